This is an optimization exercise on Yosys and OpenROAD, whose aim is small area, a short achievable clock period and few clock cycles per item, not a production implementation.
At most, simulation tests tie the RTL to the original design; equivalence was not proved.
Runs are listed by start time; runs that overlapped did not see each other's results, and the first one shown may already differ from the original design.
Some runs may be left out. An edit can pass the tests and still lose a function that they never use.
For runs 1, 2, 10, 13, 15, 17, 19, 21, 29 and 30, only the layout was checked, not whether the RTL still works.

## flow/config.mk

```make
export PLATFORM = sky130hd
export DESIGN_NAME = mul_pipe_unit
export DESIGN_NICKNAME = mul_pipe_unit
export VERILOG_FILES = /design/flow/design.v
export SDC_FILE = /design/flow/constraint.sdc
export NUM_CORES = 4
export LEC_CHECK = 0
export ABC_AREA = 1
export CAP_MARGIN = 20
export CORE_MARGIN = 2
export CORE_UTILIZATION = 40
export SETUP_SLACK_MARGIN = 5
export SLEW_MARGIN = 20
export SYNTH_HIERARCHICAL = 1
```

## flow/constraint.sdc

```tcl
create_clock -name core_clock -period 10.0 [get_ports {CLK_0}]
set_input_delay 2.0000 -clock core_clock [delete_from_list [all_inputs] [get_ports {CLK_0}]]
set_output_delay 2.0000 -clock core_clock [all_outputs]
set_load 0.01 [all_outputs]
```

## flow/design.v

```verilog
module mul_pipe_unit #(
    parameter int XLEN   = 32,
    parameter int STAGES = 3,
    parameter int TAG_W  = 5
) (
    input  logic              CLK_0,
    input  logic              RST_0,
    input  logic              in_valid,
    output logic              in_ready,
    input  logic [1:0]        in_op,
    input  logic [XLEN-1:0]   in_a,
    input  logic [XLEN-1:0]   in_b,
    input  logic [TAG_W-1:0]  in_tag,
    output logic              out_valid,
    input  logic              out_ready,
    output logic [XLEN-1:0]   out_result,
    output logic [TAG_W-1:0]  out_tag
);
    logic adv;
    logic v1, v2;
    assign adv      = !v2 || out_ready;
    assign in_ready = adv;
    always_ff @(posedge CLK_0) begin
        if (RST_0) begin
            v1 <= 1'b0;
            v2 <= 1'b0;
        end else if (adv) begin
            v1 <= in_valid;
            v2 <= v1;
        end
    end
    logic [32:0] a_ext;
    logic [33:0] b_ext;    
    logic [33:0] b_lo;     
    logic [16:0] one_d, two_d, neg_d;
    assign a_ext = {(in_op != 2'b11) & in_a[31], in_a};
    assign b_ext = {{2{!in_op[1] & in_b[31]}}, in_b};
    assign b_lo  = {b_ext[32:0], 1'b0};
    always_comb begin
        for (int i = 0; i < 17; i++) begin
            one_d[i] = b_ext[2*i] ^ b_lo[2*i];
            two_d[i] = (b_ext[2*i+1] & !b_ext[2*i] & !b_lo[2*i]) | (!b_ext[2*i+1] & b_ext[2*i] & b_lo[2*i]);
            neg_d[i] = b_ext[2*i+1];
        end
    end
    logic [32:0]      a_q;
    logic [16:0]      bone_q, btwo_q, bneg_q;
    logic             mul_q1;
    logic [TAG_W-1:0] tag_q1;
    always_ff @(posedge CLK_0) begin
        if (adv) begin
            a_q    <= a_ext;
            bone_q <= one_d;
            btwo_q <= two_d;
            bneg_q <= neg_d;
            mul_q1 <= (in_op == 2'b00);
            tag_q1 <= in_tag;
        end
    end
    logic [577:0] pp;
    logic [16:0]  ppn;
    logic [34:0]  a_sh;
    assign a_sh = {a_q[32], a_q, 1'b0};    
    always_comb begin
        for (int i = 0; i < 17; i++) begin
            for (int j = 0; j < 34; j++) begin
                pp[i*34+j] = ((bone_q[i] & a_sh[j+1]) | (btwo_q[i] & a_sh[j])) ^ bneg_q[i];
            end
            ppn[i] = !pp[i*34+33];
        end
    end
    logic k0;
    logic k1;
    logic k2;
    logic k3;
    logic k4;
    logic k5;
    logic k6;
    logic k7;
    logic k8;
    logic k9;
    logic k10;
    logic k11;
    logic k12;
    logic k13;
    logic k14;
    logic k15;
    logic h0s, h0c;
    logic h1s, h1c;
    logic f0s, f0c;
    logic h2s, h2c;
    logic f1s, f1c;
    logic h3s, h3c;
    logic f2s, f2c;
    logic f3s, f3c;
    logic h4s, h4c;
    logic f4s, f4c;
    logic f5s, f5c;
    logic h5s, h5c;
    logic f6s, f6c;
    logic f7s, f7c;
    logic f8s, f8c;
    logic h6s, h6c;
    logic f9s, f9c;
    logic f10s, f10c;
    logic f11s, f11c;
    logic h7s, h7c;
    logic f12s, f12c;
    logic f13s, f13c;
    logic f14s, f14c;
    logic f15s, f15c;
    logic h8s, h8c;
    logic f16s, f16c;
    logic f17s, f17c;
    logic f18s, f18c;
    logic f19s, f19c;
    logic h9s, h9c;
    logic f20s, f20c;
    logic f21s, f21c;
    logic f22s, f22c;
    logic f23s, f23c;
    logic h10s, h10c;
    logic f24s, f24c;
    logic f25s, f25c;
    logic f26s, f26c;
    logic f27s, f27c;
    logic h11s, h11c;
    logic f28s, f28c;
    logic f29s, f29c;
    logic f30s, f30c;
    logic h12s, h12c;
    logic f31s, f31c;
    logic f32s, f32c;
    logic f33s, f33c;
    logic h13s, h13c;
    logic f34s, f34c;
    logic f35s, f35c;
    logic h14s, h14c;
    logic f36s, f36c;
    logic f37s, f37c;
    logic h15s, h15c;
    logic f38s, f38c;
    logic h16s, h16c;
    logic f39s, f39c;
    logic h17s, h17c;
    logic h18s, h18c;
    logic h19s, h19c;
    logic h20s, h20c;
    logic h21s, h21c;
    logic f40s, f40c;
    logic h22s, h22c;
    logic f41s, f41c;
    logic h23s, h23c;
    logic f42s, f42c;
    logic f43s, f43c;
    logic h24s, h24c;
    logic f44s, f44c;
    logic f45s, f45c;
    logic h25s, h25c;
    logic f46s, f46c;
    logic f47s, f47c;
    logic f48s, f48c;
    logic h26s, h26c;
    logic f49s, f49c;
    logic f50s, f50c;
    logic f51s, f51c;
    logic h27s, h27c;
    logic f52s, f52c;
    logic f53s, f53c;
    logic f54s, f54c;
    logic f55s, f55c;
    logic f56s, f56c;
    logic f57s, f57c;
    logic f58s, f58c;
    logic f59s, f59c;
    logic f60s, f60c;
    logic f61s, f61c;
    logic f62s, f62c;
    logic f63s, f63c;
    logic f64s, f64c;
    logic f65s, f65c;
    logic f66s, f66c;
    logic f67s, f67c;
    logic f68s, f68c;
    logic f69s, f69c;
    logic f70s, f70c;
    logic f71s, f71c;
    logic f72s, f72c;
    logic f73s, f73c;
    logic f74s, f74c;
    logic f75s, f75c;
    logic f76s, f76c;
    logic f77s, f77c;
    logic f78s, f78c;
    logic f79s, f79c;
    logic f80s, f80c;
    logic f81s, f81c;
    logic f82s, f82c;
    logic f83s, f83c;
    logic f84s, f84c;
    logic f85s, f85c;
    logic f86s, f86c;
    logic f87s, f87c;
    logic f88s, f88c;
    logic f89s, f89c;
    logic f90s, f90c;
    logic f91s, f91c;
    logic f92s, f92c;
    logic f93s, f93c;
    logic f94s, f94c;
    logic f95s, f95c;
    logic f96s, f96c;
    logic f97s, f97c;
    logic f98s, f98c;
    logic f99s, f99c;
    logic f100s, f100c;
    logic f101s, f101c;
    logic f102s, f102c;
    logic f103s, f103c;
    logic f104s, f104c;
    logic f105s, f105c;
    logic f106s, f106c;
    logic f107s, f107c;
    logic f108s, f108c;
    logic f109s, f109c;
    logic f110s, f110c;
    logic f111s, f111c;
    logic f112s, f112c;
    logic f113s, f113c;
    logic f114s, f114c;
    logic f115s, f115c;
    logic f116s, f116c;
    logic f117s, f117c;
    logic f118s, f118c;
    logic f119s, f119c;
    logic f120s, f120c;
    logic f121s, f121c;
    logic f122s, f122c;
    logic f123s, f123c;
    logic f124s, f124c;
    logic f125s, f125c;
    logic f126s, f126c;
    logic f127s, f127c;
    logic f128s, f128c;
    logic f129s, f129c;
    logic f130s, f130c;
    logic f131s, f131c;
    logic f132s, f132c;
    logic f133s, f133c;
    logic f134s, f134c;
    logic h28s, h28c;
    logic f135s, f135c;
    logic f136s, f136c;
    logic f137s, f137c;
    logic h29s, h29c;
    logic f138s, f138c;
    logic f139s, f139c;
    logic h30s, h30c;
    logic f140s, f140c;
    logic f141s, f141c;
    logic h31s, h31c;
    logic f142s, f142c;
    logic h32s, h32c;
    logic f143s, f143c;
    logic h33s, h33c;
    logic h34s, h34c;
    logic h35s, h35c;
    logic h36s, h36c;
    logic h37s, h37c;
    logic f144s, f144c;
    logic h38s, h38c;
    logic f145s, f145c;
    logic h39s, h39c;
    logic f146s, f146c;
    logic f147s, f147c;
    logic h40s, h40c;
    logic f148s, f148c;
    logic f149s, f149c;
    logic h41s, h41c;
    logic f150s, f150c;
    logic f151s, f151c;
    logic f152s, f152c;
    logic f153s, f153c;
    logic f154s, f154c;
    logic f155s, f155c;
    logic f156s, f156c;
    logic f157s, f157c;
    logic f158s, f158c;
    logic f159s, f159c;
    logic f160s, f160c;
    logic f161s, f161c;
    logic f162s, f162c;
    logic f163s, f163c;
    logic f164s, f164c;
    logic f165s, f165c;
    logic f166s, f166c;
    logic f167s, f167c;
    logic f168s, f168c;
    logic f169s, f169c;
    logic f170s, f170c;
    logic f171s, f171c;
    logic f172s, f172c;
    logic f173s, f173c;
    logic f174s, f174c;
    logic f175s, f175c;
    logic f176s, f176c;
    logic f177s, f177c;
    logic f178s, f178c;
    logic f179s, f179c;
    logic f180s, f180c;
    logic f181s, f181c;
    logic f182s, f182c;
    logic f183s, f183c;
    logic f184s, f184c;
    logic f185s, f185c;
    logic f186s, f186c;
    logic f187s, f187c;
    logic f188s, f188c;
    logic f189s, f189c;
    logic f190s, f190c;
    logic f191s, f191c;
    logic f192s, f192c;
    logic f193s, f193c;
    logic f194s, f194c;
    logic f195s, f195c;
    logic f196s, f196c;
    logic f197s, f197c;
    logic f198s, f198c;
    logic f199s, f199c;
    logic f200s, f200c;
    logic f201s, f201c;
    logic f202s, f202c;
    logic f203s, f203c;
    logic f204s, f204c;
    logic f205s, f205c;
    logic f206s, f206c;
    logic f207s, f207c;
    logic f208s, f208c;
    logic f209s, f209c;
    logic f210s, f210c;
    logic f211s, f211c;
    logic f212s, f212c;
    logic f213s, f213c;
    logic f214s, f214c;
    logic f215s, f215c;
    logic f216s, f216c;
    logic f217s, f217c;
    logic f218s, f218c;
    logic f219s, f219c;
    logic f220s, f220c;
    logic f221s, f221c;
    logic f222s, f222c;
    logic f223s, f223c;
    logic f224s, f224c;
    logic f225s, f225c;
    logic f226s, f226c;
    logic f227s, f227c;
    logic f228s, f228c;
    logic f229s, f229c;
    logic f230s, f230c;
    logic f231s, f231c;
    logic f232s, f232c;
    logic f233s, f233c;
    logic f234s, f234c;
    logic f235s, f235c;
    logic f236s, f236c;
    logic f237s, f237c;
    logic f238s, f238c;
    logic f239s, f239c;
    logic f240s, f240c;
    logic f241s, f241c;
    logic f242s, f242c;
    logic f243s, f243c;
    logic f244s, f244c;
    logic f245s, f245c;
    logic f246s, f246c;
    logic f247s, f247c;
    logic f248s, f248c;
    logic f249s, f249c;
    logic f250s, f250c;
    logic f251s, f251c;
    logic f252s, f252c;
    logic f253s, f253c;
    logic f254s, f254c;
    logic f255s, f255c;
    logic f256s, f256c;
    logic f257s, f257c;
    logic f258s, f258c;
    logic f259s, f259c;
    logic h42s, h42c;
    logic f260s, f260c;
    logic f261s, f261c;
    logic h43s, h43c;
    logic f262s, f262c;
    logic h44s, h44c;
    logic f263s, f263c;
    logic h45s, h45c;
    logic h46s, h46c;
    logic h47s, h47c;
    logic h48s, h48c;
    logic h49s, h49c;
    logic f264s, f264c;
    logic h50s, h50c;
    logic f265s, f265c;
    logic h51s, h51c;
    logic f266s, f266c;
    logic f267s, f267c;
    logic f268s, f268c;
    logic f269s, f269c;
    logic f270s, f270c;
    logic f271s, f271c;
    logic f272s, f272c;
    logic f273s, f273c;
    logic f274s, f274c;
    logic f275s, f275c;
    logic f276s, f276c;
    logic f277s, f277c;
    logic f278s, f278c;
    logic f279s, f279c;
    logic f280s, f280c;
    logic f281s, f281c;
    logic f282s, f282c;
    logic f283s, f283c;
    logic f284s, f284c;
    logic f285s, f285c;
    logic f286s, f286c;
    logic f287s, f287c;
    logic f288s, f288c;
    logic f289s, f289c;
    logic f290s, f290c;
    logic f291s, f291c;
    logic f292s, f292c;
    logic f293s, f293c;
    logic f294s, f294c;
    logic f295s, f295c;
    logic f296s, f296c;
    logic f297s, f297c;
    logic f298s, f298c;
    logic f299s, f299c;
    logic f300s, f300c;
    logic f301s, f301c;
    logic f302s, f302c;
    logic f303s, f303c;
    logic f304s, f304c;
    logic f305s, f305c;
    logic f306s, f306c;
    logic f307s, f307c;
    logic f308s, f308c;
    logic f309s, f309c;
    logic f310s, f310c;
    logic f311s, f311c;
    logic f312s, f312c;
    logic f313s, f313c;
    logic f314s, f314c;
    logic f315s, f315c;
    logic f316s, f316c;
    logic f317s, f317c;
    logic f318s, f318c;
    logic f319s, f319c;
    logic f320s, f320c;
    logic f321s, f321c;
    logic f322s, f322c;
    logic f323s, f323c;
    logic f324s, f324c;
    logic f325s, f325c;
    logic f326s, f326c;
    logic f327s, f327c;
    logic f328s, f328c;
    logic f329s, f329c;
    logic f330s, f330c;
    logic f331s, f331c;
    logic f332s, f332c;
    logic f333s, f333c;
    logic f334s, f334c;
    logic f335s, f335c;
    logic f336s, f336c;
    logic f337s, f337c;
    logic f338s, f338c;
    logic f339s, f339c;
    logic f340s, f340c;
    logic f341s, f341c;
    logic f342s, f342c;
    logic f343s, f343c;
    logic f344s, f344c;
    logic f345s, f345c;
    logic f346s, f346c;
    logic f347s, f347c;
    logic f348s, f348c;
    logic f349s, f349c;
    logic f350s, f350c;
    logic f351s, f351c;
    logic f352s, f352c;
    logic f353s, f353c;
    logic f354s, f354c;
    logic f355s, f355c;
    logic f356s, f356c;
    logic f357s, f357c;
    logic f358s, f358c;
    logic f359s, f359c;
    logic f360s, f360c;
    logic f361s, f361c;
    logic f362s, f362c;
    logic h52s, h52c;
    logic f363s, f363c;
    logic h53s, h53c;
    logic h54s, h54c;
    logic h55s, h55c;
    logic h56s, h56c;
    logic h57s, h57c;
    logic f364s, f364c;
    logic f365s, f365c;
    logic f366s, f366c;
    logic f367s, f367c;
    logic f368s, f368c;
    logic f369s, f369c;
    logic f370s, f370c;
    logic f371s, f371c;
    logic f372s, f372c;
    logic f373s, f373c;
    logic f374s, f374c;
    logic f375s, f375c;
    logic f376s, f376c;
    logic f377s, f377c;
    logic f378s, f378c;
    logic f379s, f379c;
    logic f380s, f380c;
    logic f381s, f381c;
    logic f382s, f382c;
    logic f383s, f383c;
    logic f384s, f384c;
    logic f385s, f385c;
    logic f386s, f386c;
    logic f387s, f387c;
    logic f388s, f388c;
    logic f389s, f389c;
    logic f390s, f390c;
    logic f391s, f391c;
    logic f392s, f392c;
    logic f393s, f393c;
    logic f394s, f394c;
    logic f395s, f395c;
    logic f396s, f396c;
    logic f397s, f397c;
    logic f398s, f398c;
    logic f399s, f399c;
    logic f400s, f400c;
    logic f401s, f401c;
    logic f402s, f402c;
    logic f403s, f403c;
    logic f404s, f404c;
    logic f405s, f405c;
    logic f406s, f406c;
    logic f407s, f407c;
    logic f408s, f408c;
    logic f409s, f409c;
    logic f410s, f410c;
    logic f411s, f411c;
    logic f412s, f412c;
    logic f413s, f413c;
    logic f414s, f414c;
    logic f415s, f415c;
    logic f416s, f416c;
    logic f417s, f417c;
    logic f418s, f418c;
    logic f419s, f419c;
    logic h58s, h58c;
    logic h59s, h59c;
    logic h60s, h60c;
    logic h61s, h61c;
    logic f420s, f420c;
    logic f421s, f421c;
    logic f422s, f422c;
    logic f423s, f423c;
    logic f424s, f424c;
    logic f425s, f425c;
    logic f426s, f426c;
    logic f427s, f427c;
    logic f428s, f428c;
    logic f429s, f429c;
    logic f430s, f430c;
    logic f431s, f431c;
    logic f432s, f432c;
    logic f433s, f433c;
    logic f434s, f434c;
    logic f435s, f435c;
    logic f436s, f436c;
    logic f437s, f437c;
    logic f438s, f438c;
    logic f439s, f439c;
    logic f440s, f440c;
    logic f441s, f441c;
    logic f442s, f442c;
    logic f443s, f443c;
    logic f444s, f444c;
    logic f445s, f445c;
    logic f446s, f446c;
    logic f447s, f447c;
    logic f448s, f448c;
    logic f449s, f449c;
    logic f450s, f450c;
    logic f451s, f451c;
    logic f452s, f452c;
    logic f453s, f453c;
    logic f454s, f454c;
    logic f455s, f455c;
    logic f456s, f456c;
    logic f457s, f457c;
    logic f458s, f458c;
    logic f459s, f459c;
    logic f460s, f460c;
    logic f461s, f461c;
    logic f462s, f462c;
    logic f463s, f463c;
    logic f464s, f464c;
    logic f465s, f465c;
    logic f466s, f466c;
    logic f467s, f467c;
    logic f468s, f468c;
    logic f469s, f469c;
    logic f470s, f470c;
    logic f471s, f471c;
    logic f472s, f472c;
    logic f473s, f473c;
    logic f474s, f474c;
    logic f475s, f475c;
    logic f476s, f476c;
    logic f477s, f477c;
    logic f478s, f478c;
    logic f479s, f479c;
    assign k0 = ~ppn[0];
    assign k1 = ~pp[66];
    assign k2 = ~pp[100];
    assign k3 = ~pp[134];
    assign k4 = ~pp[168];
    assign k5 = ~pp[202];
    assign k6 = ~pp[236];
    assign k7 = ~pp[270];
    assign k8 = ~pp[304];
    assign k9 = ~pp[338];
    assign k10 = ~pp[372];
    assign k11 = ~pp[406];
    assign k12 = ~pp[440];
    assign k13 = ~pp[474];
    assign k14 = ~pp[508];
    assign k15 = ~pp[542];
    ha_cell u_h0 (.a(bneg_q[12]), .b(pp[24]), .co(h0c), .s(h0s));
    ha_cell u_h1 (.a(pp[25]), .b(pp[57]), .co(h1c), .s(h1s));
    fa_cell u_f0 (.a(bneg_q[13]), .b(pp[26]), .ci(pp[58]), .co(f0c), .s(f0s));
    ha_cell u_h2 (.a(pp[90]), .b(pp[122]), .co(h2c), .s(h2s));
    fa_cell u_f1 (.a(pp[27]), .b(pp[59]), .ci(pp[91]), .co(f1c), .s(f1s));
    ha_cell u_h3 (.a(pp[123]), .b(pp[155]), .co(h3c), .s(h3s));
    fa_cell u_f2 (.a(bneg_q[14]), .b(pp[28]), .ci(pp[60]), .co(f2c), .s(f2s));
    fa_cell u_f3 (.a(pp[92]), .b(pp[124]), .ci(pp[156]), .co(f3c), .s(f3s));
    ha_cell u_h4 (.a(pp[188]), .b(pp[220]), .co(h4c), .s(h4s));
    fa_cell u_f4 (.a(pp[29]), .b(pp[61]), .ci(pp[93]), .co(f4c), .s(f4s));
    fa_cell u_f5 (.a(pp[125]), .b(pp[157]), .ci(pp[189]), .co(f5c), .s(f5s));
    ha_cell u_h5 (.a(pp[221]), .b(pp[253]), .co(h5c), .s(h5s));
    fa_cell u_f6 (.a(bneg_q[15]), .b(pp[30]), .ci(pp[62]), .co(f6c), .s(f6s));
    fa_cell u_f7 (.a(pp[94]), .b(pp[126]), .ci(pp[158]), .co(f7c), .s(f7s));
    fa_cell u_f8 (.a(pp[190]), .b(pp[222]), .ci(pp[254]), .co(f8c), .s(f8s));
    ha_cell u_h6 (.a(pp[286]), .b(pp[318]), .co(h6c), .s(h6s));
    fa_cell u_f9 (.a(pp[31]), .b(pp[63]), .ci(pp[95]), .co(f9c), .s(f9s));
    fa_cell u_f10 (.a(pp[127]), .b(pp[159]), .ci(pp[191]), .co(f10c), .s(f10s));
    fa_cell u_f11 (.a(pp[223]), .b(pp[255]), .ci(pp[287]), .co(f11c), .s(f11s));
    ha_cell u_h7 (.a(pp[319]), .b(pp[351]), .co(h7c), .s(h7s));
    fa_cell u_f12 (.a(bneg_q[16]), .b(pp[32]), .ci(pp[64]), .co(f12c), .s(f12s));
    fa_cell u_f13 (.a(pp[96]), .b(pp[128]), .ci(pp[160]), .co(f13c), .s(f13s));
    fa_cell u_f14 (.a(pp[192]), .b(pp[224]), .ci(pp[256]), .co(f14c), .s(f14s));
    fa_cell u_f15 (.a(pp[288]), .b(pp[320]), .ci(pp[352]), .co(f15c), .s(f15s));
    ha_cell u_h8 (.a(pp[384]), .b(pp[416]), .co(h8c), .s(h8s));
    fa_cell u_f16 (.a(pp[65]), .b(pp[97]), .ci(pp[129]), .co(f16c), .s(f16s));
    fa_cell u_f17 (.a(pp[161]), .b(pp[193]), .ci(pp[225]), .co(f17c), .s(f17s));
    fa_cell u_f18 (.a(pp[257]), .b(pp[289]), .ci(pp[321]), .co(f18c), .s(f18s));
    fa_cell u_f19 (.a(pp[353]), .b(pp[385]), .ci(pp[417]), .co(f19c), .s(f19s));
    ha_cell u_h9 (.a(pp[449]), .b(pp[481]), .co(h9c), .s(h9s));
    fa_cell u_f20 (.a(pp[98]), .b(pp[130]), .ci(pp[162]), .co(f20c), .s(f20s));
    fa_cell u_f21 (.a(pp[194]), .b(pp[226]), .ci(pp[258]), .co(f21c), .s(f21s));
    fa_cell u_f22 (.a(pp[290]), .b(pp[322]), .ci(pp[354]), .co(f22c), .s(f22s));
    fa_cell u_f23 (.a(pp[386]), .b(pp[418]), .ci(pp[450]), .co(f23c), .s(f23s));
    ha_cell u_h10 (.a(pp[482]), .b(pp[514]), .co(h10c), .s(h10s));
    fa_cell u_f24 (.a(ppn[1]), .b(pp[99]), .ci(pp[131]), .co(f24c), .s(f24s));
    fa_cell u_f25 (.a(pp[163]), .b(pp[195]), .ci(pp[227]), .co(f25c), .s(f25s));
    fa_cell u_f26 (.a(pp[259]), .b(pp[291]), .ci(pp[323]), .co(f26c), .s(f26s));
    fa_cell u_f27 (.a(pp[355]), .b(pp[387]), .ci(pp[419]), .co(f27c), .s(f27s));
    ha_cell u_h11 (.a(pp[451]), .b(pp[483]), .co(h11c), .s(h11s));
    fa_cell u_f28 (.a(pp[132]), .b(pp[164]), .ci(pp[196]), .co(f28c), .s(f28s));
    fa_cell u_f29 (.a(pp[228]), .b(pp[260]), .ci(pp[292]), .co(f29c), .s(f29s));
    fa_cell u_f30 (.a(pp[324]), .b(pp[356]), .ci(pp[388]), .co(f30c), .s(f30s));
    ha_cell u_h12 (.a(pp[420]), .b(pp[452]), .co(h12c), .s(h12s));
    fa_cell u_f31 (.a(ppn[2]), .b(pp[133]), .ci(pp[165]), .co(f31c), .s(f31s));
    fa_cell u_f32 (.a(pp[197]), .b(pp[229]), .ci(pp[261]), .co(f32c), .s(f32s));
    fa_cell u_f33 (.a(pp[293]), .b(pp[325]), .ci(pp[357]), .co(f33c), .s(f33s));
    ha_cell u_h13 (.a(pp[389]), .b(pp[421]), .co(h13c), .s(h13s));
    fa_cell u_f34 (.a(pp[166]), .b(pp[198]), .ci(pp[230]), .co(f34c), .s(f34s));
    fa_cell u_f35 (.a(pp[262]), .b(pp[294]), .ci(pp[326]), .co(f35c), .s(f35s));
    ha_cell u_h14 (.a(pp[358]), .b(pp[390]), .co(h14c), .s(h14s));
    fa_cell u_f36 (.a(ppn[3]), .b(pp[167]), .ci(pp[199]), .co(f36c), .s(f36s));
    fa_cell u_f37 (.a(pp[231]), .b(pp[263]), .ci(pp[295]), .co(f37c), .s(f37s));
    ha_cell u_h15 (.a(pp[327]), .b(pp[359]), .co(h15c), .s(h15s));
    fa_cell u_f38 (.a(pp[200]), .b(pp[232]), .ci(pp[264]), .co(f38c), .s(f38s));
    ha_cell u_h16 (.a(pp[296]), .b(pp[328]), .co(h16c), .s(h16s));
    fa_cell u_f39 (.a(ppn[4]), .b(pp[201]), .ci(pp[233]), .co(f39c), .s(f39s));
    ha_cell u_h17 (.a(pp[265]), .b(pp[297]), .co(h17c), .s(h17s));
    ha_cell u_h18 (.a(pp[234]), .b(pp[266]), .co(h18c), .s(h18s));
    ha_cell u_h19 (.a(ppn[5]), .b(pp[235]), .co(h19c), .s(h19s));
    ha_cell u_h20 (.a(bneg_q[8]), .b(pp[16]), .co(h20c), .s(h20s));
    ha_cell u_h21 (.a(pp[17]), .b(pp[49]), .co(h21c), .s(h21s));
    fa_cell u_f40 (.a(bneg_q[9]), .b(pp[18]), .ci(pp[50]), .co(f40c), .s(f40s));
    ha_cell u_h22 (.a(pp[82]), .b(pp[114]), .co(h22c), .s(h22s));
    fa_cell u_f41 (.a(pp[19]), .b(pp[51]), .ci(pp[83]), .co(f41c), .s(f41s));
    ha_cell u_h23 (.a(pp[115]), .b(pp[147]), .co(h23c), .s(h23s));
    fa_cell u_f42 (.a(bneg_q[10]), .b(pp[20]), .ci(pp[52]), .co(f42c), .s(f42s));
    fa_cell u_f43 (.a(pp[84]), .b(pp[116]), .ci(pp[148]), .co(f43c), .s(f43s));
    ha_cell u_h24 (.a(pp[180]), .b(pp[212]), .co(h24c), .s(h24s));
    fa_cell u_f44 (.a(pp[21]), .b(pp[53]), .ci(pp[85]), .co(f44c), .s(f44s));
    fa_cell u_f45 (.a(pp[117]), .b(pp[149]), .ci(pp[181]), .co(f45c), .s(f45s));
    ha_cell u_h25 (.a(pp[213]), .b(pp[245]), .co(h25c), .s(h25s));
    fa_cell u_f46 (.a(bneg_q[11]), .b(pp[22]), .ci(pp[54]), .co(f46c), .s(f46s));
    fa_cell u_f47 (.a(pp[86]), .b(pp[118]), .ci(pp[150]), .co(f47c), .s(f47s));
    fa_cell u_f48 (.a(pp[182]), .b(pp[214]), .ci(pp[246]), .co(f48c), .s(f48s));
    ha_cell u_h26 (.a(pp[278]), .b(pp[310]), .co(h26c), .s(h26s));
    fa_cell u_f49 (.a(pp[23]), .b(pp[55]), .ci(pp[87]), .co(f49c), .s(f49s));
    fa_cell u_f50 (.a(pp[119]), .b(pp[151]), .ci(pp[183]), .co(f50c), .s(f50s));
    fa_cell u_f51 (.a(pp[215]), .b(pp[247]), .ci(pp[279]), .co(f51c), .s(f51s));
    ha_cell u_h27 (.a(pp[311]), .b(pp[343]), .co(h27c), .s(h27s));
    fa_cell u_f52 (.a(pp[56]), .b(pp[88]), .ci(pp[120]), .co(f52c), .s(f52s));
    fa_cell u_f53 (.a(pp[152]), .b(pp[184]), .ci(pp[216]), .co(f53c), .s(f53s));
    fa_cell u_f54 (.a(pp[248]), .b(pp[280]), .ci(pp[312]), .co(f54c), .s(f54s));
    fa_cell u_f55 (.a(pp[344]), .b(pp[376]), .ci(pp[408]), .co(f55c), .s(f55s));
    fa_cell u_f56 (.a(pp[89]), .b(pp[121]), .ci(pp[153]), .co(f56c), .s(f56s));
    fa_cell u_f57 (.a(pp[185]), .b(pp[217]), .ci(pp[249]), .co(f57c), .s(f57s));
    fa_cell u_f58 (.a(pp[281]), .b(pp[313]), .ci(pp[345]), .co(f58c), .s(f58s));
    fa_cell u_f59 (.a(pp[377]), .b(pp[409]), .ci(h0c), .co(f59c), .s(f59s));
    fa_cell u_f60 (.a(pp[154]), .b(pp[186]), .ci(pp[218]), .co(f60c), .s(f60s));
    fa_cell u_f61 (.a(pp[250]), .b(pp[282]), .ci(pp[314]), .co(f61c), .s(f61s));
    fa_cell u_f62 (.a(pp[346]), .b(pp[378]), .ci(pp[410]), .co(f62c), .s(f62s));
    fa_cell u_f63 (.a(pp[442]), .b(h1c), .ci(h2s), .co(f63c), .s(f63s));
    fa_cell u_f64 (.a(pp[187]), .b(pp[219]), .ci(pp[251]), .co(f64c), .s(f64s));
    fa_cell u_f65 (.a(pp[283]), .b(pp[315]), .ci(pp[347]), .co(f65c), .s(f65s));
    fa_cell u_f66 (.a(pp[379]), .b(pp[411]), .ci(pp[443]), .co(f66c), .s(f66s));
    fa_cell u_f67 (.a(h2c), .b(h3s), .ci(f0c), .co(f67c), .s(f67s));
    fa_cell u_f68 (.a(pp[252]), .b(pp[284]), .ci(pp[316]), .co(f68c), .s(f68s));
    fa_cell u_f69 (.a(pp[348]), .b(pp[380]), .ci(pp[412]), .co(f69c), .s(f69s));
    fa_cell u_f70 (.a(pp[444]), .b(pp[476]), .ci(h3c), .co(f70c), .s(f70s));
    fa_cell u_f71 (.a(h4s), .b(f1c), .ci(f2s), .co(f71c), .s(f71s));
    fa_cell u_f72 (.a(pp[285]), .b(pp[317]), .ci(pp[349]), .co(f72c), .s(f72s));
    fa_cell u_f73 (.a(pp[381]), .b(pp[413]), .ci(pp[445]), .co(f73c), .s(f73s));
    fa_cell u_f74 (.a(pp[477]), .b(h4c), .ci(h5s), .co(f74c), .s(f74s));
    fa_cell u_f75 (.a(f2c), .b(f3c), .ci(f4s), .co(f75c), .s(f75s));
    fa_cell u_f76 (.a(pp[350]), .b(pp[382]), .ci(pp[414]), .co(f76c), .s(f76s));
    fa_cell u_f77 (.a(pp[446]), .b(pp[478]), .ci(pp[510]), .co(f77c), .s(f77s));
    fa_cell u_f78 (.a(h5c), .b(h6s), .ci(f4c), .co(f78c), .s(f78s));
    fa_cell u_f79 (.a(f5c), .b(f6s), .ci(f7s), .co(f79c), .s(f79s));
    fa_cell u_f80 (.a(pp[383]), .b(pp[415]), .ci(pp[447]), .co(f80c), .s(f80s));
    fa_cell u_f81 (.a(pp[479]), .b(pp[511]), .ci(h6c), .co(f81c), .s(f81s));
    fa_cell u_f82 (.a(h7s), .b(f6c), .ci(f7c), .co(f82c), .s(f82s));
    fa_cell u_f83 (.a(f8c), .b(f9s), .ci(f10s), .co(f83c), .s(f83s));
    fa_cell u_f84 (.a(pp[448]), .b(pp[480]), .ci(pp[512]), .co(f84c), .s(f84s));
    fa_cell u_f85 (.a(pp[544]), .b(h7c), .ci(h8s), .co(f85c), .s(f85s));
    fa_cell u_f86 (.a(f9c), .b(f10c), .ci(f11c), .co(f86c), .s(f86s));
    fa_cell u_f87 (.a(f12s), .b(f13s), .ci(f14s), .co(f87c), .s(f87s));
    fa_cell u_f88 (.a(pp[513]), .b(pp[545]), .ci(k0), .co(f88c), .s(f88s));
    fa_cell u_f89 (.a(h8c), .b(h9s), .ci(f12c), .co(f89c), .s(f89s));
    fa_cell u_f90 (.a(f13c), .b(f14c), .ci(f15c), .co(f90c), .s(f90s));
    fa_cell u_f91 (.a(f16s), .b(f17s), .ci(f18s), .co(f91c), .s(f91s));
    fa_cell u_f92 (.a(pp[546]), .b(ppn[0]), .ci(k1), .co(f92c), .s(f92s));
    fa_cell u_f93 (.a(h9c), .b(h10s), .ci(f16c), .co(f93c), .s(f93s));
    fa_cell u_f94 (.a(f17c), .b(f18c), .ci(f19c), .co(f94c), .s(f94s));
    fa_cell u_f95 (.a(f20s), .b(f21s), .ci(f22s), .co(f95c), .s(f95s));
    fa_cell u_f96 (.a(pp[515]), .b(pp[547]), .ci(pp[66]), .co(f96c), .s(f96s));
    fa_cell u_f97 (.a(h10c), .b(h11s), .ci(f20c), .co(f97c), .s(f97s));
    fa_cell u_f98 (.a(f21c), .b(f22c), .ci(f23c), .co(f98c), .s(f98s));
    fa_cell u_f99 (.a(f24s), .b(f25s), .ci(f26s), .co(f99c), .s(f99s));
    fa_cell u_f100 (.a(pp[484]), .b(pp[516]), .ci(pp[548]), .co(f100c), .s(f100s));
    fa_cell u_f101 (.a(k2), .b(h11c), .ci(h12s), .co(f101c), .s(f101s));
    fa_cell u_f102 (.a(f24c), .b(f25c), .ci(f26c), .co(f102c), .s(f102s));
    fa_cell u_f103 (.a(f27c), .b(f28s), .ci(f29s), .co(f103c), .s(f103s));
    fa_cell u_f104 (.a(pp[453]), .b(pp[485]), .ci(pp[517]), .co(f104c), .s(f104s));
    fa_cell u_f105 (.a(pp[549]), .b(pp[100]), .ci(h12c), .co(f105c), .s(f105s));
    fa_cell u_f106 (.a(h13s), .b(f28c), .ci(f29c), .co(f106c), .s(f106s));
    fa_cell u_f107 (.a(f30c), .b(f31s), .ci(f32s), .co(f107c), .s(f107s));
    fa_cell u_f108 (.a(pp[422]), .b(pp[454]), .ci(pp[486]), .co(f108c), .s(f108s));
    fa_cell u_f109 (.a(pp[518]), .b(pp[550]), .ci(k3), .co(f109c), .s(f109s));
    fa_cell u_f110 (.a(h13c), .b(h14s), .ci(f31c), .co(f110c), .s(f110s));
    fa_cell u_f111 (.a(f32c), .b(f33c), .ci(f34s), .co(f111c), .s(f111s));
    fa_cell u_f112 (.a(pp[391]), .b(pp[423]), .ci(pp[455]), .co(f112c), .s(f112s));
    fa_cell u_f113 (.a(pp[487]), .b(pp[519]), .ci(pp[551]), .co(f113c), .s(f113s));
    fa_cell u_f114 (.a(pp[134]), .b(h14c), .ci(h15s), .co(f114c), .s(f114s));
    fa_cell u_f115 (.a(f34c), .b(f35c), .ci(f36s), .co(f115c), .s(f115s));
    fa_cell u_f116 (.a(pp[360]), .b(pp[392]), .ci(pp[424]), .co(f116c), .s(f116s));
    fa_cell u_f117 (.a(pp[456]), .b(pp[488]), .ci(pp[520]), .co(f117c), .s(f117s));
    fa_cell u_f118 (.a(pp[552]), .b(k4), .ci(h15c), .co(f118c), .s(f118s));
    fa_cell u_f119 (.a(h16s), .b(f36c), .ci(f37c), .co(f119c), .s(f119s));
    fa_cell u_f120 (.a(pp[329]), .b(pp[361]), .ci(pp[393]), .co(f120c), .s(f120s));
    fa_cell u_f121 (.a(pp[425]), .b(pp[457]), .ci(pp[489]), .co(f121c), .s(f121s));
    fa_cell u_f122 (.a(pp[521]), .b(pp[553]), .ci(pp[168]), .co(f122c), .s(f122s));
    fa_cell u_f123 (.a(h16c), .b(h17s), .ci(f38c), .co(f123c), .s(f123s));
    fa_cell u_f124 (.a(pp[298]), .b(pp[330]), .ci(pp[362]), .co(f124c), .s(f124s));
    fa_cell u_f125 (.a(pp[394]), .b(pp[426]), .ci(pp[458]), .co(f125c), .s(f125s));
    fa_cell u_f126 (.a(pp[490]), .b(pp[522]), .ci(pp[554]), .co(f126c), .s(f126s));
    fa_cell u_f127 (.a(k5), .b(h17c), .ci(h18s), .co(f127c), .s(f127s));
    fa_cell u_f128 (.a(pp[267]), .b(pp[299]), .ci(pp[331]), .co(f128c), .s(f128s));
    fa_cell u_f129 (.a(pp[363]), .b(pp[395]), .ci(pp[427]), .co(f129c), .s(f129s));
    fa_cell u_f130 (.a(pp[459]), .b(pp[491]), .ci(pp[523]), .co(f130c), .s(f130s));
    fa_cell u_f131 (.a(pp[555]), .b(pp[202]), .ci(h18c), .co(f131c), .s(f131s));
    fa_cell u_f132 (.a(pp[268]), .b(pp[300]), .ci(pp[332]), .co(f132c), .s(f132s));
    fa_cell u_f133 (.a(pp[364]), .b(pp[396]), .ci(pp[428]), .co(f133c), .s(f133s));
    fa_cell u_f134 (.a(pp[460]), .b(pp[492]), .ci(pp[524]), .co(f134c), .s(f134s));
    ha_cell u_h28 (.a(pp[556]), .b(k6), .co(h28c), .s(h28s));
    fa_cell u_f135 (.a(ppn[6]), .b(pp[269]), .ci(pp[301]), .co(f135c), .s(f135s));
    fa_cell u_f136 (.a(pp[333]), .b(pp[365]), .ci(pp[397]), .co(f136c), .s(f136s));
    fa_cell u_f137 (.a(pp[429]), .b(pp[461]), .ci(pp[493]), .co(f137c), .s(f137s));
    ha_cell u_h29 (.a(pp[525]), .b(pp[557]), .co(h29c), .s(h29s));
    fa_cell u_f138 (.a(pp[302]), .b(pp[334]), .ci(pp[366]), .co(f138c), .s(f138s));
    fa_cell u_f139 (.a(pp[398]), .b(pp[430]), .ci(pp[462]), .co(f139c), .s(f139s));
    ha_cell u_h30 (.a(pp[494]), .b(pp[526]), .co(h30c), .s(h30s));
    fa_cell u_f140 (.a(ppn[7]), .b(pp[303]), .ci(pp[335]), .co(f140c), .s(f140s));
    fa_cell u_f141 (.a(pp[367]), .b(pp[399]), .ci(pp[431]), .co(f141c), .s(f141s));
    ha_cell u_h31 (.a(pp[463]), .b(pp[495]), .co(h31c), .s(h31s));
    fa_cell u_f142 (.a(pp[336]), .b(pp[368]), .ci(pp[400]), .co(f142c), .s(f142s));
    ha_cell u_h32 (.a(pp[432]), .b(pp[464]), .co(h32c), .s(h32s));
    fa_cell u_f143 (.a(ppn[8]), .b(pp[337]), .ci(pp[369]), .co(f143c), .s(f143s));
    ha_cell u_h33 (.a(pp[401]), .b(pp[433]), .co(h33c), .s(h33s));
    ha_cell u_h34 (.a(pp[370]), .b(pp[402]), .co(h34c), .s(h34s));
    ha_cell u_h35 (.a(ppn[9]), .b(pp[371]), .co(h35c), .s(h35s));
    ha_cell u_h36 (.a(bneg_q[5]), .b(pp[10]), .co(h36c), .s(h36s));
    ha_cell u_h37 (.a(pp[11]), .b(pp[43]), .co(h37c), .s(h37s));
    fa_cell u_f144 (.a(bneg_q[6]), .b(pp[12]), .ci(pp[44]), .co(f144c), .s(f144s));
    ha_cell u_h38 (.a(pp[76]), .b(pp[108]), .co(h38c), .s(h38s));
    fa_cell u_f145 (.a(pp[13]), .b(pp[45]), .ci(pp[77]), .co(f145c), .s(f145s));
    ha_cell u_h39 (.a(pp[109]), .b(pp[141]), .co(h39c), .s(h39s));
    fa_cell u_f146 (.a(bneg_q[7]), .b(pp[14]), .ci(pp[46]), .co(f146c), .s(f146s));
    fa_cell u_f147 (.a(pp[78]), .b(pp[110]), .ci(pp[142]), .co(f147c), .s(f147s));
    ha_cell u_h40 (.a(pp[174]), .b(pp[206]), .co(h40c), .s(h40s));
    fa_cell u_f148 (.a(pp[15]), .b(pp[47]), .ci(pp[79]), .co(f148c), .s(f148s));
    fa_cell u_f149 (.a(pp[111]), .b(pp[143]), .ci(pp[175]), .co(f149c), .s(f149s));
    ha_cell u_h41 (.a(pp[207]), .b(pp[239]), .co(h41c), .s(h41s));
    fa_cell u_f150 (.a(pp[48]), .b(pp[80]), .ci(pp[112]), .co(f150c), .s(f150s));
    fa_cell u_f151 (.a(pp[144]), .b(pp[176]), .ci(pp[208]), .co(f151c), .s(f151s));
    fa_cell u_f152 (.a(pp[240]), .b(pp[272]), .ci(h20s), .co(f152c), .s(f152s));
    fa_cell u_f153 (.a(pp[81]), .b(pp[113]), .ci(pp[145]), .co(f153c), .s(f153s));
    fa_cell u_f154 (.a(pp[177]), .b(pp[209]), .ci(pp[241]), .co(f154c), .s(f154s));
    fa_cell u_f155 (.a(pp[273]), .b(h20c), .ci(h21s), .co(f155c), .s(f155s));
    fa_cell u_f156 (.a(pp[146]), .b(pp[178]), .ci(pp[210]), .co(f156c), .s(f156s));
    fa_cell u_f157 (.a(pp[242]), .b(pp[274]), .ci(pp[306]), .co(f157c), .s(f157s));
    fa_cell u_f158 (.a(h21c), .b(h22s), .ci(f40s), .co(f158c), .s(f158s));
    fa_cell u_f159 (.a(pp[179]), .b(pp[211]), .ci(pp[243]), .co(f159c), .s(f159s));
    fa_cell u_f160 (.a(pp[275]), .b(pp[307]), .ci(h22c), .co(f160c), .s(f160s));
    fa_cell u_f161 (.a(h23s), .b(f40c), .ci(f41s), .co(f161c), .s(f161s));
    fa_cell u_f162 (.a(pp[244]), .b(pp[276]), .ci(pp[308]), .co(f162c), .s(f162s));
    fa_cell u_f163 (.a(pp[340]), .b(h23c), .ci(h24s), .co(f163c), .s(f163s));
    fa_cell u_f164 (.a(f41c), .b(f42s), .ci(f43s), .co(f164c), .s(f164s));
    fa_cell u_f165 (.a(pp[277]), .b(pp[309]), .ci(pp[341]), .co(f165c), .s(f165s));
    fa_cell u_f166 (.a(h24c), .b(h25s), .ci(f42c), .co(f166c), .s(f166s));
    fa_cell u_f167 (.a(f43c), .b(f44s), .ci(f45s), .co(f167c), .s(f167s));
    fa_cell u_f168 (.a(pp[342]), .b(pp[374]), .ci(h25c), .co(f168c), .s(f168s));
    fa_cell u_f169 (.a(h26s), .b(f44c), .ci(f45c), .co(f169c), .s(f169s));
    fa_cell u_f170 (.a(f46s), .b(f47s), .ci(f48s), .co(f170c), .s(f170s));
    fa_cell u_f171 (.a(pp[375]), .b(h26c), .ci(h27s), .co(f171c), .s(f171s));
    fa_cell u_f172 (.a(f46c), .b(f47c), .ci(f48c), .co(f172c), .s(f172s));
    fa_cell u_f173 (.a(f49s), .b(f50s), .ci(f51s), .co(f173c), .s(f173s));
    fa_cell u_f174 (.a(h27c), .b(h0s), .ci(f49c), .co(f174c), .s(f174s));
    fa_cell u_f175 (.a(f50c), .b(f51c), .ci(f52s), .co(f175c), .s(f175s));
    fa_cell u_f176 (.a(f53s), .b(f54s), .ci(f55s), .co(f176c), .s(f176s));
    fa_cell u_f177 (.a(h1s), .b(f52c), .ci(f53c), .co(f177c), .s(f177s));
    fa_cell u_f178 (.a(f54c), .b(f55c), .ci(f56s), .co(f178c), .s(f178s));
    fa_cell u_f179 (.a(f57s), .b(f58s), .ci(f59s), .co(f179c), .s(f179s));
    fa_cell u_f180 (.a(f56c), .b(f57c), .ci(f58c), .co(f180c), .s(f180s));
    fa_cell u_f181 (.a(f0s), .b(f60s), .ci(f61s), .co(f181c), .s(f181s));
    fa_cell u_f182 (.a(f62s), .b(f59c), .ci(f63s), .co(f182c), .s(f182s));
    fa_cell u_f183 (.a(f60c), .b(f61c), .ci(f62c), .co(f183c), .s(f183s));
    fa_cell u_f184 (.a(f64s), .b(f65s), .ci(f66s), .co(f184c), .s(f184s));
    fa_cell u_f185 (.a(f1s), .b(f63c), .ci(f67s), .co(f185c), .s(f185s));
    fa_cell u_f186 (.a(f64c), .b(f65c), .ci(f66c), .co(f186c), .s(f186s));
    fa_cell u_f187 (.a(f68s), .b(f69s), .ci(f3s), .co(f187c), .s(f187s));
    fa_cell u_f188 (.a(f70s), .b(f67c), .ci(f71s), .co(f188c), .s(f188s));
    fa_cell u_f189 (.a(f68c), .b(f69c), .ci(f72s), .co(f189c), .s(f189s));
    fa_cell u_f190 (.a(f73s), .b(f5s), .ci(f70c), .co(f190c), .s(f190s));
    fa_cell u_f191 (.a(f74s), .b(f71c), .ci(f75s), .co(f191c), .s(f191s));
    fa_cell u_f192 (.a(f72c), .b(f73c), .ci(f76s), .co(f192c), .s(f192s));
    fa_cell u_f193 (.a(f77s), .b(f8s), .ci(f74c), .co(f193c), .s(f193s));
    fa_cell u_f194 (.a(f75c), .b(f78s), .ci(f79s), .co(f194c), .s(f194s));
    fa_cell u_f195 (.a(f76c), .b(f77c), .ci(f80s), .co(f195c), .s(f195s));
    fa_cell u_f196 (.a(f11s), .b(f81s), .ci(f78c), .co(f196c), .s(f196s));
    fa_cell u_f197 (.a(f79c), .b(f82s), .ci(f83s), .co(f197c), .s(f197s));
    fa_cell u_f198 (.a(f80c), .b(f84s), .ci(f15s), .co(f198c), .s(f198s));
    fa_cell u_f199 (.a(f81c), .b(f85s), .ci(f82c), .co(f199c), .s(f199s));
    fa_cell u_f200 (.a(f83c), .b(f86s), .ci(f87s), .co(f200c), .s(f200s));
    fa_cell u_f201 (.a(f84c), .b(f19s), .ci(f88s), .co(f201c), .s(f201s));
    fa_cell u_f202 (.a(f85c), .b(f86c), .ci(f89s), .co(f202c), .s(f202s));
    fa_cell u_f203 (.a(f87c), .b(f90s), .ci(f91s), .co(f203c), .s(f203s));
    fa_cell u_f204 (.a(f88c), .b(f23s), .ci(f92s), .co(f204c), .s(f204s));
    fa_cell u_f205 (.a(f89c), .b(f90c), .ci(f93s), .co(f205c), .s(f205s));
    fa_cell u_f206 (.a(f91c), .b(f94s), .ci(f95s), .co(f206c), .s(f206s));
    fa_cell u_f207 (.a(f92c), .b(f96s), .ci(f27s), .co(f207c), .s(f207s));
    fa_cell u_f208 (.a(f93c), .b(f94c), .ci(f97s), .co(f208c), .s(f208s));
    fa_cell u_f209 (.a(f95c), .b(f98s), .ci(f99s), .co(f209c), .s(f209s));
    fa_cell u_f210 (.a(f96c), .b(f100s), .ci(f30s), .co(f210c), .s(f210s));
    fa_cell u_f211 (.a(f101s), .b(f97c), .ci(f98c), .co(f211c), .s(f211s));
    fa_cell u_f212 (.a(f99c), .b(f102s), .ci(f103s), .co(f212c), .s(f212s));
    fa_cell u_f213 (.a(f100c), .b(f104s), .ci(f33s), .co(f213c), .s(f213s));
    fa_cell u_f214 (.a(f101c), .b(f105s), .ci(f102c), .co(f214c), .s(f214s));
    fa_cell u_f215 (.a(f103c), .b(f106s), .ci(f107s), .co(f215c), .s(f215s));
    fa_cell u_f216 (.a(f104c), .b(f108s), .ci(f35s), .co(f216c), .s(f216s));
    fa_cell u_f217 (.a(f109s), .b(f105c), .ci(f106c), .co(f217c), .s(f217s));
    fa_cell u_f218 (.a(f110s), .b(f107c), .ci(f111s), .co(f218c), .s(f218s));
    fa_cell u_f219 (.a(f108c), .b(f109c), .ci(f112s), .co(f219c), .s(f219s));
    fa_cell u_f220 (.a(f113s), .b(f37s), .ci(f114s), .co(f220c), .s(f220s));
    fa_cell u_f221 (.a(f110c), .b(f111c), .ci(f115s), .co(f221c), .s(f221s));
    fa_cell u_f222 (.a(f112c), .b(f113c), .ci(f116s), .co(f222c), .s(f222s));
    fa_cell u_f223 (.a(f117s), .b(f38s), .ci(f114c), .co(f223c), .s(f223s));
    fa_cell u_f224 (.a(f118s), .b(f115c), .ci(f119s), .co(f224c), .s(f224s));
    fa_cell u_f225 (.a(f116c), .b(f117c), .ci(f120s), .co(f225c), .s(f225s));
    fa_cell u_f226 (.a(f121s), .b(f122s), .ci(f39s), .co(f226c), .s(f226s));
    fa_cell u_f227 (.a(f118c), .b(f119c), .ci(f123s), .co(f227c), .s(f227s));
    fa_cell u_f228 (.a(f120c), .b(f121c), .ci(f122c), .co(f228c), .s(f228s));
    fa_cell u_f229 (.a(f39c), .b(f124s), .ci(f125s), .co(f229c), .s(f229s));
    fa_cell u_f230 (.a(f126s), .b(f127s), .ci(f123c), .co(f230c), .s(f230s));
    fa_cell u_f231 (.a(h19s), .b(f124c), .ci(f125c), .co(f231c), .s(f231s));
    fa_cell u_f232 (.a(f126c), .b(f128s), .ci(f129s), .co(f232c), .s(f232s));
    fa_cell u_f233 (.a(f130s), .b(f127c), .ci(f131s), .co(f233c), .s(f233s));
    fa_cell u_f234 (.a(h19c), .b(h28s), .ci(f128c), .co(f234c), .s(f234s));
    fa_cell u_f235 (.a(f129c), .b(f130c), .ci(f132s), .co(f235c), .s(f235s));
    fa_cell u_f236 (.a(f133s), .b(f134s), .ci(f131c), .co(f236c), .s(f236s));
    fa_cell u_f237 (.a(pp[236]), .b(h28c), .ci(h29s), .co(f237c), .s(f237s));
    fa_cell u_f238 (.a(f132c), .b(f133c), .ci(f134c), .co(f238c), .s(f238s));
    fa_cell u_f239 (.a(f135s), .b(f136s), .ci(f137s), .co(f239c), .s(f239s));
    fa_cell u_f240 (.a(pp[558]), .b(k7), .ci(h29c), .co(f240c), .s(f240s));
    fa_cell u_f241 (.a(h30s), .b(f135c), .ci(f136c), .co(f241c), .s(f241s));
    fa_cell u_f242 (.a(f137c), .b(f138s), .ci(f139s), .co(f242c), .s(f242s));
    fa_cell u_f243 (.a(pp[527]), .b(pp[559]), .ci(pp[270]), .co(f243c), .s(f243s));
    fa_cell u_f244 (.a(h30c), .b(h31s), .ci(f138c), .co(f244c), .s(f244s));
    fa_cell u_f245 (.a(f139c), .b(f140s), .ci(f141s), .co(f245c), .s(f245s));
    fa_cell u_f246 (.a(pp[496]), .b(pp[528]), .ci(pp[560]), .co(f246c), .s(f246s));
    fa_cell u_f247 (.a(k8), .b(h31c), .ci(h32s), .co(f247c), .s(f247s));
    fa_cell u_f248 (.a(f140c), .b(f141c), .ci(f142s), .co(f248c), .s(f248s));
    fa_cell u_f249 (.a(pp[465]), .b(pp[497]), .ci(pp[529]), .co(f249c), .s(f249s));
    fa_cell u_f250 (.a(pp[561]), .b(pp[304]), .ci(h32c), .co(f250c), .s(f250s));
    fa_cell u_f251 (.a(h33s), .b(f142c), .ci(f143s), .co(f251c), .s(f251s));
    fa_cell u_f252 (.a(pp[434]), .b(pp[466]), .ci(pp[498]), .co(f252c), .s(f252s));
    fa_cell u_f253 (.a(pp[530]), .b(pp[562]), .ci(k9), .co(f253c), .s(f253s));
    fa_cell u_f254 (.a(h33c), .b(h34s), .ci(f143c), .co(f254c), .s(f254s));
    fa_cell u_f255 (.a(pp[403]), .b(pp[435]), .ci(pp[467]), .co(f255c), .s(f255s));
    fa_cell u_f256 (.a(pp[499]), .b(pp[531]), .ci(pp[563]), .co(f256c), .s(f256s));
    fa_cell u_f257 (.a(pp[338]), .b(h34c), .ci(h35s), .co(f257c), .s(f257s));
    fa_cell u_f258 (.a(pp[404]), .b(pp[436]), .ci(pp[468]), .co(f258c), .s(f258s));
    fa_cell u_f259 (.a(pp[500]), .b(pp[532]), .ci(pp[564]), .co(f259c), .s(f259s));
    ha_cell u_h42 (.a(k10), .b(h35c), .co(h42c), .s(h42s));
    fa_cell u_f260 (.a(ppn[10]), .b(pp[405]), .ci(pp[437]), .co(f260c), .s(f260s));
    fa_cell u_f261 (.a(pp[469]), .b(pp[501]), .ci(pp[533]), .co(f261c), .s(f261s));
    ha_cell u_h43 (.a(pp[565]), .b(pp[372]), .co(h43c), .s(h43s));
    fa_cell u_f262 (.a(pp[438]), .b(pp[470]), .ci(pp[502]), .co(f262c), .s(f262s));
    ha_cell u_h44 (.a(pp[534]), .b(pp[566]), .co(h44c), .s(h44s));
    fa_cell u_f263 (.a(ppn[11]), .b(pp[439]), .ci(pp[471]), .co(f263c), .s(f263s));
    ha_cell u_h45 (.a(pp[503]), .b(pp[535]), .co(h45c), .s(h45s));
    ha_cell u_h46 (.a(pp[472]), .b(pp[504]), .co(h46c), .s(h46s));
    ha_cell u_h47 (.a(ppn[12]), .b(pp[473]), .co(h47c), .s(h47s));
    ha_cell u_h48 (.a(bneg_q[3]), .b(pp[6]), .co(h48c), .s(h48s));
    ha_cell u_h49 (.a(pp[7]), .b(pp[39]), .co(h49c), .s(h49s));
    fa_cell u_f264 (.a(bneg_q[4]), .b(pp[8]), .ci(pp[40]), .co(f264c), .s(f264s));
    ha_cell u_h50 (.a(pp[72]), .b(pp[104]), .co(h50c), .s(h50s));
    fa_cell u_f265 (.a(pp[9]), .b(pp[41]), .ci(pp[73]), .co(f265c), .s(f265s));
    ha_cell u_h51 (.a(pp[105]), .b(pp[137]), .co(h51c), .s(h51s));
    fa_cell u_f266 (.a(pp[42]), .b(pp[74]), .ci(pp[106]), .co(f266c), .s(f266s));
    fa_cell u_f267 (.a(pp[138]), .b(pp[170]), .ci(h36s), .co(f267c), .s(f267s));
    fa_cell u_f268 (.a(pp[75]), .b(pp[107]), .ci(pp[139]), .co(f268c), .s(f268s));
    fa_cell u_f269 (.a(pp[171]), .b(h36c), .ci(h37s), .co(f269c), .s(f269s));
    fa_cell u_f270 (.a(pp[140]), .b(pp[172]), .ci(pp[204]), .co(f270c), .s(f270s));
    fa_cell u_f271 (.a(h37c), .b(h38s), .ci(f144s), .co(f271c), .s(f271s));
    fa_cell u_f272 (.a(pp[173]), .b(pp[205]), .ci(h38c), .co(f272c), .s(f272s));
    fa_cell u_f273 (.a(h39s), .b(f144c), .ci(f145s), .co(f273c), .s(f273s));
    fa_cell u_f274 (.a(pp[238]), .b(h39c), .ci(h40s), .co(f274c), .s(f274s));
    fa_cell u_f275 (.a(f145c), .b(f146s), .ci(f147s), .co(f275c), .s(f275s));
    fa_cell u_f276 (.a(h40c), .b(h41s), .ci(f146c), .co(f276c), .s(f276s));
    fa_cell u_f277 (.a(f147c), .b(f148s), .ci(f149s), .co(f277c), .s(f277s));
    fa_cell u_f278 (.a(h41c), .b(f148c), .ci(f149c), .co(f278c), .s(f278s));
    fa_cell u_f279 (.a(f150s), .b(f151s), .ci(f152s), .co(f279c), .s(f279s));
    fa_cell u_f280 (.a(f150c), .b(f151c), .ci(f153s), .co(f280c), .s(f280s));
    fa_cell u_f281 (.a(f154s), .b(f152c), .ci(f155s), .co(f281c), .s(f281s));
    fa_cell u_f282 (.a(f153c), .b(f154c), .ci(f156s), .co(f282c), .s(f282s));
    fa_cell u_f283 (.a(f157s), .b(f155c), .ci(f158s), .co(f283c), .s(f283s));
    fa_cell u_f284 (.a(f156c), .b(f157c), .ci(f159s), .co(f284c), .s(f284s));
    fa_cell u_f285 (.a(f160s), .b(f158c), .ci(f161s), .co(f285c), .s(f285s));
    fa_cell u_f286 (.a(f159c), .b(f162s), .ci(f160c), .co(f286c), .s(f286s));
    fa_cell u_f287 (.a(f163s), .b(f161c), .ci(f164s), .co(f287c), .s(f287s));
    fa_cell u_f288 (.a(f162c), .b(f165s), .ci(f163c), .co(f288c), .s(f288s));
    fa_cell u_f289 (.a(f166s), .b(f164c), .ci(f167s), .co(f289c), .s(f289s));
    fa_cell u_f290 (.a(f165c), .b(f168s), .ci(f166c), .co(f290c), .s(f290s));
    fa_cell u_f291 (.a(f167c), .b(f169s), .ci(f170s), .co(f291c), .s(f291s));
    fa_cell u_f292 (.a(f168c), .b(f171s), .ci(f169c), .co(f292c), .s(f292s));
    fa_cell u_f293 (.a(f170c), .b(f172s), .ci(f173s), .co(f293c), .s(f293s));
    fa_cell u_f294 (.a(f171c), .b(f172c), .ci(f174s), .co(f294c), .s(f294s));
    fa_cell u_f295 (.a(f173c), .b(f175s), .ci(f176s), .co(f295c), .s(f295s));
    fa_cell u_f296 (.a(f174c), .b(f175c), .ci(f177s), .co(f296c), .s(f296s));
    fa_cell u_f297 (.a(f176c), .b(f178s), .ci(f179s), .co(f297c), .s(f297s));
    fa_cell u_f298 (.a(f177c), .b(f178c), .ci(f180s), .co(f298c), .s(f298s));
    fa_cell u_f299 (.a(f181s), .b(f179c), .ci(f182s), .co(f299c), .s(f299s));
    fa_cell u_f300 (.a(f180c), .b(f181c), .ci(f183s), .co(f300c), .s(f300s));
    fa_cell u_f301 (.a(f184s), .b(f182c), .ci(f185s), .co(f301c), .s(f301s));
    fa_cell u_f302 (.a(f183c), .b(f184c), .ci(f186s), .co(f302c), .s(f302s));
    fa_cell u_f303 (.a(f187s), .b(f185c), .ci(f188s), .co(f303c), .s(f303s));
    fa_cell u_f304 (.a(f186c), .b(f187c), .ci(f189s), .co(f304c), .s(f304s));
    fa_cell u_f305 (.a(f190s), .b(f188c), .ci(f191s), .co(f305c), .s(f305s));
    fa_cell u_f306 (.a(f189c), .b(f190c), .ci(f192s), .co(f306c), .s(f306s));
    fa_cell u_f307 (.a(f193s), .b(f191c), .ci(f194s), .co(f307c), .s(f307s));
    fa_cell u_f308 (.a(f192c), .b(f193c), .ci(f195s), .co(f308c), .s(f308s));
    fa_cell u_f309 (.a(f196s), .b(f194c), .ci(f197s), .co(f309c), .s(f309s));
    fa_cell u_f310 (.a(f195c), .b(f198s), .ci(f196c), .co(f310c), .s(f310s));
    fa_cell u_f311 (.a(f199s), .b(f197c), .ci(f200s), .co(f311c), .s(f311s));
    fa_cell u_f312 (.a(f198c), .b(f201s), .ci(f199c), .co(f312c), .s(f312s));
    fa_cell u_f313 (.a(f202s), .b(f200c), .ci(f203s), .co(f313c), .s(f313s));
    fa_cell u_f314 (.a(f201c), .b(f204s), .ci(f202c), .co(f314c), .s(f314s));
    fa_cell u_f315 (.a(f205s), .b(f203c), .ci(f206s), .co(f315c), .s(f315s));
    fa_cell u_f316 (.a(f204c), .b(f207s), .ci(f205c), .co(f316c), .s(f316s));
    fa_cell u_f317 (.a(f208s), .b(f206c), .ci(f209s), .co(f317c), .s(f317s));
    fa_cell u_f318 (.a(f207c), .b(f210s), .ci(f208c), .co(f318c), .s(f318s));
    fa_cell u_f319 (.a(f211s), .b(f209c), .ci(f212s), .co(f319c), .s(f319s));
    fa_cell u_f320 (.a(f210c), .b(f213s), .ci(f211c), .co(f320c), .s(f320s));
    fa_cell u_f321 (.a(f214s), .b(f212c), .ci(f215s), .co(f321c), .s(f321s));
    fa_cell u_f322 (.a(f213c), .b(f216s), .ci(f214c), .co(f322c), .s(f322s));
    fa_cell u_f323 (.a(f217s), .b(f215c), .ci(f218s), .co(f323c), .s(f323s));
    fa_cell u_f324 (.a(f216c), .b(f219s), .ci(f217c), .co(f324c), .s(f324s));
    fa_cell u_f325 (.a(f220s), .b(f218c), .ci(f221s), .co(f325c), .s(f325s));
    fa_cell u_f326 (.a(f219c), .b(f222s), .ci(f220c), .co(f326c), .s(f326s));
    fa_cell u_f327 (.a(f223s), .b(f221c), .ci(f224s), .co(f327c), .s(f327s));
    fa_cell u_f328 (.a(f222c), .b(f223c), .ci(f225s), .co(f328c), .s(f328s));
    fa_cell u_f329 (.a(f226s), .b(f224c), .ci(f227s), .co(f329c), .s(f329s));
    fa_cell u_f330 (.a(f225c), .b(f226c), .ci(f228s), .co(f330c), .s(f330s));
    fa_cell u_f331 (.a(f229s), .b(f227c), .ci(f230s), .co(f331c), .s(f331s));
    fa_cell u_f332 (.a(f228c), .b(f229c), .ci(f231s), .co(f332c), .s(f332s));
    fa_cell u_f333 (.a(f232s), .b(f233s), .ci(f230c), .co(f333c), .s(f333s));
    fa_cell u_f334 (.a(f231c), .b(f234s), .ci(f232c), .co(f334c), .s(f334s));
    fa_cell u_f335 (.a(f235s), .b(f233c), .ci(f236s), .co(f335c), .s(f335s));
    fa_cell u_f336 (.a(f237s), .b(f234c), .ci(f235c), .co(f336c), .s(f336s));
    fa_cell u_f337 (.a(f236c), .b(f238s), .ci(f239s), .co(f337c), .s(f337s));
    fa_cell u_f338 (.a(f237c), .b(f240s), .ci(f238c), .co(f338c), .s(f338s));
    fa_cell u_f339 (.a(f241s), .b(f239c), .ci(f242s), .co(f339c), .s(f339s));
    fa_cell u_f340 (.a(f243s), .b(f240c), .ci(f241c), .co(f340c), .s(f340s));
    fa_cell u_f341 (.a(f244s), .b(f242c), .ci(f245s), .co(f341c), .s(f341s));
    fa_cell u_f342 (.a(f243c), .b(f246s), .ci(f247s), .co(f342c), .s(f342s));
    fa_cell u_f343 (.a(f244c), .b(f245c), .ci(f248s), .co(f343c), .s(f343s));
    fa_cell u_f344 (.a(f246c), .b(f249s), .ci(f247c), .co(f344c), .s(f344s));
    fa_cell u_f345 (.a(f250s), .b(f248c), .ci(f251s), .co(f345c), .s(f345s));
    fa_cell u_f346 (.a(f249c), .b(f252s), .ci(f253s), .co(f346c), .s(f346s));
    fa_cell u_f347 (.a(f250c), .b(f251c), .ci(f254s), .co(f347c), .s(f347s));
    fa_cell u_f348 (.a(f252c), .b(f253c), .ci(f255s), .co(f348c), .s(f348s));
    fa_cell u_f349 (.a(f256s), .b(f257s), .ci(f254c), .co(f349c), .s(f349s));
    fa_cell u_f350 (.a(f255c), .b(f256c), .ci(h42s), .co(f350c), .s(f350s));
    fa_cell u_f351 (.a(f258s), .b(f259s), .ci(f257c), .co(f351c), .s(f351s));
    fa_cell u_f352 (.a(h43s), .b(h42c), .ci(f258c), .co(f352c), .s(f352s));
    fa_cell u_f353 (.a(f259c), .b(f260s), .ci(f261s), .co(f353c), .s(f353s));
    fa_cell u_f354 (.a(k11), .b(h43c), .ci(h44s), .co(f354c), .s(f354s));
    fa_cell u_f355 (.a(f260c), .b(f261c), .ci(f262s), .co(f355c), .s(f355s));
    fa_cell u_f356 (.a(pp[567]), .b(pp[406]), .ci(h44c), .co(f356c), .s(f356s));
    fa_cell u_f357 (.a(h45s), .b(f262c), .ci(f263s), .co(f357c), .s(f357s));
    fa_cell u_f358 (.a(pp[536]), .b(pp[568]), .ci(k12), .co(f358c), .s(f358s));
    fa_cell u_f359 (.a(h45c), .b(h46s), .ci(f263c), .co(f359c), .s(f359s));
    fa_cell u_f360 (.a(pp[505]), .b(pp[537]), .ci(pp[569]), .co(f360c), .s(f360s));
    fa_cell u_f361 (.a(pp[440]), .b(h46c), .ci(h47s), .co(f361c), .s(f361s));
    fa_cell u_f362 (.a(pp[506]), .b(pp[538]), .ci(pp[570]), .co(f362c), .s(f362s));
    ha_cell u_h52 (.a(k13), .b(h47c), .co(h52c), .s(h52s));
    fa_cell u_f363 (.a(ppn[13]), .b(pp[507]), .ci(pp[539]), .co(f363c), .s(f363s));
    ha_cell u_h53 (.a(pp[571]), .b(pp[474]), .co(h53c), .s(h53s));
    ha_cell u_h54 (.a(pp[540]), .b(pp[572]), .co(h54c), .s(h54s));
    ha_cell u_h55 (.a(ppn[14]), .b(pp[541]), .co(h55c), .s(h55s));
    ha_cell u_h56 (.a(bneg_q[2]), .b(pp[4]), .co(h56c), .s(h56s));
    ha_cell u_h57 (.a(pp[5]), .b(pp[37]), .co(h57c), .s(h57s));
    fa_cell u_f364 (.a(pp[38]), .b(pp[70]), .ci(pp[102]), .co(f364c), .s(f364s));
    fa_cell u_f365 (.a(pp[71]), .b(pp[103]), .ci(h48c), .co(f365c), .s(f365s));
    fa_cell u_f366 (.a(pp[136]), .b(h49c), .ci(h50s), .co(f366c), .s(f366s));
    fa_cell u_f367 (.a(h50c), .b(h51s), .ci(f264c), .co(f367c), .s(f367s));
    fa_cell u_f368 (.a(h51c), .b(f265c), .ci(f266s), .co(f368c), .s(f368s));
    fa_cell u_f369 (.a(f266c), .b(f268s), .ci(f267c), .co(f369c), .s(f369s));
    fa_cell u_f370 (.a(f268c), .b(f270s), .ci(f269c), .co(f370c), .s(f370s));
    fa_cell u_f371 (.a(f270c), .b(f272s), .ci(f271c), .co(f371c), .s(f371s));
    fa_cell u_f372 (.a(f272c), .b(f274s), .ci(f273c), .co(f372c), .s(f372s));
    fa_cell u_f373 (.a(f274c), .b(f276s), .ci(f275c), .co(f373c), .s(f373s));
    fa_cell u_f374 (.a(f276c), .b(f277c), .ci(f278s), .co(f374c), .s(f374s));
    fa_cell u_f375 (.a(f278c), .b(f280s), .ci(f279c), .co(f375c), .s(f375s));
    fa_cell u_f376 (.a(f280c), .b(f282s), .ci(f281c), .co(f376c), .s(f376s));
    fa_cell u_f377 (.a(f282c), .b(f284s), .ci(f283c), .co(f377c), .s(f377s));
    fa_cell u_f378 (.a(f284c), .b(f286s), .ci(f285c), .co(f378c), .s(f378s));
    fa_cell u_f379 (.a(f286c), .b(f288s), .ci(f287c), .co(f379c), .s(f379s));
    fa_cell u_f380 (.a(f288c), .b(f290s), .ci(f289c), .co(f380c), .s(f380s));
    fa_cell u_f381 (.a(f290c), .b(f292s), .ci(f291c), .co(f381c), .s(f381s));
    fa_cell u_f382 (.a(f292c), .b(f294s), .ci(f293c), .co(f382c), .s(f382s));
    fa_cell u_f383 (.a(f294c), .b(f296s), .ci(f295c), .co(f383c), .s(f383s));
    fa_cell u_f384 (.a(f296c), .b(f298s), .ci(f297c), .co(f384c), .s(f384s));
    fa_cell u_f385 (.a(f298c), .b(f300s), .ci(f299c), .co(f385c), .s(f385s));
    fa_cell u_f386 (.a(f300c), .b(f302s), .ci(f301c), .co(f386c), .s(f386s));
    fa_cell u_f387 (.a(f302c), .b(f304s), .ci(f303c), .co(f387c), .s(f387s));
    fa_cell u_f388 (.a(f304c), .b(f306s), .ci(f305c), .co(f388c), .s(f388s));
    fa_cell u_f389 (.a(f306c), .b(f308s), .ci(f307c), .co(f389c), .s(f389s));
    fa_cell u_f390 (.a(f308c), .b(f310s), .ci(f309c), .co(f390c), .s(f390s));
    fa_cell u_f391 (.a(f310c), .b(f312s), .ci(f311c), .co(f391c), .s(f391s));
    fa_cell u_f392 (.a(f312c), .b(f314s), .ci(f313c), .co(f392c), .s(f392s));
    fa_cell u_f393 (.a(f314c), .b(f316s), .ci(f315c), .co(f393c), .s(f393s));
    fa_cell u_f394 (.a(f316c), .b(f318s), .ci(f317c), .co(f394c), .s(f394s));
    fa_cell u_f395 (.a(f318c), .b(f320s), .ci(f319c), .co(f395c), .s(f395s));
    fa_cell u_f396 (.a(f320c), .b(f322s), .ci(f321c), .co(f396c), .s(f396s));
    fa_cell u_f397 (.a(f322c), .b(f324s), .ci(f323c), .co(f397c), .s(f397s));
    fa_cell u_f398 (.a(f324c), .b(f326s), .ci(f325c), .co(f398c), .s(f398s));
    fa_cell u_f399 (.a(f326c), .b(f328s), .ci(f327c), .co(f399c), .s(f399s));
    fa_cell u_f400 (.a(f328c), .b(f330s), .ci(f329c), .co(f400c), .s(f400s));
    fa_cell u_f401 (.a(f330c), .b(f332s), .ci(f333s), .co(f401c), .s(f401s));
    fa_cell u_f402 (.a(f332c), .b(f334s), .ci(f333c), .co(f402c), .s(f402s));
    fa_cell u_f403 (.a(f334c), .b(f336s), .ci(f335c), .co(f403c), .s(f403s));
    fa_cell u_f404 (.a(f336c), .b(f338s), .ci(f337c), .co(f404c), .s(f404s));
    fa_cell u_f405 (.a(f338c), .b(f340s), .ci(f339c), .co(f405c), .s(f405s));
    fa_cell u_f406 (.a(f340c), .b(f342s), .ci(f341c), .co(f406c), .s(f406s));
    fa_cell u_f407 (.a(f342c), .b(f344s), .ci(f343c), .co(f407c), .s(f407s));
    fa_cell u_f408 (.a(f344c), .b(f346s), .ci(f345c), .co(f408c), .s(f408s));
    fa_cell u_f409 (.a(f346c), .b(f348s), .ci(f349s), .co(f409c), .s(f409s));
    fa_cell u_f410 (.a(f348c), .b(f350s), .ci(f351s), .co(f410c), .s(f410s));
    fa_cell u_f411 (.a(f350c), .b(f352s), .ci(f351c), .co(f411c), .s(f411s));
    fa_cell u_f412 (.a(f354s), .b(f352c), .ci(f353c), .co(f412c), .s(f412s));
    fa_cell u_f413 (.a(f354c), .b(f356s), .ci(f355c), .co(f413c), .s(f413s));
    fa_cell u_f414 (.a(f358s), .b(f356c), .ci(f357c), .co(f414c), .s(f414s));
    fa_cell u_f415 (.a(f358c), .b(f360s), .ci(f361s), .co(f415c), .s(f415s));
    fa_cell u_f416 (.a(f360c), .b(h52s), .ci(f362s), .co(f416c), .s(f416s));
    fa_cell u_f417 (.a(h53s), .b(h52c), .ci(f362c), .co(f417c), .s(f417s));
    fa_cell u_f418 (.a(k14), .b(h53c), .ci(h54s), .co(f418c), .s(f418s));
    fa_cell u_f419 (.a(pp[573]), .b(pp[508]), .ci(h54c), .co(f419c), .s(f419s));
    ha_cell u_h58 (.a(pp[574]), .b(k15), .co(h58c), .s(h58s));
    ha_cell u_h59 (.a(ppn[15]), .b(pp[575]), .co(h59c), .s(h59s));
    ha_cell u_h60 (.a(bneg_q[1]), .b(pp[2]), .co(h60c), .s(h60s));
    ha_cell u_h61 (.a(pp[3]), .b(pp[35]), .co(h61c), .s(h61s));
    fa_cell u_f420 (.a(pp[36]), .b(pp[68]), .ci(h56s), .co(f420c), .s(f420s));
    fa_cell u_f421 (.a(pp[69]), .b(h56c), .ci(h57s), .co(f421c), .s(f421s));
    fa_cell u_f422 (.a(h57c), .b(h48s), .ci(f364s), .co(f422c), .s(f422s));
    fa_cell u_f423 (.a(h49s), .b(f364c), .ci(f365s), .co(f423c), .s(f423s));
    fa_cell u_f424 (.a(f264s), .b(f365c), .ci(f366s), .co(f424c), .s(f424s));
    fa_cell u_f425 (.a(f265s), .b(f366c), .ci(f367s), .co(f425c), .s(f425s));
    fa_cell u_f426 (.a(f267s), .b(f367c), .ci(f368s), .co(f426c), .s(f426s));
    fa_cell u_f427 (.a(f269s), .b(f368c), .ci(f369s), .co(f427c), .s(f427s));
    fa_cell u_f428 (.a(f369c), .b(f271s), .ci(f370s), .co(f428c), .s(f428s));
    fa_cell u_f429 (.a(f370c), .b(f273s), .ci(f371s), .co(f429c), .s(f429s));
    fa_cell u_f430 (.a(f275s), .b(f371c), .ci(f372s), .co(f430c), .s(f430s));
    fa_cell u_f431 (.a(f277s), .b(f372c), .ci(f373s), .co(f431c), .s(f431s));
    fa_cell u_f432 (.a(f279s), .b(f373c), .ci(f374s), .co(f432c), .s(f432s));
    fa_cell u_f433 (.a(f281s), .b(f374c), .ci(f375s), .co(f433c), .s(f433s));
    fa_cell u_f434 (.a(f375c), .b(f283s), .ci(f376s), .co(f434c), .s(f434s));
    fa_cell u_f435 (.a(f376c), .b(f285s), .ci(f377s), .co(f435c), .s(f435s));
    fa_cell u_f436 (.a(f287s), .b(f377c), .ci(f378s), .co(f436c), .s(f436s));
    fa_cell u_f437 (.a(f289s), .b(f378c), .ci(f379s), .co(f437c), .s(f437s));
    fa_cell u_f438 (.a(f291s), .b(f379c), .ci(f380s), .co(f438c), .s(f438s));
    fa_cell u_f439 (.a(f293s), .b(f380c), .ci(f381s), .co(f439c), .s(f439s));
    fa_cell u_f440 (.a(f295s), .b(f381c), .ci(f382s), .co(f440c), .s(f440s));
    fa_cell u_f441 (.a(f297s), .b(f382c), .ci(f383s), .co(f441c), .s(f441s));
    fa_cell u_f442 (.a(f299s), .b(f383c), .ci(f384s), .co(f442c), .s(f442s));
    fa_cell u_f443 (.a(f301s), .b(f384c), .ci(f385s), .co(f443c), .s(f443s));
    fa_cell u_f444 (.a(f385c), .b(f303s), .ci(f386s), .co(f444c), .s(f444s));
    fa_cell u_f445 (.a(f305s), .b(f386c), .ci(f387s), .co(f445c), .s(f445s));
    fa_cell u_f446 (.a(f307s), .b(f387c), .ci(f388s), .co(f446c), .s(f446s));
    fa_cell u_f447 (.a(f309s), .b(f388c), .ci(f389s), .co(f447c), .s(f447s));
    fa_cell u_f448 (.a(f311s), .b(f389c), .ci(f390s), .co(f448c), .s(f448s));
    fa_cell u_f449 (.a(f313s), .b(f390c), .ci(f391s), .co(f449c), .s(f449s));
    fa_cell u_f450 (.a(f315s), .b(f391c), .ci(f392s), .co(f450c), .s(f450s));
    fa_cell u_f451 (.a(f317s), .b(f392c), .ci(f393s), .co(f451c), .s(f451s));
    fa_cell u_f452 (.a(f319s), .b(f393c), .ci(f394s), .co(f452c), .s(f452s));
    fa_cell u_f453 (.a(f321s), .b(f394c), .ci(f395s), .co(f453c), .s(f453s));
    fa_cell u_f454 (.a(f323s), .b(f395c), .ci(f396s), .co(f454c), .s(f454s));
    fa_cell u_f455 (.a(f325s), .b(f396c), .ci(f397s), .co(f455c), .s(f455s));
    fa_cell u_f456 (.a(f327s), .b(f397c), .ci(f398s), .co(f456c), .s(f456s));
    fa_cell u_f457 (.a(f329s), .b(f398c), .ci(f399s), .co(f457c), .s(f457s));
    fa_cell u_f458 (.a(f331s), .b(f399c), .ci(f400s), .co(f458c), .s(f458s));
    fa_cell u_f459 (.a(f331c), .b(f400c), .ci(f401s), .co(f459c), .s(f459s));
    fa_cell u_f460 (.a(f335s), .b(f402s), .ci(f401c), .co(f460c), .s(f460s));
    fa_cell u_f461 (.a(f337s), .b(f402c), .ci(f403s), .co(f461c), .s(f461s));
    fa_cell u_f462 (.a(f339s), .b(f403c), .ci(f404s), .co(f462c), .s(f462s));
    fa_cell u_f463 (.a(f341s), .b(f404c), .ci(f405s), .co(f463c), .s(f463s));
    fa_cell u_f464 (.a(f343s), .b(f405c), .ci(f406s), .co(f464c), .s(f464s));
    fa_cell u_f465 (.a(f345s), .b(f406c), .ci(f407s), .co(f465c), .s(f465s));
    fa_cell u_f466 (.a(f347s), .b(f407c), .ci(f408s), .co(f466c), .s(f466s));
    fa_cell u_f467 (.a(f347c), .b(f408c), .ci(f409s), .co(f467c), .s(f467s));
    fa_cell u_f468 (.a(f349c), .b(f410s), .ci(f409c), .co(f468c), .s(f468s));
    fa_cell u_f469 (.a(f353s), .b(f410c), .ci(f411s), .co(f469c), .s(f469s));
    fa_cell u_f470 (.a(f355s), .b(f411c), .ci(f412s), .co(f470c), .s(f470s));
    fa_cell u_f471 (.a(f357s), .b(f412c), .ci(f413s), .co(f471c), .s(f471s));
    fa_cell u_f472 (.a(f359s), .b(f413c), .ci(f414s), .co(f472c), .s(f472s));
    fa_cell u_f473 (.a(f359c), .b(f415s), .ci(f414c), .co(f473c), .s(f473s));
    fa_cell u_f474 (.a(f361c), .b(f416s), .ci(f415c), .co(f474c), .s(f474s));
    fa_cell u_f475 (.a(f363s), .b(f416c), .ci(f417s), .co(f475c), .s(f475s));
    fa_cell u_f476 (.a(f363c), .b(f418s), .ci(f417c), .co(f476c), .s(f476s));
    fa_cell u_f477 (.a(h55s), .b(f418c), .ci(f419s), .co(f477c), .s(f477s));
    fa_cell u_f478 (.a(h55c), .b(h58s), .ci(f419c), .co(f478c), .s(f478s));
    fa_cell u_f479 (.a(pp[542]), .b(h58c), .ci(h59s), .co(f479c), .s(f479s));
    logic [63:0] cs_s, cs_c;
    assign cs_s = {f479s, f477c, f477s, f476s, f475s, f474s, f472c, f471c, f470c, f469c, f469s, f468s, f466c, f465c, f464c, f463c, f462c, f461c, f460c, f459c, f458c, f457c, f456c, f455c, f454c, f453c, f452c, f451c, f450c, f449c, f448c, f447c, f446c, f445c, f444c, f443c, f442c, f441c, f440c, f439c, f438c, f437c, f436c, f435c, f434c, f433c, f432c, f431c, f430c, f429c, f428c, f427c, f426c, f425c, f424c, f423c, f422c, f421c, f420c, h61c, h60c, pp[34], pp[1], bneg_q[0]};
    assign cs_c = {f478c, f478s, f476c, f475c, f474c, f473c, f473s, f472s, f471s, f470s, f468c, f467c, f467s, f466s, f465s, f464s, f463s, f462s, f461s, f460s, f459s, f458s, f457s, f456s, f455s, f454s, f453s, f452s, f451s, f450s, f449s, f448s, f447s, f446s, f445s, f444s, f443s, f442s, f441s, f440s, f439s, f438s, f437s, f436s, f435s, f434s, f433s, f432s, f431s, f430s, f429s, f428s, f427s, f426s, f425s, f424s, f423s, f422s, f421s, f420s, h61s, h60s, 1'b0, pp[0]};
    logic [26:0] low_sum;
    assign low_sum = {1'b0, cs_s[25:0]} + {1'b0, cs_c[25:0]};
    logic [31:0]      x_q, y_q;
    logic [5:0]  lx_q, ly_q;
    logic             lc_q;
    logic             mul_q2;
    logic [TAG_W-1:0] tag_q2;
    always_ff @(posedge CLK_0) begin
        if (adv) begin
            x_q    <= mul_q1 ? cs_s[31:0] : cs_s[63:32];
            y_q    <= mul_q1 ? cs_c[31:0] : cs_c[63:32];
            lx_q   <= cs_s[31:26];
            ly_q   <= cs_c[31:26];
            lc_q   <= low_sum[26];
            mul_q2 <= mul_q1;
            tag_q2 <= tag_q1;
        end
    end
    logic [6:0] lt_sum;
    logic         cin;
    assign lt_sum = {1'b0, lx_q} + {1'b0, ly_q} + {6'd0, lc_q};
    assign cin    = !mul_q2 & lt_sum[6];
    logic [32:0] fin;
    assign fin = {x_q, 1'b1} + {y_q, cin};
    assign out_valid  = v2;
    assign out_result = fin[32:1];
    assign out_tag    = tag_q2;
endmodule
module fa_cell (
    input  logic a,
    input  logic b,
    input  logic ci,
    output logic co,
    output logic s
);
    assign s  = a ^ b ^ ci;
    assign co = (a & b) | (a & ci) | (b & ci);
endmodule
module ha_cell (
    input  logic a,
    input  logic b,
    output logic co,
    output logic s
);
    assign s  = a ^ b;
    assign co = a & b;
endmodule
```

## flow/run.sh

```bash
#!/bin/bash
# synth_recipe.tcl (not shown) runs the flow's synth.tcl, then flattens the netlist and writes it again
# the make line also repeats each setting of config.mk as NAME=value (left out here)
make -C /OpenROAD-flow-scripts/flow DESIGN_CONFIG=/design/flow/config.mk WORK_HOME=/design/flow/orfs CLKGATE_MAP_FILE= SYNTH_SCRIPT=/design/flow/synth_recipe.tcl finish
```

==> impl_metrics.yaml, run 1 <==
clock_network:
  ctsRootBufferMaster: "sky130_fd_sc_hd__clkbuf_16"
  clock_path_buffers: 2
  clock_sink_count: 174
  cts_tree: "done"
  clk-insertion-delay-late_ns: 0.52
  h-tree-depth: 4
  worst_setup_hold_path_clk_slew_ns: 0.09
  numCtsBuffers: 17
  postCtsHoldBufs: 0
synthesis:
  simple_gate_portion_of_the_synthesized_area: 0.06552
  async_reset_ff_frac: 0
  synthesis.area_mm2: 0.02933
  synth.area.top_cells: "sky130_fd_sc_hd__fa_1 (33%), sky130_fd_sc_hd__xor2_1 (18%), sky130_fd_sc_hd__edfxtp_1 (18%), sky130_fd_sc_hd__o22ai_1 (11%), sky130_fd_sc_hd__ha_1 (5.3%)"
  cell_count_after_synthesis: 2951
  synth_xor_xnor_area_share: 0.1786
  synth-seq-cells: 174
  synthDominantAreaCellType: "sky130_fd_sc_hd__fa_1"
  synth_comb_area_leader: "adder cells"
  yosys.area.top_type_share: 0.3283
  synth_compound_area_frac: 0.1320
  synthFlopType: "sky130_fd_sc_hd__edfxtp_1"
  top_cells_by_count_synth: "sky130_fd_sc_hd__xor2_1 (593), sky130_fd_sc_hd__o22ai_1 (512), sky130_fd_sc_hd__fa_1 (481), sky130_fd_sc_hd__nand2_1 (353), sky130_fd_sc_hd__clkbuf_1 (199)"
  synth_edf_count: 172
  synthAdderAreaFrac: 0.3812
  postSynthAreaPerCell_um2: 9.940
  synthMuxAreaShare: 0.005375
  synthesis.yosys.warnings: 7
  ys_types: 41
  synth_sequential_area_ratio: 0.1774
  mappedNetlistNets: 3631
  synthMostInstantiatedCell: "sky130_fd_sc_hd__xor2_1"
run:
  timing.max_cap.violations: 0
sta:
  tightest_slew_ns: 0.9062
  rsz_0062_raised_after_global_routing: "yes"
  fin_crit_sh: 0.5223
  timing.fmax_mhz: 191.5
  timing_max_transition_violations_final: 0
  postLayoutSetupSlackWorst_ns: 4.777
  finalHoldViolations: 0
  fin_tns_setup_ns: 0
  slew_headroom: 0.3958
  min_period_ns: 5.223
  final-setup-viol-count: 0
  worst_clock_skew_ns: 0.02064
status:
  outcome: "no timing/DRC/antenna violations"
routing:
  detail_route.wl_per_cell_um: 27.23
  drt-total-wl_um: 106000
  detailedRoute.firstIterationViolations: 2927
  firstDrtPassIters: 8
  postRouteAntennaNets: 0
  vias_per_cell: 6.218
  drc: 0
  route.vias.total: 24200
global_route:
  globalRouteOverflowTotal: 0
  number_of_antenna_violations_at_the_first_check_in_global_routing: 0
  grt_first_pass_wirelength_um: 158200
  globalRouteTotalUtil: 0.2823
  grt_pass1_vias: 25930
  grt_start_max_net_pins: 88
setup_path:
  timing.critical_path.fanout_max: 3
  worst_r2r_startpoint: "bneg_q[8]"
  worst_setup_path_end_kind: "output port"
  critical_path.startpoint_type: "flop"
  crit_chain: "ha_4, a21o_1, nor2_4, a21oi_4, fa_2, nand3_2, nand2_4, nand3_2, nand2_2, nand2_2, o211ai_4, buf_4, buf_6, buf_6, xor2_1, buf_2"
  startpoint: "lx_q[5]"
  rr_endpoint: "lc_q"
  setup.reg_to_reg.worst_slack_ns: 5.01
  worst-setup-path-type: "flop to output port"
  cp_data_arrival_time_ns: 3.22
  reg2regPathDepth: 13
  critical_path.slowest_cell: "sky130_fd_sc_hd__edfxtp_1"
  crit_path_max_incr_delay_ns: 0.43
  crit_required_ns: 8.00
floorplanning:
  starting_density: 0.4027
  die_x_um: 274.8
  dieHeight_um: 274.8
  placementRows: 99
  num_io_pins: 114
  die_area_mm2: 0.07552
  core_region_area_mm2: 0.07283
min_path:
  classification_of_the_worst_slack_hold_path: "flop to flop"
  hold-path-cell-count: 0
  timing.hold.worst_endpoint: "tag_q2[1]"
  worst_hold_startpoint: "tag_q1[1]"
final_layout:
  final_cells: 3892
  antenna-diode-count: 0
  area.growth.synth_to_final_pct: 10.82
  stdcell_area_mm2: 0.03251
  layout.nets: 3600
  final_layout_size_suffix_gt1_frac: 0.07774
placed_design:
  preCtsSetupSlack_ns: 3.985
  buffer_ports.inserted: 113
  placed_area_mm2: 0.03123
  gp_congestion: 0.9147
  place_hpwl_um: 68590
  dp_cells: 3832
==> layout make-up <==
type	count	area [um2]
Timing Repair Buffer	228	2323
Fill cell	6890	40330
Sequential cell	174	5205
Tap cell	959	1200
Multi-Input combinational cell	2327	22510
Inverter	172	653.1
Clock inverter	15	193.9
Clock buffer	17	425.4
==> per-module statistics from Yosys (local to each module, per instance) <==
module         cell area [um2]  cells inside  flops+latches
fa_cell                  20.02             1              0
ha_cell                  12.51             1              0
mul_pipe_unit            18950          2409            174
==> worst max-delay path by stage <==
| stage | endpoint | depth (start not counted) |
|---|---|---|
| final | out_result[11] | 16 |
| after global routing | out_result[31] | 19 |
| after CTS | out_result[25] | 15 |
| after detailed placement | in_ready | 5 |
| after global placement | in_ready | 5 |
| after floorplan | in_ready | 2 |
==> worst max-delay path: cells and delay by family, from the launching register on <==
kind,cells,cell delay [ns]
adder cells (fa/ha/maj),2,0.64
AND/OR/NAND/NOR,6,0.56
buffers and inverters,4,0.52
flip-flops,1,0.43
AO/OA/AOI/OAI,3,0.40
XOR/XNOR,1,0.14
==> sequential cells by signal, indices dropped and copies added, names as in the netlist <==
name    count
a_q        33
x_q        32
y_q        32
bneg_q     17
bone_q     17
btwo_q     16
lx_q        6
ly_q        6
tag_q1      5
tag_q2      5
lc_q        1
mul_q1      1
mul_q2      1
v1          1
v2          1
==> cells in the final DEF, fill, tap and decap left out, types with 53 or more instances in the layout <==
master / instances
sky130_fd_sc_hd__a21oi_1: 53
sky130_fd_sc_hd__buf_4: 55
sky130_fd_sc_hd__clkdlybuf4s50_1: 90
sky130_fd_sc_hd__edfxtp_1: 172
sky130_fd_sc_hd__fa_1: 480
sky130_fd_sc_hd__ha_1: 122
sky130_fd_sc_hd__inv_1: 168
sky130_fd_sc_hd__nand2_1: 347
sky130_fd_sc_hd__nor2_1: 71
sky130_fd_sc_hd__o22ai_1: 512
sky130_fd_sc_hd__xor2_1: 592
==> logic make-up after synthesis <==
logic type,after synthesis
AOI/OAI and AO/OA,631
xor gates and xnor gates,598
adders and majority gates,605
buffers and inverters,450
DFF,174
muxes,14
and+or+nand+nor,479
==> what timing repair did <==
action                     4_1_cts  5_1_grt
gates cloned                     2        2
gates resized for setup         78      105
pin swaps                       19       17
setup buffers                   10       14
setup endpoints to repair       28       28
==> metal layers <==
metal,track usage,wire length [um]
met4,0.1697,6836
met1,0.3501,39080
met3,0.09523,13940
met2,0.4270,46130
met5,0,0
==> through the flow <==
stage	utilization	hold slack, ns
final	0.4463	0.4265
after global routing	0.4463	0.4458
after CTS	0.4397	0.4260
after detailed placement	0.4287	0.4045
after global placement	0.4287	0.4009
after floorplan	-	0.4003
Power of run 1 is left out: the tool's default activity adds up to more than one toggle a clock period on the data nets, which glitch-free logic cannot reach.
==> inputs of run 2 (changes only) <==
--- a/flow/config.mk
+++ b/flow/config.mk
@@ -5,7 +5,7 @@
 export SDC_FILE = /design/flow/constraint.sdc
 export NUM_CORES = 4
 export LEC_CHECK = 0
-export ABC_AREA = 1
+export ABC_CLOCK_PERIOD_IN_PS = 4500
 export CAP_MARGIN = 20
 export CORE_MARGIN = 2
 export CORE_UTILIZATION = 40
==> impl_metrics.yaml, run 2 <==
run:
  timing.max_cap.violations: 0
synthesis:
  cell_count_after_synthesis: 2693
  synthMostInstantiatedCell: "sky130_fd_sc_hd__xnor2_1"
  synthFlopType: "sky130_fd_sc_hd__edfxtp_1"
  top_cells_by_count_synth: "sky130_fd_sc_hd__xnor2_1 (579), sky130_fd_sc_hd__a22oi_1 (512), sky130_fd_sc_hd__fa_1 (481), sky130_fd_sc_hd__clkbuf_1 (290), sky130_fd_sc_hd__edfxtp_1 (172)"
  synth-seq-cells: 174
  postSynthAreaPerCell_um2: 11.05
  synthesis.area_mm2: 0.02976
  synthesis.yosys.warnings: 7
  synth_edf_count: 172
  async_reset_ff_frac: 0
  ys_types: 69
  synth_sequential_area_ratio: 0.1749
  yosys.area.top_type_share: 0.3236
  synth.area.top_cells: "sky130_fd_sc_hd__fa_1 (32%), sky130_fd_sc_hd__edfxtp_1 (17%), sky130_fd_sc_hd__xnor2_1 (17%), sky130_fd_sc_hd__a22oi_1 (13%), sky130_fd_sc_hd__ha_1 (5.2%)"
  mappedNetlistNets: 3373
  synthDominantAreaCellType: "sky130_fd_sc_hd__fa_1"
global_route:
  globalRouteOverflowTotal: 0
  grt_first_pass_wirelength_um: 155700
  globalRouteTotalUtil: 0.2710
  number_of_antenna_violations_at_the_first_check_in_global_routing: 6
  grt_pass1_vias: 24910
  grt_start_max_net_pins: 67
sta:
  final-setup-viol-count: 0
  fin_crit_sh: 0.5808
  timing.fmax_mhz: 172.2
  min_period_ns: 5.808
  worst_clock_skew_ns: 0.02059
  timing_max_transition_violations_final: 0
  finalHoldViolations: 0
  fin_tns_setup_ns: 0
  tightest_slew_ns: 0.9113
  slew_headroom: 0.3924
  rsz_0062_raised_after_global_routing: "yes"
min_path:
  classification_of_the_worst_slack_hold_path: "flop to flop"
  timing.hold.worst_endpoint: "tag_q2[1]"
  worst_hold_startpoint: "tag_q1[1]"
  hold-path-cell-count: 0
routing:
  firstDrtPassIters: 6
  drt-total-wl_um: 106500
  detail_route.wl_per_cell_um: 29.48
  route.vias.total: 23100
  postRouteAntennaNets: 0
  drc: 0
  detailedRoute.firstIterationViolations: 3003
  vias_per_cell: 6.393
clock_network:
  clk-insertion-delay-late_ns: 0.51
  postCtsHoldBufs: 0
  h-tree-depth: 4
  numCtsBuffers: 17
  clock_path_buffers: 2
  cts_tree: "done"
  clock_sink_count: 174
  worst_setup_hold_path_clk_slew_ns: 0.08
  ctsRootBufferMaster: "sky130_fd_sc_hd__clkbuf_16"
setup_path:
  cp_data_arrival_time_ns: 3.81
  reg2regPathDepth: 15
  worst_setup_path_end_kind: "output port"
  worst_r2r_startpoint: "a_q[14]"
  timing.critical_path.fanout_max: 3
  worst-setup-path-type: "flop to output port"
  setup.reg_to_reg.worst_slack_ns: 5.09
  rr_endpoint: "lc_q"
  critical_path.startpoint_type: "flop"
  crit_required_ns: 8.00
placed_design:
  gp_congestion: 0.8982
  place_hpwl_um: 68120
  placed_area_mm2: 0.03144
  buffer_ports.inserted: 113
final_layout:
  stdcell_area_mm2: 0.03339
  area.growth.synth_to_final_pct: 12.20
  nFillCells: 6828
  final_layout_size_suffix_gt1_frac: 0.1339
  layout.nets: 3310
  largest_reg_flops: 33
  final_core_util: 0.4508
  reg_top3: "a_q x33, x_q x32, y_q x32"
  layout_common_cells: "sky130_fd_sc_hd__xnor2_1 (572), sky130_fd_sc_hd__a22oi_1 (495), sky130_fd_sc_hd__fa_1 (478)"
  max_flop_register: "a_q"
  layout_commonest_cell: "sky130_fd_sc_hd__xnor2_1"
floorplanning:
  placementRows: 100
  starting_density: 0.4017
  dieHeight_um: 276.8
  die_area_mm2: 0.07659
  core_region_area_mm2: 0.07407
  die_x_um: 276.8
  num_io_pins: 114
status:
  outcome: "no timing/DRC/antenna violations"
[run 2: area by class of cell]
type                            count  area (um2)  share of cell area
Antenna cell                        2       5.005           0.0001499
Clock inverter                     15       153.9            0.004609
Clock buffer                       17       425.4             0.01274
Sequential cell                   174        5205              0.1559
Tap cell                          969        1212             0.03631
Timing Repair Buffer              266        2715             0.08132
Multi-Input combinational cell   2142       23560              0.7056
Inverter                           29       113.9            0.003410
[run 2: logic make-up (layout without fill, tap and decap cells)]
kind of cell | after synthesis | after routing | share of synthesized area
flops | 174 | 174 | 0.1749
simple gates | 172 | 173 | 0.02838
xor+xnor | 621 | 621 | 0.1828
buf+inv | 378 | 327 | 0.04894
other cells | 0 | 2 | 0
compound gates | 679 | 679 | 0.1651
fa+ha+maj | 605 | 605 | 0.3757
mux | 64 | 64 | 0.02413
[run 2: what timing repair did]
action / 4_1_cts / 5_1_grt
resized for setup: 151 / 161
setup buffers: 30 / 25
setup endpoints to repair: 53 / 36
pin swaps: 28 / 33
gates cloned: 1 / 7
[run 2: modules after synthesis, one instance, submodules excluded]
module,cell area (um2),cells inside,times used
mul_pipe_unit,19370,2151,1
fa_cell,20.02,1,480
ha_cell,12.51,1,62
[run 2: stage by stage]
step                std cells  hold WS (ns)  setup slack, ns
finish                   3614        0.4279            4.192
global route             3612        0.4411            4.029
CTS                      3580        0.4314            4.169
detailed placement       3517        0.4091            3.809
global placement         3517        0.4019            3.810
floorplan                2693        0.4003            4.731
[run 2: how the worst max path moves through the flow]
stage | startpoint | to | slack, ns | cells past startpoint
6_report | lx_q[5] | out_result[29] | 4.19 | 17
2_1_floorplan | out_ready | in_ready | 4.73 | 1
4_1_cts | ly_q[3] | out_result[31] | 4.17 | 16
5_1_grt | ly_q[3] | out_result[13] | 4.03 | 19
3_3_place_gp | lx_q[5] | out_result[31] | 3.81 | 14
3_5_place_dp | lx_q[5] | out_result[31] | 3.81 | 14
[run 2: worst max-delay path, cell delays in order (launching register included)]
cell,delay (ns)
sky130_fd_sc_hd__edfxtp_1,0.43
sky130_fd_sc_hd__ha_4,0.30
sky130_fd_sc_hd__nand3b_1,0.11
sky130_fd_sc_hd__buf_4,0.16
sky130_fd_sc_hd__o31a_1,0.25
sky130_fd_sc_hd__buf_6,0.14
sky130_fd_sc_hd__inv_6,0.05
sky130_fd_sc_hd__fa_2,0.20
sky130_fd_sc_hd__a21oi_2,0.06
sky130_fd_sc_hd__o211ai_1,0.34
sky130_fd_sc_hd__buf_4,0.19
sky130_fd_sc_hd__buf_6,0.10
sky130_fd_sc_hd__o21ai_4,0.05
sky130_fd_sc_hd__or2_4,0.30
sky130_fd_sc_hd__a21oi_4,0.20
sky130_fd_sc_hd__o2111a_1,0.24
sky130_fd_sc_hd__nor3_2,0.04
sky130_fd_sc_hd__buf_2,0.14
[run 2: per-layer routing]
| layer | wire (um) | vias to the layer above | track usage |
|---|---|---|---|
| li1 | - | 9299 | - |
| met1 | 40650 | 11790 | 0.3434 |
| met2 | 47540 | 1677 | 0.4137 |
| met3 | 13320 | 333 | 0.09019 |
| met4 | 5007 | 2 | 0.1374 |
| met5 | 13 | - | 0.001251 |
Power of run 2 is left out for the same reason.
==> inputs of run 3 (changes only) <==
--- a/flow/design.v
+++ b/flow/design.v
@@ -1188,32 +1188,26 @@
     logic [63:0] cs_s, cs_c;
     assign cs_s = {f479s, f477c, f477s, f476s, f475s, f474s, f472c, f471c, f470c, f469c, f469s, f468s, f466c, f465c, f464c, f463c, f462c, f461c, f460c, f459c, f458c, f457c, f456c, f455c, f454c, f453c, f452c, f451c, f450c, f449c, f448c, f447c, f446c, f445c, f444c, f443c, f442c, f441c, f440c, f439c, f438c, f437c, f436c, f435c, f434c, f433c, f432c, f431c, f430c, f429c, f428c, f427c, f426c, f425c, f424c, f423c, f422c, f421c, f420c, h61c, h60c, pp[34], pp[1], bneg_q[0]};
     assign cs_c = {f478c, f478s, f476c, f475c, f474c, f473c, f473s, f472s, f471s, f470s, f468c, f467c, f467s, f466s, f465s, f464s, f463s, f462s, f461s, f460s, f459s, f458s, f457s, f456s, f455s, f454s, f453s, f452s, f451s, f450s, f449s, f448s, f447s, f446s, f445s, f444s, f443s, f442s, f441s, f440s, f439s, f438s, f437s, f436s, f435s, f434s, f433s, f432s, f431s, f430s, f429s, f428s, f427s, f426s, f425s, f424s, f423s, f422s, f421s, f420s, h61s, h60s, 1'b0, pp[0]};
-    logic [26:0] low_sum;
-    assign low_sum = {1'b0, cs_s[25:0]} + {1'b0, cs_c[25:0]};
+    logic [24:0] low_sum;
+    assign low_sum = {1'b0, cs_s[23:0]} + {1'b0, cs_c[23:0]};
     logic [31:0]      x_q, y_q;
-    logic [5:0]  lx_q, ly_q;
+    logic [7:0]  lx_q, ly_q;
     logic             lc_q;
-    logic             mul_q2;
     logic [TAG_W-1:0] tag_q2;
     always_ff @(posedge CLK_0) begin
         if (adv) begin
             x_q    <= mul_q1 ? cs_s[31:0] : cs_s[63:32];
             y_q    <= mul_q1 ? cs_c[31:0] : cs_c[63:32];
-            lx_q   <= cs_s[31:26];
-            ly_q   <= cs_c[31:26];
-            lc_q   <= low_sum[26];
-            mul_q2 <= mul_q1;
+            lx_q   <= mul_q1 ? '0 : cs_s[31:24];
+            ly_q   <= mul_q1 ? '0 : cs_c[31:24];
+            lc_q   <= !mul_q1 & low_sum[24];
             tag_q2 <= tag_q1;
         end
     end
-    logic [6:0] lt_sum;
-    logic         cin;
-    assign lt_sum = {1'b0, lx_q} + {1'b0, ly_q} + {6'd0, lc_q};
-    assign cin    = !mul_q2 & lt_sum[6];
-    logic [32:0] fin;
-    assign fin = {x_q, 1'b1} + {y_q, cin};
+    logic [40:0] fin;
+    assign fin = {x_q, lx_q, 1'b1} + {y_q, ly_q, lc_q};
     assign out_valid  = v2;
-    assign out_result = fin[32:1];
+    assign out_result = fin[40:9];
     assign out_tag    = tag_q2;
 endmodule
 module fa_cell (
==> impl_metrics.yaml, run 3 <==
status:
  outcome: "no timing/DRC/antenna violations"
setup_path:
  crit_path_max_incr_delay_ns: 0.43
  startpoint: "ly_q[4]"
  worst_r2r_startpoint: "a_q[26]"
  worst_setup_path_end_kind: "output port"
  critical-path-top-cell-by-count: "sky130_fd_sc_hd__buf_6"
  setup.reg_to_reg.worst_slack_ns: 5.15
  worst-setup-path-type: "flop to output port"
  critical_path.slowest_cell: "sky130_fd_sc_hd__edfxtp_1"
  critical_path.startpoint_type: "flop"
  timing.critical_path.fanout_max: 3
  cp_data_arrival_time_ns: 3.40
  reg2regPathDepth: 10
  rr_endpoint: "y_q[29]"
  crit_chain: "ha_4, o21a_1, o2111a_2, a211oi_4, o21ai_4, buf_6, buf_6, o21ai_4, buf_6, o311ai_4, a221oi_2, xnor2_1, buf_2"
  crit_required_ns: 8.00
floorplanning:
  die_area_mm2: 0.07659
  die_x_um: 276.7
  core_region_area_mm2: 0.07407
  starting_density: 0.4017
  placementRows: 100
  num_io_pins: 114
  dieHeight_um: 276.7
routing:
  topRoutingLayerUsed: "met5"
  drt-total-wl_um: 106900
  drt-met1-wl_um: 40100
  detailedRoute.firstIterationViolations: 2861
  route.vias.total: 23030
  firstDrtPassIters: 9
  detail_route.wl_per_cell_um: 29.82
  met3_wirelength_um: 13550
  drc: 0
  met2RoutedLength_um: 47520
  postRouteAntennaNets: 0
  vias_per_cell: 6.426
final_layout:
  area.growth.synth_to_final_pct: 11.37
  largest_reg_flops: 33
  layout_common_cells: "sky130_fd_sc_hd__xnor2_1 (575), sky130_fd_sc_hd__a22oi_1 (510), sky130_fd_sc_hd__fa_1 (480)"
  layout_commonest_cell: "sky130_fd_sc_hd__xnor2_1"
  final_core_util: 0.4474
  nFillCells: 6817
  final_layout_size_suffix_gt1_frac: 0.1270
  max_flop_register: "a_q"
  layout.nets: 3282
  final_cells: 3584
  antenna-diode-count: 0
  reg_top3: "a_q x33, x_q x32, y_q x32"
synthesis:
  postSynthAreaPerCell_um2: 11.09
  mappedNetlistNets: 3363
  synth_edf_count: 175
  ys_types: 56
  synth.area.top_cells: "sky130_fd_sc_hd__fa_1 (32%), sky130_fd_sc_hd__edfxtp_1 (18%), sky130_fd_sc_hd__xnor2_1 (17%), sky130_fd_sc_hd__a22oi_1 (13%), sky130_fd_sc_hd__ha_1 (5.2%)"
  synthesis.area_mm2: 0.02975
  synthDominantAreaCellType: "sky130_fd_sc_hd__fa_1"
  synth-seq-cells: 177
  yosys.area.top_type_share: 0.3229
  synthMostInstantiatedCell: "sky130_fd_sc_hd__xnor2_1"
  async_reset_ff_frac: 0
  synthFlopType: "sky130_fd_sc_hd__edfxtp_1"
  cell_count_after_synthesis: 2684
  synth_sequential_area_ratio: 0.1780
  synthesis.yosys.warnings: 7
  top_cells_by_count_synth: "sky130_fd_sc_hd__xnor2_1 (577), sky130_fd_sc_hd__a22oi_1 (512), sky130_fd_sc_hd__fa_1 (480), sky130_fd_sc_hd__clkbuf_1 (292), sky130_fd_sc_hd__edfxtp_1 (175)"
sta:
  rsz_0062_raised_after_global_routing: "yes"
  timing_max_transition_violations_final: 0
  worst_clock_skew_ns: 0.01514
  final-setup-viol-count: 0
  timing.fmax_mhz: 185.3
  slew_headroom: 0.3620
  fin_tns_setup_ns: 0
  min_period_ns: 5.398
  fin_crit_sh: 0.5398
  finalHoldViolations: 0
  finalHoldWorstSlack_ns: 0.4236
  tightest_slew_ns: 0.9570
min_path:
  classification_of_the_worst_slack_hold_path: "flop to flop"
  worst_hold_startpoint: "tag_q1[0]"
  hold-path-cell-count: 0
  timing.hold.worst_endpoint: "tag_q2[0]"
clock_network:
  clock_path_buffers: 2
  ctsRootBufferMaster: "sky130_fd_sc_hd__clkbuf_16"
  h-tree-depth: 4
  clk-insertion-delay-late_ns: 0.49
  cts_tree: "done"
  postCtsHoldBufs: 0
  worst_setup_hold_path_clk_slew_ns: 0.07
  numCtsBuffers: 17
  clock_sink_count: 177
run:
  timing.max_cap.violations: 0
global_route:
  number_of_antenna_violations_at_the_first_check_in_global_routing: 4
  grt_start_max_net_pins: 80
  globalRouteTotalUtil: 0.2749
  grt_first_pass_wirelength_um: 158000
  globalRouteOverflowTotal: 0
  grt_pass1_vias: 25050
placed_design:
  gp_congestion: 0.9079
  buffer_ports.inserted: 113
  place_hpwl_um: 66940
  dp_cells: 3509
## run 3: changes by cell type in the layout (fill, tap and decap cells not counted), sizes merged, moves of 4 or more
cell,before,now
a21o,23,12
buf,164,145
clkbuf,28,24
clkinv,9,4
clkinvlp,0,4
inv,35,28
nand2,85,79
nand2b,16,20
nand3,12,7
nand4,13,8
nor2,13,19
nor2b,5,24
## run 3: layer usage
layer	track usage	vias to the layer above
li1	-	9197
met1	0.3456	11680
met2	0.4261	1742
met3	0.08875	411
met4	0.1377	2
met5	0	-
## run 3: layout make-up
cell class,instances,area [um2],share of cell area
multi-input cells,2142,23720,0.7159
clock inverters,13,130.1,0.003927
flip-flops and latches,177,5295,0.1598
inverters,24,90.09,0.002718
repair buffers,241,2260,0.06819
clock buffers,18,429.2,0.01295
well taps,969,1212,0.03659
## run 3: through the flow
| stage | cell area, um2 | worst slack [ns] |
|---|---|---|
| 6_report | 33140 | 4.602 |
| 5_1_grt | 33140 | 4.511 |
| 4_1_cts | 32490 | 4.531 |
| 3_5_place_dp | 31460 | 4.176 |
| 3_3_place_gp | 31460 | 4.176 |
| 2_1_floorplan | 29760 | 4.711 |
## run 3: worst max-delay path: cells and delay by family, from the launching register on
family          cells  cell delay [ns]
compound gates      7             1.50
fa+ha+maj           1             0.27
buf+inv             4             0.56
flops               1             0.43
xor+xnor            1             0.16
## run 3: Yosys stat by module (local to each module, per instance)
module         cells inside  cell area (um2)
fa_cell                   1            20.02
ha_cell                   1            12.51
mul_pipe_unit          2142            19370
## run 3: repair_timing
action                                 in CTS  in global routing
resized for setup                         135                139
setup endpoints to repair                  70                 28
setup buffers                              24                 15
endpoints found under the hold margin       0                  0
gates cloned                                2                  3
pin swaps                                  23                 47
## run 3: how the worst max path moves through the flow
| stage | endpoint | slack (ns) | cells past startpoint |
|---|---|---|---|
| after floorplan | in_ready | 4.71 | 1 |
| after global placement | in_ready | 4.18 | 3 |
| after detailed placement | in_ready | 4.18 | 3 |
| after CTS | out_result[24] | 4.53 | 11 |
| after global routing | out_result[21] | 4.51 | 13 |
| final | out_result[21] | 4.60 | 13 |
## run 3: cell families (layout without fill, tap and decap cells)
| group | count (synthesis) | after routing | synth area share |
|---|---|---|---|
| flip-flops | 177 | 177 | 0.1780 |
| adder cells (fa/ha/maj) | 604 | 604 | 0.3751 |
| XOR/XNOR | 618 | 618 | 0.1819 |
| AO/OA/AOI/OAI | 670 | 670 | 0.1636 |
| AND/OR/NAND/NOR | 184 | 186 | 0.03091 |
| multiplexers | 64 | 64 | 0.02414 |
| buffers and inverters | 367 | 296 | 0.04642 |
Testbench counts for the RTL of run 3, summed over its fixed seeds: cycles 3,216, items 3,200.
Power of run 3 is left out for the same reason.
==> inputs of run 4 (changes only) <==
--- a/flow/config.mk
+++ b/flow/config.mk
@@ -5,7 +5,7 @@
 export SDC_FILE = /design/flow/constraint.sdc
 export NUM_CORES = 4
 export LEC_CHECK = 0
-export ABC_CLOCK_PERIOD_IN_PS = 4500
+export ABC_CLOCK_PERIOD_IN_PS = 2500
 export CAP_MARGIN = 20
 export CORE_MARGIN = 2
 export CORE_UTILIZATION = 40
==> impl_metrics.yaml, run 4 <==
sta:
  tightest_slew_ns: 0.9570
  min_period_ns: 5.398
  fin_tns_setup_ns: 0
  rsz_0062_raised_after_global_routing: "yes"
  slew_headroom: 0.3620
  timing_max_transition_violations_final: 0
  worst_clock_skew_ns: 0.01514
  fin_crit_sh: 0.5398
  timing.fmax_mhz: 185.3
  postLayoutSetupSlackWorst_ns: 4.602
  finalHoldViolations: 0
  final-setup-viol-count: 0
routing:
  firstDrtPassIters: 9
  drc: 0
  detailedRoute.firstIterationViolations: 2861
  postRouteAntennaNets: 0
  vias_per_cell: 6.426
  drt-total-wl_um: 106900
  detail_route.wl_per_cell_um: 29.82
  route.vias.total: 23030
synthesis:
  synthesis.area_mm2: 0.02975
  synthFlopType: "sky130_fd_sc_hd__edfxtp_1"
  top_cells_by_count_synth: "sky130_fd_sc_hd__xnor2_1 (577), sky130_fd_sc_hd__a22oi_1 (512), sky130_fd_sc_hd__fa_1 (480), sky130_fd_sc_hd__clkbuf_1 (292), sky130_fd_sc_hd__edfxtp_1 (175)"
  mappedNetlistNets: 3363
  postSynthAreaPerCell_um2: 11.09
  synth.area.top_cells: "sky130_fd_sc_hd__fa_1 (32%), sky130_fd_sc_hd__edfxtp_1 (18%), sky130_fd_sc_hd__xnor2_1 (17%), sky130_fd_sc_hd__a22oi_1 (13%), sky130_fd_sc_hd__ha_1 (5.2%)"
  synth-seq-cells: 177
  synth_sequential_area_ratio: 0.1780
  synth_edf_count: 175
  async_reset_ff_frac: 0
  synthesis.yosys.warnings: 7
  ys_types: 56
  synthDominantAreaCellType: "sky130_fd_sc_hd__fa_1"
  cell_count_after_synthesis: 2684
  yosys.area.top_type_share: 0.3229
  synthMostInstantiatedCell: "sky130_fd_sc_hd__xnor2_1"
floorplanning:
  num_io_pins: 114
  starting_density: 0.4017
  placementRows: 100
  die_area_mm2: 0.07659
  dieHeight_um: 276.7
  die_x_um: 276.7
  core_region_area_mm2: 0.07407
clock_network:
  h-tree-depth: 4
  worst_setup_hold_path_clk_slew_ns: 0.07
  postCtsHoldBufs: 0
  numCtsBuffers: 17
  ctsRootBufferMaster: "sky130_fd_sc_hd__clkbuf_16"
  cts_tree: "done"
  clock_sink_count: 177
  clk-insertion-delay-late_ns: 0.49
  clock_path_buffers: 2
global_route:
  globalRouteMet1Util: 0.3456
  grt_first_pass_wirelength_um: 158000
  globalRouteTotalUtil: 0.2749
  grt_start_max_net_pins: 80
  globalRouteOverflowTotal: 0
  number_of_antenna_violations_at_the_first_check_in_global_routing: 4
  groute.layer.met3.usage: 0.08875
  grt_util_met2: 0.4261
  grt_pass1_vias: 25050
  globalRoute.busiestLayer: "met2"
min_path:
  classification_of_the_worst_slack_hold_path: "flop to flop"
setup_path:
  crit_required_ns: 8.00
  reg2regPathDepth: 10
  worst_r2r_startpoint: "a_q[26]"
  timing.critical_path.fanout_max: 3
  startpoint: "ly_q[4]"
  rr_endpoint: "y_q[29]"
  worst_setup_path_end_kind: "output port"
  critical_path.startpoint_type: "flop"
  worst-setup-path-type: "flop to output port"
  setup.reg_to_reg.worst_slack_ns: 5.15
  endpoint: "out_result[21]"
  cp_data_arrival_time_ns: 3.40
final_layout:
  layout.nets: 3282
  layout_common_cells: "sky130_fd_sc_hd__xnor2_1 (575), sky130_fd_sc_hd__a22oi_1 (510), sky130_fd_sc_hd__fa_1 (480)"
  area.growth.synth_to_final_pct: 11.37
  reg_top3: "a_q x33, x_q x32, y_q x32"
  final_layout_size_suffix_gt1_frac: 0.1270
  antenna-diode-count: 0
  max_flop_register: "a_q"
  largest_reg_flops: 33
  layout_commonest_cell: "sky130_fd_sc_hd__xnor2_1"
status:
  outcome: "no timing/DRC/antenna violations"
placed_design:
  buffer_ports.inserted: 113
  gp_congestion: 0.9079
  place_hpwl_um: 66940
  preCtsSetupSlack_ns: 4.176
run:
  timing.max_cap.violations: 0
==> run 4: cell counts in the layout (fill, tap and decap cells not counted) <==
No cell type changed its count.
==> run 4: stage by stage <==
| step | util | instance area (um2) | cells | hold WS (ns) |
|---|---|---|---|---|
| after floorplan | - | 29760 | 2684 | 0.4003 |
| after global placement | 0.4247 | 31460 | 3509 | 0.4014 |
| after detailed placement | 0.4247 | 31460 | 3509 | 0.4070 |
| after CTS | 0.4386 | 32490 | 3566 | 0.4223 |
| after global routing | 0.4474 | 33140 | 3584 | 0.4350 |
| final | 0.4474 | 33140 | 3584 | 0.4236 |
==> run 4: logic make-up after synthesis <==
kind of cell / Yosys count / share of synthesized area
multiplexers: 64 / 0.02414
AND/OR/NAND/NOR: 184 / 0.03091
XOR/XNOR: 618 / 0.1819
buffers and inverters: 367 / 0.04642
flip-flops: 177 / 0.1780
adder cells (fa/ha/maj): 604 / 0.3751
AO/OA/AOI/OAI: 670 / 0.1636
==> run 4: worst min-delay path by stage <==
stage | startpoint | to | slack (ns) | cells past startpoint
detailed placement | tag_q1[1] | tag_q2[1] | 0.41 | 0
CTS | tag_q1[0] | tag_q2[0] | 0.42 | 0
global placement | tag_q1[1] | tag_q2[1] | 0.40 | 0
floorplan | tag_q1[0] | tag_q2[0] | 0.40 | 0
finish | tag_q1[0] | tag_q2[0] | 0.42 | 0
global route | tag_q1[2] | tag_q2[2] | 0.44 | 0
==> run 4: per-module statistics from Yosys (local to each module, per instance) <==
module / cells inside / flip-flops and latches / cell area (um2) / times used
ha_cell: 1 / 0 / 12.51 / 62
mul_pipe_unit: 2142 / 177 / 19370 / 1
fa_cell: 1 / 0 / 20.02 / 480
==> run 4: repair_timing <==
item	in CTS	in global routing
resized for setup	135	139
gates cloned	2	3
pin swaps	23	47
setup buffers	24	15
setup endpoints to repair	70	28
==> run 4: cell type report <==
cell class | count | area, um2
Timing Repair Buffer | 241 | 2260
Clock buffer | 18 | 429.2
Clock inverter | 13 | 130.1
Multi-Input combinational cell | 2142 | 23720
Tap cell | 969 | 1212
Sequential cell | 177 | 5295
Inverter | 24 | 90.09
Fill cell | 6817 | 40930
==> run 4: layer usage <==
metal / wire, um / part of all wire
met3: 13550 / 0.13
met1: 40100 / 0.38
met4: 5690 / 0.053
met2: 47520 / 0.44
met5: 12 / 0.00011
==> run 4: worst max-delay path, stage by stage, from the launching register on <==
cell,delay [ns]
sky130_fd_sc_hd__edfxtp_1,0.43
sky130_fd_sc_hd__ha_4,0.27
sky130_fd_sc_hd__o21a_1,0.20
sky130_fd_sc_hd__o2111a_2,0.31
sky130_fd_sc_hd__a211oi_4,0.32
sky130_fd_sc_hd__o21ai_4,0.12
sky130_fd_sc_hd__buf_6,0.16
sky130_fd_sc_hd__buf_6,0.11
sky130_fd_sc_hd__o21ai_4,0.18
sky130_fd_sc_hd__buf_6,0.13
sky130_fd_sc_hd__o311ai_4,0.11
sky130_fd_sc_hd__a221oi_2,0.26
sky130_fd_sc_hd__xnor2_1,0.16
sky130_fd_sc_hd__buf_2,0.16
Power of run 4 is left out for the same reason.
==> inputs of run 5 (changes only) <==
--- a/flow/config.mk
+++ b/flow/config.mk
@@ -5,7 +5,7 @@
 export SDC_FILE = /design/flow/constraint.sdc
 export NUM_CORES = 4
 export LEC_CHECK = 0
-export ABC_CLOCK_PERIOD_IN_PS = 2500
+export ABC_CLOCK_PERIOD_IN_PS = 3500
 export CAP_MARGIN = 20
 export CORE_MARGIN = 2
 export CORE_UTILIZATION = 40
==> impl_metrics.yaml, run 5 <==
synthesis:
  synth_sequential_area_ratio: 0.1780
  synthesis.area_mm2: 0.02975
  cell_count_after_synthesis: 2684
  top_cells_by_count_synth: "sky130_fd_sc_hd__xnor2_1 (577), sky130_fd_sc_hd__a22oi_1 (512), sky130_fd_sc_hd__fa_1 (480), sky130_fd_sc_hd__clkbuf_1 (292), sky130_fd_sc_hd__edfxtp_1 (175)"
  synth_xor_xnor_area_share: 0.1819
  synth_edf_count: 175
  synth.area.top_cells: "sky130_fd_sc_hd__fa_1 (32%), sky130_fd_sc_hd__edfxtp_1 (18%), sky130_fd_sc_hd__xnor2_1 (17%), sky130_fd_sc_hd__a22oi_1 (13%), sky130_fd_sc_hd__ha_1 (5.2%)"
  synth_compound_area_frac: 0.1636
  simple_gate_portion_of_the_synthesized_area: 0.03091
  synthAdderAreaFrac: 0.3751
  yosys.area.top_type_share: 0.3229
  synthDominantAreaCellType: "sky130_fd_sc_hd__fa_1"
  synthFlopType: "sky130_fd_sc_hd__edfxtp_1"
  mappedNetlistNets: 3363
  async_reset_ff_frac: 0
  synth-seq-cells: 177
  ys_types: 56
  postSynthAreaPerCell_um2: 11.09
  synthesis.yosys.warnings: 7
  synthMuxAreaShare: 0.02414
  synth_comb_area_leader: "adder cells"
  synthMostInstantiatedCell: "sky130_fd_sc_hd__xnor2_1"
status:
  outcome: "no timing/DRC/antenna violations"
sta:
  finalHoldViolations: 0
  rsz_0062_raised_after_global_routing: "yes"
  fin_crit_sh: 0.5398
  fin_tns_setup_ns: 0
  final-setup-viol-count: 0
  postLayoutSetupSlackWorst_ns: 4.602
  slew_headroom: 0.3620
  timing.fmax_mhz: 185.3
  timing_max_transition_violations_final: 0
  worst_clock_skew_ns: 0.01514
  tightest_slew_ns: 0.9570
  min_period_ns: 5.398
setup_path:
  worst_setup_path_end_kind: "output port"
  worst_r2r_startpoint: "a_q[26]"
  worst-setup-path-type: "flop to output port"
  reg2regPathDepth: 10
  timing.critical_path.fanout_max: 3
  setup.reg_to_reg.worst_slack_ns: 5.15
  rr_endpoint: "y_q[29]"
  crit_required_ns: 8.00
  cp_data_arrival_time_ns: 3.40
  critical_path.startpoint_type: "flop"
floorplanning:
  placementRows: 100
  die_x_um: 276.7
  dieHeight_um: 276.7
  num_io_pins: 114
  die_area_mm2: 0.07659
  core_region_area_mm2: 0.07407
  starting_density: 0.4017
clock_network:
  cts_tree: "done"
  clock_path_buffers: 2
  clock_sink_count: 177
  worst_setup_hold_path_clk_slew_ns: 0.07
  numCtsBuffers: 17
  h-tree-depth: 4
  clk-insertion-delay-late_ns: 0.49
  ctsRootBufferMaster: "sky130_fd_sc_hd__clkbuf_16"
final_layout:
  layout_common_cells: "sky130_fd_sc_hd__xnor2_1 (575), sky130_fd_sc_hd__a22oi_1 (510), sky130_fd_sc_hd__fa_1 (480)"
  nFillCells: 6817
  layout.nets: 3282
  final_layout_size_suffix_gt1_frac: 0.1270
  antenna-diode-count: 0
  final_cells: 3584
  layout_commonest_cell: "sky130_fd_sc_hd__xnor2_1"
  reg_top3: "a_q x33, x_q x32, y_q x32"
  max_flop_register: "a_q"
  area.growth.synth_to_final_pct: 11.37
  largest_reg_flops: 33
  final_core_util: 0.4474
global_route:
  grt_start_max_net_pins: 80
  grt_first_pass_wirelength_um: 158000
  globalRouteOverflowTotal: 0
  number_of_antenna_violations_at_the_first_check_in_global_routing: 4
  globalRouteTotalUtil: 0.2749
  grt_pass1_vias: 25050
placed_design:
  gp_congestion: 0.9079
  place_hpwl_um: 66940
  preCtsSetupSlack_ns: 4.176
  buffer_ports.inserted: 113
  dp_cells: 3509
routing:
  drc: 0
  postRouteAntennaNets: 0
  firstDrtPassIters: 9
  vias_per_cell: 6.426
  detailedRoute.firstIterationViolations: 2861
  route.vias.total: 23030
  detail_route.wl_per_cell_um: 29.82
  drt-total-wl_um: 106900
min_path:
  hold-path-cell-count: 0
  timing.hold.worst_endpoint: "tag_q2[0]"
  worst_hold_startpoint: "tag_q1[0]"
  classification_of_the_worst_slack_hold_path: "flop to flop"
run:
  timing.max_cap.violations: 0
-- run 5: worst max path at each step --
| stage | from | end | slack (ns) | cells after the start |
|---|---|---|---|---|
| CTS | lx_q[4] | out_result[24] | 4.53 | 11 |
| global route | ly_q[4] | out_result[21] | 4.51 | 13 |
| finish | ly_q[4] | out_result[21] | 4.60 | 13 |
| floorplan | out_ready | in_ready | 4.71 | 1 |
| global placement | out_ready | in_ready | 4.18 | 3 |
| detailed placement | out_ready | in_ready | 4.18 | 3 |
-- run 5: logic make-up after synthesis --
| group | Yosys count |
|---|---|
| AOI/OAI and AO/OA | 670 |
| and+or+nand+nor | 184 |
| adders and majority gates | 604 |
| muxes | 64 |
| buffers and inverters | 367 |
| DFF | 177 |
| xor gates and xnor gates | 618 |
-- run 5: cell type report --
class,count,area (um2),area share
Inverter,24,90.09,0.002718
Sequential cell,177,5295,0.1598
Clock inverter,13,130.1,0.003927
Tap cell,969,1212,0.03659
Clock buffer,18,429.2,0.01295
Multi-Input combinational cell,2142,23720,0.7159
Timing Repair Buffer,241,2260,0.06819
-- run 5: through the flow --
| stage | area, um2 | hold WS (ns) |
|---|---|---|
| finish | 33140 | 0.4236 |
| global route | 33140 | 0.4350 |
| CTS | 32490 | 0.4223 |
| detailed placement | 31460 | 0.4070 |
| global placement | 31460 | 0.4014 |
| floorplan | 29760 | 0.4003 |
-- run 5: modules after synthesis (local to each module, per instance) --
module,copies in the design,cells
ha_cell,62,1
mul_pipe_unit,1,2142
fa_cell,480,1
-- run 5: routing by layer --
| layer | up-vias | share of wire | track usage |
|---|---|---|---|
| met2 | 1742 | 0.44 | 0.4261 |
| li1 | 9197 | - | - |
| met5 | - | 0.00011 | 0 |
| met4 | 2 | 0.053 | 0.1377 |
| met3 | 411 | 0.13 | 0.08875 |
| met1 | 11680 | 0.38 | 0.3456 |
-- run 5: timing repair --
item                                   CTS  global route
hold buffers                             0             0
cloned                                   2             3
endpoints found under the hold margin    0             0
setup buffers                           24            15
pin swaps                               23            47
setup endpoints to repair               70            28
gates resized for setup                135           139
-- run 5: worst max-delay path, stage by stage, from the launching register on --
cell,delay (ns)
sky130_fd_sc_hd__edfxtp_1,0.43
sky130_fd_sc_hd__ha_4,0.27
sky130_fd_sc_hd__o21a_1,0.20
sky130_fd_sc_hd__o2111a_2,0.31
sky130_fd_sc_hd__a211oi_4,0.32
sky130_fd_sc_hd__o21ai_4,0.12
sky130_fd_sc_hd__buf_6,0.16
sky130_fd_sc_hd__buf_6,0.11
sky130_fd_sc_hd__o21ai_4,0.18
sky130_fd_sc_hd__buf_6,0.13
sky130_fd_sc_hd__o311ai_4,0.11
sky130_fd_sc_hd__a221oi_2,0.26
sky130_fd_sc_hd__xnor2_1,0.16
sky130_fd_sc_hd__buf_2,0.16
Power of run 5 is left out for the same reason.
==> inputs of run 6 (changes only) <==
==> flow/flow/run.sh (new file) <==
#!/bin/bash
# Own layout flow: the standard ORFS flow (standard synthesis unchanged), with
# port buffers of a plain buffer cell and timing repair aimed below the clock period.
set -euo pipefail
bash standard.sh "BUFFER_PORTS_ARGS=-buffer_cell sky130_fd_sc_hd__buf_2" SETUP_SLACK_MARGIN=5.5 finish > flow_make.log 2>&1
==> flow/standard.sh (new file) <==
#!/bin/bash
# synth_recipe.tcl (not shown) runs the flow's synth.tcl, then flattens the netlist and writes it again
# the make line also repeats each setting of config.mk as NAME=value (left out here)
make -C /OpenROAD-flow-scripts/flow DESIGN_CONFIG=/design/flow/config.mk WORK_HOME=/design/flow/orfs CLKGATE_MAP_FILE= SYNTH_SCRIPT=/design/flow/synth_recipe.tcl "${@:-finish}"
--- a/flow/config.mk
+++ b/flow/config.mk
@@ -5,10 +5,9 @@
 export SDC_FILE = /design/flow/constraint.sdc
 export NUM_CORES = 4
 export LEC_CHECK = 0
-export ABC_CLOCK_PERIOD_IN_PS = 3500
+export ABC_AREA = 1
 export CAP_MARGIN = 20
 export CORE_MARGIN = 2
 export CORE_UTILIZATION = 40
-export SETUP_SLACK_MARGIN = 5
 export SLEW_MARGIN = 20
 export SYNTH_HIERARCHICAL = 1
removed: flow/run.sh
==> impl_metrics.yaml, run 6 <==
status:
  outcome: "no timing/DRC/antenna violations"
sta:
  finalHoldViolations: 0
  timing.fmax_mhz: 214.1
  slew_headroom: 0.2974
  final-setup-viol-count: 0
  tightest_slew_ns: 1.054
  timing_max_transition_violations_final: 0
  fin_tns_setup_ns: 0
  worst_clock_skew_ns: 0.02468
  min_period_ns: 4.670
  rsz_0062_raised_after_global_routing: "yes"
  fin_crit_sh: 0.4670
floorplanning:
  dieHeight_um: 279.9
  num_io_pins: 114
  core_region_area_mm2: 0.07570
  die_x_um: 279.9
  starting_density: 0.4022
  placementRows: 101
  die_area_mm2: 0.07833
setup_path:
  worst-setup-path-type: "flop to flop"
  timing.critical_path.fanout_max: 16
  worst_setup_path_end_kind: "flop"
  critical_path.startpoint_type: "flop"
  crit_required_ns: 10.36
  cp_data_arrival_time_ns: 5.03
  reg2regPathDepth: 16
global_route:
  number_of_antenna_violations_at_the_first_check_in_global_routing: 2
  globalRouteOverflowTotal: 0
  grt_start_max_net_pins: 84
  grt_first_pass_wirelength_um: 168600
  globalRouteTotalUtil: 0.2915
  grt_pass1_vias: 26090
clock_network:
  clock_path_buffers: 2
  clock_sink_count: 177
  h-tree-depth: 4
  ctsRootBufferMaster: "sky130_fd_sc_hd__clkbuf_16"
  numCtsBuffers: 17
  clk-insertion-delay-late_ns: 0.52
  cts_tree: "done"
  worst_setup_hold_path_clk_slew_ns: 0.08
final_layout:
  layout.nets: 3974
  max_flop_register: "a_q"
  largest_reg_flops: 33
  layout_commonest_cell: "sky130_fd_sc_hd__xor2_1"
  layout_common_cells: "sky130_fd_sc_hd__xor2_1 (572), sky130_fd_sc_hd__o22ai_1 (496), sky130_fd_sc_hd__nand2_1 (479)"
  area.growth.synth_to_final_pct: 17.24
  final_layout_size_suffix_gt1_frac: 0.1820
  final_core_util: 0.4715
  reg_top3: "a_q x33, x_q x32, y_q x32"
synthesis:
  mappedNetlistNets: 3935
  synthesis.area_mm2: 0.03044
  synthDominantAreaCellType: "sky130_fd_sc_hd__fa_1"
  synth-seq-cells: 177
  synth.area.top_cells: "sky130_fd_sc_hd__fa_1 (32%), sky130_fd_sc_hd__edfxtp_1 (17%), sky130_fd_sc_hd__xor2_1 (17%), sky130_fd_sc_hd__o22ai_1 (11%), sky130_fd_sc_hd__nand2_1 (6.3%)"
  synth_sequential_area_ratio: 0.1739
  async_reset_ff_frac: 0
  ys_types: 33
  synthFlopType: "sky130_fd_sc_hd__edfxtp_1"
  postSynthAreaPerCell_um2: 9.350
  synth_edf_count: 175
  synthesis.yosys.warnings: 7
  cell_count_after_synthesis: 3256
  synthMostInstantiatedCell: "sky130_fd_sc_hd__xor2_1"
  yosys.area.top_type_share: 0.3156
  top_cells_by_count_synth: "sky130_fd_sc_hd__xor2_1 (585), sky130_fd_sc_hd__nand2_1 (513), sky130_fd_sc_hd__o22ai_1 (511), sky130_fd_sc_hd__fa_1 (480), sky130_fd_sc_hd__inv_1 (276)"
placed_design:
  gp_congestion: 0.9601
  buffer_ports.inserted: 113
  place_hpwl_um: 75270
routing:
  firstDrtPassIters: 7
  detailedRoute.firstIterationViolations: 3453
  drt-total-wl_um: 117200
  detail_route.wl_per_cell_um: 27.35
  postRouteAntennaNets: 0
  route.vias.total: 26080
  vias_per_cell: 6.083
  drc: 0
run:
  timing.max_cap.violations: 0
min_path:
  classification_of_the_worst_slack_hold_path: "flop to flop"
  hold-path-cell-count: 0
## run 6: per-stage QoR
step           worst slack (ns)  hold slack (ns)  cells  instance area, um2
4_1_cts                   5.337           0.4281   4239               34200
5_1_grt                   5.164           0.4414   4286               35690
3_5_place_dp              4.892           0.4066   4155               31780
3_3_place_gp              4.869           0.4013   4155               31780
2_1_floorplan             3.905           0.4003   3256               30450
6_report                  5.330           0.4240   4287               35690
## run 6: critical path: stages (launching register included)
cell                         delay (ns)
sky130_fd_sc_hd__edfxtp_1          0.41
sky130_fd_sc_hd__clkinvlp_4        0.13
sky130_fd_sc_hd__buf_6             0.17
sky130_fd_sc_hd__o22ai_2           0.18
sky130_fd_sc_hd__xor2_1            0.22
sky130_fd_sc_hd__fa_1              0.48
sky130_fd_sc_hd__fa_1              0.53
sky130_fd_sc_hd__fa_2              0.37
sky130_fd_sc_hd__fa_1              0.51
sky130_fd_sc_hd__fa_1              0.45
sky130_fd_sc_hd__ha_1              0.31
sky130_fd_sc_hd__nand2_1           0.09
sky130_fd_sc_hd__nor2_2            0.13
sky130_fd_sc_hd__nand2_1           0.09
sky130_fd_sc_hd__nor4b_2           0.21
sky130_fd_sc_hd__nand2_1           0.10
sky130_fd_sc_hd__a21oi_2           0.13
## run 6: kinds of logic after synthesis
logic type / count (synthesis) / synth area share
flops: 177 / 0.1739
compound gates: 613 / 0.1226
buf+inv: 558 / 0.07106
fa+ha+maj: 604 / 0.3666
simple gates: 699 / 0.09058
xor+xnor: 591 / 0.1700
mux: 14 / 0.005179
## run 6: worst paths after layout
check,start,end,slack (ns)
worst max-delay path,bone_q[7],lc_q,5.33
worst min-delay path,tag_q1[4],tag_q2[4],0.42
worst max register to register,bone_q[7],lc_q,5.33
worst min register to register,tag_q1[4],tag_q2[4],0.42
## run 6: cell type report
cell class	count	area, um2
Fill cell	6986	40010
Sequential cell	177	5295
Antenna cell	1	2.502
Timing Repair Buffer	298	3421
Inverter	279	1080
Clock buffer	17	425.4
Timing Repair inverter	1	5.005
Tap cell	978	1224
Multi-Input combinational cell	2521	24030
Clock inverter	15	205.2
## run 6: repair_timing
item	CTS	global route
gates cloned	21	14
setup buffers	31	33
endpoints found under the hold margin	0	0
hold buffers	0	0
endpoints found under the setup margin	68	70
pin swaps	5	59
resized for setup	227	253
## run 6: modules after synthesis, one instance, submodules excluded
module         cell area (um2)  cells inside  flip-flops and latches
mul_pipe_unit            20060          2714                     177
ha_cell                  12.51             1                       0
fa_cell                  20.02             1                       0
## run 6: routing by layer
metal	part of all wire	global-route usage	vias up
met5	0.00025	0	-
met4	0.061	0.1316	4
met3	0.13	0.09933	516
met2	0.43	0.4381	1973
met1	0.38	0.3797	12720
li1	-	-	10870
Power of run 6 is left out for the same reason.
==> inputs of run 7 (changes only) <==
==> flow/flow/run.sh (replaced) <==
#!/bin/bash
# Own layout flow: the standard ORFS flow (standard synthesis unchanged), with
# port buffers of a plain buffer cell and timing repair aimed below the clock period.
set -euo pipefail
bash standard.sh "BUFFER_PORTS_ARGS=-buffer_cell sky130_fd_sc_hd__buf_2" SETUP_SLACK_MARGIN=6.0 finish > flow_make.log 2>&1
==> impl_metrics.yaml, run 7 <==
status:
  outcome: "no timing/DRC/antenna violations"
sta:
  min_period_ns: 4.649
  fin_crit_sh: 0.4649
  timing.fmax_mhz: 215.1
  slew_headroom: 0.2999
  tightest_slew_ns: 1.050
  worst_clock_skew_ns: 0.02196
  finalHoldViolations: 0
  rsz_0062_raised_after_global_routing: "yes"
  timing_max_transition_violations_final: 0
  final-setup-viol-count: 0
  fin_tns_setup_ns: 0
routing:
  route.vias.total: 27970
  drc: 0
  drt-total-wl_um: 131700
  firstDrtPassIters: 12
  detailedRoute.firstIterationViolations: 3957
  postRouteAntennaNets: 0
  detail_route.wl_per_cell_um: 29.65
  vias_per_cell: 6.296
clock_network:
  postCtsHoldBufs: 0
  h-tree-depth: 4
  numCtsBuffers: 17
  worst_setup_hold_path_clk_slew_ns: 0.08
  clk-insertion-delay-late_ns: 0.51
  ctsRootBufferMaster: "sky130_fd_sc_hd__clkbuf_16"
  clock_sink_count: 177
  cts_tree: "done"
  clock_path_buffers: 2
synthesis:
  postSynthAreaPerCell_um2: 9.350
  synth.area.top_cells: "sky130_fd_sc_hd__fa_1 (32%), sky130_fd_sc_hd__edfxtp_1 (17%), sky130_fd_sc_hd__xor2_1 (17%), sky130_fd_sc_hd__o22ai_1 (11%), sky130_fd_sc_hd__nand2_1 (6.3%)"
  async_reset_ff_frac: 0
  synth-seq-cells: 177
  ys_types: 33
  synthFlopType: "sky130_fd_sc_hd__edfxtp_1"
  synthesis.yosys.warnings: 7
  synthesis.area_mm2: 0.03044
  synth_edf_count: 175
  synth_sequential_area_ratio: 0.1739
  mappedNetlistNets: 3935
  cell_count_after_synthesis: 3256
  top_cells_by_count_synth: "sky130_fd_sc_hd__xor2_1 (585), sky130_fd_sc_hd__nand2_1 (513), sky130_fd_sc_hd__o22ai_1 (511), sky130_fd_sc_hd__fa_1 (480), sky130_fd_sc_hd__inv_1 (276)"
  synthMostInstantiatedCell: "sky130_fd_sc_hd__xor2_1"
  synthDominantAreaCellType: "sky130_fd_sc_hd__fa_1"
  yosys.area.top_type_share: 0.3156
final_layout:
  stdcell_area_mm2: 0.03999
  largest_reg_flops: 33
  final_core_util: 0.5283
  layout_common_cells: "sky130_fd_sc_hd__xor2_1 (539), sky130_fd_sc_hd__o22ai_1 (420), sky130_fd_sc_hd__nand2_1 (371)"
  reg_top3: "a_q x33, x_q x32, y_q x32"
  max_flop_register: "a_q"
  area.growth.synth_to_final_pct: 31.37
  final_layout_size_suffix_gt1_frac: 0.3474
  layout.nets: 4129
  final_cells: 4442
  layout_commonest_cell: "sky130_fd_sc_hd__xor2_1"
global_route:
  number_of_antenna_violations_at_the_first_check_in_global_routing: 3
  grt_pass1_vias: 28130
  grt_start_max_net_pins: 82
  grt_first_pass_wirelength_um: 186300
  globalRouteTotalUtil: 0.3278
  globalRouteOverflowTotal: 0
floorplanning:
  die_area_mm2: 0.07833
  num_io_pins: 114
  die_x_um: 279.9
  core_region_area_mm2: 0.07570
  dieHeight_um: 279.9
  placementRows: 101
  starting_density: 0.4022
setup_path:
  endpoint: "lc_q"
  crit_required_ns: 10.34
  reg2regPathDepth: 15
  worst_r2r_startpoint: "a_q[0]"
  cp_data_arrival_time_ns: 4.99
  rr_endpoint: "lc_q"
  timing.critical_path.fanout_max: 6
  startpoint: "a_q[0]"
  setup.reg_to_reg.worst_slack_ns: 5.35
  worst_setup_path_end_kind: "flop"
  worst-setup-path-type: "flop to flop"
  critical_path.startpoint_type: "flop"
placed_design:
  placed_area_mm2: 0.03173
  place_hpwl_um: 73920
  dp_cells: 4139
  buffer_ports.inserted: 113
  gp_congestion: 0.9258
run:
  timing.max_cap.violations: 0
min_path:
  classification_of_the_worst_slack_hold_path: "flop to flop"
## run 7: cell counts after synthesis
No cell type changed its count.
## run 7: routing by layer
| metal | track usage | vias to the layer above | share of wire |
|---|---|---|---|
| li1 | - | 11180 | - |
| met1 | 0.3809 | 13600 | 0.34 |
| met2 | 0.4808 | 2354 | 0.42 |
| met3 | 0.1567 | 818 | 0.15 |
| met4 | 0.2149 | 10 | 0.082 |
| met5 | 0.006254 | - | 0.0022 |
## run 7: kinds of logic (layout without fill, tap and decap cells)
group / Yosys count / count (layout) / share of synthesized area
simple gates: 699 / 699 / 0.09058
buf+inv: 558 / 765 / 0.07106
flops: 177 / 177 / 0.1739
fa+ha+maj: 604 / 604 / 0.3666
other cells: 0 / 1 / 0
mux: 14 / 14 / 0.005179
xor+xnor: 591 / 591 / 0.1700
compound gates: 613 / 613 / 0.1226
## run 7: stage by stage
step	hold slack (ns)	setup slack, ns
after floorplan	0.4003	3.905
after CTS	0.4239	5.398
after detailed placement	0.4065	4.860
final	0.4250	5.351
after global placement	0.4003	4.865
after global routing	0.4307	5.256
## run 7: area by class of cell
class | instances | area [um2]
clock inverter | 15 | 160.2
sequential | 177 | 5295
inverter | 279 | 1546
timing repair inverter | 20 | 202.7
multi-input combinational | 2521 | 26270
tap | 978 | 1224
timing repair buffer | 434 | 4863
clock buffer | 17 | 425.4
antenna | 1 | 2.502
fill | 6415 | 35700
## run 7: critical path, stage by stage (launching register included)
cell and delay, ns:
sky130_fd_sc_hd__edfxtp_1 0.42, sky130_fd_sc_hd__buf_12 0.18, sky130_fd_sc_hd__buf_4 0.19, sky130_fd_sc_hd__buf_4 0.20, sky130_fd_sc_hd__nand2_1 0.08, sky130_fd_sc_hd__xor2_1 0.74
sky130_fd_sc_hd__fa_1 0.58, sky130_fd_sc_hd__fa_1 0.47, sky130_fd_sc_hd__fa_1 0.51, sky130_fd_sc_hd__ha_1 0.31, sky130_fd_sc_hd__nand2_1 0.07, sky130_fd_sc_hd__nor2_1 0.26
sky130_fd_sc_hd__nand2_1 0.09, sky130_fd_sc_hd__nand2_1 0.14, sky130_fd_sc_hd__a21oi_1 0.08, sky130_fd_sc_hd__a21oi_1 0.14
## run 7: how the worst min path moves through the flow
stage                     cells after the start         to  slack (ns)  startpoint
after global routing                          0  tag_q2[0]        0.43   tag_q1[0]
after CTS                                     0  tag_q2[0]        0.42   tag_q1[0]
final                                         0  tag_q2[0]        0.43   tag_q1[0]
after detailed placement                      0  tag_q2[0]        0.41   tag_q1[0]
after global placement                        0  tag_q2[2]        0.40   tag_q1[2]
after floorplan                               0  tag_q2[0]        0.40   tag_q1[0]
## run 7: modules after synthesis (local to each module, per instance)
| module | times used | flops+latches | area, um2 | cells inside |
|---|---|---|---|---|
| fa_cell | 480 | 0 | 20.02 | 1 |
| ha_cell | 62 | 0 | 12.51 | 1 |
| mul_pipe_unit | 1 | 177 | 20060 | 2714 |
## run 7: repair_timing
item	CTS	global route
gates resized for setup	830	342
setup endpoints to repair	166	161
hold endpoints to repair	0	0
cloned	51	4
setup buffers	144	71
pin swaps	230	248
Power of run 7 is left out for the same reason.
==> inputs of run 8 (changes only) <==
==> flow/run.sh (new file) <==
#!/bin/bash
# synth_recipe.tcl (not shown) runs the flow's synth.tcl, then flattens the netlist and writes it again
# the make line also repeats each setting of config.mk as NAME=value (left out here)
make -C /OpenROAD-flow-scripts/flow DESIGN_CONFIG=/design/flow/config.mk WORK_HOME=/design/flow/orfs CLKGATE_MAP_FILE= SYNTH_SCRIPT=/design/flow/synth_recipe.tcl finish
--- a/flow/config.mk
+++ b/flow/config.mk
@@ -9,5 +9,6 @@
 export CAP_MARGIN = 20
 export CORE_MARGIN = 2
 export CORE_UTILIZATION = 40
+export SETUP_SLACK_MARGIN = 5
 export SLEW_MARGIN = 20
 export SYNTH_HIERARCHICAL = 1
removed: flow/flow/run.sh
removed: flow/standard.sh
==> impl_metrics.yaml, run 8 <==
sta:
  fin_crit_sh: 0.4932
  final-setup-viol-count: 0
  fin_tns_setup_ns: 0
  timing.fmax_mhz: 202.8
  rsz_0062_raised_after_global_routing: "yes"
  worst_clock_skew_ns: 0.02163
  timing_max_transition_violations_final: 0
  min_period_ns: 4.932
  slew_headroom: 0.3818
  tightest_slew_ns: 0.9273
  finalHoldViolations: 0
routing:
  detail_route.wl_per_cell_um: 25.87
  detailedRoute.firstIterationViolations: 2663
  vias_per_cell: 5.893
  route.vias.total: 24730
  drc: 0
  firstDrtPassIters: 5
  drt-total-wl_um: 108600
  postRouteAntennaNets: 0
final_layout:
  max_flop_register: "a_q"
  largest_reg_flops: 33
  layout_common_cells: "sky130_fd_sc_hd__xor2_1 (584), sky130_fd_sc_hd__o22ai_1 (511), sky130_fd_sc_hd__nand2_1 (509)"
  layout.nets: 3885
  final_layout_size_suffix_gt1_frac: 0.06897
  final_cells: 4197
  antenna-diode-count: 0
  reg_top3: "a_q x33, x_q x32, y_q x32"
  layout_commonest_cell: "sky130_fd_sc_hd__xor2_1"
  area.growth.synth_to_final_pct: 10.92
clock_network:
  cts_tree: "done"
  h-tree-depth: 4
  clock_sink_count: 177
  numCtsBuffers: 17
  clock_path_buffers: 2
  worst_setup_hold_path_clk_slew_ns: 0.08
  postCtsHoldBufs: 0
  ctsRootBufferMaster: "sky130_fd_sc_hd__clkbuf_16"
  clk-insertion-delay-late_ns: 0.52
placed_design:
  place_hpwl_um: 76680
  buffer_ports.inserted: 113
  gp_congestion: 0.9401
  dp_cells: 4156
setup_path:
  critical-path-top-cell-by-count: "sky130_fd_sc_hd__fa_1"
  worstSetupPathDepth: 16
  startpoint: "bone_q[5]"
  setup.reg_to_reg.worst_slack_ns: 5.07
  crit_required_ns: 10.35
  critical_path.slowest_cell: "sky130_fd_sc_hd__fa_1"
  cp_data_arrival_time_ns: 5.29
  timing.critical_path.fanout_max: 32
  crit_chain: "inv_1, buf_8, o22ai_1, xor2_1, fa_1, fa_1, fa_1, fa_1, fa_1, ha_1, nand2_1, nor2_1, nand2_1, nor4b_1, nand2_1, a21oi_1"
  path_buf_inv: 2
  worst_setup_path_end_kind: "flop"
  critical_path.startpoint_type: "flop"
  timing.critical_path.max_delay_family: "adder cells"
  worst-setup-path-type: "flop to flop"
  rr_endpoint: "lc_q"
  crit_path_max_incr_delay_ns: 0.60
  reg2regPathDepth: 16
  worst_r2r_startpoint: "bone_q[5]"
min_path:
  hold-path-cell-count: 0
  classification_of_the_worst_slack_hold_path: "flop to flop"
  timing.hold.worst_endpoint: "tag_q2[3]"
  worst_hold_startpoint: "tag_q1[3]"
synthesis:
  yosys.area.top_type_share: 0.3156
  top_cells_by_count_synth: "sky130_fd_sc_hd__xor2_1 (585), sky130_fd_sc_hd__nand2_1 (513), sky130_fd_sc_hd__o22ai_1 (511), sky130_fd_sc_hd__fa_1 (480), sky130_fd_sc_hd__inv_1 (276)"
  synth-seq-cells: 177
  synthesis.yosys.warnings: 7
  synthesis.area_mm2: 0.03044
  synthDominantAreaCellType: "sky130_fd_sc_hd__fa_1"
  async_reset_ff_frac: 0
  postSynthAreaPerCell_um2: 9.350
  synth.area.top_cells: "sky130_fd_sc_hd__fa_1 (32%), sky130_fd_sc_hd__edfxtp_1 (17%), sky130_fd_sc_hd__xor2_1 (17%), sky130_fd_sc_hd__o22ai_1 (11%), sky130_fd_sc_hd__nand2_1 (6.3%)"
  synthMostInstantiatedCell: "sky130_fd_sc_hd__xor2_1"
  cell_count_after_synthesis: 3256
  synth_sequential_area_ratio: 0.1739
  ys_types: 33
  synth_edf_count: 175
  synthFlopType: "sky130_fd_sc_hd__edfxtp_1"
  mappedNetlistNets: 3935
floorplanning:
  num_io_pins: 114
  core_region_area_mm2: 0.07570
  die_area_mm2: 0.07833
  starting_density: 0.4022
  die_x_um: 279.9
  placementRows: 101
  dieHeight_um: 279.9
status:
  outcome: "no timing/DRC/antenna violations"
global_route:
  number_of_antenna_violations_at_the_first_check_in_global_routing: 2
  grt_first_pass_wirelength_um: 163100
  globalRouteOverflowTotal: 0
  globalRouteTotalUtil: 0.2803
  grt_pass1_vias: 25530
  grt_start_max_net_pins: 82
run:
  timing.max_cap.violations: 0
==> run 8: cell counts after synthesis <==
No cell type changed its count.
==> run 8: kinds of logic (layout without fill, tap and decap cells) <==
logic type,count (synthesis),count (layout),share of synthesized area
xor gates and xnor gates,591,591,0.1700
muxes,14,14,0.005179
and+or+nand+nor,699,699,0.09058
AOI/OAI and AO/OA,613,613,0.1226
DFF,177,177,0.1739
buffers and inverters,558,521,0.07106
adders and majority gates,604,604,0.3666
==> run 8: layout make-up <==
class	instances	area [um2]
Multi-Input combinational cell	2521	23340
Timing Repair Buffer	210	2186
Fill cell	7259	41930
Sequential cell	177	5295
Clock buffer	17	425.4
Inverter	279	1055
Clock inverter	15	239.0
Tap cell	978	1224
==> run 8: modules after synthesis (local to each module, per instance) <==
module,times used,area [um2],cells
mul_pipe_unit,1,20060,2714
ha_cell,62,12.51,1
fa_cell,480,20.02,1
==> run 8: worst max-delay path by stage <==
stage	end	slack, ns
after floorplan	in_ready	3.90
after global placement	in_ready	4.25
after detailed placement	in_ready	4.21
after CTS	lc_q	5.00
after global routing	lc_q	4.89
final	lc_q	5.07
==> run 8: stage by stage <==
step / setup slack [ns] / hold WS, ns / utilization / cell area, um2
global route: 4.890 / 0.4316 / 0.4461 / 33770
global placement: 4.247 / 0.4011 / 0.4274 / 32350
finish: 5.068 / 0.4247 / 0.4461 / 33770
detailed placement: 4.213 / 0.4065 / 0.4274 / 32350
CTS: 5.000 / 0.4266 / 0.4398 / 33290
floorplan: 3.905 / 0.4003 / - / 30450
==> run 8: what timing repair did <==
action / CTS / global route
cloned: 2 / 0
pin swaps: 2 / 1
setup buffers: 7 / 0
endpoints found under the setup margin: 11 / 21
gates resized for setup: 42 / 116
==> run 8: routing by layer <==
| layer | GRT usage | up-vias | share of wire |
|---|---|---|---|
| li1 | - | 10690 | - |
| met1 | 0.3649 | 12260 | 0.39 |
| met2 | 0.4329 | 1495 | 0.45 |
| met3 | 0.08415 | 285 | 0.11 |
| met4 | 0.1209 | 2 | 0.046 |
| met5 | 0 | - | 0.000074 |
Power of run 8 is left out for the same reason.
==> inputs of run 9 (changes only) <==
--- a/flow/config.mk
+++ b/flow/config.mk
@@ -8,7 +8,8 @@
 export ABC_AREA = 1
 export CAP_MARGIN = 20
 export CORE_MARGIN = 2
-export CORE_UTILIZATION = 40
+export CORE_UTILIZATION = 60
+export PLACE_DENSITY = 0.75
 export SETUP_SLACK_MARGIN = 5
 export SLEW_MARGIN = 20
 export SYNTH_HIERARCHICAL = 1
==> impl_metrics.yaml, run 9 <==
setup_path:
  crit_required_ns: 10.35
  startpoint: "a_q[0]"
  setup.reg_to_reg.worst_slack_ns: 4.93
  critical_path.startpoint_type: "flop"
  worst_r2r_startpoint: "a_q[0]"
  worst_setup_path_end_kind: "flop"
  timing.critical_path.fanout_max: 19
  cp_data_arrival_time_ns: 5.43
  worst-setup-path-type: "flop to flop"
final_layout:
  layout_common_cells: "sky130_fd_sc_hd__xor2_1 (585), sky130_fd_sc_hd__o22ai_1 (511), sky130_fd_sc_hd__nand2_1 (509)"
  nFillCells: 3996
  reg_top3: "a_q x33, x_q x32, y_q x32"
  layout_commonest_cell: "sky130_fd_sc_hd__xor2_1"
  stdcell_area_mm2: 0.03303
  largest_reg_flops: 33
  max_flop_register: "a_q"
  layout.nets: 3884
  final_layout_size_suffix_gt1_frac: 0.06401
  area.growth.synth_to_final_pct: 8.487
sta:
  worst_clock_skew_ns: 0.01665
  rsz_0062_raised_after_global_routing: "yes"
  slew_headroom: 0.3193
  tightest_slew_ns: 1.021
  finalHoldViolations: 0
  min_period_ns: 5.073
  timing.fmax_mhz: 197.1
  finalHoldWorstSlack_ns: 0.4255
  fin_tns_setup_ns: 0
  timing_max_transition_violations_final: 0
  final-setup-viol-count: 0
  fin_crit_sh: 0.5073
synthesis:
  synth_edf_count: 175
  mappedNetlistNets: 3935
  synthFlopType: "sky130_fd_sc_hd__edfxtp_1"
  synth_sequential_area_ratio: 0.1739
  synthDominantAreaCellType: "sky130_fd_sc_hd__fa_1"
  synth.area.top_cells: "sky130_fd_sc_hd__fa_1 (32%), sky130_fd_sc_hd__edfxtp_1 (17%), sky130_fd_sc_hd__xor2_1 (17%), sky130_fd_sc_hd__o22ai_1 (11%), sky130_fd_sc_hd__nand2_1 (6.3%)"
  ys_types: 33
  async_reset_ff_frac: 0
  synthMostInstantiatedCell: "sky130_fd_sc_hd__xor2_1"
  cell_count_after_synthesis: 3256
  top_cells_by_count_synth: "sky130_fd_sc_hd__xor2_1 (585), sky130_fd_sc_hd__nand2_1 (513), sky130_fd_sc_hd__o22ai_1 (511), sky130_fd_sc_hd__fa_1 (480), sky130_fd_sc_hd__inv_1 (276)"
  synth-seq-cells: 177
  synthesis.yosys.warnings: 7
  yosys.area.top_type_share: 0.3156
  synthesis.area_mm2: 0.03044
  postSynthAreaPerCell_um2: 9.350
clock_network:
  ctsRootBufferMaster: "sky130_fd_sc_hd__clkbuf_16"
  worst_setup_hold_path_clk_slew_ns: 0.07
  clock_path_buffers: 2
  h-tree-depth: 4
  clk-insertion-delay-late_ns: 0.51
  cts_tree: "done"
  postCtsHoldBufs: 0
  numCtsBuffers: 17
  clock_sink_count: 177
floorplanning:
  num_io_pins: 114
  core_region_area_mm2: 0.05017
  starting_density: 0.6068
  placementRows: 82
  die_x_um: 229.3
  die_area_mm2: 0.05256
  dieHeight_um: 229.3
routing:
  drt-total-wl_um: 112500
  firstDrtPassIters: 9
  drc: 0
  route.vias.total: 26650
  vias_per_cell: 6.848
  detail_route.wl_per_cell_um: 28.92
  detailedRoute.firstIterationViolations: 3647
  postRouteAntennaNets: 0
status:
  outcome: "no timing/DRC/antenna violations"
run:
  timing.max_cap.violations: 0
placed_design:
  gp_congestion: 1.025
  place_hpwl_um: 74930
  buffer_ports.inserted: 113
  placed_area_mm2: 0.03196
global_route:
  grt_first_pass_wirelength_um: 167700
  globalRouteTotalUtil: 0.4317
  globalRouteOverflowTotal: 0
  grt_start_max_net_pins: 83
  number_of_antenna_violations_at_the_first_check_in_global_routing: 3
  grt_pass1_vias: 28200
min_path:
  classification_of_the_worst_slack_hold_path: "flop to flop"
  worst_hold_startpoint: "tag_q1[1]"
## run 9: cell counts after synthesis
No cell type changed its count.
## run 9: final timing paths
| check | end | cells after the start |
|---|---|---|
| max reg2reg | lc_q | 15 |
| min | tag_q2[1] | 0 |
| max | lc_q | 15 |
| min reg2reg | tag_q2[1] | 0 |
## run 9: per-stage QoR
stage / utilization / cells / setup slack (ns)
floorplan: - / 3256 / 3.905
global placement: 0.6369 / 3848 / 4.104
detailed placement: 0.6369 / 3848 / 4.028
CTS: 0.6534 / 3889 / 4.815
global route: 0.6582 / 3890 / 4.750
finish: 0.6583 / 3892 / 4.927
## run 9: layout make-up
class / count / area (um2) / area share
well taps: 672 / 840.8 / 0.02546
repair buffers: 207 / 1939 / 0.05872
inverters: 279 / 1059 / 0.03205
multi-input cells: 2521 / 23270 / 0.7046
flip-flops and latches: 177 / 5295 / 0.1603
diodes: 2 / 5.005 / 0.0001515
clock buffers: 18 / 429.2 / 0.01299
repair inverters: 2 / 10.01 / 0.0003031
clock inverters: 14 / 177.7 / 0.005380
## run 9: metal layers
metal / track usage / vias to the layer above / part of all wire / wire length [um]
li1: - / 10690 / - / -
met1: 0.5113 / 12750 / 0.34 / 38150
met2: 0.6438 / 2456 / 0.43 / 48240
met3: 0.1748 / 758 / 0.15 / 16670
met4: 0.2979 / 6 / 0.083 / 9352
met5: 0 / - / 0.0012 / 135
## run 9: per-module statistics from Yosys (local to each module, per instance)
module / copies in the design / flops+latches / area [um2] / cells
mul_pipe_unit: 1 / 177 / 20060 / 2714
fa_cell: 480 / 0 / 20.02 / 1
ha_cell: 62 / 0 / 12.51 / 1
## run 9: what timing repair did
item                                   in CTS  in global routing
setup endpoints to repair                  36                 20
endpoints found under the hold margin       0                  0
resized for setup                          46                 53
gates cloned                                2                  0
pin swaps                                   3                  2
setup buffers                               7                  1
## run 9: cell families (layout without fill, tap and decap cells)
kind of cell | after synthesis | in the layout | share of synthesized area
adders and majority gates | 604 | 604 | 0.3666
DFF | 177 | 177 | 0.1739
other | 0 | 2 | 0
xor gates and xnor gates | 591 | 591 | 0.1700
and+or+nand+nor | 699 | 699 | 0.09058
muxes | 14 | 14 | 0.005179
AOI/OAI and AO/OA | 613 | 613 | 0.1226
buffers and inverters | 558 | 520 | 0.07106
## run 9: critical path, stage by stage, from the launching register on
cell,delay (ns)
sky130_fd_sc_hd__edfxtp_1,0.37
sky130_fd_sc_hd__buf_4,0.28
sky130_fd_sc_hd__inv_1,0.69
sky130_fd_sc_hd__o22ai_1,0.22
sky130_fd_sc_hd__xor2_1,0.19
sky130_fd_sc_hd__fa_1,0.59
sky130_fd_sc_hd__fa_1,0.44
sky130_fd_sc_hd__fa_1,0.53
sky130_fd_sc_hd__fa_1,0.44
sky130_fd_sc_hd__ha_1,0.32
sky130_fd_sc_hd__nand2_1,0.09
sky130_fd_sc_hd__nor2_1,0.19
sky130_fd_sc_hd__nand2_1,0.11
sky130_fd_sc_hd__nor4b_1,0.24
sky130_fd_sc_hd__nand2_1,0.09
sky130_fd_sc_hd__a21oi_1,0.12
Power of run 9 is left out for the same reason.
==> inputs of run 10 (changes only) <==
--- a/flow/design.v
+++ b/flow/design.v
@@ -17,16 +17,18 @@
     output logic [TAG_W-1:0]  out_tag
 );
     logic adv;
-    logic v1, v2;
-    assign adv      = !v2 || out_ready;
+    logic v1, v2, v3;
+    assign adv      = !v3 || out_ready;
     assign in_ready = adv;
     always_ff @(posedge CLK_0) begin
         if (RST_0) begin
             v1 <= 1'b0;
             v2 <= 1'b0;
+            v3 <= 1'b0;
         end else if (adv) begin
             v1 <= in_valid;
             v2 <= v1;
+            v3 <= v2;
         end
     end
     logic [32:0] a_ext;
@@ -1206,9 +1208,17 @@
     end
     logic [40:0] fin;
     assign fin = {x_q, lx_q, 1'b1} + {y_q, ly_q, lc_q};
-    assign out_valid  = v2;
-    assign out_result = fin[40:9];
-    assign out_tag    = tag_q2;
+    logic [31:0]      res_q;
+    logic [TAG_W-1:0] tag_q3;
+    always_ff @(posedge CLK_0) begin
+        if (adv) begin
+            res_q  <= fin[40:9];
+            tag_q3 <= tag_q2;
+        end
+    end
+    assign out_valid  = v3;
+    assign out_result = res_q;
+    assign out_tag    = tag_q3;
 endmodule
 module fa_cell (
     input  logic a,
==> flow/flow/run.sh (new file) <==
#!/bin/bash
# Own layout flow: the standard ORFS flow with the standard synthesis unchanged;
# the port buffers are plain sky130_fd_sc_hd__buf_1 cells. make's full output
# goes to flow_make.log here; ORFS's per-step logs are under orfs/logs/.
set -euo pipefail
bash standard.sh "BUFFER_PORTS_ARGS=-buffer_cell sky130_fd_sc_hd__buf_1"  finish > flow_make.log 2>&1
==> flow/standard.sh (new file) <==
#!/bin/bash
# synth_recipe.tcl (not shown) runs the flow's synth.tcl, then flattens the netlist and writes it again
# the make line also repeats each setting of config.mk as NAME=value (left out here)
make -C /OpenROAD-flow-scripts/flow DESIGN_CONFIG=/design/flow/config.mk WORK_HOME=/design/flow/orfs CLKGATE_MAP_FILE= SYNTH_SCRIPT=/design/flow/synth_recipe.tcl "${@:-finish}"
==> flow/config.mk (replaced) <==
export PLATFORM = sky130hd
export DESIGN_NAME = mul_pipe_unit
export DESIGN_NICKNAME = mul_pipe_unit
export VERILOG_FILES = /design/flow/design.v
export SDC_FILE = /design/flow/constraint.sdc
export NUM_CORES = 4
export LEC_CHECK = 0
export CAP_MARGIN = 20
export CORE_MARGIN = 2
export CORE_UTILIZATION = 40
export SETUP_SLACK_MARGIN = 5
export SLEW_MARGIN = 20
export SYNTH_HIERARCHICAL = 1
removed: flow/run.sh
==> impl_metrics.yaml, run 10 <==
status:
  outcome: "no timing/DRC/antenna violations"
placed_design:
  buffer_ports.inserted: 113
  gp_congestion: 0.9210
  place_hpwl_um: 67990
synthesis:
  cell_count_after_synthesis: 2727
  synth.area.top_cells: "sky130_fd_sc_hd__fa_1 (31%), sky130_fd_sc_hd__edfxtp_1 (21%), sky130_fd_sc_hd__xnor2_1 (16%), sky130_fd_sc_hd__a22oi_1 (12%), sky130_fd_sc_hd__ha_1 (5.0%)"
  synth_compound_area_frac: 0.1576
  synthMostInstantiatedCell: "sky130_fd_sc_hd__xnor2_1"
  top_cells_by_count_synth: "sky130_fd_sc_hd__xnor2_1 (577), sky130_fd_sc_hd__a22oi_1 (512), sky130_fd_sc_hd__fa_1 (480), sky130_fd_sc_hd__clkbuf_1 (304), sky130_fd_sc_hd__edfxtp_1 (212)"
  synth_sequential_area_ratio: 0.2079
  postSynthAreaPerCell_um2: 11.34
  yosys.area.top_type_share: 0.3108
  synth-seq-cells: 215
  synthFlopType: "sky130_fd_sc_hd__edfxtp_1"
  synth_comb_area_leader: "adder cells"
  async_reset_ff_frac: 0
  synthMuxAreaShare: 0.02327
  mappedNetlistNets: 3406
  synthesis.yosys.warnings: 7
  synthDominantAreaCellType: "sky130_fd_sc_hd__fa_1"
  synthesis.area_mm2: 0.03092
  synth_edf_count: 212
  ys_types: 59
  synth_xor_xnor_area_share: 0.1751
  synthAdderAreaFrac: 0.3610
  simple_gate_portion_of_the_synthesized_area: 0.03039
setup_path:
  timing.critical_path.fanout_max: 33
  worst-setup-path-type: "flop to flop"
  reg2regPathDepth: 15
  setup.reg_to_reg.worst_slack_ns: 5.13
  worst_setup_path_end_kind: "flop"
  crit_required_ns: 10.33
  worst_r2r_startpoint: "btwo_q[2]"
  cp_data_arrival_time_ns: 5.21
  critical_path.startpoint_type: "flop"
  rr_endpoint: "lc_q"
global_route:
  globalRouteOverflowTotal: 0
  globalRouteMet1Util: 0.3269
  globalRoute.busiestLayer: "met2"
  globalRouteTotalUtil: 0.2561
  groute.layer.met3.usage: 0.07145
  grt_pass1_vias: 24510
  grt_start_max_net_pins: 76
  grt_first_pass_wirelength_um: 152900
  grt_util_met2: 0.4137
  number_of_antenna_violations_at_the_first_check_in_global_routing: 9
sta:
  worst_clock_skew_ns: 0.02759
  slew_headroom: 0.3554
  rsz_0062_raised_after_global_routing: "yes"
  tightest_slew_ns: 0.9669
  fin_crit_sh: 0.4875
  fin_tns_setup_ns: 0
  finalHoldViolations: 0
  timing.fmax_mhz: 205.1
  final-setup-viol-count: 0
  min_period_ns: 4.875
  timing_max_transition_violations_final: 0
routing:
  firstDrtPassIters: 6
  detail_route.wl_per_cell_um: 27.74
  detailedRoute.firstIterationViolations: 2906
  postRouteAntennaNets: 0
  vias_per_cell: 6.247
  route.vias.total: 22880
  drc: 0
  drt-total-wl_um: 101600
final_layout:
  layout_commonest_cell: "sky130_fd_sc_hd__xnor2_1"
  layout_common_cells: "sky130_fd_sc_hd__xnor2_1 (577), sky130_fd_sc_hd__a22oi_1 (512), sky130_fd_sc_hd__fa_1 (480)"
  nFillCells: 7126
  max_flop_register: "a_q"
  largest_reg_flops: 33
  layout.nets: 3293
  final_layout_size_suffix_gt1_frac: 0.07906
  area.growth.synth_to_final_pct: 6.568
run:
  timing.max_cap.violations: 0
clock_network:
  post-cts-setup-buffer-count: 0
  clk-insertion-delay-late_ns: 0.60
  clock_path_buffers: 3
  clock_sink_count: 215
  ctsRootBufferMaster: "sky130_fd_sc_hd__clkbuf_16"
  worst_setup_hold_path_clk_slew_ns: 0.06
  h-tree-depth: 1
  cts_tree: "done"
  postCtsHoldBufs: 0
  numCtsBuffers: 27
min_path:
  worst_hold_startpoint: "tag_q2[4]"
  hold-path-cell-count: 0
  classification_of_the_worst_slack_hold_path: "flop to flop"
  timing.hold.worst_endpoint: "tag_q3[4]"
floorplanning:
  die_area_mm2: 0.07953
  dieHeight_um: 282.0
  placementRows: 101
  num_io_pins: 114
  starting_density: 0.4057
  core_region_area_mm2: 0.07620
  die_x_um: 282.0
## run 10: repair_timing
action | 4_1_cts | 5_1_grt
resized for setup | 1 | 26
gates cloned | 0 | 0
endpoints found under the setup margin | 1 | 2
pin swaps | 0 | 1
## run 10: layer usage
metal / wire, um / vias to the layer above / part of all wire
met5: 41 / - / 0.00040
met4: 3894 / 8 / 0.038
met3: 11670 / 322 / 0.11
met2: 46840 / 1560 / 0.46
met1: 39140 / 11670 / 0.39
li1: - / 9316 / -
## run 10: per-stage QoR
| stage | setup slack [ns] | cell area (um2) | hold WS, ns | utilization | cells |
|---|---|---|---|---|---|
| floorplan | 3.467 | 30930 | 0.4003 | - | 2727 |
| CTS | 5.005 | 32850 | 0.4161 | 0.4311 | 3661 |
| finish | 5.125 | 32950 | 0.4142 | 0.4324 | 3662 |
| global placement | 5.090 | 32010 | 0.4002 | 0.4200 | 3615 |
| detailed placement | 5.001 | 32010 | 0.4052 | 0.4200 | 3615 |
| global route | 4.994 | 32940 | 0.4303 | 0.4323 | 3661 |
## run 10: layout make-up
class	count	area, um2	area share
inverters	24	93.84	0.002848
diodes	1	2.502	0.00007595
multi-input cells	2145	23120	0.7017
flip-flops and latches	215	6426	0.1950
well taps	1030	1289	0.03912
clock inverters	16	153.9	0.004671
repair buffers	201	1177	0.03574
clock buffers	30	686.9	0.02085
## run 10: Yosys stat by module, one instance, submodules excluded
module	times used	flops+latches	cells
ha_cell	62	0	1
mul_pipe_unit	1	215	2185
fa_cell	480	0	1
## run 10: worst max-delay path by stage
stage | from | endpoint | slack, ns
final | btwo_q[2] | lc_q | 5.13
after global routing | a_q[14] | lc_q | 4.99
after CTS | a_q[11] | lc_q | 5.01
after detailed placement | a_q[11] | lc_q | 5.00
after global placement | a_q[9] | lc_q | 5.09
after floorplan | out_ready | in_ready | 3.47
## run 10: logic make-up after synthesis
| kind of cell | count (synthesis) |
|---|---|
| and+or+nand+nor | 188 |
| buffers and inverters | 367 |
| AOI/OAI and AO/OA | 671 |
| adders and majority gates | 604 |
| xor gates and xnor gates | 618 |
| DFF | 215 |
| muxes | 64 |
## run 10: critical path, stage by stage, from the launching register on
cell                        delay (ns)
sky130_fd_sc_hd__edfxtp_1         0.33
sky130_fd_sc_hd__buf_4            0.37
sky130_fd_sc_hd__a22oi_1          0.20
sky130_fd_sc_hd__xnor2_1          0.28
sky130_fd_sc_hd__fa_1             0.47
sky130_fd_sc_hd__fa_1             0.40
sky130_fd_sc_hd__fa_1             0.51
sky130_fd_sc_hd__fa_1             0.47
sky130_fd_sc_hd__ha_1             0.32
sky130_fd_sc_hd__nand4_1          0.15
sky130_fd_sc_hd__nor2_1           0.09
sky130_fd_sc_hd__a21oi_1          0.15
sky130_fd_sc_hd__o211ai_1         0.21
sky130_fd_sc_hd__o2111ai_1        0.29
sky130_fd_sc_hd__a21oi_1          0.11
sky130_fd_sc_hd__o31a_1           0.25
Power of run 10 is left out for the same reason.
==> inputs of run 11 (changes only) <==
--- a/flow/design.v
+++ b/flow/design.v
@@ -17,18 +17,16 @@
     output logic [TAG_W-1:0]  out_tag
 );
     logic adv;
-    logic v1, v2, v3;
-    assign adv      = !v3 || out_ready;
+    logic v1, v2;
+    assign adv      = !v2 || out_ready;
     assign in_ready = adv;
     always_ff @(posedge CLK_0) begin
         if (RST_0) begin
             v1 <= 1'b0;
             v2 <= 1'b0;
-            v3 <= 1'b0;
         end else if (adv) begin
             v1 <= in_valid;
             v2 <= v1;
-            v3 <= v2;
         end
     end
     logic [32:0] a_ext;
@@ -1208,17 +1206,9 @@
     end
     logic [40:0] fin;
     assign fin = {x_q, lx_q, 1'b1} + {y_q, ly_q, lc_q};
-    logic [31:0]      res_q;
-    logic [TAG_W-1:0] tag_q3;
-    always_ff @(posedge CLK_0) begin
-        if (adv) begin
-            res_q  <= fin[40:9];
-            tag_q3 <= tag_q2;
-        end
-    end
-    assign out_valid  = v3;
-    assign out_result = res_q;
-    assign out_tag    = tag_q3;
+    assign out_valid  = v2;
+    assign out_result = fin[40:9];
+    assign out_tag    = tag_q2;
 endmodule
 module fa_cell (
     input  logic a,
==> flow/flow/run.sh (replaced) <==
#!/bin/bash
# Own layout flow: the standard ORFS flow with the standard synthesis unchanged;
# the port buffers are plain sky130_fd_sc_hd__buf_1 cells. make's full output
# goes to flow_make.log here; ORFS's per-step logs are under orfs/logs/.
set -euo pipefail
bash standard.sh "BUFFER_PORTS_ARGS=-buffer_cell sky130_fd_sc_hd__buf_1" SETUP_SLACK_MARGIN=5.3 finish > flow_make.log 2>&1
--- a/flow/config.mk
+++ b/flow/config.mk
@@ -5,9 +5,9 @@
 export SDC_FILE = /design/flow/constraint.sdc
 export NUM_CORES = 4
 export LEC_CHECK = 0
+export ABC_AREA = 1
 export CAP_MARGIN = 20
 export CORE_MARGIN = 2
 export CORE_UTILIZATION = 40
-export SETUP_SLACK_MARGIN = 5
 export SLEW_MARGIN = 20
 export SYNTH_HIERARCHICAL = 1
==> impl_metrics.yaml, run 11 <==
setup_path:
  timing.critical_path.fanout_max: 34
  critical_path.slowest_cell: "sky130_fd_sc_hd__buf_4"
  worst_setup_path_end_kind: "flop"
  critical_path.startpoint_type: "flop"
  cp_data_arrival_time_ns: 5.04
  crit_required_ns: 10.36
  worst-setup-path-type: "flop to flop"
  crit_chain: "buf_4, xor2_1, fa_1, fa_1, fa_2, fa_1, fa_2, ha_4, nand2_1, nor2_2, nand2_1, nor4b_2, nand2_1, a21oi_1"
  crit_path_max_incr_delay_ns: 0.52
sta:
  rsz_0062_raised_after_global_routing: "yes"
  min_period_ns: 4.680
  finalHoldWorstSlack_ns: 0.4238
  timing.fmax_mhz: 213.7
  tightest_slew_ns: 0.8655
  fin_tns_setup_ns: 0
  fin_crit_sh: 0.4680
  final-setup-viol-count: 0
  slew_headroom: 0.4230
  timing_max_transition_violations_final: 0
  finalHoldViolations: 0
  postLayoutSetupSlackWorst_ns: 5.320
  worst_clock_skew_ns: 0.01471
final_layout:
  layout.nets: 3916
  antenna-diode-count: 0
  max_flop_register: "a_q"
  area.growth.synth_to_final_pct: 10.82
  reg_top3: "a_q x33, x_q x32, y_q x32"
  largest_reg_flops: 33
  layout_commonest_cell: "sky130_fd_sc_hd__xor2_1"
  final_layout_size_suffix_gt1_frac: 0.08031
  layout_common_cells: "sky130_fd_sc_hd__xor2_1 (577), sky130_fd_sc_hd__nand2_1 (513), sky130_fd_sc_hd__o22ai_1 (507)"
floorplanning:
  die_area_mm2: 0.07833
  die_x_um: 279.9
  placementRows: 101
  core_region_area_mm2: 0.07570
  starting_density: 0.4022
  dieHeight_um: 279.9
  num_io_pins: 114
synthesis:
  synthDominantAreaCellType: "sky130_fd_sc_hd__fa_1"
  synth-seq-cells: 177
  cell_count_after_synthesis: 3256
  synth_compound_area_frac: 0.1226
  synth_sequential_area_ratio: 0.1739
  mappedNetlistNets: 3935
  synth.area.top_cells: "sky130_fd_sc_hd__fa_1 (32%), sky130_fd_sc_hd__edfxtp_1 (17%), sky130_fd_sc_hd__xor2_1 (17%), sky130_fd_sc_hd__o22ai_1 (11%), sky130_fd_sc_hd__nand2_1 (6.3%)"
  synth_edf_count: 175
  synthesis.area_mm2: 0.03044
  synthFlopType: "sky130_fd_sc_hd__edfxtp_1"
  postSynthAreaPerCell_um2: 9.350
  synth_xor_xnor_area_share: 0.1700
  synthMuxAreaShare: 0.005179
  synthesis.yosys.warnings: 7
  synth_comb_area_leader: "adder cells"
  synthAdderAreaFrac: 0.3666
  synthMostInstantiatedCell: "sky130_fd_sc_hd__xor2_1"
  simple_gate_portion_of_the_synthesized_area: 0.09058
  async_reset_ff_frac: 0
  top_cells_by_count_synth: "sky130_fd_sc_hd__xor2_1 (585), sky130_fd_sc_hd__nand2_1 (513), sky130_fd_sc_hd__o22ai_1 (511), sky130_fd_sc_hd__fa_1 (480), sky130_fd_sc_hd__inv_1 (276)"
  yosys.area.top_type_share: 0.3156
  ys_types: 33
routing:
  detail_route.wl_per_cell_um: 26.11
  topRoutingLayerUsed: "met5"
  firstDrtPassIters: 6
  drt-met1-wl_um: 43100
  vias_per_cell: 5.952
  drc: 0
  detailedRoute.firstIterationViolations: 3050
  met2RoutedLength_um: 48490
  route.vias.total: 25160
  met3_wirelength_um: 13070
  drt-total-wl_um: 110400
  postRouteAntennaNets: 0
min_path:
  classification_of_the_worst_slack_hold_path: "flop to flop"
placed_design:
  place_hpwl_um: 75450
  buffer_ports.inserted: 113
  gp_congestion: 0.9674
  preCtsSetupSlack_ns: 4.947
clock_network:
  clk-insertion-delay-late_ns: 0.52
  worst_setup_hold_path_clk_slew_ns: 0.08
  cts_tree: "done"
  h-tree-depth: 4
  numCtsBuffers: 17
  clock_sink_count: 177
  clock_path_buffers: 2
  ctsRootBufferMaster: "sky130_fd_sc_hd__clkbuf_16"
  postCtsHoldBufs: 0
run:
  timing.max_cap.violations: 0
global_route:
  grt_pass1_vias: 25190
  globalRouteOverflowTotal: 0
  grt_start_max_net_pins: 70
  globalRouteTotalUtil: 0.2740
  grt_first_pass_wirelength_um: 159200
  number_of_antenna_violations_at_the_first_check_in_global_routing: 3
status:
  outcome: "no timing/DRC/antenna violations"
-- run 11: cell types whose count changed in the layout (fill, tap and decap cells not counted), sizes merged, moves of 25 or more --
cell    before  now
nor2        22  130
xnor2      577    6
nor2b       25    0
inv         24  281
nand3        6   35
nand2       81  521
o22ai        0  511
xor2        41  585
mux2        63   14
edfxtp     212  175
a22oi      512    0
-- run 11: layout make-up --
cell class                      instances  area (um2)
Clock buffer                           17       425.4
Clock inverter                         15       185.2
Fill cell                            7299       41960
Inverter                              279        1079
Multi-Input combinational cell       2521       23210
Sequential cell                       177        5295
Tap cell                              978        1224
Timing Repair Buffer                  239        2305
Timing Repair inverter                  2       15.01
-- run 11: cell families after synthesis --
kind of cell	count (synthesis)
flip-flops	177
AO/OA/AOI/OAI	613
AND/OR/NAND/NOR	699
adder cells (fa/ha/maj)	604
XOR/XNOR	591
multiplexers	14
buffers and inverters	558
-- run 11: worst paths after layout --
path	startpoint	end	slack [ns]	cells after the start
max	bneg_q[7]	lc_q	5.32	14
min reg2reg	tag_q1[0]	tag_q2[0]	0.42	0
max reg2reg	bneg_q[7]	lc_q	5.32	14
min	tag_q1[0]	tag_q2[0]	0.42	0
-- run 11: timing repair --
action / 4_1_cts / 5_1_grt
setup endpoints to repair: 30 / 41
pin swaps: 0 / 10
setup buffers: 9 / 10
gates resized for setup: 100 / 121
gates cloned: 5 / 16
-- run 11: Yosys stat by module (local to each module, per instance) --
| module | area, um2 | times used |
|---|---|---|
| fa_cell | 20.02 | 480 |
| ha_cell | 12.51 | 62 |
| mul_pipe_unit | 20060 | 1 |
-- run 11: through the flow --
stage	util	instance area, um2	instances
2_1_floorplan	-	30450	3256
3_3_place_gp	0.4181	31650	4156
3_5_place_dp	0.4181	31650	4156
4_1_cts	0.4336	32820	4202
5_1_grt	0.4457	33740	4228
6_report	0.4457	33740	4228
-- run 11: per-layer routing --
layer,vias up,global-route usage
met1,12410,0.3594
met2,1623,0.4185
li1,10760,-
met4,4,0.1267
met5,-,0
met3,370,0.07865
-- run 11: critical path, delay by kind of cell, from the launching register on --
kind            cells  cell delay [ns]
simple gates        5             0.62
compound gates      1             0.12
xor+xnor            1             0.25
fa+ha+maj           6             2.62
flops               1             0.35
buf+inv             1             0.52
Testbench counts for the RTL of run 11, summed over its fixed seeds: cycles 3,216, items 3,200.
Power of run 11 is left out for the same reason.
==> inputs of run 12 (changes only) <==
==> flow/flow/run.sh (replaced) <==
#!/bin/bash
# Own layout flow: the standard ORFS flow with the standard synthesis unchanged;
# only the port buffers are plain sky130_fd_sc_hd__buf_1 cells. make's full output
# goes to flow_make.log here; ORFS's per-step logs are under orfs/logs/.
set -euo pipefail
bash standard.sh "BUFFER_PORTS_ARGS=-buffer_cell sky130_fd_sc_hd__buf_1" finish > flow_make.log 2>&1
--- a/flow/config.mk
+++ b/flow/config.mk
@@ -9,5 +9,6 @@
 export CAP_MARGIN = 20
 export CORE_MARGIN = 2
 export CORE_UTILIZATION = 40
+export SETUP_SLACK_MARGIN = 5
 export SLEW_MARGIN = 20
 export SYNTH_HIERARCHICAL = 1
==> impl_metrics.yaml, run 12 <==
synthesis:
  synthFlopType: "sky130_fd_sc_hd__edfxtp_1"
  synth.area.top_cells: "sky130_fd_sc_hd__fa_1 (32%), sky130_fd_sc_hd__edfxtp_1 (17%), sky130_fd_sc_hd__xor2_1 (17%), sky130_fd_sc_hd__o22ai_1 (11%), sky130_fd_sc_hd__nand2_1 (6.3%)"
  synth-seq-cells: 177
  synthMostInstantiatedCell: "sky130_fd_sc_hd__xor2_1"
  cell_count_after_synthesis: 3256
  mappedNetlistNets: 3935
  postSynthAreaPerCell_um2: 9.350
  synthesis.area_mm2: 0.03044
  synthesis.yosys.warnings: 7
  async_reset_ff_frac: 0
  yosys.area.top_type_share: 0.3156
  top_cells_by_count_synth: "sky130_fd_sc_hd__xor2_1 (585), sky130_fd_sc_hd__nand2_1 (513), sky130_fd_sc_hd__o22ai_1 (511), sky130_fd_sc_hd__fa_1 (480), sky130_fd_sc_hd__inv_1 (276)"
  synthDominantAreaCellType: "sky130_fd_sc_hd__fa_1"
  ys_types: 33
  synth_edf_count: 175
  synth_sequential_area_ratio: 0.1739
setup_path:
  critical_path.startpoint_type: "flop"
  crit_path_max_incr_delay_ns: 0.65
  worst-setup-path-type: "flop to flop"
  critical-path-top-cell-by-count: "sky130_fd_sc_hd__fa_1"
  crit_chain: "buf_4, inv_1, xor2_1, fa_1, fa_1, fa_1, fa_1, ha_1, a21oi_1, o21ai_0, nand2_1, nand3_1, a21oi_1, a21oi_1"
  timing.critical_path.max_delay_family: "adder cells"
  path_buf_inv: 2
  timing.critical_path.fanout_max: 34
  crit_required_ns: 10.22
  critical_path.slowest_cell: "sky130_fd_sc_hd__xor2_1"
  worst_setup_path_end_kind: "flop"
  cp_data_arrival_time_ns: 5.08
sta:
  finalHoldViolations: 0
  fin_tns_setup_ns: 0
  slew_headroom: 0.4261
  rsz_0062_raised_after_global_routing: "yes"
  final-setup-viol-count: 0
  min_period_ns: 4.857
  fin_crit_sh: 0.4857
  timing_max_transition_violations_final: 0
  tightest_slew_ns: 0.8609
  timing.fmax_mhz: 205.9
  worst_clock_skew_ns: 0.01431
  postLayoutSetupSlackWorst_ns: 5.143
global_route:
  globalRouteTotalUtil: 0.2779
  grt_first_pass_wirelength_um: 161500
  grt_pass1_vias: 25350
  number_of_antenna_violations_at_the_first_check_in_global_routing: 6
  globalRouteOverflowTotal: 0
  grt_start_max_net_pins: 65
placed_design:
  buffer_ports.inserted: 113
  gp_congestion: 0.9482
  preCtsSetupSlack_ns: 4.705
  place_hpwl_um: 75820
  dp_cells: 4154
clock_network:
  clock_sink_count: 177
  ctsRootBufferMaster: "sky130_fd_sc_hd__clkbuf_16"
  clk-insertion-delay-late_ns: 0.51
  postCtsHoldBufs: 0
  clock_path_buffers: 2
  cts_tree: "done"
  h-tree-depth: 4
  worst_setup_hold_path_clk_slew_ns: 0.08
  numCtsBuffers: 17
routing:
  postRouteAntennaNets: 0
  vias_per_cell: 5.948
  detail_route.wl_per_cell_um: 25.84
  firstDrtPassIters: 5
  drt-total-wl_um: 108600
  drc: 0
  route.vias.total: 25000
  detailedRoute.firstIterationViolations: 2924
floorplanning:
  starting_density: 0.4022
  num_io_pins: 114
  die_x_um: 279.9
  die_area_mm2: 0.07833
  core_region_area_mm2: 0.07570
  dieHeight_um: 279.9
  placementRows: 101
final_layout:
  reg_top3: "a_q x33, x_q x32, y_q x32"
  layout_common_cells: "sky130_fd_sc_hd__xor2_1 (585), sky130_fd_sc_hd__nand2_1 (513), sky130_fd_sc_hd__o22ai_1 (511)"
  area.growth.synth_to_final_pct: 6.839
  final_cells: 4204
  layout_commonest_cell: "sky130_fd_sc_hd__xor2_1"
  layout.nets: 3891
  final_layout_size_suffix_gt1_frac: 0.05488
  final_core_util: 0.4297
  largest_reg_flops: 33
  max_flop_register: "a_q"
min_path:
  classification_of_the_worst_slack_hold_path: "flop to flop"
status:
  outcome: "no timing/DRC/antenna violations"
run:
  timing.max_cap.violations: 0
-- run 12: cell counts after synthesis --
Identical to the previous run, type by type.
-- run 12: cells by family after synthesis --
family | synth area share
flip-flops | 0.1739
buffers and inverters | 0.07106
multiplexers | 0.005179
AO/OA/AOI/OAI | 0.1226
adder cells (fa/ha/maj) | 0.3666
AND/OR/NAND/NOR | 0.09058
XOR/XNOR | 0.1700
-- run 12: cell type report --
type | instances | area [um2]
Sequential cell | 177 | 5295
Fill cell | 7366 | 43170
Clock buffer | 17 | 425.4
Tap cell | 978 | 1224
Timing Repair Buffer | 214 | 1325
Timing Repair inverter | 2 | 15.01
Inverter | 279 | 1071
Antenna cell | 1 | 2.502
Multi-Input combinational cell | 2521 | 22990
Clock inverter | 15 | 175.2
-- run 12: per-module statistics from Yosys (local to each module, per instance) --
module	area, um2	flops+latches	cells
mul_pipe_unit	20060	177	2714
fa_cell	20.02	0	1
ha_cell	12.51	0	1
-- run 12: metal layers --
layer / routed length (um) / global-route usage / up-vias
met2: 46970 / 0.4174 / 1700
met3: 13060 / 0.08515 / 336
li1: - / - / 10700
met4: 5512 / 0.1336 / 8
met5: 220 / 0.01188 / -
met1: 42860 / 0.3639 / 12260
-- run 12: path summary, 6_finish.rpt --
check	start	endpoint	slack (ns)	cells past startpoint
min reg2reg	tag_q1[1]	tag_q2[1]	0.42	0
max	bneg_q[8]	lc_q	5.14	14
max reg2reg	bneg_q[8]	lc_q	5.14	14
min	tag_q1[1]	tag_q2[1]	0.42	0
-- run 12: timing repair --
| action | CTS | global route |
|---|---|---|
| endpoints found under the setup margin | 11 | 8 |
| gates resized for setup | 4 | 41 |
| setup buffers | 0 | 15 |
| gates cloned | 1 | 1 |
-- run 12: metrics by stage --
step	instance area [um2]	hold WS, ns
2_1_floorplan	30450	0.4003
3_3_place_gp	31630	0.4014
3_5_place_dp	31630	0.4061
4_1_cts	32250	0.4246
5_1_grt	32520	0.4387
6_report	32520	0.4232
Power of run 12 is left out for the same reason.
==> inputs of run 13 (changes only) <==
--- a/flow/design.v
+++ b/flow/design.v
@@ -1188,26 +1188,26 @@
     logic [63:0] cs_s, cs_c;
     assign cs_s = {f479s, f477c, f477s, f476s, f475s, f474s, f472c, f471c, f470c, f469c, f469s, f468s, f466c, f465c, f464c, f463c, f462c, f461c, f460c, f459c, f458c, f457c, f456c, f455c, f454c, f453c, f452c, f451c, f450c, f449c, f448c, f447c, f446c, f445c, f444c, f443c, f442c, f441c, f440c, f439c, f438c, f437c, f436c, f435c, f434c, f433c, f432c, f431c, f430c, f429c, f428c, f427c, f426c, f425c, f424c, f423c, f422c, f421c, f420c, h61c, h60c, pp[34], pp[1], bneg_q[0]};
     assign cs_c = {f478c, f478s, f476c, f475c, f474c, f473c, f473s, f472s, f471s, f470s, f468c, f467c, f467s, f466s, f465s, f464s, f463s, f462s, f461s, f460s, f459s, f458s, f457s, f456s, f455s, f454s, f453s, f452s, f451s, f450s, f449s, f448s, f447s, f446s, f445s, f444s, f443s, f442s, f441s, f440s, f439s, f438s, f437s, f436s, f435s, f434s, f433s, f432s, f431s, f430s, f429s, f428s, f427s, f426s, f425s, f424s, f423s, f422s, f421s, f420s, h61s, h60s, 1'b0, pp[0]};
-    logic [24:0] low_sum;
-    assign low_sum = {1'b0, cs_s[23:0]} + {1'b0, cs_c[23:0]};
+    logic [18:0] low_sum;
+    assign low_sum = {1'b0, cs_s[17:0]} + {1'b0, cs_c[17:0]};
     logic [31:0]      x_q, y_q;
-    logic [7:0]  lx_q, ly_q;
+    logic [13:0]  lx_q, ly_q;
     logic             lc_q;
     logic [TAG_W-1:0] tag_q2;
     always_ff @(posedge CLK_0) begin
         if (adv) begin
             x_q    <= mul_q1 ? cs_s[31:0] : cs_s[63:32];
             y_q    <= mul_q1 ? cs_c[31:0] : cs_c[63:32];
-            lx_q   <= mul_q1 ? '0 : cs_s[31:24];
-            ly_q   <= mul_q1 ? '0 : cs_c[31:24];
-            lc_q   <= !mul_q1 & low_sum[24];
+            lx_q   <= mul_q1 ? '0 : cs_s[31:18];
+            ly_q   <= mul_q1 ? '0 : cs_c[31:18];
+            lc_q   <= !mul_q1 & low_sum[18];
             tag_q2 <= tag_q1;
         end
     end
-    logic [40:0] fin;
+    logic [46:0] fin;
     assign fin = {x_q, lx_q, 1'b1} + {y_q, ly_q, lc_q};
     assign out_valid  = v2;
-    assign out_result = fin[40:9];
+    assign out_result = fin[46:15];
     assign out_tag    = tag_q2;
 endmodule
 module fa_cell (
==> flow/flow/run.sh (replaced) <==
#!/bin/bash
# Own layout flow: the standard ORFS flow with the standard synthesis unchanged;
# the port buffers are plain sky130_fd_sc_hd__buf_1 cells. make's full output
# goes to flow_make.log here; ORFS's per-step logs are under orfs/logs/.
set -euo pipefail
bash standard.sh "BUFFER_PORTS_ARGS=-buffer_cell sky130_fd_sc_hd__buf_1"  finish > flow_make.log 2>&1
==> impl_metrics.yaml, run 13 <==
status:
  outcome: "no timing/DRC/antenna violations"
clock_network:
  numCtsBuffers: 17
  clk-insertion-delay-late_ns: 0.53
  h-tree-depth: 4
  postCtsHoldBufs: 0
  cts_tree: "done"
  clock_path_buffers: 2
  clock_sink_count: 189
  ctsRootBufferMaster: "sky130_fd_sc_hd__clkbuf_16"
  worst_setup_hold_path_clk_slew_ns: 0.08
sta:
  finalHoldWorstSlack_ns: 0.4219
  worst_clock_skew_ns: 0.01718
  finalHoldViolations: 0
  tightest_slew_ns: 0.9938
  timing_max_transition_violations_final: 0
  rsz_0062_raised_after_global_routing: "no"
  slew_headroom: 0.3375
  min_period_ns: 4.844
  fin_crit_sh: 0.4844
  timing.fmax_mhz: 206.4
  fin_tns_setup_ns: 0
  final-setup-viol-count: 0
floorplanning:
  die_area_mm2: 0.08172
  core_region_area_mm2: 0.07887
  placementRows: 103
  starting_density: 0.4029
  dieHeight_um: 285.9
  num_io_pins: 114
  die_x_um: 285.9
routing:
  detail_route.wl_per_cell_um: 25.94
  postRouteAntennaNets: 0
  drt-total-wl_um: 116300
  detailedRoute.firstIterationViolations: 3144
  vias_per_cell: 5.874
  route.vias.total: 26330
  drc: 0
  firstDrtPassIters: 6
global_route:
  globalRouteOverflowTotal: 0
  grt_first_pass_wirelength_um: 172400
  globalRouteTotalUtil: 0.2853
  grt_pass1_vias: 27110
  number_of_antenna_violations_at_the_first_check_in_global_routing: 2
  grt_start_max_net_pins: 96
placed_design:
  placed_area_mm2: 0.03304
  buffer_ports.inserted: 113
  gp_congestion: 0.9854
  place_hpwl_um: 78850
final_layout:
  final_layout_size_suffix_gt1_frac: 0.06234
  layout.nets: 4099
  layout_common_cells: "sky130_fd_sc_hd__xor2_1 (586), sky130_fd_sc_hd__nand2_1 (585), sky130_fd_sc_hd__o22ai_1 (511)"
  layout_commonest_cell: "sky130_fd_sc_hd__xor2_1"
  max_flop_register: "a_q"
  reg_top3: "a_q x33, x_q x32, y_q x32"
  multi_input_area_mm2: 0.02361
  largest_reg_flops: 33
  stdcell_area_mm2: 0.03365
  area.growth.synth_to_final_pct: 5.894
  seqCellArea_mm2: 0.005655
  antenna-diode-count: 0
  nFillCells: 7798
run:
  timing.max_cap.violations: 0
synthesis:
  synth_compound_area_frac: 0.1155
  synthAdderAreaFrac: 0.3512
  synthMuxAreaShare: 0.004961
  mappedNetlistNets: 4162
  synth_sequential_area_ratio: 0.1780
  async_reset_ff_frac: 0
  synthFlopType: "sky130_fd_sc_hd__edfxtp_1"
  cell_count_after_synthesis: 3483
  synth_comb_area_leader: "adder cells"
  postSynthAreaPerCell_um2: 9.124
  top_cells_by_count_synth: "sky130_fd_sc_hd__xor2_1 (586), sky130_fd_sc_hd__nand2_1 (585), sky130_fd_sc_hd__o22ai_1 (511), sky130_fd_sc_hd__fa_1 (480), sky130_fd_sc_hd__inv_1 (355)"
  synthDominantAreaCellType: "sky130_fd_sc_hd__fa_1"
  synth_xor_xnor_area_share: 0.1621
  simple_gate_portion_of_the_synthesized_area: 0.1091
  synth_edf_count: 187
  synth.area.top_cells: "sky130_fd_sc_hd__fa_1 (30%), sky130_fd_sc_hd__edfxtp_1 (18%), sky130_fd_sc_hd__xor2_1 (16%), sky130_fd_sc_hd__o22ai_1 (10%), sky130_fd_sc_hd__nand2_1 (6.9%)"
  synthMostInstantiatedCell: "sky130_fd_sc_hd__xor2_1"
  synthesis.yosys.warnings: 7
  ys_types: 31
  yosys.area.top_type_share: 0.3024
  synthesis.area_mm2: 0.03178
  synth-seq-cells: 189
min_path:
  classification_of_the_worst_slack_hold_path: "flop to flop"
setup_path:
  crit_path_max_incr_delay_ns: 0.40
  worst_setup_path_end_kind: "output port"
  crit_chain: "buf_1, nor2_4, clkinvlp_4, buf_6, buf_1"
  critical-path-top-cell-by-count: "sky130_fd_sc_hd__buf_1"
  worst-setup-path-type: "input pin to output port"
  setup.reg_to_reg.worst_slack_ns: 5.17
  critical_path.slowest_cell: "sky130_fd_sc_hd__buf_6"
  critical_path.startpoint_type: "input pin"
  cp_data_arrival_time_ns: 2.84
  crit_required_ns: 8.00
  timing.critical_path.fanout_max: 51
## run 13: changes by cell type in the layout (fill, tap and decap cells not counted), sizes merged, moves of 5 or more
cell / delta
nand2: +89
inv: +86
nor2: +21
nand3: +16
buf: -14
edfxtp: +12
nand4: +11
a21oi: -8
clkinv: +8
clkinvlp: -5
o21ai: +5
## run 13: critical path: cells and delay by family
| kind | cells | cell delay, ns |
|---|---|---|
| buffers and inverters | 4 | 0.78 |
| and+or+nand+nor | 1 | 0.06 |
## run 13: cell type report
class	count	share of cell area
inverters	370	0.04138
clock buffers	18	0.01275
flip-flops and latches	189	0.1681
well taps	1050	0.03904
clock inverters	14	0.005205
multi-input cells	2643	0.7017
repair buffers	199	0.03190
## run 13: worst paths after layout
kind              from         to  cells after the start
min          tag_q1[2]  tag_q2[2]                      0
max          out_ready   in_ready                      5
min reg2reg  tag_q1[2]  tag_q2[2]                      0
max reg2reg  bneg_q[8]       lc_q                     14
## run 13: logic make-up (layout without fill, tap and decap cells)
family,after synthesis,count (layout)
XOR/XNOR,588,588
AO/OA/AOI/OAI,603,603
multiplexers,14,14
adder cells (fa/ha/maj),604,604
AND/OR/NAND/NOR,834,834
buffers and inverters,651,601
flip-flops,189,189
## run 13: per-layer routing
metal	vias up	track usage	wire length, um
met1	12770	0.3600	43770
met5	-	0.009884	122
met3	393	0.09769	15070
li1	11290	-	-
met4	4	0.1300	5724
met2	1871	0.4407	51600
## run 13: modules after synthesis, one instance, submodules excluded
module,cells inside,cell area (um2)
mul_pipe_unit,2941,21390
fa_cell,1,20.02
ha_cell,1,12.51
## run 13: per-stage QoR
| stage | cells | utilization | setup slack [ns] |
|---|---|---|---|
| floorplan | 3483 | - | 3.777 |
| global placement | 4451 | 0.4190 | 4.961 |
| detailed placement | 4451 | 0.4190 | 4.951 |
| CTS | 4483 | 0.4267 | 5.128 |
| global route | 4483 | 0.4267 | 5.021 |
| finish | 4483 | 0.4267 | 5.156 |
## run 13: what timing repair did
action | 4_1_cts | 5_1_grt
resized for setup | 1 | 0
setup buffers | 0 | 0
hold endpoints to repair | 0 | 0
setup endpoints to repair | 1 | 0
Power of run 13 is not shown: the default activity estimate is doubtful for this run.
==> inputs of run 14 (changes only) <==
--- a/flow/design.v
+++ b/flow/design.v
@@ -1188,26 +1188,26 @@
     logic [63:0] cs_s, cs_c;
     assign cs_s = {f479s, f477c, f477s, f476s, f475s, f474s, f472c, f471c, f470c, f469c, f469s, f468s, f466c, f465c, f464c, f463c, f462c, f461c, f460c, f459c, f458c, f457c, f456c, f455c, f454c, f453c, f452c, f451c, f450c, f449c, f448c, f447c, f446c, f445c, f444c, f443c, f442c, f441c, f440c, f439c, f438c, f437c, f436c, f435c, f434c, f433c, f432c, f431c, f430c, f429c, f428c, f427c, f426c, f425c, f424c, f423c, f422c, f421c, f420c, h61c, h60c, pp[34], pp[1], bneg_q[0]};
     assign cs_c = {f478c, f478s, f476c, f475c, f474c, f473c, f473s, f472s, f471s, f470s, f468c, f467c, f467s, f466s, f465s, f464s, f463s, f462s, f461s, f460s, f459s, f458s, f457s, f456s, f455s, f454s, f453s, f452s, f451s, f450s, f449s, f448s, f447s, f446s, f445s, f444s, f443s, f442s, f441s, f440s, f439s, f438s, f437s, f436s, f435s, f434s, f433s, f432s, f431s, f430s, f429s, f428s, f427s, f426s, f425s, f424s, f423s, f422s, f421s, f420s, h61s, h60s, 1'b0, pp[0]};
-    logic [18:0] low_sum;
-    assign low_sum = {1'b0, cs_s[17:0]} + {1'b0, cs_c[17:0]};
+    logic [24:0] low_sum;
+    assign low_sum = {1'b0, cs_s[23:0]} + {1'b0, cs_c[23:0]};
     logic [31:0]      x_q, y_q;
-    logic [13:0]  lx_q, ly_q;
+    logic [7:0]  lx_q, ly_q;
     logic             lc_q;
     logic [TAG_W-1:0] tag_q2;
     always_ff @(posedge CLK_0) begin
         if (adv) begin
             x_q    <= mul_q1 ? cs_s[31:0] : cs_s[63:32];
             y_q    <= mul_q1 ? cs_c[31:0] : cs_c[63:32];
-            lx_q   <= mul_q1 ? '0 : cs_s[31:18];
-            ly_q   <= mul_q1 ? '0 : cs_c[31:18];
-            lc_q   <= !mul_q1 & low_sum[18];
+            lx_q   <= mul_q1 ? '0 : cs_s[31:24];
+            ly_q   <= mul_q1 ? '0 : cs_c[31:24];
+            lc_q   <= !mul_q1 & low_sum[24];
             tag_q2 <= tag_q1;
         end
     end
-    logic [46:0] fin;
+    logic [40:0] fin;
     assign fin = {x_q, lx_q, 1'b1} + {y_q, ly_q, lc_q};
     assign out_valid  = v2;
-    assign out_result = fin[46:15];
+    assign out_result = fin[40:9];
     assign out_tag    = tag_q2;
 endmodule
 module fa_cell (
--- a/flow/config.mk
+++ b/flow/config.mk
@@ -9,6 +9,7 @@
 export CAP_MARGIN = 20
 export CORE_MARGIN = 2
 export CORE_UTILIZATION = 40
+export CTS_BUF_LIST = sky130_fd_sc_hd__clkbuf_4 sky130_fd_sc_hd__clkbuf_8
 export SETUP_SLACK_MARGIN = 5
 export SLEW_MARGIN = 20
 export SYNTH_HIERARCHICAL = 1
==> impl_metrics.yaml, run 14 <==
sta:
  timing_max_transition_violations_final: 0
  min_period_ns: 4.892
  tightest_slew_ns: 0.8724
  timing.fmax_mhz: 204.4
  finalHoldViolations: 0
  worst_clock_skew_ns: 0.02713
  final-setup-viol-count: 0
  fin_tns_setup_ns: 0
  slew_headroom: 0.4184
  rsz_0062_raised_after_global_routing: "yes"
  fin_crit_sh: 0.4892
final_layout:
  nFillCells: 7377
  largest_reg_flops: 33
  layout_commonest_cell: "sky130_fd_sc_hd__xor2_1"
  max_flop_register: "a_q"
  final_layout_size_suffix_gt1_frac: 0.05549
  reg_top3: "a_q x33, x_q x32, y_q x32"
  layout_common_cells: "sky130_fd_sc_hd__xor2_1 (585), sky130_fd_sc_hd__nand2_1 (513), sky130_fd_sc_hd__o22ai_1 (511)"
  area.growth.synth_to_final_pct: 6.264
  layout.nets: 3892
synthesis:
  synth_edf_count: 175
  yosys.area.top_type_share: 0.3156
  synth_sequential_area_ratio: 0.1739
  top_cells_by_count_synth: "sky130_fd_sc_hd__xor2_1 (585), sky130_fd_sc_hd__nand2_1 (513), sky130_fd_sc_hd__o22ai_1 (511), sky130_fd_sc_hd__fa_1 (480), sky130_fd_sc_hd__inv_1 (276)"
  cell_count_after_synthesis: 3256
  synth.area.top_cells: "sky130_fd_sc_hd__fa_1 (32%), sky130_fd_sc_hd__edfxtp_1 (17%), sky130_fd_sc_hd__xor2_1 (17%), sky130_fd_sc_hd__o22ai_1 (11%), sky130_fd_sc_hd__nand2_1 (6.3%)"
  synthDominantAreaCellType: "sky130_fd_sc_hd__fa_1"
  mappedNetlistNets: 3935
  postSynthAreaPerCell_um2: 9.350
  synthesis.yosys.warnings: 7
  synth-seq-cells: 177
  synthFlopType: "sky130_fd_sc_hd__edfxtp_1"
  synthMostInstantiatedCell: "sky130_fd_sc_hd__xor2_1"
  synthesis.area_mm2: 0.03044
  ys_types: 33
  async_reset_ff_frac: 0
routing:
  drt-total-wl_um: 108700
  detail_route.wl_per_cell_um: 25.83
  vias_per_cell: 5.936
  firstDrtPassIters: 6
  detailedRoute.firstIterationViolations: 2943
  postRouteAntennaNets: 0
  drc: 0
  route.vias.total: 24970
placed_design:
  buffer_ports.inserted: 113
  place_hpwl_um: 75820
  gp_congestion: 0.9482
setup_path:
  critical_path.startpoint_type: "flop"
  critical_path.slowest_cell: "sky130_fd_sc_hd__fa_1"
  crit_chain: "inv_1, buf_6, o22ai_1, xor2_1, fa_1, fa_1, fa_1, fa_1, fa_1, ha_1, nand2_1, nor2_1, nand2_1, nor4b_1, nand2_1, a21oi_1"
  worst_setup_path_end_kind: "flop"
  critical-path-top-cell-by-count: "sky130_fd_sc_hd__fa_1"
  timing.critical_path.fanout_max: 32
  crit_path_max_incr_delay_ns: 0.58
  cp_data_arrival_time_ns: 5.31
  worst-setup-path-type: "flop to flop"
  crit_required_ns: 10.42
clock_network:
  clk-insertion-delay-late_ns: 0.58
  clock_path_buffers: 2
  numCtsBuffers: 17
  ctsRootBufferMaster: "sky130_fd_sc_hd__clkbuf_8"
  clock_sink_count: 177
  h-tree-depth: 4
  postCtsHoldBufs: 0
  worst_setup_hold_path_clk_slew_ns: 0.11
  cts_tree: "done"
floorplanning:
  die_x_um: 279.9
  starting_density: 0.4022
  die_area_mm2: 0.07833
  num_io_pins: 114
  dieHeight_um: 279.9
  placementRows: 101
  core_region_area_mm2: 0.07570
global_route:
  globalRouteOverflowTotal: 0
  globalRouteTotalUtil: 0.2776
  grt_pass1_vias: 25390
  grt_start_max_net_pins: 65
  grt_first_pass_wirelength_um: 161500
  number_of_antenna_violations_at_the_first_check_in_global_routing: 6
run:
  timing.max_cap.violations: 0
min_path:
  classification_of_the_worst_slack_hold_path: "flop to flop"
status:
  outcome: "no timing/DRC/antenna violations"
==> run 14: cell count changes after synthesis, moves of 11 or more <==
cell	previous run	this run
sky130_fd_sc_hd__nand2_2	25	8
sky130_fd_sc_hd__nand4_1	12	1
sky130_fd_sc_hd__inv_2	15	3
sky130_fd_sc_hd__inv_1	355	276
sky130_fd_sc_hd__nand3_1	47	30
sky130_fd_sc_hd__nor2_2	18	5
sky130_fd_sc_hd__nand2_1	585	513
sky130_fd_sc_hd__edfxtp_1	187	175
==> run 14: per-module statistics from Yosys (local to each module, per instance) <==
| module | flops+latches | times used |
|---|---|---|
| mul_pipe_unit | 177 | 1 |
| fa_cell | 0 | 480 |
| ha_cell | 0 | 62 |
==> run 14: worst paths after layout <==
path              cells past startpoint      start  slack [ns]        end
setup / recovery                     16  bone_q[5]        5.11       lc_q
hold / removal                        0  tag_q1[1]        0.43  tag_q2[1]
setup reg to reg                     16  bone_q[5]        5.11       lc_q
hold reg to reg                       0  tag_q1[1]        0.43  tag_q2[1]
==> run 14: final cells by class <==
type                    count  area, um2  share of cell area
multi-input cells        2521      22990              0.7108
flip-flops and latches    177       5295              0.1637
repair buffers            215       1334             0.04123
well taps                 978       1224             0.03783
inverters                 279       1071             0.03311
clock buffers              17      234.0            0.007233
clock inverters            15      175.2            0.005415
repair inverters            2      15.01           0.0004641
diodes                      3      7.507           0.0002321
==> run 14: logic make-up after synthesis <==
logic type / Yosys count / synth area share
AO/OA/AOI/OAI: 613 / 0.1226
XOR/XNOR: 591 / 0.1700
buffers and inverters: 558 / 0.07106
multiplexers: 14 / 0.005179
AND/OR/NAND/NOR: 699 / 0.09058
adder cells (fa/ha/maj): 604 / 0.3666
flip-flops: 177 / 0.1739
==> run 14: metrics by stage <==
step / instances / utilization / hold slack [ns] / setup slack, ns / area [um2]
after global placement: 4154 / 0.4179 / 0.4014 / 4.568 / 31630
final: 4207 / 0.4274 / 0.4312 / 5.108 / 32350
after floorplan: 3256 / - / 0.4003 / 3.905 / 30450
after CTS: 4187 / 0.4235 / 0.4327 / 5.026 / 32060
after detailed placement: 4154 / 0.4179 / 0.4061 / 4.705 / 31630
after global routing: 4204 / 0.4273 / 0.4482 / 4.927 / 32340
==> run 14: critical path, delay by kind of cell, from the launching register on <==
kind / cells / cell delay, ns
adders and majority gates: 6 / 2.71
xor gates and xnor gates: 1 / 0.18
DFF: 1 / 0.48
AOI/OAI and AO/OA: 2 / 0.28
buffers and inverters: 2 / 0.42
and+or+nand+nor: 5 / 0.63
==> run 14: repair_timing <==
| action | CTS | global route |
|---|---|---|
| endpoints found under the setup margin | 12 | 11 |
| setup buffers | 0 | 16 |
| resized for setup | 4 | 43 |
| gates cloned | 1 | 1 |
==> run 14: per-layer routing <==
| metal | wire (um) | GRT usage | share of wire |
|---|---|---|---|
| met5 | 0 | 0 | 0 |
| met4 | 5419 | 0.1316 | 0.050 |
| met3 | 13690 | 0.09199 | 0.13 |
| met2 | 46990 | 0.4160 | 0.43 |
| met1 | 42580 | 0.3617 | 0.39 |
Testbench counts for the RTL of run 14, summed over its fixed seeds: cycles 3,216, items 3,200.
Power of run 14 is not shown: default switching activity piles up to over one toggle a cycle in this logic, so the estimate is an artifact.
==> inputs of run 15 (changes only) <==
--- a/flow/design.v
+++ b/flow/design.v
@@ -1188,26 +1188,26 @@
     logic [63:0] cs_s, cs_c;
     assign cs_s = {f479s, f477c, f477s, f476s, f475s, f474s, f472c, f471c, f470c, f469c, f469s, f468s, f466c, f465c, f464c, f463c, f462c, f461c, f460c, f459c, f458c, f457c, f456c, f455c, f454c, f453c, f452c, f451c, f450c, f449c, f448c, f447c, f446c, f445c, f444c, f443c, f442c, f441c, f440c, f439c, f438c, f437c, f436c, f435c, f434c, f433c, f432c, f431c, f430c, f429c, f428c, f427c, f426c, f425c, f424c, f423c, f422c, f421c, f420c, h61c, h60c, pp[34], pp[1], bneg_q[0]};
     assign cs_c = {f478c, f478s, f476c, f475c, f474c, f473c, f473s, f472s, f471s, f470s, f468c, f467c, f467s, f466s, f465s, f464s, f463s, f462s, f461s, f460s, f459s, f458s, f457s, f456s, f455s, f454s, f453s, f452s, f451s, f450s, f449s, f448s, f447s, f446s, f445s, f444s, f443s, f442s, f441s, f440s, f439s, f438s, f437s, f436s, f435s, f434s, f433s, f432s, f431s, f430s, f429s, f428s, f427s, f426s, f425s, f424s, f423s, f422s, f421s, f420s, h61s, h60s, 1'b0, pp[0]};
-    logic [24:0] low_sum;
-    assign low_sum = {1'b0, cs_s[23:0]} + {1'b0, cs_c[23:0]};
+    logic [28:0] low_sum;
+    assign low_sum = {1'b0, cs_s[27:0]} + {1'b0, cs_c[27:0]};
     logic [31:0]      x_q, y_q;
-    logic [7:0]  lx_q, ly_q;
+    logic [3:0]  lx_q, ly_q;
     logic             lc_q;
     logic [TAG_W-1:0] tag_q2;
     always_ff @(posedge CLK_0) begin
         if (adv) begin
             x_q    <= mul_q1 ? cs_s[31:0] : cs_s[63:32];
             y_q    <= mul_q1 ? cs_c[31:0] : cs_c[63:32];
-            lx_q   <= mul_q1 ? '0 : cs_s[31:24];
-            ly_q   <= mul_q1 ? '0 : cs_c[31:24];
-            lc_q   <= !mul_q1 & low_sum[24];
+            lx_q   <= mul_q1 ? '0 : cs_s[31:28];
+            ly_q   <= mul_q1 ? '0 : cs_c[31:28];
+            lc_q   <= !mul_q1 & low_sum[28];
             tag_q2 <= tag_q1;
         end
     end
-    logic [40:0] fin;
+    logic [36:0] fin;
     assign fin = {x_q, lx_q, 1'b1} + {y_q, ly_q, lc_q};
     assign out_valid  = v2;
-    assign out_result = fin[40:9];
+    assign out_result = fin[36:5];
     assign out_tag    = tag_q2;
 endmodule
 module fa_cell (
--- a/flow/config.mk
+++ b/flow/config.mk
@@ -9,7 +9,6 @@
 export CAP_MARGIN = 20
 export CORE_MARGIN = 2
 export CORE_UTILIZATION = 40
-export CTS_BUF_LIST = sky130_fd_sc_hd__clkbuf_4 sky130_fd_sc_hd__clkbuf_8
 export SETUP_SLACK_MARGIN = 5
 export SLEW_MARGIN = 20
 export SYNTH_HIERARCHICAL = 1
==> impl_metrics.yaml, run 15 <==
setup_path:
  worst-setup-path-type: "flop to flop"
  endpoint: "lc_q"
  rr_endpoint: "lc_q"
  critical_path.startpoint_type: "flop"
  worstSetupPathDepth: 15
  timing.critical_path.fanout_max: 32
  crit_chain: "inv_1, buf_6, o22ai_1, xor2_1, fa_1, fa_1, fa_1, fa_1, fa_1, ha_1, a21oi_1, o21ai_2, a21o_1, nor2_1, a21oi_1"
  cp_data_arrival_time_ns: 5.14
  timing.critical_path.max_delay_family: "adder cells"
  critical_path.slowest_cell: "sky130_fd_sc_hd__fa_1"
  worst_r2r_startpoint: "bone_q[7]"
  worst_setup_path_end_kind: "flop"
  crit_required_ns: 10.22
  path_buf_inv: 2
  critical-path-top-cell-by-count: "sky130_fd_sc_hd__fa_1"
  reg2regPathDepth: 15
  crit_path_max_incr_delay_ns: 0.60
  startpoint: "bone_q[7]"
  setup.reg_to_reg.worst_slack_ns: 5.09
synthesis:
  synth.area.top_cells: "sky130_fd_sc_hd__fa_1 (32%), sky130_fd_sc_hd__xor2_1 (17%), sky130_fd_sc_hd__edfxtp_1 (17%), sky130_fd_sc_hd__o22ai_1 (11%), sky130_fd_sc_hd__nand2_1 (5.9%)"
  synth_sequential_area_ratio: 0.1699
  synth_edf_count: 167
  top_cells_by_count_synth: "sky130_fd_sc_hd__xor2_1 (585), sky130_fd_sc_hd__o22ai_1 (511), sky130_fd_sc_hd__fa_1 (480), sky130_fd_sc_hd__nand2_1 (465), sky130_fd_sc_hd__inv_1 (236)"
  postSynthAreaPerCell_um2: 9.492
  yosys.area.top_type_share: 0.3229
  synthesis.area_mm2: 0.02976
  ys_types: 29
  synth-seq-cells: 169
  synthDominantAreaCellType: "sky130_fd_sc_hd__fa_1"
  synthesis.yosys.warnings: 7
  mappedNetlistNets: 3814
  synthFlopType: "sky130_fd_sc_hd__edfxtp_1"
  async_reset_ff_frac: 0
  cell_count_after_synthesis: 3135
  synthMostInstantiatedCell: "sky130_fd_sc_hd__xor2_1"
run:
  timing.max_cap.violations: 0
sta:
  min_period_ns: 4.912
  finalHoldViolations: 0
  timing.fmax_mhz: 203.6
  fin_tns_setup_ns: 0
  worst_clock_skew_ns: 0.01403
  slew_headroom: 0.3855
  postLayoutSetupSlackWorst_ns: 5.088
  tightest_slew_ns: 0.9186
  final-setup-viol-count: 0
  timing_max_transition_violations_final: 0
  fin_crit_sh: 0.4912
  rsz_0062_raised_after_global_routing: "yes"
routing:
  drt-met1-wl_um: 40080
  drt-total-wl_um: 101300
  met2RoutedLength_um: 44960
  detail_route.wl_per_cell_um: 24.83
  drc: 0
  met3_wirelength_um: 12200
  vias_per_cell: 5.897
  postRouteAntennaNets: 0
  firstDrtPassIters: 8
  route.vias.total: 24050
  topRoutingLayerUsed: "met5"
  detailedRoute.firstIterationViolations: 2887
clock_network:
  clock_path_buffers: 2
  worst_setup_hold_path_clk_slew_ns: 0.07
  clk-insertion-delay-late_ns: 0.50
  h-tree-depth: 4
  numCtsBuffers: 17
  postCtsHoldBufs: 0
  cts_tree: "done"
  ctsRootBufferMaster: "sky130_fd_sc_hd__clkbuf_16"
  clock_sink_count: 169
placed_design:
  preCtsSetupSlack_ns: 4.727
  gp_congestion: 0.9296
  buffer_ports.inserted: 113
  place_hpwl_um: 70950
  placed_area_mm2: 0.03095
floorplanning:
  num_io_pins: 114
  die_x_um: 276.8
  placementRows: 100
  dieHeight_um: 276.8
  die_area_mm2: 0.07659
  core_region_area_mm2: 0.07407
  starting_density: 0.4018
final_layout:
  largest_reg_flops: 33
  layout_commonest_cell: "sky130_fd_sc_hd__xor2_1"
  final_layout_size_suffix_gt1_frac: 0.05824
  reg_top3: "a_q x33, x_q x32, y_q x32"
  area.growth.synth_to_final_pct: 8.169
  final_core_util: 0.4346
  layout_common_cells: "sky130_fd_sc_hd__xor2_1 (585), sky130_fd_sc_hd__o22ai_1 (511), sky130_fd_sc_hd__fa_1 (480)"
  max_flop_register: "a_q"
  layout.nets: 3774
  stdcell_area_mm2: 0.03219
global_route:
  grt_start_max_net_pins: 89
  globalRouteOverflowTotal: 0
  grt_first_pass_wirelength_um: 151900
  globalRouteTotalUtil: 0.2631
  grt_pass1_vias: 24280
  number_of_antenna_violations_at_the_first_check_in_global_routing: 2
status:
  outcome: "no timing/DRC/antenna violations"
min_path:
  classification_of_the_worst_slack_hold_path: "flop to flop"
  worst_hold_startpoint: "tag_q1[2]"
==> run 15: modules after synthesis (local to each module, per instance) <==
module / flip-flops and latches / cells inside / times used / cell area (um2)
ha_cell: 0 / 1 / 62 / 12.51
mul_pipe_unit: 169 / 2593 / 1 / 19370
fa_cell: 0 / 1 / 480 / 20.02
==> run 15: per-layer routing <==
metal	global-route usage	vias to the layer above
li1	-	10400
met1	0.3471	11830
met2	0.4072	1552
met3	0.07838	261
met4	0.1017	4
met5	0	-
==> run 15: cells by family (layout without fill, tap and decap cells) <==
| logic type | after synthesis | count (layout) | synth area share |
|---|---|---|---|
| adders and majority gates | 604 | 604 | 0.3750 |
| and+or+nand+nor | 621 | 621 | 0.08190 |
| other | 0 | 1 | 0 |
| muxes | 14 | 14 | 0.005298 |
| AOI/OAI and AO/OA | 619 | 619 | 0.1264 |
| buffers and inverters | 517 | 490 | 0.06757 |
| xor gates and xnor gates | 591 | 591 | 0.1739 |
| DFF | 169 | 169 | 0.1699 |
==> run 15: worst min path at each step <==
stage	to	slack, ns	cells past startpoint
finish	tag_q2[2]	0.42	0
global route	tag_q2[2]	0.43	0
floorplan	tag_q2[0]	0.40	0
global placement	tag_q2[3]	0.40	0
detailed placement	tag_q2[3]	0.41	0
CTS	tag_q2[3]	0.42	0
==> run 15: cell type report <==
class,count,area [um2]
sequential,169,5055
timing repair inverter,1,5.005
inverter,239,912.1
antenna,1,2.502
multi-input combinational,2449,22720
fill,7269,41880
timing repair buffer,218,1682
clock inverter,15,180.2
tap,969,1212
clock buffer,17,425.4
==> run 15: per-stage QoR <==
step | hold WS [ns] | instances
after floorplan | 0.4003 | 3135
after global routing | 0.4290 | 4077
after CTS | 0.4239 | 4061
after global placement | 0.4009 | 4027
final | 0.4234 | 4078
after detailed placement | 0.4062 | 4027
==> run 15: what timing repair did <==
item / CTS / global route
setup buffers: 2 / 7
cloned: 0 / 9
setup endpoints to repair: 1 / 7
endpoints found under the hold margin: 0 / 0
resized for setup: 22 / 77
pin swaps: 0 / 0
Power of run 15 is left out for the same reason.
==> inputs of run 16 (changes only) <==
--- a/flow/design.v
+++ b/flow/design.v
@@ -1188,26 +1188,26 @@
     logic [63:0] cs_s, cs_c;
     assign cs_s = {f479s, f477c, f477s, f476s, f475s, f474s, f472c, f471c, f470c, f469c, f469s, f468s, f466c, f465c, f464c, f463c, f462c, f461c, f460c, f459c, f458c, f457c, f456c, f455c, f454c, f453c, f452c, f451c, f450c, f449c, f448c, f447c, f446c, f445c, f444c, f443c, f442c, f441c, f440c, f439c, f438c, f437c, f436c, f435c, f434c, f433c, f432c, f431c, f430c, f429c, f428c, f427c, f426c, f425c, f424c, f423c, f422c, f421c, f420c, h61c, h60c, pp[34], pp[1], bneg_q[0]};
     assign cs_c = {f478c, f478s, f476c, f475c, f474c, f473c, f473s, f472s, f471s, f470s, f468c, f467c, f467s, f466s, f465s, f464s, f463s, f462s, f461s, f460s, f459s, f458s, f457s, f456s, f455s, f454s, f453s, f452s, f451s, f450s, f449s, f448s, f447s, f446s, f445s, f444s, f443s, f442s, f441s, f440s, f439s, f438s, f437s, f436s, f435s, f434s, f433s, f432s, f431s, f430s, f429s, f428s, f427s, f426s, f425s, f424s, f423s, f422s, f421s, f420s, h61s, h60s, 1'b0, pp[0]};
-    logic [28:0] low_sum;
-    assign low_sum = {1'b0, cs_s[27:0]} + {1'b0, cs_c[27:0]};
+    logic [24:0] low_sum;
+    assign low_sum = {1'b0, cs_s[23:0]} + {1'b0, cs_c[23:0]};
     logic [31:0]      x_q, y_q;
-    logic [3:0]  lx_q, ly_q;
+    logic [7:0]  lx_q, ly_q;
     logic             lc_q;
     logic [TAG_W-1:0] tag_q2;
     always_ff @(posedge CLK_0) begin
         if (adv) begin
             x_q    <= mul_q1 ? cs_s[31:0] : cs_s[63:32];
             y_q    <= mul_q1 ? cs_c[31:0] : cs_c[63:32];
-            lx_q   <= mul_q1 ? '0 : cs_s[31:28];
-            ly_q   <= mul_q1 ? '0 : cs_c[31:28];
-            lc_q   <= !mul_q1 & low_sum[28];
+            lx_q   <= mul_q1 ? '0 : cs_s[31:24];
+            ly_q   <= mul_q1 ? '0 : cs_c[31:24];
+            lc_q   <= !mul_q1 & low_sum[24];
             tag_q2 <= tag_q1;
         end
     end
-    logic [36:0] fin;
+    logic [40:0] fin;
     assign fin = {x_q, lx_q, 1'b1} + {y_q, ly_q, lc_q};
     assign out_valid  = v2;
-    assign out_result = fin[36:5];
+    assign out_result = fin[40:9];
     assign out_tag    = tag_q2;
 endmodule
 module fa_cell (
--- a/flow/config.mk
+++ b/flow/config.mk
@@ -6,9 +6,9 @@
 export NUM_CORES = 4
 export LEC_CHECK = 0
 export ABC_AREA = 1
-export CAP_MARGIN = 20
+export CAP_MARGIN = 5
 export CORE_MARGIN = 2
 export CORE_UTILIZATION = 40
 export SETUP_SLACK_MARGIN = 5
-export SLEW_MARGIN = 20
+export SLEW_MARGIN = 5
 export SYNTH_HIERARCHICAL = 1
==> impl_metrics.yaml, run 16 <==
synthesis:
  cell_count_after_synthesis: 3256
  synth.area.top_cells: "sky130_fd_sc_hd__fa_1 (32%), sky130_fd_sc_hd__edfxtp_1 (17%), sky130_fd_sc_hd__xor2_1 (17%), sky130_fd_sc_hd__o22ai_1 (11%), sky130_fd_sc_hd__nand2_1 (6.3%)"
  synth_sequential_area_ratio: 0.1739
  synth_edf_count: 175
  synthFlopType: "sky130_fd_sc_hd__edfxtp_1"
  synthesis.yosys.warnings: 7
  synth-seq-cells: 177
  mappedNetlistNets: 3935
  yosys.area.top_type_share: 0.3156
  synthMostInstantiatedCell: "sky130_fd_sc_hd__xor2_1"
  async_reset_ff_frac: 0
  synthesis.area_mm2: 0.03044
  synthDominantAreaCellType: "sky130_fd_sc_hd__fa_1"
  top_cells_by_count_synth: "sky130_fd_sc_hd__xor2_1 (585), sky130_fd_sc_hd__nand2_1 (513), sky130_fd_sc_hd__o22ai_1 (511), sky130_fd_sc_hd__fa_1 (480), sky130_fd_sc_hd__inv_1 (276)"
  postSynthAreaPerCell_um2: 9.350
  ys_types: 33
floorplanning:
  die_x_um: 279.9
  placementRows: 101
  die_area_mm2: 0.07833
  starting_density: 0.4022
  dieHeight_um: 279.9
  num_io_pins: 114
  core_region_area_mm2: 0.07570
routing:
  drc: 0
  vias_per_cell: 5.939
  route.vias.total: 24970
  detail_route.wl_per_cell_um: 25.97
  postRouteAntennaNets: 0
  detailedRoute.firstIterationViolations: 2597
  drt-total-wl_um: 109200
  firstDrtPassIters: 5
final_layout:
  antenna-diode-count: 0
  reg_top3: "a_q x33, x_q x32, y_q x32"
  max_flop_register: "a_q"
  largest_reg_flops: 33
  nFillCells: 7354
  layout.nets: 3892
  multi_input_area_mm2: 0.02299
  layout_commonest_cell: "sky130_fd_sc_hd__xor2_1"
  layout_common_cells: "sky130_fd_sc_hd__xor2_1 (585), sky130_fd_sc_hd__nand2_1 (513), sky130_fd_sc_hd__o22ai_1 (511)"
  area.growth.synth_to_final_pct: 6.933
  seqCellArea_mm2: 0.005295
  final_layout_size_suffix_gt1_frac: 0.05518
setup_path:
  timing.critical_path.fanout_max: 34
  worst_setup_path_end_kind: "flop"
  crit_required_ns: 10.22
  critical_path.startpoint_type: "flop"
  reg2regPathDepth: 14
  worst-setup-path-type: "flop to flop"
  setup.reg_to_reg.worst_slack_ns: 5.11
  cp_data_arrival_time_ns: 5.12
sta:
  tightest_slew_ns: 0.8592
  final-setup-viol-count: 0
  worst_clock_skew_ns: 0.01361
  fin_tns_setup_ns: 0
  timing_max_transition_violations_final: 0
  fin_crit_sh: 0.4894
  rsz_0062_raised_after_global_routing: "yes"
  postLayoutSetupSlackWorst_ns: 5.106
  timing.fmax_mhz: 204.3
  slew_headroom: 0.4272
  finalHoldViolations: 0
  min_period_ns: 4.894
clock_network:
  ctsRootBufferMaster: "sky130_fd_sc_hd__clkbuf_16"
  clk-insertion-delay-late_ns: 0.51
  postCtsHoldBufs: 0
  clock_path_buffers: 2
  worst_setup_hold_path_clk_slew_ns: 0.08
  clock_sink_count: 177
  cts_tree: "done"
  numCtsBuffers: 17
  h-tree-depth: 4
global_route:
  number_of_antenna_violations_at_the_first_check_in_global_routing: 6
  grt_start_max_net_pins: 65
  globalRouteTotalUtil: 0.2782
  globalRouteOverflowTotal: 0
  grt_first_pass_wirelength_um: 161500
  grt_pass1_vias: 25390
min_path:
  classification_of_the_worst_slack_hold_path: "flop to flop"
  hold-path-cell-count: 0
status:
  outcome: "no timing/DRC/antenna violations"
placed_design:
  buffer_ports.inserted: 113
  place_hpwl_um: 75820
  preCtsSetupSlack_ns: 4.569
  gp_congestion: 0.9482
run:
  timing.max_cap.violations: 0
run 16: changes by cell type after synthesis, moves of 3 or more:
cell	before	now
sky130_fd_sc_hd__nand3_1	25	30
sky130_fd_sc_hd__nor2_2	0	5
sky130_fd_sc_hd__nand2_1	465	513
sky130_fd_sc_hd__nor2_1	102	124
sky130_fd_sc_hd__nor3_1	12	9
sky130_fd_sc_hd__inv_1	236	276
sky130_fd_sc_hd__edfxtp_1	167	175
sky130_fd_sc_hd__a21oi_1	50	44
run 16: logic make-up (layout without fill, tap and decap cells):
| logic type | count (synthesis) | after routing | share of synthesized area |
|---|---|---|---|
| compound gates | 613 | 613 | 0.1226 |
| mux | 14 | 14 | 0.005179 |
| fa+ha+maj | 604 | 604 | 0.3666 |
| simple gates | 699 | 699 | 0.09058 |
| xor+xnor | 591 | 591 | 0.1700 |
| flops | 177 | 177 | 0.1739 |
| buf+inv | 558 | 528 | 0.07106 |
run 16: area by class of cell:
cell class              instances  area share
multi-input cells            2521      0.7063
flip-flops and latches        177      0.1627
repair buffers                214     0.04147
well taps                     978     0.03759
inverters                     279     0.03286
clock buffers                  17     0.01307
clock inverters                15    0.005381
repair inverters                3   0.0006918
run 16: what timing repair did:
action / 4_1_cts / 5_1_grt
setup buffers: 3 / 12
gates resized for setup: 5 / 48
endpoints found under the setup margin: 20 / 8
gates cloned: 2 / 1
run 16: final timing paths:
| check | to | startpoint |
|---|---|---|
| setup / recovery | lc_q | bneg_q[8] |
| hold / removal | tag_q2[1] | tag_q1[1] |
| setup reg to reg | lc_q | bneg_q[8] |
| hold reg to reg | tag_q2[1] | tag_q1[1] |
run 16: per-layer routing:
metal  vias to the layer above  track usage  share of wire
met2                      1625       0.4177           0.43
met3                       344      0.09099           0.12
met5                         -      0.01188         0.0013
met4                         6       0.1349          0.051
met1                     12280       0.3603           0.39
li1                      10710            -              -
run 16: Yosys stat by module (local to each module, per instance):
module	cell area [um2]	flip-flops and latches
mul_pipe_unit	20060	177
fa_cell	20.02	0
ha_cell	12.51	0
run 16: worst max-delay path, cell delays in order, from the launching register on:
cell and delay [ns]:
sky130_fd_sc_hd__edfxtp_1 0.33, sky130_fd_sc_hd__buf_4 0.53, sky130_fd_sc_hd__inv_1 0.19, sky130_fd_sc_hd__xor2_1 0.68, sky130_fd_sc_hd__fa_1 0.57, sky130_fd_sc_hd__fa_1 0.40
sky130_fd_sc_hd__fa_1 0.51, sky130_fd_sc_hd__fa_1 0.44, sky130_fd_sc_hd__ha_1 0.31, sky130_fd_sc_hd__a21oi_1 0.20, sky130_fd_sc_hd__o21ai_0 0.12, sky130_fd_sc_hd__nand2_1 0.07
sky130_fd_sc_hd__nand3_1 0.06, sky130_fd_sc_hd__a21oi_1 0.12, sky130_fd_sc_hd__a21oi_1 0.08
run 16: metrics by stage:
stage	instances	util	hold WS, ns	instance area [um2]
3_3_place_gp	4154	0.4179	0.4014	31630
3_5_place_dp	4154	0.4179	0.4061	31630
5_1_grt	4204	0.4301	0.4387	32550
2_1_floorplan	3256	-	0.4003	30450
4_1_cts	4191	0.4265	0.4246	32280
6_report	4204	0.4301	0.4231	32550
Testbench counts for the RTL of run 16, summed over its fixed seeds: cycles 3,216, items 3,200.
Power of run 16 is left out for the same reason.
==> inputs of run 17 (changes only) <==
--- a/flow/design.v
+++ b/flow/design.v
@@ -1188,26 +1188,23 @@
     logic [63:0] cs_s, cs_c;
     assign cs_s = {f479s, f477c, f477s, f476s, f475s, f474s, f472c, f471c, f470c, f469c, f469s, f468s, f466c, f465c, f464c, f463c, f462c, f461c, f460c, f459c, f458c, f457c, f456c, f455c, f454c, f453c, f452c, f451c, f450c, f449c, f448c, f447c, f446c, f445c, f444c, f443c, f442c, f441c, f440c, f439c, f438c, f437c, f436c, f435c, f434c, f433c, f432c, f431c, f430c, f429c, f428c, f427c, f426c, f425c, f424c, f423c, f422c, f421c, f420c, h61c, h60c, pp[34], pp[1], bneg_q[0]};
     assign cs_c = {f478c, f478s, f476c, f475c, f474c, f473c, f473s, f472s, f471s, f470s, f468c, f467c, f467s, f466s, f465s, f464s, f463s, f462s, f461s, f460s, f459s, f458s, f457s, f456s, f455s, f454s, f453s, f452s, f451s, f450s, f449s, f448s, f447s, f446s, f445s, f444s, f443s, f442s, f441s, f440s, f439s, f438s, f437s, f436s, f435s, f434s, f433s, f432s, f431s, f430s, f429s, f428s, f427s, f426s, f425s, f424s, f423s, f422s, f421s, f420s, h61s, h60s, 1'b0, pp[0]};
-    logic [24:0] low_sum;
-    assign low_sum = {1'b0, cs_s[23:0]} + {1'b0, cs_c[23:0]};
+    logic [32:0] low_sum;
+    assign low_sum = {1'b0, cs_s[31:0]} + {1'b0, cs_c[31:0]};
     logic [31:0]      x_q, y_q;
-    logic [7:0]  lx_q, ly_q;
     logic             lc_q;
     logic [TAG_W-1:0] tag_q2;
     always_ff @(posedge CLK_0) begin
         if (adv) begin
             x_q    <= mul_q1 ? cs_s[31:0] : cs_s[63:32];
             y_q    <= mul_q1 ? cs_c[31:0] : cs_c[63:32];
-            lx_q   <= mul_q1 ? '0 : cs_s[31:24];
-            ly_q   <= mul_q1 ? '0 : cs_c[31:24];
-            lc_q   <= !mul_q1 & low_sum[24];
+            lc_q   <= !mul_q1 & low_sum[32];
             tag_q2 <= tag_q1;
         end
     end
-    logic [40:0] fin;
-    assign fin = {x_q, lx_q, 1'b1} + {y_q, ly_q, lc_q};
+    logic [32:0] fin;
+    assign fin = {x_q, 1'b1} + {y_q, lc_q};
     assign out_valid  = v2;
-    assign out_result = fin[40:9];
+    assign out_result = fin[32:1];
     assign out_tag    = tag_q2;
 endmodule
 module fa_cell (
--- a/flow/config.mk
+++ b/flow/config.mk
@@ -6,9 +6,9 @@
 export NUM_CORES = 4
 export LEC_CHECK = 0
 export ABC_AREA = 1
-export CAP_MARGIN = 5
+export CAP_MARGIN = 20
 export CORE_MARGIN = 2
 export CORE_UTILIZATION = 40
 export SETUP_SLACK_MARGIN = 5
-export SLEW_MARGIN = 5
+export SLEW_MARGIN = 20
 export SYNTH_HIERARCHICAL = 1
==> impl_metrics.yaml, run 17 <==
status:
  outcome: "no timing/DRC/antenna violations"
floorplanning:
  die_area_mm2: 0.07467
  starting_density: 0.4050
  placementRows: 98
  dieHeight_um: 273.3
  core_region_area_mm2: 0.07161
  die_x_um: 273.3
  num_io_pins: 114
sta:
  worst_clock_skew_ns: 0.01421
  timing.fmax_mhz: 196.1
  rsz_0062_raised_after_global_routing: "yes"
  timing_max_transition_violations_final: 0
  finalHoldWorstSlack_ns: 0.4193
  fin_crit_sh: 0.5099
  fin_tns_setup_ns: 0
  tightest_slew_ns: 1.033
  slew_headroom: 0.3092
  finalHoldViolations: 0
  final-setup-viol-count: 0
  min_period_ns: 5.099
setup_path:
  timing.critical_path.fanout_max: 5
  worst_setup_path_end_kind: "flop"
  path_buf_inv: 2
  crit_required_ns: 10.35
  critical_path.startpoint_type: "flop"
  cp_data_arrival_time_ns: 5.45
  critical_path.slowest_cell: "sky130_fd_sc_hd__fa_1"
  worst-setup-path-type: "flop to flop"
  crit_chain: "clkinvlp_4, buf_4, o22ai_1, xor2_1, fa_1, fa_1, fa_1, fa_2, fa_1, fa_2, ha_4, nand2_4, nor4_4, and3_1, nand2_1, a21oi_2"
  crit_path_max_incr_delay_ns: 0.58
  timing.critical_path.max_delay_family: "adder cells"
  critical-path-top-cell-by-count: "sky130_fd_sc_hd__fa_1"
final_layout:
  layout_commonest_cell: "sky130_fd_sc_hd__xor2_1"
  area.growth.synth_to_final_pct: 11.79
  final_cells: 3952
  layout.nets: 3670
  layout_common_cells: "sky130_fd_sc_hd__xor2_1 (585), sky130_fd_sc_hd__o22ai_1 (503), sky130_fd_sc_hd__fa_1 (474)"
  final_layout_size_suffix_gt1_frac: 0.08927
  max_flop_register: "a_q"
  reg_top3: "a_q x33, x_q x32, y_q x32"
  antenna-diode-count: 0
  largest_reg_flops: 33
routing:
  postRouteAntennaNets: 0
  firstDrtPassIters: 8
  met2RoutedLength_um: 46190
  drc: 0
  met3_wirelength_um: 13220
  drt-met1-wl_um: 40850
  topRoutingLayerUsed: "met5"
  route.vias.total: 24000
  detail_route.wl_per_cell_um: 26.69
  drt-total-wl_um: 105500
  vias_per_cell: 6.072
  detailedRoute.firstIterationViolations: 3069
global_route:
  grt_pass1_vias: 24690
  grt_start_max_net_pins: 156
  number_of_antenna_violations_at_the_first_check_in_global_routing: 1
  globalRouteOverflowTotal: 0
  globalRouteTotalUtil: 0.2850
  grt_first_pass_wirelength_um: 157200
clock_network:
  clk-insertion-delay-late_ns: 0.51
  ctsRootBufferMaster: "sky130_fd_sc_hd__clkbuf_16"
  cts_tree: "done"
  h-tree-depth: 4
  clock_path_buffers: 2
  worst_setup_hold_path_clk_slew_ns: 0.07
  clock_sink_count: 161
  numCtsBuffers: 17
placed_design:
  place_hpwl_um: 71040
  dp_cells: 3846
  gp_congestion: 0.9272
  buffer_ports.inserted: 113
synthesis:
  mappedNetlistNets: 3656
  synthDominantAreaCellType: "sky130_fd_sc_hd__fa_1"
  synth_sequential_area_ratio: 0.1660
  cell_count_after_synthesis: 2976
  synthFlopType: "sky130_fd_sc_hd__edfxtp_1"
  postSynthAreaPerCell_um2: 9.744
  synth.area.top_cells: "sky130_fd_sc_hd__fa_1 (33%), sky130_fd_sc_hd__xor2_1 (18%), sky130_fd_sc_hd__edfxtp_1 (16%), sky130_fd_sc_hd__o22ai_1 (11%), sky130_fd_sc_hd__ha_1 (5.4%)"
  synth-seq-cells: 161
  synthesis.yosys.warnings: 7
  yosys.area.top_type_share: 0.3321
  synthesis.area_mm2: 0.02900
  synth_edf_count: 159
  top_cells_by_count_synth: "sky130_fd_sc_hd__xor2_1 (591), sky130_fd_sc_hd__o22ai_1 (511), sky130_fd_sc_hd__fa_1 (481), sky130_fd_sc_hd__nand2_1 (396), sky130_fd_sc_hd__clkbuf_1 (217)"
  ys_types: 36
  async_reset_ff_frac: 0
  synthMostInstantiatedCell: "sky130_fd_sc_hd__xor2_1"
run:
  timing.max_cap.violations: 0
min_path:
  classification_of_the_worst_slack_hold_path: "flop to flop"
run 17: final timing paths:
kind,slack (ns),start,end,cells past startpoint
worst max-delay path,4.90,a_q[18],lc_q,16
worst min-delay path,0.42,tag_q1[3],tag_q2[3],0
worst max register to register,4.90,a_q[18],lc_q,16
worst min register to register,0.42,tag_q1[3],tag_q2[3],0
run 17: area by class of cell:
class	instances	area, um2
multi-input combinational	2379	22670
clock inverter	13	153.9
sequential	161	4815
fill	6828	39190
timing repair inverter	1	7.507
tap	950	1189
timing repair buffer	272	2530
inverter	158	621.8
clock buffer	18	429.2
run 17: per-layer routing:
metal  up-vias  GRT usage
met4         2     0.1356
li1      10120          -
met5         -          0
met2      1644     0.4276
met3       339    0.09105
met1     11890     0.3732
run 17: what timing repair did:
action / CTS / global route
pin swaps: 18 / 10
setup buffers: 52 / 4
gates resized for setup: 129 / 38
setup endpoints to repair: 9 / 18
gates cloned: 18 / 1
endpoints found under the hold margin: 0 / 0
hold buffers: 0 / 0
run 17: kinds of logic (layout without fill, tap and decap cells):
logic type	Yosys count	after routing	share of synthesized area
xor+xnor	594	594	0.1794
compound gates	626	626	0.1312
mux	14	14	0.005436
simple gates	540	540	0.07365
fa+ha+maj	605	605	0.3856
buf+inv	436	462	0.05877
flops	161	161	0.1660
run 17: worst reg2reg max path, stage by stage, from the launching register on:
cell	delay, ns
sky130_fd_sc_hd__edfxtp_1	0.41
sky130_fd_sc_hd__clkinvlp_4	0.22
sky130_fd_sc_hd__buf_4	0.21
sky130_fd_sc_hd__o22ai_1	0.14
sky130_fd_sc_hd__xor2_1	0.10
sky130_fd_sc_hd__fa_1	0.40
sky130_fd_sc_hd__fa_1	0.58
sky130_fd_sc_hd__fa_1	0.46
sky130_fd_sc_hd__fa_2	0.38
sky130_fd_sc_hd__fa_1	0.54
sky130_fd_sc_hd__fa_2	0.49
sky130_fd_sc_hd__ha_4	0.32
sky130_fd_sc_hd__nand2_4	0.06
sky130_fd_sc_hd__nor4_4	0.24
sky130_fd_sc_hd__and3_1	0.19
sky130_fd_sc_hd__nand2_1	0.06
sky130_fd_sc_hd__a21oi_2	0.15
run 17: Yosys stat by module (local to each module, per instance):
module | cells | times used | flip-flops and latches
mul_pipe_unit | 2434 | 1 | 161
ha_cell | 1 | 62 | 0
fa_cell | 1 | 480 | 0
run 17: metrics by stage:
step	util	instance area, um2	setup WS (ns)
after global placement	0.4212	30160	4.048
after global routing	0.4527	32420	4.739
after CTS	0.4497	32210	4.952
after floorplan	-	29010	4.075
after detailed placement	0.4212	30160	4.008
final	0.4527	32420	4.901
Power of run 17 is left out for the same reason.
==> inputs of run 18 (changes only) <==
--- a/flow/design.v
+++ b/flow/design.v
@@ -43,15 +43,16 @@
             neg_d[i] = b_ext[2*i+1];
         end
     end
-    logic [32:0]      a_q;
-    logic [16:0]      bone_q, btwo_q, bneg_q;
+    logic [32:0]      a_nq;                  
+    logic [16:0]      bone_nq, btwo_nq;      
+    logic [16:0]      bneg_q;
     logic             mul_q1;
     logic [TAG_W-1:0] tag_q1;
     always_ff @(posedge CLK_0) begin
         if (adv) begin
-            a_q    <= a_ext;
-            bone_q <= one_d;
-            btwo_q <= two_d;
+            a_nq    <= ~a_ext;
+            bone_nq <= ~one_d;
+            btwo_nq <= ~two_d;
             bneg_q <= neg_d;
             mul_q1 <= (in_op == 2'b00);
             tag_q1 <= in_tag;
@@ -59,12 +60,12 @@
     end
     logic [577:0] pp;
     logic [16:0]  ppn;
-    logic [34:0]  a_sh;
-    assign a_sh = {a_q[32], a_q, 1'b0};    
+    logic [34:0]  an_sh;
+    assign an_sh = {a_nq[32], a_nq, 1'b1};    
     always_comb begin
         for (int i = 0; i < 17; i++) begin
             for (int j = 0; j < 34; j++) begin
-                pp[i*34+j] = ((bone_q[i] & a_sh[j+1]) | (btwo_q[i] & a_sh[j])) ^ bneg_q[i];
+                pp[i*34+j] = !((bone_nq[i] | an_sh[j+1]) & (btwo_nq[i] | an_sh[j])) ^ bneg_q[i];
             end
             ppn[i] = !pp[i*34+33];
         end
@@ -1188,23 +1189,26 @@
     logic [63:0] cs_s, cs_c;
     assign cs_s = {f479s, f477c, f477s, f476s, f475s, f474s, f472c, f471c, f470c, f469c, f469s, f468s, f466c, f465c, f464c, f463c, f462c, f461c, f460c, f459c, f458c, f457c, f456c, f455c, f454c, f453c, f452c, f451c, f450c, f449c, f448c, f447c, f446c, f445c, f444c, f443c, f442c, f441c, f440c, f439c, f438c, f437c, f436c, f435c, f434c, f433c, f432c, f431c, f430c, f429c, f428c, f427c, f426c, f425c, f424c, f423c, f422c, f421c, f420c, h61c, h60c, pp[34], pp[1], bneg_q[0]};
     assign cs_c = {f478c, f478s, f476c, f475c, f474c, f473c, f473s, f472s, f471s, f470s, f468c, f467c, f467s, f466s, f465s, f464s, f463s, f462s, f461s, f460s, f459s, f458s, f457s, f456s, f455s, f454s, f453s, f452s, f451s, f450s, f449s, f448s, f447s, f446s, f445s, f444s, f443s, f442s, f441s, f440s, f439s, f438s, f437s, f436s, f435s, f434s, f433s, f432s, f431s, f430s, f429s, f428s, f427s, f426s, f425s, f424s, f423s, f422s, f421s, f420s, h61s, h60s, 1'b0, pp[0]};
-    logic [32:0] low_sum;
-    assign low_sum = {1'b0, cs_s[31:0]} + {1'b0, cs_c[31:0]};
+    logic [24:0] low_sum;
+    assign low_sum = {1'b0, cs_s[23:0]} + {1'b0, cs_c[23:0]};
     logic [31:0]      x_q, y_q;
+    logic [7:0]  lx_q, ly_q;
     logic             lc_q;
     logic [TAG_W-1:0] tag_q2;
     always_ff @(posedge CLK_0) begin
         if (adv) begin
             x_q    <= mul_q1 ? cs_s[31:0] : cs_s[63:32];
             y_q    <= mul_q1 ? cs_c[31:0] : cs_c[63:32];
-            lc_q   <= !mul_q1 & low_sum[32];
+            lx_q   <= mul_q1 ? '0 : cs_s[31:24];
+            ly_q   <= mul_q1 ? '0 : cs_c[31:24];
+            lc_q   <= !mul_q1 & low_sum[24];
             tag_q2 <= tag_q1;
         end
     end
-    logic [32:0] fin;
-    assign fin = {x_q, 1'b1} + {y_q, lc_q};
+    logic [40:0] fin;
+    assign fin = {x_q, lx_q, 1'b1} + {y_q, ly_q, lc_q};
     assign out_valid  = v2;
-    assign out_result = fin[32:1];
+    assign out_result = fin[40:9];
     assign out_tag    = tag_q2;
 endmodule
 module fa_cell (
==> impl_metrics.yaml, run 18 <==
global_route:
  globalRouteTotalUtil: 0.2719
  number_of_antenna_violations_at_the_first_check_in_global_routing: 1
  grt_pass1_vias: 25650
  grt_start_max_net_pins: 77
  grt_first_pass_wirelength_um: 159500
  globalRouteOverflowTotal: 0
routing:
  vias_per_cell: 5.941
  firstDrtPassIters: 7
  drc: 0
  route.vias.total: 24530
  detail_route.wl_per_cell_um: 25.53
  detailedRoute.firstIterationViolations: 2812
  drt-total-wl_um: 105400
  postRouteAntennaNets: 0
floorplanning:
  num_io_pins: 114
  starting_density: 0.4027
  placementRows: 101
  die_area_mm2: 0.07843
  die_x_um: 280.1
  core_region_area_mm2: 0.07570
  dieHeight_um: 280.1
clock_network:
  clock_path_buffers: 2
  postCtsHoldBufs: 0
  cts_tree: "done"
  numCtsBuffers: 17
  ctsRootBufferMaster: "sky130_fd_sc_hd__clkbuf_16"
  worst_setup_hold_path_clk_slew_ns: 0.08
  post-cts-setup-buffer-count: 0
  h-tree-depth: 4
  clock_sink_count: 177
  clk-insertion-delay-late_ns: 0.51
sta:
  min_period_ns: 4.832
  finalHoldWorstSlack_ns: 0.4237
  finalHoldViolations: 0
  fin_crit_sh: 0.4832
  timing.fmax_mhz: 207.0
  timing_max_transition_violations_final: 0
  slew_headroom: 0.3689
  worst_clock_skew_ns: 0.02032
  final-setup-viol-count: 0
  tightest_slew_ns: 0.9466
  fin_tns_setup_ns: 0
  rsz_0062_raised_after_global_routing: "no"
final_layout:
  layout.nets: 3817
  largest_reg_flops: 33
  layout_commonest_cell: "sky130_fd_sc_hd__xor2_1"
  stdcell_area_mm2: 0.03206
  max_flop_register: "a_nq"
  final_layout_size_suffix_gt1_frac: 0.04887
  layout_common_cells: "sky130_fd_sc_hd__xor2_1 (586), sky130_fd_sc_hd__o22ai_1 (511), sky130_fd_sc_hd__fa_1 (480)"
  antenna-diode-count: 0
  area.growth.synth_to_final_pct: 5.172
  reg_top3: "a_nq x33, x_q x32, y_q x32"
synthesis:
  synthesis.yosys.warnings: 7
  synthDominantAreaCellType: "sky130_fd_sc_hd__fa_1"
  yosys.area.top_type_share: 0.3152
  synth-seq-cells: 177
  mappedNetlistNets: 3939
  ys_types: 33
  synth_edf_count: 175
  cell_count_after_synthesis: 3260
  synth.area.top_cells: "sky130_fd_sc_hd__fa_1 (32%), sky130_fd_sc_hd__edfxtp_1 (17%), sky130_fd_sc_hd__xor2_1 (17%), sky130_fd_sc_hd__o22ai_1 (10%), sky130_fd_sc_hd__nand2_1 (5.6%)"
  synth_sequential_area_ratio: 0.1737
  synthFlopType: "sky130_fd_sc_hd__edfxtp_1"
  postSynthAreaPerCell_um2: 9.350
  async_reset_ff_frac: 0
  synthMostInstantiatedCell: "sky130_fd_sc_hd__xor2_1"
  synthesis.area_mm2: 0.03048
  top_cells_by_count_synth: "sky130_fd_sc_hd__xor2_1 (586), sky130_fd_sc_hd__o22ai_1 (511), sky130_fd_sc_hd__fa_1 (480), sky130_fd_sc_hd__nand2_1 (451), sky130_fd_sc_hd__clkbuf_1 (287)"
setup_path:
  worst_setup_path_end_kind: "output port"
  crit_required_ns: 8.00
  critical_path.startpoint_type: "input pin"
  timing.critical_path.fanout_max: 47
  worst-setup-path-type: "input pin to output port"
  cp_data_arrival_time_ns: 2.83
placed_design:
  gp_congestion: 0.9657
  place_hpwl_um: 69370
  placed_area_mm2: 0.03145
  buffer_ports.inserted: 113
run:
  timing.max_cap.violations: 0
status:
  outcome: "no timing/DRC/antenna violations"
min_path:
  classification_of_the_worst_slack_hold_path: "flop to flop"
## run 18: cell types whose count changed after synthesis, moves of 7 or more
cell,before,now
sky130_fd_sc_hd__a21oi_1,59,74
sky130_fd_sc_hd__edfxtp_1,159,175
sky130_fd_sc_hd__mux2_2,14,0
sky130_fd_sc_hd__nand2_2,3,13
sky130_fd_sc_hd__nand2_1,396,451
sky130_fd_sc_hd__xnor2_1,3,20
sky130_fd_sc_hd__clkbuf_1,217,287
sky130_fd_sc_hd__inv_1,155,211
sky130_fd_sc_hd__nand3_2,0,7
sky130_fd_sc_hd__o21ai_0,43,28
sky130_fd_sc_hd__nor2_1,88,169
## run 18: worst paths after layout
| path | start | endpoint | slack [ns] | depth (start not counted) |
|---|---|---|---|---|
| max | out_ready | in_ready | 5.17 | 5 |
| min | tag_q1[3] | tag_q2[3] | 0.42 | 0 |
| max reg2reg | a_nq[12] | lc_q | 5.19 | 15 |
| min reg2reg | tag_q1[3] | tag_q2[3] | 0.42 | 0 |
## run 18: Yosys stat by module (local to each module, per instance)
module | cell area, um2 | times used | flip-flops and latches | cells inside
fa_cell | 20.02 | 480 | 0 | 1
mul_pipe_unit | 20100 | 1 | 177 | 2718
ha_cell | 12.51 | 62 | 0 | 1
## run 18: layout make-up
class                      instances  area, um2
clock buffer                      17      425.4
timing repair buffer             201       1089
sequential                       177       5295
inverter                         215      810.8
fill                            7385      43640
clock inverter                    15      176.4
multi-input combinational       2526      23040
tap                              978       1224
## run 18: stage by stage
step	cells	util	worst slack, ns
CTS	4129	0.4235	5.130
detailed placement	4097	0.4155	4.987
global route	4129	0.4235	5.039
finish	4129	0.4235	5.168
global placement	4097	0.4155	4.982
floorplan	3260	-	3.905
## run 18: repair_timing
action | in CTS | in global routing
endpoints found under the hold margin | 0 | 0
endpoints found under the setup margin | 1 | 0
resized for setup | 1 | 0
## run 18: cells by family after synthesis
kind of cell	after synthesis	synth area share
AND/OR/NAND/NOR	690	0.09051
adder cells (fa/ha/maj)	604	0.3661
AO/OA/AOI/OAI	626	0.1248
XOR/XNOR	606	0.1741
buffers and inverters	557	0.07072
flip-flops	177	0.1737
## run 18: critical path: stages
cell and delay (ns):
sky130_fd_sc_hd__buf_1 0.12, sky130_fd_sc_hd__nor2_4 0.06, sky130_fd_sc_hd__clkinvlp_4 0.06, sky130_fd_sc_hd__buf_6 0.37
sky130_fd_sc_hd__buf_1 0.20
## run 18: metal layers
layer	up-vias	wire, um	GRT usage
met5	-	9	0
met4	2	4911	0.1337
met3	367	12010	0.08610
met2	1545	46610	0.4133
met1	12070	41880	0.3499
li1	10540	-	-
Testbench counts for the RTL of run 18, summed over its fixed seeds: cycles 3,216, items 3,200.
Power of run 18 is left out for the same reason.
==> inputs of run 19 (changes only) <==
--- a/flow/design.v
+++ b/flow/design.v
@@ -1189,26 +1189,26 @@
     logic [63:0] cs_s, cs_c;
     assign cs_s = {f479s, f477c, f477s, f476s, f475s, f474s, f472c, f471c, f470c, f469c, f469s, f468s, f466c, f465c, f464c, f463c, f462c, f461c, f460c, f459c, f458c, f457c, f456c, f455c, f454c, f453c, f452c, f451c, f450c, f449c, f448c, f447c, f446c, f445c, f444c, f443c, f442c, f441c, f440c, f439c, f438c, f437c, f436c, f435c, f434c, f433c, f432c, f431c, f430c, f429c, f428c, f427c, f426c, f425c, f424c, f423c, f422c, f421c, f420c, h61c, h60c, pp[34], pp[1], bneg_q[0]};
     assign cs_c = {f478c, f478s, f476c, f475c, f474c, f473c, f473s, f472s, f471s, f470s, f468c, f467c, f467s, f466s, f465s, f464s, f463s, f462s, f461s, f460s, f459s, f458s, f457s, f456s, f455s, f454s, f453s, f452s, f451s, f450s, f449s, f448s, f447s, f446s, f445s, f444s, f443s, f442s, f441s, f440s, f439s, f438s, f437s, f436s, f435s, f434s, f433s, f432s, f431s, f430s, f429s, f428s, f427s, f426s, f425s, f424s, f423s, f422s, f421s, f420s, h61s, h60s, 1'b0, pp[0]};
-    logic [24:0] low_sum;
-    assign low_sum = {1'b0, cs_s[23:0]} + {1'b0, cs_c[23:0]};
+    logic [28:0] low_sum;
+    assign low_sum = {1'b0, cs_s[27:0]} + {1'b0, cs_c[27:0]};
     logic [31:0]      x_q, y_q;
-    logic [7:0]  lx_q, ly_q;
+    logic [3:0]  lx_q, ly_q;
     logic             lc_q;
     logic [TAG_W-1:0] tag_q2;
     always_ff @(posedge CLK_0) begin
         if (adv) begin
             x_q    <= mul_q1 ? cs_s[31:0] : cs_s[63:32];
             y_q    <= mul_q1 ? cs_c[31:0] : cs_c[63:32];
-            lx_q   <= mul_q1 ? '0 : cs_s[31:24];
-            ly_q   <= mul_q1 ? '0 : cs_c[31:24];
-            lc_q   <= !mul_q1 & low_sum[24];
+            lx_q   <= mul_q1 ? '0 : cs_s[31:28];
+            ly_q   <= mul_q1 ? '0 : cs_c[31:28];
+            lc_q   <= !mul_q1 & low_sum[28];
             tag_q2 <= tag_q1;
         end
     end
-    logic [40:0] fin;
+    logic [36:0] fin;
     assign fin = {x_q, lx_q, 1'b1} + {y_q, ly_q, lc_q};
     assign out_valid  = v2;
-    assign out_result = fin[40:9];
+    assign out_result = fin[36:5];
     assign out_tag    = tag_q2;
 endmodule
 module fa_cell (
==> impl_metrics.yaml, run 19 <==
synthesis:
  synthAdderAreaFrac: 0.3741
  top_cells_by_count_synth: "sky130_fd_sc_hd__xor2_1 (586), sky130_fd_sc_hd__o22ai_1 (511), sky130_fd_sc_hd__fa_1 (480), sky130_fd_sc_hd__nand2_1 (407), sky130_fd_sc_hd__clkbuf_1 (282)"
  mappedNetlistNets: 3829
  simple_gate_portion_of_the_synthesized_area: 0.08269
  ys_types: 30
  synthFlopType: "sky130_fd_sc_hd__edfxtp_1"
  synth_comb_area_leader: "adder cells"
  synthMuxAreaShare: 0
  synthesis.area_mm2: 0.02984
  synth_sequential_area_ratio: 0.1694
  async_reset_ff_frac: 0
  synth_xor_xnor_area_share: 0.1779
  synth_compound_area_frac: 0.1283
  synth_edf_count: 167
  synthMostInstantiatedCell: "sky130_fd_sc_hd__xor2_1"
  synth-seq-cells: 169
  postSynthAreaPerCell_um2: 9.472
  yosys.area.top_type_share: 0.3221
  synthDominantAreaCellType: "sky130_fd_sc_hd__fa_1"
  synthesis.yosys.warnings: 7
  synth.area.top_cells: "sky130_fd_sc_hd__fa_1 (32%), sky130_fd_sc_hd__xor2_1 (17%), sky130_fd_sc_hd__edfxtp_1 (17%), sky130_fd_sc_hd__o22ai_1 (11%), sky130_fd_sc_hd__ha_1 (5.2%)"
  cell_count_after_synthesis: 3150
sta:
  slew_headroom: 0.3607
  final-setup-viol-count: 0
  postLayoutSetupSlackWorst_ns: 5.152
  rsz_0062_raised_after_global_routing: "no"
  worst_clock_skew_ns: 0.01673
  timing_max_transition_violations_final: 0
  timing.fmax_mhz: 206.3
  tightest_slew_ns: 0.9578
  min_period_ns: 4.848
  fin_tns_setup_ns: 0
  fin_crit_sh: 0.4848
  finalHoldViolations: 0
final_layout:
  layout_common_cells: "sky130_fd_sc_hd__xor2_1 (586), sky130_fd_sc_hd__o22ai_1 (507), sky130_fd_sc_hd__fa_1 (477)"
  layout.nets: 3723
  final_layout_size_suffix_gt1_frac: 0.05528
  layout_commonest_cell: "sky130_fd_sc_hd__xor2_1"
  largest_reg_flops: 33
  area.growth.synth_to_final_pct: 7.049
  max_flop_register: "a_nq"
  reg_top3: "a_nq x33, x_q x32, y_q x32"
setup_path:
  reg2regPathDepth: 15
  worst-setup-path-type: "flop to flop"
  worst_setup_path_end_kind: "flop"
  cp_data_arrival_time_ns: 5.18
  timing.critical_path.fanout_max: 33
  critical_path.startpoint_type: "flop"
  crit_required_ns: 10.34
routing:
  detailedRoute.firstIterationViolations: 3075
  drt-total-wl_um: 108500
  firstDrtPassIters: 6
  vias_per_cell: 6.051
  route.vias.total: 24370
  drc: 0
  detail_route.wl_per_cell_um: 26.92
  postRouteAntennaNets: 0
status:
  outcome: "no timing/DRC/antenna violations"
clock_network:
  numCtsBuffers: 17
  h-tree-depth: 4
  clock_sink_count: 169
  clk-insertion-delay-late_ns: 0.50
  postCtsHoldBufs: 0
  worst_setup_hold_path_clk_slew_ns: 0.07
  cts_tree: "done"
  ctsRootBufferMaster: "sky130_fd_sc_hd__clkbuf_16"
  clock_path_buffers: 2
global_route:
  globalRouteTotalUtil: 0.2809
  number_of_antenna_violations_at_the_first_check_in_global_routing: 5
  grt_util_met2: 0.4233
  globalRouteOverflowTotal: 0
  grt_pass1_vias: 25110
  globalRouteMet1Util: 0.3646
  grt_start_max_net_pins: 76
  grt_first_pass_wirelength_um: 160800
  groute.layer.met3.usage: 0.08310
  globalRoute.busiestLayer: "met2"
placed_design:
  buffer_ports.inserted: 113
  preCtsSetupSlack_ns: 4.719
  gp_congestion: 1.024
  place_hpwl_um: 70830
floorplanning:
  core_region_area_mm2: 0.07420
  num_io_pins: 114
  dieHeight_um: 277.1
  die_area_mm2: 0.07679
  die_x_um: 277.1
  placementRows: 100
  starting_density: 0.4021
run:
  timing.max_cap.violations: 0
min_path:
  classification_of_the_worst_slack_hold_path: "flop to flop"
  hold-path-cell-count: 0
run 19: cell types whose count changed after synthesis, moves of 5 or more:
cell and change:
sky130_fd_sc_hd__nor2_1 -22, sky130_fd_sc_hd__nor3_1 +5, sky130_fd_sc_hd__clkbuf_1 -5, sky130_fd_sc_hd__nand3_1 -8, sky130_fd_sc_hd__edfxtp_1 -8, sky130_fd_sc_hd__nand2_1 -44, sky130_fd_sc_hd__inv_1 -33
run 19: timing repair:
action / in CTS / in global routing
cloned: 0 / 3
endpoints found under the hold margin: 0 / 0
resized for setup: 7 / 87
setup buffers: 5 / 7
setup endpoints to repair: 1 / 1
pin swaps: 0 / 3
run 19: area by class of cell:
| class | count | area [um2] |
|---|---|---|
| clock inverter | 14 | 200.2 |
| sequential | 169 | 5055 |
| tap | 969 | 1212 |
| inverter | 179 | 676.9 |
| timing repair buffer | 216 | 1543 |
| clock buffer | 18 | 429.2 |
| antenna | 2 | 5.005 |
| fill | 7269 | 42260 |
| multi-input combinational | 2461 | 22820 |
run 19: stage by stage:
step	instances	instance area, um2	hold WS [ns]	util
after floorplan	3150	29850	0.4003	-
after global placement	3979	30800	0.4005	0.4151
after detailed placement	3979	30800	0.4052	0.4151
after CTS	4016	31510	0.4235	0.4246
after global routing	4026	31940	0.4325	0.4304
final	4028	31940	0.4212	0.4305
run 19: path summary, 6_finish.rpt:
path | startpoint | endpoint | slack [ns]
worst min-delay path | tag_q1[1] | tag_q2[1] | 0.42
worst max register to register | btwo_nq[9] | lc_q | 5.15
worst max-delay path | btwo_nq[9] | lc_q | 5.15
worst min register to register | tag_q1[1] | tag_q2[1] | 0.42
run 19: cells by family (layout without fill, tap and decap cells):
logic type / count (synthesis) / in the layout
adders and majority gates: 604 / 604
xor gates and xnor gates: 606 / 606
DFF: 169 / 169
AOI/OAI and AO/OA: 632 / 632
and+or+nand+nor: 619 / 619
other: 0 / 2
buffers and inverters: 520 / 427
run 19: modules after synthesis (local to each module, per instance):
module         flip-flops and latches  copies in the design  cell area (um2)
ha_cell                             0                    62            12.51
fa_cell                             0                   480            20.02
mul_pipe_unit                     169                     1            19450
run 19: layer usage:
metal,vias to the layer above,routed length [um]
li1,10300,-
met1,12020,41960
met2,1702,47630
met3,351,12930
met4,4,5909
met5,-,30
run 19: critical path, stage by stage (launching register included):
cell                       delay (ns)
sky130_fd_sc_hd__edfxtp_1        0.32
sky130_fd_sc_hd__buf_4           0.46
sky130_fd_sc_hd__o22ai_1         0.18
sky130_fd_sc_hd__xor2_1          0.19
sky130_fd_sc_hd__fa_1            0.44
sky130_fd_sc_hd__fa_1            0.54
sky130_fd_sc_hd__fa_1            0.44
sky130_fd_sc_hd__fa_1            0.54
sky130_fd_sc_hd__fa_2            0.48
sky130_fd_sc_hd__ha_4            0.29
sky130_fd_sc_hd__nand2_1         0.09
sky130_fd_sc_hd__nor2_2          0.13
sky130_fd_sc_hd__nand4_1         0.11
sky130_fd_sc_hd__nor4_1          0.24
sky130_fd_sc_hd__nand2_1         0.08
sky130_fd_sc_hd__a21oi_1         0.13
Power of run 19 is left out for the same reason.
==> inputs of run 20 (changes only) <==
--- a/flow/design.v
+++ b/flow/design.v
@@ -1189,26 +1189,26 @@
     logic [63:0] cs_s, cs_c;
     assign cs_s = {f479s, f477c, f477s, f476s, f475s, f474s, f472c, f471c, f470c, f469c, f469s, f468s, f466c, f465c, f464c, f463c, f462c, f461c, f460c, f459c, f458c, f457c, f456c, f455c, f454c, f453c, f452c, f451c, f450c, f449c, f448c, f447c, f446c, f445c, f444c, f443c, f442c, f441c, f440c, f439c, f438c, f437c, f436c, f435c, f434c, f433c, f432c, f431c, f430c, f429c, f428c, f427c, f426c, f425c, f424c, f423c, f422c, f421c, f420c, h61c, h60c, pp[34], pp[1], bneg_q[0]};
     assign cs_c = {f478c, f478s, f476c, f475c, f474c, f473c, f473s, f472s, f471s, f470s, f468c, f467c, f467s, f466s, f465s, f464s, f463s, f462s, f461s, f460s, f459s, f458s, f457s, f456s, f455s, f454s, f453s, f452s, f451s, f450s, f449s, f448s, f447s, f446s, f445s, f444s, f443s, f442s, f441s, f440s, f439s, f438s, f437s, f436s, f435s, f434s, f433s, f432s, f431s, f430s, f429s, f428s, f427s, f426s, f425s, f424s, f423s, f422s, f421s, f420s, h61s, h60s, 1'b0, pp[0]};
-    logic [28:0] low_sum;
-    assign low_sum = {1'b0, cs_s[27:0]} + {1'b0, cs_c[27:0]};
+    logic [24:0] low_sum;
+    assign low_sum = {1'b0, cs_s[23:0]} + {1'b0, cs_c[23:0]};
     logic [31:0]      x_q, y_q;
-    logic [3:0]  lx_q, ly_q;
+    logic [7:0]  lx_q, ly_q;
     logic             lc_q;
     logic [TAG_W-1:0] tag_q2;
     always_ff @(posedge CLK_0) begin
         if (adv) begin
             x_q    <= mul_q1 ? cs_s[31:0] : cs_s[63:32];
             y_q    <= mul_q1 ? cs_c[31:0] : cs_c[63:32];
-            lx_q   <= mul_q1 ? '0 : cs_s[31:28];
-            ly_q   <= mul_q1 ? '0 : cs_c[31:28];
-            lc_q   <= !mul_q1 & low_sum[28];
+            lx_q   <= mul_q1 ? '0 : cs_s[31:24];
+            ly_q   <= mul_q1 ? '0 : cs_c[31:24];
+            lc_q   <= !mul_q1 & low_sum[24];
             tag_q2 <= tag_q1;
         end
     end
-    logic [36:0] fin;
+    logic [40:0] fin;
     assign fin = {x_q, lx_q, 1'b1} + {y_q, ly_q, lc_q};
     assign out_valid  = v2;
-    assign out_result = fin[36:5];
+    assign out_result = fin[40:9];
     assign out_tag    = tag_q2;
 endmodule
 module fa_cell (
==> flow/flow/run.sh (replaced) <==
#!/bin/bash
# Own layout flow: the standard ORFS flow with the standard synthesis unchanged;
# the port buffers are plain sky130_fd_sc_hd__buf_1 cells. make's full output
# goes to flow_make.log here; ORFS's per-step logs are under orfs/logs/.
set -euo pipefail
bash standard.sh "BUFFER_PORTS_ARGS=-buffer_cell sky130_fd_sc_hd__buf_1" SETUP_SLACK_MARGIN=5.2 finish > flow_make.log 2>&1
--- a/flow/config.mk
+++ b/flow/config.mk
@@ -9,6 +9,5 @@
 export CAP_MARGIN = 20
 export CORE_MARGIN = 2
 export CORE_UTILIZATION = 40
-export SETUP_SLACK_MARGIN = 5
 export SLEW_MARGIN = 20
 export SYNTH_HIERARCHICAL = 1
==> impl_metrics.yaml, run 20 <==
status:
  outcome: "no timing/DRC/antenna violations"
global_route:
  globalRouteOverflowTotal: 0
  grt_start_max_net_pins: 77
  globalRouteTotalUtil: 0.2719
  grt_pass1_vias: 25650
  grt_first_pass_wirelength_um: 159500
  number_of_antenna_violations_at_the_first_check_in_global_routing: 1
sta:
  timing.fmax_mhz: 209.4
  fin_tns_setup_ns: 0
  slew_headroom: 0.3717
  fin_crit_sh: 0.4777
  finalHoldViolations: 0
  timing_max_transition_violations_final: 0
  tightest_slew_ns: 0.9424
  worst_clock_skew_ns: 0.02046
  final-setup-viol-count: 0
  min_period_ns: 4.777
  rsz_0062_raised_after_global_routing: "yes"
synthesis:
  cell_count_after_synthesis: 3260
  yosys.area.top_type_share: 0.3152
  synth_sequential_area_ratio: 0.1737
  synthesis.yosys.warnings: 7
  async_reset_ff_frac: 0
  synthDominantAreaCellType: "sky130_fd_sc_hd__fa_1"
  ys_types: 33
  top_cells_by_count_synth: "sky130_fd_sc_hd__xor2_1 (586), sky130_fd_sc_hd__o22ai_1 (511), sky130_fd_sc_hd__fa_1 (480), sky130_fd_sc_hd__nand2_1 (451), sky130_fd_sc_hd__clkbuf_1 (287)"
  synth.area.top_cells: "sky130_fd_sc_hd__fa_1 (32%), sky130_fd_sc_hd__edfxtp_1 (17%), sky130_fd_sc_hd__xor2_1 (17%), sky130_fd_sc_hd__o22ai_1 (10%), sky130_fd_sc_hd__nand2_1 (5.6%)"
  synthMostInstantiatedCell: "sky130_fd_sc_hd__xor2_1"
  mappedNetlistNets: 3939
  synth_edf_count: 175
  synthesis.area_mm2: 0.03048
  postSynthAreaPerCell_um2: 9.350
  synth-seq-cells: 177
  synthFlopType: "sky130_fd_sc_hd__edfxtp_1"
final_layout:
  layout_common_cells: "sky130_fd_sc_hd__xor2_1 (586), sky130_fd_sc_hd__o22ai_1 (510), sky130_fd_sc_hd__fa_1 (480)"
  final_core_util: 0.4251
  layout_commonest_cell: "sky130_fd_sc_hd__xor2_1"
  layout.nets: 3817
  max_flop_register: "a_nq"
  reg_top3: "a_nq x33, x_q x32, y_q x32"
  area.growth.synth_to_final_pct: 5.574
  final_layout_size_suffix_gt1_frac: 0.04919
  largest_reg_flops: 33
setup_path:
  critical_path.slowest_cell: "sky130_fd_sc_hd__fa_1"
  crit_required_ns: 10.34
  crit_path_max_incr_delay_ns: 0.59
  worst_setup_path_end_kind: "flop"
  path_buf_inv: 1
  rr_endpoint: "lc_q"
  crit_chain: "buf_4, o22ai_1, xor2_1, fa_1, fa_1, fa_1, fa_1, fa_1, ha_1, nand2_1, nor2_1, nand4_1, a21oi_1, nor2_1, a21oi_1"
  critical_path.startpoint_type: "flop"
  worst-setup-path-type: "flop to flop"
  critical-path-top-cell-by-count: "sky130_fd_sc_hd__fa_1"
  timing.critical_path.fanout_max: 34
  timing.critical_path.max_delay_family: "adder cells"
  reg2regPathDepth: 15
  setup.reg_to_reg.worst_slack_ns: 5.22
  worst_r2r_startpoint: "bone_nq[6]"
  cp_data_arrival_time_ns: 5.12
placed_design:
  buffer_ports.inserted: 113
  gp_congestion: 0.9657
  place_hpwl_um: 69370
clock_network:
  ctsRootBufferMaster: "sky130_fd_sc_hd__clkbuf_16"
  cts_tree: "done"
  numCtsBuffers: 17
  postCtsHoldBufs: 0
  clock_sink_count: 177
  h-tree-depth: 4
  clk-insertion-delay-late_ns: 0.51
  clock_path_buffers: 2
  worst_setup_hold_path_clk_slew_ns: 0.08
min_path:
  worst_hold_startpoint: "tag_q1[3]"
  classification_of_the_worst_slack_hold_path: "flop to flop"
  timing.hold.worst_endpoint: "tag_q2[3]"
  hold-path-cell-count: 0
routing:
  route.vias.total: 24540
  postRouteAntennaNets: 0
  detail_route.wl_per_cell_um: 25.58
  detailedRoute.firstIterationViolations: 2692
  drc: 0
  firstDrtPassIters: 9
  drt-total-wl_um: 105700
  vias_per_cell: 5.942
floorplanning:
  num_io_pins: 114
  die_area_mm2: 0.07843
  dieHeight_um: 280.1
  starting_density: 0.4027
  core_region_area_mm2: 0.07570
  die_x_um: 280.1
  placementRows: 101
run:
  timing.max_cap.violations: 0
==> run 20: cell count changes after synthesis, sizes merged, moves of 4 or more <==
cell    change
nand2      +45
inv        +34
nor2       +25
nand3      +10
edfxtp      +8
clkbuf      +5
a31oi       -4
buf         -4
nor3        -4
==> run 20: area by class of cell <==
cell class / instances / area, um2
fill: 7387 / 43520
multi-input combinational: 2526 / 23040
sequential: 177 / 5295
tap: 978 / 1224
timing repair buffer: 201 / 1202
inverter: 215 / 810.8
clock buffer: 17 / 425.4
clock inverter: 15 / 176.4
antenna: 1 / 2.502
==> run 20: modules after synthesis, one instance, submodules excluded <==
module / cells / copies in the design
ha_cell: 1 / 62
mul_pipe_unit: 2718 / 1
fa_cell: 1 / 480
==> run 20: logic make-up after synthesis <==
group | count (synthesis) | share of synthesized area
and+or+nand+nor | 690 | 0.09051
AOI/OAI and AO/OA | 626 | 0.1248
xor gates and xnor gates | 606 | 0.1741
adders and majority gates | 604 | 0.3661
buffers and inverters | 557 | 0.07072
DFF | 177 | 0.1737
==> run 20: how the worst max path moves through the flow <==
stage,from,endpoint,cells past startpoint
global placement,out_ready,in_ready,5
CTS,out_ready,in_ready,5
finish,bone_nq[6],lc_q,15
floorplan,out_ready,in_ready,2
detailed placement,out_ready,in_ready,5
global route,bneg_q[4],lc_q,14
==> run 20: worst reg2reg max path, cell delays in order, from the launching register on <==
cell,delay [ns]
sky130_fd_sc_hd__edfxtp_1,0.34
sky130_fd_sc_hd__buf_4,0.46
sky130_fd_sc_hd__o22ai_1,0.21
sky130_fd_sc_hd__xor2_1,0.19
sky130_fd_sc_hd__fa_1,0.59
sky130_fd_sc_hd__fa_1,0.45
sky130_fd_sc_hd__fa_1,0.40
sky130_fd_sc_hd__fa_1,0.52
sky130_fd_sc_hd__fa_1,0.44
sky130_fd_sc_hd__ha_1,0.32
sky130_fd_sc_hd__nand2_1,0.07
sky130_fd_sc_hd__nor2_1,0.13
sky130_fd_sc_hd__nand4_1,0.15
sky130_fd_sc_hd__a21oi_1,0.16
sky130_fd_sc_hd__nor2_1,0.06
sky130_fd_sc_hd__a21oi_1,0.13
==> run 20: timing repair <==
action	in CTS	in global routing
resized for setup	3	29
setup buffers	0	0
pin swaps	0	0
setup endpoints to repair	1	15
hold endpoints to repair	0	0
==> run 20: per-layer routing <==
metal  GRT usage  up-vias  wire length, um
met4      0.1337        4             5165
met3     0.08610      385            12230
li1            -    10550                -
met1      0.3498    12040            41640
met5           0        -               57
met2      0.4134     1564            46570
==> run 20: per-stage QoR <==
stage	hold WS, ns	area, um2	std cells	worst slack, ns
2_1_floorplan	0.4003	30490	3260	3.905
3_5_place_dp	0.4070	31450	4097	4.987
3_3_place_gp	0.4009	31450	4097	4.982
5_1_grt	0.4403	32180	4129	5.115
6_report	0.4239	32180	4130	5.223
4_1_cts	0.4279	32070	4129	5.259
Testbench counts for the RTL of run 20, summed over its fixed seeds: cycles 3,216, items 3,200.
Power of run 20 is left out for the same reason.
==> inputs of run 21 (changes only) <==
--- a/flow/design.v
+++ b/flow/design.v
@@ -1189,26 +1189,26 @@
     logic [63:0] cs_s, cs_c;
     assign cs_s = {f479s, f477c, f477s, f476s, f475s, f474s, f472c, f471c, f470c, f469c, f469s, f468s, f466c, f465c, f464c, f463c, f462c, f461c, f460c, f459c, f458c, f457c, f456c, f455c, f454c, f453c, f452c, f451c, f450c, f449c, f448c, f447c, f446c, f445c, f444c, f443c, f442c, f441c, f440c, f439c, f438c, f437c, f436c, f435c, f434c, f433c, f432c, f431c, f430c, f429c, f428c, f427c, f426c, f425c, f424c, f423c, f422c, f421c, f420c, h61c, h60c, pp[34], pp[1], bneg_q[0]};
     assign cs_c = {f478c, f478s, f476c, f475c, f474c, f473c, f473s, f472s, f471s, f470s, f468c, f467c, f467s, f466s, f465s, f464s, f463s, f462s, f461s, f460s, f459s, f458s, f457s, f456s, f455s, f454s, f453s, f452s, f451s, f450s, f449s, f448s, f447s, f446s, f445s, f444s, f443s, f442s, f441s, f440s, f439s, f438s, f437s, f436s, f435s, f434s, f433s, f432s, f431s, f430s, f429s, f428s, f427s, f426s, f425s, f424s, f423s, f422s, f421s, f420s, h61s, h60s, 1'b0, pp[0]};
-    logic [24:0] low_sum;
-    assign low_sum = {1'b0, cs_s[23:0]} + {1'b0, cs_c[23:0]};
+    logic [20:0] low_sum;
+    assign low_sum = {1'b0, cs_s[19:0]} + {1'b0, cs_c[19:0]};
     logic [31:0]      x_q, y_q;
-    logic [7:0]  lx_q, ly_q;
+    logic [11:0]  lx_q, ly_q;
     logic             lc_q;
     logic [TAG_W-1:0] tag_q2;
     always_ff @(posedge CLK_0) begin
         if (adv) begin
             x_q    <= mul_q1 ? cs_s[31:0] : cs_s[63:32];
             y_q    <= mul_q1 ? cs_c[31:0] : cs_c[63:32];
-            lx_q   <= mul_q1 ? '0 : cs_s[31:24];
-            ly_q   <= mul_q1 ? '0 : cs_c[31:24];
-            lc_q   <= !mul_q1 & low_sum[24];
+            lx_q   <= mul_q1 ? '0 : cs_s[31:20];
+            ly_q   <= mul_q1 ? '0 : cs_c[31:20];
+            lc_q   <= !mul_q1 & low_sum[20];
             tag_q2 <= tag_q1;
         end
     end
-    logic [40:0] fin;
+    logic [44:0] fin;
     assign fin = {x_q, lx_q, 1'b1} + {y_q, ly_q, lc_q};
     assign out_valid  = v2;
-    assign out_result = fin[40:9];
+    assign out_result = fin[44:13];
     assign out_tag    = tag_q2;
 endmodule
 module fa_cell (
==> impl_metrics.yaml, run 21 <==
floorplanning:
  core_region_area_mm2: 0.07747
  placementRows: 102
  num_io_pins: 114
  die_x_um: 283.9
  starting_density: 0.4046
  dieHeight_um: 283.9
  die_area_mm2: 0.08061
clock_network:
  postCtsHoldBufs: 0
  ctsRootBufferMaster: "sky130_fd_sc_hd__clkbuf_16"
  h-tree-depth: 4
  worst_setup_hold_path_clk_slew_ns: 0.08
  clock_sink_count: 185
  cts_tree: "done"
  clk-insertion-delay-late_ns: 0.50
  clock_path_buffers: 2
  numCtsBuffers: 17
final_layout:
  nFillCells: 7685
  layout.nets: 3992
  seqCellArea_mm2: 0.005535
  multi_input_area_mm2: 0.02339
  area.growth.synth_to_final_pct: 5.824
  largest_reg_flops: 33
  final_layout_size_suffix_gt1_frac: 0.04931
  layout_common_cells: "sky130_fd_sc_hd__xor2_1 (588), sky130_fd_sc_hd__nand2_1 (526), sky130_fd_sc_hd__o22ai_1 (511)"
  reg_top3: "a_nq x33, x_q x32, y_q x32"
  layout_commonest_cell: "sky130_fd_sc_hd__xor2_1"
  antenna-diode-count: 0
  max_flop_register: "a_nq"
synthesis:
  synth-seq-cells: 185
  yosys.area.top_type_share: 0.3066
  mappedNetlistNets: 4109
  synthesis.yosys.warnings: 7
  synthMostInstantiatedCell: "sky130_fd_sc_hd__xor2_1"
  ys_types: 33
  cell_count_after_synthesis: 3430
  synthesis.area_mm2: 0.03134
  synth.area.top_cells: "sky130_fd_sc_hd__fa_1 (31%), sky130_fd_sc_hd__edfxtp_1 (18%), sky130_fd_sc_hd__xor2_1 (16%), sky130_fd_sc_hd__o22ai_1 (10%), sky130_fd_sc_hd__nand2_1 (6.3%)"
  synth_edf_count: 183
  async_reset_ff_frac: 0
  synthFlopType: "sky130_fd_sc_hd__edfxtp_1"
  synthDominantAreaCellType: "sky130_fd_sc_hd__fa_1"
  postSynthAreaPerCell_um2: 9.138
  top_cells_by_count_synth: "sky130_fd_sc_hd__xor2_1 (588), sky130_fd_sc_hd__nand2_1 (526), sky130_fd_sc_hd__o22ai_1 (511), sky130_fd_sc_hd__fa_1 (480), sky130_fd_sc_hd__clkbuf_1 (285)"
  synth_sequential_area_ratio: 0.1766
global_route:
  grt_pass1_vias: 26890
  globalRouteOverflowTotal: 0
  grt_first_pass_wirelength_um: 164600
  globalRouteTotalUtil: 0.2698
  number_of_antenna_violations_at_the_first_check_in_global_routing: 1
  grt_start_max_net_pins: 89
sta:
  timing_max_transition_violations_final: 0
  rsz_0062_raised_after_global_routing: "no"
  postLayoutSetupSlackWorst_ns: 5.250
  final-setup-viol-count: 0
  finalHoldViolations: 0
  worst_clock_skew_ns: 0.01313
  slew_headroom: 0.3553
  min_period_ns: 4.750
  fin_crit_sh: 0.4750
  fin_tns_setup_ns: 0
  timing.fmax_mhz: 210.5
  tightest_slew_ns: 0.9671
setup_path:
  startpoint: "out_ready"
  worst_r2r_startpoint: "btwo_nq[4]"
  critical_path.slowest_cell: "sky130_fd_sc_hd__buf_16"
  crit_required_ns: 8.00
  reg2regPathDepth: 11
  timing.critical_path.max_delay_family: "buffers and inverters"
  cp_data_arrival_time_ns: 2.75
  rr_endpoint: "y_q[31]"
  critical_path.startpoint_type: "input pin"
  crit_chain: "buf_1, nor2_4, clkinvlp_4, buf_16, clkbuf_2"
  setup.reg_to_reg.worst_slack_ns: 5.30
  timing.critical_path.fanout_max: 15
  worst_setup_path_end_kind: "output port"
  worst-setup-path-type: "input pin to output port"
  path_buf_inv: 4
  crit_path_max_incr_delay_ns: 0.18
routing:
  detail_route.wl_per_cell_um: 25.00
  detailedRoute.firstIterationViolations: 2932
  postRouteAntennaNets: 0
  route.vias.total: 25620
  drc: 0
  firstDrtPassIters: 8
  drt-total-wl_um: 109100
  vias_per_cell: 5.869
placed_design:
  preCtsSetupSlack_ns: 4.835
  gp_congestion: 0.9150
  place_hpwl_um: 70370
  buffer_ports.inserted: 113
min_path:
  hold-path-cell-count: 0
  worst_hold_startpoint: "tag_q1[1]"
  classification_of_the_worst_slack_hold_path: "flop to flop"
  timing.hold.worst_endpoint: "tag_q2[1]"
status:
  outcome: "no timing/DRC/antenna violations"
run:
  timing.max_cap.violations: 0
-- run 21: worst max path at each step --
stage / end / cells past startpoint
after detailed placement: in_ready / 5
after global placement: in_ready / 5
after global routing: in_ready / 5
final: in_ready / 5
after CTS: in_ready / 5
after floorplan: in_ready / 2
-- run 21: Yosys stat by module (local to each module, per instance) --
module,cells inside,cell area [um2],times used
mul_pipe_unit,2888,20960,1
fa_cell,1,20.02,480
ha_cell,1,12.51,62
-- run 21: area by class of cell --
cell class | count | area share
clock buffer | 17 | 0.01283
timing repair buffer | 208 | 0.03817
tap | 1040 | 0.03923
multi-input combinational | 2618 | 0.7053
inverter | 283 | 0.03214
sequential | 185 | 0.1669
clock inverter | 15 | 0.005432
-- run 21: layer usage --
metal / track usage / vias to the layer above / routed length (um)
met1: 0.3512 / 12370 / 41930
met5: 0 / - / 9
met3: 0.07693 / 413 / 13590
met2: 0.4154 / 1819 / 48460
met4: 0.1242 / 2 / 5159
li1: - / 11020 / -
-- run 21: worst reg2reg max path, delay by kind of cell, from the launching register on --
kind | cells | cell delay [ns]
adders and majority gates | 6 | 2.90
AOI/OAI and AO/OA | 2 | 0.34
DFF | 1 | 0.32
xor gates and xnor gates | 1 | 0.19
buffers and inverters | 2 | 0.66
-- run 21: kinds of logic (layout without fill, tap and decap cells) --
group | Yosys count | after routing | synth area share
compound gates | 618 | 618 | 0.1199
simple gates | 791 | 791 | 0.1011
flops | 185 | 185 | 0.1766
xor+xnor | 605 | 605 | 0.1691
buf+inv | 627 | 523 | 0.07724
fa+ha+maj | 604 | 604 | 0.3561
-- run 21: stage by stage --
stage                     hold slack [ns]    util  area [um2]  cells
final                              0.4227  0.4282       33170   4366
after global routing               0.4256  0.4282       33170   4366
after global placement             0.4016  0.4180       32380   4327
after CTS                          0.4221  0.4264       33040   4362
after floorplan                    0.4003       -       31360   3430
after detailed placement           0.4052  0.4180       32380   4327
-- run 21: timing repair --
item                                    CTS  global route
endpoints found under the setup margin    7             5
cloned                                    0             2
pin swaps                                 0             1
gates resized for setup                   3            18
setup buffers                             3             2
Power of run 21 is left out for the same reason.
==> inputs of run 22 (changes only) <==
--- a/flow/design.v
+++ b/flow/design.v
@@ -1189,26 +1189,26 @@
     logic [63:0] cs_s, cs_c;
     assign cs_s = {f479s, f477c, f477s, f476s, f475s, f474s, f472c, f471c, f470c, f469c, f469s, f468s, f466c, f465c, f464c, f463c, f462c, f461c, f460c, f459c, f458c, f457c, f456c, f455c, f454c, f453c, f452c, f451c, f450c, f449c, f448c, f447c, f446c, f445c, f444c, f443c, f442c, f441c, f440c, f439c, f438c, f437c, f436c, f435c, f434c, f433c, f432c, f431c, f430c, f429c, f428c, f427c, f426c, f425c, f424c, f423c, f422c, f421c, f420c, h61c, h60c, pp[34], pp[1], bneg_q[0]};
     assign cs_c = {f478c, f478s, f476c, f475c, f474c, f473c, f473s, f472s, f471s, f470s, f468c, f467c, f467s, f466s, f465s, f464s, f463s, f462s, f461s, f460s, f459s, f458s, f457s, f456s, f455s, f454s, f453s, f452s, f451s, f450s, f449s, f448s, f447s, f446s, f445s, f444s, f443s, f442s, f441s, f440s, f439s, f438s, f437s, f436s, f435s, f434s, f433s, f432s, f431s, f430s, f429s, f428s, f427s, f426s, f425s, f424s, f423s, f422s, f421s, f420s, h61s, h60s, 1'b0, pp[0]};
-    logic [20:0] low_sum;
-    assign low_sum = {1'b0, cs_s[19:0]} + {1'b0, cs_c[19:0]};
+    logic [24:0] low_sum;
+    assign low_sum = {1'b0, cs_s[23:0]} + {1'b0, cs_c[23:0]};
     logic [31:0]      x_q, y_q;
-    logic [11:0]  lx_q, ly_q;
+    logic [7:0]  lx_q, ly_q;
     logic             lc_q;
     logic [TAG_W-1:0] tag_q2;
     always_ff @(posedge CLK_0) begin
         if (adv) begin
             x_q    <= mul_q1 ? cs_s[31:0] : cs_s[63:32];
             y_q    <= mul_q1 ? cs_c[31:0] : cs_c[63:32];
-            lx_q   <= mul_q1 ? '0 : cs_s[31:20];
-            ly_q   <= mul_q1 ? '0 : cs_c[31:20];
-            lc_q   <= !mul_q1 & low_sum[20];
+            lx_q   <= mul_q1 ? '0 : cs_s[31:24];
+            ly_q   <= mul_q1 ? '0 : cs_c[31:24];
+            lc_q   <= !mul_q1 & low_sum[24];
             tag_q2 <= tag_q1;
         end
     end
-    logic [44:0] fin;
+    logic [40:0] fin;
     assign fin = {x_q, lx_q, 1'b1} + {y_q, ly_q, lc_q};
     assign out_valid  = v2;
-    assign out_result = fin[44:13];
+    assign out_result = fin[40:9];
     assign out_tag    = tag_q2;
 endmodule
 module fa_cell (
==> flow/flow/run.sh (replaced) <==
#!/bin/bash
# Own layout flow: the standard ORFS flow with the standard synthesis unchanged;
# the port buffers are plain sky130_fd_sc_hd__buf_1 cells and timing repair aims at the margin below.
# make's full output goes to flow_make.log here; ORFS's per-step logs are under orfs/logs/.
set -euo pipefail
bash standard.sh "BUFFER_PORTS_ARGS=-buffer_cell sky130_fd_sc_hd__buf_1" SETUP_SLACK_MARGIN=5.4 finish > flow_make.log 2>&1
==> impl_metrics.yaml, run 22 <==
floorplanning:
  num_io_pins: 114
  core_region_area_mm2: 0.07570
  die_x_um: 280.1
  die_area_mm2: 0.07843
  placementRows: 101
  dieHeight_um: 280.1
  starting_density: 0.4027
final_layout:
  layout_commonest_cell: "sky130_fd_sc_hd__xor2_1"
  final_core_util: 0.4422
  stdcell_area_mm2: 0.03347
  max_flop_register: "a_nq"
  reg_top3: "a_nq x33, x_q x32, y_q x32"
  antenna-diode-count: 0
  layout.nets: 3850
  layout_common_cells: "sky130_fd_sc_hd__xor2_1 (584), sky130_fd_sc_hd__o22ai_1 (496), sky130_fd_sc_hd__fa_1 (475)"
  largest_reg_flops: 33
  area.growth.synth_to_final_pct: 9.815
  final_layout_size_suffix_gt1_frac: 0.08197
routing:
  drt-total-wl_um: 111500
  drc: 0
  firstDrtPassIters: 6
  route.vias.total: 25140
  postRouteAntennaNets: 0
  vias_per_cell: 6.039
  detailedRoute.firstIterationViolations: 3013
  detail_route.wl_per_cell_um: 26.78
sta:
  fin_crit_sh: 0.4598
  timing_max_transition_violations_final: 0
  finalHoldViolations: 0
  rsz_0062_raised_after_global_routing: "yes"
  timing.fmax_mhz: 217.5
  postLayoutSetupSlackWorst_ns: 5.402
  min_period_ns: 4.598
  fin_tns_setup_ns: 0
  final-setup-viol-count: 0
  worst_clock_skew_ns: 0.01655
  tightest_slew_ns: 0.9159
  slew_headroom: 0.3894
synthesis:
  ys_types: 33
  synthMostInstantiatedCell: "sky130_fd_sc_hd__xor2_1"
  top_cells_by_count_synth: "sky130_fd_sc_hd__xor2_1 (586), sky130_fd_sc_hd__o22ai_1 (511), sky130_fd_sc_hd__fa_1 (480), sky130_fd_sc_hd__nand2_1 (451), sky130_fd_sc_hd__clkbuf_1 (287)"
  synth_edf_count: 175
  mappedNetlistNets: 3939
  synthesis.yosys.warnings: 7
  synthFlopType: "sky130_fd_sc_hd__edfxtp_1"
  synth_sequential_area_ratio: 0.1737
  synth_comb_area_leader: "adder cells"
  cell_count_after_synthesis: 3260
  async_reset_ff_frac: 0
  synth.area.top_cells: "sky130_fd_sc_hd__fa_1 (32%), sky130_fd_sc_hd__edfxtp_1 (17%), sky130_fd_sc_hd__xor2_1 (17%), sky130_fd_sc_hd__o22ai_1 (10%), sky130_fd_sc_hd__nand2_1 (5.6%)"
  synth_compound_area_frac: 0.1248
  yosys.area.top_type_share: 0.3152
  synth-seq-cells: 177
  synthAdderAreaFrac: 0.3661
  postSynthAreaPerCell_um2: 9.350
  simple_gate_portion_of_the_synthesized_area: 0.09051
  synthDominantAreaCellType: "sky130_fd_sc_hd__fa_1"
  synth_xor_xnor_area_share: 0.1741
  synthMuxAreaShare: 0
  synthesis.area_mm2: 0.03048
placed_design:
  placed_area_mm2: 0.03145
  preCtsSetupSlack_ns: 5.036
  buffer_ports.inserted: 113
  gp_congestion: 0.9570
  place_hpwl_um: 71100
setup_path:
  cp_data_arrival_time_ns: 4.82
  setup.reg_to_reg.worst_slack_ns: 5.40
  crit_required_ns: 10.22
  worst-setup-path-type: "flop to flop"
  worst_setup_path_end_kind: "flop"
  timing.critical_path.fanout_max: 16
  critical_path.startpoint_type: "flop"
clock_network:
  cts_tree: "done"
  h-tree-depth: 4
  numCtsBuffers: 17
  worst_setup_hold_path_clk_slew_ns: 0.08
  clock_path_buffers: 2
  ctsRootBufferMaster: "sky130_fd_sc_hd__clkbuf_16"
  clk-insertion-delay-late_ns: 0.51
  clock_sink_count: 177
global_route:
  grt_pass1_vias: 25790
  globalRouteTotalUtil: 0.2764
  grt_start_max_net_pins: 81
  grt_first_pass_wirelength_um: 161200
  globalRouteOverflowTotal: 0
  number_of_antenna_violations_at_the_first_check_in_global_routing: 2
status:
  outcome: "no timing/DRC/antenna violations"
min_path:
  classification_of_the_worst_slack_hold_path: "flop to flop"
run:
  timing.max_cap.violations: 0
==> run 22: final timing paths <==
kind	startpoint	endpoint	cells past startpoint
max	btwo_nq[6]	y_q[0]	11
min	tag_q1[3]	tag_q2[3]	0
max reg2reg	btwo_nq[6]	y_q[0]	11
min reg2reg	tag_q1[3]	tag_q2[3]	0
==> run 22: layout make-up <==
type	count	area [um2]
Inverter	215	810.8
Multi-Input combinational cell	2526	23460
Tap cell	978	1224
Clock inverter	15	193.9
Fill cell	7277	42220
Clock buffer	17	425.4
Timing Repair Buffer	234	2061
Sequential cell	177	5295
==> run 22: cell families after synthesis <==
family          Yosys count
xor+xnor                606
compound gates          626
simple gates            690
flops                   177
fa+ha+maj               604
buf+inv                 557
==> run 22: Yosys stat by module (local to each module, per instance) <==
module	cell area, um2	copies in the design	flops+latches
ha_cell	12.51	62	0
mul_pipe_unit	20100	1	177
fa_cell	20.02	480	0
==> run 22: per-stage QoR <==
stage | hold slack [ns] | instances
after floorplan | 0.4003 | 3260
after global routing | 0.4368 | 4162
after detailed placement | 0.4052 | 4097
after global placement | 0.4005 | 4097
final | 0.4261 | 4162
after CTS | 0.4270 | 4130
==> run 22: timing repair <==
item / in CTS / in global routing
endpoints found under the setup margin: 33 / 51
gates resized for setup: 18 / 229
hold buffers: 0 / 0
setup buffers: 1 / 20
gates cloned: 0 / 12
pin swaps: 0 / 15
==> run 22: worst max-delay path: stages, from the launching register on <==
cell                       delay (ns)
sky130_fd_sc_hd__edfxtp_1        0.48
sky130_fd_sc_hd__buf_4           0.30
sky130_fd_sc_hd__o22ai_1         0.13
sky130_fd_sc_hd__xor2_1          0.17
sky130_fd_sc_hd__fa_1            0.52
sky130_fd_sc_hd__fa_1            0.61
sky130_fd_sc_hd__fa_1            0.46
sky130_fd_sc_hd__fa_1            0.40
sky130_fd_sc_hd__fa_2            0.59
sky130_fd_sc_hd__fa_1            0.46
sky130_fd_sc_hd__nand2_1         0.09
sky130_fd_sc_hd__o21ai_0         0.09
==> run 22: metal layers <==
| metal | track usage | share of wire |
|---|---|---|
| met2 | 0.4274 | 0.44 |
| met3 | 0.09718 | 0.13 |
| met4 | 0.1227 | 0.050 |
| met1 | 0.3484 | 0.38 |
| met5 | 0 | 0.00072 |
Testbench counts for the RTL of run 22, summed over its fixed seeds: cycles 3,216, items 3,200.
Power of run 22 is left out for the same reason.
==> inputs of run 23 (changes only) <==
==> flow/flow/run.sh (replaced) <==
#!/bin/bash
# Own layout flow: the standard ORFS flow with the standard synthesis unchanged;
# the port buffers are plain sky130_fd_sc_hd__buf_2 cells and timing repair aims at the margin below.
# make's full output goes to flow_make.log here; ORFS's per-step logs are under orfs/logs/.
set -euo pipefail
bash standard.sh "BUFFER_PORTS_ARGS=-buffer_cell sky130_fd_sc_hd__buf_2" SETUP_SLACK_MARGIN=5.5 finish > flow_make.log 2>&1
==> impl_metrics.yaml, run 23 <==
synthesis:
  cell_count_after_synthesis: 3260
  synth_sequential_area_ratio: 0.1737
  synth-seq-cells: 177
  synthesis.area_mm2: 0.03048
  synth_edf_count: 175
  top_cells_by_count_synth: "sky130_fd_sc_hd__xor2_1 (586), sky130_fd_sc_hd__o22ai_1 (511), sky130_fd_sc_hd__fa_1 (480), sky130_fd_sc_hd__nand2_1 (451), sky130_fd_sc_hd__clkbuf_1 (287)"
  yosys.area.top_type_share: 0.3152
  synthDominantAreaCellType: "sky130_fd_sc_hd__fa_1"
  postSynthAreaPerCell_um2: 9.350
  mappedNetlistNets: 3939
  synth.area.top_cells: "sky130_fd_sc_hd__fa_1 (32%), sky130_fd_sc_hd__edfxtp_1 (17%), sky130_fd_sc_hd__xor2_1 (17%), sky130_fd_sc_hd__o22ai_1 (10%), sky130_fd_sc_hd__nand2_1 (5.6%)"
  ys_types: 33
  async_reset_ff_frac: 0
  synthMostInstantiatedCell: "sky130_fd_sc_hd__xor2_1"
  synthesis.yosys.warnings: 7
  synthFlopType: "sky130_fd_sc_hd__edfxtp_1"
routing:
  drt-total-wl_um: 108900
  postRouteAntennaNets: 0
  drc: 0
  detailedRoute.firstIterationViolations: 3017
  firstDrtPassIters: 6
  detail_route.wl_per_cell_um: 26.07
  route.vias.total: 24920
  vias_per_cell: 5.965
sta:
  slew_headroom: 0.3825
  fin_crit_sh: 0.4575
  tightest_slew_ns: 0.9263
  rsz_0062_raised_after_global_routing: "yes"
  timing_max_transition_violations_final: 0
  timing.fmax_mhz: 218.6
  finalHoldViolations: 0
  min_period_ns: 4.575
  worst_clock_skew_ns: 0.03118
  fin_tns_setup_ns: 0
  final-setup-viol-count: 0
global_route:
  globalRouteOverflowTotal: 0
  globalRouteTotalUtil: 0.2781
  number_of_antenna_violations_at_the_first_check_in_global_routing: 3
  grt_first_pass_wirelength_um: 161800
  grt_start_max_net_pins: 81
  grt_pass1_vias: 25640
final_layout:
  layout_commonest_cell: "sky130_fd_sc_hd__xor2_1"
  nFillCells: 7131
  area.growth.synth_to_final_pct: 12.44
  layout_common_cells: "sky130_fd_sc_hd__xor2_1 (577), sky130_fd_sc_hd__o22ai_1 (496), sky130_fd_sc_hd__fa_1 (449)"
  largest_reg_flops: 33
  final_layout_size_suffix_gt1_frac: 0.1438
  max_flop_register: "a_nq"
  multi_input_area_mm2: 0.02388
  layout.nets: 3864
  reg_top3: "a_nq x33, x_q x32, y_q x32"
  seqCellArea_mm2: 0.005295
clock_network:
  h-tree-depth: 4
  ctsRootBufferMaster: "sky130_fd_sc_hd__clkbuf_16"
  postCtsHoldBufs: 0
  clock_path_buffers: 2
  clock_sink_count: 177
  cts_tree: "done"
  worst_setup_hold_path_clk_slew_ns: 0.08
  numCtsBuffers: 17
  clk-insertion-delay-late_ns: 0.52
setup_path:
  worst-setup-path-type: "input pin to output port"
  cp_data_arrival_time_ns: 2.57
  worst_setup_path_end_kind: "output port"
  crit_required_ns: 8.00
  critical_path.startpoint_type: "input pin"
  timing.critical_path.fanout_max: 2
min_path:
  classification_of_the_worst_slack_hold_path: "flop to flop"
floorplanning:
  placementRows: 101
  die_x_um: 280.1
  dieHeight_um: 280.1
  die_area_mm2: 0.07843
  starting_density: 0.4027
  num_io_pins: 114
  core_region_area_mm2: 0.07570
placed_design:
  buffer_ports.inserted: 113
  gp_congestion: 0.9711
  place_hpwl_um: 70260
status:
  outcome: "no timing/DRC/antenna violations"
run:
  timing.max_cap.violations: 0
[run 23: metal layers]
| layer | GRT usage | wire length (um) | vias to the layer above |
|---|---|---|---|
| met4 | 0.1422 | 5977 | 2 |
| met3 | 0.09335 | 12640 | 418 |
| met2 | 0.4342 | 49000 | 1644 |
| met1 | 0.3424 | 41280 | 12190 |
| li1 | - | - | 10670 |
| met5 | 0 | 16 | - |
[run 23: stage by stage]
step	worst slack, ns	utilization	instance area (um2)	hold slack, ns	std cells
after floorplan	3.905	-	30490	0.4003	3260
after global placement	5.174	0.4175	31600	0.4016	4098
after detailed placement	5.166	0.4175	31600	0.4045	4098
after CTS	5.312	0.4410	33380	0.4255	4166
after global routing	5.254	0.4527	34270	0.4358	4177
final	5.425	0.4528	34270	0.4240	4178
[run 23: critical path, cell delays in order]
cell and delay [ns]:
sky130_fd_sc_hd__buf_6 0.10, sky130_fd_sc_hd__nor2_4 0.10, sky130_fd_sc_hd__clkinvlp_4 0.19, sky130_fd_sc_hd__buf_6 0.17
[run 23: path summary, 6_finish.rpt]
check,slack (ns),to,depth (start not counted),startpoint
worst min-delay path,0.42,tag_q2[3],0,tag_q1[3]
worst max-delay path,5.43,in_ready,4,out_ready
worst max register to register,5.44,lc_q,15,bneg_q[10]
worst min register to register,0.42,tag_q2[3],0,tag_q1[3]
[run 23: what timing repair did]
action	4_1_cts	5_1_grt
pin swaps	7	40
setup buffers	23	10
endpoints found under the setup margin	44	61
resized for setup	135	187
cloned	13	0
[run 23: layout make-up]
type	count	area share
tap	978	0.03570
sequential	177	0.1545
clock buffer	17	0.01241
inverter	215	0.02366
antenna	2	0.0001460
timing repair buffer	248	0.07170
clock inverter	15	0.005257
multi-input combinational	2526	0.6966
[run 23: cells by family after synthesis]
logic type / Yosys count / share of synthesized area
fa+ha+maj: 604 / 0.3661
buf+inv: 557 / 0.07072
flops: 177 / 0.1737
xor+xnor: 606 / 0.1741
compound gates: 626 / 0.1248
simple gates: 690 / 0.09051
[run 23: per-module statistics from Yosys (local to each module, per instance)]
module | copies in the design | cell area (um2) | cells | flops+latches
ha_cell | 62 | 12.51 | 1 | 0
fa_cell | 480 | 20.02 | 1 | 0
mul_pipe_unit | 1 | 20100 | 2718 | 177
Power of run 23 is left out for the same reason.
==> inputs of run 24 (changes only) <==
==> flow/flow/run.sh (replaced) <==
#!/bin/bash
# Own layout flow: the standard ORFS flow with the standard synthesis unchanged;
# the port buffers are plain sky130_fd_sc_hd__buf_4 cells and timing repair aims at the margin below.
# make's full output goes to flow_make.log here; ORFS's per-step logs are under orfs/logs/.
set -euo pipefail
bash standard.sh "BUFFER_PORTS_ARGS=-buffer_cell sky130_fd_sc_hd__buf_4" SETUP_SLACK_MARGIN=5.5 finish > flow_make.log 2>&1
==> impl_metrics.yaml, run 24 <==
status:
  outcome: "no timing/DRC/antenna violations"
routing:
  drc: 0
  route.vias.total: 25380
  drt-total-wl_um: 112100
  firstDrtPassIters: 7
  detail_route.wl_per_cell_um: 26.77
  postRouteAntennaNets: 0
  vias_per_cell: 6.058
  detailedRoute.firstIterationViolations: 3377
setup_path:
  crit_path_max_incr_delay_ns: 0.63
  timing.critical_path.fanout_max: 33
  crit_chain: "buf_6, o22ai_1, xor2_1, fa_1, fa_1, fa_1, fa_1, fa_2, fa_2, nand2_1, nand2_1"
  critical_path.slowest_cell: "sky130_fd_sc_hd__fa_1"
  worst_setup_path_end_kind: "flop"
  path_buf_inv: 1
  startpoint: "a_nq[27]"
  timing.critical_path.max_delay_family: "adder cells"
  crit_required_ns: 10.26
  worst_r2r_startpoint: "a_nq[27]"
  worst-setup-path-type: "flop to flop"
  critical_path.startpoint_type: "flop"
  cp_data_arrival_time_ns: 4.84
  critical-path-top-cell-by-count: "sky130_fd_sc_hd__fa_1"
placed_design:
  place_hpwl_um: 73030
  placed_area_mm2: 0.03189
  gp_congestion: 0.9764
  buffer_ports.inserted: 113
final_layout:
  final_layout_size_suffix_gt1_frac: 0.1626
  nFillCells: 7059
  largest_reg_flops: 33
  area.growth.synth_to_final_pct: 14.18
  layout.nets: 3877
  antenna-diode-count: 0
  reg_top3: "a_nq x33, x_q x32, y_q x32"
  stdcell_area_mm2: 0.03480
  layout_common_cells: "sky130_fd_sc_hd__xor2_1 (579), sky130_fd_sc_hd__o22ai_1 (486), sky130_fd_sc_hd__fa_1 (449)"
  max_flop_register: "a_nq"
  layout_commonest_cell: "sky130_fd_sc_hd__xor2_1"
global_route:
  grt_util_met2: 0.4273
  globalRouteTotalUtil: 0.2787
  globalRoute.busiestLayer: "met2"
  grt_first_pass_wirelength_um: 162600
  grt_start_max_net_pins: 69
  globalRouteOverflowTotal: 0
  globalRouteMet1Util: 0.3589
  grt_pass1_vias: 25540
  number_of_antenna_violations_at_the_first_check_in_global_routing: 4
  groute.layer.met3.usage: 0.08302
synthesis:
  cell_count_after_synthesis: 3260
  synth.area.top_cells: "sky130_fd_sc_hd__fa_1 (32%), sky130_fd_sc_hd__edfxtp_1 (17%), sky130_fd_sc_hd__xor2_1 (17%), sky130_fd_sc_hd__o22ai_1 (10%), sky130_fd_sc_hd__nand2_1 (5.6%)"
  synth_sequential_area_ratio: 0.1737
  synthesis.yosys.warnings: 7
  async_reset_ff_frac: 0
  yosys.area.top_type_share: 0.3152
  synthMostInstantiatedCell: "sky130_fd_sc_hd__xor2_1"
  synth_edf_count: 175
  top_cells_by_count_synth: "sky130_fd_sc_hd__xor2_1 (586), sky130_fd_sc_hd__o22ai_1 (511), sky130_fd_sc_hd__fa_1 (480), sky130_fd_sc_hd__nand2_1 (451), sky130_fd_sc_hd__clkbuf_1 (287)"
  synth-seq-cells: 177
  ys_types: 33
  synthesis.area_mm2: 0.03048
  synthFlopType: "sky130_fd_sc_hd__edfxtp_1"
  synthDominantAreaCellType: "sky130_fd_sc_hd__fa_1"
  postSynthAreaPerCell_um2: 9.350
  mappedNetlistNets: 3939
sta:
  worst_clock_skew_ns: 0.02228
  rsz_0062_raised_after_global_routing: "yes"
  min_period_ns: 4.581
  slew_headroom: 0.3867
  fin_tns_setup_ns: 0
  tightest_slew_ns: 0.9199
  finalHoldWorstSlack_ns: 0.4231
  final-setup-viol-count: 0
  timing.fmax_mhz: 218.3
  finalHoldViolations: 0
  timing_max_transition_violations_final: 0
  fin_crit_sh: 0.4581
clock_network:
  clock_sink_count: 177
  numCtsBuffers: 17
  clock_path_buffers: 2
  worst_setup_hold_path_clk_slew_ns: 0.09
  ctsRootBufferMaster: "sky130_fd_sc_hd__clkbuf_16"
  h-tree-depth: 4
  cts_tree: "done"
  clk-insertion-delay-late_ns: 0.52
floorplanning:
  die_area_mm2: 0.07843
  core_region_area_mm2: 0.07570
  die_x_um: 280.1
  placementRows: 101
  starting_density: 0.4027
  num_io_pins: 114
  dieHeight_um: 280.1
min_path:
  classification_of_the_worst_slack_hold_path: "flop to flop"
  worst_hold_startpoint: "tag_q1[3]"
run:
  timing.max_cap.violations: 0
[run 24: metal layers]
metal	wire length (um)	vias to the layer above
li1	-	10680
met1	42800	12370
met2	48630	1874
met3	14380	447
met4	6311	4
met5	23	-
[run 24: per-stage QoR]
| stage | util | worst slack (ns) | std cells |
|---|---|---|---|
| after floorplan | - | 3.905 | 3260 |
| after global placement | 0.4210 | 5.369 | 4096 |
| after detailed placement | 0.4213 | 5.367 | 4097 |
| after CTS | 0.4382 | 5.386 | 4141 |
| after global routing | 0.4598 | 5.313 | 4189 |
| final | 0.4598 | 5.419 | 4189 |
[run 24: kinds of logic (layout without fill, tap and decap cells)]
kind of cell               count (synthesis)  count (layout)  synth area share
buffers and inverters                    557             508           0.07072
xor gates and xnor gates                 606             606            0.1741
DFF                                      177             177            0.1737
adders and majority gates                604             604            0.3661
AOI/OAI and AO/OA                        626             626            0.1248
and+or+nand+nor                          690             690           0.09051
[run 24: worst register-to-register path, stage by stage, from the launching register on]
cell,delay [ns]
sky130_fd_sc_hd__edfxtp_1,0.35
sky130_fd_sc_hd__buf_6,0.36
sky130_fd_sc_hd__o22ai_1,0.18
sky130_fd_sc_hd__xor2_1,0.18
sky130_fd_sc_hd__fa_1,0.54
sky130_fd_sc_hd__fa_1,0.63
sky130_fd_sc_hd__fa_1,0.48
sky130_fd_sc_hd__fa_1,0.41
sky130_fd_sc_hd__fa_2,0.55
sky130_fd_sc_hd__fa_2,0.49
sky130_fd_sc_hd__nand2_1,0.11
sky130_fd_sc_hd__nand2_1,0.05
[run 24: cell type report]
| cell class | count | area, um2 | area share |
|---|---|---|---|
| clock buffer | 17 | 425.4 | 0.01222 |
| clock inverter | 15 | 198.9 | 0.005716 |
| inverter | 215 | 813.3 | 0.02337 |
| multi-input combinational | 2526 | 24090 | 0.6921 |
| sequential | 177 | 5295 | 0.1521 |
| tap | 978 | 1224 | 0.03516 |
| timing repair buffer | 261 | 2759 | 0.07927 |
[run 24: what timing repair did]
item                       in CTS  in global routing
setup buffers                   9                 36
gates resized for setup       120                274
hold buffers                    0                  0
pin swaps                      11                 98
gates cloned                    3                 12
setup endpoints to repair      35                 59
[run 24: per-module statistics from Yosys, one instance, submodules excluded]
| module | cells inside | flip-flops and latches | copies in the design |
|---|---|---|---|
| mul_pipe_unit | 2718 | 177 | 1 |
| fa_cell | 1 | 0 | 480 |
| ha_cell | 1 | 0 | 62 |
[run 24: final timing paths]
path	cells past startpoint	slack, ns	end
min reg2reg	0	0.42	tag_q2[3]
max	11	5.42	y_q[2]
min	0	0.42	tag_q2[3]
max reg2reg	11	5.42	y_q[2]
Power of run 24 is left out for the same reason.
==> inputs of run 25 (changes only) <==
==> flow/flow/run.sh (replaced) <==
#!/bin/bash
# Own layout flow: the standard ORFS flow with the standard synthesis unchanged;
# the port buffers are plain sky130_fd_sc_hd__buf_2 cells and timing repair aims at the margin below.
# make's full output goes to flow_make.log here; ORFS's per-step logs are under orfs/logs/.
set -euo pipefail
bash standard.sh "BUFFER_PORTS_ARGS=-buffer_cell sky130_fd_sc_hd__buf_2" SETUP_SLACK_MARGIN=5.3 finish > flow_make.log 2>&1
==> impl_metrics.yaml, run 25 <==
synthesis:
  top_cells_by_count_synth: "sky130_fd_sc_hd__xor2_1 (586), sky130_fd_sc_hd__o22ai_1 (511), sky130_fd_sc_hd__fa_1 (480), sky130_fd_sc_hd__nand2_1 (451), sky130_fd_sc_hd__clkbuf_1 (287)"
  yosys.area.top_type_share: 0.3152
  postSynthAreaPerCell_um2: 9.350
  synthFlopType: "sky130_fd_sc_hd__edfxtp_1"
  cell_count_after_synthesis: 3260
  async_reset_ff_frac: 0
  synth-seq-cells: 177
  synthesis.area_mm2: 0.03048
  mappedNetlistNets: 3939
  synth_sequential_area_ratio: 0.1737
  synth.area.top_cells: "sky130_fd_sc_hd__fa_1 (32%), sky130_fd_sc_hd__edfxtp_1 (17%), sky130_fd_sc_hd__xor2_1 (17%), sky130_fd_sc_hd__o22ai_1 (10%), sky130_fd_sc_hd__nand2_1 (5.6%)"
  synthMostInstantiatedCell: "sky130_fd_sc_hd__xor2_1"
  ys_types: 33
  synthDominantAreaCellType: "sky130_fd_sc_hd__fa_1"
  synthesis.yosys.warnings: 7
  synth_edf_count: 175
routing:
  route.vias.total: 24410
  detailedRoute.firstIterationViolations: 2849
  vias_per_cell: 5.905
  drt-total-wl_um: 103900
  postRouteAntennaNets: 0
  firstDrtPassIters: 8
  detail_route.wl_per_cell_um: 25.14
  drc: 0
setup_path:
  timing.critical_path.fanout_max: 33
  crit_required_ns: 10.26
  worst_r2r_startpoint: "btwo_nq[10]"
  worst_setup_path_end_kind: "flop"
  reg2regPathDepth: 11
  setup.reg_to_reg.worst_slack_ns: 5.39
  critical_path.startpoint_type: "flop"
  worst-setup-path-type: "flop to flop"
  rr_endpoint: "y_q[3]"
  cp_data_arrival_time_ns: 4.87
floorplanning:
  starting_density: 0.4027
  placementRows: 101
  die_area_mm2: 0.07843
  num_io_pins: 114
  die_x_um: 280.1
  dieHeight_um: 280.1
  core_region_area_mm2: 0.07570
sta:
  slew_headroom: 0.3786
  final-setup-viol-count: 0
  timing.fmax_mhz: 216.8
  timing_max_transition_violations_final: 0
  finalHoldViolations: 0
  tightest_slew_ns: 0.9322
  fin_crit_sh: 0.4612
  min_period_ns: 4.612
  worst_clock_skew_ns: 0.02803
  fin_tns_setup_ns: 0
  rsz_0062_raised_after_global_routing: "yes"
placed_design:
  buffer_ports.inserted: 113
  gp_congestion: 0.9711
  place_hpwl_um: 70260
final_layout:
  nFillCells: 7314
  final_layout_size_suffix_gt1_frac: 0.09036
  layout.nets: 3820
  layout_commonest_cell: "sky130_fd_sc_hd__xor2_1"
  layout_common_cells: "sky130_fd_sc_hd__xor2_1 (584), sky130_fd_sc_hd__o22ai_1 (508), sky130_fd_sc_hd__fa_1 (479)"
  reg_top3: "a_nq x33, x_q x32, y_q x32"
  area.growth.synth_to_final_pct: 6.703
  largest_reg_flops: 33
  max_flop_register: "a_nq"
clock_network:
  h-tree-depth: 4
  worst_setup_hold_path_clk_slew_ns: 0.08
  ctsRootBufferMaster: "sky130_fd_sc_hd__clkbuf_16"
  clk-insertion-delay-late_ns: 0.52
  clock_path_buffers: 2
  cts_tree: "done"
  clock_sink_count: 177
  numCtsBuffers: 17
global_route:
  globalRouteTotalUtil: 0.2675
  grt_start_max_net_pins: 81
  globalRouteOverflowTotal: 0
  grt_pass1_vias: 25170
  grt_first_pass_wirelength_um: 156700
  number_of_antenna_violations_at_the_first_check_in_global_routing: 3
min_path:
  timing.hold.worst_endpoint: "tag_q2[3]"
  hold-path-cell-count: 0
  worst_hold_startpoint: "tag_q1[3]"
  classification_of_the_worst_slack_hold_path: "flop to flop"
status:
  outcome: "no timing/DRC/antenna violations"
run:
  timing.max_cap.violations: 0
## run 25: layout make-up
type	count	area (um2)	share of cell area
Antenna cell	1	2.502	0.00007694
Timing Repair Buffer	204	1488	0.04574
Inverter	215	810.8	0.02493
Sequential cell	177	5295	0.1628
Clock buffer	17	425.4	0.01308
Multi-Input combinational cell	2526	23100	0.7102
Tap cell	978	1224	0.03762
Clock inverter	15	180.2	0.005540
## run 25: worst max-delay path by stage
stage / slack (ns) / end / start / depth (start not counted)
2_1_floorplan: 3.90 / in_ready / out_ready / 2
3_3_place_gp: 5.17 / in_ready / out_ready / 4
3_5_place_dp: 5.17 / in_ready / out_ready / 4
4_1_cts: 5.31 / in_ready / out_ready / 4
5_1_grt: 5.22 / lc_q / bone_nq[6] / 15
6_report: 5.39 / y_q[3] / btwo_nq[10] / 11
## run 25: through the flow
step	area (um2)	hold slack [ns]	util	setup slack, ns	std cells
2_1_floorplan	30490	0.4003	-	3.905	3260
3_3_place_gp	31600	0.4016	0.4175	5.174	4098
3_5_place_dp	31600	0.4045	0.4175	5.166	4098
4_1_cts	32230	0.4255	0.4258	5.312	4132
5_1_grt	32520	0.4358	0.4296	5.220	4132
6_report	32520	0.4240	0.4297	5.388	4133
## run 25: timing repair
item	4_1_cts	5_1_grt
setup buffers	2	0
resized for setup	2	81
endpoints found under the setup margin	1	33
hold buffers	0	0
pin swaps	1	2
hold endpoints to repair	0	0
## run 25: Yosys stat by module (local to each module, per instance)
module	area [um2]	cells	copies in the design
mul_pipe_unit	20100	2718	1
fa_cell	20.02	1	480
ha_cell	12.51	1	62
## run 25: critical path: stages (launching register included)
cell                       delay [ns]
sky130_fd_sc_hd__edfxtp_1        0.32
sky130_fd_sc_hd__buf_4           0.44
sky130_fd_sc_hd__o22ai_1         0.18
sky130_fd_sc_hd__xor2_1          0.27
sky130_fd_sc_hd__fa_1            0.55
sky130_fd_sc_hd__fa_1            0.54
sky130_fd_sc_hd__fa_1            0.45
sky130_fd_sc_hd__fa_1            0.39
sky130_fd_sc_hd__fa_1            0.52
sky130_fd_sc_hd__fa_1            0.51
sky130_fd_sc_hd__nand2_1         0.11
sky130_fd_sc_hd__nand2_1         0.05
## run 25: routing by layer
layer  vias to the layer above  track usage  wire, um  part of all wire
met5                         -            0        24           0.00023
met4                         4       0.1319      5110             0.049
met3                       348      0.07178     11320              0.11
met2                      1625       0.4238     47590              0.46
met1                     11870       0.3380     39850              0.38
li1                      10560            -         -                 -
## run 25: cells by family after synthesis
logic type,after synthesis,synth area share
XOR/XNOR,606,0.1741
flip-flops,177,0.1737
AND/OR/NAND/NOR,690,0.09051
adder cells (fa/ha/maj),604,0.3661
AO/OA/AOI/OAI,626,0.1248
buffers and inverters,557,0.07072
Power of run 25 is left out for the same reason.
==> inputs of run 26 (changes only) <==
==> flow/flow/run.sh (replaced) <==
#!/bin/bash
# Own layout flow: the standard ORFS flow with the standard synthesis unchanged;
# the port buffers are plain sky130_fd_sc_hd__buf_2 cells and timing repair aims at the margin below.
# make's full output goes to flow_make.log here; ORFS's per-step logs are under orfs/logs/.
set -euo pipefail
bash standard.sh "BUFFER_PORTS_ARGS=-buffer_cell sky130_fd_sc_hd__buf_2" SETUP_SLACK_MARGIN=5.4 finish > flow_make.log 2>&1
==> impl_metrics.yaml, run 26 <==
status:
  outcome: "no timing/DRC/antenna violations"
floorplanning:
  starting_density: 0.4027
  placementRows: 101
  core_region_area_mm2: 0.07570
  num_io_pins: 114
  die_area_mm2: 0.07843
  dieHeight_um: 280.1
  die_x_um: 280.1
global_route:
  globalRouteOverflowTotal: 0
  grt_pass1_vias: 25090
  groute.layer.met3.usage: 0.07278
  number_of_antenna_violations_at_the_first_check_in_global_routing: 3
  grt_start_max_net_pins: 81
  grt_first_pass_wirelength_um: 156600
  globalRouteTotalUtil: 0.2675
  globalRoute.busiestLayer: "met2"
  grt_util_met2: 0.4242
  globalRouteMet1Util: 0.3384
setup_path:
  path_buf_inv: 1
  timing.critical_path.max_delay_family: "adder cells"
  crit_path_max_incr_delay_ns: 0.57
  cp_data_arrival_time_ns: 4.84
  worstSetupPathDepth: 11
  crit_chain: "buf_6, o22ai_1, xor2_1, fa_1, fa_1, fa_1, fa_1, fa_1, fa_1, nand2_1, nand2_1"
  reg2regPathDepth: 11
  critical-path-top-cell-by-count: "sky130_fd_sc_hd__fa_1"
  crit_required_ns: 10.26
  critical_path.startpoint_type: "flop"
  worst_setup_path_end_kind: "flop"
  worst-setup-path-type: "flop to flop"
  critical_path.slowest_cell: "sky130_fd_sc_hd__fa_1"
  timing.critical_path.fanout_max: 34
final_layout:
  seqCellArea_mm2: 0.005295
  max_flop_register: "a_nq"
  layout_common_cells: "sky130_fd_sc_hd__xor2_1 (580), sky130_fd_sc_hd__o22ai_1 (492), sky130_fd_sc_hd__fa_1 (471)"
  reg_top3: "a_nq x33, x_q x32, y_q x32"
  area.growth.synth_to_final_pct: 10.39
  layout_commonest_cell: "sky130_fd_sc_hd__xor2_1"
  largest_reg_flops: 33
  nFillCells: 7216
  multi_input_area_mm2: 0.02345
  final_layout_size_suffix_gt1_frac: 0.1187
  layout.nets: 3850
synthesis:
  synth_sequential_area_ratio: 0.1737
  cell_count_after_synthesis: 3260
  async_reset_ff_frac: 0
  synthesis.area_mm2: 0.03048
  synth.area.top_cells: "sky130_fd_sc_hd__fa_1 (32%), sky130_fd_sc_hd__edfxtp_1 (17%), sky130_fd_sc_hd__xor2_1 (17%), sky130_fd_sc_hd__o22ai_1 (10%), sky130_fd_sc_hd__nand2_1 (5.6%)"
  yosys.area.top_type_share: 0.3152
  synthMostInstantiatedCell: "sky130_fd_sc_hd__xor2_1"
  synth-seq-cells: 177
  synthFlopType: "sky130_fd_sc_hd__edfxtp_1"
  postSynthAreaPerCell_um2: 9.350
  synthDominantAreaCellType: "sky130_fd_sc_hd__fa_1"
  top_cells_by_count_synth: "sky130_fd_sc_hd__xor2_1 (586), sky130_fd_sc_hd__o22ai_1 (511), sky130_fd_sc_hd__fa_1 (480), sky130_fd_sc_hd__nand2_1 (451), sky130_fd_sc_hd__clkbuf_1 (287)"
  mappedNetlistNets: 3939
  synth_edf_count: 175
  synthesis.yosys.warnings: 7
  ys_types: 33
sta:
  fin_tns_setup_ns: 0
  final-setup-viol-count: 0
  timing_max_transition_violations_final: 0
  slew_headroom: 0.3755
  worst_clock_skew_ns: 0.03018
  finalHoldViolations: 0
  tightest_slew_ns: 0.9368
  timing.fmax_mhz: 218.3
  min_period_ns: 4.582
  rsz_0062_raised_after_global_routing: "yes"
  fin_crit_sh: 0.4582
clock_network:
  numCtsBuffers: 17
  worst_setup_hold_path_clk_slew_ns: 0.08
  clk-insertion-delay-late_ns: 0.53
  cts_tree: "done"
  ctsRootBufferMaster: "sky130_fd_sc_hd__clkbuf_16"
  h-tree-depth: 4
  clock_sink_count: 177
  clock_path_buffers: 2
routing:
  detail_route.wl_per_cell_um: 25.80
  drt-total-wl_um: 107400
  firstDrtPassIters: 6
  detailedRoute.firstIterationViolations: 3014
  drc: 0
  route.vias.total: 24750
  postRouteAntennaNets: 0
  vias_per_cell: 5.945
placed_design:
  buffer_ports.inserted: 113
  place_hpwl_um: 70260
  gp_congestion: 0.9711
run:
  timing.max_cap.violations: 0
min_path:
  classification_of_the_worst_slack_hold_path: "flop to flop"
  hold-path-cell-count: 0
==> run 26: layout make-up <==
class	count	share of cell area
Antenna cell	1	0.00007437
Multi-Input combinational cell	2526	0.6970
Clock buffer	17	0.01264
Tap cell	978	0.03637
Clock inverter	15	0.005355
Sequential cell	177	0.1574
Inverter	215	0.02410
Timing Repair Buffer	234	0.06705
==> run 26: timing repair <==
item,4_1_cts,5_1_grt
pin swaps,1,16
setup endpoints to repair,11,54
gates resized for setup,27,242
hold buffers,0,0
gates cloned,0,12
setup buffers,2,18
==> run 26: metrics by stage <==
stage                     instances  area, um2  worst slack, ns    util  hold slack, ns
after floorplan                3260      30490            3.905       -          0.4003
after global placement         4098      31600            5.174  0.4175          0.4016
after detailed placement       4098      31600            5.166  0.4175          0.4045
after CTS                      4132      32320            5.312  0.4270          0.4255
after global routing           4162      33640            5.290  0.4445          0.4358
final                          4163      33650            5.418  0.4445          0.4241
==> run 26: worst paths after layout <==
path,from,end,slack (ns)
max,bone_nq[10],y_q[3],5.42
min,tag_q1[3],tag_q2[3],0.42
max reg2reg,bone_nq[10],y_q[3],5.42
min reg2reg,tag_q1[3],tag_q2[3],0.42
==> run 26: routing by layer <==
metal	up-vias	share of wire
li1	10620	-
met1	12160	0.38
met2	1588	0.45
met3	380	0.11
met4	4	0.050
met5	-	0.00022
==> run 26: cell families after synthesis <==
group,synth area share
AOI/OAI and AO/OA,0.1248
xor gates and xnor gates,0.1741
adders and majority gates,0.3661
buffers and inverters,0.07072
DFF,0.1737
and+or+nand+nor,0.09051
==> run 26: per-module statistics from Yosys, one instance, submodules excluded <==
module / cells inside / area [um2] / flops+latches
mul_pipe_unit: 2718 / 20100 / 177
fa_cell: 1 / 20.02 / 0
ha_cell: 1 / 12.51 / 0
Power of run 26 is left out for the same reason.
==> inputs of run 27 (changes only) <==
--- a/flow/design.v
+++ b/flow/design.v
@@ -42,6 +42,7 @@
             two_d[i] = (b_ext[2*i+1] & !b_ext[2*i] & !b_lo[2*i]) | (!b_ext[2*i+1] & b_ext[2*i] & b_lo[2*i]);
             neg_d[i] = b_ext[2*i+1];
         end
+        neg_d[16] = 1'b0;
     end
     logic [32:0]      a_nq;                  
     logic [16:0]      bone_nq, btwo_nq;      
@@ -110,62 +111,50 @@
     logic f13s, f13c;
     logic f14s, f14c;
     logic f15s, f15c;
-    logic h8s, h8c;
     logic f16s, f16c;
     logic f17s, f17c;
     logic f18s, f18c;
     logic f19s, f19c;
-    logic h9s, h9c;
     logic f20s, f20c;
     logic f21s, f21c;
     logic f22s, f22c;
     logic f23s, f23c;
-    logic h10s, h10c;
     logic f24s, f24c;
     logic f25s, f25c;
     logic f26s, f26c;
     logic f27s, f27c;
-    logic h11s, h11c;
     logic f28s, f28c;
     logic f29s, f29c;
     logic f30s, f30c;
-    logic h12s, h12c;
     logic f31s, f31c;
     logic f32s, f32c;
     logic f33s, f33c;
-    logic h13s, h13c;
     logic f34s, f34c;
     logic f35s, f35c;
-    logic h14s, h14c;
     logic f36s, f36c;
     logic f37s, f37c;
-    logic h15s, h15c;
     logic f38s, f38c;
-    logic h16s, h16c;
     logic f39s, f39c;
-    logic h17s, h17c;
-    logic h18s, h18c;
-    logic h19s, h19c;
-    logic h20s, h20c;
-    logic h21s, h21c;
+    logic h8s, h8c;
+    logic h9s, h9c;
     logic f40s, f40c;
-    logic h22s, h22c;
+    logic h10s, h10c;
     logic f41s, f41c;
-    logic h23s, h23c;
+    logic h11s, h11c;
     logic f42s, f42c;
     logic f43s, f43c;
-    logic h24s, h24c;
+    logic h12s, h12c;
     logic f44s, f44c;
     logic f45s, f45c;
-    logic h25s, h25c;
+    logic h13s, h13c;
     logic f46s, f46c;
     logic f47s, f47c;
     logic f48s, f48c;
-    logic h26s, h26c;
+    logic h14s, h14c;
     logic f49s, f49c;
     logic f50s, f50c;
     logic f51s, f51c;
-    logic h27s, h27c;
+    logic h15s, h15c;
     logic f52s, f52c;
     logic f53s, f53c;
     logic f54s, f54c;
@@ -249,35 +238,27 @@
     logic f132s, f132c;
     logic f133s, f133c;
     logic f134s, f134c;
-    logic h28s, h28c;
     logic f135s, f135c;
     logic f136s, f136c;
     logic f137s, f137c;
-    logic h29s, h29c;
     logic f138s, f138c;
     logic f139s, f139c;
-    logic h30s, h30c;
     logic f140s, f140c;
     logic f141s, f141c;
-    logic h31s, h31c;
     logic f142s, f142c;
-    logic h32s, h32c;
     logic f143s, f143c;
-    logic h33s, h33c;
-    logic h34s, h34c;
-    logic h35s, h35c;
-    logic h36s, h36c;
-    logic h37s, h37c;
+    logic h16s, h16c;
+    logic h17s, h17c;
     logic f144s, f144c;
-    logic h38s, h38c;
+    logic h18s, h18c;
     logic f145s, f145c;
-    logic h39s, h39c;
+    logic h19s, h19c;
     logic f146s, f146c;
     logic f147s, f147c;
-    logic h40s, h40c;
+    logic h20s, h20c;
     logic f148s, f148c;
     logic f149s, f149c;
-    logic h41s, h41c;
+    logic h21s, h21c;
     logic f150s, f150c;
     logic f151s, f151c;
     logic f152s, f152c;
@@ -388,22 +369,16 @@
     logic f257s, f257c;
     logic f258s, f258c;
     logic f259s, f259c;
-    logic h42s, h42c;
     logic f260s, f260c;
     logic f261s, f261c;
-    logic h43s, h43c;
     logic f262s, f262c;
-    logic h44s, h44c;
     logic f263s, f263c;
-    logic h45s, h45c;
-    logic h46s, h46c;
-    logic h47s, h47c;
-    logic h48s, h48c;
-    logic h49s, h49c;
+    logic h22s, h22c;
+    logic h23s, h23c;
     logic f264s, f264c;
-    logic h50s, h50c;
+    logic h24s, h24c;
     logic f265s, f265c;
-    logic h51s, h51c;
+    logic h25s, h25c;
     logic f266s, f266c;
     logic f267s, f267c;
     logic f268s, f268c;
@@ -501,13 +476,9 @@
     logic f360s, f360c;
     logic f361s, f361c;
     logic f362s, f362c;
-    logic h52s, h52c;
     logic f363s, f363c;
-    logic h53s, h53c;
-    logic h54s, h54c;
-    logic h55s, h55c;
-    logic h56s, h56c;
-    logic h57s, h57c;
+    logic h26s, h26c;
+    logic h27s, h27c;
     logic f364s, f364c;
     logic f365s, f365c;
     logic f366s, f366c;
@@ -564,10 +535,8 @@
     logic f417s, f417c;
     logic f418s, f418c;
     logic f419s, f419c;
-    logic h58s, h58c;
-    logic h59s, h59c;
-    logic h60s, h60c;
-    logic h61s, h61c;
+    logic h28s, h28c;
+    logic h29s, h29c;
     logic f420s, f420c;
     logic f421s, f421c;
     logic f422s, f422c;
@@ -664,66 +633,54 @@
     fa_cell u_f10 (.a(pp[127]), .b(pp[159]), .ci(pp[191]), .co(f10c), .s(f10s));
     fa_cell u_f11 (.a(pp[223]), .b(pp[255]), .ci(pp[287]), .co(f11c), .s(f11s));
     ha_cell u_h7 (.a(pp[319]), .b(pp[351]), .co(h7c), .s(h7s));
-    fa_cell u_f12 (.a(bneg_q[16]), .b(pp[32]), .ci(pp[64]), .co(f12c), .s(f12s));
-    fa_cell u_f13 (.a(pp[96]), .b(pp[128]), .ci(pp[160]), .co(f13c), .s(f13s));
-    fa_cell u_f14 (.a(pp[192]), .b(pp[224]), .ci(pp[256]), .co(f14c), .s(f14s));
-    fa_cell u_f15 (.a(pp[288]), .b(pp[320]), .ci(pp[352]), .co(f15c), .s(f15s));
-    ha_cell u_h8 (.a(pp[384]), .b(pp[416]), .co(h8c), .s(h8s));
+    fa_cell u_f12 (.a(pp[32]), .b(pp[64]), .ci(pp[96]), .co(f12c), .s(f12s));
+    fa_cell u_f13 (.a(pp[128]), .b(pp[160]), .ci(pp[192]), .co(f13c), .s(f13s));
+    fa_cell u_f14 (.a(pp[224]), .b(pp[256]), .ci(pp[288]), .co(f14c), .s(f14s));
+    fa_cell u_f15 (.a(pp[320]), .b(pp[352]), .ci(pp[384]), .co(f15c), .s(f15s));
     fa_cell u_f16 (.a(pp[65]), .b(pp[97]), .ci(pp[129]), .co(f16c), .s(f16s));
     fa_cell u_f17 (.a(pp[161]), .b(pp[193]), .ci(pp[225]), .co(f17c), .s(f17s));
     fa_cell u_f18 (.a(pp[257]), .b(pp[289]), .ci(pp[321]), .co(f18c), .s(f18s));
     fa_cell u_f19 (.a(pp[353]), .b(pp[385]), .ci(pp[417]), .co(f19c), .s(f19s));
-    ha_cell u_h9 (.a(pp[449]), .b(pp[481]), .co(h9c), .s(h9s));
     fa_cell u_f20 (.a(pp[98]), .b(pp[130]), .ci(pp[162]), .co(f20c), .s(f20s));
     fa_cell u_f21 (.a(pp[194]), .b(pp[226]), .ci(pp[258]), .co(f21c), .s(f21s));
     fa_cell u_f22 (.a(pp[290]), .b(pp[322]), .ci(pp[354]), .co(f22c), .s(f22s));
     fa_cell u_f23 (.a(pp[386]), .b(pp[418]), .ci(pp[450]), .co(f23c), .s(f23s));
-    ha_cell u_h10 (.a(pp[482]), .b(pp[514]), .co(h10c), .s(h10s));
     fa_cell u_f24 (.a(ppn[1]), .b(pp[99]), .ci(pp[131]), .co(f24c), .s(f24s));
     fa_cell u_f25 (.a(pp[163]), .b(pp[195]), .ci(pp[227]), .co(f25c), .s(f25s));
     fa_cell u_f26 (.a(pp[259]), .b(pp[291]), .ci(pp[323]), .co(f26c), .s(f26s));
     fa_cell u_f27 (.a(pp[355]), .b(pp[387]), .ci(pp[419]), .co(f27c), .s(f27s));
-    ha_cell u_h11 (.a(pp[451]), .b(pp[483]), .co(h11c), .s(h11s));
     fa_cell u_f28 (.a(pp[132]), .b(pp[164]), .ci(pp[196]), .co(f28c), .s(f28s));
     fa_cell u_f29 (.a(pp[228]), .b(pp[260]), .ci(pp[292]), .co(f29c), .s(f29s));
     fa_cell u_f30 (.a(pp[324]), .b(pp[356]), .ci(pp[388]), .co(f30c), .s(f30s));
-    ha_cell u_h12 (.a(pp[420]), .b(pp[452]), .co(h12c), .s(h12s));
     fa_cell u_f31 (.a(ppn[2]), .b(pp[133]), .ci(pp[165]), .co(f31c), .s(f31s));
     fa_cell u_f32 (.a(pp[197]), .b(pp[229]), .ci(pp[261]), .co(f32c), .s(f32s));
     fa_cell u_f33 (.a(pp[293]), .b(pp[325]), .ci(pp[357]), .co(f33c), .s(f33s));
-    ha_cell u_h13 (.a(pp[389]), .b(pp[421]), .co(h13c), .s(h13s));
     fa_cell u_f34 (.a(pp[166]), .b(pp[198]), .ci(pp[230]), .co(f34c), .s(f34s));
     fa_cell u_f35 (.a(pp[262]), .b(pp[294]), .ci(pp[326]), .co(f35c), .s(f35s));
-    ha_cell u_h14 (.a(pp[358]), .b(pp[390]), .co(h14c), .s(h14s));
     fa_cell u_f36 (.a(ppn[3]), .b(pp[167]), .ci(pp[199]), .co(f36c), .s(f36s));
     fa_cell u_f37 (.a(pp[231]), .b(pp[263]), .ci(pp[295]), .co(f37c), .s(f37s));
-    ha_cell u_h15 (.a(pp[327]), .b(pp[359]), .co(h15c), .s(h15s));
     fa_cell u_f38 (.a(pp[200]), .b(pp[232]), .ci(pp[264]), .co(f38c), .s(f38s));
-    ha_cell u_h16 (.a(pp[296]), .b(pp[328]), .co(h16c), .s(h16s));
     fa_cell u_f39 (.a(ppn[4]), .b(pp[201]), .ci(pp[233]), .co(f39c), .s(f39s));
-    ha_cell u_h17 (.a(pp[265]), .b(pp[297]), .co(h17c), .s(h17s));
-    ha_cell u_h18 (.a(pp[234]), .b(pp[266]), .co(h18c), .s(h18s));
-    ha_cell u_h19 (.a(ppn[5]), .b(pp[235]), .co(h19c), .s(h19s));
-    ha_cell u_h20 (.a(bneg_q[8]), .b(pp[16]), .co(h20c), .s(h20s));
-    ha_cell u_h21 (.a(pp[17]), .b(pp[49]), .co(h21c), .s(h21s));
+    ha_cell u_h8 (.a(bneg_q[8]), .b(pp[16]), .co(h8c), .s(h8s));
+    ha_cell u_h9 (.a(pp[17]), .b(pp[49]), .co(h9c), .s(h9s));
     fa_cell u_f40 (.a(bneg_q[9]), .b(pp[18]), .ci(pp[50]), .co(f40c), .s(f40s));
-    ha_cell u_h22 (.a(pp[82]), .b(pp[114]), .co(h22c), .s(h22s));
+    ha_cell u_h10 (.a(pp[82]), .b(pp[114]), .co(h10c), .s(h10s));
     fa_cell u_f41 (.a(pp[19]), .b(pp[51]), .ci(pp[83]), .co(f41c), .s(f41s));
-    ha_cell u_h23 (.a(pp[115]), .b(pp[147]), .co(h23c), .s(h23s));
+    ha_cell u_h11 (.a(pp[115]), .b(pp[147]), .co(h11c), .s(h11s));
     fa_cell u_f42 (.a(bneg_q[10]), .b(pp[20]), .ci(pp[52]), .co(f42c), .s(f42s));
     fa_cell u_f43 (.a(pp[84]), .b(pp[116]), .ci(pp[148]), .co(f43c), .s(f43s));
-    ha_cell u_h24 (.a(pp[180]), .b(pp[212]), .co(h24c), .s(h24s));
+    ha_cell u_h12 (.a(pp[180]), .b(pp[212]), .co(h12c), .s(h12s));
     fa_cell u_f44 (.a(pp[21]), .b(pp[53]), .ci(pp[85]), .co(f44c), .s(f44s));
     fa_cell u_f45 (.a(pp[117]), .b(pp[149]), .ci(pp[181]), .co(f45c), .s(f45s));
-    ha_cell u_h25 (.a(pp[213]), .b(pp[245]), .co(h25c), .s(h25s));
+    ha_cell u_h13 (.a(pp[213]), .b(pp[245]), .co(h13c), .s(h13s));
     fa_cell u_f46 (.a(bneg_q[11]), .b(pp[22]), .ci(pp[54]), .co(f46c), .s(f46s));
     fa_cell u_f47 (.a(pp[86]), .b(pp[118]), .ci(pp[150]), .co(f47c), .s(f47s));
     fa_cell u_f48 (.a(pp[182]), .b(pp[214]), .ci(pp[246]), .co(f48c), .s(f48s));
-    ha_cell u_h26 (.a(pp[278]), .b(pp[310]), .co(h26c), .s(h26s));
+    ha_cell u_h14 (.a(pp[278]), .b(pp[310]), .co(h14c), .s(h14s));
     fa_cell u_f49 (.a(pp[23]), .b(pp[55]), .ci(pp[87]), .co(f49c), .s(f49s));
     fa_cell u_f50 (.a(pp[119]), .b(pp[151]), .ci(pp[183]), .co(f50c), .s(f50s));
     fa_cell u_f51 (.a(pp[215]), .b(pp[247]), .ci(pp[279]), .co(f51c), .s(f51s));
-    ha_cell u_h27 (.a(pp[311]), .b(pp[343]), .co(h27c), .s(h27s));
+    ha_cell u_h15 (.a(pp[311]), .b(pp[343]), .co(h15c), .s(h15s));
     fa_cell u_f52 (.a(pp[56]), .b(pp[88]), .ci(pp[120]), .co(f52c), .s(f52s));
     fa_cell u_f53 (.a(pp[152]), .b(pp[184]), .ci(pp[216]), .co(f53c), .s(f53s));
     fa_cell u_f54 (.a(pp[248]), .b(pp[280]), .ci(pp[312]), .co(f54c), .s(f54s));
@@ -756,111 +713,103 @@
     fa_cell u_f81 (.a(pp[479]), .b(pp[511]), .ci(h6c), .co(f81c), .s(f81s));
     fa_cell u_f82 (.a(h7s), .b(f6c), .ci(f7c), .co(f82c), .s(f82s));
     fa_cell u_f83 (.a(f8c), .b(f9s), .ci(f10s), .co(f83c), .s(f83s));
-    fa_cell u_f84 (.a(pp[448]), .b(pp[480]), .ci(pp[512]), .co(f84c), .s(f84s));
-    fa_cell u_f85 (.a(pp[544]), .b(h7c), .ci(h8s), .co(f85c), .s(f85s));
+    fa_cell u_f84 (.a(pp[416]), .b(pp[448]), .ci(pp[480]), .co(f84c), .s(f84s));
+    fa_cell u_f85 (.a(pp[512]), .b(pp[544]), .ci(h7c), .co(f85c), .s(f85s));
     fa_cell u_f86 (.a(f9c), .b(f10c), .ci(f11c), .co(f86c), .s(f86s));
     fa_cell u_f87 (.a(f12s), .b(f13s), .ci(f14s), .co(f87c), .s(f87s));
-    fa_cell u_f88 (.a(pp[513]), .b(pp[545]), .ci(k0), .co(f88c), .s(f88s));
-    fa_cell u_f89 (.a(h8c), .b(h9s), .ci(f12c), .co(f89c), .s(f89s));
+    fa_cell u_f88 (.a(pp[449]), .b(pp[481]), .ci(pp[513]), .co(f88c), .s(f88s));
+    fa_cell u_f89 (.a(pp[545]), .b(k0), .ci(f12c), .co(f89c), .s(f89s));
     fa_cell u_f90 (.a(f13c), .b(f14c), .ci(f15c), .co(f90c), .s(f90s));
     fa_cell u_f91 (.a(f16s), .b(f17s), .ci(f18s), .co(f91c), .s(f91s));
-    fa_cell u_f92 (.a(pp[546]), .b(ppn[0]), .ci(k1), .co(f92c), .s(f92s));
-    fa_cell u_f93 (.a(h9c), .b(h10s), .ci(f16c), .co(f93c), .s(f93s));
+    fa_cell u_f92 (.a(pp[482]), .b(pp[514]), .ci(pp[546]), .co(f92c), .s(f92s));
+    fa_cell u_f93 (.a(ppn[0]), .b(k1), .ci(f16c), .co(f93c), .s(f93s));
     fa_cell u_f94 (.a(f17c), .b(f18c), .ci(f19c), .co(f94c), .s(f94s));
     fa_cell u_f95 (.a(f20s), .b(f21s), .ci(f22s), .co(f95c), .s(f95s));
-    fa_cell u_f96 (.a(pp[515]), .b(pp[547]), .ci(pp[66]), .co(f96c), .s(f96s));
-    fa_cell u_f97 (.a(h10c), .b(h11s), .ci(f20c), .co(f97c), .s(f97s));
+    fa_cell u_f96 (.a(pp[451]), .b(pp[483]), .ci(pp[515]), .co(f96c), .s(f96s));
+    fa_cell u_f97 (.a(pp[547]), .b(pp[66]), .ci(f20c), .co(f97c), .s(f97s));
     fa_cell u_f98 (.a(f21c), .b(f22c), .ci(f23c), .co(f98c), .s(f98s));
     fa_cell u_f99 (.a(f24s), .b(f25s), .ci(f26s), .co(f99c), .s(f99s));
-    fa_cell u_f100 (.a(pp[484]), .b(pp[516]), .ci(pp[548]), .co(f100c), .s(f100s));
-    fa_cell u_f101 (.a(k2), .b(h11c), .ci(h12s), .co(f101c), .s(f101s));
+    fa_cell u_f100 (.a(pp[420]), .b(pp[452]), .ci(pp[484]), .co(f100c), .s(f100s));
+    fa_cell u_f101 (.a(pp[516]), .b(pp[548]), .ci(k2), .co(f101c), .s(f101s));
     fa_cell u_f102 (.a(f24c), .b(f25c), .ci(f26c), .co(f102c), .s(f102s));
     fa_cell u_f103 (.a(f27c), .b(f28s), .ci(f29s), .co(f103c), .s(f103s));
-    fa_cell u_f104 (.a(pp[453]), .b(pp[485]), .ci(pp[517]), .co(f104c), .s(f104s));
-    fa_cell u_f105 (.a(pp[549]), .b(pp[100]), .ci(h12c), .co(f105c), .s(f105s));
-    fa_cell u_f106 (.a(h13s), .b(f28c), .ci(f29c), .co(f106c), .s(f106s));
+    fa_cell u_f104 (.a(pp[389]), .b(pp[421]), .ci(pp[453]), .co(f104c), .s(f104s));
+    fa_cell u_f105 (.a(pp[485]), .b(pp[517]), .ci(pp[549]), .co(f105c), .s(f105s));
+    fa_cell u_f106 (.a(pp[100]), .b(f28c), .ci(f29c), .co(f106c), .s(f106s));
     fa_cell u_f107 (.a(f30c), .b(f31s), .ci(f32s), .co(f107c), .s(f107s));
-    fa_cell u_f108 (.a(pp[422]), .b(pp[454]), .ci(pp[486]), .co(f108c), .s(f108s));
-    fa_cell u_f109 (.a(pp[518]), .b(pp[550]), .ci(k3), .co(f109c), .s(f109s));
-    fa_cell u_f110 (.a(h13c), .b(h14s), .ci(f31c), .co(f110c), .s(f110s));
+    fa_cell u_f108 (.a(pp[358]), .b(pp[390]), .ci(pp[422]), .co(f108c), .s(f108s));
+    fa_cell u_f109 (.a(pp[454]), .b(pp[486]), .ci(pp[518]), .co(f109c), .s(f109s));
+    fa_cell u_f110 (.a(pp[550]), .b(k3), .ci(f31c), .co(f110c), .s(f110s));
     fa_cell u_f111 (.a(f32c), .b(f33c), .ci(f34s), .co(f111c), .s(f111s));
-    fa_cell u_f112 (.a(pp[391]), .b(pp[423]), .ci(pp[455]), .co(f112c), .s(f112s));
-    fa_cell u_f113 (.a(pp[487]), .b(pp[519]), .ci(pp[551]), .co(f113c), .s(f113s));
-    fa_cell u_f114 (.a(pp[134]), .b(h14c), .ci(h15s), .co(f114c), .s(f114s));
+    fa_cell u_f112 (.a(pp[327]), .b(pp[359]), .ci(pp[391]), .co(f112c), .s(f112s));
+    fa_cell u_f113 (.a(pp[423]), .b(pp[455]), .ci(pp[487]), .co(f113c), .s(f113s));
+    fa_cell u_f114 (.a(pp[519]), .b(pp[551]), .ci(pp[134]), .co(f114c), .s(f114s));
     fa_cell u_f115 (.a(f34c), .b(f35c), .ci(f36s), .co(f115c), .s(f115s));
-    fa_cell u_f116 (.a(pp[360]), .b(pp[392]), .ci(pp[424]), .co(f116c), .s(f116s));
-    fa_cell u_f117 (.a(pp[456]), .b(pp[488]), .ci(pp[520]), .co(f117c), .s(f117s));
-    fa_cell u_f118 (.a(pp[552]), .b(k4), .ci(h15c), .co(f118c), .s(f118s));
-    fa_cell u_f119 (.a(h16s), .b(f36c), .ci(f37c), .co(f119c), .s(f119s));
-    fa_cell u_f120 (.a(pp[329]), .b(pp[361]), .ci(pp[393]), .co(f120c), .s(f120s));
-    fa_cell u_f121 (.a(pp[425]), .b(pp[457]), .ci(pp[489]), .co(f121c), .s(f121s));
-    fa_cell u_f122 (.a(pp[521]), .b(pp[553]), .ci(pp[168]), .co(f122c), .s(f122s));
-    fa_cell u_f123 (.a(h16c), .b(h17s), .ci(f38c), .co(f123c), .s(f123s));
-    fa_cell u_f124 (.a(pp[298]), .b(pp[330]), .ci(pp[362]), .co(f124c), .s(f124s));
-    fa_cell u_f125 (.a(pp[394]), .b(pp[426]), .ci(pp[458]), .co(f125c), .s(f125s));
-    fa_cell u_f126 (.a(pp[490]), .b(pp[522]), .ci(pp[554]), .co(f126c), .s(f126s));
-    fa_cell u_f127 (.a(k5), .b(h17c), .ci(h18s), .co(f127c), .s(f127s));
-    fa_cell u_f128 (.a(pp[267]), .b(pp[299]), .ci(pp[331]), .co(f128c), .s(f128s));
-    fa_cell u_f129 (.a(pp[363]), .b(pp[395]), .ci(pp[427]), .co(f129c), .s(f129s));
-    fa_cell u_f130 (.a(pp[459]), .b(pp[491]), .ci(pp[523]), .co(f130c), .s(f130s));
-    fa_cell u_f131 (.a(pp[555]), .b(pp[202]), .ci(h18c), .co(f131c), .s(f131s));
+    fa_cell u_f116 (.a(pp[296]), .b(pp[328]), .ci(pp[360]), .co(f116c), .s(f116s));
+    fa_cell u_f117 (.a(pp[392]), .b(pp[424]), .ci(pp[456]), .co(f117c), .s(f117s));
+    fa_cell u_f118 (.a(pp[488]), .b(pp[520]), .ci(pp[552]), .co(f118c), .s(f118s));
+    fa_cell u_f119 (.a(k4), .b(f36c), .ci(f37c), .co(f119c), .s(f119s));
+    fa_cell u_f120 (.a(pp[265]), .b(pp[297]), .ci(pp[329]), .co(f120c), .s(f120s));
+    fa_cell u_f121 (.a(pp[361]), .b(pp[393]), .ci(pp[425]), .co(f121c), .s(f121s));
+    fa_cell u_f122 (.a(pp[457]), .b(pp[489]), .ci(pp[521]), .co(f122c), .s(f122s));
+    fa_cell u_f123 (.a(pp[553]), .b(pp[168]), .ci(f38c), .co(f123c), .s(f123s));
+    fa_cell u_f124 (.a(pp[234]), .b(pp[266]), .ci(pp[298]), .co(f124c), .s(f124s));
+    fa_cell u_f125 (.a(pp[330]), .b(pp[362]), .ci(pp[394]), .co(f125c), .s(f125s));
+    fa_cell u_f126 (.a(pp[426]), .b(pp[458]), .ci(pp[490]), .co(f126c), .s(f126s));
+    fa_cell u_f127 (.a(pp[522]), .b(pp[554]), .ci(k5), .co(f127c), .s(f127s));
+    fa_cell u_f128 (.a(ppn[5]), .b(pp[235]), .ci(pp[267]), .co(f128c), .s(f128s));
+    fa_cell u_f129 (.a(pp[299]), .b(pp[331]), .ci(pp[363]), .co(f129c), .s(f129s));
+    fa_cell u_f130 (.a(pp[395]), .b(pp[427]), .ci(pp[459]), .co(f130c), .s(f130s));
+    fa_cell u_f131 (.a(pp[491]), .b(pp[523]), .ci(pp[555]), .co(f131c), .s(f131s));
     fa_cell u_f132 (.a(pp[268]), .b(pp[300]), .ci(pp[332]), .co(f132c), .s(f132s));
     fa_cell u_f133 (.a(pp[364]), .b(pp[396]), .ci(pp[428]), .co(f133c), .s(f133s));
     fa_cell u_f134 (.a(pp[460]), .b(pp[492]), .ci(pp[524]), .co(f134c), .s(f134s));
-    ha_cell u_h28 (.a(pp[556]), .b(k6), .co(h28c), .s(h28s));
     fa_cell u_f135 (.a(ppn[6]), .b(pp[269]), .ci(pp[301]), .co(f135c), .s(f135s));
     fa_cell u_f136 (.a(pp[333]), .b(pp[365]), .ci(pp[397]), .co(f136c), .s(f136s));
     fa_cell u_f137 (.a(pp[429]), .b(pp[461]), .ci(pp[493]), .co(f137c), .s(f137s));
-    ha_cell u_h29 (.a(pp[525]), .b(pp[557]), .co(h29c), .s(h29s));
     fa_cell u_f138 (.a(pp[302]), .b(pp[334]), .ci(pp[366]), .co(f138c), .s(f138s));
     fa_cell u_f139 (.a(pp[398]), .b(pp[430]), .ci(pp[462]), .co(f139c), .s(f139s));
-    ha_cell u_h30 (.a(pp[494]), .b(pp[526]), .co(h30c), .s(h30s));
     fa_cell u_f140 (.a(ppn[7]), .b(pp[303]), .ci(pp[335]), .co(f140c), .s(f140s));
     fa_cell u_f141 (.a(pp[367]), .b(pp[399]), .ci(pp[431]), .co(f141c), .s(f141s));
-    ha_cell u_h31 (.a(pp[463]), .b(pp[495]), .co(h31c), .s(h31s));
     fa_cell u_f142 (.a(pp[336]), .b(pp[368]), .ci(pp[400]), .co(f142c), .s(f142s));
-    ha_cell u_h32 (.a(pp[432]), .b(pp[464]), .co(h32c), .s(h32s));
     fa_cell u_f143 (.a(ppn[8]), .b(pp[337]), .ci(pp[369]), .co(f143c), .s(f143s));
-    ha_cell u_h33 (.a(pp[401]), .b(pp[433]), .co(h33c), .s(h33s));
-    ha_cell u_h34 (.a(pp[370]), .b(pp[402]), .co(h34c), .s(h34s));
-    ha_cell u_h35 (.a(ppn[9]), .b(pp[371]), .co(h35c), .s(h35s));
-    ha_cell u_h36 (.a(bneg_q[5]), .b(pp[10]), .co(h36c), .s(h36s));
-    ha_cell u_h37 (.a(pp[11]), .b(pp[43]), .co(h37c), .s(h37s));
+    ha_cell u_h16 (.a(bneg_q[5]), .b(pp[10]), .co(h16c), .s(h16s));
+    ha_cell u_h17 (.a(pp[11]), .b(pp[43]), .co(h17c), .s(h17s));
     fa_cell u_f144 (.a(bneg_q[6]), .b(pp[12]), .ci(pp[44]), .co(f144c), .s(f144s));
-    ha_cell u_h38 (.a(pp[76]), .b(pp[108]), .co(h38c), .s(h38s));
+    ha_cell u_h18 (.a(pp[76]), .b(pp[108]), .co(h18c), .s(h18s));
     fa_cell u_f145 (.a(pp[13]), .b(pp[45]), .ci(pp[77]), .co(f145c), .s(f145s));
-    ha_cell u_h39 (.a(pp[109]), .b(pp[141]), .co(h39c), .s(h39s));
+    ha_cell u_h19 (.a(pp[109]), .b(pp[141]), .co(h19c), .s(h19s));
     fa_cell u_f146 (.a(bneg_q[7]), .b(pp[14]), .ci(pp[46]), .co(f146c), .s(f146s));
     fa_cell u_f147 (.a(pp[78]), .b(pp[110]), .ci(pp[142]), .co(f147c), .s(f147s));
-    ha_cell u_h40 (.a(pp[174]), .b(pp[206]), .co(h40c), .s(h40s));
+    ha_cell u_h20 (.a(pp[174]), .b(pp[206]), .co(h20c), .s(h20s));
     fa_cell u_f148 (.a(pp[15]), .b(pp[47]), .ci(pp[79]), .co(f148c), .s(f148s));
     fa_cell u_f149 (.a(pp[111]), .b(pp[143]), .ci(pp[175]), .co(f149c), .s(f149s));
-    ha_cell u_h41 (.a(pp[207]), .b(pp[239]), .co(h41c), .s(h41s));
+    ha_cell u_h21 (.a(pp[207]), .b(pp[239]), .co(h21c), .s(h21s));
     fa_cell u_f150 (.a(pp[48]), .b(pp[80]), .ci(pp[112]), .co(f150c), .s(f150s));
     fa_cell u_f151 (.a(pp[144]), .b(pp[176]), .ci(pp[208]), .co(f151c), .s(f151s));
-    fa_cell u_f152 (.a(pp[240]), .b(pp[272]), .ci(h20s), .co(f152c), .s(f152s));
+    fa_cell u_f152 (.a(pp[240]), .b(pp[272]), .ci(h8s), .co(f152c), .s(f152s));
     fa_cell u_f153 (.a(pp[81]), .b(pp[113]), .ci(pp[145]), .co(f153c), .s(f153s));
     fa_cell u_f154 (.a(pp[177]), .b(pp[209]), .ci(pp[241]), .co(f154c), .s(f154s));
-    fa_cell u_f155 (.a(pp[273]), .b(h20c), .ci(h21s), .co(f155c), .s(f155s));
+    fa_cell u_f155 (.a(pp[273]), .b(h8c), .ci(h9s), .co(f155c), .s(f155s));
     fa_cell u_f156 (.a(pp[146]), .b(pp[178]), .ci(pp[210]), .co(f156c), .s(f156s));
     fa_cell u_f157 (.a(pp[242]), .b(pp[274]), .ci(pp[306]), .co(f157c), .s(f157s));
-    fa_cell u_f158 (.a(h21c), .b(h22s), .ci(f40s), .co(f158c), .s(f158s));
+    fa_cell u_f158 (.a(h9c), .b(h10s), .ci(f40s), .co(f158c), .s(f158s));
     fa_cell u_f159 (.a(pp[179]), .b(pp[211]), .ci(pp[243]), .co(f159c), .s(f159s));
-    fa_cell u_f160 (.a(pp[275]), .b(pp[307]), .ci(h22c), .co(f160c), .s(f160s));
-    fa_cell u_f161 (.a(h23s), .b(f40c), .ci(f41s), .co(f161c), .s(f161s));
+    fa_cell u_f160 (.a(pp[275]), .b(pp[307]), .ci(h10c), .co(f160c), .s(f160s));
+    fa_cell u_f161 (.a(h11s), .b(f40c), .ci(f41s), .co(f161c), .s(f161s));
     fa_cell u_f162 (.a(pp[244]), .b(pp[276]), .ci(pp[308]), .co(f162c), .s(f162s));
-    fa_cell u_f163 (.a(pp[340]), .b(h23c), .ci(h24s), .co(f163c), .s(f163s));
+    fa_cell u_f163 (.a(pp[340]), .b(h11c), .ci(h12s), .co(f163c), .s(f163s));
     fa_cell u_f164 (.a(f41c), .b(f42s), .ci(f43s), .co(f164c), .s(f164s));
     fa_cell u_f165 (.a(pp[277]), .b(pp[309]), .ci(pp[341]), .co(f165c), .s(f165s));
-    fa_cell u_f166 (.a(h24c), .b(h25s), .ci(f42c), .co(f166c), .s(f166s));
+    fa_cell u_f166 (.a(h12c), .b(h13s), .ci(f42c), .co(f166c), .s(f166s));
     fa_cell u_f167 (.a(f43c), .b(f44s), .ci(f45s), .co(f167c), .s(f167s));
-    fa_cell u_f168 (.a(pp[342]), .b(pp[374]), .ci(h25c), .co(f168c), .s(f168s));
-    fa_cell u_f169 (.a(h26s), .b(f44c), .ci(f45c), .co(f169c), .s(f169s));
+    fa_cell u_f168 (.a(pp[342]), .b(pp[374]), .ci(h13c), .co(f168c), .s(f168s));
+    fa_cell u_f169 (.a(h14s), .b(f44c), .ci(f45c), .co(f169c), .s(f169s));
     fa_cell u_f170 (.a(f46s), .b(f47s), .ci(f48s), .co(f170c), .s(f170s));
-    fa_cell u_f171 (.a(pp[375]), .b(h26c), .ci(h27s), .co(f171c), .s(f171s));
+    fa_cell u_f171 (.a(pp[375]), .b(h14c), .ci(h15s), .co(f171c), .s(f171s));
     fa_cell u_f172 (.a(f46c), .b(f47c), .ci(f48c), .co(f172c), .s(f172s));
     fa_cell u_f173 (.a(f49s), .b(f50s), .ci(f51s), .co(f173c), .s(f173s));
-    fa_cell u_f174 (.a(h27c), .b(h0s), .ci(f49c), .co(f174c), .s(f174s));
+    fa_cell u_f174 (.a(h15c), .b(h0s), .ci(f49c), .co(f174c), .s(f174s));
     fa_cell u_f175 (.a(f50c), .b(f51c), .ci(f52s), .co(f175c), .s(f175s));
     fa_cell u_f176 (.a(f53s), .b(f54s), .ci(f55s), .co(f176c), .s(f176s));
     fa_cell u_f177 (.a(h1s), .b(f52c), .ci(f53c), .co(f177c), .s(f177s));
@@ -887,10 +836,10 @@
     fa_cell u_f198 (.a(f80c), .b(f84s), .ci(f15s), .co(f198c), .s(f198s));
     fa_cell u_f199 (.a(f81c), .b(f85s), .ci(f82c), .co(f199c), .s(f199s));
     fa_cell u_f200 (.a(f83c), .b(f86s), .ci(f87s), .co(f200c), .s(f200s));
-    fa_cell u_f201 (.a(f84c), .b(f19s), .ci(f88s), .co(f201c), .s(f201s));
+    fa_cell u_f201 (.a(f84c), .b(f88s), .ci(f19s), .co(f201c), .s(f201s));
     fa_cell u_f202 (.a(f85c), .b(f86c), .ci(f89s), .co(f202c), .s(f202s));
     fa_cell u_f203 (.a(f87c), .b(f90s), .ci(f91s), .co(f203c), .s(f203s));
-    fa_cell u_f204 (.a(f88c), .b(f23s), .ci(f92s), .co(f204c), .s(f204s));
+    fa_cell u_f204 (.a(f88c), .b(f92s), .ci(f23s), .co(f204c), .s(f204s));
     fa_cell u_f205 (.a(f89c), .b(f90c), .ci(f93s), .co(f205c), .s(f205s));
     fa_cell u_f206 (.a(f91c), .b(f94s), .ci(f95s), .co(f206c), .s(f206s));
     fa_cell u_f207 (.a(f92c), .b(f96s), .ci(f27s), .co(f207c), .s(f207s));
@@ -899,82 +848,76 @@
     fa_cell u_f210 (.a(f96c), .b(f100s), .ci(f30s), .co(f210c), .s(f210s));
     fa_cell u_f211 (.a(f101s), .b(f97c), .ci(f98c), .co(f211c), .s(f211s));
     fa_cell u_f212 (.a(f99c), .b(f102s), .ci(f103s), .co(f212c), .s(f212s));
-    fa_cell u_f213 (.a(f100c), .b(f104s), .ci(f33s), .co(f213c), .s(f213s));
-    fa_cell u_f214 (.a(f101c), .b(f105s), .ci(f102c), .co(f214c), .s(f214s));
+    fa_cell u_f213 (.a(f100c), .b(f101c), .ci(f104s), .co(f213c), .s(f213s));
+    fa_cell u_f214 (.a(f105s), .b(f33s), .ci(f102c), .co(f214c), .s(f214s));
     fa_cell u_f215 (.a(f103c), .b(f106s), .ci(f107s), .co(f215c), .s(f215s));
-    fa_cell u_f216 (.a(f104c), .b(f108s), .ci(f35s), .co(f216c), .s(f216s));
-    fa_cell u_f217 (.a(f109s), .b(f105c), .ci(f106c), .co(f217c), .s(f217s));
+    fa_cell u_f216 (.a(f104c), .b(f105c), .ci(f108s), .co(f216c), .s(f216s));
+    fa_cell u_f217 (.a(f109s), .b(f35s), .ci(f106c), .co(f217c), .s(f217s));
     fa_cell u_f218 (.a(f110s), .b(f107c), .ci(f111s), .co(f218c), .s(f218s));
     fa_cell u_f219 (.a(f108c), .b(f109c), .ci(f112s), .co(f219c), .s(f219s));
-    fa_cell u_f220 (.a(f113s), .b(f37s), .ci(f114s), .co(f220c), .s(f220s));
+    fa_cell u_f220 (.a(f113s), .b(f114s), .ci(f37s), .co(f220c), .s(f220s));
     fa_cell u_f221 (.a(f110c), .b(f111c), .ci(f115s), .co(f221c), .s(f221s));
-    fa_cell u_f222 (.a(f112c), .b(f113c), .ci(f116s), .co(f222c), .s(f222s));
-    fa_cell u_f223 (.a(f117s), .b(f38s), .ci(f114c), .co(f223c), .s(f223s));
-    fa_cell u_f224 (.a(f118s), .b(f115c), .ci(f119s), .co(f224c), .s(f224s));
-    fa_cell u_f225 (.a(f116c), .b(f117c), .ci(f120s), .co(f225c), .s(f225s));
-    fa_cell u_f226 (.a(f121s), .b(f122s), .ci(f39s), .co(f226c), .s(f226s));
-    fa_cell u_f227 (.a(f118c), .b(f119c), .ci(f123s), .co(f227c), .s(f227s));
+    fa_cell u_f222 (.a(f112c), .b(f113c), .ci(f114c), .co(f222c), .s(f222s));
+    fa_cell u_f223 (.a(f116s), .b(f117s), .ci(f118s), .co(f223c), .s(f223s));
+    fa_cell u_f224 (.a(f38s), .b(f115c), .ci(f119s), .co(f224c), .s(f224s));
+    fa_cell u_f225 (.a(f116c), .b(f117c), .ci(f118c), .co(f225c), .s(f225s));
+    fa_cell u_f226 (.a(f120s), .b(f121s), .ci(f122s), .co(f226c), .s(f226s));
+    fa_cell u_f227 (.a(f39s), .b(f119c), .ci(f123s), .co(f227c), .s(f227s));
     fa_cell u_f228 (.a(f120c), .b(f121c), .ci(f122c), .co(f228c), .s(f228s));
     fa_cell u_f229 (.a(f39c), .b(f124s), .ci(f125s), .co(f229c), .s(f229s));
     fa_cell u_f230 (.a(f126s), .b(f127s), .ci(f123c), .co(f230c), .s(f230s));
-    fa_cell u_f231 (.a(h19s), .b(f124c), .ci(f125c), .co(f231c), .s(f231s));
-    fa_cell u_f232 (.a(f126c), .b(f128s), .ci(f129s), .co(f232c), .s(f232s));
-    fa_cell u_f233 (.a(f130s), .b(f127c), .ci(f131s), .co(f233c), .s(f233s));
-    fa_cell u_f234 (.a(h19c), .b(h28s), .ci(f128c), .co(f234c), .s(f234s));
-    fa_cell u_f235 (.a(f129c), .b(f130c), .ci(f132s), .co(f235c), .s(f235s));
-    fa_cell u_f236 (.a(f133s), .b(f134s), .ci(f131c), .co(f236c), .s(f236s));
-    fa_cell u_f237 (.a(pp[236]), .b(h28c), .ci(h29s), .co(f237c), .s(f237s));
+    fa_cell u_f231 (.a(pp[202]), .b(f124c), .ci(f125c), .co(f231c), .s(f231s));
+    fa_cell u_f232 (.a(f126c), .b(f127c), .ci(f128s), .co(f232c), .s(f232s));
+    fa_cell u_f233 (.a(f129s), .b(f130s), .ci(f131s), .co(f233c), .s(f233s));
+    fa_cell u_f234 (.a(pp[556]), .b(k6), .ci(f128c), .co(f234c), .s(f234s));
+    fa_cell u_f235 (.a(f129c), .b(f130c), .ci(f131c), .co(f235c), .s(f235s));
+    fa_cell u_f236 (.a(f132s), .b(f133s), .ci(f134s), .co(f236c), .s(f236s));
+    fa_cell u_f237 (.a(pp[525]), .b(pp[557]), .ci(pp[236]), .co(f237c), .s(f237s));
     fa_cell u_f238 (.a(f132c), .b(f133c), .ci(f134c), .co(f238c), .s(f238s));
     fa_cell u_f239 (.a(f135s), .b(f136s), .ci(f137s), .co(f239c), .s(f239s));
-    fa_cell u_f240 (.a(pp[558]), .b(k7), .ci(h29c), .co(f240c), .s(f240s));
-    fa_cell u_f241 (.a(h30s), .b(f135c), .ci(f136c), .co(f241c), .s(f241s));
+    fa_cell u_f240 (.a(pp[494]), .b(pp[526]), .ci(pp[558]), .co(f240c), .s(f240s));
+    fa_cell u_f241 (.a(k7), .b(f135c), .ci(f136c), .co(f241c), .s(f241s));
     fa_cell u_f242 (.a(f137c), .b(f138s), .ci(f139s), .co(f242c), .s(f242s));
-    fa_cell u_f243 (.a(pp[527]), .b(pp[559]), .ci(pp[270]), .co(f243c), .s(f243s));
-    fa_cell u_f244 (.a(h30c), .b(h31s), .ci(f138c), .co(f244c), .s(f244s));
+    fa_cell u_f243 (.a(pp[463]), .b(pp[495]), .ci(pp[527]), .co(f243c), .s(f243s));
+    fa_cell u_f244 (.a(pp[559]), .b(pp[270]), .ci(f138c), .co(f244c), .s(f244s));
     fa_cell u_f245 (.a(f139c), .b(f140s), .ci(f141s), .co(f245c), .s(f245s));
-    fa_cell u_f246 (.a(pp[496]), .b(pp[528]), .ci(pp[560]), .co(f246c), .s(f246s));
-    fa_cell u_f247 (.a(k8), .b(h31c), .ci(h32s), .co(f247c), .s(f247s));
+    fa_cell u_f246 (.a(pp[432]), .b(pp[464]), .ci(pp[496]), .co(f246c), .s(f246s));
+    fa_cell u_f247 (.a(pp[528]), .b(pp[560]), .ci(k8), .co(f247c), .s(f247s));
     fa_cell u_f248 (.a(f140c), .b(f141c), .ci(f142s), .co(f248c), .s(f248s));
-    fa_cell u_f249 (.a(pp[465]), .b(pp[497]), .ci(pp[529]), .co(f249c), .s(f249s));
-    fa_cell u_f250 (.a(pp[561]), .b(pp[304]), .ci(h32c), .co(f250c), .s(f250s));
-    fa_cell u_f251 (.a(h33s), .b(f142c), .ci(f143s), .co(f251c), .s(f251s));
-    fa_cell u_f252 (.a(pp[434]), .b(pp[466]), .ci(pp[498]), .co(f252c), .s(f252s));
-    fa_cell u_f253 (.a(pp[530]), .b(pp[562]), .ci(k9), .co(f253c), .s(f253s));
-    fa_cell u_f254 (.a(h33c), .b(h34s), .ci(f143c), .co(f254c), .s(f254s));
-    fa_cell u_f255 (.a(pp[403]), .b(pp[435]), .ci(pp[467]), .co(f255c), .s(f255s));
-    fa_cell u_f256 (.a(pp[499]), .b(pp[531]), .ci(pp[563]), .co(f256c), .s(f256s));
-    fa_cell u_f257 (.a(pp[338]), .b(h34c), .ci(h35s), .co(f257c), .s(f257s));
+    fa_cell u_f249 (.a(pp[401]), .b(pp[433]), .ci(pp[465]), .co(f249c), .s(f249s));
+    fa_cell u_f250 (.a(pp[497]), .b(pp[529]), .ci(pp[561]), .co(f250c), .s(f250s));
+    fa_cell u_f251 (.a(pp[304]), .b(f142c), .ci(f143s), .co(f251c), .s(f251s));
+    fa_cell u_f252 (.a(pp[370]), .b(pp[402]), .ci(pp[434]), .co(f252c), .s(f252s));
+    fa_cell u_f253 (.a(pp[466]), .b(pp[498]), .ci(pp[530]), .co(f253c), .s(f253s));
+    fa_cell u_f254 (.a(pp[562]), .b(k9), .ci(f143c), .co(f254c), .s(f254s));
+    fa_cell u_f255 (.a(ppn[9]), .b(pp[371]), .ci(pp[403]), .co(f255c), .s(f255s));
+    fa_cell u_f256 (.a(pp[435]), .b(pp[467]), .ci(pp[499]), .co(f256c), .s(f256s));
+    fa_cell u_f257 (.a(pp[531]), .b(pp[563]), .ci(pp[338]), .co(f257c), .s(f257s));
     fa_cell u_f258 (.a(pp[404]), .b(pp[436]), .ci(pp[468]), .co(f258c), .s(f258s));
     fa_cell u_f259 (.a(pp[500]), .b(pp[532]), .ci(pp[564]), .co(f259c), .s(f259s));
-    ha_cell u_h42 (.a(k10), .b(h35c), .co(h42c), .s(h42s));
     fa_cell u_f260 (.a(ppn[10]), .b(pp[405]), .ci(pp[437]), .co(f260c), .s(f260s));
     fa_cell u_f261 (.a(pp[469]), .b(pp[501]), .ci(pp[533]), .co(f261c), .s(f261s));
-    ha_cell u_h43 (.a(pp[565]), .b(pp[372]), .co(h43c), .s(h43s));
     fa_cell u_f262 (.a(pp[438]), .b(pp[470]), .ci(pp[502]), .co(f262c), .s(f262s));
-    ha_cell u_h44 (.a(pp[534]), .b(pp[566]), .co(h44c), .s(h44s));
     fa_cell u_f263 (.a(ppn[11]), .b(pp[439]), .ci(pp[471]), .co(f263c), .s(f263s));
-    ha_cell u_h45 (.a(pp[503]), .b(pp[535]), .co(h45c), .s(h45s));
-    ha_cell u_h46 (.a(pp[472]), .b(pp[504]), .co(h46c), .s(h46s));
-    ha_cell u_h47 (.a(ppn[12]), .b(pp[473]), .co(h47c), .s(h47s));
-    ha_cell u_h48 (.a(bneg_q[3]), .b(pp[6]), .co(h48c), .s(h48s));
-    ha_cell u_h49 (.a(pp[7]), .b(pp[39]), .co(h49c), .s(h49s));
+    ha_cell u_h22 (.a(bneg_q[3]), .b(pp[6]), .co(h22c), .s(h22s));
+    ha_cell u_h23 (.a(pp[7]), .b(pp[39]), .co(h23c), .s(h23s));
     fa_cell u_f264 (.a(bneg_q[4]), .b(pp[8]), .ci(pp[40]), .co(f264c), .s(f264s));
-    ha_cell u_h50 (.a(pp[72]), .b(pp[104]), .co(h50c), .s(h50s));
+    ha_cell u_h24 (.a(pp[72]), .b(pp[104]), .co(h24c), .s(h24s));
     fa_cell u_f265 (.a(pp[9]), .b(pp[41]), .ci(pp[73]), .co(f265c), .s(f265s));
-    ha_cell u_h51 (.a(pp[105]), .b(pp[137]), .co(h51c), .s(h51s));
+    ha_cell u_h25 (.a(pp[105]), .b(pp[137]), .co(h25c), .s(h25s));
     fa_cell u_f266 (.a(pp[42]), .b(pp[74]), .ci(pp[106]), .co(f266c), .s(f266s));
-    fa_cell u_f267 (.a(pp[138]), .b(pp[170]), .ci(h36s), .co(f267c), .s(f267s));
+    fa_cell u_f267 (.a(pp[138]), .b(pp[170]), .ci(h16s), .co(f267c), .s(f267s));
     fa_cell u_f268 (.a(pp[75]), .b(pp[107]), .ci(pp[139]), .co(f268c), .s(f268s));
-    fa_cell u_f269 (.a(pp[171]), .b(h36c), .ci(h37s), .co(f269c), .s(f269s));
+    fa_cell u_f269 (.a(pp[171]), .b(h16c), .ci(h17s), .co(f269c), .s(f269s));
     fa_cell u_f270 (.a(pp[140]), .b(pp[172]), .ci(pp[204]), .co(f270c), .s(f270s));
-    fa_cell u_f271 (.a(h37c), .b(h38s), .ci(f144s), .co(f271c), .s(f271s));
-    fa_cell u_f272 (.a(pp[173]), .b(pp[205]), .ci(h38c), .co(f272c), .s(f272s));
-    fa_cell u_f273 (.a(h39s), .b(f144c), .ci(f145s), .co(f273c), .s(f273s));
-    fa_cell u_f274 (.a(pp[238]), .b(h39c), .ci(h40s), .co(f274c), .s(f274s));
+    fa_cell u_f271 (.a(h17c), .b(h18s), .ci(f144s), .co(f271c), .s(f271s));
+    fa_cell u_f272 (.a(pp[173]), .b(pp[205]), .ci(h18c), .co(f272c), .s(f272s));
+    fa_cell u_f273 (.a(h19s), .b(f144c), .ci(f145s), .co(f273c), .s(f273s));
+    fa_cell u_f274 (.a(pp[238]), .b(h19c), .ci(h20s), .co(f274c), .s(f274s));
     fa_cell u_f275 (.a(f145c), .b(f146s), .ci(f147s), .co(f275c), .s(f275s));
-    fa_cell u_f276 (.a(h40c), .b(h41s), .ci(f146c), .co(f276c), .s(f276s));
+    fa_cell u_f276 (.a(h20c), .b(h21s), .ci(f146c), .co(f276c), .s(f276s));
     fa_cell u_f277 (.a(f147c), .b(f148s), .ci(f149s), .co(f277c), .s(f277s));
-    fa_cell u_f278 (.a(h41c), .b(f148c), .ci(f149c), .co(f278c), .s(f278s));
+    fa_cell u_f278 (.a(h21c), .b(f148c), .ci(f149c), .co(f278c), .s(f278s));
     fa_cell u_f279 (.a(f150s), .b(f151s), .ci(f152s), .co(f279c), .s(f279s));
     fa_cell u_f280 (.a(f150c), .b(f151c), .ci(f153s), .co(f280c), .s(f280s));
     fa_cell u_f281 (.a(f154s), .b(f152c), .ci(f155s), .co(f281c), .s(f281s));
@@ -1020,9 +963,9 @@
     fa_cell u_f321 (.a(f214s), .b(f212c), .ci(f215s), .co(f321c), .s(f321s));
     fa_cell u_f322 (.a(f213c), .b(f216s), .ci(f214c), .co(f322c), .s(f322s));
     fa_cell u_f323 (.a(f217s), .b(f215c), .ci(f218s), .co(f323c), .s(f323s));
-    fa_cell u_f324 (.a(f216c), .b(f219s), .ci(f217c), .co(f324c), .s(f324s));
-    fa_cell u_f325 (.a(f220s), .b(f218c), .ci(f221s), .co(f325c), .s(f325s));
-    fa_cell u_f326 (.a(f219c), .b(f222s), .ci(f220c), .co(f326c), .s(f326s));
+    fa_cell u_f324 (.a(f216c), .b(f219s), .ci(f220s), .co(f324c), .s(f324s));
+    fa_cell u_f325 (.a(f217c), .b(f218c), .ci(f221s), .co(f325c), .s(f325s));
+    fa_cell u_f326 (.a(f219c), .b(f220c), .ci(f222s), .co(f326c), .s(f326s));
     fa_cell u_f327 (.a(f223s), .b(f221c), .ci(f224s), .co(f327c), .s(f327s));
     fa_cell u_f328 (.a(f222c), .b(f223c), .ci(f225s), .co(f328c), .s(f328s));
     fa_cell u_f329 (.a(f226s), .b(f224c), .ci(f227s), .co(f329c), .s(f329s));
@@ -1030,47 +973,43 @@
     fa_cell u_f331 (.a(f229s), .b(f227c), .ci(f230s), .co(f331c), .s(f331s));
     fa_cell u_f332 (.a(f228c), .b(f229c), .ci(f231s), .co(f332c), .s(f332s));
     fa_cell u_f333 (.a(f232s), .b(f233s), .ci(f230c), .co(f333c), .s(f333s));
-    fa_cell u_f334 (.a(f231c), .b(f234s), .ci(f232c), .co(f334c), .s(f334s));
-    fa_cell u_f335 (.a(f235s), .b(f233c), .ci(f236s), .co(f335c), .s(f335s));
+    fa_cell u_f334 (.a(f231c), .b(f232c), .ci(f234s), .co(f334c), .s(f334s));
+    fa_cell u_f335 (.a(f233c), .b(f235s), .ci(f236s), .co(f335c), .s(f335s));
     fa_cell u_f336 (.a(f237s), .b(f234c), .ci(f235c), .co(f336c), .s(f336s));
     fa_cell u_f337 (.a(f236c), .b(f238s), .ci(f239s), .co(f337c), .s(f337s));
     fa_cell u_f338 (.a(f237c), .b(f240s), .ci(f238c), .co(f338c), .s(f338s));
     fa_cell u_f339 (.a(f241s), .b(f239c), .ci(f242s), .co(f339c), .s(f339s));
-    fa_cell u_f340 (.a(f243s), .b(f240c), .ci(f241c), .co(f340c), .s(f340s));
+    fa_cell u_f340 (.a(f240c), .b(f243s), .ci(f241c), .co(f340c), .s(f340s));
     fa_cell u_f341 (.a(f244s), .b(f242c), .ci(f245s), .co(f341c), .s(f341s));
     fa_cell u_f342 (.a(f243c), .b(f246s), .ci(f247s), .co(f342c), .s(f342s));
     fa_cell u_f343 (.a(f244c), .b(f245c), .ci(f248s), .co(f343c), .s(f343s));
-    fa_cell u_f344 (.a(f246c), .b(f249s), .ci(f247c), .co(f344c), .s(f344s));
+    fa_cell u_f344 (.a(f246c), .b(f247c), .ci(f249s), .co(f344c), .s(f344s));
     fa_cell u_f345 (.a(f250s), .b(f248c), .ci(f251s), .co(f345c), .s(f345s));
-    fa_cell u_f346 (.a(f249c), .b(f252s), .ci(f253s), .co(f346c), .s(f346s));
-    fa_cell u_f347 (.a(f250c), .b(f251c), .ci(f254s), .co(f347c), .s(f347s));
+    fa_cell u_f346 (.a(f249c), .b(f250c), .ci(f252s), .co(f346c), .s(f346s));
+    fa_cell u_f347 (.a(f253s), .b(f251c), .ci(f254s), .co(f347c), .s(f347s));
     fa_cell u_f348 (.a(f252c), .b(f253c), .ci(f255s), .co(f348c), .s(f348s));
     fa_cell u_f349 (.a(f256s), .b(f257s), .ci(f254c), .co(f349c), .s(f349s));
-    fa_cell u_f350 (.a(f255c), .b(f256c), .ci(h42s), .co(f350c), .s(f350s));
-    fa_cell u_f351 (.a(f258s), .b(f259s), .ci(f257c), .co(f351c), .s(f351s));
-    fa_cell u_f352 (.a(h43s), .b(h42c), .ci(f258c), .co(f352c), .s(f352s));
+    fa_cell u_f350 (.a(k10), .b(f255c), .ci(f256c), .co(f350c), .s(f350s));
+    fa_cell u_f351 (.a(f257c), .b(f258s), .ci(f259s), .co(f351c), .s(f351s));
+    fa_cell u_f352 (.a(pp[565]), .b(pp[372]), .ci(f258c), .co(f352c), .s(f352s));
     fa_cell u_f353 (.a(f259c), .b(f260s), .ci(f261s), .co(f353c), .s(f353s));
-    fa_cell u_f354 (.a(k11), .b(h43c), .ci(h44s), .co(f354c), .s(f354s));
+    fa_cell u_f354 (.a(pp[534]), .b(pp[566]), .ci(k11), .co(f354c), .s(f354s));
     fa_cell u_f355 (.a(f260c), .b(f261c), .ci(f262s), .co(f355c), .s(f355s));
-    fa_cell u_f356 (.a(pp[567]), .b(pp[406]), .ci(h44c), .co(f356c), .s(f356s));
-    fa_cell u_f357 (.a(h45s), .b(f262c), .ci(f263s), .co(f357c), .s(f357s));
-    fa_cell u_f358 (.a(pp[536]), .b(pp[568]), .ci(k12), .co(f358c), .s(f358s));
-    fa_cell u_f359 (.a(h45c), .b(h46s), .ci(f263c), .co(f359c), .s(f359s));
-    fa_cell u_f360 (.a(pp[505]), .b(pp[537]), .ci(pp[569]), .co(f360c), .s(f360s));
-    fa_cell u_f361 (.a(pp[440]), .b(h46c), .ci(h47s), .co(f361c), .s(f361s));
+    fa_cell u_f356 (.a(pp[503]), .b(pp[535]), .ci(pp[567]), .co(f356c), .s(f356s));
+    fa_cell u_f357 (.a(pp[406]), .b(f262c), .ci(f263s), .co(f357c), .s(f357s));
+    fa_cell u_f358 (.a(pp[472]), .b(pp[504]), .ci(pp[536]), .co(f358c), .s(f358s));
+    fa_cell u_f359 (.a(pp[568]), .b(k12), .ci(f263c), .co(f359c), .s(f359s));
+    fa_cell u_f360 (.a(ppn[12]), .b(pp[473]), .ci(pp[505]), .co(f360c), .s(f360s));
+    fa_cell u_f361 (.a(pp[537]), .b(pp[569]), .ci(pp[440]), .co(f361c), .s(f361s));
     fa_cell u_f362 (.a(pp[506]), .b(pp[538]), .ci(pp[570]), .co(f362c), .s(f362s));
-    ha_cell u_h52 (.a(k13), .b(h47c), .co(h52c), .s(h52s));
     fa_cell u_f363 (.a(ppn[13]), .b(pp[507]), .ci(pp[539]), .co(f363c), .s(f363s));
-    ha_cell u_h53 (.a(pp[571]), .b(pp[474]), .co(h53c), .s(h53s));
-    ha_cell u_h54 (.a(pp[540]), .b(pp[572]), .co(h54c), .s(h54s));
-    ha_cell u_h55 (.a(ppn[14]), .b(pp[541]), .co(h55c), .s(h55s));
-    ha_cell u_h56 (.a(bneg_q[2]), .b(pp[4]), .co(h56c), .s(h56s));
-    ha_cell u_h57 (.a(pp[5]), .b(pp[37]), .co(h57c), .s(h57s));
+    ha_cell u_h26 (.a(bneg_q[2]), .b(pp[4]), .co(h26c), .s(h26s));
+    ha_cell u_h27 (.a(pp[5]), .b(pp[37]), .co(h27c), .s(h27s));
     fa_cell u_f364 (.a(pp[38]), .b(pp[70]), .ci(pp[102]), .co(f364c), .s(f364s));
-    fa_cell u_f365 (.a(pp[71]), .b(pp[103]), .ci(h48c), .co(f365c), .s(f365s));
-    fa_cell u_f366 (.a(pp[136]), .b(h49c), .ci(h50s), .co(f366c), .s(f366s));
-    fa_cell u_f367 (.a(h50c), .b(h51s), .ci(f264c), .co(f367c), .s(f367s));
-    fa_cell u_f368 (.a(h51c), .b(f265c), .ci(f266s), .co(f368c), .s(f368s));
+    fa_cell u_f365 (.a(pp[71]), .b(pp[103]), .ci(h22c), .co(f365c), .s(f365s));
+    fa_cell u_f366 (.a(pp[136]), .b(h23c), .ci(h24s), .co(f366c), .s(f366s));
+    fa_cell u_f367 (.a(h24c), .b(h25s), .ci(f264c), .co(f367c), .s(f367s));
+    fa_cell u_f368 (.a(h25c), .b(f265c), .ci(f266s), .co(f368c), .s(f368s));
     fa_cell u_f369 (.a(f266c), .b(f268s), .ci(f267c), .co(f369c), .s(f369s));
     fa_cell u_f370 (.a(f268c), .b(f270s), .ci(f269c), .co(f370c), .s(f370s));
     fa_cell u_f371 (.a(f270c), .b(f272s), .ci(f271c), .co(f371c), .s(f371s));
@@ -1099,7 +1038,7 @@
     fa_cell u_f394 (.a(f316c), .b(f318s), .ci(f317c), .co(f394c), .s(f394s));
     fa_cell u_f395 (.a(f318c), .b(f320s), .ci(f319c), .co(f395c), .s(f395s));
     fa_cell u_f396 (.a(f320c), .b(f322s), .ci(f321c), .co(f396c), .s(f396s));
-    fa_cell u_f397 (.a(f322c), .b(f324s), .ci(f323c), .co(f397c), .s(f397s));
+    fa_cell u_f397 (.a(f324s), .b(f322c), .ci(f323c), .co(f397c), .s(f397s));
     fa_cell u_f398 (.a(f324c), .b(f326s), .ci(f325c), .co(f398c), .s(f398s));
     fa_cell u_f399 (.a(f326c), .b(f328s), .ci(f327c), .co(f399c), .s(f399s));
     fa_cell u_f400 (.a(f328c), .b(f330s), .ci(f329c), .co(f400c), .s(f400s));
@@ -1108,7 +1047,7 @@
     fa_cell u_f403 (.a(f334c), .b(f336s), .ci(f335c), .co(f403c), .s(f403s));
     fa_cell u_f404 (.a(f336c), .b(f338s), .ci(f337c), .co(f404c), .s(f404s));
     fa_cell u_f405 (.a(f338c), .b(f340s), .ci(f339c), .co(f405c), .s(f405s));
-    fa_cell u_f406 (.a(f340c), .b(f342s), .ci(f341c), .co(f406c), .s(f406s));
+    fa_cell u_f406 (.a(f342s), .b(f340c), .ci(f341c), .co(f406c), .s(f406s));
     fa_cell u_f407 (.a(f342c), .b(f344s), .ci(f343c), .co(f407c), .s(f407s));
     fa_cell u_f408 (.a(f344c), .b(f346s), .ci(f345c), .co(f408c), .s(f408s));
     fa_cell u_f409 (.a(f346c), .b(f348s), .ci(f349s), .co(f409c), .s(f409s));
@@ -1116,20 +1055,18 @@
     fa_cell u_f411 (.a(f350c), .b(f352s), .ci(f351c), .co(f411c), .s(f411s));
     fa_cell u_f412 (.a(f354s), .b(f352c), .ci(f353c), .co(f412c), .s(f412s));
     fa_cell u_f413 (.a(f354c), .b(f356s), .ci(f355c), .co(f413c), .s(f413s));
-    fa_cell u_f414 (.a(f358s), .b(f356c), .ci(f357c), .co(f414c), .s(f414s));
+    fa_cell u_f414 (.a(f356c), .b(f358s), .ci(f357c), .co(f414c), .s(f414s));
     fa_cell u_f415 (.a(f358c), .b(f360s), .ci(f361s), .co(f415c), .s(f415s));
-    fa_cell u_f416 (.a(f360c), .b(h52s), .ci(f362s), .co(f416c), .s(f416s));
-    fa_cell u_f417 (.a(h53s), .b(h52c), .ci(f362c), .co(f417c), .s(f417s));
-    fa_cell u_f418 (.a(k14), .b(h53c), .ci(h54s), .co(f418c), .s(f418s));
-    fa_cell u_f419 (.a(pp[573]), .b(pp[508]), .ci(h54c), .co(f419c), .s(f419s));
-    ha_cell u_h58 (.a(pp[574]), .b(k15), .co(h58c), .s(h58s));
-    ha_cell u_h59 (.a(ppn[15]), .b(pp[575]), .co(h59c), .s(h59s));
-    ha_cell u_h60 (.a(bneg_q[1]), .b(pp[2]), .co(h60c), .s(h60s));
-    ha_cell u_h61 (.a(pp[3]), .b(pp[35]), .co(h61c), .s(h61s));
-    fa_cell u_f420 (.a(pp[36]), .b(pp[68]), .ci(h56s), .co(f420c), .s(f420s));
-    fa_cell u_f421 (.a(pp[69]), .b(h56c), .ci(h57s), .co(f421c), .s(f421s));
-    fa_cell u_f422 (.a(h57c), .b(h48s), .ci(f364s), .co(f422c), .s(f422s));
-    fa_cell u_f423 (.a(h49s), .b(f364c), .ci(f365s), .co(f423c), .s(f423s));
+    fa_cell u_f416 (.a(k13), .b(f360c), .ci(f361c), .co(f416c), .s(f416s));
+    fa_cell u_f417 (.a(pp[571]), .b(pp[474]), .ci(f362c), .co(f417c), .s(f417s));
+    fa_cell u_f418 (.a(pp[540]), .b(pp[572]), .ci(k14), .co(f418c), .s(f418s));
+    fa_cell u_f419 (.a(ppn[14]), .b(pp[541]), .ci(pp[573]), .co(f419c), .s(f419s));
+    ha_cell u_h28 (.a(bneg_q[1]), .b(pp[2]), .co(h28c), .s(h28s));
+    ha_cell u_h29 (.a(pp[3]), .b(pp[35]), .co(h29c), .s(h29s));
+    fa_cell u_f420 (.a(pp[36]), .b(pp[68]), .ci(h26s), .co(f420c), .s(f420s));
+    fa_cell u_f421 (.a(pp[69]), .b(h26c), .ci(h27s), .co(f421c), .s(f421s));
+    fa_cell u_f422 (.a(h27c), .b(h22s), .ci(f364s), .co(f422c), .s(f422s));
+    fa_cell u_f423 (.a(h23s), .b(f364c), .ci(f365s), .co(f423c), .s(f423s));
     fa_cell u_f424 (.a(f264s), .b(f365c), .ci(f366s), .co(f424c), .s(f424s));
     fa_cell u_f425 (.a(f265s), .b(f366c), .ci(f367s), .co(f425c), .s(f425s));
     fa_cell u_f426 (.a(f267s), .b(f367c), .ci(f368s), .co(f426c), .s(f426s));
@@ -1166,7 +1103,7 @@
     fa_cell u_f457 (.a(f329s), .b(f398c), .ci(f399s), .co(f457c), .s(f457s));
     fa_cell u_f458 (.a(f331s), .b(f399c), .ci(f400s), .co(f458c), .s(f458s));
     fa_cell u_f459 (.a(f331c), .b(f400c), .ci(f401s), .co(f459c), .s(f459s));
-    fa_cell u_f460 (.a(f335s), .b(f402s), .ci(f401c), .co(f460c), .s(f460s));
+    fa_cell u_f460 (.a(f335s), .b(f401c), .ci(f402s), .co(f460c), .s(f460s));
     fa_cell u_f461 (.a(f337s), .b(f402c), .ci(f403s), .co(f461c), .s(f461s));
     fa_cell u_f462 (.a(f339s), .b(f403c), .ci(f404s), .co(f462c), .s(f462s));
     fa_cell u_f463 (.a(f341s), .b(f404c), .ci(f405s), .co(f463c), .s(f463s));
@@ -1180,15 +1117,15 @@
     fa_cell u_f471 (.a(f357s), .b(f412c), .ci(f413s), .co(f471c), .s(f471s));
     fa_cell u_f472 (.a(f359s), .b(f413c), .ci(f414s), .co(f472c), .s(f472s));
     fa_cell u_f473 (.a(f359c), .b(f415s), .ci(f414c), .co(f473c), .s(f473s));
-    fa_cell u_f474 (.a(f361c), .b(f416s), .ci(f415c), .co(f474c), .s(f474s));
+    fa_cell u_f474 (.a(f362s), .b(f415c), .ci(f416s), .co(f474c), .s(f474s));
     fa_cell u_f475 (.a(f363s), .b(f416c), .ci(f417s), .co(f475c), .s(f475s));
     fa_cell u_f476 (.a(f363c), .b(f418s), .ci(f417c), .co(f476c), .s(f476s));
-    fa_cell u_f477 (.a(h55s), .b(f418c), .ci(f419s), .co(f477c), .s(f477s));
-    fa_cell u_f478 (.a(h55c), .b(h58s), .ci(f419c), .co(f478c), .s(f478s));
-    fa_cell u_f479 (.a(pp[542]), .b(h58c), .ci(h59s), .co(f479c), .s(f479s));
+    fa_cell u_f477 (.a(pp[508]), .b(f418c), .ci(f419s), .co(f477c), .s(f477s));
+    fa_cell u_f478 (.a(pp[574]), .b(k15), .ci(f419c), .co(f478c), .s(f478s));
+    fa_cell u_f479 (.a(ppn[15]), .b(pp[575]), .ci(pp[542]), .co(f479c), .s(f479s));
     logic [63:0] cs_s, cs_c;
-    assign cs_s = {f479s, f477c, f477s, f476s, f475s, f474s, f472c, f471c, f470c, f469c, f469s, f468s, f466c, f465c, f464c, f463c, f462c, f461c, f460c, f459c, f458c, f457c, f456c, f455c, f454c, f453c, f452c, f451c, f450c, f449c, f448c, f447c, f446c, f445c, f444c, f443c, f442c, f441c, f440c, f439c, f438c, f437c, f436c, f435c, f434c, f433c, f432c, f431c, f430c, f429c, f428c, f427c, f426c, f425c, f424c, f423c, f422c, f421c, f420c, h61c, h60c, pp[34], pp[1], bneg_q[0]};
-    assign cs_c = {f478c, f478s, f476c, f475c, f474c, f473c, f473s, f472s, f471s, f470s, f468c, f467c, f467s, f466s, f465s, f464s, f463s, f462s, f461s, f460s, f459s, f458s, f457s, f456s, f455s, f454s, f453s, f452s, f451s, f450s, f449s, f448s, f447s, f446s, f445s, f444s, f443s, f442s, f441s, f440s, f439s, f438s, f437s, f436s, f435s, f434s, f433s, f432s, f431s, f430s, f429s, f428s, f427s, f426s, f425s, f424s, f423s, f422s, f421s, f420s, h61s, h60s, 1'b0, pp[0]};
+    assign cs_s = {f479s, f477c, f477s, f475c, f474c, f474s, f472c, f471c, f470c, f469c, f469s, f468s, f466c, f465c, f464c, f463c, f462c, f461c, f460c, f459c, f458c, f457c, f456c, f455c, f454c, f453c, f452c, f451c, f450c, f449c, f448c, f447c, f446c, f445c, f444c, f443c, f442c, f441c, f440c, f439c, f438c, f437c, f436c, f435c, f434c, f433c, f432c, f431c, f430c, f429c, f428c, f427c, f426c, f425c, f424c, f423c, f422c, f421c, f420c, h29c, h28c, pp[34], pp[1], bneg_q[0]};
+    assign cs_c = {f478c, f478s, f476c, f476s, f475s, f473c, f473s, f472s, f471s, f470s, f468c, f467c, f467s, f466s, f465s, f464s, f463s, f462s, f461s, f460s, f459s, f458s, f457s, f456s, f455s, f454s, f453s, f452s, f451s, f450s, f449s, f448s, f447s, f446s, f445s, f444s, f443s, f442s, f441s, f440s, f439s, f438s, f437s, f436s, f435s, f434s, f433s, f432s, f431s, f430s, f429s, f428s, f427s, f426s, f425s, f424s, f423s, f422s, f421s, f420s, h29s, h28s, 1'b0, pp[0]};
     logic [24:0] low_sum;
     assign low_sum = {1'b0, cs_s[23:0]} + {1'b0, cs_c[23:0]};
     logic [31:0]      x_q, y_q;
==> flow/flow/run.sh (replaced) <==
#!/bin/bash
# Own layout flow: the standard ORFS flow with the standard synthesis unchanged;
# the port buffers are plain sky130_fd_sc_hd__buf_2 cells and timing repair aims at the margin below.
# make's full output goes to flow_make.log here; ORFS's per-step logs are under orfs/logs/.
set -euo pipefail
bash standard.sh "BUFFER_PORTS_ARGS=-buffer_cell sky130_fd_sc_hd__buf_2" SETUP_SLACK_MARGIN=5.2 finish > flow_make.log 2>&1
==> impl_metrics.yaml, run 27 <==
setup_path:
  setup.reg_to_reg.worst_slack_ns: 5.36
  critical_path.startpoint_type: "flop"
  timing.critical_path.fanout_max: 33
  reg2regPathDepth: 11
  cp_data_arrival_time_ns: 4.87
  rr_endpoint: "y_q[0]"
  crit_required_ns: 10.23
  worst-setup-path-type: "flop to flop"
  worst_r2r_startpoint: "a_nq[31]"
  worst_setup_path_end_kind: "flop"
  startpoint: "a_nq[31]"
min_path:
  classification_of_the_worst_slack_hold_path: "flop to flop"
  hold-path-cell-count: 0
  timing.hold.worst_endpoint: "tag_q2[2]"
  worst_hold_startpoint: "tag_q1[2]"
routing:
  route.vias.total: 24360
  postRouteAntennaNets: 0
  drc: 0
  topRoutingLayerUsed: "met4"
  detailedRoute.firstIterationViolations: 3103
  drt-met1-wl_um: 40640
  met3_wirelength_um: 12950
  met2RoutedLength_um: 46000
  detail_route.wl_per_cell_um: 25.77
  vias_per_cell: 6.009
  drt-total-wl_um: 104500
  firstDrtPassIters: 6
synthesis:
  synthesis.area_mm2: 0.02975
  synthDominantAreaCellType: "sky130_fd_sc_hd__fa_1"
  mappedNetlistNets: 3838
  top_cells_by_count_synth: "sky130_fd_sc_hd__xor2_1 (554), sky130_fd_sc_hd__o22ai_1 (511), sky130_fd_sc_hd__fa_1 (480), sky130_fd_sc_hd__nand2_1 (453), sky130_fd_sc_hd__clkbuf_1 (280)"
  yosys.area.top_type_share: 0.3230
  synth-seq-cells: 176
  synthFlopType: "sky130_fd_sc_hd__edfxtp_1"
  synthesis.yosys.warnings: 7
  synth_sequential_area_ratio: 0.1770
  postSynthAreaPerCell_um2: 9.322
  synthMostInstantiatedCell: "sky130_fd_sc_hd__xor2_1"
  ys_types: 32
  synth.area.top_cells: "sky130_fd_sc_hd__fa_1 (32%), sky130_fd_sc_hd__edfxtp_1 (18%), sky130_fd_sc_hd__xor2_1 (16%), sky130_fd_sc_hd__o22ai_1 (11%), sky130_fd_sc_hd__nand2_1 (5.7%)"
  async_reset_ff_frac: 0
  synth_edf_count: 174
  cell_count_after_synthesis: 3191
global_route:
  grt_start_max_net_pins: 81
  grt_first_pass_wirelength_um: 155700
  number_of_antenna_violations_at_the_first_check_in_global_routing: 1
  grt_pass1_vias: 25180
  globalRouteOverflowTotal: 0
  globalRouteTotalUtil: 0.2693
placed_design:
  place_hpwl_um: 68240
  gp_congestion: 0.9344
  buffer_ports.inserted: 113
sta:
  min_period_ns: 4.639
  tightest_slew_ns: 0.9473
  finalHoldViolations: 0
  timing_max_transition_violations_final: 0
  rsz_0062_raised_after_global_routing: "yes"
  final-setup-viol-count: 0
  timing.fmax_mhz: 215.6
  fin_crit_sh: 0.4639
  worst_clock_skew_ns: 0.01522
  slew_headroom: 0.3685
  fin_tns_setup_ns: 0
clock_network:
  numCtsBuffers: 17
  clock_sink_count: 176
  postCtsHoldBufs: 0
  clock_path_buffers: 2
  ctsRootBufferMaster: "sky130_fd_sc_hd__clkbuf_16"
  clk-insertion-delay-late_ns: 0.52
  worst_setup_hold_path_clk_slew_ns: 0.08
  h-tree-depth: 4
  cts_tree: "done"
floorplanning:
  starting_density: 0.4057
  num_io_pins: 114
  die_x_um: 276.7
  placementRows: 99
  die_area_mm2: 0.07657
  core_region_area_mm2: 0.07333
  dieHeight_um: 276.7
final_layout:
  layout_commonest_cell: "sky130_fd_sc_hd__xor2_1"
  max_flop_register: "a_nq"
  final_layout_size_suffix_gt1_frac: 0.09438
  area.growth.synth_to_final_pct: 7.432
  layout.nets: 3728
  antenna-diode-count: 0
  largest_reg_flops: 33
  reg_top3: "a_nq x33, x_q x32, y_q x32"
  layout_common_cells: "sky130_fd_sc_hd__xor2_1 (553), sky130_fd_sc_hd__o22ai_1 (500), sky130_fd_sc_hd__fa_1 (477)"
run:
  timing.max_cap.violations: 0
status:
  outcome: "no timing/DRC/antenna violations"
[run 27: changes by cell type after synthesis, sizes merged, moves of 2 or more]
cell    delta
ha        -32
xor2      -32
clkbuf     -7
inv        -3
buf        +3
nand4      -2
nand3      +2
nand2      +2
nor2       +3
[run 27: per-stage QoR]
| stage | util | setup slack, ns | hold WS, ns | area (um2) | instances |
|---|---|---|---|---|---|
| 3_3_place_gp | 0.4206 | 5.075 | 0.4013 | 30850 | 4012 |
| 3_5_place_dp | 0.4206 | 4.983 | 0.4057 | 30850 | 4012 |
| 6_report | 0.4358 | 5.361 | 0.4243 | 31960 | 4053 |
| 4_1_cts | 0.4283 | 5.245 | 0.4259 | 31410 | 4045 |
| 2_1_floorplan | - | 3.915 | 0.4003 | 29760 | 3191 |
| 5_1_grt | 0.4358 | 5.163 | 0.4320 | 31960 | 4053 |
[run 27: cells by family after synthesis]
kind of cell,Yosys count,synth area share
AOI/OAI and AO/OA,623,0.1272
xor gates and xnor gates,574,0.1690
adders and majority gates,572,0.3617
buffers and inverters,550,0.07150
DFF,176,0.1770
and+or+nand+nor,696,0.09359
[run 27: layer usage]
layer  vias up  global-route usage
li1      10350                   -
met1     11960              0.3475
met2      1702              0.4155
met3       343             0.08707
met4         0              0.1154
met5         -                   0
[run 27: critical path, stage by stage (launching register included)]
cell,delay (ns)
sky130_fd_sc_hd__edfxtp_1,0.32
sky130_fd_sc_hd__buf_4,0.45
sky130_fd_sc_hd__o22ai_1,0.16
sky130_fd_sc_hd__xor2_1,0.19
sky130_fd_sc_hd__fa_1,0.52
sky130_fd_sc_hd__fa_1,0.57
sky130_fd_sc_hd__fa_1,0.49
sky130_fd_sc_hd__fa_1,0.42
sky130_fd_sc_hd__fa_1,0.55
sky130_fd_sc_hd__fa_1,0.48
sky130_fd_sc_hd__nand2_1,0.10
sky130_fd_sc_hd__o21ai_0,0.10
[run 27: final cells by class]
class                   count  area, um2
clock buffers              17      425.4
fillers                  7199      41370
repair buffers            209       1672
multi-input cells        2465      22470
inverters                 212      799.5
flip-flops and latches    176       5265
well taps                 959       1200
clock inverters            15      128.9
[run 27: worst max path at each step]
| stage | to | slack [ns] | depth (start not counted) |
|---|---|---|---|
| finish | y_q[0] | 5.36 | 11 |
| global route | lc_q | 5.16 | 15 |
| CTS | lc_q | 5.25 | 15 |
| detailed placement | lc_q | 4.98 | 15 |
| global placement | lc_q | 5.07 | 15 |
| floorplan | in_ready | 3.92 | 2 |
[run 27: Yosys stat by module (local to each module, per instance)]
module	cell area [um2]	cells
ha_cell	12.51	1
fa_cell	20.02	1
mul_pipe_unit	19760	2681
[run 27: repair_timing]
action                     4_1_cts  5_1_grt
setup endpoints to repair        1       12
resized for setup                0      114
hold endpoints to repair         0        0
cloned                           0        4
pin swaps                        0        4
setup buffers                    1        4
Testbench counts for the RTL of run 27, summed over its fixed seeds: cycles 3,216, items 3,200.
Power of run 27 is left out for the same reason.
==> inputs of run 28 (changes only) <==
==> flow/flow/run.sh (replaced) <==
#!/bin/bash
# Own layout flow: the standard ORFS flow with the standard synthesis unchanged;
# the port buffers are plain sky130_fd_sc_hd__buf_2 cells and timing repair aims at the margin below.
# make's full output goes to flow_make.log here; ORFS's per-step logs are under orfs/logs/.
set -euo pipefail
bash standard.sh "BUFFER_PORTS_ARGS=-buffer_cell sky130_fd_sc_hd__buf_2" SETUP_SLACK_MARGIN=5.3 finish > flow_make.log 2>&1
==> impl_metrics.yaml, run 28 <==
synthesis:
  ys_types: 32
  yosys.area.top_type_share: 0.3230
  mappedNetlistNets: 3838
  async_reset_ff_frac: 0
  synth_compound_area_frac: 0.1272
  cell_count_after_synthesis: 3191
  postSynthAreaPerCell_um2: 9.322
  synth-seq-cells: 176
  synthesis.yosys.warnings: 7
  synth_comb_area_leader: "adder cells"
  synthFlopType: "sky130_fd_sc_hd__edfxtp_1"
  synth_edf_count: 174
  synthDominantAreaCellType: "sky130_fd_sc_hd__fa_1"
  top_cells_by_count_synth: "sky130_fd_sc_hd__xor2_1 (554), sky130_fd_sc_hd__o22ai_1 (511), sky130_fd_sc_hd__fa_1 (480), sky130_fd_sc_hd__nand2_1 (453), sky130_fd_sc_hd__clkbuf_1 (280)"
  synthAdderAreaFrac: 0.3617
  synthMostInstantiatedCell: "sky130_fd_sc_hd__xor2_1"
  synth_sequential_area_ratio: 0.1770
  synthMuxAreaShare: 0
  synthesis.area_mm2: 0.02975
  synth.area.top_cells: "sky130_fd_sc_hd__fa_1 (32%), sky130_fd_sc_hd__edfxtp_1 (18%), sky130_fd_sc_hd__xor2_1 (16%), sky130_fd_sc_hd__o22ai_1 (11%), sky130_fd_sc_hd__nand2_1 (5.7%)"
  synth_xor_xnor_area_share: 0.1690
  simple_gate_portion_of_the_synthesized_area: 0.09359
floorplanning:
  starting_density: 0.4057
  placementRows: 99
  core_region_area_mm2: 0.07333
  die_area_mm2: 0.07657
  die_x_um: 276.7
  num_io_pins: 114
  dieHeight_um: 276.7
run:
  timing.max_cap.violations: 0
routing:
  drt-total-wl_um: 101900
  detailedRoute.firstIterationViolations: 2956
  route.vias.total: 24150
  firstDrtPassIters: 6
  detail_route.wl_per_cell_um: 25.15
  postRouteAntennaNets: 0
  vias_per_cell: 5.963
  drc: 0
setup_path:
  reg2regPathDepth: 11
  crit_required_ns: 10.21
  timing.critical_path.fanout_max: 33
  worst_r2r_startpoint: "btwo_nq[5]"
  worst-setup-path-type: "flop to flop"
  worst_setup_path_end_kind: "flop"
  rr_endpoint: "y_q[0]"
  cp_data_arrival_time_ns: 4.80
  critical_path.startpoint_type: "flop"
  setup.reg_to_reg.worst_slack_ns: 5.40
clock_network:
  clock_path_buffers: 2
  clk-insertion-delay-late_ns: 0.50
  postCtsHoldBufs: 0
  numCtsBuffers: 17
  h-tree-depth: 4
  ctsRootBufferMaster: "sky130_fd_sc_hd__clkbuf_16"
  worst_setup_hold_path_clk_slew_ns: 0.07
  cts_tree: "done"
  clock_sink_count: 176
final_layout:
  stdcell_area_mm2: 0.03199
  area.growth.synth_to_final_pct: 7.554
  reg_top3: "a_nq x33, x_q x32, y_q x32"
  layout.nets: 3724
  max_flop_register: "a_nq"
  layout_common_cells: "sky130_fd_sc_hd__xor2_1 (549), sky130_fd_sc_hd__o22ai_1 (499), sky130_fd_sc_hd__fa_1 (479)"
  final_layout_size_suffix_gt1_frac: 0.09680
  largest_reg_flops: 33
  nFillCells: 7154
  layout_commonest_cell: "sky130_fd_sc_hd__xor2_1"
global_route:
  number_of_antenna_violations_at_the_first_check_in_global_routing: 3
  grt_first_pass_wirelength_um: 153300
  globalRouteTotalUtil: 0.2633
  grt_pass1_vias: 24670
  globalRouteOverflowTotal: 0
  grt_start_max_net_pins: 81
min_path:
  hold-path-cell-count: 0
  timing.hold.worst_endpoint: "tag_q2[2]"
  classification_of_the_worst_slack_hold_path: "flop to flop"
  worst_hold_startpoint: "tag_q1[2]"
sta:
  postLayoutSetupSlackWorst_ns: 5.404
  final-setup-viol-count: 0
  slew_headroom: 0.3945
  rsz_0062_raised_after_global_routing: "yes"
  fin_crit_sh: 0.4596
  worst_clock_skew_ns: 0.01260
  fin_tns_setup_ns: 0
  timing.fmax_mhz: 217.6
  finalHoldViolations: 0
  timing_max_transition_violations_final: 0
  min_period_ns: 4.596
  tightest_slew_ns: 0.9082
placed_design:
  gp_congestion: 0.9432
  preCtsSetupSlack_ns: 5.282
  placed_area_mm2: 0.03085
  buffer_ports.inserted: 113
  place_hpwl_um: 68840
status:
  outcome: "no timing/DRC/antenna violations"
## run 28: worst max-delay path, stage by stage (launching register included)
cell                       delay (ns)
sky130_fd_sc_hd__edfxtp_1        0.34
sky130_fd_sc_hd__buf_6           0.33
sky130_fd_sc_hd__o22ai_1         0.14
sky130_fd_sc_hd__xor2_1          0.18
sky130_fd_sc_hd__fa_1            0.56
sky130_fd_sc_hd__fa_1            0.61
sky130_fd_sc_hd__fa_1            0.48
sky130_fd_sc_hd__fa_1            0.41
sky130_fd_sc_hd__fa_1            0.57
sky130_fd_sc_hd__fa_1            0.46
sky130_fd_sc_hd__nand2_1         0.09
sky130_fd_sc_hd__o21ai_0         0.11
## run 28: per-stage QoR
step                utilization  hold WS (ns)  std cells
floorplan                     -        0.4003       3191
CTS                      0.4292        0.4245       4044
global route             0.4362        0.4318       4048
finish                   0.4363        0.4211       4050
global placement         0.4207        0.4017       4013
detailed placement       0.4207        0.4062       4013
## run 28: final cells by class
type                            instances  area, um2  share of cell area
Antenna cell                            2      5.005           0.0001564
Clock buffer                           17      425.4             0.01330
Clock inverter                         14      155.1            0.004849
Inverter                              212      799.5             0.02499
Multi-Input combinational cell       2465      22530              0.7042
Sequential cell                       176       5265              0.1646
Tap cell                              959       1200             0.03750
Timing Repair Buffer                  205       1613             0.05041
## run 28: cell families (layout without fill, tap and decap cells)
| logic type | after synthesis | after routing |
|---|---|---|
| flip-flops | 176 | 176 |
| adder cells (fa/ha/maj) | 572 | 572 |
| other | 0 | 2 |
| buffers and inverters | 550 | 448 |
| AO/OA/AOI/OAI | 623 | 623 |
| AND/OR/NAND/NOR | 696 | 696 |
| XOR/XNOR | 574 | 574 |
## run 28: routing by layer
metal | track usage | routed length, um
met1 | 0.3410 | 39540
met2 | 0.4136 | 45710
met3 | 0.08040 | 12330
met4 | 0.1012 | 4262
met5 | 0 | 26
## run 28: per-module statistics from Yosys (local to each module, per instance)
| module | times used | flip-flops and latches |
|---|---|---|
| mul_pipe_unit | 1 | 176 |
| ha_cell | 30 | 0 |
| fa_cell | 480 | 0 |
## run 28: worst max path at each step
stage / start / end / slack, ns
floorplan: out_ready / in_ready / 3.92
global placement: a_nq[22] / lc_q / 5.27
detailed placement: a_nq[21] / lc_q / 5.28
CTS: bneg_q[0] / lc_q / 5.30
global route: btwo_nq[10] / lc_q / 5.21
finish: btwo_nq[5] / y_q[0] / 5.40
## run 28: timing repair
item,CTS,global route
gates cloned,0,2
gates resized for setup,11,117
setup buffers,0,2
setup endpoints to repair,1,33
pin swaps,0,5
endpoints found under the hold margin,0,0
Power of run 28 is left out for the same reason.
==> inputs of run 29 (changes only) <==
--- a/flow/design.v
+++ b/flow/design.v
@@ -1126,26 +1126,26 @@
     logic [63:0] cs_s, cs_c;
     assign cs_s = {f479s, f477c, f477s, f475c, f474c, f474s, f472c, f471c, f470c, f469c, f469s, f468s, f466c, f465c, f464c, f463c, f462c, f461c, f460c, f459c, f458c, f457c, f456c, f455c, f454c, f453c, f452c, f451c, f450c, f449c, f448c, f447c, f446c, f445c, f444c, f443c, f442c, f441c, f440c, f439c, f438c, f437c, f436c, f435c, f434c, f433c, f432c, f431c, f430c, f429c, f428c, f427c, f426c, f425c, f424c, f423c, f422c, f421c, f420c, h29c, h28c, pp[34], pp[1], bneg_q[0]};
     assign cs_c = {f478c, f478s, f476c, f476s, f475s, f473c, f473s, f472s, f471s, f470s, f468c, f467c, f467s, f466s, f465s, f464s, f463s, f462s, f461s, f460s, f459s, f458s, f457s, f456s, f455s, f454s, f453s, f452s, f451s, f450s, f449s, f448s, f447s, f446s, f445s, f444s, f443s, f442s, f441s, f440s, f439s, f438s, f437s, f436s, f435s, f434s, f433s, f432s, f431s, f430s, f429s, f428s, f427s, f426s, f425s, f424s, f423s, f422s, f421s, f420s, h29s, h28s, 1'b0, pp[0]};
-    logic [24:0] low_sum;
-    assign low_sum = {1'b0, cs_s[23:0]} + {1'b0, cs_c[23:0]};
+    logic [26:0] low_sum;
+    assign low_sum = {1'b0, cs_s[25:0]} + {1'b0, cs_c[25:0]};
     logic [31:0]      x_q, y_q;
-    logic [7:0]  lx_q, ly_q;
+    logic [5:0]  lx_q, ly_q;
     logic             lc_q;
     logic [TAG_W-1:0] tag_q2;
     always_ff @(posedge CLK_0) begin
         if (adv) begin
             x_q    <= mul_q1 ? cs_s[31:0] : cs_s[63:32];
             y_q    <= mul_q1 ? cs_c[31:0] : cs_c[63:32];
-            lx_q   <= mul_q1 ? '0 : cs_s[31:24];
-            ly_q   <= mul_q1 ? '0 : cs_c[31:24];
-            lc_q   <= !mul_q1 & low_sum[24];
+            lx_q   <= mul_q1 ? '0 : cs_s[31:26];
+            ly_q   <= mul_q1 ? '0 : cs_c[31:26];
+            lc_q   <= !mul_q1 & low_sum[26];
             tag_q2 <= tag_q1;
         end
     end
-    logic [40:0] fin;
+    logic [38:0] fin;
     assign fin = {x_q, lx_q, 1'b1} + {y_q, ly_q, lc_q};
     assign out_valid  = v2;
-    assign out_result = fin[40:9];
+    assign out_result = fin[38:7];
     assign out_tag    = tag_q2;
 endmodule
 module fa_cell (
==> impl_metrics.yaml, run 29 <==
routing:
  detailedRoute.firstIterationViolations: 3112
  drt-total-wl_um: 108800
  drc: 0
  vias_per_cell: 6.053
  postRouteAntennaNets: 0
  detail_route.wl_per_cell_um: 26.62
  firstDrtPassIters: 6
  route.vias.total: 24730
synthesis:
  async_reset_ff_frac: 0
  synthFlopType: "sky130_fd_sc_hd__edfxtp_1"
  synthMostInstantiatedCell: "sky130_fd_sc_hd__xor2_1"
  cell_count_after_synthesis: 3157
  ys_types: 29
  synthDominantAreaCellType: "sky130_fd_sc_hd__fa_1"
  synthesis.yosys.warnings: 7
  synthesis.area_mm2: 0.02952
  synth-seq-cells: 172
  top_cells_by_count_synth: "sky130_fd_sc_hd__xor2_1 (555), sky130_fd_sc_hd__o22ai_1 (511), sky130_fd_sc_hd__fa_1 (480), sky130_fd_sc_hd__nand2_1 (436), sky130_fd_sc_hd__clkbuf_1 (285)"
  yosys.area.top_type_share: 0.3255
  mappedNetlistNets: 3804
  synth_sequential_area_ratio: 0.1743
  synth_compound_area_frac: 0.1279
  simple_gate_portion_of_the_synthesized_area: 0.09074
  synthAdderAreaFrac: 0.3645
  synth.area.top_cells: "sky130_fd_sc_hd__fa_1 (33%), sky130_fd_sc_hd__edfxtp_1 (17%), sky130_fd_sc_hd__xor2_1 (16%), sky130_fd_sc_hd__o22ai_1 (11%), sky130_fd_sc_hd__nand2_1 (5.5%)"
  synth_edf_count: 170
  postSynthAreaPerCell_um2: 9.351
  synth_comb_area_leader: "adder cells"
  synthMuxAreaShare: 0
  synth_xor_xnor_area_share: 0.1706
floorplanning:
  die_area_mm2: 0.07599
  placementRows: 99
  starting_density: 0.4046
  num_io_pins: 114
  core_region_area_mm2: 0.07296
  dieHeight_um: 275.7
  die_x_um: 275.7
final_layout:
  final_layout_size_suffix_gt1_frac: 0.1257
  max_flop_register: "a_nq"
  largest_reg_flops: 33
  layout_commonest_cell: "sky130_fd_sc_hd__xor2_1"
  layout.nets: 3761
  area.growth.synth_to_final_pct: 11.82
  layout_common_cells: "sky130_fd_sc_hd__xor2_1 (547), sky130_fd_sc_hd__o22ai_1 (491), sky130_fd_sc_hd__fa_1 (468)"
  reg_top3: "a_nq x33, x_q x32, y_q x32"
run:
  timing.max_cap.violations: 0
global_route:
  number_of_antenna_violations_at_the_first_check_in_global_routing: 1
  grt_pass1_vias: 24830
  grt_start_max_net_pins: 78
  globalRouteTotalUtil: 0.2752
  globalRouteOverflowTotal: 0
  grt_first_pass_wirelength_um: 154700
sta:
  fin_crit_sh: 0.4697
  min_period_ns: 4.697
  slew_headroom: 0.3835
  finalHoldViolations: 0
  postLayoutSetupSlackWorst_ns: 5.303
  rsz_0062_raised_after_global_routing: "yes"
  timing_max_transition_violations_final: 0
  tightest_slew_ns: 0.9248
  worst_clock_skew_ns: 0.01661
  timing.fmax_mhz: 212.9
  fin_tns_setup_ns: 0
  final-setup-viol-count: 0
clock_network:
  clk-insertion-delay-late_ns: 0.50
  worst_setup_hold_path_clk_slew_ns: 0.07
  cts_tree: "done"
  numCtsBuffers: 17
  ctsRootBufferMaster: "sky130_fd_sc_hd__clkbuf_16"
  h-tree-depth: 4
  clock_sink_count: 172
  clock_path_buffers: 2
placed_design:
  preCtsSetupSlack_ns: 4.950
  buffer_ports.inserted: 113
  place_hpwl_um: 67220
  gp_congestion: 0.9740
status:
  outcome: "no timing/DRC/antenna violations"
setup_path:
  crit_required_ns: 10.19
  worst_setup_path_end_kind: "flop"
  critical_path.startpoint_type: "flop"
  worst-setup-path-type: "flop to flop"
  cp_data_arrival_time_ns: 4.89
  timing.critical_path.fanout_max: 33
min_path:
  classification_of_the_worst_slack_hold_path: "flop to flop"
run 29: final timing paths:
| path | start | to | slack (ns) | depth (start not counted) |
|---|---|---|---|---|
| worst max register to register | a_nq[27] | ly_q[5] | 5.30 | 11 |
| worst max-delay path | a_nq[27] | ly_q[5] | 5.30 | 11 |
| worst min register to register | tag_q1[2] | tag_q2[2] | 0.42 | 0 |
| worst min-delay path | tag_q1[2] | tag_q2[2] | 0.42 | 0 |
run 29: what timing repair did:
| action | 4_1_cts | 5_1_grt |
|---|---|---|
| setup buffers | 9 | 49 |
| gates resized for setup | 59 | 186 |
| cloned | 0 | 19 |
| setup endpoints to repair | 7 | 25 |
| hold buffers | 0 | 0 |
| pin swaps | 0 | 24 |
run 29: final cells by class:
class                   count  area, um2
fillers                  6925      39950
multi-input cells        2435      22520
flip-flops and latches    172       5145
repair buffers            277       2758
well taps                 959       1200
inverters                 211      795.8
clock buffers              18      429.2
clock inverters            13      165.2
diodes                      1      2.502
run 29: logic make-up (layout without fill, tap and decap cells):
group / after synthesis / after routing
AO/OA/AOI/OAI: 624 / 624
XOR/XNOR: 575 / 575
adder cells (fa/ha/maj): 572 / 572
buffers and inverters: 550 / 519
flip-flops: 172 / 172
other: 0 / 1
AND/OR/NAND/NOR: 664 / 664
run 29: modules after synthesis (local to each module, per instance):
module / copies in the design / flops+latches / cells inside / area [um2]
mul_pipe_unit: 1 / 172 / 2647 / 19540
ha_cell: 30 / 0 / 1 / 12.51
fa_cell: 480 / 0 / 1 / 20.02
run 29: worst max-delay path, stage by stage, from the launching register on:
cell,delay (ns)
sky130_fd_sc_hd__edfxtp_1,0.34
sky130_fd_sc_hd__buf_6,0.36
sky130_fd_sc_hd__o22ai_1,0.17
sky130_fd_sc_hd__xor2_1,0.25
sky130_fd_sc_hd__fa_1,0.48
sky130_fd_sc_hd__fa_1,0.60
sky130_fd_sc_hd__fa_1,0.51
sky130_fd_sc_hd__fa_1,0.41
sky130_fd_sc_hd__fa_2,0.54
sky130_fd_sc_hd__fa_1,0.43
sky130_fd_sc_hd__inv_1,0.13
sky130_fd_sc_hd__nor2_1,0.10
run 29: per-stage QoR:
stage                     cell area (um2)  hold WS (ns)  utilization  cells
after floorplan                     29530        0.4003            -   3157
after global placement              30620        0.4011       0.4196   3977
after detailed placement            30620        0.4045       0.4196   3977
after CTS                           31510        0.4225       0.4319   4017
after global routing                33010        0.4256       0.4524   4085
final                               33010        0.4212       0.4525   4086
run 29: layer usage:
metal | track usage | vias up | wire length, um
met5 | 0 | - | 12
met3 | 0.09883 | 418 | 15600
li1 | - | 10370 | -
met1 | 0.3542 | 12090 | 40730
met4 | 0.1296 | 2 | 5576
met2 | 0.4125 | 1857 | 46840
Power of run 29 is left out for the same reason.
==> inputs of run 30 (changes only) <==
--- a/flow/design.v
+++ b/flow/design.v
@@ -1126,26 +1126,26 @@
     logic [63:0] cs_s, cs_c;
     assign cs_s = {f479s, f477c, f477s, f475c, f474c, f474s, f472c, f471c, f470c, f469c, f469s, f468s, f466c, f465c, f464c, f463c, f462c, f461c, f460c, f459c, f458c, f457c, f456c, f455c, f454c, f453c, f452c, f451c, f450c, f449c, f448c, f447c, f446c, f445c, f444c, f443c, f442c, f441c, f440c, f439c, f438c, f437c, f436c, f435c, f434c, f433c, f432c, f431c, f430c, f429c, f428c, f427c, f426c, f425c, f424c, f423c, f422c, f421c, f420c, h29c, h28c, pp[34], pp[1], bneg_q[0]};
     assign cs_c = {f478c, f478s, f476c, f476s, f475s, f473c, f473s, f472s, f471s, f470s, f468c, f467c, f467s, f466s, f465s, f464s, f463s, f462s, f461s, f460s, f459s, f458s, f457s, f456s, f455s, f454s, f453s, f452s, f451s, f450s, f449s, f448s, f447s, f446s, f445s, f444s, f443s, f442s, f441s, f440s, f439s, f438s, f437s, f436s, f435s, f434s, f433s, f432s, f431s, f430s, f429s, f428s, f427s, f426s, f425s, f424s, f423s, f422s, f421s, f420s, h29s, h28s, 1'b0, pp[0]};
-    logic [26:0] low_sum;
-    assign low_sum = {1'b0, cs_s[25:0]} + {1'b0, cs_c[25:0]};
+    logic [28:0] low_sum;
+    assign low_sum = {1'b0, cs_s[27:0]} + {1'b0, cs_c[27:0]};
     logic [31:0]      x_q, y_q;
-    logic [5:0]  lx_q, ly_q;
+    logic [3:0]  lx_q, ly_q;
     logic             lc_q;
     logic [TAG_W-1:0] tag_q2;
     always_ff @(posedge CLK_0) begin
         if (adv) begin
             x_q    <= mul_q1 ? cs_s[31:0] : cs_s[63:32];
             y_q    <= mul_q1 ? cs_c[31:0] : cs_c[63:32];
-            lx_q   <= mul_q1 ? '0 : cs_s[31:26];
-            ly_q   <= mul_q1 ? '0 : cs_c[31:26];
-            lc_q   <= !mul_q1 & low_sum[26];
+            lx_q   <= mul_q1 ? '0 : cs_s[31:28];
+            ly_q   <= mul_q1 ? '0 : cs_c[31:28];
+            lc_q   <= !mul_q1 & low_sum[28];
             tag_q2 <= tag_q1;
         end
     end
-    logic [38:0] fin;
+    logic [36:0] fin;
     assign fin = {x_q, lx_q, 1'b1} + {y_q, ly_q, lc_q};
     assign out_valid  = v2;
-    assign out_result = fin[38:7];
+    assign out_result = fin[36:5];
     assign out_tag    = tag_q2;
 endmodule
 module fa_cell (
==> impl_metrics.yaml, run 30 <==
global_route:
  grt_first_pass_wirelength_um: 152800
  globalRouteOverflowTotal: 0
  globalRoute.busiestLayer: "met2"
  globalRouteTotalUtil: 0.2747
  grt_start_max_net_pins: 78
  number_of_antenna_violations_at_the_first_check_in_global_routing: 2
  globalRouteMet1Util: 0.3662
  grt_pass1_vias: 24450
  groute.layer.met3.usage: 0.08140
  grt_util_met2: 0.4177
final_layout:
  layout_common_cells: "sky130_fd_sc_hd__xor2_1 (552), sky130_fd_sc_hd__o22ai_1 (496), sky130_fd_sc_hd__fa_1 (460)"
  antenna-diode-count: 0
  final_layout_size_suffix_gt1_frac: 0.1106
  layout.nets: 3644
  reg_top3: "a_nq x33, x_q x32, y_q x32"
  max_flop_register: "a_nq"
  largest_reg_flops: 33
  layout_commonest_cell: "sky130_fd_sc_hd__xor2_1"
  area.growth.synth_to_final_pct: 9.218
routing:
  vias_per_cell: 6.008
  detailedRoute.firstIterationViolations: 2911
  detail_route.wl_per_cell_um: 25.75
  route.vias.total: 23790
  firstDrtPassIters: 6
  drt-total-wl_um: 102000
  postRouteAntennaNets: 0
  drc: 0
synthesis:
  postSynthAreaPerCell_um2: 9.449
  simple_gate_portion_of_the_synthesized_area: 0.08457
  ys_types: 29
  mappedNetlistNets: 3727
  top_cells_by_count_synth: "sky130_fd_sc_hd__xor2_1 (554), sky130_fd_sc_hd__o22ai_1 (511), sky130_fd_sc_hd__fa_1 (480), sky130_fd_sc_hd__nand2_1 (405), sky130_fd_sc_hd__clkbuf_1 (283)"
  synthMuxAreaShare: 0
  synthAdderAreaFrac: 0.3697
  synth_sequential_area_ratio: 0.1727
  synthDominantAreaCellType: "sky130_fd_sc_hd__fa_1"
  async_reset_ff_frac: 0
  synth_edf_count: 166
  synthMostInstantiatedCell: "sky130_fd_sc_hd__xor2_1"
  synthesis.yosys.warnings: 7
  yosys.area.top_type_share: 0.3302
  synthFlopType: "sky130_fd_sc_hd__edfxtp_1"
  synthesis.area_mm2: 0.02910
  synth-seq-cells: 168
  synth_xor_xnor_area_share: 0.1727
  synth_comb_area_leader: "adder cells"
  cell_count_after_synthesis: 3080
  synth.area.top_cells: "sky130_fd_sc_hd__fa_1 (33%), sky130_fd_sc_hd__edfxtp_1 (17%), sky130_fd_sc_hd__xor2_1 (17%), sky130_fd_sc_hd__o22ai_1 (11%), sky130_fd_sc_hd__nand2_1 (5.2%)"
  synth_compound_area_frac: 0.1316
min_path:
  timing.hold.worst_endpoint: "tag_q2[4]"
  hold-path-cell-count: 0
  worst_hold_startpoint: "tag_q1[4]"
  classification_of_the_worst_slack_hold_path: "flop to flop"
setup_path:
  critical_path.startpoint_type: "flop"
  worst_setup_path_end_kind: "flop"
  reg2regPathDepth: 15
  rr_endpoint: "lc_q"
  worst_r2r_startpoint: "a_nq[21]"
  cp_data_arrival_time_ns: 5.09
  timing.critical_path.fanout_max: 5
  worst-setup-path-type: "flop to flop"
  crit_required_ns: 10.35
  setup.reg_to_reg.worst_slack_ns: 5.26
placed_design:
  buffer_ports.inserted: 113
  gp_congestion: 0.9440
  place_hpwl_um: 66710
  preCtsSetupSlack_ns: 4.672
sta:
  min_period_ns: 4.738
  timing.fmax_mhz: 211.1
  rsz_0062_raised_after_global_routing: "yes"
  fin_tns_setup_ns: 0
  slew_headroom: 0.3305
  timing_max_transition_violations_final: 0
  tightest_slew_ns: 1.004
  postLayoutSetupSlackWorst_ns: 5.262
  worst_clock_skew_ns: 0.01291
  finalHoldViolations: 0
  final-setup-viol-count: 0
  fin_crit_sh: 0.4738
floorplanning:
  starting_density: 0.4057
  core_region_area_mm2: 0.07173
  placementRows: 98
  die_x_um: 273.7
  die_area_mm2: 0.07493
  dieHeight_um: 273.7
  num_io_pins: 114
status:
  outcome: "no timing/DRC/antenna violations"
clock_network:
  h-tree-depth: 4
  worst_setup_hold_path_clk_slew_ns: 0.07
  clock_path_buffers: 2
  numCtsBuffers: 17
  ctsRootBufferMaster: "sky130_fd_sc_hd__clkbuf_16"
  clock_sink_count: 168
  cts_tree: "done"
  clk-insertion-delay-late_ns: 0.51
run:
  timing.max_cap.violations: 0
==> run 30: cell types whose count changed after synthesis, moves of 4 or more <==
cell | before | now
sky130_fd_sc_hd__nand2_2 | 17 | 12
sky130_fd_sc_hd__o21bai_1 | 2 | 6
sky130_fd_sc_hd__nor2_2 | 9 | 5
sky130_fd_sc_hd__nor3_1 | 14 | 8
sky130_fd_sc_hd__a21oi_1 | 73 | 78
sky130_fd_sc_hd__edfxtp_1 | 170 | 166
sky130_fd_sc_hd__nand2_1 | 436 | 405
sky130_fd_sc_hd__inv_1 | 209 | 178
==> run 30: per-module statistics from Yosys, one instance, submodules excluded <==
module	copies in the design	cells inside	area (um2)
mul_pipe_unit	1	2570	19120
fa_cell	480	1	20.02
ha_cell	30	1	12.51
==> run 30: cell type report <==
class,count,area (um2)
repair buffers,234,2042
fillers,6930,39950
flip-flops and latches,168,5025
clock buffers,17,425.4
well taps,950,1189
clock inverters,15,142.6
multi-input cells,2396,22280
inverters,179,676.9
repair inverters,1,5.005
==> run 30: worst max path at each step <==
stage,startpoint,to,slack [ns],cells past startpoint
after floorplan,out_ready,in_ready,4.00,2
after global placement,out_ready,in_ready,4.72,4
after detailed placement,out_ready,in_ready,4.67,4
after CTS,a_nq[21],lc_q,5.27,15
after global routing,a_nq[19],lc_q,5.11,16
final,a_nq[21],lc_q,5.26,15
==> run 30: cells by family (layout without fill, tap and decap cells) <==
family | Yosys count | after routing
compound gates | 632 | 632
simple gates | 618 | 618
fa+ha+maj | 572 | 572
flops | 168 | 168
buf+inv | 516 | 446
xor+xnor | 574 | 574
==> run 30: what timing repair did <==
item / CTS / global route
hold buffers: 0 / 0
setup buffers: 25 / 4
cloned: 6 / 1
gates resized for setup: 93 / 51
setup endpoints to repair: 27 / 20
pin swaps: 6 / 27
==> run 30: critical path, stage by stage, from the launching register on <==
cell	delay (ns)
sky130_fd_sc_hd__edfxtp_1	0.54
sky130_fd_sc_hd__buf_4	0.22
sky130_fd_sc_hd__o22ai_1	0.17
sky130_fd_sc_hd__xor2_1	0.12
sky130_fd_sc_hd__fa_1	0.48
sky130_fd_sc_hd__fa_1	0.56
sky130_fd_sc_hd__fa_1	0.45
sky130_fd_sc_hd__fa_1	0.54
sky130_fd_sc_hd__fa_1	0.49
sky130_fd_sc_hd__ha_1	0.33
sky130_fd_sc_hd__nand2_1	0.07
sky130_fd_sc_hd__nor2_2	0.13
sky130_fd_sc_hd__nand4_1	0.14
sky130_fd_sc_hd__a21oi_1	0.16
sky130_fd_sc_hd__nor2_1	0.06
sky130_fd_sc_hd__a21oi_1	0.12
==> run 30: metrics by stage <==
step                      instances    util  hold WS [ns]  instance area, um2
final                          3960  0.4431        0.4210               31790
after global routing           3960  0.4431        0.4279               31790
after CTS                      3955  0.4394        0.4242               31520
after detailed placement       3892  0.4208        0.4052               30190
after global placement         3892  0.4208        0.4007               30190
after floorplan                3080       -        0.4003               29110
==> run 30: layer usage <==
metal / wire length (um) / vias to the layer above
met5: 0 / -
met1: 40340 / 11810
li1: - / 10110
met4: 4030 / 0
met3: 12410 / 293
met2: 45190 / 1585
Power of run 30 is left out for the same reason.

==> port drivers added, routing unchanged <==
The flow's constraints put no driver on any port. The routed layouts listed below were extracted and timed again, unchanged, in two steps. Step 1, drivers: a clkbuf_16 drives CLK_0 and a buf_2 each remaining input, both assumed. Step 2 also shifts input and output timing later by t, the mid clock arrival at the registers, as if the neighbouring blocks saw the same clock. Slacks: ideal ports / drivers / drivers and shift; pairs: ideal ports / drivers.
run	t, ns	setup WS [ns]	latest minus earliest clock arrival (ns)
run 1	0.570	4.777 / 4.714 / 5.011	0.021 / 0.020
run 2	0.565	4.192 / 4.131 / 4.695	0.020 / 0.021
run 3	0.547	4.602 / 4.538 / 5.085	0.016 / 0.016
run 4	0.547	4.602 / 4.538 / 5.085	0.016 / 0.016
run 5	0.547	4.602 / 4.538 / 5.085	0.016 / 0.016
run 6	0.571	5.330 / 5.330 / 5.330	0.024 / 0.024
run 7	0.564	5.351 / 5.351 / 5.351	0.022 / 0.022
run 8	0.572	5.068 / 5.068 / 5.068	0.027 / 0.027
run 9	0.565	4.927 / 4.927 / 4.927	0.017 / 0.016
run 10	0.647	5.125 / 5.124 / 5.124	0.027 / 0.027
run 11	0.575	5.320 / 5.295 / 5.320	0.015 / 0.015
run 12	0.556	5.143 / 5.143 / 5.143	0.014 / 0.015
run 13	0.583	5.156 / 5.131 / 5.131	0.019 / 0.019
run 14	0.631	5.108 / 5.108 / 5.108	0.027 / 0.027
run 15	0.558	5.088 / 5.088 / 5.088	0.014 / 0.014
run 16	0.560	5.106 / 5.106 / 5.106	0.014 / 0.014
run 17	0.565	4.901 / 4.901 / 4.901	0.015 / 0.016
run 18	0.561	5.168 / 5.142 / 5.142	0.020 / 0.021
run 19	0.550	5.152 / 5.152 / 5.152	0.016 / 0.017
run 20	0.564	5.223 / 5.223 / 5.223	0.020 / 0.021
run 21	0.552	5.250 / 5.229 / 5.229	0.014 / 0.014
run 22	0.559	5.402 / 5.402 / 5.215	0.016 / 0.017
run 23	0.572	5.425 / 5.393 / 5.393	0.032 / 0.032
run 24	0.569	5.419 / 5.419 / 5.419	0.023 / 0.022
run 25	0.570	5.388 / 5.372 / 5.372	0.028 / 0.028
run 26	0.572	5.418 / 5.393 / 5.393	0.030 / 0.030
run 27	0.573	5.361 / 5.305 / 5.361	0.015 / 0.015
run 28	0.556	5.404 / 5.355 / 5.404	0.013 / 0.012
run 29	0.555	5.303 / 5.303 / 5.303	0.017 / 0.018
run 30	0.567	5.262 / 5.262 / 5.262	0.013 / 0.013
After both steps every run listed still meets setup and hold. The setup slack of run 22, which loses most, moves by 0.000 ns with the drivers and by -0.187 ns with both steps.
